This design comes from an exercise in tuning for small area on the open sky130 flow, not from production work.
At most, simulation tests tie the RTL to the original design; equivalence was not proved.
Order is by start time. A run may have started before the one above it ended, and the first run may already hold edits.
The series may have gaps, and a smaller design here may also do less where the tests do not look.
For runs 1 and 3, only the layout was checked, not whether the RTL still works.
No activity file was given, so power comes from the tool's default toggle rates.

## design.v

```verilog
package rv32_pkg;
  localparam int unsigned XLEN = 32;
  localparam logic [6:0] OPC_LUI    = 7'b0110111;
  localparam logic [6:0] OPC_AUIPC  = 7'b0010111;
  localparam logic [6:0] OPC_JAL    = 7'b1101111;
  localparam logic [6:0] OPC_JALR   = 7'b1100111;
  localparam logic [6:0] OPC_BRANCH = 7'b1100011;
  localparam logic [6:0] OPC_LOAD   = 7'b0000011;
  localparam logic [6:0] OPC_STORE  = 7'b0100011;
  localparam logic [6:0] OPC_OP_IMM = 7'b0010011;
  localparam logic [6:0] OPC_OP     = 7'b0110011;
  localparam logic [6:0] OPC_FENCE  = 7'b0001111;
  localparam logic [6:0] OPC_SYSTEM = 7'b1110011;
endpackage
module rv32_alu (
  input  logic [32:0] a,
  input  logic [33:0] b,
  input  logic [32:0] c,
  input  logic        cin,
  output logic [63:0] p
);
  logic [16:0] x1, x2, ng;
  logic pp_0_0;
  logic pp_0_1;
  logic pp_0_2;
  logic pp_0_3;
  logic pp_0_4;
  logic pp_0_5;
  logic pp_0_6;
  logic pp_0_7;
  logic pp_0_8;
  logic pp_0_9;
  logic pp_0_10;
  logic pp_0_11;
  logic pp_0_12;
  logic pp_0_13;
  logic pp_0_14;
  logic pp_0_15;
  logic pp_0_16;
  logic pp_0_17;
  logic pp_0_18;
  logic pp_0_19;
  logic pp_0_20;
  logic pp_0_21;
  logic pp_0_22;
  logic pp_0_23;
  logic pp_0_24;
  logic pp_0_25;
  logic pp_0_26;
  logic pp_0_27;
  logic pp_0_28;
  logic pp_0_29;
  logic pp_0_30;
  logic pp_0_31;
  logic pp_0_32;
  logic pp_0_33;
  logic ng0c;
  logic pp_1_0;
  logic pp_1_1;
  logic pp_1_2;
  logic pp_1_3;
  logic pp_1_4;
  logic pp_1_5;
  logic pp_1_6;
  logic pp_1_7;
  logic pp_1_8;
  logic pp_1_9;
  logic pp_1_10;
  logic pp_1_11;
  logic pp_1_12;
  logic pp_1_13;
  logic pp_1_14;
  logic pp_1_15;
  logic pp_1_16;
  logic pp_1_17;
  logic pp_1_18;
  logic pp_1_19;
  logic pp_1_20;
  logic pp_1_21;
  logic pp_1_22;
  logic pp_1_23;
  logic pp_1_24;
  logic pp_1_25;
  logic pp_1_26;
  logic pp_1_27;
  logic pp_1_28;
  logic pp_1_29;
  logic pp_1_30;
  logic pp_1_31;
  logic pp_1_32;
  logic pp_1_33;
  logic pp_2_0;
  logic pp_2_1;
  logic pp_2_2;
  logic pp_2_3;
  logic pp_2_4;
  logic pp_2_5;
  logic pp_2_6;
  logic pp_2_7;
  logic pp_2_8;
  logic pp_2_9;
  logic pp_2_10;
  logic pp_2_11;
  logic pp_2_12;
  logic pp_2_13;
  logic pp_2_14;
  logic pp_2_15;
  logic pp_2_16;
  logic pp_2_17;
  logic pp_2_18;
  logic pp_2_19;
  logic pp_2_20;
  logic pp_2_21;
  logic pp_2_22;
  logic pp_2_23;
  logic pp_2_24;
  logic pp_2_25;
  logic pp_2_26;
  logic pp_2_27;
  logic pp_2_28;
  logic pp_2_29;
  logic pp_2_30;
  logic pp_2_31;
  logic pp_2_32;
  logic pp_2_33;
  logic pp_3_0;
  logic pp_3_1;
  logic pp_3_2;
  logic pp_3_3;
  logic pp_3_4;
  logic pp_3_5;
  logic pp_3_6;
  logic pp_3_7;
  logic pp_3_8;
  logic pp_3_9;
  logic pp_3_10;
  logic pp_3_11;
  logic pp_3_12;
  logic pp_3_13;
  logic pp_3_14;
  logic pp_3_15;
  logic pp_3_16;
  logic pp_3_17;
  logic pp_3_18;
  logic pp_3_19;
  logic pp_3_20;
  logic pp_3_21;
  logic pp_3_22;
  logic pp_3_23;
  logic pp_3_24;
  logic pp_3_25;
  logic pp_3_26;
  logic pp_3_27;
  logic pp_3_28;
  logic pp_3_29;
  logic pp_3_30;
  logic pp_3_31;
  logic pp_3_32;
  logic pp_3_33;
  logic pp_4_0;
  logic pp_4_1;
  logic pp_4_2;
  logic pp_4_3;
  logic pp_4_4;
  logic pp_4_5;
  logic pp_4_6;
  logic pp_4_7;
  logic pp_4_8;
  logic pp_4_9;
  logic pp_4_10;
  logic pp_4_11;
  logic pp_4_12;
  logic pp_4_13;
  logic pp_4_14;
  logic pp_4_15;
  logic pp_4_16;
  logic pp_4_17;
  logic pp_4_18;
  logic pp_4_19;
  logic pp_4_20;
  logic pp_4_21;
  logic pp_4_22;
  logic pp_4_23;
  logic pp_4_24;
  logic pp_4_25;
  logic pp_4_26;
  logic pp_4_27;
  logic pp_4_28;
  logic pp_4_29;
  logic pp_4_30;
  logic pp_4_31;
  logic pp_4_32;
  logic pp_4_33;
  logic pp_5_0;
  logic pp_5_1;
  logic pp_5_2;
  logic pp_5_3;
  logic pp_5_4;
  logic pp_5_5;
  logic pp_5_6;
  logic pp_5_7;
  logic pp_5_8;
  logic pp_5_9;
  logic pp_5_10;
  logic pp_5_11;
  logic pp_5_12;
  logic pp_5_13;
  logic pp_5_14;
  logic pp_5_15;
  logic pp_5_16;
  logic pp_5_17;
  logic pp_5_18;
  logic pp_5_19;
  logic pp_5_20;
  logic pp_5_21;
  logic pp_5_22;
  logic pp_5_23;
  logic pp_5_24;
  logic pp_5_25;
  logic pp_5_26;
  logic pp_5_27;
  logic pp_5_28;
  logic pp_5_29;
  logic pp_5_30;
  logic pp_5_31;
  logic pp_5_32;
  logic pp_5_33;
  logic pp_6_0;
  logic pp_6_1;
  logic pp_6_2;
  logic pp_6_3;
  logic pp_6_4;
  logic pp_6_5;
  logic pp_6_6;
  logic pp_6_7;
  logic pp_6_8;
  logic pp_6_9;
  logic pp_6_10;
  logic pp_6_11;
  logic pp_6_12;
  logic pp_6_13;
  logic pp_6_14;
  logic pp_6_15;
  logic pp_6_16;
  logic pp_6_17;
  logic pp_6_18;
  logic pp_6_19;
  logic pp_6_20;
  logic pp_6_21;
  logic pp_6_22;
  logic pp_6_23;
  logic pp_6_24;
  logic pp_6_25;
  logic pp_6_26;
  logic pp_6_27;
  logic pp_6_28;
  logic pp_6_29;
  logic pp_6_30;
  logic pp_6_31;
  logic pp_6_32;
  logic pp_6_33;
  logic pp_7_0;
  logic pp_7_1;
  logic pp_7_2;
  logic pp_7_3;
  logic pp_7_4;
  logic pp_7_5;
  logic pp_7_6;
  logic pp_7_7;
  logic pp_7_8;
  logic pp_7_9;
  logic pp_7_10;
  logic pp_7_11;
  logic pp_7_12;
  logic pp_7_13;
  logic pp_7_14;
  logic pp_7_15;
  logic pp_7_16;
  logic pp_7_17;
  logic pp_7_18;
  logic pp_7_19;
  logic pp_7_20;
  logic pp_7_21;
  logic pp_7_22;
  logic pp_7_23;
  logic pp_7_24;
  logic pp_7_25;
  logic pp_7_26;
  logic pp_7_27;
  logic pp_7_28;
  logic pp_7_29;
  logic pp_7_30;
  logic pp_7_31;
  logic pp_7_32;
  logic pp_7_33;
  logic pp_8_0;
  logic pp_8_1;
  logic pp_8_2;
  logic pp_8_3;
  logic pp_8_4;
  logic pp_8_5;
  logic pp_8_6;
  logic pp_8_7;
  logic pp_8_8;
  logic pp_8_9;
  logic pp_8_10;
  logic pp_8_11;
  logic pp_8_12;
  logic pp_8_13;
  logic pp_8_14;
  logic pp_8_15;
  logic pp_8_16;
  logic pp_8_17;
  logic pp_8_18;
  logic pp_8_19;
  logic pp_8_20;
  logic pp_8_21;
  logic pp_8_22;
  logic pp_8_23;
  logic pp_8_24;
  logic pp_8_25;
  logic pp_8_26;
  logic pp_8_27;
  logic pp_8_28;
  logic pp_8_29;
  logic pp_8_30;
  logic pp_8_31;
  logic pp_8_32;
  logic pp_8_33;
  logic pp_9_0;
  logic pp_9_1;
  logic pp_9_2;
  logic pp_9_3;
  logic pp_9_4;
  logic pp_9_5;
  logic pp_9_6;
  logic pp_9_7;
  logic pp_9_8;
  logic pp_9_9;
  logic pp_9_10;
  logic pp_9_11;
  logic pp_9_12;
  logic pp_9_13;
  logic pp_9_14;
  logic pp_9_15;
  logic pp_9_16;
  logic pp_9_17;
  logic pp_9_18;
  logic pp_9_19;
  logic pp_9_20;
  logic pp_9_21;
  logic pp_9_22;
  logic pp_9_23;
  logic pp_9_24;
  logic pp_9_25;
  logic pp_9_26;
  logic pp_9_27;
  logic pp_9_28;
  logic pp_9_29;
  logic pp_9_30;
  logic pp_9_31;
  logic pp_9_32;
  logic pp_9_33;
  logic pp_10_0;
  logic pp_10_1;
  logic pp_10_2;
  logic pp_10_3;
  logic pp_10_4;
  logic pp_10_5;
  logic pp_10_6;
  logic pp_10_7;
  logic pp_10_8;
  logic pp_10_9;
  logic pp_10_10;
  logic pp_10_11;
  logic pp_10_12;
  logic pp_10_13;
  logic pp_10_14;
  logic pp_10_15;
  logic pp_10_16;
  logic pp_10_17;
  logic pp_10_18;
  logic pp_10_19;
  logic pp_10_20;
  logic pp_10_21;
  logic pp_10_22;
  logic pp_10_23;
  logic pp_10_24;
  logic pp_10_25;
  logic pp_10_26;
  logic pp_10_27;
  logic pp_10_28;
  logic pp_10_29;
  logic pp_10_30;
  logic pp_10_31;
  logic pp_10_32;
  logic pp_10_33;
  logic pp_11_0;
  logic pp_11_1;
  logic pp_11_2;
  logic pp_11_3;
  logic pp_11_4;
  logic pp_11_5;
  logic pp_11_6;
  logic pp_11_7;
  logic pp_11_8;
  logic pp_11_9;
  logic pp_11_10;
  logic pp_11_11;
  logic pp_11_12;
  logic pp_11_13;
  logic pp_11_14;
  logic pp_11_15;
  logic pp_11_16;
  logic pp_11_17;
  logic pp_11_18;
  logic pp_11_19;
  logic pp_11_20;
  logic pp_11_21;
  logic pp_11_22;
  logic pp_11_23;
  logic pp_11_24;
  logic pp_11_25;
  logic pp_11_26;
  logic pp_11_27;
  logic pp_11_28;
  logic pp_11_29;
  logic pp_11_30;
  logic pp_11_31;
  logic pp_11_32;
  logic pp_11_33;
  logic pp_12_0;
  logic pp_12_1;
  logic pp_12_2;
  logic pp_12_3;
  logic pp_12_4;
  logic pp_12_5;
  logic pp_12_6;
  logic pp_12_7;
  logic pp_12_8;
  logic pp_12_9;
  logic pp_12_10;
  logic pp_12_11;
  logic pp_12_12;
  logic pp_12_13;
  logic pp_12_14;
  logic pp_12_15;
  logic pp_12_16;
  logic pp_12_17;
  logic pp_12_18;
  logic pp_12_19;
  logic pp_12_20;
  logic pp_12_21;
  logic pp_12_22;
  logic pp_12_23;
  logic pp_12_24;
  logic pp_12_25;
  logic pp_12_26;
  logic pp_12_27;
  logic pp_12_28;
  logic pp_12_29;
  logic pp_12_30;
  logic pp_12_31;
  logic pp_12_32;
  logic pp_12_33;
  logic pp_13_0;
  logic pp_13_1;
  logic pp_13_2;
  logic pp_13_3;
  logic pp_13_4;
  logic pp_13_5;
  logic pp_13_6;
  logic pp_13_7;
  logic pp_13_8;
  logic pp_13_9;
  logic pp_13_10;
  logic pp_13_11;
  logic pp_13_12;
  logic pp_13_13;
  logic pp_13_14;
  logic pp_13_15;
  logic pp_13_16;
  logic pp_13_17;
  logic pp_13_18;
  logic pp_13_19;
  logic pp_13_20;
  logic pp_13_21;
  logic pp_13_22;
  logic pp_13_23;
  logic pp_13_24;
  logic pp_13_25;
  logic pp_13_26;
  logic pp_13_27;
  logic pp_13_28;
  logic pp_13_29;
  logic pp_13_30;
  logic pp_13_31;
  logic pp_13_32;
  logic pp_13_33;
  logic pp_14_0;
  logic pp_14_1;
  logic pp_14_2;
  logic pp_14_3;
  logic pp_14_4;
  logic pp_14_5;
  logic pp_14_6;
  logic pp_14_7;
  logic pp_14_8;
  logic pp_14_9;
  logic pp_14_10;
  logic pp_14_11;
  logic pp_14_12;
  logic pp_14_13;
  logic pp_14_14;
  logic pp_14_15;
  logic pp_14_16;
  logic pp_14_17;
  logic pp_14_18;
  logic pp_14_19;
  logic pp_14_20;
  logic pp_14_21;
  logic pp_14_22;
  logic pp_14_23;
  logic pp_14_24;
  logic pp_14_25;
  logic pp_14_26;
  logic pp_14_27;
  logic pp_14_28;
  logic pp_14_29;
  logic pp_14_30;
  logic pp_14_31;
  logic pp_14_32;
  logic pp_14_33;
  logic pp_15_0;
  logic pp_15_1;
  logic pp_15_2;
  logic pp_15_3;
  logic pp_15_4;
  logic pp_15_5;
  logic pp_15_6;
  logic pp_15_7;
  logic pp_15_8;
  logic pp_15_9;
  logic pp_15_10;
  logic pp_15_11;
  logic pp_15_12;
  logic pp_15_13;
  logic pp_15_14;
  logic pp_15_15;
  logic pp_15_16;
  logic pp_15_17;
  logic pp_15_18;
  logic pp_15_19;
  logic pp_15_20;
  logic pp_15_21;
  logic pp_15_22;
  logic pp_15_23;
  logic pp_15_24;
  logic pp_15_25;
  logic pp_15_26;
  logic pp_15_27;
  logic pp_15_28;
  logic pp_15_29;
  logic pp_15_30;
  logic pp_15_31;
  logic pp_15_32;
  logic pp_15_33;
  logic pp_16_0;
  logic pp_16_1;
  logic pp_16_2;
  logic pp_16_3;
  logic pp_16_4;
  logic pp_16_5;
  logic pp_16_6;
  logic pp_16_7;
  logic pp_16_8;
  logic pp_16_9;
  logic pp_16_10;
  logic pp_16_11;
  logic pp_16_12;
  logic pp_16_13;
  logic pp_16_14;
  logic pp_16_15;
  logic pp_16_16;
  logic pp_16_17;
  logic pp_16_18;
  logic pp_16_19;
  logic pp_16_20;
  logic pp_16_21;
  logic pp_16_22;
  logic pp_16_23;
  logic pp_16_24;
  logic pp_16_25;
  logic pp_16_26;
  logic pp_16_27;
  logic pp_16_28;
  logic pp_16_29;
  logic pp_16_30;
  logic pp_16_31;
  logic s1;
  logic c2;
  logic s3;
  logic c4;
  logic s5;
  logic c6;
  logic s7;
  logic c8;
  logic s9;
  logic c10;
  logic s11;
  logic c12;
  logic s13;
  logic c14;
  logic s15;
  logic c16;
  logic s17;
  logic c18;
  logic s19;
  logic c20;
  logic s21;
  logic c22;
  logic s23;
  logic c24;
  logic s25;
  logic c26;
  logic s27;
  logic c28;
  logic s29;
  logic c30;
  logic s31;
  logic c32;
  logic s33;
  logic c34;
  logic s35;
  logic c36;
  logic s37;
  logic c38;
  logic s39;
  logic c40;
  logic s41;
  logic c42;
  logic s43;
  logic c44;
  logic s45;
  logic c46;
  logic s47;
  logic c48;
  logic s49;
  logic c50;
  logic s51;
  logic c52;
  logic s53;
  logic c54;
  logic s55;
  logic c56;
  logic s57;
  logic c58;
  logic s59;
  logic c60;
  logic s61;
  logic c62;
  logic s63;
  logic c64;
  logic s65;
  logic c66;
  logic s67;
  logic c68;
  logic s69;
  logic c70;
  logic s71;
  logic c72;
  logic s73;
  logic c74;
  logic s75;
  logic c76;
  logic s77;
  logic c78;
  logic s79;
  logic c80;
  logic s81;
  logic c82;
  logic s83;
  logic c84;
  logic s85;
  logic c86;
  logic s87;
  logic c88;
  logic s89;
  logic c90;
  logic s91;
  logic c92;
  logic s93;
  logic c94;
  logic s95;
  logic c96;
  logic s97;
  logic c98;
  logic s99;
  logic c100;
  logic s101;
  logic c102;
  logic s103;
  logic c104;
  logic s105;
  logic c106;
  logic s107;
  logic c108;
  logic s109;
  logic c110;
  logic s111;
  logic c112;
  logic s113;
  logic c114;
  logic s115;
  logic c116;
  logic s117;
  logic c118;
  logic s119;
  logic c120;
  logic s121;
  logic c122;
  logic s123;
  logic c124;
  logic s125;
  logic c126;
  logic s127;
  logic c128;
  logic s129;
  logic c130;
  logic s131;
  logic c132;
  logic s133;
  logic c134;
  logic s135;
  logic c136;
  logic s137;
  logic c138;
  logic s139;
  logic c140;
  logic s141;
  logic c142;
  logic s143;
  logic c144;
  logic s145;
  logic c146;
  logic s147;
  logic c148;
  logic s149;
  logic c150;
  logic s151;
  logic c152;
  logic s153;
  logic c154;
  logic s155;
  logic c156;
  logic s157;
  logic c158;
  logic s159;
  logic c160;
  logic s161;
  logic c162;
  logic s163;
  logic c164;
  logic s165;
  logic c166;
  logic s167;
  logic c168;
  logic s169;
  logic c170;
  logic s171;
  logic c172;
  logic s173;
  logic c174;
  logic s175;
  logic c176;
  logic s177;
  logic c178;
  logic s179;
  logic c180;
  logic s181;
  logic c182;
  logic s183;
  logic c184;
  logic s185;
  logic c186;
  logic s187;
  logic c188;
  logic s189;
  logic c190;
  logic s191;
  logic c192;
  logic s193;
  logic c194;
  logic s195;
  logic c196;
  logic s197;
  logic c198;
  logic s199;
  logic c200;
  logic s201;
  logic c202;
  logic s203;
  logic c204;
  logic s205;
  logic c206;
  logic s207;
  logic c208;
  logic s209;
  logic c210;
  logic s211;
  logic c212;
  logic s213;
  logic c214;
  logic s215;
  logic c216;
  logic s217;
  logic c218;
  logic s219;
  logic c220;
  logic s221;
  logic c222;
  logic s223;
  logic c224;
  logic s225;
  logic c226;
  logic s227;
  logic c228;
  logic s229;
  logic c230;
  logic s231;
  logic c232;
  logic s233;
  logic c234;
  logic s235;
  logic c236;
  logic s237;
  logic c238;
  logic s239;
  logic c240;
  logic s241;
  logic c242;
  logic s243;
  logic c244;
  logic s245;
  logic c246;
  logic s247;
  logic c248;
  logic s249;
  logic c250;
  logic s251;
  logic c252;
  logic s253;
  logic c254;
  logic s255;
  logic c256;
  logic s257;
  logic c258;
  logic s259;
  logic c260;
  logic s261;
  logic c262;
  logic s263;
  logic c264;
  logic s265;
  logic c266;
  logic s267;
  logic c268;
  logic s269;
  logic c270;
  logic s271;
  logic c272;
  logic s273;
  logic c274;
  logic s275;
  logic c276;
  logic s277;
  logic c278;
  logic s279;
  logic c280;
  logic s281;
  logic c282;
  logic s283;
  logic c284;
  logic s285;
  logic c286;
  logic s287;
  logic c288;
  logic s289;
  logic c290;
  logic s291;
  logic c292;
  logic s293;
  logic c294;
  logic s295;
  logic c296;
  logic s297;
  logic c298;
  logic s299;
  logic c300;
  logic s301;
  logic c302;
  logic s303;
  logic c304;
  logic s305;
  logic c306;
  logic s307;
  logic c308;
  logic s309;
  logic c310;
  logic s311;
  logic c312;
  logic s313;
  logic c314;
  logic s315;
  logic c316;
  logic s317;
  logic c318;
  logic s319;
  logic c320;
  logic s321;
  logic c322;
  logic s323;
  logic c324;
  logic s325;
  logic c326;
  logic s327;
  logic c328;
  logic s329;
  logic c330;
  logic s331;
  logic c332;
  logic s333;
  logic c334;
  logic s335;
  logic c336;
  logic s337;
  logic c338;
  logic s339;
  logic c340;
  logic s341;
  logic c342;
  logic s343;
  logic c344;
  logic s345;
  logic c346;
  logic s347;
  logic c348;
  logic s349;
  logic c350;
  logic s351;
  logic c352;
  logic s353;
  logic c354;
  logic s355;
  logic c356;
  logic s357;
  logic c358;
  logic s359;
  logic c360;
  logic s361;
  logic c362;
  logic s363;
  logic c364;
  logic s365;
  logic c366;
  logic s367;
  logic c368;
  logic s369;
  logic c370;
  logic s371;
  logic c372;
  logic s373;
  logic c374;
  logic s375;
  logic c376;
  logic s377;
  logic c378;
  logic s379;
  logic c380;
  logic s381;
  logic c382;
  logic s383;
  logic c384;
  logic s385;
  logic c386;
  logic s387;
  logic c388;
  logic s389;
  logic c390;
  logic s391;
  logic c392;
  logic s393;
  logic c394;
  logic s395;
  logic c396;
  logic s397;
  logic c398;
  logic s399;
  logic c400;
  logic s401;
  logic c402;
  logic s403;
  logic c404;
  logic s405;
  logic c406;
  logic s407;
  logic c408;
  logic s409;
  logic c410;
  logic s411;
  logic c412;
  logic s413;
  logic c414;
  logic s415;
  logic c416;
  logic s417;
  logic c418;
  logic s419;
  logic c420;
  logic s421;
  logic c422;
  logic s423;
  logic c424;
  logic s425;
  logic c426;
  logic s427;
  logic c428;
  logic s429;
  logic c430;
  logic s431;
  logic c432;
  logic s433;
  logic c434;
  logic s435;
  logic c436;
  logic s437;
  logic c438;
  logic s439;
  logic c440;
  logic s441;
  logic c442;
  logic s443;
  logic c444;
  logic s445;
  logic c446;
  logic s447;
  logic c448;
  logic s449;
  logic c450;
  logic s451;
  logic c452;
  logic s453;
  logic c454;
  logic s455;
  logic c456;
  logic s457;
  logic c458;
  logic s459;
  logic c460;
  logic s461;
  logic c462;
  logic s463;
  logic c464;
  logic s465;
  logic c466;
  logic s467;
  logic c468;
  logic s469;
  logic c470;
  logic s471;
  logic c472;
  logic s473;
  logic c474;
  logic s475;
  logic c476;
  logic s477;
  logic c478;
  logic s479;
  logic c480;
  logic s481;
  logic c482;
  logic s483;
  logic c484;
  logic s485;
  logic c486;
  logic s487;
  logic c488;
  logic s489;
  logic c490;
  logic s491;
  logic c492;
  logic s493;
  logic c494;
  logic s495;
  logic c496;
  logic s497;
  logic c498;
  logic s499;
  logic c500;
  logic s501;
  logic c502;
  logic s503;
  logic c504;
  logic s505;
  logic c506;
  logic s507;
  logic c508;
  logic s509;
  logic c510;
  logic s511;
  logic c512;
  logic s513;
  logic c514;
  logic s515;
  logic c516;
  logic s517;
  logic c518;
  logic s519;
  logic c520;
  logic s521;
  logic c522;
  logic s523;
  logic c524;
  logic s525;
  logic c526;
  logic s527;
  logic c528;
  logic s529;
  logic c530;
  logic s531;
  logic c532;
  logic s533;
  logic c534;
  logic s535;
  logic c536;
  logic s537;
  logic c538;
  logic s539;
  logic c540;
  logic s541;
  logic c542;
  logic s543;
  logic c544;
  logic s545;
  logic c546;
  logic s547;
  logic c548;
  logic s549;
  logic c550;
  logic s551;
  logic c552;
  logic s553;
  logic c554;
  logic s555;
  logic c556;
  logic s557;
  logic c558;
  logic s559;
  logic c560;
  logic s561;
  logic c562;
  logic s563;
  logic c564;
  logic s565;
  logic c566;
  logic s567;
  logic c568;
  logic s569;
  logic c570;
  logic s571;
  logic c572;
  logic s573;
  logic c574;
  logic s575;
  logic c576;
  logic s577;
  logic c578;
  logic s579;
  logic c580;
  logic s581;
  logic c582;
  logic s583;
  logic c584;
  logic s585;
  logic c586;
  logic s587;
  logic c588;
  logic s589;
  logic c590;
  logic s591;
  logic c592;
  logic s593;
  logic c594;
  logic s595;
  logic c596;
  logic s597;
  logic c598;
  logic s599;
  logic c600;
  logic s601;
  logic c602;
  logic s603;
  logic c604;
  logic s605;
  logic c606;
  logic s607;
  logic c608;
  logic s609;
  logic c610;
  logic s611;
  logic c612;
  logic s613;
  logic c614;
  logic s615;
  logic c616;
  logic s617;
  logic c618;
  logic s619;
  logic c620;
  logic s621;
  logic c622;
  logic s623;
  logic c624;
  logic s625;
  logic c626;
  logic s627;
  logic c628;
  logic s629;
  logic c630;
  logic s631;
  logic c632;
  logic s633;
  logic c634;
  logic s635;
  logic c636;
  logic s637;
  logic c638;
  logic s639;
  logic c640;
  logic s641;
  logic c642;
  logic s643;
  logic c644;
  logic s645;
  logic c646;
  logic s647;
  logic c648;
  logic s649;
  logic c650;
  logic s651;
  logic c652;
  logic s653;
  logic c654;
  logic s655;
  logic c656;
  logic s657;
  logic c658;
  logic s659;
  logic c660;
  logic s661;
  logic c662;
  logic s663;
  logic c664;
  logic s665;
  logic c666;
  logic s667;
  logic c668;
  logic s669;
  logic c670;
  logic s671;
  logic c672;
  logic s673;
  logic c674;
  logic s675;
  logic c676;
  logic s677;
  logic c678;
  logic s679;
  logic c680;
  logic s681;
  logic c682;
  logic s683;
  logic c684;
  logic s685;
  logic c686;
  logic s687;
  logic c688;
  logic s689;
  logic c690;
  logic s691;
  logic c692;
  logic s693;
  logic c694;
  logic s695;
  logic c696;
  logic s697;
  logic c698;
  logic s699;
  logic c700;
  logic s701;
  logic c702;
  logic s703;
  logic c704;
  logic s705;
  logic c706;
  logic s707;
  logic c708;
  logic s709;
  logic c710;
  logic s711;
  logic c712;
  logic s713;
  logic c714;
  logic s715;
  logic c716;
  logic s717;
  logic c718;
  logic s719;
  logic c720;
  logic s721;
  logic c722;
  logic s723;
  logic c724;
  logic s725;
  logic c726;
  logic s727;
  logic c728;
  logic s729;
  logic c730;
  logic s731;
  logic c732;
  logic s733;
  logic c734;
  logic s735;
  logic c736;
  logic s737;
  logic c738;
  logic s739;
  logic c740;
  logic s741;
  logic c742;
  logic s743;
  logic c744;
  logic s745;
  logic c746;
  logic s747;
  logic c748;
  logic s749;
  logic c750;
  logic s751;
  logic c752;
  logic s753;
  logic c754;
  logic s755;
  logic c756;
  logic s757;
  logic c758;
  logic s759;
  logic c760;
  logic s761;
  logic c762;
  logic s763;
  logic c764;
  logic s765;
  logic c766;
  logic s767;
  logic c768;
  logic s769;
  logic c770;
  logic s771;
  logic c772;
  logic s773;
  logic c774;
  logic s775;
  logic c776;
  logic s777;
  logic c778;
  logic s779;
  logic c780;
  logic s781;
  logic c782;
  logic s783;
  logic c784;
  logic s785;
  logic c786;
  logic s787;
  logic c788;
  logic s789;
  logic c790;
  logic s791;
  logic c792;
  logic s793;
  logic c794;
  logic s795;
  logic c796;
  logic s797;
  logic c798;
  logic s799;
  logic c800;
  logic s801;
  logic c802;
  logic s803;
  logic c804;
  logic s805;
  logic c806;
  logic s807;
  logic c808;
  logic s809;
  logic c810;
  logic s811;
  logic c812;
  logic s813;
  logic c814;
  logic s815;
  logic c816;
  logic s817;
  logic c818;
  logic s819;
  logic c820;
  logic s821;
  logic c822;
  logic s823;
  logic c824;
  logic s825;
  logic c826;
  logic s827;
  logic c828;
  logic s829;
  logic c830;
  logic s831;
  logic c832;
  logic s833;
  logic c834;
  logic s835;
  logic c836;
  logic s837;
  logic c838;
  logic s839;
  logic c840;
  logic s841;
  logic c842;
  logic s843;
  logic c844;
  logic s845;
  logic c846;
  logic s847;
  logic c848;
  logic s849;
  logic c850;
  logic s851;
  logic c852;
  logic s853;
  logic c854;
  logic s855;
  logic c856;
  logic s857;
  logic c858;
  logic s859;
  logic c860;
  logic s861;
  logic c862;
  logic s863;
  logic c864;
  logic s865;
  logic c866;
  logic s867;
  logic c868;
  logic s869;
  logic c870;
  logic s871;
  logic c872;
  logic s873;
  logic c874;
  logic s875;
  logic c876;
  logic s877;
  logic c878;
  logic s879;
  logic c880;
  logic s881;
  logic c882;
  logic s883;
  logic c884;
  logic s885;
  logic c886;
  logic s887;
  logic c888;
  logic s889;
  logic c890;
  logic s891;
  logic c892;
  logic s893;
  logic c894;
  logic s895;
  logic c896;
  logic s897;
  logic c898;
  logic s899;
  logic c900;
  logic s901;
  logic c902;
  logic s903;
  logic c904;
  logic s905;
  logic c906;
  logic s907;
  logic c908;
  logic s909;
  logic c910;
  logic s911;
  logic c912;
  logic s913;
  logic c914;
  logic s915;
  logic c916;
  logic s917;
  logic c918;
  logic s919;
  logic c920;
  logic s921;
  logic c922;
  logic s923;
  logic c924;
  logic s925;
  logic c926;
  logic s927;
  logic c928;
  logic s929;
  logic c930;
  logic s931;
  logic c932;
  logic s933;
  logic c934;
  logic s935;
  logic c936;
  logic s937;
  logic c938;
  logic s939;
  logic c940;
  logic s941;
  logic c942;
  logic s943;
  logic c944;
  logic s945;
  logic c946;
  logic s947;
  logic c948;
  logic s949;
  logic c950;
  logic s951;
  logic c952;
  logic s953;
  logic c954;
  logic s955;
  logic c956;
  logic s957;
  logic c958;
  logic s959;
  logic c960;
  logic s961;
  logic c962;
  logic s963;
  logic c964;
  logic s965;
  logic c966;
  logic s967;
  logic c968;
  logic s969;
  logic c970;
  logic s971;
  logic c972;
  logic s973;
  logic c974;
  logic s975;
  logic c976;
  logic s977;
  logic c978;
  logic s979;
  logic c980;
  logic s981;
  logic c982;
  logic s983;
  logic c984;
  logic s985;
  logic c986;
  logic s987;
  logic c988;
  logic s989;
  logic c990;
  logic s991;
  logic c992;
  logic s993;
  logic c994;
  logic s995;
  logic c996;
  logic s997;
  logic c998;
  logic s999;
  logic c1000;
  logic s1001;
  logic c1002;
  logic s1003;
  logic c1004;
  logic s1005;
  logic c1006;
  logic s1007;
  logic c1008;
  logic s1009;
  logic c1010;
  logic s1011;
  logic c1012;
  logic s1013;
  logic c1014;
  logic s1015;
  logic c1016;
  logic s1017;
  logic c1018;
  logic s1019;
  logic c1020;
  logic s1021;
  logic c1022;
  logic s1023;
  logic c1024;
  logic s1025;
  logic c1026;
  logic s1027;
  logic c1028;
  logic s1029;
  logic c1030;
  logic s1031;
  logic c1032;
  logic s1033;
  logic c1034;
  logic s1035;
  logic c1036;
  logic s1037;
  logic c1038;
  logic s1039;
  logic c1040;
  logic s1041;
  logic c1042;
  logic s1043;
  logic c1044;
  logic s1045;
  logic c1046;
  logic s1047;
  logic c1048;
  logic s1049;
  logic c1050;
  logic s1051;
  logic c1052;
  logic s1053;
  logic c1054;
  logic s1055;
  logic c1056;
  logic s1057;
  logic c1058;
  logic s1059;
  logic c1060;
  logic s1061;
  logic c1062;
  logic s1063;
  logic c1064;
  logic s1065;
  logic c1066;
  logic s1067;
  logic c1068;
  logic s1069;
  logic c1070;
  logic s1071;
  logic c1072;
  logic s1073;
  logic c1074;
  logic s1075;
  logic c1076;
  logic s1077;
  logic c1078;
  logic s1079;
  logic c1080;
  logic s1081;
  logic c1082;
  logic s1083;
  logic c1084;
  logic s1085;
  logic c1086;
  logic s1087;
  logic c1088;
  logic s1089;
  logic c1090;
  logic s1091;
  logic c1092;
  logic s1093;
  logic c1094;
  logic s1095;
  logic c1096;
  logic s1097;
  logic c1098;
  logic s1099;
  logic c1100;
  logic s1101;
  logic c1102;
  logic s1103;
  logic c1104;
  logic s1105;
  logic c1106;
  logic s1107;
  logic c1108;
  logic s1109;
  logic c1110;
  logic s1111;
  logic c1112;
  logic s1113;
  logic c1114;
  logic s1115;
  logic c1116;
  logic s1117;
  logic c1118;
  logic s1119;
  logic c1120;
  logic s1121;
  logic c1122;
  logic g1123;
  logic p1124;
  logic g1125;
  logic p1126;
  logic g1127;
  logic p1128;
  logic g1129;
  logic p1130;
  logic g1131;
  logic p1132;
  logic g1133;
  logic p1134;
  logic g1135;
  logic p1136;
  logic g1137;
  logic p1138;
  logic g1139;
  logic p1140;
  logic g1141;
  logic p1142;
  logic g1143;
  logic p1144;
  logic g1145;
  logic p1146;
  logic g1147;
  logic p1148;
  logic g1149;
  logic p1150;
  logic g1151;
  logic p1152;
  logic g1153;
  logic p1154;
  logic g1155;
  logic p1156;
  logic g1157;
  logic p1158;
  logic g1159;
  logic p1160;
  logic g1161;
  logic p1162;
  logic g1163;
  logic p1164;
  logic g1165;
  logic p1166;
  logic g1167;
  logic p1168;
  logic g1169;
  logic p1170;
  logic g1171;
  logic p1172;
  logic g1173;
  logic p1174;
  logic g1175;
  logic p1176;
  logic g1177;
  logic p1178;
  logic g1179;
  logic p1180;
  logic g1181;
  logic p1182;
  logic g1183;
  logic p1184;
  logic g1185;
  logic p1186;
  logic g1187;
  logic p1188;
  logic g1189;
  logic p1190;
  logic g1191;
  logic p1192;
  logic g1193;
  logic p1194;
  logic g1195;
  logic p1196;
  logic g1197;
  logic p1198;
  logic g1199;
  logic p1200;
  logic g1201;
  logic p1202;
  logic g1203;
  logic p1204;
  logic g1205;
  logic p1206;
  logic g1207;
  logic p1208;
  logic g1209;
  logic p1210;
  logic g1211;
  logic p1212;
  logic g1213;
  logic p1214;
  logic g1215;
  logic p1216;
  logic g1217;
  logic p1218;
  logic g1219;
  logic p1220;
  logic g1221;
  logic p1222;
  logic g1223;
  logic p1224;
  logic g1225;
  logic p1226;
  logic g1227;
  logic p1228;
  logic g1229;
  logic p1230;
  logic g1231;
  logic p1232;
  logic g1233;
  logic p1234;
  logic g1235;
  logic p1236;
  logic g1237;
  logic p1238;
  logic g1239;
  logic p1240;
  logic g1241;
  logic p1242;
  logic g1243;
  logic p1244;
  logic g1245;
  logic p1246;
  logic g1247;
  logic p1248;
  logic g1249;
  logic p1250;
  logic g1251;
  logic p1252;
  logic g1253;
  logic p1254;
  logic g1255;
  logic p1256;
  logic g1257;
  logic p1258;
  logic g1259;
  logic p1260;
  logic g1261;
  logic p1262;
  logic g1263;
  logic p1264;
  logic g1265;
  logic p1266;
  logic g1267;
  logic p1268;
  logic g1269;
  logic p1270;
  logic g1271;
  logic p1272;
  logic g1273;
  logic p1274;
  logic g1275;
  logic p1276;
  logic g1277;
  logic p1278;
  logic g1279;
  logic p1280;
  logic g1281;
  logic p1282;
  logic g1283;
  logic p1284;
  logic g1285;
  logic p1286;
  logic g1287;
  logic p1288;
  logic g1289;
  logic p1290;
  logic g1291;
  logic p1292;
  logic g1293;
  logic p1294;
  logic g1295;
  logic p1296;
  logic g1297;
  logic p1298;
  logic g1299;
  logic p1300;
  logic g1301;
  logic p1302;
  logic g1303;
  logic p1304;
  logic g1305;
  logic p1306;
  logic g1307;
  logic p1308;
  logic g1309;
  logic p1310;
  logic g1311;
  logic p1312;
  logic g1313;
  logic p1314;
  logic g1315;
  logic p1316;
  logic g1317;
  logic p1318;
  logic g1319;
  logic p1320;
  logic g1321;
  logic p1322;
  logic g1323;
  logic p1324;
  logic g1325;
  logic p1326;
  logic g1327;
  logic p1328;
  logic g1329;
  logic p1330;
  logic g1331;
  logic p1332;
  logic g1333;
  logic p1334;
  logic g1335;
  logic p1336;
  logic g1337;
  logic p1338;
  logic g1339;
  logic p1340;
  logic g1341;
  logic p1342;
  logic g1343;
  logic p1344;
  logic g1345;
  logic p1346;
  logic g1347;
  logic p1348;
  logic g1349;
  logic p1350;
  logic g1351;
  logic p1352;
  logic g1353;
  logic p1354;
  logic g1355;
  logic p1356;
  logic g1357;
  logic p1358;
  logic g1359;
  logic p1360;
  logic g1361;
  logic p1362;
  logic g1363;
  logic p1364;
  logic g1365;
  logic p1366;
  logic g1367;
  logic p1368;
  logic g1369;
  logic p1370;
  logic g1371;
  logic p1372;
  logic g1373;
  logic p1374;
  logic g1375;
  logic p1376;
  logic g1377;
  logic p1378;
  logic g1379;
  logic p1380;
  logic g1381;
  logic p1382;
  logic g1383;
  logic p1384;
  logic g1385;
  logic p1386;
  logic g1387;
  logic p1388;
  logic g1389;
  logic p1390;
  logic g1391;
  logic p1392;
  logic g1393;
  logic p1394;
  logic g1395;
  logic p1396;
  logic g1397;
  logic p1398;
  logic g1399;
  logic p1400;
  logic g1401;
  logic p1402;
  logic g1403;
  logic p1404;
  logic g1405;
  logic p1406;
  logic g1407;
  logic p1408;
  logic g1409;
  logic p1410;
  logic g1411;
  logic p1412;
  logic g1413;
  logic p1414;
  logic g1415;
  logic p1416;
  logic g1417;
  logic p1418;
  logic g1419;
  logic p1420;
  logic g1421;
  logic p1422;
  logic g1423;
  logic p1424;
  logic g1425;
  logic p1426;
  logic g1427;
  logic p1428;
  logic g1429;
  logic p1430;
  logic g1431;
  logic p1432;
  logic g1433;
  logic p1434;
  logic g1435;
  logic p1436;
  logic g1437;
  logic p1438;
  logic g1439;
  logic p1440;
  logic g1441;
  logic p1442;
  logic g1443;
  logic p1444;
  logic g1445;
  logic p1446;
  logic g1447;
  logic p1448;
  logic g1449;
  logic p1450;
  logic g1451;
  logic p1452;
  logic g1453;
  logic p1454;
  logic g1455;
  logic p1456;
  logic g1457;
  logic p1458;
  logic g1459;
  logic p1460;
  logic g1461;
  logic p1462;
  logic g1463;
  logic p1464;
  logic g1465;
  logic p1466;
  logic g1467;
  logic p1468;
  logic g1469;
  logic p1470;
  logic g1471;
  logic p1472;
  logic g1473;
  logic p1474;
  logic g1475;
  logic p1476;
  logic g1477;
  logic p1478;
  logic g1479;
  logic p1480;
  logic g1481;
  logic p1482;
  logic g1483;
  logic p1484;
  logic g1485;
  logic p1486;
  logic g1487;
  logic p1488;
  logic g1489;
  logic p1490;
  assign x1[0] = b[0] ^ 1'b0;
  assign x2[0] = (b[1] & ~b[0] & ~1'b0) | (~b[1] & b[0] & 1'b0);
  assign ng[0] = b[1];
  assign x1[1] = b[2] ^ b[1];
  assign x2[1] = (b[3] & ~b[2] & ~b[1]) | (~b[3] & b[2] & b[1]);
  assign ng[1] = b[3];
  assign x1[2] = b[4] ^ b[3];
  assign x2[2] = (b[5] & ~b[4] & ~b[3]) | (~b[5] & b[4] & b[3]);
  assign ng[2] = b[5];
  assign x1[3] = b[6] ^ b[5];
  assign x2[3] = (b[7] & ~b[6] & ~b[5]) | (~b[7] & b[6] & b[5]);
  assign ng[3] = b[7];
  assign x1[4] = b[8] ^ b[7];
  assign x2[4] = (b[9] & ~b[8] & ~b[7]) | (~b[9] & b[8] & b[7]);
  assign ng[4] = b[9];
  assign x1[5] = b[10] ^ b[9];
  assign x2[5] = (b[11] & ~b[10] & ~b[9]) | (~b[11] & b[10] & b[9]);
  assign ng[5] = b[11];
  assign x1[6] = b[12] ^ b[11];
  assign x2[6] = (b[13] & ~b[12] & ~b[11]) | (~b[13] & b[12] & b[11]);
  assign ng[6] = b[13];
  assign x1[7] = b[14] ^ b[13];
  assign x2[7] = (b[15] & ~b[14] & ~b[13]) | (~b[15] & b[14] & b[13]);
  assign ng[7] = b[15];
  assign x1[8] = b[16] ^ b[15];
  assign x2[8] = (b[17] & ~b[16] & ~b[15]) | (~b[17] & b[16] & b[15]);
  assign ng[8] = b[17];
  assign x1[9] = b[18] ^ b[17];
  assign x2[9] = (b[19] & ~b[18] & ~b[17]) | (~b[19] & b[18] & b[17]);
  assign ng[9] = b[19];
  assign x1[10] = b[20] ^ b[19];
  assign x2[10] = (b[21] & ~b[20] & ~b[19]) | (~b[21] & b[20] & b[19]);
  assign ng[10] = b[21];
  assign x1[11] = b[22] ^ b[21];
  assign x2[11] = (b[23] & ~b[22] & ~b[21]) | (~b[23] & b[22] & b[21]);
  assign ng[11] = b[23];
  assign x1[12] = b[24] ^ b[23];
  assign x2[12] = (b[25] & ~b[24] & ~b[23]) | (~b[25] & b[24] & b[23]);
  assign ng[12] = b[25];
  assign x1[13] = b[26] ^ b[25];
  assign x2[13] = (b[27] & ~b[26] & ~b[25]) | (~b[27] & b[26] & b[25]);
  assign ng[13] = b[27];
  assign x1[14] = b[28] ^ b[27];
  assign x2[14] = (b[29] & ~b[28] & ~b[27]) | (~b[29] & b[28] & b[27]);
  assign ng[14] = b[29];
  assign x1[15] = b[30] ^ b[29];
  assign x2[15] = (b[31] & ~b[30] & ~b[29]) | (~b[31] & b[30] & b[29]);
  assign ng[15] = b[31];
  assign x1[16] = b[32] ^ b[31];
  assign x2[16] = (b[33] & ~b[32] & ~b[31]) | (~b[33] & b[32] & b[31]);
  assign ng[16] = b[33];
  assign pp_0_0 = ((x1[0] & a[0]) | (x2[0] & 1'b0)) ^ ng[0];
  assign pp_0_1 = ((x1[0] & a[1]) | (x2[0] & a[0])) ^ ng[0];
  assign pp_0_2 = ((x1[0] & a[2]) | (x2[0] & a[1])) ^ ng[0];
  assign pp_0_3 = ((x1[0] & a[3]) | (x2[0] & a[2])) ^ ng[0];
  assign pp_0_4 = ((x1[0] & a[4]) | (x2[0] & a[3])) ^ ng[0];
  assign pp_0_5 = ((x1[0] & a[5]) | (x2[0] & a[4])) ^ ng[0];
  assign pp_0_6 = ((x1[0] & a[6]) | (x2[0] & a[5])) ^ ng[0];
  assign pp_0_7 = ((x1[0] & a[7]) | (x2[0] & a[6])) ^ ng[0];
  assign pp_0_8 = ((x1[0] & a[8]) | (x2[0] & a[7])) ^ ng[0];
  assign pp_0_9 = ((x1[0] & a[9]) | (x2[0] & a[8])) ^ ng[0];
  assign pp_0_10 = ((x1[0] & a[10]) | (x2[0] & a[9])) ^ ng[0];
  assign pp_0_11 = ((x1[0] & a[11]) | (x2[0] & a[10])) ^ ng[0];
  assign pp_0_12 = ((x1[0] & a[12]) | (x2[0] & a[11])) ^ ng[0];
  assign pp_0_13 = ((x1[0] & a[13]) | (x2[0] & a[12])) ^ ng[0];
  assign pp_0_14 = ((x1[0] & a[14]) | (x2[0] & a[13])) ^ ng[0];
  assign pp_0_15 = ((x1[0] & a[15]) | (x2[0] & a[14])) ^ ng[0];
  assign pp_0_16 = ((x1[0] & a[16]) | (x2[0] & a[15])) ^ ng[0];
  assign pp_0_17 = ((x1[0] & a[17]) | (x2[0] & a[16])) ^ ng[0];
  assign pp_0_18 = ((x1[0] & a[18]) | (x2[0] & a[17])) ^ ng[0];
  assign pp_0_19 = ((x1[0] & a[19]) | (x2[0] & a[18])) ^ ng[0];
  assign pp_0_20 = ((x1[0] & a[20]) | (x2[0] & a[19])) ^ ng[0];
  assign pp_0_21 = ((x1[0] & a[21]) | (x2[0] & a[20])) ^ ng[0];
  assign pp_0_22 = ((x1[0] & a[22]) | (x2[0] & a[21])) ^ ng[0];
  assign pp_0_23 = ((x1[0] & a[23]) | (x2[0] & a[22])) ^ ng[0];
  assign pp_0_24 = ((x1[0] & a[24]) | (x2[0] & a[23])) ^ ng[0];
  assign pp_0_25 = ((x1[0] & a[25]) | (x2[0] & a[24])) ^ ng[0];
  assign pp_0_26 = ((x1[0] & a[26]) | (x2[0] & a[25])) ^ ng[0];
  assign pp_0_27 = ((x1[0] & a[27]) | (x2[0] & a[26])) ^ ng[0];
  assign pp_0_28 = ((x1[0] & a[28]) | (x2[0] & a[27])) ^ ng[0];
  assign pp_0_29 = ((x1[0] & a[29]) | (x2[0] & a[28])) ^ ng[0];
  assign pp_0_30 = ((x1[0] & a[30]) | (x2[0] & a[29])) ^ ng[0];
  assign pp_0_31 = ((x1[0] & a[31]) | (x2[0] & a[30])) ^ ng[0];
  assign pp_0_32 = ((x1[0] & a[32]) | (x2[0] & a[31])) ^ ng[0];
  assign pp_0_33 = ~(((x1[0] & a[32]) | (x2[0] & a[32])) ^ ng[0]);
  assign ng0c = ng[0] | cin;
  assign pp_1_0 = ((x1[1] & a[0]) | (x2[1] & 1'b0)) ^ ng[1];
  assign pp_1_1 = ((x1[1] & a[1]) | (x2[1] & a[0])) ^ ng[1];
  assign pp_1_2 = ((x1[1] & a[2]) | (x2[1] & a[1])) ^ ng[1];
  assign pp_1_3 = ((x1[1] & a[3]) | (x2[1] & a[2])) ^ ng[1];
  assign pp_1_4 = ((x1[1] & a[4]) | (x2[1] & a[3])) ^ ng[1];
  assign pp_1_5 = ((x1[1] & a[5]) | (x2[1] & a[4])) ^ ng[1];
  assign pp_1_6 = ((x1[1] & a[6]) | (x2[1] & a[5])) ^ ng[1];
  assign pp_1_7 = ((x1[1] & a[7]) | (x2[1] & a[6])) ^ ng[1];
  assign pp_1_8 = ((x1[1] & a[8]) | (x2[1] & a[7])) ^ ng[1];
  assign pp_1_9 = ((x1[1] & a[9]) | (x2[1] & a[8])) ^ ng[1];
  assign pp_1_10 = ((x1[1] & a[10]) | (x2[1] & a[9])) ^ ng[1];
  assign pp_1_11 = ((x1[1] & a[11]) | (x2[1] & a[10])) ^ ng[1];
  assign pp_1_12 = ((x1[1] & a[12]) | (x2[1] & a[11])) ^ ng[1];
  assign pp_1_13 = ((x1[1] & a[13]) | (x2[1] & a[12])) ^ ng[1];
  assign pp_1_14 = ((x1[1] & a[14]) | (x2[1] & a[13])) ^ ng[1];
  assign pp_1_15 = ((x1[1] & a[15]) | (x2[1] & a[14])) ^ ng[1];
  assign pp_1_16 = ((x1[1] & a[16]) | (x2[1] & a[15])) ^ ng[1];
  assign pp_1_17 = ((x1[1] & a[17]) | (x2[1] & a[16])) ^ ng[1];
  assign pp_1_18 = ((x1[1] & a[18]) | (x2[1] & a[17])) ^ ng[1];
  assign pp_1_19 = ((x1[1] & a[19]) | (x2[1] & a[18])) ^ ng[1];
  assign pp_1_20 = ((x1[1] & a[20]) | (x2[1] & a[19])) ^ ng[1];
  assign pp_1_21 = ((x1[1] & a[21]) | (x2[1] & a[20])) ^ ng[1];
  assign pp_1_22 = ((x1[1] & a[22]) | (x2[1] & a[21])) ^ ng[1];
  assign pp_1_23 = ((x1[1] & a[23]) | (x2[1] & a[22])) ^ ng[1];
  assign pp_1_24 = ((x1[1] & a[24]) | (x2[1] & a[23])) ^ ng[1];
  assign pp_1_25 = ((x1[1] & a[25]) | (x2[1] & a[24])) ^ ng[1];
  assign pp_1_26 = ((x1[1] & a[26]) | (x2[1] & a[25])) ^ ng[1];
  assign pp_1_27 = ((x1[1] & a[27]) | (x2[1] & a[26])) ^ ng[1];
  assign pp_1_28 = ((x1[1] & a[28]) | (x2[1] & a[27])) ^ ng[1];
  assign pp_1_29 = ((x1[1] & a[29]) | (x2[1] & a[28])) ^ ng[1];
  assign pp_1_30 = ((x1[1] & a[30]) | (x2[1] & a[29])) ^ ng[1];
  assign pp_1_31 = ((x1[1] & a[31]) | (x2[1] & a[30])) ^ ng[1];
  assign pp_1_32 = ((x1[1] & a[32]) | (x2[1] & a[31])) ^ ng[1];
  assign pp_1_33 = ~(((x1[1] & a[32]) | (x2[1] & a[32])) ^ ng[1]);
  assign pp_2_0 = ((x1[2] & a[0]) | (x2[2] & 1'b0)) ^ ng[2];
  assign pp_2_1 = ((x1[2] & a[1]) | (x2[2] & a[0])) ^ ng[2];
  assign pp_2_2 = ((x1[2] & a[2]) | (x2[2] & a[1])) ^ ng[2];
  assign pp_2_3 = ((x1[2] & a[3]) | (x2[2] & a[2])) ^ ng[2];
  assign pp_2_4 = ((x1[2] & a[4]) | (x2[2] & a[3])) ^ ng[2];
  assign pp_2_5 = ((x1[2] & a[5]) | (x2[2] & a[4])) ^ ng[2];
  assign pp_2_6 = ((x1[2] & a[6]) | (x2[2] & a[5])) ^ ng[2];
  assign pp_2_7 = ((x1[2] & a[7]) | (x2[2] & a[6])) ^ ng[2];
  assign pp_2_8 = ((x1[2] & a[8]) | (x2[2] & a[7])) ^ ng[2];
  assign pp_2_9 = ((x1[2] & a[9]) | (x2[2] & a[8])) ^ ng[2];
  assign pp_2_10 = ((x1[2] & a[10]) | (x2[2] & a[9])) ^ ng[2];
  assign pp_2_11 = ((x1[2] & a[11]) | (x2[2] & a[10])) ^ ng[2];
  assign pp_2_12 = ((x1[2] & a[12]) | (x2[2] & a[11])) ^ ng[2];
  assign pp_2_13 = ((x1[2] & a[13]) | (x2[2] & a[12])) ^ ng[2];
  assign pp_2_14 = ((x1[2] & a[14]) | (x2[2] & a[13])) ^ ng[2];
  assign pp_2_15 = ((x1[2] & a[15]) | (x2[2] & a[14])) ^ ng[2];
  assign pp_2_16 = ((x1[2] & a[16]) | (x2[2] & a[15])) ^ ng[2];
  assign pp_2_17 = ((x1[2] & a[17]) | (x2[2] & a[16])) ^ ng[2];
  assign pp_2_18 = ((x1[2] & a[18]) | (x2[2] & a[17])) ^ ng[2];
  assign pp_2_19 = ((x1[2] & a[19]) | (x2[2] & a[18])) ^ ng[2];
  assign pp_2_20 = ((x1[2] & a[20]) | (x2[2] & a[19])) ^ ng[2];
  assign pp_2_21 = ((x1[2] & a[21]) | (x2[2] & a[20])) ^ ng[2];
  assign pp_2_22 = ((x1[2] & a[22]) | (x2[2] & a[21])) ^ ng[2];
  assign pp_2_23 = ((x1[2] & a[23]) | (x2[2] & a[22])) ^ ng[2];
  assign pp_2_24 = ((x1[2] & a[24]) | (x2[2] & a[23])) ^ ng[2];
  assign pp_2_25 = ((x1[2] & a[25]) | (x2[2] & a[24])) ^ ng[2];
  assign pp_2_26 = ((x1[2] & a[26]) | (x2[2] & a[25])) ^ ng[2];
  assign pp_2_27 = ((x1[2] & a[27]) | (x2[2] & a[26])) ^ ng[2];
  assign pp_2_28 = ((x1[2] & a[28]) | (x2[2] & a[27])) ^ ng[2];
  assign pp_2_29 = ((x1[2] & a[29]) | (x2[2] & a[28])) ^ ng[2];
  assign pp_2_30 = ((x1[2] & a[30]) | (x2[2] & a[29])) ^ ng[2];
  assign pp_2_31 = ((x1[2] & a[31]) | (x2[2] & a[30])) ^ ng[2];
  assign pp_2_32 = ((x1[2] & a[32]) | (x2[2] & a[31])) ^ ng[2];
  assign pp_2_33 = ~(((x1[2] & a[32]) | (x2[2] & a[32])) ^ ng[2]);
  assign pp_3_0 = ((x1[3] & a[0]) | (x2[3] & 1'b0)) ^ ng[3];
  assign pp_3_1 = ((x1[3] & a[1]) | (x2[3] & a[0])) ^ ng[3];
  assign pp_3_2 = ((x1[3] & a[2]) | (x2[3] & a[1])) ^ ng[3];
  assign pp_3_3 = ((x1[3] & a[3]) | (x2[3] & a[2])) ^ ng[3];
  assign pp_3_4 = ((x1[3] & a[4]) | (x2[3] & a[3])) ^ ng[3];
  assign pp_3_5 = ((x1[3] & a[5]) | (x2[3] & a[4])) ^ ng[3];
  assign pp_3_6 = ((x1[3] & a[6]) | (x2[3] & a[5])) ^ ng[3];
  assign pp_3_7 = ((x1[3] & a[7]) | (x2[3] & a[6])) ^ ng[3];
  assign pp_3_8 = ((x1[3] & a[8]) | (x2[3] & a[7])) ^ ng[3];
  assign pp_3_9 = ((x1[3] & a[9]) | (x2[3] & a[8])) ^ ng[3];
  assign pp_3_10 = ((x1[3] & a[10]) | (x2[3] & a[9])) ^ ng[3];
  assign pp_3_11 = ((x1[3] & a[11]) | (x2[3] & a[10])) ^ ng[3];
  assign pp_3_12 = ((x1[3] & a[12]) | (x2[3] & a[11])) ^ ng[3];
  assign pp_3_13 = ((x1[3] & a[13]) | (x2[3] & a[12])) ^ ng[3];
  assign pp_3_14 = ((x1[3] & a[14]) | (x2[3] & a[13])) ^ ng[3];
  assign pp_3_15 = ((x1[3] & a[15]) | (x2[3] & a[14])) ^ ng[3];
  assign pp_3_16 = ((x1[3] & a[16]) | (x2[3] & a[15])) ^ ng[3];
  assign pp_3_17 = ((x1[3] & a[17]) | (x2[3] & a[16])) ^ ng[3];
  assign pp_3_18 = ((x1[3] & a[18]) | (x2[3] & a[17])) ^ ng[3];
  assign pp_3_19 = ((x1[3] & a[19]) | (x2[3] & a[18])) ^ ng[3];
  assign pp_3_20 = ((x1[3] & a[20]) | (x2[3] & a[19])) ^ ng[3];
  assign pp_3_21 = ((x1[3] & a[21]) | (x2[3] & a[20])) ^ ng[3];
  assign pp_3_22 = ((x1[3] & a[22]) | (x2[3] & a[21])) ^ ng[3];
  assign pp_3_23 = ((x1[3] & a[23]) | (x2[3] & a[22])) ^ ng[3];
  assign pp_3_24 = ((x1[3] & a[24]) | (x2[3] & a[23])) ^ ng[3];
  assign pp_3_25 = ((x1[3] & a[25]) | (x2[3] & a[24])) ^ ng[3];
  assign pp_3_26 = ((x1[3] & a[26]) | (x2[3] & a[25])) ^ ng[3];
  assign pp_3_27 = ((x1[3] & a[27]) | (x2[3] & a[26])) ^ ng[3];
  assign pp_3_28 = ((x1[3] & a[28]) | (x2[3] & a[27])) ^ ng[3];
  assign pp_3_29 = ((x1[3] & a[29]) | (x2[3] & a[28])) ^ ng[3];
  assign pp_3_30 = ((x1[3] & a[30]) | (x2[3] & a[29])) ^ ng[3];
  assign pp_3_31 = ((x1[3] & a[31]) | (x2[3] & a[30])) ^ ng[3];
  assign pp_3_32 = ((x1[3] & a[32]) | (x2[3] & a[31])) ^ ng[3];
  assign pp_3_33 = ~(((x1[3] & a[32]) | (x2[3] & a[32])) ^ ng[3]);
  assign pp_4_0 = ((x1[4] & a[0]) | (x2[4] & 1'b0)) ^ ng[4];
  assign pp_4_1 = ((x1[4] & a[1]) | (x2[4] & a[0])) ^ ng[4];
  assign pp_4_2 = ((x1[4] & a[2]) | (x2[4] & a[1])) ^ ng[4];
  assign pp_4_3 = ((x1[4] & a[3]) | (x2[4] & a[2])) ^ ng[4];
  assign pp_4_4 = ((x1[4] & a[4]) | (x2[4] & a[3])) ^ ng[4];
  assign pp_4_5 = ((x1[4] & a[5]) | (x2[4] & a[4])) ^ ng[4];
  assign pp_4_6 = ((x1[4] & a[6]) | (x2[4] & a[5])) ^ ng[4];
  assign pp_4_7 = ((x1[4] & a[7]) | (x2[4] & a[6])) ^ ng[4];
  assign pp_4_8 = ((x1[4] & a[8]) | (x2[4] & a[7])) ^ ng[4];
  assign pp_4_9 = ((x1[4] & a[9]) | (x2[4] & a[8])) ^ ng[4];
  assign pp_4_10 = ((x1[4] & a[10]) | (x2[4] & a[9])) ^ ng[4];
  assign pp_4_11 = ((x1[4] & a[11]) | (x2[4] & a[10])) ^ ng[4];
  assign pp_4_12 = ((x1[4] & a[12]) | (x2[4] & a[11])) ^ ng[4];
  assign pp_4_13 = ((x1[4] & a[13]) | (x2[4] & a[12])) ^ ng[4];
  assign pp_4_14 = ((x1[4] & a[14]) | (x2[4] & a[13])) ^ ng[4];
  assign pp_4_15 = ((x1[4] & a[15]) | (x2[4] & a[14])) ^ ng[4];
  assign pp_4_16 = ((x1[4] & a[16]) | (x2[4] & a[15])) ^ ng[4];
  assign pp_4_17 = ((x1[4] & a[17]) | (x2[4] & a[16])) ^ ng[4];
  assign pp_4_18 = ((x1[4] & a[18]) | (x2[4] & a[17])) ^ ng[4];
  assign pp_4_19 = ((x1[4] & a[19]) | (x2[4] & a[18])) ^ ng[4];
  assign pp_4_20 = ((x1[4] & a[20]) | (x2[4] & a[19])) ^ ng[4];
  assign pp_4_21 = ((x1[4] & a[21]) | (x2[4] & a[20])) ^ ng[4];
  assign pp_4_22 = ((x1[4] & a[22]) | (x2[4] & a[21])) ^ ng[4];
  assign pp_4_23 = ((x1[4] & a[23]) | (x2[4] & a[22])) ^ ng[4];
  assign pp_4_24 = ((x1[4] & a[24]) | (x2[4] & a[23])) ^ ng[4];
  assign pp_4_25 = ((x1[4] & a[25]) | (x2[4] & a[24])) ^ ng[4];
  assign pp_4_26 = ((x1[4] & a[26]) | (x2[4] & a[25])) ^ ng[4];
  assign pp_4_27 = ((x1[4] & a[27]) | (x2[4] & a[26])) ^ ng[4];
  assign pp_4_28 = ((x1[4] & a[28]) | (x2[4] & a[27])) ^ ng[4];
  assign pp_4_29 = ((x1[4] & a[29]) | (x2[4] & a[28])) ^ ng[4];
  assign pp_4_30 = ((x1[4] & a[30]) | (x2[4] & a[29])) ^ ng[4];
  assign pp_4_31 = ((x1[4] & a[31]) | (x2[4] & a[30])) ^ ng[4];
  assign pp_4_32 = ((x1[4] & a[32]) | (x2[4] & a[31])) ^ ng[4];
  assign pp_4_33 = ~(((x1[4] & a[32]) | (x2[4] & a[32])) ^ ng[4]);
  assign pp_5_0 = ((x1[5] & a[0]) | (x2[5] & 1'b0)) ^ ng[5];
  assign pp_5_1 = ((x1[5] & a[1]) | (x2[5] & a[0])) ^ ng[5];
  assign pp_5_2 = ((x1[5] & a[2]) | (x2[5] & a[1])) ^ ng[5];
  assign pp_5_3 = ((x1[5] & a[3]) | (x2[5] & a[2])) ^ ng[5];
  assign pp_5_4 = ((x1[5] & a[4]) | (x2[5] & a[3])) ^ ng[5];
  assign pp_5_5 = ((x1[5] & a[5]) | (x2[5] & a[4])) ^ ng[5];
  assign pp_5_6 = ((x1[5] & a[6]) | (x2[5] & a[5])) ^ ng[5];
  assign pp_5_7 = ((x1[5] & a[7]) | (x2[5] & a[6])) ^ ng[5];
  assign pp_5_8 = ((x1[5] & a[8]) | (x2[5] & a[7])) ^ ng[5];
  assign pp_5_9 = ((x1[5] & a[9]) | (x2[5] & a[8])) ^ ng[5];
  assign pp_5_10 = ((x1[5] & a[10]) | (x2[5] & a[9])) ^ ng[5];
  assign pp_5_11 = ((x1[5] & a[11]) | (x2[5] & a[10])) ^ ng[5];
  assign pp_5_12 = ((x1[5] & a[12]) | (x2[5] & a[11])) ^ ng[5];
  assign pp_5_13 = ((x1[5] & a[13]) | (x2[5] & a[12])) ^ ng[5];
  assign pp_5_14 = ((x1[5] & a[14]) | (x2[5] & a[13])) ^ ng[5];
  assign pp_5_15 = ((x1[5] & a[15]) | (x2[5] & a[14])) ^ ng[5];
  assign pp_5_16 = ((x1[5] & a[16]) | (x2[5] & a[15])) ^ ng[5];
  assign pp_5_17 = ((x1[5] & a[17]) | (x2[5] & a[16])) ^ ng[5];
  assign pp_5_18 = ((x1[5] & a[18]) | (x2[5] & a[17])) ^ ng[5];
  assign pp_5_19 = ((x1[5] & a[19]) | (x2[5] & a[18])) ^ ng[5];
  assign pp_5_20 = ((x1[5] & a[20]) | (x2[5] & a[19])) ^ ng[5];
  assign pp_5_21 = ((x1[5] & a[21]) | (x2[5] & a[20])) ^ ng[5];
  assign pp_5_22 = ((x1[5] & a[22]) | (x2[5] & a[21])) ^ ng[5];
  assign pp_5_23 = ((x1[5] & a[23]) | (x2[5] & a[22])) ^ ng[5];
  assign pp_5_24 = ((x1[5] & a[24]) | (x2[5] & a[23])) ^ ng[5];
  assign pp_5_25 = ((x1[5] & a[25]) | (x2[5] & a[24])) ^ ng[5];
  assign pp_5_26 = ((x1[5] & a[26]) | (x2[5] & a[25])) ^ ng[5];
  assign pp_5_27 = ((x1[5] & a[27]) | (x2[5] & a[26])) ^ ng[5];
  assign pp_5_28 = ((x1[5] & a[28]) | (x2[5] & a[27])) ^ ng[5];
  assign pp_5_29 = ((x1[5] & a[29]) | (x2[5] & a[28])) ^ ng[5];
  assign pp_5_30 = ((x1[5] & a[30]) | (x2[5] & a[29])) ^ ng[5];
  assign pp_5_31 = ((x1[5] & a[31]) | (x2[5] & a[30])) ^ ng[5];
  assign pp_5_32 = ((x1[5] & a[32]) | (x2[5] & a[31])) ^ ng[5];
  assign pp_5_33 = ~(((x1[5] & a[32]) | (x2[5] & a[32])) ^ ng[5]);
  assign pp_6_0 = ((x1[6] & a[0]) | (x2[6] & 1'b0)) ^ ng[6];
  assign pp_6_1 = ((x1[6] & a[1]) | (x2[6] & a[0])) ^ ng[6];
  assign pp_6_2 = ((x1[6] & a[2]) | (x2[6] & a[1])) ^ ng[6];
  assign pp_6_3 = ((x1[6] & a[3]) | (x2[6] & a[2])) ^ ng[6];
  assign pp_6_4 = ((x1[6] & a[4]) | (x2[6] & a[3])) ^ ng[6];
  assign pp_6_5 = ((x1[6] & a[5]) | (x2[6] & a[4])) ^ ng[6];
  assign pp_6_6 = ((x1[6] & a[6]) | (x2[6] & a[5])) ^ ng[6];
  assign pp_6_7 = ((x1[6] & a[7]) | (x2[6] & a[6])) ^ ng[6];
  assign pp_6_8 = ((x1[6] & a[8]) | (x2[6] & a[7])) ^ ng[6];
  assign pp_6_9 = ((x1[6] & a[9]) | (x2[6] & a[8])) ^ ng[6];
  assign pp_6_10 = ((x1[6] & a[10]) | (x2[6] & a[9])) ^ ng[6];
  assign pp_6_11 = ((x1[6] & a[11]) | (x2[6] & a[10])) ^ ng[6];
  assign pp_6_12 = ((x1[6] & a[12]) | (x2[6] & a[11])) ^ ng[6];
  assign pp_6_13 = ((x1[6] & a[13]) | (x2[6] & a[12])) ^ ng[6];
  assign pp_6_14 = ((x1[6] & a[14]) | (x2[6] & a[13])) ^ ng[6];
  assign pp_6_15 = ((x1[6] & a[15]) | (x2[6] & a[14])) ^ ng[6];
  assign pp_6_16 = ((x1[6] & a[16]) | (x2[6] & a[15])) ^ ng[6];
  assign pp_6_17 = ((x1[6] & a[17]) | (x2[6] & a[16])) ^ ng[6];
  assign pp_6_18 = ((x1[6] & a[18]) | (x2[6] & a[17])) ^ ng[6];
  assign pp_6_19 = ((x1[6] & a[19]) | (x2[6] & a[18])) ^ ng[6];
  assign pp_6_20 = ((x1[6] & a[20]) | (x2[6] & a[19])) ^ ng[6];
  assign pp_6_21 = ((x1[6] & a[21]) | (x2[6] & a[20])) ^ ng[6];
  assign pp_6_22 = ((x1[6] & a[22]) | (x2[6] & a[21])) ^ ng[6];
  assign pp_6_23 = ((x1[6] & a[23]) | (x2[6] & a[22])) ^ ng[6];
  assign pp_6_24 = ((x1[6] & a[24]) | (x2[6] & a[23])) ^ ng[6];
  assign pp_6_25 = ((x1[6] & a[25]) | (x2[6] & a[24])) ^ ng[6];
  assign pp_6_26 = ((x1[6] & a[26]) | (x2[6] & a[25])) ^ ng[6];
  assign pp_6_27 = ((x1[6] & a[27]) | (x2[6] & a[26])) ^ ng[6];
  assign pp_6_28 = ((x1[6] & a[28]) | (x2[6] & a[27])) ^ ng[6];
  assign pp_6_29 = ((x1[6] & a[29]) | (x2[6] & a[28])) ^ ng[6];
  assign pp_6_30 = ((x1[6] & a[30]) | (x2[6] & a[29])) ^ ng[6];
  assign pp_6_31 = ((x1[6] & a[31]) | (x2[6] & a[30])) ^ ng[6];
  assign pp_6_32 = ((x1[6] & a[32]) | (x2[6] & a[31])) ^ ng[6];
  assign pp_6_33 = ~(((x1[6] & a[32]) | (x2[6] & a[32])) ^ ng[6]);
  assign pp_7_0 = ((x1[7] & a[0]) | (x2[7] & 1'b0)) ^ ng[7];
  assign pp_7_1 = ((x1[7] & a[1]) | (x2[7] & a[0])) ^ ng[7];
  assign pp_7_2 = ((x1[7] & a[2]) | (x2[7] & a[1])) ^ ng[7];
  assign pp_7_3 = ((x1[7] & a[3]) | (x2[7] & a[2])) ^ ng[7];
  assign pp_7_4 = ((x1[7] & a[4]) | (x2[7] & a[3])) ^ ng[7];
  assign pp_7_5 = ((x1[7] & a[5]) | (x2[7] & a[4])) ^ ng[7];
  assign pp_7_6 = ((x1[7] & a[6]) | (x2[7] & a[5])) ^ ng[7];
  assign pp_7_7 = ((x1[7] & a[7]) | (x2[7] & a[6])) ^ ng[7];
  assign pp_7_8 = ((x1[7] & a[8]) | (x2[7] & a[7])) ^ ng[7];
  assign pp_7_9 = ((x1[7] & a[9]) | (x2[7] & a[8])) ^ ng[7];
  assign pp_7_10 = ((x1[7] & a[10]) | (x2[7] & a[9])) ^ ng[7];
  assign pp_7_11 = ((x1[7] & a[11]) | (x2[7] & a[10])) ^ ng[7];
  assign pp_7_12 = ((x1[7] & a[12]) | (x2[7] & a[11])) ^ ng[7];
  assign pp_7_13 = ((x1[7] & a[13]) | (x2[7] & a[12])) ^ ng[7];
  assign pp_7_14 = ((x1[7] & a[14]) | (x2[7] & a[13])) ^ ng[7];
  assign pp_7_15 = ((x1[7] & a[15]) | (x2[7] & a[14])) ^ ng[7];
  assign pp_7_16 = ((x1[7] & a[16]) | (x2[7] & a[15])) ^ ng[7];
  assign pp_7_17 = ((x1[7] & a[17]) | (x2[7] & a[16])) ^ ng[7];
  assign pp_7_18 = ((x1[7] & a[18]) | (x2[7] & a[17])) ^ ng[7];
  assign pp_7_19 = ((x1[7] & a[19]) | (x2[7] & a[18])) ^ ng[7];
  assign pp_7_20 = ((x1[7] & a[20]) | (x2[7] & a[19])) ^ ng[7];
  assign pp_7_21 = ((x1[7] & a[21]) | (x2[7] & a[20])) ^ ng[7];
  assign pp_7_22 = ((x1[7] & a[22]) | (x2[7] & a[21])) ^ ng[7];
  assign pp_7_23 = ((x1[7] & a[23]) | (x2[7] & a[22])) ^ ng[7];
  assign pp_7_24 = ((x1[7] & a[24]) | (x2[7] & a[23])) ^ ng[7];
  assign pp_7_25 = ((x1[7] & a[25]) | (x2[7] & a[24])) ^ ng[7];
  assign pp_7_26 = ((x1[7] & a[26]) | (x2[7] & a[25])) ^ ng[7];
  assign pp_7_27 = ((x1[7] & a[27]) | (x2[7] & a[26])) ^ ng[7];
  assign pp_7_28 = ((x1[7] & a[28]) | (x2[7] & a[27])) ^ ng[7];
  assign pp_7_29 = ((x1[7] & a[29]) | (x2[7] & a[28])) ^ ng[7];
  assign pp_7_30 = ((x1[7] & a[30]) | (x2[7] & a[29])) ^ ng[7];
  assign pp_7_31 = ((x1[7] & a[31]) | (x2[7] & a[30])) ^ ng[7];
  assign pp_7_32 = ((x1[7] & a[32]) | (x2[7] & a[31])) ^ ng[7];
  assign pp_7_33 = ~(((x1[7] & a[32]) | (x2[7] & a[32])) ^ ng[7]);
  assign pp_8_0 = ((x1[8] & a[0]) | (x2[8] & 1'b0)) ^ ng[8];
  assign pp_8_1 = ((x1[8] & a[1]) | (x2[8] & a[0])) ^ ng[8];
  assign pp_8_2 = ((x1[8] & a[2]) | (x2[8] & a[1])) ^ ng[8];
  assign pp_8_3 = ((x1[8] & a[3]) | (x2[8] & a[2])) ^ ng[8];
  assign pp_8_4 = ((x1[8] & a[4]) | (x2[8] & a[3])) ^ ng[8];
  assign pp_8_5 = ((x1[8] & a[5]) | (x2[8] & a[4])) ^ ng[8];
  assign pp_8_6 = ((x1[8] & a[6]) | (x2[8] & a[5])) ^ ng[8];
  assign pp_8_7 = ((x1[8] & a[7]) | (x2[8] & a[6])) ^ ng[8];
  assign pp_8_8 = ((x1[8] & a[8]) | (x2[8] & a[7])) ^ ng[8];
  assign pp_8_9 = ((x1[8] & a[9]) | (x2[8] & a[8])) ^ ng[8];
  assign pp_8_10 = ((x1[8] & a[10]) | (x2[8] & a[9])) ^ ng[8];
  assign pp_8_11 = ((x1[8] & a[11]) | (x2[8] & a[10])) ^ ng[8];
  assign pp_8_12 = ((x1[8] & a[12]) | (x2[8] & a[11])) ^ ng[8];
  assign pp_8_13 = ((x1[8] & a[13]) | (x2[8] & a[12])) ^ ng[8];
  assign pp_8_14 = ((x1[8] & a[14]) | (x2[8] & a[13])) ^ ng[8];
  assign pp_8_15 = ((x1[8] & a[15]) | (x2[8] & a[14])) ^ ng[8];
  assign pp_8_16 = ((x1[8] & a[16]) | (x2[8] & a[15])) ^ ng[8];
  assign pp_8_17 = ((x1[8] & a[17]) | (x2[8] & a[16])) ^ ng[8];
  assign pp_8_18 = ((x1[8] & a[18]) | (x2[8] & a[17])) ^ ng[8];
  assign pp_8_19 = ((x1[8] & a[19]) | (x2[8] & a[18])) ^ ng[8];
  assign pp_8_20 = ((x1[8] & a[20]) | (x2[8] & a[19])) ^ ng[8];
  assign pp_8_21 = ((x1[8] & a[21]) | (x2[8] & a[20])) ^ ng[8];
  assign pp_8_22 = ((x1[8] & a[22]) | (x2[8] & a[21])) ^ ng[8];
  assign pp_8_23 = ((x1[8] & a[23]) | (x2[8] & a[22])) ^ ng[8];
  assign pp_8_24 = ((x1[8] & a[24]) | (x2[8] & a[23])) ^ ng[8];
  assign pp_8_25 = ((x1[8] & a[25]) | (x2[8] & a[24])) ^ ng[8];
  assign pp_8_26 = ((x1[8] & a[26]) | (x2[8] & a[25])) ^ ng[8];
  assign pp_8_27 = ((x1[8] & a[27]) | (x2[8] & a[26])) ^ ng[8];
  assign pp_8_28 = ((x1[8] & a[28]) | (x2[8] & a[27])) ^ ng[8];
  assign pp_8_29 = ((x1[8] & a[29]) | (x2[8] & a[28])) ^ ng[8];
  assign pp_8_30 = ((x1[8] & a[30]) | (x2[8] & a[29])) ^ ng[8];
  assign pp_8_31 = ((x1[8] & a[31]) | (x2[8] & a[30])) ^ ng[8];
  assign pp_8_32 = ((x1[8] & a[32]) | (x2[8] & a[31])) ^ ng[8];
  assign pp_8_33 = ~(((x1[8] & a[32]) | (x2[8] & a[32])) ^ ng[8]);
  assign pp_9_0 = ((x1[9] & a[0]) | (x2[9] & 1'b0)) ^ ng[9];
  assign pp_9_1 = ((x1[9] & a[1]) | (x2[9] & a[0])) ^ ng[9];
  assign pp_9_2 = ((x1[9] & a[2]) | (x2[9] & a[1])) ^ ng[9];
  assign pp_9_3 = ((x1[9] & a[3]) | (x2[9] & a[2])) ^ ng[9];
  assign pp_9_4 = ((x1[9] & a[4]) | (x2[9] & a[3])) ^ ng[9];
  assign pp_9_5 = ((x1[9] & a[5]) | (x2[9] & a[4])) ^ ng[9];
  assign pp_9_6 = ((x1[9] & a[6]) | (x2[9] & a[5])) ^ ng[9];
  assign pp_9_7 = ((x1[9] & a[7]) | (x2[9] & a[6])) ^ ng[9];
  assign pp_9_8 = ((x1[9] & a[8]) | (x2[9] & a[7])) ^ ng[9];
  assign pp_9_9 = ((x1[9] & a[9]) | (x2[9] & a[8])) ^ ng[9];
  assign pp_9_10 = ((x1[9] & a[10]) | (x2[9] & a[9])) ^ ng[9];
  assign pp_9_11 = ((x1[9] & a[11]) | (x2[9] & a[10])) ^ ng[9];
  assign pp_9_12 = ((x1[9] & a[12]) | (x2[9] & a[11])) ^ ng[9];
  assign pp_9_13 = ((x1[9] & a[13]) | (x2[9] & a[12])) ^ ng[9];
  assign pp_9_14 = ((x1[9] & a[14]) | (x2[9] & a[13])) ^ ng[9];
  assign pp_9_15 = ((x1[9] & a[15]) | (x2[9] & a[14])) ^ ng[9];
  assign pp_9_16 = ((x1[9] & a[16]) | (x2[9] & a[15])) ^ ng[9];
  assign pp_9_17 = ((x1[9] & a[17]) | (x2[9] & a[16])) ^ ng[9];
  assign pp_9_18 = ((x1[9] & a[18]) | (x2[9] & a[17])) ^ ng[9];
  assign pp_9_19 = ((x1[9] & a[19]) | (x2[9] & a[18])) ^ ng[9];
  assign pp_9_20 = ((x1[9] & a[20]) | (x2[9] & a[19])) ^ ng[9];
  assign pp_9_21 = ((x1[9] & a[21]) | (x2[9] & a[20])) ^ ng[9];
  assign pp_9_22 = ((x1[9] & a[22]) | (x2[9] & a[21])) ^ ng[9];
  assign pp_9_23 = ((x1[9] & a[23]) | (x2[9] & a[22])) ^ ng[9];
  assign pp_9_24 = ((x1[9] & a[24]) | (x2[9] & a[23])) ^ ng[9];
  assign pp_9_25 = ((x1[9] & a[25]) | (x2[9] & a[24])) ^ ng[9];
  assign pp_9_26 = ((x1[9] & a[26]) | (x2[9] & a[25])) ^ ng[9];
  assign pp_9_27 = ((x1[9] & a[27]) | (x2[9] & a[26])) ^ ng[9];
  assign pp_9_28 = ((x1[9] & a[28]) | (x2[9] & a[27])) ^ ng[9];
  assign pp_9_29 = ((x1[9] & a[29]) | (x2[9] & a[28])) ^ ng[9];
  assign pp_9_30 = ((x1[9] & a[30]) | (x2[9] & a[29])) ^ ng[9];
  assign pp_9_31 = ((x1[9] & a[31]) | (x2[9] & a[30])) ^ ng[9];
  assign pp_9_32 = ((x1[9] & a[32]) | (x2[9] & a[31])) ^ ng[9];
  assign pp_9_33 = ~(((x1[9] & a[32]) | (x2[9] & a[32])) ^ ng[9]);
  assign pp_10_0 = ((x1[10] & a[0]) | (x2[10] & 1'b0)) ^ ng[10];
  assign pp_10_1 = ((x1[10] & a[1]) | (x2[10] & a[0])) ^ ng[10];
  assign pp_10_2 = ((x1[10] & a[2]) | (x2[10] & a[1])) ^ ng[10];
  assign pp_10_3 = ((x1[10] & a[3]) | (x2[10] & a[2])) ^ ng[10];
  assign pp_10_4 = ((x1[10] & a[4]) | (x2[10] & a[3])) ^ ng[10];
  assign pp_10_5 = ((x1[10] & a[5]) | (x2[10] & a[4])) ^ ng[10];
  assign pp_10_6 = ((x1[10] & a[6]) | (x2[10] & a[5])) ^ ng[10];
  assign pp_10_7 = ((x1[10] & a[7]) | (x2[10] & a[6])) ^ ng[10];
  assign pp_10_8 = ((x1[10] & a[8]) | (x2[10] & a[7])) ^ ng[10];
  assign pp_10_9 = ((x1[10] & a[9]) | (x2[10] & a[8])) ^ ng[10];
  assign pp_10_10 = ((x1[10] & a[10]) | (x2[10] & a[9])) ^ ng[10];
  assign pp_10_11 = ((x1[10] & a[11]) | (x2[10] & a[10])) ^ ng[10];
  assign pp_10_12 = ((x1[10] & a[12]) | (x2[10] & a[11])) ^ ng[10];
  assign pp_10_13 = ((x1[10] & a[13]) | (x2[10] & a[12])) ^ ng[10];
  assign pp_10_14 = ((x1[10] & a[14]) | (x2[10] & a[13])) ^ ng[10];
  assign pp_10_15 = ((x1[10] & a[15]) | (x2[10] & a[14])) ^ ng[10];
  assign pp_10_16 = ((x1[10] & a[16]) | (x2[10] & a[15])) ^ ng[10];
  assign pp_10_17 = ((x1[10] & a[17]) | (x2[10] & a[16])) ^ ng[10];
  assign pp_10_18 = ((x1[10] & a[18]) | (x2[10] & a[17])) ^ ng[10];
  assign pp_10_19 = ((x1[10] & a[19]) | (x2[10] & a[18])) ^ ng[10];
  assign pp_10_20 = ((x1[10] & a[20]) | (x2[10] & a[19])) ^ ng[10];
  assign pp_10_21 = ((x1[10] & a[21]) | (x2[10] & a[20])) ^ ng[10];
  assign pp_10_22 = ((x1[10] & a[22]) | (x2[10] & a[21])) ^ ng[10];
  assign pp_10_23 = ((x1[10] & a[23]) | (x2[10] & a[22])) ^ ng[10];
  assign pp_10_24 = ((x1[10] & a[24]) | (x2[10] & a[23])) ^ ng[10];
  assign pp_10_25 = ((x1[10] & a[25]) | (x2[10] & a[24])) ^ ng[10];
  assign pp_10_26 = ((x1[10] & a[26]) | (x2[10] & a[25])) ^ ng[10];
  assign pp_10_27 = ((x1[10] & a[27]) | (x2[10] & a[26])) ^ ng[10];
  assign pp_10_28 = ((x1[10] & a[28]) | (x2[10] & a[27])) ^ ng[10];
  assign pp_10_29 = ((x1[10] & a[29]) | (x2[10] & a[28])) ^ ng[10];
  assign pp_10_30 = ((x1[10] & a[30]) | (x2[10] & a[29])) ^ ng[10];
  assign pp_10_31 = ((x1[10] & a[31]) | (x2[10] & a[30])) ^ ng[10];
  assign pp_10_32 = ((x1[10] & a[32]) | (x2[10] & a[31])) ^ ng[10];
  assign pp_10_33 = ~(((x1[10] & a[32]) | (x2[10] & a[32])) ^ ng[10]);
  assign pp_11_0 = ((x1[11] & a[0]) | (x2[11] & 1'b0)) ^ ng[11];
  assign pp_11_1 = ((x1[11] & a[1]) | (x2[11] & a[0])) ^ ng[11];
  assign pp_11_2 = ((x1[11] & a[2]) | (x2[11] & a[1])) ^ ng[11];
  assign pp_11_3 = ((x1[11] & a[3]) | (x2[11] & a[2])) ^ ng[11];
  assign pp_11_4 = ((x1[11] & a[4]) | (x2[11] & a[3])) ^ ng[11];
  assign pp_11_5 = ((x1[11] & a[5]) | (x2[11] & a[4])) ^ ng[11];
  assign pp_11_6 = ((x1[11] & a[6]) | (x2[11] & a[5])) ^ ng[11];
  assign pp_11_7 = ((x1[11] & a[7]) | (x2[11] & a[6])) ^ ng[11];
  assign pp_11_8 = ((x1[11] & a[8]) | (x2[11] & a[7])) ^ ng[11];
  assign pp_11_9 = ((x1[11] & a[9]) | (x2[11] & a[8])) ^ ng[11];
  assign pp_11_10 = ((x1[11] & a[10]) | (x2[11] & a[9])) ^ ng[11];
  assign pp_11_11 = ((x1[11] & a[11]) | (x2[11] & a[10])) ^ ng[11];
  assign pp_11_12 = ((x1[11] & a[12]) | (x2[11] & a[11])) ^ ng[11];
  assign pp_11_13 = ((x1[11] & a[13]) | (x2[11] & a[12])) ^ ng[11];
  assign pp_11_14 = ((x1[11] & a[14]) | (x2[11] & a[13])) ^ ng[11];
  assign pp_11_15 = ((x1[11] & a[15]) | (x2[11] & a[14])) ^ ng[11];
  assign pp_11_16 = ((x1[11] & a[16]) | (x2[11] & a[15])) ^ ng[11];
  assign pp_11_17 = ((x1[11] & a[17]) | (x2[11] & a[16])) ^ ng[11];
  assign pp_11_18 = ((x1[11] & a[18]) | (x2[11] & a[17])) ^ ng[11];
  assign pp_11_19 = ((x1[11] & a[19]) | (x2[11] & a[18])) ^ ng[11];
  assign pp_11_20 = ((x1[11] & a[20]) | (x2[11] & a[19])) ^ ng[11];
  assign pp_11_21 = ((x1[11] & a[21]) | (x2[11] & a[20])) ^ ng[11];
  assign pp_11_22 = ((x1[11] & a[22]) | (x2[11] & a[21])) ^ ng[11];
  assign pp_11_23 = ((x1[11] & a[23]) | (x2[11] & a[22])) ^ ng[11];
  assign pp_11_24 = ((x1[11] & a[24]) | (x2[11] & a[23])) ^ ng[11];
  assign pp_11_25 = ((x1[11] & a[25]) | (x2[11] & a[24])) ^ ng[11];
  assign pp_11_26 = ((x1[11] & a[26]) | (x2[11] & a[25])) ^ ng[11];
  assign pp_11_27 = ((x1[11] & a[27]) | (x2[11] & a[26])) ^ ng[11];
  assign pp_11_28 = ((x1[11] & a[28]) | (x2[11] & a[27])) ^ ng[11];
  assign pp_11_29 = ((x1[11] & a[29]) | (x2[11] & a[28])) ^ ng[11];
  assign pp_11_30 = ((x1[11] & a[30]) | (x2[11] & a[29])) ^ ng[11];
  assign pp_11_31 = ((x1[11] & a[31]) | (x2[11] & a[30])) ^ ng[11];
  assign pp_11_32 = ((x1[11] & a[32]) | (x2[11] & a[31])) ^ ng[11];
  assign pp_11_33 = ~(((x1[11] & a[32]) | (x2[11] & a[32])) ^ ng[11]);
  assign pp_12_0 = ((x1[12] & a[0]) | (x2[12] & 1'b0)) ^ ng[12];
  assign pp_12_1 = ((x1[12] & a[1]) | (x2[12] & a[0])) ^ ng[12];
  assign pp_12_2 = ((x1[12] & a[2]) | (x2[12] & a[1])) ^ ng[12];
  assign pp_12_3 = ((x1[12] & a[3]) | (x2[12] & a[2])) ^ ng[12];
  assign pp_12_4 = ((x1[12] & a[4]) | (x2[12] & a[3])) ^ ng[12];
  assign pp_12_5 = ((x1[12] & a[5]) | (x2[12] & a[4])) ^ ng[12];
  assign pp_12_6 = ((x1[12] & a[6]) | (x2[12] & a[5])) ^ ng[12];
  assign pp_12_7 = ((x1[12] & a[7]) | (x2[12] & a[6])) ^ ng[12];
  assign pp_12_8 = ((x1[12] & a[8]) | (x2[12] & a[7])) ^ ng[12];
  assign pp_12_9 = ((x1[12] & a[9]) | (x2[12] & a[8])) ^ ng[12];
  assign pp_12_10 = ((x1[12] & a[10]) | (x2[12] & a[9])) ^ ng[12];
  assign pp_12_11 = ((x1[12] & a[11]) | (x2[12] & a[10])) ^ ng[12];
  assign pp_12_12 = ((x1[12] & a[12]) | (x2[12] & a[11])) ^ ng[12];
  assign pp_12_13 = ((x1[12] & a[13]) | (x2[12] & a[12])) ^ ng[12];
  assign pp_12_14 = ((x1[12] & a[14]) | (x2[12] & a[13])) ^ ng[12];
  assign pp_12_15 = ((x1[12] & a[15]) | (x2[12] & a[14])) ^ ng[12];
  assign pp_12_16 = ((x1[12] & a[16]) | (x2[12] & a[15])) ^ ng[12];
  assign pp_12_17 = ((x1[12] & a[17]) | (x2[12] & a[16])) ^ ng[12];
  assign pp_12_18 = ((x1[12] & a[18]) | (x2[12] & a[17])) ^ ng[12];
  assign pp_12_19 = ((x1[12] & a[19]) | (x2[12] & a[18])) ^ ng[12];
  assign pp_12_20 = ((x1[12] & a[20]) | (x2[12] & a[19])) ^ ng[12];
  assign pp_12_21 = ((x1[12] & a[21]) | (x2[12] & a[20])) ^ ng[12];
  assign pp_12_22 = ((x1[12] & a[22]) | (x2[12] & a[21])) ^ ng[12];
  assign pp_12_23 = ((x1[12] & a[23]) | (x2[12] & a[22])) ^ ng[12];
  assign pp_12_24 = ((x1[12] & a[24]) | (x2[12] & a[23])) ^ ng[12];
  assign pp_12_25 = ((x1[12] & a[25]) | (x2[12] & a[24])) ^ ng[12];
  assign pp_12_26 = ((x1[12] & a[26]) | (x2[12] & a[25])) ^ ng[12];
  assign pp_12_27 = ((x1[12] & a[27]) | (x2[12] & a[26])) ^ ng[12];
  assign pp_12_28 = ((x1[12] & a[28]) | (x2[12] & a[27])) ^ ng[12];
  assign pp_12_29 = ((x1[12] & a[29]) | (x2[12] & a[28])) ^ ng[12];
  assign pp_12_30 = ((x1[12] & a[30]) | (x2[12] & a[29])) ^ ng[12];
  assign pp_12_31 = ((x1[12] & a[31]) | (x2[12] & a[30])) ^ ng[12];
  assign pp_12_32 = ((x1[12] & a[32]) | (x2[12] & a[31])) ^ ng[12];
  assign pp_12_33 = ~(((x1[12] & a[32]) | (x2[12] & a[32])) ^ ng[12]);
  assign pp_13_0 = ((x1[13] & a[0]) | (x2[13] & 1'b0)) ^ ng[13];
  assign pp_13_1 = ((x1[13] & a[1]) | (x2[13] & a[0])) ^ ng[13];
  assign pp_13_2 = ((x1[13] & a[2]) | (x2[13] & a[1])) ^ ng[13];
  assign pp_13_3 = ((x1[13] & a[3]) | (x2[13] & a[2])) ^ ng[13];
  assign pp_13_4 = ((x1[13] & a[4]) | (x2[13] & a[3])) ^ ng[13];
  assign pp_13_5 = ((x1[13] & a[5]) | (x2[13] & a[4])) ^ ng[13];
  assign pp_13_6 = ((x1[13] & a[6]) | (x2[13] & a[5])) ^ ng[13];
  assign pp_13_7 = ((x1[13] & a[7]) | (x2[13] & a[6])) ^ ng[13];
  assign pp_13_8 = ((x1[13] & a[8]) | (x2[13] & a[7])) ^ ng[13];
  assign pp_13_9 = ((x1[13] & a[9]) | (x2[13] & a[8])) ^ ng[13];
  assign pp_13_10 = ((x1[13] & a[10]) | (x2[13] & a[9])) ^ ng[13];
  assign pp_13_11 = ((x1[13] & a[11]) | (x2[13] & a[10])) ^ ng[13];
  assign pp_13_12 = ((x1[13] & a[12]) | (x2[13] & a[11])) ^ ng[13];
  assign pp_13_13 = ((x1[13] & a[13]) | (x2[13] & a[12])) ^ ng[13];
  assign pp_13_14 = ((x1[13] & a[14]) | (x2[13] & a[13])) ^ ng[13];
  assign pp_13_15 = ((x1[13] & a[15]) | (x2[13] & a[14])) ^ ng[13];
  assign pp_13_16 = ((x1[13] & a[16]) | (x2[13] & a[15])) ^ ng[13];
  assign pp_13_17 = ((x1[13] & a[17]) | (x2[13] & a[16])) ^ ng[13];
  assign pp_13_18 = ((x1[13] & a[18]) | (x2[13] & a[17])) ^ ng[13];
  assign pp_13_19 = ((x1[13] & a[19]) | (x2[13] & a[18])) ^ ng[13];
  assign pp_13_20 = ((x1[13] & a[20]) | (x2[13] & a[19])) ^ ng[13];
  assign pp_13_21 = ((x1[13] & a[21]) | (x2[13] & a[20])) ^ ng[13];
  assign pp_13_22 = ((x1[13] & a[22]) | (x2[13] & a[21])) ^ ng[13];
  assign pp_13_23 = ((x1[13] & a[23]) | (x2[13] & a[22])) ^ ng[13];
  assign pp_13_24 = ((x1[13] & a[24]) | (x2[13] & a[23])) ^ ng[13];
  assign pp_13_25 = ((x1[13] & a[25]) | (x2[13] & a[24])) ^ ng[13];
  assign pp_13_26 = ((x1[13] & a[26]) | (x2[13] & a[25])) ^ ng[13];
  assign pp_13_27 = ((x1[13] & a[27]) | (x2[13] & a[26])) ^ ng[13];
  assign pp_13_28 = ((x1[13] & a[28]) | (x2[13] & a[27])) ^ ng[13];
  assign pp_13_29 = ((x1[13] & a[29]) | (x2[13] & a[28])) ^ ng[13];
  assign pp_13_30 = ((x1[13] & a[30]) | (x2[13] & a[29])) ^ ng[13];
  assign pp_13_31 = ((x1[13] & a[31]) | (x2[13] & a[30])) ^ ng[13];
  assign pp_13_32 = ((x1[13] & a[32]) | (x2[13] & a[31])) ^ ng[13];
  assign pp_13_33 = ~(((x1[13] & a[32]) | (x2[13] & a[32])) ^ ng[13]);
  assign pp_14_0 = ((x1[14] & a[0]) | (x2[14] & 1'b0)) ^ ng[14];
  assign pp_14_1 = ((x1[14] & a[1]) | (x2[14] & a[0])) ^ ng[14];
  assign pp_14_2 = ((x1[14] & a[2]) | (x2[14] & a[1])) ^ ng[14];
  assign pp_14_3 = ((x1[14] & a[3]) | (x2[14] & a[2])) ^ ng[14];
  assign pp_14_4 = ((x1[14] & a[4]) | (x2[14] & a[3])) ^ ng[14];
  assign pp_14_5 = ((x1[14] & a[5]) | (x2[14] & a[4])) ^ ng[14];
  assign pp_14_6 = ((x1[14] & a[6]) | (x2[14] & a[5])) ^ ng[14];
  assign pp_14_7 = ((x1[14] & a[7]) | (x2[14] & a[6])) ^ ng[14];
  assign pp_14_8 = ((x1[14] & a[8]) | (x2[14] & a[7])) ^ ng[14];
  assign pp_14_9 = ((x1[14] & a[9]) | (x2[14] & a[8])) ^ ng[14];
  assign pp_14_10 = ((x1[14] & a[10]) | (x2[14] & a[9])) ^ ng[14];
  assign pp_14_11 = ((x1[14] & a[11]) | (x2[14] & a[10])) ^ ng[14];
  assign pp_14_12 = ((x1[14] & a[12]) | (x2[14] & a[11])) ^ ng[14];
  assign pp_14_13 = ((x1[14] & a[13]) | (x2[14] & a[12])) ^ ng[14];
  assign pp_14_14 = ((x1[14] & a[14]) | (x2[14] & a[13])) ^ ng[14];
  assign pp_14_15 = ((x1[14] & a[15]) | (x2[14] & a[14])) ^ ng[14];
  assign pp_14_16 = ((x1[14] & a[16]) | (x2[14] & a[15])) ^ ng[14];
  assign pp_14_17 = ((x1[14] & a[17]) | (x2[14] & a[16])) ^ ng[14];
  assign pp_14_18 = ((x1[14] & a[18]) | (x2[14] & a[17])) ^ ng[14];
  assign pp_14_19 = ((x1[14] & a[19]) | (x2[14] & a[18])) ^ ng[14];
  assign pp_14_20 = ((x1[14] & a[20]) | (x2[14] & a[19])) ^ ng[14];
  assign pp_14_21 = ((x1[14] & a[21]) | (x2[14] & a[20])) ^ ng[14];
  assign pp_14_22 = ((x1[14] & a[22]) | (x2[14] & a[21])) ^ ng[14];
  assign pp_14_23 = ((x1[14] & a[23]) | (x2[14] & a[22])) ^ ng[14];
  assign pp_14_24 = ((x1[14] & a[24]) | (x2[14] & a[23])) ^ ng[14];
  assign pp_14_25 = ((x1[14] & a[25]) | (x2[14] & a[24])) ^ ng[14];
  assign pp_14_26 = ((x1[14] & a[26]) | (x2[14] & a[25])) ^ ng[14];
  assign pp_14_27 = ((x1[14] & a[27]) | (x2[14] & a[26])) ^ ng[14];
  assign pp_14_28 = ((x1[14] & a[28]) | (x2[14] & a[27])) ^ ng[14];
  assign pp_14_29 = ((x1[14] & a[29]) | (x2[14] & a[28])) ^ ng[14];
  assign pp_14_30 = ((x1[14] & a[30]) | (x2[14] & a[29])) ^ ng[14];
  assign pp_14_31 = ((x1[14] & a[31]) | (x2[14] & a[30])) ^ ng[14];
  assign pp_14_32 = ((x1[14] & a[32]) | (x2[14] & a[31])) ^ ng[14];
  assign pp_14_33 = ~(((x1[14] & a[32]) | (x2[14] & a[32])) ^ ng[14]);
  assign pp_15_0 = ((x1[15] & a[0]) | (x2[15] & 1'b0)) ^ ng[15];
  assign pp_15_1 = ((x1[15] & a[1]) | (x2[15] & a[0])) ^ ng[15];
  assign pp_15_2 = ((x1[15] & a[2]) | (x2[15] & a[1])) ^ ng[15];
  assign pp_15_3 = ((x1[15] & a[3]) | (x2[15] & a[2])) ^ ng[15];
  assign pp_15_4 = ((x1[15] & a[4]) | (x2[15] & a[3])) ^ ng[15];
  assign pp_15_5 = ((x1[15] & a[5]) | (x2[15] & a[4])) ^ ng[15];
  assign pp_15_6 = ((x1[15] & a[6]) | (x2[15] & a[5])) ^ ng[15];
  assign pp_15_7 = ((x1[15] & a[7]) | (x2[15] & a[6])) ^ ng[15];
  assign pp_15_8 = ((x1[15] & a[8]) | (x2[15] & a[7])) ^ ng[15];
  assign pp_15_9 = ((x1[15] & a[9]) | (x2[15] & a[8])) ^ ng[15];
  assign pp_15_10 = ((x1[15] & a[10]) | (x2[15] & a[9])) ^ ng[15];
  assign pp_15_11 = ((x1[15] & a[11]) | (x2[15] & a[10])) ^ ng[15];
  assign pp_15_12 = ((x1[15] & a[12]) | (x2[15] & a[11])) ^ ng[15];
  assign pp_15_13 = ((x1[15] & a[13]) | (x2[15] & a[12])) ^ ng[15];
  assign pp_15_14 = ((x1[15] & a[14]) | (x2[15] & a[13])) ^ ng[15];
  assign pp_15_15 = ((x1[15] & a[15]) | (x2[15] & a[14])) ^ ng[15];
  assign pp_15_16 = ((x1[15] & a[16]) | (x2[15] & a[15])) ^ ng[15];
  assign pp_15_17 = ((x1[15] & a[17]) | (x2[15] & a[16])) ^ ng[15];
  assign pp_15_18 = ((x1[15] & a[18]) | (x2[15] & a[17])) ^ ng[15];
  assign pp_15_19 = ((x1[15] & a[19]) | (x2[15] & a[18])) ^ ng[15];
  assign pp_15_20 = ((x1[15] & a[20]) | (x2[15] & a[19])) ^ ng[15];
  assign pp_15_21 = ((x1[15] & a[21]) | (x2[15] & a[20])) ^ ng[15];
  assign pp_15_22 = ((x1[15] & a[22]) | (x2[15] & a[21])) ^ ng[15];
  assign pp_15_23 = ((x1[15] & a[23]) | (x2[15] & a[22])) ^ ng[15];
  assign pp_15_24 = ((x1[15] & a[24]) | (x2[15] & a[23])) ^ ng[15];
  assign pp_15_25 = ((x1[15] & a[25]) | (x2[15] & a[24])) ^ ng[15];
  assign pp_15_26 = ((x1[15] & a[26]) | (x2[15] & a[25])) ^ ng[15];
  assign pp_15_27 = ((x1[15] & a[27]) | (x2[15] & a[26])) ^ ng[15];
  assign pp_15_28 = ((x1[15] & a[28]) | (x2[15] & a[27])) ^ ng[15];
  assign pp_15_29 = ((x1[15] & a[29]) | (x2[15] & a[28])) ^ ng[15];
  assign pp_15_30 = ((x1[15] & a[30]) | (x2[15] & a[29])) ^ ng[15];
  assign pp_15_31 = ((x1[15] & a[31]) | (x2[15] & a[30])) ^ ng[15];
  assign pp_15_32 = ((x1[15] & a[32]) | (x2[15] & a[31])) ^ ng[15];
  assign pp_15_33 = ~(((x1[15] & a[32]) | (x2[15] & a[32])) ^ ng[15]);
  assign pp_16_0 = ((x1[16] & a[0]) | (x2[16] & 1'b0)) ^ ng[16];
  assign pp_16_1 = ((x1[16] & a[1]) | (x2[16] & a[0])) ^ ng[16];
  assign pp_16_2 = ((x1[16] & a[2]) | (x2[16] & a[1])) ^ ng[16];
  assign pp_16_3 = ((x1[16] & a[3]) | (x2[16] & a[2])) ^ ng[16];
  assign pp_16_4 = ((x1[16] & a[4]) | (x2[16] & a[3])) ^ ng[16];
  assign pp_16_5 = ((x1[16] & a[5]) | (x2[16] & a[4])) ^ ng[16];
  assign pp_16_6 = ((x1[16] & a[6]) | (x2[16] & a[5])) ^ ng[16];
  assign pp_16_7 = ((x1[16] & a[7]) | (x2[16] & a[6])) ^ ng[16];
  assign pp_16_8 = ((x1[16] & a[8]) | (x2[16] & a[7])) ^ ng[16];
  assign pp_16_9 = ((x1[16] & a[9]) | (x2[16] & a[8])) ^ ng[16];
  assign pp_16_10 = ((x1[16] & a[10]) | (x2[16] & a[9])) ^ ng[16];
  assign pp_16_11 = ((x1[16] & a[11]) | (x2[16] & a[10])) ^ ng[16];
  assign pp_16_12 = ((x1[16] & a[12]) | (x2[16] & a[11])) ^ ng[16];
  assign pp_16_13 = ((x1[16] & a[13]) | (x2[16] & a[12])) ^ ng[16];
  assign pp_16_14 = ((x1[16] & a[14]) | (x2[16] & a[13])) ^ ng[16];
  assign pp_16_15 = ((x1[16] & a[15]) | (x2[16] & a[14])) ^ ng[16];
  assign pp_16_16 = ((x1[16] & a[16]) | (x2[16] & a[15])) ^ ng[16];
  assign pp_16_17 = ((x1[16] & a[17]) | (x2[16] & a[16])) ^ ng[16];
  assign pp_16_18 = ((x1[16] & a[18]) | (x2[16] & a[17])) ^ ng[16];
  assign pp_16_19 = ((x1[16] & a[19]) | (x2[16] & a[18])) ^ ng[16];
  assign pp_16_20 = ((x1[16] & a[20]) | (x2[16] & a[19])) ^ ng[16];
  assign pp_16_21 = ((x1[16] & a[21]) | (x2[16] & a[20])) ^ ng[16];
  assign pp_16_22 = ((x1[16] & a[22]) | (x2[16] & a[21])) ^ ng[16];
  assign pp_16_23 = ((x1[16] & a[23]) | (x2[16] & a[22])) ^ ng[16];
  assign pp_16_24 = ((x1[16] & a[24]) | (x2[16] & a[23])) ^ ng[16];
  assign pp_16_25 = ((x1[16] & a[25]) | (x2[16] & a[24])) ^ ng[16];
  assign pp_16_26 = ((x1[16] & a[26]) | (x2[16] & a[25])) ^ ng[16];
  assign pp_16_27 = ((x1[16] & a[27]) | (x2[16] & a[26])) ^ ng[16];
  assign pp_16_28 = ((x1[16] & a[28]) | (x2[16] & a[27])) ^ ng[16];
  assign pp_16_29 = ((x1[16] & a[29]) | (x2[16] & a[28])) ^ ng[16];
  assign pp_16_30 = ((x1[16] & a[30]) | (x2[16] & a[29])) ^ ng[16];
  assign pp_16_31 = ((x1[16] & a[31]) | (x2[16] & a[30])) ^ ng[16];
  assign s1 = ng[11] ^ c[22];
  assign c2 = ng[11] & c[22];
  assign s3 = c[23] ^ pp_0_23;
  assign c4 = c[23] & pp_0_23;
  assign s5 = ng[12] ^ c[24] ^ pp_0_24;
  assign c6 = (ng[12] & c[24]) | (pp_0_24 & (ng[12] ^ c[24]));
  assign s7 = pp_1_22 ^ pp_2_20;
  assign c8 = pp_1_22 & pp_2_20;
  assign s9 = c[25] ^ pp_0_25 ^ pp_1_23;
  assign c10 = (c[25] & pp_0_25) | (pp_1_23 & (c[25] ^ pp_0_25));
  assign s11 = pp_2_21 ^ pp_3_19;
  assign c12 = pp_2_21 & pp_3_19;
  assign s13 = ng[13] ^ c[26] ^ pp_0_26;
  assign c14 = (ng[13] & c[26]) | (pp_0_26 & (ng[13] ^ c[26]));
  assign s15 = pp_1_24 ^ pp_2_22 ^ pp_3_20;
  assign c16 = (pp_1_24 & pp_2_22) | (pp_3_20 & (pp_1_24 ^ pp_2_22));
  assign s17 = pp_4_18 ^ pp_5_16;
  assign c18 = pp_4_18 & pp_5_16;
  assign s19 = c[27] ^ pp_0_27 ^ pp_1_25;
  assign c20 = (c[27] & pp_0_27) | (pp_1_25 & (c[27] ^ pp_0_27));
  assign s21 = pp_2_23 ^ pp_3_21 ^ pp_4_19;
  assign c22 = (pp_2_23 & pp_3_21) | (pp_4_19 & (pp_2_23 ^ pp_3_21));
  assign s23 = pp_5_17 ^ pp_6_15;
  assign c24 = pp_5_17 & pp_6_15;
  assign s25 = ng[14] ^ c[28] ^ pp_0_28;
  assign c26 = (ng[14] & c[28]) | (pp_0_28 & (ng[14] ^ c[28]));
  assign s27 = pp_1_26 ^ pp_2_24 ^ pp_3_22;
  assign c28 = (pp_1_26 & pp_2_24) | (pp_3_22 & (pp_1_26 ^ pp_2_24));
  assign s29 = pp_4_20 ^ pp_5_18 ^ pp_6_16;
  assign c30 = (pp_4_20 & pp_5_18) | (pp_6_16 & (pp_4_20 ^ pp_5_18));
  assign s31 = pp_7_14 ^ pp_8_12;
  assign c32 = pp_7_14 & pp_8_12;
  assign s33 = c[29] ^ pp_0_29 ^ pp_1_27;
  assign c34 = (c[29] & pp_0_29) | (pp_1_27 & (c[29] ^ pp_0_29));
  assign s35 = pp_2_25 ^ pp_3_23 ^ pp_4_21;
  assign c36 = (pp_2_25 & pp_3_23) | (pp_4_21 & (pp_2_25 ^ pp_3_23));
  assign s37 = pp_5_19 ^ pp_6_17 ^ pp_7_15;
  assign c38 = (pp_5_19 & pp_6_17) | (pp_7_15 & (pp_5_19 ^ pp_6_17));
  assign s39 = pp_8_13 ^ pp_9_11;
  assign c40 = pp_8_13 & pp_9_11;
  assign s41 = ng[15] ^ c[30] ^ pp_0_30;
  assign c42 = (ng[15] & c[30]) | (pp_0_30 & (ng[15] ^ c[30]));
  assign s43 = pp_1_28 ^ pp_2_26 ^ pp_3_24;
  assign c44 = (pp_1_28 & pp_2_26) | (pp_3_24 & (pp_1_28 ^ pp_2_26));
  assign s45 = pp_4_22 ^ pp_5_20 ^ pp_6_18;
  assign c46 = (pp_4_22 & pp_5_20) | (pp_6_18 & (pp_4_22 ^ pp_5_20));
  assign s47 = pp_7_16 ^ pp_8_14 ^ pp_9_12;
  assign c48 = (pp_7_16 & pp_8_14) | (pp_9_12 & (pp_7_16 ^ pp_8_14));
  assign s49 = pp_10_10 ^ pp_11_8;
  assign c50 = pp_10_10 & pp_11_8;
  assign s51 = c[31] ^ pp_0_31 ^ pp_1_29;
  assign c52 = (c[31] & pp_0_31) | (pp_1_29 & (c[31] ^ pp_0_31));
  assign s53 = pp_2_27 ^ pp_3_25 ^ pp_4_23;
  assign c54 = (pp_2_27 & pp_3_25) | (pp_4_23 & (pp_2_27 ^ pp_3_25));
  assign s55 = pp_5_21 ^ pp_6_19 ^ pp_7_17;
  assign c56 = (pp_5_21 & pp_6_19) | (pp_7_17 & (pp_5_21 ^ pp_6_19));
  assign s57 = pp_8_15 ^ pp_9_13 ^ pp_10_11;
  assign c58 = (pp_8_15 & pp_9_13) | (pp_10_11 & (pp_8_15 ^ pp_9_13));
  assign s59 = pp_11_9 ^ pp_12_7;
  assign c60 = pp_11_9 & pp_12_7;
  assign s61 = ng[16] ^ c[32] ^ pp_0_32;
  assign c62 = (ng[16] & c[32]) | (pp_0_32 & (ng[16] ^ c[32]));
  assign s63 = pp_1_30 ^ pp_2_28 ^ pp_3_26;
  assign c64 = (pp_1_30 & pp_2_28) | (pp_3_26 & (pp_1_30 ^ pp_2_28));
  assign s65 = pp_4_24 ^ pp_5_22 ^ pp_6_20;
  assign c66 = (pp_4_24 & pp_5_22) | (pp_6_20 & (pp_4_24 ^ pp_5_22));
  assign s67 = pp_7_18 ^ pp_8_16 ^ pp_9_14;
  assign c68 = (pp_7_18 & pp_8_16) | (pp_9_14 & (pp_7_18 ^ pp_8_16));
  assign s69 = pp_10_12 ^ pp_11_10 ^ pp_12_8;
  assign c70 = (pp_10_12 & pp_11_10) | (pp_12_8 & (pp_10_12 ^ pp_11_10));
  assign s71 = pp_13_6 ^ pp_14_4;
  assign c72 = pp_13_6 & pp_14_4;
  assign s73 = 1'b1 ^ pp_0_33 ^ pp_1_31;
  assign c74 = (1'b1 & pp_0_33) | (pp_1_31 & (1'b1 ^ pp_0_33));
  assign s75 = pp_2_29 ^ pp_3_27 ^ pp_4_25;
  assign c76 = (pp_2_29 & pp_3_27) | (pp_4_25 & (pp_2_29 ^ pp_3_27));
  assign s77 = pp_5_23 ^ pp_6_21 ^ pp_7_19;
  assign c78 = (pp_5_23 & pp_6_21) | (pp_7_19 & (pp_5_23 ^ pp_6_21));
  assign s79 = pp_8_17 ^ pp_9_15 ^ pp_10_13;
  assign c80 = (pp_8_17 & pp_9_15) | (pp_10_13 & (pp_8_17 ^ pp_9_15));
  assign s81 = pp_11_11 ^ pp_12_9 ^ pp_13_7;
  assign c82 = (pp_11_11 & pp_12_9) | (pp_13_7 & (pp_11_11 ^ pp_12_9));
  assign s83 = pp_14_5 ^ pp_15_3;
  assign c84 = pp_14_5 & pp_15_3;
  assign s85 = 1'b1 ^ pp_1_32 ^ pp_2_30;
  assign c86 = (1'b1 & pp_1_32) | (pp_2_30 & (1'b1 ^ pp_1_32));
  assign s87 = pp_3_28 ^ pp_4_26 ^ pp_5_24;
  assign c88 = (pp_3_28 & pp_4_26) | (pp_5_24 & (pp_3_28 ^ pp_4_26));
  assign s89 = pp_6_22 ^ pp_7_20 ^ pp_8_18;
  assign c90 = (pp_6_22 & pp_7_20) | (pp_8_18 & (pp_6_22 ^ pp_7_20));
  assign s91 = pp_9_16 ^ pp_10_14 ^ pp_11_12;
  assign c92 = (pp_9_16 & pp_10_14) | (pp_11_12 & (pp_9_16 ^ pp_10_14));
  assign s93 = pp_12_10 ^ pp_13_8 ^ pp_14_6;
  assign c94 = (pp_12_10 & pp_13_8) | (pp_14_6 & (pp_12_10 ^ pp_13_8));
  assign s95 = pp_1_33 ^ pp_2_31 ^ pp_3_29;
  assign c96 = (pp_1_33 & pp_2_31) | (pp_3_29 & (pp_1_33 ^ pp_2_31));
  assign s97 = pp_4_27 ^ pp_5_25 ^ pp_6_23;
  assign c98 = (pp_4_27 & pp_5_25) | (pp_6_23 & (pp_4_27 ^ pp_5_25));
  assign s99 = pp_7_21 ^ pp_8_19 ^ pp_9_17;
  assign c100 = (pp_7_21 & pp_8_19) | (pp_9_17 & (pp_7_21 ^ pp_8_19));
  assign s101 = pp_10_15 ^ pp_11_13 ^ pp_12_11;
  assign c102 = (pp_10_15 & pp_11_13) | (pp_12_11 & (pp_10_15 ^ pp_11_13));
  assign s103 = 1'b1 ^ pp_2_32 ^ pp_3_30;
  assign c104 = (1'b1 & pp_2_32) | (pp_3_30 & (1'b1 ^ pp_2_32));
  assign s105 = pp_4_28 ^ pp_5_26 ^ pp_6_24;
  assign c106 = (pp_4_28 & pp_5_26) | (pp_6_24 & (pp_4_28 ^ pp_5_26));
  assign s107 = pp_7_22 ^ pp_8_20 ^ pp_9_18;
  assign c108 = (pp_7_22 & pp_8_20) | (pp_9_18 & (pp_7_22 ^ pp_8_20));
  assign s109 = pp_10_16 ^ pp_11_14;
  assign c110 = pp_10_16 & pp_11_14;
  assign s111 = pp_2_33 ^ pp_3_31 ^ pp_4_29;
  assign c112 = (pp_2_33 & pp_3_31) | (pp_4_29 & (pp_2_33 ^ pp_3_31));
  assign s113 = pp_5_27 ^ pp_6_25 ^ pp_7_23;
  assign c114 = (pp_5_27 & pp_6_25) | (pp_7_23 & (pp_5_27 ^ pp_6_25));
  assign s115 = pp_8_21 ^ pp_9_19 ^ pp_10_17;
  assign c116 = (pp_8_21 & pp_9_19) | (pp_10_17 & (pp_8_21 ^ pp_9_19));
  assign s117 = 1'b1 ^ pp_3_32 ^ pp_4_30;
  assign c118 = (1'b1 & pp_3_32) | (pp_4_30 & (1'b1 ^ pp_3_32));
  assign s119 = pp_5_28 ^ pp_6_26 ^ pp_7_24;
  assign c120 = (pp_5_28 & pp_6_26) | (pp_7_24 & (pp_5_28 ^ pp_6_26));
  assign s121 = pp_8_22 ^ pp_9_20;
  assign c122 = pp_8_22 & pp_9_20;
  assign s123 = pp_3_33 ^ pp_4_31 ^ pp_5_29;
  assign c124 = (pp_3_33 & pp_4_31) | (pp_5_29 & (pp_3_33 ^ pp_4_31));
  assign s125 = pp_6_27 ^ pp_7_25 ^ pp_8_23;
  assign c126 = (pp_6_27 & pp_7_25) | (pp_8_23 & (pp_6_27 ^ pp_7_25));
  assign s127 = 1'b1 ^ pp_4_32 ^ pp_5_30;
  assign c128 = (1'b1 & pp_4_32) | (pp_5_30 & (1'b1 ^ pp_4_32));
  assign s129 = pp_6_28 ^ pp_7_26;
  assign c130 = pp_6_28 & pp_7_26;
  assign s131 = pp_4_33 ^ pp_5_31 ^ pp_6_29;
  assign c132 = (pp_4_33 & pp_5_31) | (pp_6_29 & (pp_4_33 ^ pp_5_31));
  assign s133 = 1'b1 ^ pp_5_32;
  assign c134 = 1'b1 & pp_5_32;
  assign s135 = ng[7] ^ c[14];
  assign c136 = ng[7] & c[14];
  assign s137 = c[15] ^ pp_0_15;
  assign c138 = c[15] & pp_0_15;
  assign s139 = ng[8] ^ c[16] ^ pp_0_16;
  assign c140 = (ng[8] & c[16]) | (pp_0_16 & (ng[8] ^ c[16]));
  assign s141 = pp_1_14 ^ pp_2_12;
  assign c142 = pp_1_14 & pp_2_12;
  assign s143 = c[17] ^ pp_0_17 ^ pp_1_15;
  assign c144 = (c[17] & pp_0_17) | (pp_1_15 & (c[17] ^ pp_0_17));
  assign s145 = pp_2_13 ^ pp_3_11;
  assign c146 = pp_2_13 & pp_3_11;
  assign s147 = ng[9] ^ c[18] ^ pp_0_18;
  assign c148 = (ng[9] & c[18]) | (pp_0_18 & (ng[9] ^ c[18]));
  assign s149 = pp_1_16 ^ pp_2_14 ^ pp_3_12;
  assign c150 = (pp_1_16 & pp_2_14) | (pp_3_12 & (pp_1_16 ^ pp_2_14));
  assign s151 = pp_4_10 ^ pp_5_8;
  assign c152 = pp_4_10 & pp_5_8;
  assign s153 = c[19] ^ pp_0_19 ^ pp_1_17;
  assign c154 = (c[19] & pp_0_19) | (pp_1_17 & (c[19] ^ pp_0_19));
  assign s155 = pp_2_15 ^ pp_3_13 ^ pp_4_11;
  assign c156 = (pp_2_15 & pp_3_13) | (pp_4_11 & (pp_2_15 ^ pp_3_13));
  assign s157 = pp_5_9 ^ pp_6_7;
  assign c158 = pp_5_9 & pp_6_7;
  assign s159 = ng[10] ^ c[20] ^ pp_0_20;
  assign c160 = (ng[10] & c[20]) | (pp_0_20 & (ng[10] ^ c[20]));
  assign s161 = pp_1_18 ^ pp_2_16 ^ pp_3_14;
  assign c162 = (pp_1_18 & pp_2_16) | (pp_3_14 & (pp_1_18 ^ pp_2_16));
  assign s163 = pp_4_12 ^ pp_5_10 ^ pp_6_8;
  assign c164 = (pp_4_12 & pp_5_10) | (pp_6_8 & (pp_4_12 ^ pp_5_10));
  assign s165 = pp_7_6 ^ pp_8_4;
  assign c166 = pp_7_6 & pp_8_4;
  assign s167 = c[21] ^ pp_0_21 ^ pp_1_19;
  assign c168 = (c[21] & pp_0_21) | (pp_1_19 & (c[21] ^ pp_0_21));
  assign s169 = pp_2_17 ^ pp_3_15 ^ pp_4_13;
  assign c170 = (pp_2_17 & pp_3_15) | (pp_4_13 & (pp_2_17 ^ pp_3_15));
  assign s171 = pp_5_11 ^ pp_6_9 ^ pp_7_7;
  assign c172 = (pp_5_11 & pp_6_9) | (pp_7_7 & (pp_5_11 ^ pp_6_9));
  assign s173 = pp_8_5 ^ pp_9_3;
  assign c174 = pp_8_5 & pp_9_3;
  assign s175 = s1 ^ pp_0_22 ^ pp_1_20;
  assign c176 = (s1 & pp_0_22) | (pp_1_20 & (s1 ^ pp_0_22));
  assign s177 = pp_2_18 ^ pp_3_16 ^ pp_4_14;
  assign c178 = (pp_2_18 & pp_3_16) | (pp_4_14 & (pp_2_18 ^ pp_3_16));
  assign s179 = pp_5_12 ^ pp_6_10 ^ pp_7_8;
  assign c180 = (pp_5_12 & pp_6_10) | (pp_7_8 & (pp_5_12 ^ pp_6_10));
  assign s181 = pp_8_6 ^ pp_9_4 ^ pp_10_2;
  assign c182 = (pp_8_6 & pp_9_4) | (pp_10_2 & (pp_8_6 ^ pp_9_4));
  assign s183 = c2 ^ pp_1_21 ^ pp_2_19;
  assign c184 = (c2 & pp_1_21) | (pp_2_19 & (c2 ^ pp_1_21));
  assign s185 = pp_3_17 ^ pp_4_15 ^ pp_5_13;
  assign c186 = (pp_3_17 & pp_4_15) | (pp_5_13 & (pp_3_17 ^ pp_4_15));
  assign s187 = pp_6_11 ^ pp_7_9 ^ pp_8_7;
  assign c188 = (pp_6_11 & pp_7_9) | (pp_8_7 & (pp_6_11 ^ pp_7_9));
  assign s189 = pp_9_5 ^ pp_10_3 ^ pp_11_1;
  assign c190 = (pp_9_5 & pp_10_3) | (pp_11_1 & (pp_9_5 ^ pp_10_3));
  assign s191 = pp_3_18 ^ pp_4_16 ^ pp_5_14;
  assign c192 = (pp_3_18 & pp_4_16) | (pp_5_14 & (pp_3_18 ^ pp_4_16));
  assign s193 = pp_6_12 ^ pp_7_10 ^ pp_8_8;
  assign c194 = (pp_6_12 & pp_7_10) | (pp_8_8 & (pp_6_12 ^ pp_7_10));
  assign s195 = pp_9_6 ^ pp_10_4 ^ pp_11_2;
  assign c196 = (pp_9_6 & pp_10_4) | (pp_11_2 & (pp_9_6 ^ pp_10_4));
  assign s197 = pp_12_0 ^ c4 ^ s5;
  assign c198 = (pp_12_0 & c4) | (s5 & (pp_12_0 ^ c4));
  assign s199 = pp_4_17 ^ pp_5_15 ^ pp_6_13;
  assign c200 = (pp_4_17 & pp_5_15) | (pp_6_13 & (pp_4_17 ^ pp_5_15));
  assign s201 = pp_7_11 ^ pp_8_9 ^ pp_9_7;
  assign c202 = (pp_7_11 & pp_8_9) | (pp_9_7 & (pp_7_11 ^ pp_8_9));
  assign s203 = pp_10_5 ^ pp_11_3 ^ pp_12_1;
  assign c204 = (pp_10_5 & pp_11_3) | (pp_12_1 & (pp_10_5 ^ pp_11_3));
  assign s205 = c6 ^ c8 ^ s9;
  assign c206 = (c6 & c8) | (s9 & (c6 ^ c8));
  assign s207 = pp_6_14 ^ pp_7_12 ^ pp_8_10;
  assign c208 = (pp_6_14 & pp_7_12) | (pp_8_10 & (pp_6_14 ^ pp_7_12));
  assign s209 = pp_9_8 ^ pp_10_6 ^ pp_11_4;
  assign c210 = (pp_9_8 & pp_10_6) | (pp_11_4 & (pp_9_8 ^ pp_10_6));
  assign s211 = pp_12_2 ^ pp_13_0 ^ c10;
  assign c212 = (pp_12_2 & pp_13_0) | (c10 & (pp_12_2 ^ pp_13_0));
  assign s213 = c12 ^ s13 ^ s15;
  assign c214 = (c12 & s13) | (s15 & (c12 ^ s13));
  assign s215 = pp_7_13 ^ pp_8_11 ^ pp_9_9;
  assign c216 = (pp_7_13 & pp_8_11) | (pp_9_9 & (pp_7_13 ^ pp_8_11));
  assign s217 = pp_10_7 ^ pp_11_5 ^ pp_12_3;
  assign c218 = (pp_10_7 & pp_11_5) | (pp_12_3 & (pp_10_7 ^ pp_11_5));
  assign s219 = pp_13_1 ^ c14 ^ c16;
  assign c220 = (pp_13_1 & c14) | (c16 & (pp_13_1 ^ c14));
  assign s221 = c18 ^ s19 ^ s21;
  assign c222 = (c18 & s19) | (s21 & (c18 ^ s19));
  assign s223 = pp_9_10 ^ pp_10_8 ^ pp_11_6;
  assign c224 = (pp_9_10 & pp_10_8) | (pp_11_6 & (pp_9_10 ^ pp_10_8));
  assign s225 = pp_12_4 ^ pp_13_2 ^ pp_14_0;
  assign c226 = (pp_12_4 & pp_13_2) | (pp_14_0 & (pp_12_4 ^ pp_13_2));
  assign s227 = c20 ^ c22 ^ c24;
  assign c228 = (c20 & c22) | (c24 & (c20 ^ c22));
  assign s229 = s25 ^ s27 ^ s29;
  assign c230 = (s25 & s27) | (s29 & (s25 ^ s27));
  assign s231 = pp_10_9 ^ pp_11_7 ^ pp_12_5;
  assign c232 = (pp_10_9 & pp_11_7) | (pp_12_5 & (pp_10_9 ^ pp_11_7));
  assign s233 = pp_13_3 ^ pp_14_1 ^ c26;
  assign c234 = (pp_13_3 & pp_14_1) | (c26 & (pp_13_3 ^ pp_14_1));
  assign s235 = c28 ^ c30 ^ c32;
  assign c236 = (c28 & c30) | (c32 & (c28 ^ c30));
  assign s237 = s33 ^ s35 ^ s37;
  assign c238 = (s33 & s35) | (s37 & (s33 ^ s35));
  assign s239 = pp_12_6 ^ pp_13_4 ^ pp_14_2;
  assign c240 = (pp_12_6 & pp_13_4) | (pp_14_2 & (pp_12_6 ^ pp_13_4));
  assign s241 = pp_15_0 ^ c34 ^ c36;
  assign c242 = (pp_15_0 & c34) | (c36 & (pp_15_0 ^ c34));
  assign s243 = c38 ^ c40 ^ s41;
  assign c244 = (c38 & c40) | (s41 & (c38 ^ c40));
  assign s245 = s43 ^ s45 ^ s47;
  assign c246 = (s43 & s45) | (s47 & (s43 ^ s45));
  assign s247 = pp_13_5 ^ pp_14_3 ^ pp_15_1;
  assign c248 = (pp_13_5 & pp_14_3) | (pp_15_1 & (pp_13_5 ^ pp_14_3));
  assign s249 = c42 ^ c44 ^ c46;
  assign c250 = (c42 & c44) | (c46 & (c42 ^ c44));
  assign s251 = c48 ^ c50 ^ s51;
  assign c252 = (c48 & c50) | (s51 & (c48 ^ c50));
  assign s253 = s53 ^ s55 ^ s57;
  assign c254 = (s53 & s55) | (s57 & (s53 ^ s55));
  assign s255 = pp_15_2 ^ pp_16_0 ^ c52;
  assign c256 = (pp_15_2 & pp_16_0) | (c52 & (pp_15_2 ^ pp_16_0));
  assign s257 = c54 ^ c56 ^ c58;
  assign c258 = (c54 & c56) | (c58 & (c54 ^ c56));
  assign s259 = c60 ^ s61 ^ s63;
  assign c260 = (c60 & s61) | (s63 & (c60 ^ s61));
  assign s261 = s65 ^ s67 ^ s69;
  assign c262 = (s65 & s67) | (s69 & (s65 ^ s67));
  assign s263 = pp_16_1 ^ c62 ^ c64;
  assign c264 = (pp_16_1 & c62) | (c64 & (pp_16_1 ^ c62));
  assign s265 = c66 ^ c68 ^ c70;
  assign c266 = (c66 & c68) | (c70 & (c66 ^ c68));
  assign s267 = c72 ^ s73 ^ s75;
  assign c268 = (c72 & s73) | (s75 & (c72 ^ s73));
  assign s269 = s77 ^ s79 ^ s81;
  assign c270 = (s77 & s79) | (s81 & (s77 ^ s79));
  assign s271 = pp_15_4 ^ pp_16_2 ^ c74;
  assign c272 = (pp_15_4 & pp_16_2) | (c74 & (pp_15_4 ^ pp_16_2));
  assign s273 = c76 ^ c78 ^ c80;
  assign c274 = (c76 & c78) | (c80 & (c76 ^ c78));
  assign s275 = c82 ^ c84 ^ s85;
  assign c276 = (c82 & c84) | (s85 & (c82 ^ c84));
  assign s277 = s87 ^ s89 ^ s91;
  assign c278 = (s87 & s89) | (s91 & (s87 ^ s89));
  assign s279 = pp_13_9 ^ pp_14_7 ^ pp_15_5;
  assign c280 = (pp_13_9 & pp_14_7) | (pp_15_5 & (pp_13_9 ^ pp_14_7));
  assign s281 = pp_16_3 ^ c86 ^ c88;
  assign c282 = (pp_16_3 & c86) | (c88 & (pp_16_3 ^ c86));
  assign s283 = c90 ^ c92 ^ c94;
  assign c284 = (c90 & c92) | (c94 & (c90 ^ c92));
  assign s285 = s95 ^ s97 ^ s99;
  assign c286 = (s95 & s97) | (s99 & (s95 ^ s97));
  assign s287 = pp_12_12 ^ pp_13_10 ^ pp_14_8;
  assign c288 = (pp_12_12 & pp_13_10) | (pp_14_8 & (pp_12_12 ^ pp_13_10));
  assign s289 = pp_15_6 ^ pp_16_4 ^ c96;
  assign c290 = (pp_15_6 & pp_16_4) | (c96 & (pp_15_6 ^ pp_16_4));
  assign s291 = c98 ^ c100 ^ c102;
  assign c292 = (c98 & c100) | (c102 & (c98 ^ c100));
  assign s293 = s103 ^ s105 ^ s107;
  assign c294 = (s103 & s105) | (s107 & (s103 ^ s105));
  assign s295 = pp_11_15 ^ pp_12_13 ^ pp_13_11;
  assign c296 = (pp_11_15 & pp_12_13) | (pp_13_11 & (pp_11_15 ^ pp_12_13));
  assign s297 = pp_14_9 ^ pp_15_7 ^ pp_16_5;
  assign c298 = (pp_14_9 & pp_15_7) | (pp_16_5 & (pp_14_9 ^ pp_15_7));
  assign s299 = c104 ^ c106 ^ c108;
  assign c300 = (c104 & c106) | (c108 & (c104 ^ c106));
  assign s301 = c110 ^ s111 ^ s113;
  assign c302 = (c110 & s111) | (s113 & (c110 ^ s111));
  assign s303 = pp_10_18 ^ pp_11_16 ^ pp_12_14;
  assign c304 = (pp_10_18 & pp_11_16) | (pp_12_14 & (pp_10_18 ^ pp_11_16));
  assign s305 = pp_13_12 ^ pp_14_10 ^ pp_15_8;
  assign c306 = (pp_13_12 & pp_14_10) | (pp_15_8 & (pp_13_12 ^ pp_14_10));
  assign s307 = pp_16_6 ^ c112 ^ c114;
  assign c308 = (pp_16_6 & c112) | (c114 & (pp_16_6 ^ c112));
  assign s309 = c116 ^ s117 ^ s119;
  assign c310 = (c116 & s117) | (s119 & (c116 ^ s117));
  assign s311 = pp_9_21 ^ pp_10_19 ^ pp_11_17;
  assign c312 = (pp_9_21 & pp_10_19) | (pp_11_17 & (pp_9_21 ^ pp_10_19));
  assign s313 = pp_12_15 ^ pp_13_13 ^ pp_14_11;
  assign c314 = (pp_12_15 & pp_13_13) | (pp_14_11 & (pp_12_15 ^ pp_13_13));
  assign s315 = pp_15_9 ^ pp_16_7 ^ c118;
  assign c316 = (pp_15_9 & pp_16_7) | (c118 & (pp_15_9 ^ pp_16_7));
  assign s317 = c120 ^ c122 ^ s123;
  assign c318 = (c120 & c122) | (s123 & (c120 ^ c122));
  assign s319 = pp_8_24 ^ pp_9_22 ^ pp_10_20;
  assign c320 = (pp_8_24 & pp_9_22) | (pp_10_20 & (pp_8_24 ^ pp_9_22));
  assign s321 = pp_11_18 ^ pp_12_16 ^ pp_13_14;
  assign c322 = (pp_11_18 & pp_12_16) | (pp_13_14 & (pp_11_18 ^ pp_12_16));
  assign s323 = pp_14_12 ^ pp_15_10 ^ pp_16_8;
  assign c324 = (pp_14_12 & pp_15_10) | (pp_16_8 & (pp_14_12 ^ pp_15_10));
  assign s325 = c124 ^ c126 ^ s127;
  assign c326 = (c124 & c126) | (s127 & (c124 ^ c126));
  assign s327 = pp_7_27 ^ pp_8_25 ^ pp_9_23;
  assign c328 = (pp_7_27 & pp_8_25) | (pp_9_23 & (pp_7_27 ^ pp_8_25));
  assign s329 = pp_10_21 ^ pp_11_19 ^ pp_12_17;
  assign c330 = (pp_10_21 & pp_11_19) | (pp_12_17 & (pp_10_21 ^ pp_11_19));
  assign s331 = pp_13_15 ^ pp_14_13 ^ pp_15_11;
  assign c332 = (pp_13_15 & pp_14_13) | (pp_15_11 & (pp_13_15 ^ pp_14_13));
  assign s333 = pp_16_9 ^ c128 ^ c130;
  assign c334 = (pp_16_9 & c128) | (c130 & (pp_16_9 ^ c128));
  assign s335 = pp_6_30 ^ pp_7_28 ^ pp_8_26;
  assign c336 = (pp_6_30 & pp_7_28) | (pp_8_26 & (pp_6_30 ^ pp_7_28));
  assign s337 = pp_9_24 ^ pp_10_22 ^ pp_11_20;
  assign c338 = (pp_9_24 & pp_10_22) | (pp_11_20 & (pp_9_24 ^ pp_10_22));
  assign s339 = pp_12_18 ^ pp_13_16 ^ pp_14_14;
  assign c340 = (pp_12_18 & pp_13_16) | (pp_14_14 & (pp_12_18 ^ pp_13_16));
  assign s341 = pp_15_12 ^ pp_16_10 ^ c132;
  assign c342 = (pp_15_12 & pp_16_10) | (c132 & (pp_15_12 ^ pp_16_10));
  assign s343 = pp_5_33 ^ pp_6_31 ^ pp_7_29;
  assign c344 = (pp_5_33 & pp_6_31) | (pp_7_29 & (pp_5_33 ^ pp_6_31));
  assign s345 = pp_8_27 ^ pp_9_25 ^ pp_10_23;
  assign c346 = (pp_8_27 & pp_9_25) | (pp_10_23 & (pp_8_27 ^ pp_9_25));
  assign s347 = pp_11_21 ^ pp_12_19 ^ pp_13_17;
  assign c348 = (pp_11_21 & pp_12_19) | (pp_13_17 & (pp_11_21 ^ pp_12_19));
  assign s349 = pp_14_15 ^ pp_15_13 ^ pp_16_11;
  assign c350 = (pp_14_15 & pp_15_13) | (pp_16_11 & (pp_14_15 ^ pp_15_13));
  assign s351 = 1'b1 ^ pp_6_32 ^ pp_7_30;
  assign c352 = (1'b1 & pp_6_32) | (pp_7_30 & (1'b1 ^ pp_6_32));
  assign s353 = pp_8_28 ^ pp_9_26 ^ pp_10_24;
  assign c354 = (pp_8_28 & pp_9_26) | (pp_10_24 & (pp_8_28 ^ pp_9_26));
  assign s355 = pp_11_22 ^ pp_12_20 ^ pp_13_18;
  assign c356 = (pp_11_22 & pp_12_20) | (pp_13_18 & (pp_11_22 ^ pp_12_20));
  assign s357 = pp_14_16 ^ pp_15_14;
  assign c358 = pp_14_16 & pp_15_14;
  assign s359 = pp_6_33 ^ pp_7_31 ^ pp_8_29;
  assign c360 = (pp_6_33 & pp_7_31) | (pp_8_29 & (pp_6_33 ^ pp_7_31));
  assign s361 = pp_9_27 ^ pp_10_25 ^ pp_11_23;
  assign c362 = (pp_9_27 & pp_10_25) | (pp_11_23 & (pp_9_27 ^ pp_10_25));
  assign s363 = pp_12_21 ^ pp_13_19 ^ pp_14_17;
  assign c364 = (pp_12_21 & pp_13_19) | (pp_14_17 & (pp_12_21 ^ pp_13_19));
  assign s365 = 1'b1 ^ pp_7_32 ^ pp_8_30;
  assign c366 = (1'b1 & pp_7_32) | (pp_8_30 & (1'b1 ^ pp_7_32));
  assign s367 = pp_9_28 ^ pp_10_26 ^ pp_11_24;
  assign c368 = (pp_9_28 & pp_10_26) | (pp_11_24 & (pp_9_28 ^ pp_10_26));
  assign s369 = pp_12_22 ^ pp_13_20;
  assign c370 = pp_12_22 & pp_13_20;
  assign s371 = pp_7_33 ^ pp_8_31 ^ pp_9_29;
  assign c372 = (pp_7_33 & pp_8_31) | (pp_9_29 & (pp_7_33 ^ pp_8_31));
  assign s373 = pp_10_27 ^ pp_11_25 ^ pp_12_23;
  assign c374 = (pp_10_27 & pp_11_25) | (pp_12_23 & (pp_10_27 ^ pp_11_25));
  assign s375 = 1'b1 ^ pp_8_32 ^ pp_9_30;
  assign c376 = (1'b1 & pp_8_32) | (pp_9_30 & (1'b1 ^ pp_8_32));
  assign s377 = pp_10_28 ^ pp_11_26;
  assign c378 = pp_10_28 & pp_11_26;
  assign s379 = pp_8_33 ^ pp_9_31 ^ pp_10_29;
  assign c380 = (pp_8_33 & pp_9_31) | (pp_10_29 & (pp_8_33 ^ pp_9_31));
  assign s381 = 1'b1 ^ pp_9_32;
  assign c382 = 1'b1 & pp_9_32;
  assign s383 = ng[4] ^ c[8];
  assign c384 = ng[4] & c[8];
  assign s385 = c[9] ^ pp_0_9;
  assign c386 = c[9] & pp_0_9;
  assign s387 = ng[5] ^ c[10] ^ pp_0_10;
  assign c388 = (ng[5] & c[10]) | (pp_0_10 & (ng[5] ^ c[10]));
  assign s389 = pp_1_8 ^ pp_2_6;
  assign c390 = pp_1_8 & pp_2_6;
  assign s391 = c[11] ^ pp_0_11 ^ pp_1_9;
  assign c392 = (c[11] & pp_0_11) | (pp_1_9 & (c[11] ^ pp_0_11));
  assign s393 = pp_2_7 ^ pp_3_5;
  assign c394 = pp_2_7 & pp_3_5;
  assign s395 = ng[6] ^ c[12] ^ pp_0_12;
  assign c396 = (ng[6] & c[12]) | (pp_0_12 & (ng[6] ^ c[12]));
  assign s397 = pp_1_10 ^ pp_2_8 ^ pp_3_6;
  assign c398 = (pp_1_10 & pp_2_8) | (pp_3_6 & (pp_1_10 ^ pp_2_8));
  assign s399 = pp_4_4 ^ pp_5_2;
  assign c400 = pp_4_4 & pp_5_2;
  assign s401 = c[13] ^ pp_0_13 ^ pp_1_11;
  assign c402 = (c[13] & pp_0_13) | (pp_1_11 & (c[13] ^ pp_0_13));
  assign s403 = pp_2_9 ^ pp_3_7 ^ pp_4_5;
  assign c404 = (pp_2_9 & pp_3_7) | (pp_4_5 & (pp_2_9 ^ pp_3_7));
  assign s405 = pp_5_3 ^ pp_6_1;
  assign c406 = pp_5_3 & pp_6_1;
  assign s407 = s135 ^ pp_0_14 ^ pp_1_12;
  assign c408 = (s135 & pp_0_14) | (pp_1_12 & (s135 ^ pp_0_14));
  assign s409 = pp_2_10 ^ pp_3_8 ^ pp_4_6;
  assign c410 = (pp_2_10 & pp_3_8) | (pp_4_6 & (pp_2_10 ^ pp_3_8));
  assign s411 = pp_5_4 ^ pp_6_2 ^ pp_7_0;
  assign c412 = (pp_5_4 & pp_6_2) | (pp_7_0 & (pp_5_4 ^ pp_6_2));
  assign s413 = c136 ^ pp_1_13 ^ pp_2_11;
  assign c414 = (c136 & pp_1_13) | (pp_2_11 & (c136 ^ pp_1_13));
  assign s415 = pp_3_9 ^ pp_4_7 ^ pp_5_5;
  assign c416 = (pp_3_9 & pp_4_7) | (pp_5_5 & (pp_3_9 ^ pp_4_7));
  assign s417 = pp_6_3 ^ pp_7_1 ^ s137;
  assign c418 = (pp_6_3 & pp_7_1) | (s137 & (pp_6_3 ^ pp_7_1));
  assign s419 = pp_3_10 ^ pp_4_8 ^ pp_5_6;
  assign c420 = (pp_3_10 & pp_4_8) | (pp_5_6 & (pp_3_10 ^ pp_4_8));
  assign s421 = pp_6_4 ^ pp_7_2 ^ pp_8_0;
  assign c422 = (pp_6_4 & pp_7_2) | (pp_8_0 & (pp_6_4 ^ pp_7_2));
  assign s423 = c138 ^ s139 ^ s141;
  assign c424 = (c138 & s139) | (s141 & (c138 ^ s139));
  assign s425 = pp_4_9 ^ pp_5_7 ^ pp_6_5;
  assign c426 = (pp_4_9 & pp_5_7) | (pp_6_5 & (pp_4_9 ^ pp_5_7));
  assign s427 = pp_7_3 ^ pp_8_1 ^ c140;
  assign c428 = (pp_7_3 & pp_8_1) | (c140 & (pp_7_3 ^ pp_8_1));
  assign s429 = c142 ^ s143 ^ s145;
  assign c430 = (c142 & s143) | (s145 & (c142 ^ s143));
  assign s431 = pp_6_6 ^ pp_7_4 ^ pp_8_2;
  assign c432 = (pp_6_6 & pp_7_4) | (pp_8_2 & (pp_6_6 ^ pp_7_4));
  assign s433 = pp_9_0 ^ c144 ^ c146;
  assign c434 = (pp_9_0 & c144) | (c146 & (pp_9_0 ^ c144));
  assign s435 = s147 ^ s149 ^ s151;
  assign c436 = (s147 & s149) | (s151 & (s147 ^ s149));
  assign s437 = pp_7_5 ^ pp_8_3 ^ pp_9_1;
  assign c438 = (pp_7_5 & pp_8_3) | (pp_9_1 & (pp_7_5 ^ pp_8_3));
  assign s439 = c148 ^ c150 ^ c152;
  assign c440 = (c148 & c150) | (c152 & (c148 ^ c150));
  assign s441 = s153 ^ s155 ^ s157;
  assign c442 = (s153 & s155) | (s157 & (s153 ^ s155));
  assign s443 = pp_9_2 ^ pp_10_0 ^ c154;
  assign c444 = (pp_9_2 & pp_10_0) | (c154 & (pp_9_2 ^ pp_10_0));
  assign s445 = c156 ^ c158 ^ s159;
  assign c446 = (c156 & c158) | (s159 & (c156 ^ c158));
  assign s447 = s161 ^ s163 ^ s165;
  assign c448 = (s161 & s163) | (s165 & (s161 ^ s163));
  assign s449 = pp_10_1 ^ c160 ^ c162;
  assign c450 = (pp_10_1 & c160) | (c162 & (pp_10_1 ^ c160));
  assign s451 = c164 ^ c166 ^ s167;
  assign c452 = (c164 & c166) | (s167 & (c164 ^ c166));
  assign s453 = s169 ^ s171 ^ s173;
  assign c454 = (s169 & s171) | (s173 & (s169 ^ s171));
  assign s455 = pp_11_0 ^ c168 ^ c170;
  assign c456 = (pp_11_0 & c168) | (c170 & (pp_11_0 ^ c168));
  assign s457 = c172 ^ c174 ^ s175;
  assign c458 = (c172 & c174) | (s175 & (c172 ^ c174));
  assign s459 = s177 ^ s179 ^ s181;
  assign c460 = (s177 & s179) | (s181 & (s177 ^ s179));
  assign s461 = c176 ^ c178 ^ c180;
  assign c462 = (c176 & c178) | (c180 & (c176 ^ c178));
  assign s463 = c182 ^ s183 ^ s185;
  assign c464 = (c182 & s183) | (s185 & (c182 ^ s183));
  assign s465 = s187 ^ s189 ^ s3;
  assign c466 = (s187 & s189) | (s3 & (s187 ^ s189));
  assign s467 = c184 ^ c186 ^ c188;
  assign c468 = (c184 & c186) | (c188 & (c184 ^ c186));
  assign s469 = c190 ^ s191 ^ s193;
  assign c470 = (c190 & s191) | (s193 & (c190 ^ s191));
  assign s471 = s195 ^ s7 ^ s197;
  assign c472 = (s195 & s7) | (s197 & (s195 ^ s7));
  assign s473 = c192 ^ c194 ^ c196;
  assign c474 = (c192 & c194) | (c196 & (c192 ^ c194));
  assign s475 = s199 ^ s201 ^ s203;
  assign c476 = (s199 & s201) | (s203 & (s199 ^ s201));
  assign s477 = s11 ^ c198 ^ s205;
  assign c478 = (s11 & c198) | (s205 & (s11 ^ c198));
  assign s479 = c200 ^ c202 ^ c204;
  assign c480 = (c200 & c202) | (c204 & (c200 ^ c202));
  assign s481 = s207 ^ s209 ^ s17;
  assign c482 = (s207 & s209) | (s17 & (s207 ^ s209));
  assign s483 = c206 ^ s211 ^ s213;
  assign c484 = (c206 & s211) | (s213 & (c206 ^ s211));
  assign s485 = c208 ^ c210 ^ s215;
  assign c486 = (c208 & c210) | (s215 & (c208 ^ c210));
  assign s487 = s217 ^ s23 ^ c212;
  assign c488 = (s217 & s23) | (c212 & (s217 ^ s23));
  assign s489 = c214 ^ s219 ^ s221;
  assign c490 = (c214 & s219) | (s221 & (c214 ^ s219));
  assign s491 = c216 ^ c218 ^ s223;
  assign c492 = (c216 & c218) | (s223 & (c216 ^ c218));
  assign s493 = s225 ^ s31 ^ c220;
  assign c494 = (s225 & s31) | (c220 & (s225 ^ s31));
  assign s495 = c222 ^ s227 ^ s229;
  assign c496 = (c222 & s227) | (s229 & (c222 ^ s227));
  assign s497 = c224 ^ c226 ^ s231;
  assign c498 = (c224 & c226) | (s231 & (c224 ^ c226));
  assign s499 = s39 ^ c228 ^ c230;
  assign c500 = (s39 & c228) | (c230 & (s39 ^ c228));
  assign s501 = s233 ^ s235 ^ s237;
  assign c502 = (s233 & s235) | (s237 & (s233 ^ s235));
  assign s503 = c232 ^ s239 ^ s49;
  assign c504 = (c232 & s239) | (s49 & (c232 ^ s239));
  assign s505 = c234 ^ c236 ^ c238;
  assign c506 = (c234 & c236) | (c238 & (c234 ^ c236));
  assign s507 = s241 ^ s243 ^ s245;
  assign c508 = (s241 & s243) | (s245 & (s241 ^ s243));
  assign s509 = c240 ^ s247 ^ s59;
  assign c510 = (c240 & s247) | (s59 & (c240 ^ s247));
  assign s511 = c242 ^ c244 ^ c246;
  assign c512 = (c242 & c244) | (c246 & (c242 ^ c244));
  assign s513 = s249 ^ s251 ^ s253;
  assign c514 = (s249 & s251) | (s253 & (s249 ^ s251));
  assign s515 = c248 ^ s71 ^ c250;
  assign c516 = (c248 & s71) | (c250 & (c248 ^ s71));
  assign s517 = c252 ^ c254 ^ s255;
  assign c518 = (c252 & c254) | (s255 & (c252 ^ c254));
  assign s519 = s257 ^ s259 ^ s261;
  assign c520 = (s257 & s259) | (s261 & (s257 ^ s259));
  assign s521 = s83 ^ c256 ^ c258;
  assign c522 = (s83 & c256) | (c258 & (s83 ^ c256));
  assign s523 = c260 ^ c262 ^ s263;
  assign c524 = (c260 & c262) | (s263 & (c260 ^ c262));
  assign s525 = s265 ^ s267 ^ s269;
  assign c526 = (s265 & s267) | (s269 & (s265 ^ s267));
  assign s527 = s93 ^ c264 ^ c266;
  assign c528 = (s93 & c264) | (c266 & (s93 ^ c264));
  assign s529 = c268 ^ c270 ^ s271;
  assign c530 = (c268 & c270) | (s271 & (c268 ^ c270));
  assign s531 = s273 ^ s275 ^ s277;
  assign c532 = (s273 & s275) | (s277 & (s273 ^ s275));
  assign s533 = s279 ^ s101 ^ c272;
  assign c534 = (s279 & s101) | (c272 & (s279 ^ s101));
  assign s535 = c274 ^ c276 ^ c278;
  assign c536 = (c274 & c276) | (c278 & (c274 ^ c276));
  assign s537 = s281 ^ s283 ^ s285;
  assign c538 = (s281 & s283) | (s285 & (s281 ^ s283));
  assign s539 = c280 ^ s287 ^ s109;
  assign c540 = (c280 & s287) | (s109 & (c280 ^ s287));
  assign s541 = c282 ^ c284 ^ c286;
  assign c542 = (c282 & c284) | (c286 & (c282 ^ c284));
  assign s543 = s289 ^ s291 ^ s293;
  assign c544 = (s289 & s291) | (s293 & (s289 ^ s291));
  assign s545 = c288 ^ s295 ^ s297;
  assign c546 = (c288 & s295) | (s297 & (c288 ^ s295));
  assign s547 = s115 ^ c290 ^ c292;
  assign c548 = (s115 & c290) | (c292 & (s115 ^ c290));
  assign s549 = c294 ^ s299 ^ s301;
  assign c550 = (c294 & s299) | (s301 & (c294 ^ s299));
  assign s551 = c296 ^ c298 ^ s303;
  assign c552 = (c296 & c298) | (s303 & (c296 ^ c298));
  assign s553 = s305 ^ s121 ^ c300;
  assign c554 = (s305 & s121) | (c300 & (s305 ^ s121));
  assign s555 = c302 ^ s307 ^ s309;
  assign c556 = (c302 & s307) | (s309 & (c302 ^ s307));
  assign s557 = c304 ^ c306 ^ s311;
  assign c558 = (c304 & c306) | (s311 & (c304 ^ c306));
  assign s559 = s313 ^ s125 ^ c308;
  assign c560 = (s313 & s125) | (c308 & (s313 ^ s125));
  assign s561 = c310 ^ s315 ^ s317;
  assign c562 = (c310 & s315) | (s317 & (c310 ^ s315));
  assign s563 = c312 ^ c314 ^ s319;
  assign c564 = (c312 & c314) | (s319 & (c312 ^ c314));
  assign s565 = s321 ^ s323 ^ s129;
  assign c566 = (s321 & s323) | (s129 & (s321 ^ s323));
  assign s567 = c316 ^ c318 ^ s325;
  assign c568 = (c316 & c318) | (s325 & (c316 ^ c318));
  assign s569 = c320 ^ c322 ^ c324;
  assign c570 = (c320 & c322) | (c324 & (c320 ^ c322));
  assign s571 = s327 ^ s329 ^ s331;
  assign c572 = (s327 & s329) | (s331 & (s327 ^ s329));
  assign s573 = s131 ^ c326 ^ s333;
  assign c574 = (s131 & c326) | (s333 & (s131 ^ c326));
  assign s575 = c328 ^ c330 ^ c332;
  assign c576 = (c328 & c330) | (c332 & (c328 ^ c330));
  assign s577 = s335 ^ s337 ^ s339;
  assign c578 = (s335 & s337) | (s339 & (s335 ^ s337));
  assign s579 = s133 ^ c334 ^ s341;
  assign c580 = (s133 & c334) | (s341 & (s133 ^ c334));
  assign s581 = c336 ^ c338 ^ c340;
  assign c582 = (c336 & c338) | (c340 & (c336 ^ c338));
  assign s583 = s343 ^ s345 ^ s347;
  assign c584 = (s343 & s345) | (s347 & (s343 ^ s345));
  assign s585 = s349 ^ c134 ^ c342;
  assign c586 = (s349 & c134) | (c342 & (s349 ^ c134));
  assign s587 = pp_16_12 ^ c344 ^ c346;
  assign c588 = (pp_16_12 & c344) | (c346 & (pp_16_12 ^ c344));
  assign s589 = c348 ^ c350 ^ s351;
  assign c590 = (c348 & c350) | (s351 & (c348 ^ c350));
  assign s591 = s353 ^ s355 ^ s357;
  assign c592 = (s353 & s355) | (s357 & (s353 ^ s355));
  assign s593 = pp_15_15 ^ pp_16_13 ^ c352;
  assign c594 = (pp_15_15 & pp_16_13) | (c352 & (pp_15_15 ^ pp_16_13));
  assign s595 = c354 ^ c356 ^ c358;
  assign c596 = (c354 & c356) | (c358 & (c354 ^ c356));
  assign s597 = s359 ^ s361 ^ s363;
  assign c598 = (s359 & s361) | (s363 & (s359 ^ s361));
  assign s599 = pp_14_18 ^ pp_15_16 ^ pp_16_14;
  assign c600 = (pp_14_18 & pp_15_16) | (pp_16_14 & (pp_14_18 ^ pp_15_16));
  assign s601 = c360 ^ c362 ^ c364;
  assign c602 = (c360 & c362) | (c364 & (c360 ^ c362));
  assign s603 = s365 ^ s367 ^ s369;
  assign c604 = (s365 & s367) | (s369 & (s365 ^ s367));
  assign s605 = pp_13_21 ^ pp_14_19 ^ pp_15_17;
  assign c606 = (pp_13_21 & pp_14_19) | (pp_15_17 & (pp_13_21 ^ pp_14_19));
  assign s607 = pp_16_15 ^ c366 ^ c368;
  assign c608 = (pp_16_15 & c366) | (c368 & (pp_16_15 ^ c366));
  assign s609 = c370 ^ s371 ^ s373;
  assign c610 = (c370 & s371) | (s373 & (c370 ^ s371));
  assign s611 = pp_12_24 ^ pp_13_22 ^ pp_14_20;
  assign c612 = (pp_12_24 & pp_13_22) | (pp_14_20 & (pp_12_24 ^ pp_13_22));
  assign s613 = pp_15_18 ^ pp_16_16 ^ c372;
  assign c614 = (pp_15_18 & pp_16_16) | (c372 & (pp_15_18 ^ pp_16_16));
  assign s615 = c374 ^ s375 ^ s377;
  assign c616 = (c374 & s375) | (s377 & (c374 ^ s375));
  assign s617 = pp_11_27 ^ pp_12_25 ^ pp_13_23;
  assign c618 = (pp_11_27 & pp_12_25) | (pp_13_23 & (pp_11_27 ^ pp_12_25));
  assign s619 = pp_14_21 ^ pp_15_19 ^ pp_16_17;
  assign c620 = (pp_14_21 & pp_15_19) | (pp_16_17 & (pp_14_21 ^ pp_15_19));
  assign s621 = c376 ^ c378 ^ s379;
  assign c622 = (c376 & c378) | (s379 & (c376 ^ c378));
  assign s623 = pp_10_30 ^ pp_11_28 ^ pp_12_26;
  assign c624 = (pp_10_30 & pp_11_28) | (pp_12_26 & (pp_10_30 ^ pp_11_28));
  assign s625 = pp_13_24 ^ pp_14_22 ^ pp_15_20;
  assign c626 = (pp_13_24 & pp_14_22) | (pp_15_20 & (pp_13_24 ^ pp_14_22));
  assign s627 = pp_16_18 ^ c380 ^ s381;
  assign c628 = (pp_16_18 & c380) | (s381 & (pp_16_18 ^ c380));
  assign s629 = pp_9_33 ^ pp_10_31 ^ pp_11_29;
  assign c630 = (pp_9_33 & pp_10_31) | (pp_11_29 & (pp_9_33 ^ pp_10_31));
  assign s631 = pp_12_27 ^ pp_13_25 ^ pp_14_23;
  assign c632 = (pp_12_27 & pp_13_25) | (pp_14_23 & (pp_12_27 ^ pp_13_25));
  assign s633 = pp_15_21 ^ pp_16_19 ^ c382;
  assign c634 = (pp_15_21 & pp_16_19) | (c382 & (pp_15_21 ^ pp_16_19));
  assign s635 = 1'b1 ^ pp_10_32 ^ pp_11_30;
  assign c636 = (1'b1 & pp_10_32) | (pp_11_30 & (1'b1 ^ pp_10_32));
  assign s637 = pp_12_28 ^ pp_13_26 ^ pp_14_24;
  assign c638 = (pp_12_28 & pp_13_26) | (pp_14_24 & (pp_12_28 ^ pp_13_26));
  assign s639 = pp_15_22 ^ pp_16_20;
  assign c640 = pp_15_22 & pp_16_20;
  assign s641 = pp_10_33 ^ pp_11_31 ^ pp_12_29;
  assign c642 = (pp_10_33 & pp_11_31) | (pp_12_29 & (pp_10_33 ^ pp_11_31));
  assign s643 = pp_13_27 ^ pp_14_25 ^ pp_15_23;
  assign c644 = (pp_13_27 & pp_14_25) | (pp_15_23 & (pp_13_27 ^ pp_14_25));
  assign s645 = 1'b1 ^ pp_11_32 ^ pp_12_30;
  assign c646 = (1'b1 & pp_11_32) | (pp_12_30 & (1'b1 ^ pp_11_32));
  assign s647 = pp_13_28 ^ pp_14_26;
  assign c648 = pp_13_28 & pp_14_26;
  assign s649 = pp_11_33 ^ pp_12_31 ^ pp_13_29;
  assign c650 = (pp_11_33 & pp_12_31) | (pp_13_29 & (pp_11_33 ^ pp_12_31));
  assign s651 = 1'b1 ^ pp_12_32;
  assign c652 = 1'b1 & pp_12_32;
  assign s653 = ng[2] ^ c[4];
  assign c654 = ng[2] & c[4];
  assign s655 = c[5] ^ pp_0_5;
  assign c656 = c[5] & pp_0_5;
  assign s657 = ng[3] ^ c[6] ^ pp_0_6;
  assign c658 = (ng[3] & c[6]) | (pp_0_6 & (ng[3] ^ c[6]));
  assign s659 = pp_1_4 ^ pp_2_2;
  assign c660 = pp_1_4 & pp_2_2;
  assign s661 = c[7] ^ pp_0_7 ^ pp_1_5;
  assign c662 = (c[7] & pp_0_7) | (pp_1_5 & (c[7] ^ pp_0_7));
  assign s663 = pp_2_3 ^ pp_3_1;
  assign c664 = pp_2_3 & pp_3_1;
  assign s665 = s383 ^ pp_0_8 ^ pp_1_6;
  assign c666 = (s383 & pp_0_8) | (pp_1_6 & (s383 ^ pp_0_8));
  assign s667 = pp_2_4 ^ pp_3_2 ^ pp_4_0;
  assign c668 = (pp_2_4 & pp_3_2) | (pp_4_0 & (pp_2_4 ^ pp_3_2));
  assign s669 = c384 ^ pp_1_7 ^ pp_2_5;
  assign c670 = (c384 & pp_1_7) | (pp_2_5 & (c384 ^ pp_1_7));
  assign s671 = pp_3_3 ^ pp_4_1 ^ s385;
  assign c672 = (pp_3_3 & pp_4_1) | (s385 & (pp_3_3 ^ pp_4_1));
  assign s673 = pp_3_4 ^ pp_4_2 ^ pp_5_0;
  assign c674 = (pp_3_4 & pp_4_2) | (pp_5_0 & (pp_3_4 ^ pp_4_2));
  assign s675 = c386 ^ s387 ^ s389;
  assign c676 = (c386 & s387) | (s389 & (c386 ^ s387));
  assign s677 = pp_4_3 ^ pp_5_1 ^ c388;
  assign c678 = (pp_4_3 & pp_5_1) | (c388 & (pp_4_3 ^ pp_5_1));
  assign s679 = c390 ^ s391 ^ s393;
  assign c680 = (c390 & s391) | (s393 & (c390 ^ s391));
  assign s681 = pp_6_0 ^ c392 ^ c394;
  assign c682 = (pp_6_0 & c392) | (c394 & (pp_6_0 ^ c392));
  assign s683 = s395 ^ s397 ^ s399;
  assign c684 = (s395 & s397) | (s399 & (s395 ^ s397));
  assign s685 = c396 ^ c398 ^ c400;
  assign c686 = (c396 & c398) | (c400 & (c396 ^ c398));
  assign s687 = s401 ^ s403 ^ s405;
  assign c688 = (s401 & s403) | (s405 & (s401 ^ s403));
  assign s689 = c402 ^ c404 ^ c406;
  assign c690 = (c402 & c404) | (c406 & (c402 ^ c404));
  assign s691 = s407 ^ s409 ^ s411;
  assign c692 = (s407 & s409) | (s411 & (s407 ^ s409));
  assign s693 = c408 ^ c410 ^ c412;
  assign c694 = (c408 & c410) | (c412 & (c408 ^ c410));
  assign s695 = s413 ^ s415 ^ s417;
  assign c696 = (s413 & s415) | (s417 & (s413 ^ s415));
  assign s697 = c414 ^ c416 ^ s419;
  assign c698 = (c414 & c416) | (s419 & (c414 ^ c416));
  assign s699 = s421 ^ c418 ^ s423;
  assign c700 = (s421 & c418) | (s423 & (s421 ^ c418));
  assign s701 = c420 ^ c422 ^ s425;
  assign c702 = (c420 & c422) | (s425 & (c420 ^ c422));
  assign s703 = c424 ^ s427 ^ s429;
  assign c704 = (c424 & s427) | (s429 & (c424 ^ s427));
  assign s705 = c426 ^ s431 ^ c428;
  assign c706 = (c426 & s431) | (c428 & (c426 ^ s431));
  assign s707 = c430 ^ s433 ^ s435;
  assign c708 = (c430 & s433) | (s435 & (c430 ^ s433));
  assign s709 = c432 ^ s437 ^ c434;
  assign c710 = (c432 & s437) | (c434 & (c432 ^ s437));
  assign s711 = c436 ^ s439 ^ s441;
  assign c712 = (c436 & s439) | (s441 & (c436 ^ s439));
  assign s713 = c438 ^ c440 ^ c442;
  assign c714 = (c438 & c440) | (c442 & (c438 ^ c440));
  assign s715 = s443 ^ s445 ^ s447;
  assign c716 = (s443 & s445) | (s447 & (s443 ^ s445));
  assign s717 = c444 ^ c446 ^ c448;
  assign c718 = (c444 & c446) | (c448 & (c444 ^ c446));
  assign s719 = s449 ^ s451 ^ s453;
  assign c720 = (s449 & s451) | (s453 & (s449 ^ s451));
  assign s721 = c450 ^ c452 ^ c454;
  assign c722 = (c450 & c452) | (c454 & (c450 ^ c452));
  assign s723 = s455 ^ s457 ^ s459;
  assign c724 = (s455 & s457) | (s459 & (s455 ^ s457));
  assign s725 = c456 ^ c458 ^ c460;
  assign c726 = (c456 & c458) | (c460 & (c456 ^ c458));
  assign s727 = s461 ^ s463 ^ s465;
  assign c728 = (s461 & s463) | (s465 & (s461 ^ s463));
  assign s729 = c462 ^ c464 ^ c466;
  assign c730 = (c462 & c464) | (c466 & (c462 ^ c464));
  assign s731 = s467 ^ s469 ^ s471;
  assign c732 = (s467 & s469) | (s471 & (s467 ^ s469));
  assign s733 = c468 ^ c470 ^ s473;
  assign c734 = (c468 & c470) | (s473 & (c468 ^ c470));
  assign s735 = s475 ^ c472 ^ s477;
  assign c736 = (s475 & c472) | (s477 & (s475 ^ c472));
  assign s737 = c474 ^ c476 ^ s479;
  assign c738 = (c474 & c476) | (s479 & (c474 ^ c476));
  assign s739 = s481 ^ c478 ^ s483;
  assign c740 = (s481 & c478) | (s483 & (s481 ^ c478));
  assign s741 = c480 ^ c482 ^ s485;
  assign c742 = (c480 & c482) | (s485 & (c480 ^ c482));
  assign s743 = c484 ^ s487 ^ s489;
  assign c744 = (c484 & s487) | (s489 & (c484 ^ s487));
  assign s745 = c486 ^ s491 ^ c488;
  assign c746 = (c486 & s491) | (c488 & (c486 ^ s491));
  assign s747 = c490 ^ s493 ^ s495;
  assign c748 = (c490 & s493) | (s495 & (c490 ^ s493));
  assign s749 = c492 ^ s497 ^ c494;
  assign c750 = (c492 & s497) | (c494 & (c492 ^ s497));
  assign s751 = c496 ^ s499 ^ s501;
  assign c752 = (c496 & s499) | (s501 & (c496 ^ s499));
  assign s753 = c498 ^ s503 ^ c500;
  assign c754 = (c498 & s503) | (c500 & (c498 ^ s503));
  assign s755 = c502 ^ s505 ^ s507;
  assign c756 = (c502 & s505) | (s507 & (c502 ^ s505));
  assign s757 = c504 ^ s509 ^ c506;
  assign c758 = (c504 & s509) | (c506 & (c504 ^ s509));
  assign s759 = c508 ^ s511 ^ s513;
  assign c760 = (c508 & s511) | (s513 & (c508 ^ s511));
  assign s761 = c510 ^ c512 ^ c514;
  assign c762 = (c510 & c512) | (c514 & (c510 ^ c512));
  assign s763 = s515 ^ s517 ^ s519;
  assign c764 = (s515 & s517) | (s519 & (s515 ^ s517));
  assign s765 = c516 ^ c518 ^ c520;
  assign c766 = (c516 & c518) | (c520 & (c516 ^ c518));
  assign s767 = s521 ^ s523 ^ s525;
  assign c768 = (s521 & s523) | (s525 & (s521 ^ s523));
  assign s769 = c522 ^ c524 ^ c526;
  assign c770 = (c522 & c524) | (c526 & (c522 ^ c524));
  assign s771 = s527 ^ s529 ^ s531;
  assign c772 = (s527 & s529) | (s531 & (s527 ^ s529));
  assign s773 = c528 ^ c530 ^ c532;
  assign c774 = (c528 & c530) | (c532 & (c528 ^ c530));
  assign s775 = s533 ^ s535 ^ s537;
  assign c776 = (s533 & s535) | (s537 & (s533 ^ s535));
  assign s777 = s539 ^ c534 ^ c536;
  assign c778 = (s539 & c534) | (c536 & (s539 ^ c534));
  assign s779 = c538 ^ s541 ^ s543;
  assign c780 = (c538 & s541) | (s543 & (c538 ^ s541));
  assign s781 = c540 ^ s545 ^ c542;
  assign c782 = (c540 & s545) | (c542 & (c540 ^ s545));
  assign s783 = c544 ^ s547 ^ s549;
  assign c784 = (c544 & s547) | (s549 & (c544 ^ s547));
  assign s785 = c546 ^ s551 ^ c548;
  assign c786 = (c546 & s551) | (c548 & (c546 ^ s551));
  assign s787 = c550 ^ s553 ^ s555;
  assign c788 = (c550 & s553) | (s555 & (c550 ^ s553));
  assign s789 = c552 ^ s557 ^ c554;
  assign c790 = (c552 & s557) | (c554 & (c552 ^ s557));
  assign s791 = c556 ^ s559 ^ s561;
  assign c792 = (c556 & s559) | (s561 & (c556 ^ s559));
  assign s793 = c558 ^ s563 ^ s565;
  assign c794 = (c558 & s563) | (s565 & (c558 ^ s563));
  assign s795 = c560 ^ c562 ^ s567;
  assign c796 = (c560 & c562) | (s567 & (c560 ^ c562));
  assign s797 = c564 ^ c566 ^ s569;
  assign c798 = (c564 & c566) | (s569 & (c564 ^ c566));
  assign s799 = s571 ^ c568 ^ s573;
  assign c800 = (s571 & c568) | (s573 & (s571 ^ c568));
  assign s801 = c570 ^ c572 ^ s575;
  assign c802 = (c570 & c572) | (s575 & (c570 ^ c572));
  assign s803 = s577 ^ c574 ^ s579;
  assign c804 = (s577 & c574) | (s579 & (s577 ^ c574));
  assign s805 = c576 ^ c578 ^ s581;
  assign c806 = (c576 & c578) | (s581 & (c576 ^ c578));
  assign s807 = s583 ^ c580 ^ s585;
  assign c808 = (s583 & c580) | (s585 & (s583 ^ c580));
  assign s809 = c582 ^ c584 ^ s587;
  assign c810 = (c582 & c584) | (s587 & (c582 ^ c584));
  assign s811 = s589 ^ s591 ^ c586;
  assign c812 = (s589 & s591) | (c586 & (s589 ^ s591));
  assign s813 = c588 ^ c590 ^ c592;
  assign c814 = (c588 & c590) | (c592 & (c588 ^ c590));
  assign s815 = s593 ^ s595 ^ s597;
  assign c816 = (s593 & s595) | (s597 & (s593 ^ s595));
  assign s817 = s599 ^ c594 ^ c596;
  assign c818 = (s599 & c594) | (c596 & (s599 ^ c594));
  assign s819 = c598 ^ s601 ^ s603;
  assign c820 = (c598 & s601) | (s603 & (c598 ^ s601));
  assign s821 = c600 ^ s605 ^ c602;
  assign c822 = (c600 & s605) | (c602 & (c600 ^ s605));
  assign s823 = c604 ^ s607 ^ s609;
  assign c824 = (c604 & s607) | (s609 & (c604 ^ s607));
  assign s825 = c606 ^ s611 ^ c608;
  assign c826 = (c606 & s611) | (c608 & (c606 ^ s611));
  assign s827 = c610 ^ s613 ^ s615;
  assign c828 = (c610 & s613) | (s615 & (c610 ^ s613));
  assign s829 = c612 ^ s617 ^ s619;
  assign c830 = (c612 & s617) | (s619 & (c612 ^ s617));
  assign s831 = c614 ^ c616 ^ s621;
  assign c832 = (c614 & c616) | (s621 & (c614 ^ c616));
  assign s833 = c618 ^ c620 ^ s623;
  assign c834 = (c618 & c620) | (s623 & (c618 ^ c620));
  assign s835 = s625 ^ c622 ^ s627;
  assign c836 = (s625 & c622) | (s627 & (s625 ^ c622));
  assign s837 = c624 ^ c626 ^ s629;
  assign c838 = (c624 & c626) | (s629 & (c624 ^ c626));
  assign s839 = s631 ^ c628 ^ s633;
  assign c840 = (s631 & c628) | (s633 & (s631 ^ c628));
  assign s841 = c630 ^ c632 ^ s635;
  assign c842 = (c630 & c632) | (s635 & (c630 ^ c632));
  assign s843 = s637 ^ s639 ^ c634;
  assign c844 = (s637 & s639) | (c634 & (s637 ^ s639));
  assign s845 = pp_16_21 ^ c636 ^ c638;
  assign c846 = (pp_16_21 & c636) | (c638 & (pp_16_21 ^ c636));
  assign s847 = c640 ^ s641 ^ s643;
  assign c848 = (c640 & s641) | (s643 & (c640 ^ s641));
  assign s849 = pp_15_24 ^ pp_16_22 ^ c642;
  assign c850 = (pp_15_24 & pp_16_22) | (c642 & (pp_15_24 ^ pp_16_22));
  assign s851 = c644 ^ s645 ^ s647;
  assign c852 = (c644 & s645) | (s647 & (c644 ^ s645));
  assign s853 = pp_14_27 ^ pp_15_25 ^ pp_16_23;
  assign c854 = (pp_14_27 & pp_15_25) | (pp_16_23 & (pp_14_27 ^ pp_15_25));
  assign s855 = c646 ^ c648 ^ s649;
  assign c856 = (c646 & c648) | (s649 & (c646 ^ c648));
  assign s857 = pp_13_30 ^ pp_14_28 ^ pp_15_26;
  assign c858 = (pp_13_30 & pp_14_28) | (pp_15_26 & (pp_13_30 ^ pp_14_28));
  assign s859 = pp_16_24 ^ c650 ^ s651;
  assign c860 = (pp_16_24 & c650) | (s651 & (pp_16_24 ^ c650));
  assign s861 = pp_12_33 ^ pp_13_31 ^ pp_14_29;
  assign c862 = (pp_12_33 & pp_13_31) | (pp_14_29 & (pp_12_33 ^ pp_13_31));
  assign s863 = pp_15_27 ^ pp_16_25 ^ c652;
  assign c864 = (pp_15_27 & pp_16_25) | (c652 & (pp_15_27 ^ pp_16_25));
  assign s865 = 1'b1 ^ pp_13_32 ^ pp_14_30;
  assign c866 = (1'b1 & pp_13_32) | (pp_14_30 & (1'b1 ^ pp_13_32));
  assign s867 = pp_15_28 ^ pp_16_26;
  assign c868 = pp_15_28 & pp_16_26;
  assign s869 = pp_13_33 ^ pp_14_31 ^ pp_15_29;
  assign c870 = (pp_13_33 & pp_14_31) | (pp_15_29 & (pp_13_33 ^ pp_14_31));
  assign s871 = 1'b1 ^ pp_14_32;
  assign c872 = 1'b1 & pp_14_32;
  assign s873 = ng[1] ^ c[2];
  assign c874 = ng[1] & c[2];
  assign s875 = c[3] ^ pp_0_3;
  assign c876 = c[3] & pp_0_3;
  assign s877 = s653 ^ pp_0_4 ^ pp_1_2;
  assign c878 = (s653 & pp_0_4) | (pp_1_2 & (s653 ^ pp_0_4));
  assign s879 = c654 ^ pp_1_3 ^ pp_2_1;
  assign c880 = (c654 & pp_1_3) | (pp_2_1 & (c654 ^ pp_1_3));
  assign s881 = pp_3_0 ^ c656 ^ s657;
  assign c882 = (pp_3_0 & c656) | (s657 & (pp_3_0 ^ c656));
  assign s883 = c658 ^ c660 ^ s661;
  assign c884 = (c658 & c660) | (s661 & (c658 ^ c660));
  assign s885 = c662 ^ c664 ^ s665;
  assign c886 = (c662 & c664) | (s665 & (c662 ^ c664));
  assign s887 = c666 ^ c668 ^ s669;
  assign c888 = (c666 & c668) | (s669 & (c666 ^ c668));
  assign s889 = c670 ^ s673 ^ c672;
  assign c890 = (c670 & s673) | (c672 & (c670 ^ s673));
  assign s891 = c674 ^ c676 ^ s677;
  assign c892 = (c674 & c676) | (s677 & (c674 ^ c676));
  assign s893 = c678 ^ c680 ^ s681;
  assign c894 = (c678 & c680) | (s681 & (c678 ^ c680));
  assign s895 = c682 ^ c684 ^ s685;
  assign c896 = (c682 & c684) | (s685 & (c682 ^ c684));
  assign s897 = c686 ^ c688 ^ s689;
  assign c898 = (c686 & c688) | (s689 & (c686 ^ c688));
  assign s899 = c690 ^ c692 ^ s693;
  assign c900 = (c690 & c692) | (s693 & (c690 ^ c692));
  assign s901 = c694 ^ s697 ^ c696;
  assign c902 = (c694 & s697) | (c696 & (c694 ^ s697));
  assign s903 = c698 ^ s701 ^ c700;
  assign c904 = (c698 & s701) | (c700 & (c698 ^ s701));
  assign s905 = c702 ^ c704 ^ s705;
  assign c906 = (c702 & c704) | (s705 & (c702 ^ c704));
  assign s907 = c706 ^ c708 ^ s709;
  assign c908 = (c706 & c708) | (s709 & (c706 ^ c708));
  assign s909 = c710 ^ c712 ^ s713;
  assign c910 = (c710 & c712) | (s713 & (c710 ^ c712));
  assign s911 = c714 ^ c716 ^ s717;
  assign c912 = (c714 & c716) | (s717 & (c714 ^ c716));
  assign s913 = c718 ^ c720 ^ s721;
  assign c914 = (c718 & c720) | (s721 & (c718 ^ c720));
  assign s915 = c722 ^ c724 ^ s725;
  assign c916 = (c722 & c724) | (s725 & (c722 ^ c724));
  assign s917 = c726 ^ c728 ^ s729;
  assign c918 = (c726 & c728) | (s729 & (c726 ^ c728));
  assign s919 = c730 ^ s733 ^ c732;
  assign c920 = (c730 & s733) | (c732 & (c730 ^ s733));
  assign s921 = c734 ^ s737 ^ c736;
  assign c922 = (c734 & s737) | (c736 & (c734 ^ s737));
  assign s923 = c738 ^ s741 ^ c740;
  assign c924 = (c738 & s741) | (c740 & (c738 ^ s741));
  assign s925 = c742 ^ c744 ^ s745;
  assign c926 = (c742 & c744) | (s745 & (c742 ^ c744));
  assign s927 = c746 ^ c748 ^ s749;
  assign c928 = (c746 & c748) | (s749 & (c746 ^ c748));
  assign s929 = c750 ^ c752 ^ s753;
  assign c930 = (c750 & c752) | (s753 & (c750 ^ c752));
  assign s931 = c754 ^ c756 ^ s757;
  assign c932 = (c754 & c756) | (s757 & (c754 ^ c756));
  assign s933 = c758 ^ c760 ^ s761;
  assign c934 = (c758 & c760) | (s761 & (c758 ^ c760));
  assign s935 = c762 ^ c764 ^ s765;
  assign c936 = (c762 & c764) | (s765 & (c762 ^ c764));
  assign s937 = c766 ^ c768 ^ s769;
  assign c938 = (c766 & c768) | (s769 & (c766 ^ c768));
  assign s939 = c770 ^ c772 ^ s773;
  assign c940 = (c770 & c772) | (s773 & (c770 ^ c772));
  assign s941 = c774 ^ c776 ^ s777;
  assign c942 = (c774 & c776) | (s777 & (c774 ^ c776));
  assign s943 = c778 ^ c780 ^ s781;
  assign c944 = (c778 & c780) | (s781 & (c778 ^ c780));
  assign s945 = c782 ^ c784 ^ s785;
  assign c946 = (c782 & c784) | (s785 & (c782 ^ c784));
  assign s947 = c786 ^ c788 ^ s789;
  assign c948 = (c786 & c788) | (s789 & (c786 ^ c788));
  assign s949 = s793 ^ c790 ^ c792;
  assign c950 = (s793 & c790) | (c792 & (s793 ^ c790));
  assign s951 = c794 ^ s797 ^ c796;
  assign c952 = (c794 & s797) | (c796 & (c794 ^ s797));
  assign s953 = c798 ^ s801 ^ c800;
  assign c954 = (c798 & s801) | (c800 & (c798 ^ s801));
  assign s955 = c802 ^ s805 ^ c804;
  assign c956 = (c802 & s805) | (c804 & (c802 ^ s805));
  assign s957 = c806 ^ s809 ^ c808;
  assign c958 = (c806 & s809) | (c808 & (c806 ^ s809));
  assign s959 = c810 ^ s813 ^ s815;
  assign c960 = (c810 & s813) | (s815 & (c810 ^ s813));
  assign s961 = c814 ^ c816 ^ s817;
  assign c962 = (c814 & c816) | (s817 & (c814 ^ c816));
  assign s963 = c818 ^ c820 ^ s821;
  assign c964 = (c818 & c820) | (s821 & (c818 ^ c820));
  assign s965 = c822 ^ c824 ^ s825;
  assign c966 = (c822 & c824) | (s825 & (c822 ^ c824));
  assign s967 = s829 ^ c826 ^ c828;
  assign c968 = (s829 & c826) | (c828 & (s829 ^ c826));
  assign s969 = c830 ^ s833 ^ c832;
  assign c970 = (c830 & s833) | (c832 & (c830 ^ s833));
  assign s971 = c834 ^ s837 ^ c836;
  assign c972 = (c834 & s837) | (c836 & (c834 ^ s837));
  assign s973 = c838 ^ s841 ^ c840;
  assign c974 = (c838 & s841) | (c840 & (c838 ^ s841));
  assign s975 = c842 ^ s845 ^ s847;
  assign c976 = (c842 & s845) | (s847 & (c842 ^ s845));
  assign s977 = c846 ^ c848 ^ s849;
  assign c978 = (c846 & c848) | (s849 & (c846 ^ c848));
  assign s979 = s853 ^ c850 ^ c852;
  assign c980 = (s853 & c850) | (c852 & (s853 ^ c850));
  assign s981 = c854 ^ s857 ^ c856;
  assign c982 = (c854 & s857) | (c856 & (c854 ^ s857));
  assign s983 = c858 ^ s861 ^ c860;
  assign c984 = (c858 & s861) | (c860 & (c858 ^ s861));
  assign s985 = c862 ^ s865 ^ s867;
  assign c986 = (c862 & s865) | (s867 & (c862 ^ s865));
  assign s987 = pp_16_27 ^ c866 ^ c868;
  assign c988 = (pp_16_27 & c866) | (c868 & (pp_16_27 ^ c866));
  assign s989 = pp_15_30 ^ pp_16_28 ^ c870;
  assign c990 = (pp_15_30 & pp_16_28) | (c870 & (pp_15_30 ^ pp_16_28));
  assign s991 = pp_14_33 ^ pp_15_31 ^ pp_16_29;
  assign c992 = (pp_14_33 & pp_15_31) | (pp_16_29 & (pp_14_33 ^ pp_15_31));
  assign s993 = 1'b1 ^ pp_15_32;
  assign c994 = 1'b1 & pp_15_32;
  assign s995 = ng0c ^ c[0];
  assign c996 = ng0c & c[0];
  assign s997 = c[1] ^ pp_0_1;
  assign c998 = c[1] & pp_0_1;
  assign s999 = s873 ^ pp_0_2 ^ pp_1_0;
  assign c1000 = (s873 & pp_0_2) | (pp_1_0 & (s873 ^ pp_0_2));
  assign s1001 = c874 ^ pp_1_1 ^ s875;
  assign c1002 = (c874 & pp_1_1) | (s875 & (c874 ^ pp_1_1));
  assign s1003 = pp_2_0 ^ c876 ^ s877;
  assign c1004 = (pp_2_0 & c876) | (s877 & (pp_2_0 ^ c876));
  assign s1005 = c878 ^ s879 ^ s655;
  assign c1006 = (c878 & s879) | (s655 & (c878 ^ s879));
  assign s1007 = c880 ^ s659 ^ s881;
  assign c1008 = (c880 & s659) | (s881 & (c880 ^ s659));
  assign s1009 = s663 ^ c882 ^ s883;
  assign c1010 = (s663 & c882) | (s883 & (s663 ^ c882));
  assign s1011 = s667 ^ c884 ^ s885;
  assign c1012 = (s667 & c884) | (s885 & (s667 ^ c884));
  assign s1013 = c886 ^ s887 ^ s671;
  assign c1014 = (c886 & s887) | (s671 & (c886 ^ s887));
  assign s1015 = c888 ^ s675 ^ s889;
  assign c1016 = (c888 & s675) | (s889 & (c888 ^ s675));
  assign s1017 = s679 ^ c890 ^ s891;
  assign c1018 = (s679 & c890) | (s891 & (s679 ^ c890));
  assign s1019 = s683 ^ c892 ^ s893;
  assign c1020 = (s683 & c892) | (s893 & (s683 ^ c892));
  assign s1021 = s687 ^ c894 ^ s895;
  assign c1022 = (s687 & c894) | (s895 & (s687 ^ c894));
  assign s1023 = s691 ^ c896 ^ s897;
  assign c1024 = (s691 & c896) | (s897 & (s691 ^ c896));
  assign s1025 = c898 ^ s899 ^ s695;
  assign c1026 = (c898 & s899) | (s695 & (c898 ^ s899));
  assign s1027 = c900 ^ s699 ^ s901;
  assign c1028 = (c900 & s699) | (s901 & (c900 ^ s699));
  assign s1029 = s703 ^ c902 ^ s903;
  assign c1030 = (s703 & c902) | (s903 & (s703 ^ c902));
  assign s1031 = s707 ^ c904 ^ s905;
  assign c1032 = (s707 & c904) | (s905 & (s707 ^ c904));
  assign s1033 = s711 ^ c906 ^ s907;
  assign c1034 = (s711 & c906) | (s907 & (s711 ^ c906));
  assign s1035 = s715 ^ c908 ^ s909;
  assign c1036 = (s715 & c908) | (s909 & (s715 ^ c908));
  assign s1037 = s719 ^ c910 ^ s911;
  assign c1038 = (s719 & c910) | (s911 & (s719 ^ c910));
  assign s1039 = s723 ^ c912 ^ s913;
  assign c1040 = (s723 & c912) | (s913 & (s723 ^ c912));
  assign s1041 = s727 ^ c914 ^ s915;
  assign c1042 = (s727 & c914) | (s915 & (s727 ^ c914));
  assign s1043 = c916 ^ s917 ^ s731;
  assign c1044 = (c916 & s917) | (s731 & (c916 ^ s917));
  assign s1045 = c918 ^ s735 ^ s919;
  assign c1046 = (c918 & s735) | (s919 & (c918 ^ s735));
  assign s1047 = s739 ^ c920 ^ s921;
  assign c1048 = (s739 & c920) | (s921 & (s739 ^ c920));
  assign s1049 = s743 ^ c922 ^ s923;
  assign c1050 = (s743 & c922) | (s923 & (s743 ^ c922));
  assign s1051 = s747 ^ c924 ^ s925;
  assign c1052 = (s747 & c924) | (s925 & (s747 ^ c924));
  assign s1053 = s751 ^ c926 ^ s927;
  assign c1054 = (s751 & c926) | (s927 & (s751 ^ c926));
  assign s1055 = s755 ^ c928 ^ s929;
  assign c1056 = (s755 & c928) | (s929 & (s755 ^ c928));
  assign s1057 = s759 ^ c930 ^ s931;
  assign c1058 = (s759 & c930) | (s931 & (s759 ^ c930));
  assign s1059 = s763 ^ c932 ^ s933;
  assign c1060 = (s763 & c932) | (s933 & (s763 ^ c932));
  assign s1061 = s767 ^ c934 ^ s935;
  assign c1062 = (s767 & c934) | (s935 & (s767 ^ c934));
  assign s1063 = s771 ^ c936 ^ s937;
  assign c1064 = (s771 & c936) | (s937 & (s771 ^ c936));
  assign s1065 = s775 ^ c938 ^ s939;
  assign c1066 = (s775 & c938) | (s939 & (s775 ^ c938));
  assign s1067 = s779 ^ c940 ^ s941;
  assign c1068 = (s779 & c940) | (s941 & (s779 ^ c940));
  assign s1069 = s783 ^ c942 ^ s943;
  assign c1070 = (s783 & c942) | (s943 & (s783 ^ c942));
  assign s1071 = s787 ^ c944 ^ s945;
  assign c1072 = (s787 & c944) | (s945 & (s787 ^ c944));
  assign s1073 = s791 ^ c946 ^ s947;
  assign c1074 = (s791 & c946) | (s947 & (s791 ^ c946));
  assign s1075 = s795 ^ c948 ^ s949;
  assign c1076 = (s795 & c948) | (s949 & (s795 ^ c948));
  assign s1077 = s799 ^ c950 ^ s951;
  assign c1078 = (s799 & c950) | (s951 & (s799 ^ c950));
  assign s1079 = s803 ^ c952 ^ s953;
  assign c1080 = (s803 & c952) | (s953 & (s803 ^ c952));
  assign s1081 = s807 ^ c954 ^ s955;
  assign c1082 = (s807 & c954) | (s955 & (s807 ^ c954));
  assign s1083 = s811 ^ c956 ^ s957;
  assign c1084 = (s811 & c956) | (s957 & (s811 ^ c956));
  assign s1085 = s959 ^ c812 ^ c958;
  assign c1086 = (s959 & c812) | (c958 & (s959 ^ c812));
  assign s1087 = s819 ^ c960 ^ s961;
  assign c1088 = (s819 & c960) | (s961 & (s819 ^ c960));
  assign s1089 = s823 ^ c962 ^ s963;
  assign c1090 = (s823 & c962) | (s963 & (s823 ^ c962));
  assign s1091 = s827 ^ c964 ^ s965;
  assign c1092 = (s827 & c964) | (s965 & (s827 ^ c964));
  assign s1093 = s831 ^ c966 ^ s967;
  assign c1094 = (s831 & c966) | (s967 & (s831 ^ c966));
  assign s1095 = s835 ^ c968 ^ s969;
  assign c1096 = (s835 & c968) | (s969 & (s835 ^ c968));
  assign s1097 = s839 ^ c970 ^ s971;
  assign c1098 = (s839 & c970) | (s971 & (s839 ^ c970));
  assign s1099 = s843 ^ c972 ^ s973;
  assign c1100 = (s843 & c972) | (s973 & (s843 ^ c972));
  assign s1101 = s975 ^ c844 ^ c974;
  assign c1102 = (s975 & c844) | (c974 & (s975 ^ c844));
  assign s1103 = s851 ^ c976 ^ s977;
  assign c1104 = (s851 & c976) | (s977 & (s851 ^ c976));
  assign s1105 = s855 ^ c978 ^ s979;
  assign c1106 = (s855 & c978) | (s979 & (s855 ^ c978));
  assign s1107 = s859 ^ c980 ^ s981;
  assign c1108 = (s859 & c980) | (s981 & (s859 ^ c980));
  assign s1109 = s863 ^ c982 ^ s983;
  assign c1110 = (s863 & c982) | (s983 & (s863 ^ c982));
  assign s1111 = s985 ^ c864 ^ c984;
  assign c1112 = (s985 & c864) | (c984 & (s985 ^ c864));
  assign s1113 = s869 ^ c986 ^ s987;
  assign c1114 = (s869 & c986) | (s987 & (s869 ^ c986));
  assign s1115 = s871 ^ c988 ^ s989;
  assign c1116 = (s871 & c988) | (s989 & (s871 ^ c988));
  assign s1117 = s991 ^ c872 ^ c990;
  assign c1118 = (s991 & c872) | (c990 & (s991 ^ c872));
  assign s1119 = pp_16_30 ^ c992 ^ s993;
  assign c1120 = (pp_16_30 & c992) | (s993 & (pp_16_30 ^ c992));
  assign s1121 = pp_15_33 ^ pp_16_31 ^ c994;
  assign c1122 = (pp_15_33 & pp_16_31) | (c994 & (pp_15_33 ^ pp_16_31));
  assign g1123 = s995 & pp_0_0;
  assign p1124 = s995 ^ pp_0_0;
  assign g1125 = c996 & s997;
  assign p1126 = c996 ^ s997;
  assign g1127 = c998 & s999;
  assign p1128 = c998 ^ s999;
  assign g1129 = c1000 & s1001;
  assign p1130 = c1000 ^ s1001;
  assign g1131 = c1002 & s1003;
  assign p1132 = c1002 ^ s1003;
  assign g1133 = c1004 & s1005;
  assign p1134 = c1004 ^ s1005;
  assign g1135 = c1006 & s1007;
  assign p1136 = c1006 ^ s1007;
  assign g1137 = c1008 & s1009;
  assign p1138 = c1008 ^ s1009;
  assign g1139 = c1010 & s1011;
  assign p1140 = c1010 ^ s1011;
  assign g1141 = c1012 & s1013;
  assign p1142 = c1012 ^ s1013;
  assign g1143 = c1014 & s1015;
  assign p1144 = c1014 ^ s1015;
  assign g1145 = c1016 & s1017;
  assign p1146 = c1016 ^ s1017;
  assign g1147 = c1018 & s1019;
  assign p1148 = c1018 ^ s1019;
  assign g1149 = c1020 & s1021;
  assign p1150 = c1020 ^ s1021;
  assign g1151 = c1022 & s1023;
  assign p1152 = c1022 ^ s1023;
  assign g1153 = c1024 & s1025;
  assign p1154 = c1024 ^ s1025;
  assign g1155 = c1026 & s1027;
  assign p1156 = c1026 ^ s1027;
  assign g1157 = c1028 & s1029;
  assign p1158 = c1028 ^ s1029;
  assign g1159 = c1030 & s1031;
  assign p1160 = c1030 ^ s1031;
  assign g1161 = c1032 & s1033;
  assign p1162 = c1032 ^ s1033;
  assign g1163 = c1034 & s1035;
  assign p1164 = c1034 ^ s1035;
  assign g1165 = c1036 & s1037;
  assign p1166 = c1036 ^ s1037;
  assign g1167 = c1038 & s1039;
  assign p1168 = c1038 ^ s1039;
  assign g1169 = c1040 & s1041;
  assign p1170 = c1040 ^ s1041;
  assign g1171 = c1042 & s1043;
  assign p1172 = c1042 ^ s1043;
  assign g1173 = c1044 & s1045;
  assign p1174 = c1044 ^ s1045;
  assign g1175 = c1046 & s1047;
  assign p1176 = c1046 ^ s1047;
  assign g1177 = c1048 & s1049;
  assign p1178 = c1048 ^ s1049;
  assign g1179 = c1050 & s1051;
  assign p1180 = c1050 ^ s1051;
  assign g1181 = c1052 & s1053;
  assign p1182 = c1052 ^ s1053;
  assign g1183 = c1054 & s1055;
  assign p1184 = c1054 ^ s1055;
  assign g1185 = c1056 & s1057;
  assign p1186 = c1056 ^ s1057;
  assign g1187 = c1058 & s1059;
  assign p1188 = c1058 ^ s1059;
  assign g1189 = c1060 & s1061;
  assign p1190 = c1060 ^ s1061;
  assign g1191 = c1062 & s1063;
  assign p1192 = c1062 ^ s1063;
  assign g1193 = c1064 & s1065;
  assign p1194 = c1064 ^ s1065;
  assign g1195 = c1066 & s1067;
  assign p1196 = c1066 ^ s1067;
  assign g1197 = c1068 & s1069;
  assign p1198 = c1068 ^ s1069;
  assign g1199 = c1070 & s1071;
  assign p1200 = c1070 ^ s1071;
  assign g1201 = c1072 & s1073;
  assign p1202 = c1072 ^ s1073;
  assign g1203 = c1074 & s1075;
  assign p1204 = c1074 ^ s1075;
  assign g1205 = c1076 & s1077;
  assign p1206 = c1076 ^ s1077;
  assign g1207 = c1078 & s1079;
  assign p1208 = c1078 ^ s1079;
  assign g1209 = c1080 & s1081;
  assign p1210 = c1080 ^ s1081;
  assign g1211 = c1082 & s1083;
  assign p1212 = c1082 ^ s1083;
  assign g1213 = c1084 & s1085;
  assign p1214 = c1084 ^ s1085;
  assign g1215 = c1086 & s1087;
  assign p1216 = c1086 ^ s1087;
  assign g1217 = c1088 & s1089;
  assign p1218 = c1088 ^ s1089;
  assign g1219 = c1090 & s1091;
  assign p1220 = c1090 ^ s1091;
  assign g1221 = c1092 & s1093;
  assign p1222 = c1092 ^ s1093;
  assign g1223 = c1094 & s1095;
  assign p1224 = c1094 ^ s1095;
  assign g1225 = c1096 & s1097;
  assign p1226 = c1096 ^ s1097;
  assign g1227 = c1098 & s1099;
  assign p1228 = c1098 ^ s1099;
  assign g1229 = c1100 & s1101;
  assign p1230 = c1100 ^ s1101;
  assign g1231 = c1102 & s1103;
  assign p1232 = c1102 ^ s1103;
  assign g1233 = c1104 & s1105;
  assign p1234 = c1104 ^ s1105;
  assign g1235 = c1106 & s1107;
  assign p1236 = c1106 ^ s1107;
  assign g1237 = c1108 & s1109;
  assign p1238 = c1108 ^ s1109;
  assign g1239 = c1110 & s1111;
  assign p1240 = c1110 ^ s1111;
  assign g1241 = c1112 & s1113;
  assign p1242 = c1112 ^ s1113;
  assign g1243 = c1114 & s1115;
  assign p1244 = c1114 ^ s1115;
  assign g1245 = c1116 & s1117;
  assign p1246 = c1116 ^ s1117;
  assign g1247 = c1118 & s1119;
  assign p1248 = c1118 ^ s1119;
  assign g1249 = c1120 & s1121;
  assign p1250 = c1120 ^ s1121;
  assign g1251 = g1125 | (p1126 & g1123);
  assign p1252 = p1126 & p1124;
  assign g1253 = g1129 | (p1130 & g1127);
  assign p1254 = p1130 & p1128;
  assign g1255 = g1133 | (p1134 & g1131);
  assign p1256 = p1134 & p1132;
  assign g1257 = g1137 | (p1138 & g1135);
  assign p1258 = p1138 & p1136;
  assign g1259 = g1141 | (p1142 & g1139);
  assign p1260 = p1142 & p1140;
  assign g1261 = g1145 | (p1146 & g1143);
  assign p1262 = p1146 & p1144;
  assign g1263 = g1149 | (p1150 & g1147);
  assign p1264 = p1150 & p1148;
  assign g1265 = g1153 | (p1154 & g1151);
  assign p1266 = p1154 & p1152;
  assign g1267 = g1157 | (p1158 & g1155);
  assign p1268 = p1158 & p1156;
  assign g1269 = g1161 | (p1162 & g1159);
  assign p1270 = p1162 & p1160;
  assign g1271 = g1165 | (p1166 & g1163);
  assign p1272 = p1166 & p1164;
  assign g1273 = g1169 | (p1170 & g1167);
  assign p1274 = p1170 & p1168;
  assign g1275 = g1173 | (p1174 & g1171);
  assign p1276 = p1174 & p1172;
  assign g1277 = g1177 | (p1178 & g1175);
  assign p1278 = p1178 & p1176;
  assign g1279 = g1181 | (p1182 & g1179);
  assign p1280 = p1182 & p1180;
  assign g1281 = g1185 | (p1186 & g1183);
  assign p1282 = p1186 & p1184;
  assign g1283 = g1189 | (p1190 & g1187);
  assign p1284 = p1190 & p1188;
  assign g1285 = g1193 | (p1194 & g1191);
  assign p1286 = p1194 & p1192;
  assign g1287 = g1197 | (p1198 & g1195);
  assign p1288 = p1198 & p1196;
  assign g1289 = g1201 | (p1202 & g1199);
  assign p1290 = p1202 & p1200;
  assign g1291 = g1205 | (p1206 & g1203);
  assign p1292 = p1206 & p1204;
  assign g1293 = g1209 | (p1210 & g1207);
  assign p1294 = p1210 & p1208;
  assign g1295 = g1213 | (p1214 & g1211);
  assign p1296 = p1214 & p1212;
  assign g1297 = g1217 | (p1218 & g1215);
  assign p1298 = p1218 & p1216;
  assign g1299 = g1221 | (p1222 & g1219);
  assign p1300 = p1222 & p1220;
  assign g1301 = g1225 | (p1226 & g1223);
  assign p1302 = p1226 & p1224;
  assign g1303 = g1229 | (p1230 & g1227);
  assign p1304 = p1230 & p1228;
  assign g1305 = g1233 | (p1234 & g1231);
  assign p1306 = p1234 & p1232;
  assign g1307 = g1237 | (p1238 & g1235);
  assign p1308 = p1238 & p1236;
  assign g1309 = g1241 | (p1242 & g1239);
  assign p1310 = p1242 & p1240;
  assign g1311 = g1245 | (p1246 & g1243);
  assign p1312 = p1246 & p1244;
  assign g1313 = g1249 | (p1250 & g1247);
  assign p1314 = p1250 & p1248;
  assign g1315 = g1253 | (p1254 & g1251);
  assign p1316 = p1254 & p1252;
  assign g1317 = g1257 | (p1258 & g1255);
  assign p1318 = p1258 & p1256;
  assign g1319 = g1261 | (p1262 & g1259);
  assign p1320 = p1262 & p1260;
  assign g1321 = g1265 | (p1266 & g1263);
  assign p1322 = p1266 & p1264;
  assign g1323 = g1269 | (p1270 & g1267);
  assign p1324 = p1270 & p1268;
  assign g1325 = g1273 | (p1274 & g1271);
  assign p1326 = p1274 & p1272;
  assign g1327 = g1277 | (p1278 & g1275);
  assign p1328 = p1278 & p1276;
  assign g1329 = g1281 | (p1282 & g1279);
  assign p1330 = p1282 & p1280;
  assign g1331 = g1285 | (p1286 & g1283);
  assign p1332 = p1286 & p1284;
  assign g1333 = g1289 | (p1290 & g1287);
  assign p1334 = p1290 & p1288;
  assign g1335 = g1293 | (p1294 & g1291);
  assign p1336 = p1294 & p1292;
  assign g1337 = g1297 | (p1298 & g1295);
  assign p1338 = p1298 & p1296;
  assign g1339 = g1301 | (p1302 & g1299);
  assign p1340 = p1302 & p1300;
  assign g1341 = g1305 | (p1306 & g1303);
  assign p1342 = p1306 & p1304;
  assign g1343 = g1309 | (p1310 & g1307);
  assign p1344 = p1310 & p1308;
  assign g1345 = g1313 | (p1314 & g1311);
  assign p1346 = p1314 & p1312;
  assign g1347 = g1317 | (p1318 & g1315);
  assign p1348 = p1318 & p1316;
  assign g1349 = g1321 | (p1322 & g1319);
  assign p1350 = p1322 & p1320;
  assign g1351 = g1325 | (p1326 & g1323);
  assign p1352 = p1326 & p1324;
  assign g1353 = g1329 | (p1330 & g1327);
  assign p1354 = p1330 & p1328;
  assign g1355 = g1333 | (p1334 & g1331);
  assign p1356 = p1334 & p1332;
  assign g1357 = g1337 | (p1338 & g1335);
  assign p1358 = p1338 & p1336;
  assign g1359 = g1341 | (p1342 & g1339);
  assign p1360 = p1342 & p1340;
  assign g1361 = g1345 | (p1346 & g1343);
  assign p1362 = p1346 & p1344;
  assign g1363 = g1349 | (p1350 & g1347);
  assign p1364 = p1350 & p1348;
  assign g1365 = g1353 | (p1354 & g1351);
  assign p1366 = p1354 & p1352;
  assign g1367 = g1357 | (p1358 & g1355);
  assign p1368 = p1358 & p1356;
  assign g1369 = g1361 | (p1362 & g1359);
  assign p1370 = p1362 & p1360;
  assign g1371 = g1365 | (p1366 & g1363);
  assign p1372 = p1366 & p1364;
  assign g1373 = g1369 | (p1370 & g1367);
  assign p1374 = p1370 & p1368;
  assign g1375 = g1373 | (p1374 & g1371);
  assign p1376 = p1374 & p1372;
  assign g1377 = g1367 | (p1368 & g1371);
  assign p1378 = p1368 & p1372;
  assign g1379 = g1351 | (p1352 & g1363);
  assign p1380 = p1352 & p1364;
  assign g1381 = g1355 | (p1356 & g1371);
  assign p1382 = p1356 & p1372;
  assign g1383 = g1359 | (p1360 & g1377);
  assign p1384 = p1360 & p1378;
  assign g1385 = g1319 | (p1320 & g1347);
  assign p1386 = p1320 & p1348;
  assign g1387 = g1323 | (p1324 & g1363);
  assign p1388 = p1324 & p1364;
  assign g1389 = g1327 | (p1328 & g1379);
  assign p1390 = p1328 & p1380;
  assign g1391 = g1331 | (p1332 & g1371);
  assign p1392 = p1332 & p1372;
  assign g1393 = g1335 | (p1336 & g1381);
  assign p1394 = p1336 & p1382;
  assign g1395 = g1339 | (p1340 & g1377);
  assign p1396 = p1340 & p1378;
  assign g1397 = g1343 | (p1344 & g1383);
  assign p1398 = p1344 & p1384;
  assign g1399 = g1255 | (p1256 & g1315);
  assign p1400 = p1256 & p1316;
  assign g1401 = g1259 | (p1260 & g1347);
  assign p1402 = p1260 & p1348;
  assign g1403 = g1263 | (p1264 & g1385);
  assign p1404 = p1264 & p1386;
  assign g1405 = g1267 | (p1268 & g1363);
  assign p1406 = p1268 & p1364;
  assign g1407 = g1271 | (p1272 & g1387);
  assign p1408 = p1272 & p1388;
  assign g1409 = g1275 | (p1276 & g1379);
  assign p1410 = p1276 & p1380;
  assign g1411 = g1279 | (p1280 & g1389);
  assign p1412 = p1280 & p1390;
  assign g1413 = g1283 | (p1284 & g1371);
  assign p1414 = p1284 & p1372;
  assign g1415 = g1287 | (p1288 & g1391);
  assign p1416 = p1288 & p1392;
  assign g1417 = g1291 | (p1292 & g1381);
  assign p1418 = p1292 & p1382;
  assign g1419 = g1295 | (p1296 & g1393);
  assign p1420 = p1296 & p1394;
  assign g1421 = g1299 | (p1300 & g1377);
  assign p1422 = p1300 & p1378;
  assign g1423 = g1303 | (p1304 & g1395);
  assign p1424 = p1304 & p1396;
  assign g1425 = g1307 | (p1308 & g1383);
  assign p1426 = p1308 & p1384;
  assign g1427 = g1311 | (p1312 & g1397);
  assign p1428 = p1312 & p1398;
  assign g1429 = g1127 | (p1128 & g1251);
  assign p1430 = p1128 & p1252;
  assign g1431 = g1131 | (p1132 & g1315);
  assign p1432 = p1132 & p1316;
  assign g1433 = g1135 | (p1136 & g1399);
  assign p1434 = p1136 & p1400;
  assign g1435 = g1139 | (p1140 & g1347);
  assign p1436 = p1140 & p1348;
  assign g1437 = g1143 | (p1144 & g1401);
  assign p1438 = p1144 & p1402;
  assign g1439 = g1147 | (p1148 & g1385);
  assign p1440 = p1148 & p1386;
  assign g1441 = g1151 | (p1152 & g1403);
  assign p1442 = p1152 & p1404;
  assign g1443 = g1155 | (p1156 & g1363);
  assign p1444 = p1156 & p1364;
  assign g1445 = g1159 | (p1160 & g1405);
  assign p1446 = p1160 & p1406;
  assign g1447 = g1163 | (p1164 & g1387);
  assign p1448 = p1164 & p1388;
  assign g1449 = g1167 | (p1168 & g1407);
  assign p1450 = p1168 & p1408;
  assign g1451 = g1171 | (p1172 & g1379);
  assign p1452 = p1172 & p1380;
  assign g1453 = g1175 | (p1176 & g1409);
  assign p1454 = p1176 & p1410;
  assign g1455 = g1179 | (p1180 & g1389);
  assign p1456 = p1180 & p1390;
  assign g1457 = g1183 | (p1184 & g1411);
  assign p1458 = p1184 & p1412;
  assign g1459 = g1187 | (p1188 & g1371);
  assign p1460 = p1188 & p1372;
  assign g1461 = g1191 | (p1192 & g1413);
  assign p1462 = p1192 & p1414;
  assign g1463 = g1195 | (p1196 & g1391);
  assign p1464 = p1196 & p1392;
  assign g1465 = g1199 | (p1200 & g1415);
  assign p1466 = p1200 & p1416;
  assign g1467 = g1203 | (p1204 & g1381);
  assign p1468 = p1204 & p1382;
  assign g1469 = g1207 | (p1208 & g1417);
  assign p1470 = p1208 & p1418;
  assign g1471 = g1211 | (p1212 & g1393);
  assign p1472 = p1212 & p1394;
  assign g1473 = g1215 | (p1216 & g1419);
  assign p1474 = p1216 & p1420;
  assign g1475 = g1219 | (p1220 & g1377);
  assign p1476 = p1220 & p1378;
  assign g1477 = g1223 | (p1224 & g1421);
  assign p1478 = p1224 & p1422;
  assign g1479 = g1227 | (p1228 & g1395);
  assign p1480 = p1228 & p1396;
  assign g1481 = g1231 | (p1232 & g1423);
  assign p1482 = p1232 & p1424;
  assign g1483 = g1235 | (p1236 & g1383);
  assign p1484 = p1236 & p1384;
  assign g1485 = g1239 | (p1240 & g1425);
  assign p1486 = p1240 & p1426;
  assign g1487 = g1243 | (p1244 & g1397);
  assign p1488 = p1244 & p1398;
  assign g1489 = g1247 | (p1248 & g1427);
  assign p1490 = p1248 & p1428;
  assign p[0] = p1124 ^ 1'b0;
  assign p[1] = p1126 ^ g1123;
  assign p[2] = p1128 ^ g1251;
  assign p[3] = p1130 ^ g1429;
  assign p[4] = p1132 ^ g1315;
  assign p[5] = p1134 ^ g1431;
  assign p[6] = p1136 ^ g1399;
  assign p[7] = p1138 ^ g1433;
  assign p[8] = p1140 ^ g1347;
  assign p[9] = p1142 ^ g1435;
  assign p[10] = p1144 ^ g1401;
  assign p[11] = p1146 ^ g1437;
  assign p[12] = p1148 ^ g1385;
  assign p[13] = p1150 ^ g1439;
  assign p[14] = p1152 ^ g1403;
  assign p[15] = p1154 ^ g1441;
  assign p[16] = p1156 ^ g1363;
  assign p[17] = p1158 ^ g1443;
  assign p[18] = p1160 ^ g1405;
  assign p[19] = p1162 ^ g1445;
  assign p[20] = p1164 ^ g1387;
  assign p[21] = p1166 ^ g1447;
  assign p[22] = p1168 ^ g1407;
  assign p[23] = p1170 ^ g1449;
  assign p[24] = p1172 ^ g1379;
  assign p[25] = p1174 ^ g1451;
  assign p[26] = p1176 ^ g1409;
  assign p[27] = p1178 ^ g1453;
  assign p[28] = p1180 ^ g1389;
  assign p[29] = p1182 ^ g1455;
  assign p[30] = p1184 ^ g1411;
  assign p[31] = p1186 ^ g1457;
  assign p[32] = p1188 ^ g1371;
  assign p[33] = p1190 ^ g1459;
  assign p[34] = p1192 ^ g1413;
  assign p[35] = p1194 ^ g1461;
  assign p[36] = p1196 ^ g1391;
  assign p[37] = p1198 ^ g1463;
  assign p[38] = p1200 ^ g1415;
  assign p[39] = p1202 ^ g1465;
  assign p[40] = p1204 ^ g1381;
  assign p[41] = p1206 ^ g1467;
  assign p[42] = p1208 ^ g1417;
  assign p[43] = p1210 ^ g1469;
  assign p[44] = p1212 ^ g1393;
  assign p[45] = p1214 ^ g1471;
  assign p[46] = p1216 ^ g1419;
  assign p[47] = p1218 ^ g1473;
  assign p[48] = p1220 ^ g1377;
  assign p[49] = p1222 ^ g1475;
  assign p[50] = p1224 ^ g1421;
  assign p[51] = p1226 ^ g1477;
  assign p[52] = p1228 ^ g1395;
  assign p[53] = p1230 ^ g1479;
  assign p[54] = p1232 ^ g1423;
  assign p[55] = p1234 ^ g1481;
  assign p[56] = p1236 ^ g1383;
  assign p[57] = p1238 ^ g1483;
  assign p[58] = p1240 ^ g1425;
  assign p[59] = p1242 ^ g1485;
  assign p[60] = p1244 ^ g1397;
  assign p[61] = p1246 ^ g1487;
  assign p[62] = p1248 ^ g1427;
  assign p[63] = p1250 ^ g1489;
endmodule
import rv32_pkg::*;
module rv32_decode_execute (
  input  logic                 clk,
  input  logic                 reset_n,
  input  logic                 valid_in,
  input  logic                 stall,
  input  logic [XLEN-1:0]      instr,
  input  logic [XLEN-1:0]      pc,
  input  logic [XLEN-1:0]      rs1_val,
  input  logic [XLEN-1:0]      rs2_val,
  output logic [4:0]           rs1_addr,
  output logic [4:0]           rs2_addr,
  output logic                 valid_out,
  output logic [4:0]           rd_addr,
  output logic                 reg_write,
  output logic [XLEN-1:0]      result,
  output logic [XLEN-1:0]      mem_addr,
  output logic [XLEN-1:0]      store_data,
  output logic                 is_load,
  output logic                 is_store,
  output logic [2:0]           load_type,
  output logic [2:0]           store_type,
  output logic                 branch_taken,
  output logic [XLEN-1:0]      pc_target,
  output logic                 is_div,
  output logic [1:0]           div_op,
  output logic                 illegal,
  output logic                 halt,
  output logic                 misaligned
);
  logic [6:0] opc;
  logic [2:0] f3;
  logic [6:0] f7;
  logic [4:0] rd;
  assign opc = instr[6:0];
  assign f3  = instr[14:12];
  assign f7  = instr[31:25];
  assign rd  = instr[11:7];
  assign rs1_addr = instr[19:15];
  assign rs2_addr = instr[24:20];
  logic op_lui, op_auipc, op_jal, op_jalr, op_br, op_ld, op_st, op_imm, op_op, op_fence, op_sys;
  assign op_lui   = (opc == OPC_LUI);
  assign op_auipc = (opc == OPC_AUIPC);
  assign op_jal   = (opc == OPC_JAL);
  assign op_jalr  = (opc == OPC_JALR);
  assign op_br    = (opc == OPC_BRANCH);
  assign op_ld    = (opc == OPC_LOAD);
  assign op_st    = (opc == OPC_STORE);
  assign op_imm   = (opc == OPC_OP_IMM);
  assign op_op    = (opc == OPC_OP);
  assign op_fence = (opc == OPC_FENCE);
  assign op_sys   = (opc == OPC_SYSTEM);
  logic f7_base, f7_alt, f7_m;
  assign f7_base = (f7 == 7'b0000000);
  assign f7_alt  = (f7 == 7'b0100000);
  assign f7_m    = (f7 == 7'b0000001);
  logic br_ok, ld_ok, st_ok, imm_ok, op_ok, sys_ok, legal;
  assign br_ok  = (f3[2:1] != 2'b01);
  assign ld_ok  = !(f3[1] & f3[0]) & !(f3[2] & f3[1]);
  assign st_ok  = !f3[2] & !(f3[1] & f3[0]);
  assign imm_ok = !((f3 == 3'b001) & !f7_base) & !((f3 == 3'b101) & !f7_base & !f7_alt);
  assign op_ok  = f7_base | f7_m | (f7_alt & ((f3 == 3'b000) | (f3 == 3'b101)));
  assign sys_ok = (instr[31:21] == 11'd0) & (instr[19:7] == 13'd0);
  assign legal  = op_lui | op_auipc | op_jal | op_jalr | (op_br & br_ok) | (op_ld & ld_ok) |
                  (op_st & st_ok) | (op_imm & imm_ok) | (op_op & op_ok) | op_fence |
                  (op_sys & sys_ok);
  logic writes_rd;
  assign writes_rd = op_lui | op_auipc | op_jal | op_jalr | op_ld | op_imm | op_op;
  logic alu, opreg, mul7, sub, slt, shift, inv, sgn, lui;
  assign alu   = !opc[6] & !opc[2] & opc[4];           
  assign opreg = opc[5];                               
  assign mul7  = alu & opreg & instr[25];              
  assign sub   = alu & opreg & !instr[25] & instr[30] & (f3 == 3'b000);
  assign slt   = alu & !mul7 & (f3[2:1] == 2'b01);
  assign shift = alu & !mul7 & (f3[1:0] == 2'b01);
  assign lui   = !opc[6] & opc[2] & opc[5];
  assign inv   = (opc[6] & !opc[2]) | sub | slt;       
  assign sgn   = (opc[6] & !opc[2]) ? !f3[1] : !f3[0];
  logic use_rs2;
  logic [31:0] imm, bsel, lg;
  assign use_rs2 = (alu & opreg) | (opc[6] & !opc[2]);
  always_comb begin
    if (opc[2] & !opc[6])              
      imm = {instr[31:12], 12'd0};
    else if (!opc[6] & opc[5] & !opc[4])  
      imm = {{20{instr[31]}}, instr[31:25], instr[11:7]};
    else
      imm = {{20{instr[31]}}, instr[31:20]};
  end
  assign bsel = use_rs2 ? rs2_val : imm;
  assign lg = f3[1] ? (f3[0] ? (rs1_val & bsel) : (rs1_val | bsel)) : (rs1_val ^ bsel);
  logic [32:0] ma, mc;
  logic [33:0] mb;
  logic        a_sgn, b_sgn, czero;
  logic [4:0]  shamt;
  logic [31:0] dec;
  logic        left;
  logic [63:0] mp;
  assign a_sgn = mul7 ? (f3[1] ^ f3[0]) : (shift ? instr[30] : sgn);
  assign ma    = {a_sgn & rs1_val[31], rs1_val};
  assign b_sgn = (f3[1:0] == 2'b01) & rs2_val[31];
  assign shamt = bsel[4:0];
  assign left  = !f3[2];
  always_comb begin
    dec = 32'd0;
    dec[shamt] = 1'b1;
  end
  always_comb begin
    if (mul7)
      mb = {b_sgn, b_sgn, rs2_val};
    else if (shift) begin
      mb = 34'd0;
      mb[0] = left & dec[0];
      for (int j = 1; j < 32; j++)
        mb[j] = left ? dec[j] : dec[32-j];
      mb[32] = !left & dec[0];
    end else
      mb = {33'd0, !lui};
  end
  assign czero = mul7 | shift;
  assign mc    = czero ? 33'd0 : {inv & !(sgn & bsel[31]), bsel ^ {32{inv}}};
  rv32_alu u_alu (
    .a   (ma),
    .b   (mb),
    .c   (mc),
    .cin (inv),
    .p   (mp)
  );
  logic lt, eq, br_cond;
  assign lt      = mp[32];
  assign eq      = (mp[31:0] == 32'd0);
  assign br_cond = f3[2] ? (lt ^ f3[0]) : (eq ^ f3[0]);
  logic [31:0] immpc, pcsum, pc4;
  always_comb begin
    if (!opc[6])                       
      immpc = {instr[31:12], 12'd0};
    else if (opc[2])                   
      immpc = {{12{instr[31]}}, instr[19:12], instr[20], instr[30:21], 1'b0};
    else                               
      immpc = {{20{instr[31]}}, instr[7], instr[30:25], instr[11:8], 1'b0};
  end
  assign pcsum = pc + immpc;
  assign pc4   = {pc[31:2] + 30'd1, pc[1:0]};
  logic sel_lo, sel_hi, sel_slt, sel_lg, sel_pc4, sel_auipc;
  assign sel_pc4   = opc[6];
  assign sel_auipc = !opc[6] & opc[2] & !opc[5];
  assign sel_lo    = lui | (!opc[6] & !opc[2] & !opc[4]) |
                     (alu & (mul7 ? (f3 == 3'b000) : (f3[2:1] == 2'b00)));
  assign sel_hi    = alu & (mul7 ? (f3[2] == 1'b0) & (f3[1:0] != 2'b00) : (f3 == 3'b101));
  assign sel_slt   = slt;
  assign sel_lg    = alu & !mul7 & f3[2] & (f3[1:0] != 2'b01);
  logic [31:0] r1_d, r2_d;
  assign r1_d = ({32{sel_lo}}    & mp[31:0])  |
                ({32{sel_hi}}    & mp[63:32]) |
                ({32{sel_lg}}    & lg)        |
                ({32{sel_pc4}}   & pc4)       |
                ({32{sel_auipc}} & pcsum)     |
                {31'd0, sel_slt & lt};
  always_comb begin
    if (!opc[6])                       
      r2_d = rs2_val;
    else if (!opc[3] & opc[2])         
      r2_d = {mp[31:1], 1'b0};
    else                               
      r2_d = pcsum;
  end
  logic v_q, rw_q, ld_q, st_q, bt_q, div_q, ill_q, halt_q;
  logic [31:0] r1_q, r2_q;
  logic [4:0]  rd_q;
  logic [2:0]  f3_q;
  always_ff @(posedge clk) begin
    if (!reset_n) begin
      v_q    <= 1'b0;
      rw_q   <= 1'b0;
      ld_q   <= 1'b0;
      st_q   <= 1'b0;
      bt_q   <= 1'b0;
      div_q  <= 1'b0;
      ill_q  <= 1'b0;
      halt_q <= 1'b0;
    end else if (!stall) begin
      v_q    <= valid_in;
      rw_q   <= valid_in & legal & writes_rd & (rd != 5'd0);
      ld_q   <= valid_in & op_ld & ld_ok;
      st_q   <= valid_in & op_st & st_ok;
      bt_q   <= valid_in & (op_jal | op_jalr | (op_br & br_ok & br_cond));
      div_q  <= valid_in & op_op & f7_m & f3[2];
      ill_q  <= valid_in & !legal;
      halt_q <= valid_in & op_sys & sys_ok;
    end
  end
  always_ff @(posedge clk) begin
    if (!stall) begin
      r1_q <= r1_d;
      r2_q <= r2_d;
      rd_q <= rd;
      f3_q <= f3;
    end
  end
  assign valid_out    = v_q;
  assign reg_write    = rw_q;
  assign is_load      = ld_q;
  assign is_store     = st_q;
  assign branch_taken = bt_q;
  assign is_div       = div_q;
  assign illegal      = ill_q;
  assign halt         = halt_q;
  assign rd_addr      = rd_q;
  assign result       = r1_q;
  assign mem_addr     = r1_q;
  assign store_data   = r2_q;
  assign pc_target    = r2_q;
  assign load_type    = f3_q;
  assign store_type   = f3_q;
  assign div_op       = f3_q[1:0];
  assign misaligned   = (f3_q[1:0] == 2'b10) ? (r1_q[1:0] != 2'b00) :
                        (f3_q[1:0] == 2'b01) ? r1_q[0] : 1'b0;
endmodule
```

## run.sh

```bash
#!/bin/bash
# synth_recipe.tcl (not shown) runs the flow's synth.tcl, then flattens the netlist and writes it again
# the make line also repeats each setting of config.mk as NAME=value (left out here)
make -C /OpenROAD-flow-scripts/flow DESIGN_CONFIG=/design/flow/config.mk WORK_HOME=/design/flow/orfs CLKGATE_MAP_FILE= SYNTH_SCRIPT=/design/flow/synth_recipe.tcl finish
```

## config.mk

```make
export PLATFORM = sky130hd
export DESIGN_NAME = rv32_decode_execute
export DESIGN_NICKNAME = rv32_decode_execute
export VERILOG_FILES = /design/flow/design.v
export SDC_FILE = /design/flow/constraint.sdc
export NUM_CORES = 4
export LEC_CHECK = 0
export ABC_AREA = 1
export CAP_MARGIN = 20
export CORE_MARGIN = 2
export CORE_UTILIZATION = 40
export SLEW_MARGIN = 20
```

## constraint.sdc

```tcl
create_clock -name core_clock -period 14.0 [get_ports {clk}]
set_input_delay 2.8000 -clock core_clock [delete_from_list [all_inputs] [get_ports {clk}]]
set_output_delay 2.8000 -clock core_clock [all_outputs]
set_load 0.01 [all_outputs]
```

==> impl_metrics.toml, run 1 <==
[run_status]
status = "finished clean"

[detailed_routing]
highest_layer = "met5"
dr_wl_met2_um = 75400
wire_per_inst_um = 30.0
drtIter0Drc = 4582
dr_total_vias = 35600
dr_wl_met3_um = 20500
wirelength_met1_um = 66500
drcViolationCount = 0
drt-total-wl_um = 175000
via_per_inst = 6.07
ant_nets = 0
drt-pass1-iter-count = 6

[floorplan]
ios = 292
start_util_pct = 40.3
die_w_um = 305
dieHeight_um = 305
rows = 110
die_area_mm2 = 0.0930
fp.coreArea_mm2 = 0.0899

[layout]
final_common_cell = "inv_1"
postLayoutCoreUtil_pct = 45.3
register_area_mm2 = 0.00232
nNetsFinal = 5553
final_cell_area_mm2 = 0.0407
drive_gt1_share_pct = 7.98
final_cell_mix = "inv_1 (745), xor2_1 (550), fa_1 (533), nand2_1 (485), o22ai_1 (473)"
synthToLayoutAreaGrowth_pct = 12.4
multi_input_area_mm2 = 0.0291
nFillCells = 9094

[logic_synthesis]
ys_seq_area_share_pct = 6.41
synth_fp_nets = 5444
synth_largest_area_cell = "fa_1"
synthTopCellsByArea = "fa_1 (30%), xor2_1 (13%), o22ai_1 (8.2%), inv_1 (7.8%), ha_1 (7.5%)"
synth-edff-count = 72
ys.flop_type = "edfxtp_1"
synth-async-reset-ratio_pct = 0
synth.avg_cell_area_um2 = 7.94
syn_inst = 4561
synth_top_area_share_pct = 29.5
synth_cell_types = 62
ys_warn_count = 1
synth_seq_cells = 80
synth_area_mm2 = 0.0362

[global_route]
grt-ovfl-total = 0
grt.total_usage_pct = 37.1
grt_pass1_vias = 34900
antenna_found_initial = 6
grt_max_degree = 65
grt_pass1_wl_um = 251000

[clock_network]
numCtsBuffers = 9
clock_latency_ns = 0.37
cts_tree = "done"
cts_root_buf = "clkbuf_16"
htree_num_levels = 3
clk_pin_slew_worst_paths_ns = 0.07
hold_buffers = 0
clockBufferDepth = 2
clock-sinks = 80

[timing]
fmax_mhz = 73.6
fin_setup_tns_ns = 0
period_minus_slack_ns = 13.59
rsz0062_at_grt = "false"
tightest_slew_ns = 1.16
slew_headroom_pct = 22.3
fin_crit_sh_pct = 97.1
hold_violations = 0
fin_worst_skew_ns = 0
final-setup-viol-count = 0
report.final.slew_viol_count = 0
whs_ns = 0.467

[setup_path]
cp-end-kind = "register"
required_ns = 14.04
max_stage_delay_ns = 0.77
slowest_stage = "fa_1"
critical_path.most_common_cell = "fa_1"
worstSetupStartpointType = "input pin"
cp_max_fo = 14
path_class = "input pin to register"
worstPathArrival_ns = 13.63

[pwr]
sequentialPowerShare_pct = 7.7
p_comb_share_pct = 87.1
power_switching_mw = 2.91
pwr-share-clk_pct = 5.2
p_per_area_mw_per_mm2 = 116
p_total_mw = 4.73
internal_power_mw = 1.82
switching_share_pct = 61.6
vdd_drop_max_v = 0.000170
p_leak_nw = 20.0

[place]
portBuffers = 291
place_hpwl_um = 141000
post_dp_cell_area_mm2 = 0.0403
gp_congestion = 1.10

[worst_hold_path]
hold_class = "register to register"

[run]
drv_cap = 0
==> per-stage QoR <==
step,worst slack [ns],instances
finish,0.406,5855
global route,0.0265,5851
CTS,0.0261,5851
detailed placement,-0.423,5835
global placement,-0.430,5835
floorplan,2.67,4561
==> state kept, by name, indices dropped and copies added, names as in the netlist <==
| register | cells |
|---|---|
| r1_q | 32 |
| ld_q | 1 |
| st_q | 1 |
| halt_q | 1 |
| v_q | 1 |
| ill_q | 1 |
| rw_q | 1 |
| rd_q | 5 |
| div_q | 1 |
| bt_q | 1 |
| f3_q | 3 |
| r2_q | 32 |
==> area by class of cell <==
class | count | area share [%]
Inverter | 778 | 7.18
Tap cell | 1176 | 3.61
Timing Repair Buffer | 502 | 11.2
Multi-Input combinational cell | 3299 | 71.6
Clock buffer | 9 | 0.553
Antenna cell | 4 | 0.0246
Sequential cell | 80 | 5.70
Clock inverter | 7 | 0.184
==> worst max-delay path: cells and delay by family <==
| family | cells | cell delay [ns] |
|---|---|---|
| XOR/XNOR | 1 | 0.22 |
| adder cells (fa/ha/maj) | 8 | 3.95 |
| AO/OA/AOI/OAI | 7 | 1.35 |
| AND/OR/NAND/NOR | 20 | 3.72 |
| buffers and inverters | 7 | 1.56 |
==> what timing repair did <==
item	4_1_cts	5_1_grt
resized for setup	2	23
endpoints found under the setup margin	1	17
pin swaps	0	0
setup buffers	0	0
==> synth_stat cells (all sizes together) (10+ instances only) <==
cell	instances
a21o	13
a21oi	166
a221oi	10
a31oi	13
buf	273
clkbuf	131
edfxtp	72
fa	534
ha	217
inv	770
nand2	508
nand3	114
nand4	22
nor2	176
nor3	33
nor4	12
o211ai	27
o21ai	278
o221ai	15
o22ai	509
or2	16
xnor2	36
xor2	550
==> kinds of logic after synthesis <==
| group | after synthesis | synth area share [%] |
|---|---|---|
| flip-flops | 80 | 6.41 |
| AND/OR/NAND/NOR | 885 | 10.4 |
| adder cells (fa/ha/maj) | 751 | 37.0 |
| buffers and inverters | 1182 | 13.6 |
| XOR/XNOR | 586 | 14.2 |
| AO/OA/AOI/OAI | 1077 | 18.4 |
==> routing by layer <==
| metal | vias to the layer above | GRT usage, % |
|---|---|---|
| li1 | 15000 | - |
| met5 | - | 0 |
| met3 | 606 | 9.52 |
| met4 | 10 | 21.7 |
| met1 | 17300 | 47.7 |
| met2 | 2601 | 56.2 |
==> power groups by stage <==
| stage | clock, mW | combinational, mW | sequential, mW |
|---|---|---|---|
| global route | 0.255 | 4.32 | 0.372 |
| floorplan | 0 | 1.95 | 0.380 |
| detailed placement | 0 | 3.90 | 0.373 |
| global placement | 0 | 3.91 | 0.370 |
| CTS | 0.247 | 3.92 | 0.367 |
| finish | 0.244 | 4.12 | 0.366 |
==> path summary, 6_finish.rpt <==
check	startpoint	endpoint	slack, ns	cells past startpoint
worst max-delay path	instr[5]	r1_q[14]	0.41	43
worst min-delay path	bt_q	bt_q	0.47	2
worst max register to register	div_q	div_q	13.39	2
worst min register to register	bt_q	bt_q	0.47	2
--- run 2: outline of the changes from run 1 ---
design.v: 4490 -> 4313 lines; modules unchanged: 0
  rv32_alu: edited, 4258 -> 3589 lines, shown in part
  rv32_pcadd: new, 338 lines
  rv32_inc: new, 119 lines
  rv32_fa: new, 4 lines
  rv32_ha: new, 4 lines
  rv32_decode_execute: edited, 217 -> 244 lines
==> module rv32_alu, changes in run 2, first 108 of 3342 lines <==
@@ -1,9 +1,10 @@
 module rv32_alu (
-  input  logic [32:0] a,
-  input  logic [33:0] b,
-  input  logic [32:0] c,
-  input  logic        cin,
+  input  logic [32:0] a,     
+  input  logic [16:0] x1,    
+  input  logic [15:0] x2,    
+  input  logic [15:0] ng,    
+  input  logic [32:0] c,     
+  input  logic        cin,   
   output logic [63:0] p
 );
-  logic [16:0] x1, x2, ng;
   logic pp_0_0;
@@ -1220,229 +1221,229 @@
   logic s635;
-  logic c636;
-  logic s637;
-  logic c638;
-  logic s639;
-  logic c640;
-  logic s641;
-  logic c642;
-  logic s643;
-  logic c644;
-  logic s645;
-  logic c646;
-  logic s647;
-  logic c648;
-  logic s649;
-  logic c650;
-  logic s651;
-  logic c652;
-  logic s653;
-  logic c654;
-  logic s655;
-  logic c656;
-  logic s657;
-  logic c658;
-  logic s659;
-  logic c660;
-  logic s661;
-  logic c662;
-  logic s663;
-  logic c664;
-  logic s665;
-  logic c666;
-  logic s667;
-  logic c668;
-  logic s669;
-  logic c670;
-  logic s671;
-  logic c672;
-  logic s673;
-  logic c674;
-  logic s675;
-  logic c676;
-  logic s677;
-  logic c678;
-  logic s679;
-  logic c680;
-  logic s681;
-  logic c682;
-  logic s683;
-  logic c684;
-  logic s685;
-  logic c686;
-  logic s687;
-  logic c688;
-  logic s689;
-  logic c690;
-  logic s691;
-  logic c692;
-  logic s693;
-  logic c694;
-  logic s695;
-  logic c696;
-  logic s697;
-  logic c698;
-  logic s699;
-  logic c700;
-  logic s701;
-  logic c702;
-  logic s703;
-  logic c704;
-  logic s705;
-  logic c706;
-  logic s707;
-  logic c708;
-  logic s709;
-  logic c710;
-  logic s711;
-  logic c712;
-  logic s713;
-  logic c714;
-  logic s715;
-  logic c716;
-  logic s717;
-  logic c718;
-  logic s719;
-  logic c720;
-  logic s721;
-  logic c722;
-  logic s723;
-  logic c724;
-  logic s725;
==> module rv32_pcadd as of run 2 <==
module rv32_pcadd (
  input  logic [30:0] x,
  input  logic [30:0] y,
  output logic [30:0] s
);
  logic s1;
  logic c2;
  logic s3;
  logic c4;
  logic s5;
  logic c6;
  logic s7;
  logic c8;
  logic s9;
  logic c10;
  logic s11;
  logic c12;
  logic s13;
  logic c14;
  logic s15;
  logic c16;
  logic s17;
  logic c18;
  logic s19;
  logic c20;
  logic s21;
  logic c22;
  logic s23;
  logic c24;
  logic s25;
  logic c26;
  logic s27;
  logic c28;
  logic s29;
  logic c30;
  logic s31;
  logic c32;
  logic s33;
  logic c34;
  logic s35;
  logic c36;
  logic s37;
  logic c38;
  logic s39;
  logic c40;
  logic s41;
  logic c42;
  logic s43;
  logic c44;
  logic s45;
  logic c46;
  logic s47;
  logic c48;
  logic s49;
  logic c50;
  logic s51;
  logic c52;
  logic s53;
  logic c54;
  logic s55;
  logic c56;
  logic s57;
  logic c58;
  logic s59;
  logic c60;
  logic s61;
  logic c62;
  logic g63;
  logic p64;
  logic g65;
  logic p66;
  logic g67;
  logic p68;
  logic g69;
  logic p70;
  logic g71;
  logic p72;
  logic g73;
  logic p74;
  logic g75;
  logic p76;
  logic g77;
  logic p78;
  logic g79;
  logic p80;
  logic g81;
  logic p82;
  logic g83;
  logic p84;
  logic g85;
  logic p86;
  logic g87;
  logic p88;
  logic g89;
  logic p90;
  logic g91;
  logic p92;
  logic g93;
  logic p94;
  logic g95;
  logic p96;
  logic g97;
  logic p98;
  logic g99;
  logic p100;
  logic g101;
  logic p102;
  logic g103;
  logic p104;
  logic g105;
  logic p106;
  logic g107;
  logic p108;
  logic g109;
  logic p110;
  logic g111;
  logic p112;
  logic g113;
  logic p114;
  logic g115;
  logic p116;
  logic g117;
  logic p118;
  logic g119;
  logic p120;
  logic g121;
  logic p122;
  logic g123;
  logic p124;
  logic g125;
  logic p126;
  logic g127;
  logic p128;
  logic g129;
  logic p130;
  logic g131;
  logic p132;
  logic g133;
  logic p134;
  logic g135;
  logic p136;
  logic g137;
  logic p138;
  logic g139;
  logic p140;
  logic g141;
  logic p142;
  logic g143;
  logic p144;
  logic g145;
  logic p146;
  logic g147;
  logic p148;
  logic g149;
  logic p150;
  logic g151;
  logic p152;
  logic g153;
  logic p154;
  logic g155;
  logic p156;
  logic g157;
  logic p158;
  logic g159;
  logic p160;
  logic g161;
  logic p162;
  logic g163;
  logic p164;
  logic g165;
  logic p166;
  rv32_ha u_s1 (.a(x[0]), .b(y[0]), .s(s1), .co(c2));
  rv32_ha u_s3 (.a(x[1]), .b(y[1]), .s(s3), .co(c4));
  rv32_ha u_s5 (.a(x[2]), .b(y[2]), .s(s5), .co(c6));
  rv32_ha u_s7 (.a(x[3]), .b(y[3]), .s(s7), .co(c8));
  rv32_ha u_s9 (.a(x[4]), .b(y[4]), .s(s9), .co(c10));
  rv32_ha u_s11 (.a(x[5]), .b(y[5]), .s(s11), .co(c12));
  rv32_ha u_s13 (.a(x[6]), .b(y[6]), .s(s13), .co(c14));
  rv32_ha u_s15 (.a(x[7]), .b(y[7]), .s(s15), .co(c16));
  rv32_ha u_s17 (.a(x[8]), .b(y[8]), .s(s17), .co(c18));
  rv32_ha u_s19 (.a(x[9]), .b(y[9]), .s(s19), .co(c20));
  rv32_ha u_s21 (.a(x[10]), .b(y[10]), .s(s21), .co(c22));
  rv32_ha u_s23 (.a(x[11]), .b(y[11]), .s(s23), .co(c24));
  rv32_ha u_s25 (.a(x[12]), .b(y[12]), .s(s25), .co(c26));
  rv32_ha u_s27 (.a(x[13]), .b(y[13]), .s(s27), .co(c28));
  rv32_ha u_s29 (.a(x[14]), .b(y[14]), .s(s29), .co(c30));
  rv32_ha u_s31 (.a(x[15]), .b(y[15]), .s(s31), .co(c32));
  rv32_ha u_s33 (.a(x[16]), .b(y[16]), .s(s33), .co(c34));
  rv32_ha u_s35 (.a(x[17]), .b(y[17]), .s(s35), .co(c36));
  rv32_ha u_s37 (.a(x[18]), .b(y[18]), .s(s37), .co(c38));
  rv32_ha u_s39 (.a(x[19]), .b(y[19]), .s(s39), .co(c40));
  rv32_ha u_s41 (.a(x[20]), .b(y[20]), .s(s41), .co(c42));
  rv32_ha u_s43 (.a(x[21]), .b(y[21]), .s(s43), .co(c44));
  rv32_ha u_s45 (.a(x[22]), .b(y[22]), .s(s45), .co(c46));
  rv32_ha u_s47 (.a(x[23]), .b(y[23]), .s(s47), .co(c48));
  rv32_ha u_s49 (.a(x[24]), .b(y[24]), .s(s49), .co(c50));
  rv32_ha u_s51 (.a(x[25]), .b(y[25]), .s(s51), .co(c52));
  rv32_ha u_s53 (.a(x[26]), .b(y[26]), .s(s53), .co(c54));
  rv32_ha u_s55 (.a(x[27]), .b(y[27]), .s(s55), .co(c56));
  rv32_ha u_s57 (.a(x[28]), .b(y[28]), .s(s57), .co(c58));
  rv32_ha u_s59 (.a(x[29]), .b(y[29]), .s(s59), .co(c60));
  rv32_ha u_s61 (.a(x[30]), .b(y[30]), .s(s61), .co(c62));
  assign g63 = c4 | (s3 & c2);
  assign p64 = s3 & s1;
  assign g65 = c8 | (s7 & c6);
  assign p66 = s7 & s5;
  assign g67 = c12 | (s11 & c10);
  assign p68 = s11 & s9;
  assign g69 = c16 | (s15 & c14);
  assign p70 = s15 & s13;
  assign g71 = c20 | (s19 & c18);
  assign p72 = s19 & s17;
  assign g73 = c24 | (s23 & c22);
  assign p74 = s23 & s21;
  assign g75 = c28 | (s27 & c26);
  assign p76 = s27 & s25;
  assign g77 = c32 | (s31 & c30);
  assign p78 = s31 & s29;
  assign g79 = c36 | (s35 & c34);
  assign p80 = s35 & s33;
  assign g81 = c40 | (s39 & c38);
  assign p82 = s39 & s37;
  assign g83 = c44 | (s43 & c42);
  assign p84 = s43 & s41;
  assign g85 = c48 | (s47 & c46);
  assign p86 = s47 & s45;
  assign g87 = c52 | (s51 & c50);
  assign p88 = s51 & s49;
  assign g89 = c56 | (s55 & c54);
  assign p90 = s55 & s53;
  assign g91 = c60 | (s59 & c58);
  assign p92 = s59 & s57;
  assign g93 = g65 | (p66 & g63);
  assign p94 = p66 & p64;
  assign g95 = g69 | (p70 & g67);
  assign p96 = p70 & p68;
  assign g97 = g73 | (p74 & g71);
  assign p98 = p74 & p72;
  assign g99 = g77 | (p78 & g75);
  assign p100 = p78 & p76;
  assign g101 = g81 | (p82 & g79);
  assign p102 = p82 & p80;
  assign g103 = g85 | (p86 & g83);
  assign p104 = p86 & p84;
  assign g105 = g89 | (p90 & g87);
  assign p106 = p90 & p88;
  assign g107 = g95 | (p96 & g93);
  assign p108 = p96 & p94;
  assign g109 = g99 | (p100 & g97);
  assign p110 = p100 & p98;
  assign g111 = g103 | (p104 & g101);
  assign p112 = p104 & p102;
  assign g113 = g109 | (p110 & g107);
  assign p114 = p110 & p108;
  assign g115 = g111 | (p112 & g113);
  assign p116 = p112 & p114;
  assign g117 = g97 | (p98 & g107);
  assign p118 = p98 & p108;
  assign g119 = g101 | (p102 & g113);
  assign p120 = p102 & p114;
  assign g121 = g105 | (p106 & g115);
  assign p122 = p106 & p116;
  assign g123 = g67 | (p68 & g93);
  assign p124 = p68 & p94;
  assign g125 = g71 | (p72 & g107);
  assign p126 = p72 & p108;
  assign g127 = g75 | (p76 & g117);
  assign p128 = p76 & p118;
  assign g129 = g79 | (p80 & g113);
  assign p130 = p80 & p114;
  assign g131 = g83 | (p84 & g119);
  assign p132 = p84 & p120;
  assign g133 = g87 | (p88 & g115);
  assign p134 = p88 & p116;
  assign g135 = g91 | (p92 & g121);
  assign p136 = p92 & p122;
  assign g137 = c6 | (s5 & g63);
  assign p138 = s5 & p64;
  assign g139 = c10 | (s9 & g93);
  assign p140 = s9 & p94;
  assign g141 = c14 | (s13 & g123);
  assign p142 = s13 & p124;
  assign g143 = c18 | (s17 & g107);
  assign p144 = s17 & p108;
  assign g145 = c22 | (s21 & g125);
  assign p146 = s21 & p126;
  assign g147 = c26 | (s25 & g117);
  assign p148 = s25 & p118;
  assign g149 = c30 | (s29 & g127);
  assign p150 = s29 & p128;
  assign g151 = c34 | (s33 & g113);
  assign p152 = s33 & p114;
  assign g153 = c38 | (s37 & g129);
  assign p154 = s37 & p130;
  assign g155 = c42 | (s41 & g119);
  assign p156 = s41 & p120;
  assign g157 = c46 | (s45 & g131);
  assign p158 = s45 & p132;
  assign g159 = c50 | (s49 & g115);
  assign p160 = s49 & p116;
  assign g161 = c54 | (s53 & g133);
  assign p162 = s53 & p134;
  assign g163 = c58 | (s57 & g121);
  assign p164 = s57 & p122;
  assign g165 = c62 | (s61 & g135);
  assign p166 = s61 & p136;
  assign s[0] = s1;
  assign s[1] = s3 ^ c2;
  assign s[2] = s5 ^ g63;
  assign s[3] = s7 ^ g137;
  assign s[4] = s9 ^ g93;
  assign s[5] = s11 ^ g139;
  assign s[6] = s13 ^ g123;
  assign s[7] = s15 ^ g141;
  assign s[8] = s17 ^ g107;
  assign s[9] = s19 ^ g143;
  assign s[10] = s21 ^ g125;
  assign s[11] = s23 ^ g145;
  assign s[12] = s25 ^ g117;
  assign s[13] = s27 ^ g147;
  assign s[14] = s29 ^ g127;
  assign s[15] = s31 ^ g149;
  assign s[16] = s33 ^ g113;
  assign s[17] = s35 ^ g151;
  assign s[18] = s37 ^ g129;
  assign s[19] = s39 ^ g153;
  assign s[20] = s41 ^ g119;
  assign s[21] = s43 ^ g155;
  assign s[22] = s45 ^ g131;
  assign s[23] = s47 ^ g157;
  assign s[24] = s49 ^ g115;
  assign s[25] = s51 ^ g159;
  assign s[26] = s53 ^ g133;
  assign s[27] = s55 ^ g161;
  assign s[28] = s57 ^ g121;
  assign s[29] = s59 ^ g163;
  assign s[30] = s61 ^ g135;
endmodule
==> module rv32_inc as of run 2 <==
module rv32_inc (
  input  logic [29:0] x,
  output logic [29:0] s
);
  logic s1;
  logic c2;
  logic s3;
  logic c4;
  logic s5;
  logic c6;
  logic s7;
  logic c8;
  logic s9;
  logic c10;
  logic s11;
  logic c12;
  logic s13;
  logic c14;
  logic s15;
  logic c16;
  logic s17;
  logic c18;
  logic s19;
  logic c20;
  logic s21;
  logic c22;
  logic s23;
  logic c24;
  logic s25;
  logic c26;
  logic s27;
  logic c28;
  logic s29;
  logic c30;
  logic s31;
  logic c32;
  logic s33;
  logic c34;
  logic s35;
  logic c36;
  logic s37;
  logic c38;
  logic s39;
  logic c40;
  logic s41;
  logic c42;
  logic s43;
  logic c44;
  logic s45;
  logic c46;
  logic s47;
  logic c48;
  logic s49;
  logic c50;
  logic s51;
  logic c52;
  logic s53;
  logic c54;
  logic s55;
  logic c56;
  assign s[0] = ~x[0];
  rv32_ha u_s1 (.a(x[1]), .b(x[0]), .s(s1), .co(c2));
  assign s[1] = s1;
  rv32_ha u_s3 (.a(x[2]), .b(c2), .s(s3), .co(c4));
  assign s[2] = s3;
  rv32_ha u_s5 (.a(x[3]), .b(c4), .s(s5), .co(c6));
  assign s[3] = s5;
  rv32_ha u_s7 (.a(x[4]), .b(c6), .s(s7), .co(c8));
  assign s[4] = s7;
  rv32_ha u_s9 (.a(x[5]), .b(c8), .s(s9), .co(c10));
  assign s[5] = s9;
  rv32_ha u_s11 (.a(x[6]), .b(c10), .s(s11), .co(c12));
  assign s[6] = s11;
  rv32_ha u_s13 (.a(x[7]), .b(c12), .s(s13), .co(c14));
  assign s[7] = s13;
  rv32_ha u_s15 (.a(x[8]), .b(c14), .s(s15), .co(c16));
  assign s[8] = s15;
  rv32_ha u_s17 (.a(x[9]), .b(c16), .s(s17), .co(c18));
  assign s[9] = s17;
  rv32_ha u_s19 (.a(x[10]), .b(c18), .s(s19), .co(c20));
  assign s[10] = s19;
  rv32_ha u_s21 (.a(x[11]), .b(c20), .s(s21), .co(c22));
  assign s[11] = s21;
  rv32_ha u_s23 (.a(x[12]), .b(c22), .s(s23), .co(c24));
  assign s[12] = s23;
  rv32_ha u_s25 (.a(x[13]), .b(c24), .s(s25), .co(c26));
  assign s[13] = s25;
  rv32_ha u_s27 (.a(x[14]), .b(c26), .s(s27), .co(c28));
  assign s[14] = s27;
  rv32_ha u_s29 (.a(x[15]), .b(c28), .s(s29), .co(c30));
  assign s[15] = s29;
  rv32_ha u_s31 (.a(x[16]), .b(c30), .s(s31), .co(c32));
  assign s[16] = s31;
  rv32_ha u_s33 (.a(x[17]), .b(c32), .s(s33), .co(c34));
  assign s[17] = s33;
  rv32_ha u_s35 (.a(x[18]), .b(c34), .s(s35), .co(c36));
  assign s[18] = s35;
  rv32_ha u_s37 (.a(x[19]), .b(c36), .s(s37), .co(c38));
  assign s[19] = s37;
  rv32_ha u_s39 (.a(x[20]), .b(c38), .s(s39), .co(c40));
  assign s[20] = s39;
  rv32_ha u_s41 (.a(x[21]), .b(c40), .s(s41), .co(c42));
  assign s[21] = s41;
  rv32_ha u_s43 (.a(x[22]), .b(c42), .s(s43), .co(c44));
  assign s[22] = s43;
  rv32_ha u_s45 (.a(x[23]), .b(c44), .s(s45), .co(c46));
  assign s[23] = s45;
  rv32_ha u_s47 (.a(x[24]), .b(c46), .s(s47), .co(c48));
  assign s[24] = s47;
  rv32_ha u_s49 (.a(x[25]), .b(c48), .s(s49), .co(c50));
  assign s[25] = s49;
  rv32_ha u_s51 (.a(x[26]), .b(c50), .s(s51), .co(c52));
  assign s[26] = s51;
  rv32_ha u_s53 (.a(x[27]), .b(c52), .s(s53), .co(c54));
  assign s[27] = s53;
  rv32_ha u_s55 (.a(x[28]), .b(c54), .s(s55), .co(c56));
  assign s[28] = s55;
  assign s[29] = x[29] ^ c56;
endmodule
==> module rv32_fa as of run 2 <==
module rv32_fa (input logic a, input logic b, input logic ci, output logic s, output logic co);
  assign s  = a ^ b ^ ci;
  assign co = (a & b) | (ci & (a ^ b));
endmodule
==> module rv32_ha as of run 2 <==
module rv32_ha (input logic a, input logic b, output logic s, output logic co);
  assign s  = a ^ b;
  assign co = a & b;
endmodule
==> module rv32_decode_execute, changes in run 2 <==
@@ -91,3 +91,4 @@
   logic [32:0] ma, mc;
-  logic [33:0] mb;
+  logic [16:0] x1;
+  logic [15:0] x2, ng;
   logic        a_sgn, b_sgn, czero;
@@ -95,2 +96,4 @@
   logic [31:0] dec;
+  logic [32:0] onehot;
+  logic [33:0] rb;
   logic        left;
@@ -100,2 +103,3 @@
   assign b_sgn = (f3[1:0] == 2'b01) & rs2_val[31];
+  assign rb    = {b_sgn, b_sgn, rs2_val};
   assign shamt = bsel[4:0];
@@ -107,12 +111,24 @@
   always_comb begin
-    if (mul7)
-      mb = {b_sgn, b_sgn, rs2_val};
-    else if (shift) begin
-      mb = 34'd0;
-      mb[0] = left & dec[0];
+    if (shift) begin
+      onehot[0] = left & dec[0];
       for (int j = 1; j < 32; j++)
-        mb[j] = left ? dec[j] : dec[32-j];
-      mb[32] = !left & dec[0];
+        onehot[j] = left ? dec[j] : dec[32-j];
+      onehot[32] = !left & dec[0];
     end else
-      mb = {33'd0, !lui};
+      onehot = {32'd0, !lui};
+  end
+  always_comb begin
+    for (int i = 0; i < 16; i++) begin
+      if (mul7) begin
+        x1[i] = rb[2*i] ^ ((i == 0) ? 1'b0 : rb[2*i-1]);
+        x2[i] = (rb[2*i+1] & !rb[2*i] & !((i == 0) ? 1'b0 : rb[2*i-1])) |
+                (!rb[2*i+1] & rb[2*i] & ((i == 0) ? 1'b0 : rb[2*i-1]));
+        ng[i] = rb[2*i+1];
+      end else begin
+        x1[i] = onehot[2*i];
+        x2[i] = onehot[2*i+1];
+        ng[i] = 1'b0;
+      end
+    end
+    x1[16] = mul7 ? (rb[32] ^ rb[31]) : onehot[32];
   end
@@ -122,3 +138,5 @@
     .a   (ma),
-    .b   (mb),
+    .x1  (x1),
+    .x2  (x2),
+    .ng  (ng),
     .c   (mc),
@@ -129,3 +147,3 @@
   assign lt      = mp[32];
-  assign eq      = (mp[31:0] == 32'd0);
+  assign eq      = ((rs1_val ^ bsel) == 32'd0);
   assign br_cond = f3[2] ? (lt ^ f3[0]) : (eq ^ f3[0]);
@@ -140,4 +158,13 @@
   end
-  assign pcsum = pc + immpc;
-  assign pc4   = {pc[31:2] + 30'd1, pc[1:0]};
+  rv32_pcadd u_pcadd (
+    .x (pc[31:1]),
+    .y (immpc[31:1]),
+    .s (pcsum[31:1])
+  );
+  assign pcsum[0] = pc[0];
+  rv32_inc u_inc (
+    .x (pc[31:2]),
+    .s (pc4[31:2])
+  );
+  assign pc4[1:0] = pc[1:0];
   logic sel_lo, sel_hi, sel_slt, sel_lg, sel_pc4, sel_auipc;
removed: run.sh
==> flow/run.sh (new file) <==
#!/bin/bash
# The standard layout (standard.sh, unchanged synthesis), except that the port
# buffers are the smallest buffer cell. make's full output goes to standard.log.
set -uo pipefail
export BUFFER_PORTS_ARGS="-buffer_cell sky130_fd_sc_hd__buf_1"
bash standard.sh BUFFER_PORTS_ARGS="$BUFFER_PORTS_ARGS" finish > standard.log 2>&1
rc=$?
tail -30 standard.log
exit $rc
==> standard.sh (new file) <==
#!/bin/bash
# synth_recipe.tcl (not shown) runs the flow's synth.tcl, then flattens the netlist and writes it again
# the make line also repeats each setting of config.mk as NAME=value (left out here)
make -C /OpenROAD-flow-scripts/flow DESIGN_CONFIG=/design/flow/config.mk WORK_HOME=/design/flow/orfs CLKGATE_MAP_FILE= SYNTH_SCRIPT=/design/flow/synth_recipe.tcl "${@:-finish}"
--- a/config.mk
+++ b/config.mk
@@ -10,3 +10,4 @@
 export CORE_MARGIN = 2
-export CORE_UTILIZATION = 40
+export CORE_UTILIZATION = 60
 export SLEW_MARGIN = 20
+export SYNTH_HIERARCHICAL = 1
==> run 2 against run 1 <==
Net effect:
- die area fell by 36%
- hold slack improved by 0.0052 ns
- synthesized area fell by 5.3%
- sequential power down 5%
- critical path depth shrank 8
- combinational power is 41% lower
- power shrank 36%
- register-to-register slack got worse by 0.02 ns
- clock skew did not move
- critical endpoint is now r2_q[31]
- highest routed layer unchanged
==> impl_metrics.toml, run 2 <==
[detailed_routing]
via_per_inst = 7.01
drt-total-wl_um = 151000
dr_total_vias = 33900
drcViolationCount = 0
drt-pass1-iter-count = 8
ant_nets = 0
drtIter0Drc = 4864
wire_per_inst_um = 31.3

[timing]
period_minus_slack_ns = 12.67
final-setup-viol-count = 0
whs_ns = 0.472
fin_setup_tns_ns = 0
fin_worst_skew_ns = 0
fin_crit_sh_pct = 90.5
report.final.slew_viol_count = 0
hold_violations = 0
tightest_slew_ns = 1.24
rsz0062_at_grt = "false"
slew_headroom_pct = 16.4
fmax_mhz = 78.9
setup_ws_ns = 1.33

[clock_network]
clock_latency_ns = 0.38
numCtsBuffers = 9
post_cts_buffers = 0
clk_pin_slew_worst_paths_ns = 0.08
clock-sinks = 80
htree_num_levels = 3
hold_buffers = 0
clockBufferDepth = 2
cts_root_buf = "clkbuf_16"
cts_tree = "done"
cts_resized = 0

[global_route]
antenna_found_initial = 5
grt_pass1_vias = 33800
grt_max_degree = 74
grt.total_usage_pct = 50.3
grt_pass1_wl_um = 220000
grt-ovfl-total = 0

[floorplan]
start_util_pct = 60.7
die_w_um = 243
dieHeight_um = 243
rows = 87
ios = 292
die_area_mm2 = 0.0591
fp.coreArea_mm2 = 0.0565

[place]
gp_congestion = 1.04
placed_cells = 4818
dp_slack_ns = 1.94
portBuffers = 291
place_hpwl_um = 112000
post_dp_cell_area_mm2 = 0.0351

[setup_path]
slowest_stage = "clkinv_1"
required_ns = 14.06
critical_path.most_common_cell = "nand2_1"
path_class = "input pin to register"
max_stage_delay_ns = 0.95
cp_max_fo = 37
worstSetupStartpointType = "input pin"
cp-end-kind = "register"
worstPathArrival_ns = 12.74
crit_family = "adder cells"
path_buf_inv = 5

[logic_synthesis]
synth_area_mm2 = 0.0343
ys_warn_count = 7
synth_most_common_cell = "xor2_1"
synth_seq_cells = 80
synth-async-reset-ratio_pct = 0
synth_commonest_cells = "xor2_1 (530), o22ai_1 (524), fa_1 (498)"
synth_largest_area_cell = "fa_1"
ys_seq_area_share_pct = 6.77
synth_fp_nets = 5041
syn_inst = 4117
ys.flop_type = "edfxtp_1"
synth_cell_types = 47
synthTopCellsByArea = "fa_1 (29%), xor2_1 (14%), ha_1 (11%), o22ai_1 (9.6%), edfxtp_1 (6.3%)"
synth_top_area_share_pct = 29.1
synth-edff-count = 72
synth.avg_cell_area_um2 = 8.33

[pwr]
pwr-share-clk_pct = 8.5
p_total_mw = 3.03
p_leak_nw = 19.3
switching_share_pct = 59.1
p_per_area_mw_per_mm2 = 85.7
sequentialPowerShare_pct = 11.5
internal_power_mw = 1.24
power_switching_mw = 1.79
p_comb_share_pct = 80.0
vdd_drop_max_v = 0.000100

[layout]
reg_top3 = "r1_q x32, r2_q x32, rd_q x5"
final_common_cell = "xor2_1"
final_cell_area_mm2 = 0.0354
final_cells = 4837
synthToLayoutAreaGrowth_pct = 3.15
nNetsFinal = 4997
postLayoutCoreUtil_pct = 62.6
final_cell_mix = "xor2_1 (530), o22ai_1 (523), fa_1 (498), inv_1 (387), nand2_1 (380)"
drive_gt1_share_pct = 5.62

[run]
drv_cap = 0

[run_status]
status = "finished clean"

[worst_hold_path]
hold_class = "register to register"
## run 2: layer usage
metal,track usage (%),wire [um],share of wire (%),vias up
met1,62.2,52200,35,16100
met4,34.8,13500,8.9,5
li1,-,-,-,13700
met5,0.735,92,0.061,-
met2,73.0,62200,41,3181
met3,18.1,23300,15,902
## run 2: cells by family (layout without fill, tap and decap cells)
group,Yosys count,count (layout),share of synthesized area (%)
xor gates and xnor gates,589,589,15.0
DFF,80,80,6.77
adders and majority gates,792,792,39.8
buffers and inverters,866,827,11.0
other,0,3,0
and+or+nand+nor,794,794,10.3
AOI/OAI and AO/OA,996,996,17.2
## run 2: worst reg2reg max path: stages (launching register included)
cell     delay (ns)
dfxtp_1        0.34
nand2_1        0.06
a21oi_1        0.17
## run 2: area by class of cell
| cell class | count | area [um^2] |
|---|---|---|
| Clock buffer | 9 | 225 |
| Fill cell | 5069 | 21100 |
| Multi-Input combinational cell | 3171 | 28400 |
| Sequential cell | 80 | 2320 |
| Clock inverter | 7 | 72.6 |
| Timing Repair Buffer | 395 | 1880 |
| Inverter | 416 | 1560 |
| Tap cell | 756 | 946 |
| Antenna cell | 3 | 7.51 |
## run 2: path summary, 6_finish.rpt
kind	from	slack, ns	end	cells after the start
worst max-delay path	instr[6]	1.33	r2_q[31]	35
worst min register to register	div_q	0.47	div_q	2
worst max register to register	halt_q	13.37	halt_q	2
worst min-delay path	div_q	0.47	div_q	2
## run 2: per-module statistics from Yosys (local to each module, per instance)
module | flip-flops and latches | area [um^2] | cells inside | times used
rv32_alu | 0 | 11800 | 1830 | 1
rv32_inc | 0 | 233 | 34 | 1
rv32_pcadd | 0 | 842 | 133 | 1
rv32_ha | 0 | 12.5 | 1 | 168
rv32_decode_execute | 80 | 9380 | 1454 | 1
rv32_fa | 0 | 20.0 | 1 | 498
## run 2: power by group through the flow
| stage | combinational [mW] | sequential (mW) | clock [mW] |
|---|---|---|---|
| after floorplan | 1.38 | 0.362 | 0 |
| after CTS | 2.30 | 0.349 | 0.258 |
| final | 2.43 | 0.349 | 0.258 |
| after detailed placement | 2.28 | 0.355 | 0 |
| after global placement | 2.26 | 0.352 | 0 |
| after global routing | 2.53 | 0.353 | 0.265 |
==> inputs of run 3 (changes only) <==
--- a/design.v
+++ b/design.v
@@ -20,3 +20,2 @@
   input  logic [32:0] c,     
-  input  logic        cin,   
   output logic [63:0] p
@@ -57,3 +56,2 @@
   logic pp_0_33;
-  logic ng0c;
   logic pp_1_0;
@@ -2118,3 +2116,2 @@
   assign pp_0_33 = ~(((x1[0] & a[32]) | (x2[0] & a[32])) ^ ng[0]);
-  assign ng0c = ng[0] | cin;
   assign pp_1_0 = ((x1[1] & a[0]) | (x2[1] & 1'b0)) ^ ng[1];
@@ -3168,3 +3165,3 @@
   rv32_ha u_s987 (.a(pp_15_32), .b(pp_16_30), .s(s987), .co(c988));
-  rv32_ha u_s989 (.a(ng0c), .b(c[0]), .s(s989), .co(c990));
+  rv32_ha u_s989 (.a(ng[0]), .b(c[0]), .s(s989), .co(c990));
   rv32_ha u_s991 (.a(c[1]), .b(pp_0_1), .s(s991), .co(c992));
@@ -4068,2 +4065,40 @@
 endmodule
+module rv32_slice (
+  input  logic rs1,
+  input  logic rs2,
+  input  logic imm,
+  input  logic oh,        
+  input  logic lo,        
+  input  logic hi,        
+  input  logic jl,        
+  input  logic p4,        
+  input  logic ps,        
+  input  logic use_rs2,
+  input  logic shift,
+  input  logic czero,
+  input  logic sel_lo,
+  input  logic sel_hi,
+  input  logic sel_x,
+  input  logic sel_n,
+  input  logic sel_p4,
+  input  logic sel_ps,
+  input  logic r2_st,
+  input  logic r2_jalr,
+  output logic bsel,
+  output logic ma,
+  output logic mc,
+  output logic x,
+  output logic r1,
+  output logic r2
+);
+  logic n;
+  assign bsel = use_rs2 ? rs2 : imm;
+  assign ma   = shift ? oh : bsel;
+  assign mc   = !czero & rs1;
+  assign x    = rs1 ^ bsel;
+  assign n    = rs1 & bsel;
+  assign r1   = (sel_lo & lo) | (sel_hi & hi) | (sel_x & x) | (sel_n & n) |
+                (sel_p4 & p4) | (sel_ps & ps);
+  assign r2   = r2_st ? rs2 : (r2_jalr ? jl : ps);
+endmodule
 import rv32_pkg::*;
@@ -4147,3 +4182,3 @@
   logic use_rs2;
-  logic [31:0] imm, bsel, lg;
+  logic [31:0] imm, bsel, bx;
   assign use_rs2 = (alu & opreg) | (opc[6] & !opc[2]);
@@ -4157,4 +4192,2 @@
   end
-  assign bsel = use_rs2 ? rs2_val : imm;
-  assign lg = f3[1] ? (f3[0] ? (rs1_val & bsel) : (rs1_val | bsel)) : (rs1_val ^ bsel);
   logic [32:0] ma, mc;
@@ -4162,31 +4195,14 @@
   logic [15:0] x2, ng;
-  logic        a_sgn, b_sgn, czero;
-  logic [4:0]  shamt;
-  logic [31:0] dec;
-  logic [32:0] onehot;
+  logic        bdig, r_sgn, m_sgn, czero;
   logic [33:0] rb;
+  logic [4:0]  shamt;
+  logic [31:0] dec, onehot;
   logic        left;
   logic [63:0] mp;
-  assign a_sgn = mul7 ? (f3[1] ^ f3[0]) : (shift ? instr[30] : sgn);
-  assign ma    = {a_sgn & rs1_val[31], rs1_val};
-  assign b_sgn = (f3[1:0] == 2'b01) & rs2_val[31];
-  assign rb    = {b_sgn, b_sgn, rs2_val};
-  assign shamt = bsel[4:0];
-  assign left  = !f3[2];
-  always_comb begin
-    dec = 32'd0;
-    dec[shamt] = 1'b1;
-  end
-  always_comb begin
-    if (shift) begin
-      onehot[0] = left & dec[0];
-      for (int j = 1; j < 32; j++)
-        onehot[j] = left ? dec[j] : dec[32-j];
-      onehot[32] = !left & dec[0];
-    end else
-      onehot = {32'd0, !lui};
-  end
+  assign bdig  = mul7 | shift;
+  assign r_sgn = mul7 ? (f3[1] ^ f3[0]) : instr[30];
+  assign rb    = {{2{r_sgn & rs1_val[31]}}, rs1_val};
   always_comb begin
     for (int i = 0; i < 16; i++) begin
-      if (mul7) begin
+      if (bdig) begin
         x1[i] = rb[2*i] ^ ((i == 0) ? 1'b0 : rb[2*i-1]);
@@ -4196,11 +4212,24 @@
       end else begin
-        x1[i] = onehot[2*i];
-        x2[i] = onehot[2*i+1];
-        ng[i] = 1'b0;
+        x1[i] = (i == 0);
+        x2[i] = 1'b0;
+        ng[i] = (i == 0) & inv;
       end
     end
-    x1[16] = mul7 ? (rb[32] ^ rb[31]) : onehot[32];
+    x1[16] = bdig & (rb[32] ^ rb[31]);
   end
-  assign czero = mul7 | shift;
-  assign mc    = czero ? 33'd0 : {inv & !(sgn & bsel[31]), bsel ^ {32{inv}}};
+  assign shamt = bsel[4:0];
+  assign left  = !f3[2];
+  always_comb begin
+    dec = 32'd0;
+    dec[shamt] = 1'b1;
+  end
+  always_comb begin
+    onehot[0] = dec[0];
+    for (int j = 1; j < 32; j++)
+      onehot[j] = left ? dec[j] : dec[32-j];
+  end
+  assign m_sgn = mul7 ? (f3[1:0] == 2'b01) : sgn;
+  assign ma[32] = !shift & m_sgn & bsel[31];
+  assign czero = bdig | lui;
+  assign mc[32] = !czero & sgn & rs1_val[31];
   rv32_alu u_alu (
@@ -4211,3 +4240,2 @@
     .c   (mc),
-    .cin (inv),
     .p   (mp)
@@ -4216,3 +4244,3 @@
   assign lt      = mp[32];
-  assign eq      = ((rs1_val ^ bsel) == 32'd0);
+  assign eq      = (bx == 32'd0);
   assign br_cond = f3[2] ? (lt ^ f3[0]) : (eq ^ f3[0]);
@@ -4242,21 +4270,43 @@
   assign sel_lo    = lui | (!opc[6] & !opc[2] & !opc[4]) |
-                     (alu & (mul7 ? (f3 == 3'b000) : (f3[2:1] == 2'b00)));
-  assign sel_hi    = alu & (mul7 ? (f3[2] == 1'b0) & (f3[1:0] != 2'b00) : (f3 == 3'b101));
+                     (alu & (mul7 ? (f3 == 3'b000) : ((f3[2:1] == 2'b00) | ((f3 == 3'b101) & dec[0]))));
+  assign sel_hi    = alu & (mul7 ? (f3[2] == 1'b0) & (f3[1:0] != 2'b00) : ((f3 == 3'b101) & !dec[0]));
   assign sel_slt   = slt;
   assign sel_lg    = alu & !mul7 & f3[2] & (f3[1:0] != 2'b01);
-  logic [31:0] r1_d, r2_d;
-  assign r1_d = ({32{sel_lo}}    & mp[31:0])  |
-                ({32{sel_hi}}    & mp[63:32]) |
-                ({32{sel_lg}}    & lg)        |
-                ({32{sel_pc4}}   & pc4)       |
-                ({32{sel_auipc}} & pcsum)     |
-                {31'd0, sel_slt & lt};
-  always_comb begin
-    if (!opc[6])                       
-      r2_d = rs2_val;
-    else if (!opc[3] & opc[2])         
-      r2_d = {mp[31:1], 1'b0};
-    else                               
-      r2_d = pcsum;
+  logic sel_x, sel_n, r2_st, r2_jalr;
+  assign sel_x   = sel_lg & !(f3[1] & f3[0]);
+  assign sel_n   = sel_lg & f3[1];
+  assign r2_st   = !opc[6];                   
+  assign r2_jalr = !opc[3] & opc[2];          
+  logic [31:0] r1_d, r1_s, r2_d;
+  for (genvar j = 0; j < 32; j++) begin : g_bit
+    rv32_slice u_slice (
+      .rs1     (rs1_val[j]),
+      .rs2     (rs2_val[j]),
+      .imm     (imm[j]),
+      .oh      (onehot[j]),
+      .lo      (mp[j]),
+      .hi      (mp[32+j]),
+      .jl      ((j == 0) ? 1'b0 : mp[j]),
+      .p4      (pc4[j]),
+      .ps      (pcsum[j]),
+      .use_rs2 (use_rs2),
+      .shift   (shift),
+      .czero   (czero),
+      .sel_lo  (sel_lo),
+      .sel_hi  (sel_hi),
+      .sel_x   (sel_x),
+      .sel_n   (sel_n),
+      .sel_p4  (sel_pc4),
+      .sel_ps  (sel_auipc),
+      .r2_st   (r2_st),
+      .r2_jalr (r2_jalr),
+      .bsel    (bsel[j]),
+      .ma      (ma[j]),
+      .mc      (mc[j]),
+      .x       (bx[j]),
+      .r1      (r1_s[j]),
+      .r2      (r2_d[j])
+    );
   end
+  assign r1_d = {r1_s[31:1], r1_s[0] | (sel_slt & lt)};
   logic v_q, rw_q, ld_q, st_q, bt_q, div_q, ill_q, halt_q;
--- a/config.mk
+++ b/config.mk
@@ -7,3 +7,2 @@
 export LEC_CHECK = 0
-export ABC_AREA = 1
 export CAP_MARGIN = 20
==> run 3 against run 2 <==
Net effect:
- still clean on timing, DRC and antenna
- critical endpoint is now r1_q[29]
- clock skew stayed put
- core utilization grew 0.35 points
- critical path depth rose by 3
==> impl_metrics.toml, run 3 <==
[timing]
slew_headroom_pct = 16.8
rsz0062_at_grt = "false"
hold_violations = 0
tightest_slew_ns = 1.25
fin_setup_tns_ns = 0
period_minus_slack_ns = 13.55
fmax_mhz = 73.8
final-setup-viol-count = 0
fin_worst_skew_ns = 0
fin_crit_sh_pct = 96.8
report.final.slew_viol_count = 0

[detailed_routing]
drt-total-wl_um = 139000
dr_total_vias = 30600
wire_per_inst_um = 32.3
drcViolationCount = 0
drt-pass1-iter-count = 7
ant_nets = 0
via_per_inst = 7.09
drtIter0Drc = 3945

[logic_synthesis]
syn_inst = 3577
synth_most_common_cell = "a22oi_1"
synth_area_mm2 = 0.0339
ys.flop_type = "edfxtp_1"
synth_commonest_cells = "a22oi_1 (618), xnor2_1 (592), fa_1 (498)"
synth_seq_cells = 80
synth-edff-count = 72
synth-async-reset-ratio_pct = 0
synth.avg_cell_area_um2 = 9.47
ys_warn_count = 7
synth_fp_nets = 4475
synth_largest_area_cell = "fa_1"
ys_seq_area_share_pct = 6.86
synth_cell_types = 81
synthTopCellsByArea = "fa_1 (29%), xnor2_1 (15%), a22oi_1 (14%), ha_1 (9.9%), edfxtp_1 (6.4%)"
synth_top_area_share_pct = 29.4

[floorplan]
die_w_um = 242
fp.coreArea_mm2 = 0.0561
die_area_mm2 = 0.0584
dieHeight_um = 242
rows = 87
ios = 292
start_util_pct = 60.4

[global_route]
grt-ovfl-total = 0
grt_pass1_vias = 31000
grt_pass1_wl_um = 204000
antenna_found_initial = 5
grt.total_usage_pct = 46.8
grt_max_degree = 50

[setup_path]
crit_family = "adder cells"
path_class = "input pin to register"
worstPathArrival_ns = 13.67
required_ns = 14.12
worstSetupStartpointType = "input pin"
cp-end-kind = "register"
slowest_stage = "fa_1"
critical_path.most_common_cell = "fa_1"
path_buf_inv = 4
max_stage_delay_ns = 0.59
cp_max_fo = 17

[pwr]
p_leak_nw = 14.3
vdd_drop_max_v = 0.000216
p_per_area_mw_per_mm2 = 120

[run]
drv_cap = 0

[clock_network]
cts_resized = 0
clock_latency_ns = 0.36
hold_buffers = 0
clockBufferDepth = 2
post_cts_buffers = 0
clock-sinks = 80
cts_root_buf = "clkbuf_16"
htree_num_levels = 3
numCtsBuffers = 9
clk_pin_slew_worst_paths_ns = 0.07
cts_tree = "done"

[layout]
final_cell_mix = "a22oi_1 (618), xnor2_1 (592), fa_1 (498), buf_1 (290), ha_1 (268)"
nNetsFinal = 4453
final_common_cell = "a22oi_1"
drive_gt1_share_pct = 8.82
synthToLayoutAreaGrowth_pct = 4.26
postLayoutCoreUtil_pct = 63.0
reg_top3 = "r1_q x32, r2_q x32, rd_q x5"

[worst_hold_path]
hold_class = "register to register"

[run_status]
status = "finished clean"

[place]
gp_congestion = 1.03
place_hpwl_um = 105000
portBuffers = 291
-- run 3: changes by cell type in the layout (fill, tap and decap cells not counted), moves of 46 or more --
cell     change
a21oi_1     -64
a22oi_1    +618
inv_1      -289
nand2_1    -220
nand3_1     -69
nand4_1     -46
nor2b_1     +47
o21ai_0    -163
o22ai_1    -507
xnor2_1    +533
xor2_1     -509
-- run 3: cells by family (layout without fill, tap and decap cells) --
group	Yosys count	in the layout	synth area share (%)
buffers and inverters	562	545	7.49
adder cells (fa/ha/maj)	766	766	39.3
other	1	6	0.0111
multiplexers	103	103	3.64
XOR/XNOR	613	613	15.9
AND/OR/NAND/NOR	570	570	7.97
flip-flops	80	80	6.86
AO/OA/AOI/OAI	882	882	18.8
-- run 3: layer usage --
| metal | up-vias | part of all wire, % | GRT usage (%) |
|---|---|---|---|
| li1 | 12400 | - | - |
| met5 | - | 0.010 | 0 |
| met2 | 2549 | 44 | 72.4 |
| met4 | 2 | 7.4 | 28.6 |
| met1 | 15200 | 36 | 59.1 |
| met3 | 586 | 12 | 11.7 |
-- run 3: metrics by stage --
stage                     hold WS (ns)  area [um^2]  setup WS [ns]  power (mW)  std cells
final                            0.486        35300          0.445        4.23       4321
after global routing             0.519        35300         0.0362        4.37       4318
after CTS                        0.490        35300          0.651        4.05       4316
after detailed placement         0.479        35000          0.270        3.77       4300
after global placement           0.465        35000          0.407        3.73       4300
after floorplan                  0.492        33900         0.0756        2.41       3577
-- run 3: path summary, 6_finish.rpt --
check                           cells after the start  endpoint      from  slack, ns
worst min register to register                      2      ld_q      ld_q       0.49
worst max-delay path                               38  r1_q[29]  instr[5]       0.45
worst max register to register                      3      bt_q      bt_q      13.05
worst min-delay path                                2      ld_q      ld_q       0.49
-- run 3: worst reg2reg max path: stages (launching register included) --
cell and delay [ns]:
dfxtp_1 0.32, nand2_1 0.07, o21ai_0 0.09, o311a_1 0.35
-- run 3: cell type report --
| cell class | instances | area [um^2] |
|---|---|---|
| Clock buffer | 9 | 225 |
| Inverter | 100 | 375 |
| Fill cell | 4786 | 20800 |
| Timing Repair Buffer | 429 | 2170 |
| Clock inverter | 7 | 76.3 |
| Antenna cell | 5 | 12.5 |
| Multi-Input combinational cell | 2935 | 29200 |
| Tap cell | 756 | 946 |
| Sequential cell | 80 | 2320 |
-- run 3: power breakdown --
| group | switching, mW | total, mW | internal (mW) |
|---|---|---|---|
| logic | 2.37 | 3.61 | 1.24 |
| registers | 0.0335 | 0.368 | 0.335 |
| clock network | 0.114 | 0.254 | 0.140 |
| total | 2.51 | 4.23 | 1.71 |
-- run 3: Yosys stat by module, one instance, submodules excluded --
module / flip-flops and latches / times used / area, um^2
rv32_fa: 0 / 498 / 20.0
rv32_alu: 0 / 1 / 12300
rv32_inc: 0 / 1 / 223
rv32_slice: 0 / 32 / 91.3
rv32_decode_execute: 80 / 1 / 5490
rv32_ha: 0 / 168 / 12.5
rv32_pcadd: 0 / 1 / 861
## Run 4: large edit since run 3, in outline
design.v: 4363 -> 4167 lines; modules unchanged: 2
  rv32_alu: edited, 3586 -> 3586 lines, shown in part
  rv32_pcadd: edited, 338 -> 252 lines
  rv32_slice: edited, 38 -> 41 lines
  rv32_decode_execute: edited, 259 -> 265 lines
  removed: rv32_inc
==> module rv32_alu, changes in run 4, first 34 of 1164 lines <==
@@ -1,5 +1,5 @@
 module rv32_alu (
-  input  logic [32:0] a,     
-  input  logic [16:0] x1,    
-  input  logic [15:0] x2,    
+  input  logic [32:0] an,    
+  input  logic [16:0] x1n,   
+  input  logic [15:0] x2n,   
   input  logic [15:0] ng,    
@@ -2068,578 +2068,578 @@
   logic p1484;
-  assign pp_0_0 = ((x1[0] & a[0]) | (x2[0] & 1'b0)) ^ ng[0];
-  assign pp_0_1 = ((x1[0] & a[1]) | (x2[0] & a[0])) ^ ng[0];
-  assign pp_0_2 = ((x1[0] & a[2]) | (x2[0] & a[1])) ^ ng[0];
-  assign pp_0_3 = ((x1[0] & a[3]) | (x2[0] & a[2])) ^ ng[0];
-  assign pp_0_4 = ((x1[0] & a[4]) | (x2[0] & a[3])) ^ ng[0];
-  assign pp_0_5 = ((x1[0] & a[5]) | (x2[0] & a[4])) ^ ng[0];
-  assign pp_0_6 = ((x1[0] & a[6]) | (x2[0] & a[5])) ^ ng[0];
-  assign pp_0_7 = ((x1[0] & a[7]) | (x2[0] & a[6])) ^ ng[0];
-  assign pp_0_8 = ((x1[0] & a[8]) | (x2[0] & a[7])) ^ ng[0];
-  assign pp_0_9 = ((x1[0] & a[9]) | (x2[0] & a[8])) ^ ng[0];
-  assign pp_0_10 = ((x1[0] & a[10]) | (x2[0] & a[9])) ^ ng[0];
-  assign pp_0_11 = ((x1[0] & a[11]) | (x2[0] & a[10])) ^ ng[0];
-  assign pp_0_12 = ((x1[0] & a[12]) | (x2[0] & a[11])) ^ ng[0];
-  assign pp_0_13 = ((x1[0] & a[13]) | (x2[0] & a[12])) ^ ng[0];
-  assign pp_0_14 = ((x1[0] & a[14]) | (x2[0] & a[13])) ^ ng[0];
-  assign pp_0_15 = ((x1[0] & a[15]) | (x2[0] & a[14])) ^ ng[0];
-  assign pp_0_16 = ((x1[0] & a[16]) | (x2[0] & a[15])) ^ ng[0];
-  assign pp_0_17 = ((x1[0] & a[17]) | (x2[0] & a[16])) ^ ng[0];
-  assign pp_0_18 = ((x1[0] & a[18]) | (x2[0] & a[17])) ^ ng[0];
-  assign pp_0_19 = ((x1[0] & a[19]) | (x2[0] & a[18])) ^ ng[0];
-  assign pp_0_20 = ((x1[0] & a[20]) | (x2[0] & a[19])) ^ ng[0];
-  assign pp_0_21 = ((x1[0] & a[21]) | (x2[0] & a[20])) ^ ng[0];
-  assign pp_0_22 = ((x1[0] & a[22]) | (x2[0] & a[21])) ^ ng[0];
==> module rv32_pcadd as of run 4 <==
module rv32_pcadd (
  input  logic [30:0] x,
  input  logic [30:0] y,
  output logic [30:0] s
);
  logic s1;
  logic c2;
  logic s3;
  logic c4;
  logic s5;
  logic c6;
  logic s7;
  logic c8;
  logic s9;
  logic c10;
  logic s11;
  logic c12;
  logic s13;
  logic c14;
  logic s15;
  logic c16;
  logic s17;
  logic c18;
  logic s19;
  logic c20;
  logic s21;
  logic c22;
  logic s23;
  logic c24;
  logic s25;
  logic c26;
  logic s27;
  logic c28;
  logic s29;
  logic c30;
  logic s31;
  logic c32;
  logic s33;
  logic c34;
  logic s35;
  logic c36;
  logic s37;
  logic c38;
  logic s39;
  logic c40;
  logic s41;
  logic c42;
  logic s43;
  logic c44;
  logic s45;
  logic c46;
  logic s47;
  logic c48;
  logic s49;
  logic c50;
  logic s51;
  logic c52;
  logic s53;
  logic c54;
  logic s55;
  logic c56;
  logic s57;
  logic c58;
  logic s59;
  logic c60;
  logic s61;
  logic c62;
  logic g63;
  logic g64;
  logic p65;
  logic g66;
  logic p67;
  logic g68;
  logic p69;
  logic g70;
  logic p71;
  logic g72;
  logic p73;
  logic g74;
  logic p75;
  logic g76;
  logic p77;
  logic g78;
  logic p79;
  logic g80;
  logic p81;
  logic g82;
  logic p83;
  logic g84;
  logic p85;
  logic g86;
  logic p87;
  logic g88;
  logic p89;
  logic g90;
  logic p91;
  logic g92;
  logic p93;
  logic g94;
  logic p95;
  logic g96;
  logic p97;
  logic g98;
  logic p99;
  logic g100;
  logic p101;
  logic g102;
  logic p103;
  logic g104;
  logic p105;
  logic g106;
  logic p107;
  logic g108;
  logic p109;
  logic g110;
  logic p111;
  logic g112;
  logic p113;
  logic g114;
  logic p115;
  logic g116;
  logic p117;
  logic g118;
  logic p119;
  logic g120;
  logic p121;
  logic g122;
  logic p123;
  rv32_ha u_s1 (.a(x[0]), .b(y[0]), .s(s1), .co(c2));
  assign s[0] = s1;
  rv32_fa u_s3 (.a(x[1]), .b(y[1]), .ci(c2), .s(s3), .co(c4));
  assign s[1] = s3;
  rv32_fa u_s5 (.a(x[2]), .b(y[2]), .ci(c4), .s(s5), .co(c6));
  assign s[2] = s5;
  rv32_fa u_s7 (.a(x[3]), .b(y[3]), .ci(c6), .s(s7), .co(c8));
  assign s[3] = s7;
  rv32_fa u_s9 (.a(x[4]), .b(y[4]), .ci(c8), .s(s9), .co(c10));
  assign s[4] = s9;
  rv32_fa u_s11 (.a(x[5]), .b(y[5]), .ci(c10), .s(s11), .co(c12));
  assign s[5] = s11;
  rv32_fa u_s13 (.a(x[6]), .b(y[6]), .ci(c12), .s(s13), .co(c14));
  assign s[6] = s13;
  rv32_fa u_s15 (.a(x[7]), .b(y[7]), .ci(c14), .s(s15), .co(c16));
  assign s[7] = s15;
  rv32_fa u_s17 (.a(x[8]), .b(y[8]), .ci(c16), .s(s17), .co(c18));
  assign s[8] = s17;
  rv32_fa u_s19 (.a(x[9]), .b(y[9]), .ci(c18), .s(s19), .co(c20));
  assign s[9] = s19;
  rv32_fa u_s21 (.a(x[10]), .b(y[10]), .ci(c20), .s(s21), .co(c22));
  assign s[10] = s21;
  rv32_fa u_s23 (.a(x[11]), .b(y[11]), .ci(c22), .s(s23), .co(c24));
  assign s[11] = s23;
  rv32_ha u_s25 (.a(x[12]), .b(y[12]), .s(s25), .co(c26));
  rv32_ha u_s27 (.a(x[13]), .b(y[13]), .s(s27), .co(c28));
  rv32_ha u_s29 (.a(x[14]), .b(y[14]), .s(s29), .co(c30));
  rv32_ha u_s31 (.a(x[15]), .b(y[15]), .s(s31), .co(c32));
  rv32_ha u_s33 (.a(x[16]), .b(y[16]), .s(s33), .co(c34));
  rv32_ha u_s35 (.a(x[17]), .b(y[17]), .s(s35), .co(c36));
  rv32_ha u_s37 (.a(x[18]), .b(y[18]), .s(s37), .co(c38));
  rv32_ha u_s39 (.a(x[19]), .b(y[19]), .s(s39), .co(c40));
  rv32_ha u_s41 (.a(x[20]), .b(y[20]), .s(s41), .co(c42));
  rv32_ha u_s43 (.a(x[21]), .b(y[21]), .s(s43), .co(c44));
  rv32_ha u_s45 (.a(x[22]), .b(y[22]), .s(s45), .co(c46));
  rv32_ha u_s47 (.a(x[23]), .b(y[23]), .s(s47), .co(c48));
  rv32_ha u_s49 (.a(x[24]), .b(y[24]), .s(s49), .co(c50));
  rv32_ha u_s51 (.a(x[25]), .b(y[25]), .s(s51), .co(c52));
  rv32_ha u_s53 (.a(x[26]), .b(y[26]), .s(s53), .co(c54));
  rv32_ha u_s55 (.a(x[27]), .b(y[27]), .s(s55), .co(c56));
  rv32_ha u_s57 (.a(x[28]), .b(y[28]), .s(s57), .co(c58));
  rv32_ha u_s59 (.a(x[29]), .b(y[29]), .s(s59), .co(c60));
  rv32_ha u_s61 (.a(x[30]), .b(y[30]), .s(s61), .co(c62));
  assign g63 = c26 | (s25 & c24);
  assign g64 = c28 | (s27 & g63);
  assign p65 = s27 & s25;
  assign g66 = c32 | (s31 & c30);
  assign p67 = s31 & s29;
  assign g68 = c36 | (s35 & c34);
  assign p69 = s35 & s33;
  assign g70 = c40 | (s39 & c38);
  assign p71 = s39 & s37;
  assign g72 = c44 | (s43 & c42);
  assign p73 = s43 & s41;
  assign g74 = c48 | (s47 & c46);
  assign p75 = s47 & s45;
  assign g76 = c52 | (s51 & c50);
  assign p77 = s51 & s49;
  assign g78 = c56 | (s55 & c54);
  assign p79 = s55 & s53;
  assign g80 = c60 | (s59 & c58);
  assign p81 = s59 & s57;
  assign g82 = g66 | (p67 & g64);
  assign p83 = p67 & p65;
  assign g84 = g70 | (p71 & g68);
  assign p85 = p71 & p69;
  assign g86 = g74 | (p75 & g72);
  assign p87 = p75 & p73;
  assign g88 = g78 | (p79 & g76);
  assign p89 = p79 & p77;
  assign g90 = g84 | (p85 & g82);
  assign p91 = p85 & p83;
  assign g92 = g88 | (p89 & g86);
  assign p93 = p89 & p87;
  assign g94 = g92 | (p93 & g90);
  assign p95 = p93 & p91;
  assign g96 = g86 | (p87 & g90);
  assign p97 = p87 & p91;
  assign g98 = g68 | (p69 & g82);
  assign p99 = p69 & p83;
  assign g100 = g72 | (p73 & g90);
  assign p101 = p73 & p91;
  assign g102 = g76 | (p77 & g96);
  assign p103 = p77 & p97;
  assign g104 = g80 | (p81 & g94);
  assign p105 = p81 & p95;
  assign g106 = c30 | (s29 & g64);
  assign p107 = s29 & p65;
  assign g108 = c34 | (s33 & g82);
  assign p109 = s33 & p83;
  assign g110 = c38 | (s37 & g98);
  assign p111 = s37 & p99;
  assign g112 = c42 | (s41 & g90);
  assign p113 = s41 & p91;
  assign g114 = c46 | (s45 & g100);
  assign p115 = s45 & p101;
  assign g116 = c50 | (s49 & g96);
  assign p117 = s49 & p97;
  assign g118 = c54 | (s53 & g102);
  assign p119 = s53 & p103;
  assign g120 = c58 | (s57 & g94);
  assign p121 = s57 & p95;
  assign g122 = c62 | (s61 & g104);
  assign p123 = s61 & p105;
  assign s[12] = s25 ^ c24;
  assign s[13] = s27 ^ g63;
  assign s[14] = s29 ^ g64;
  assign s[15] = s31 ^ g106;
  assign s[16] = s33 ^ g82;
  assign s[17] = s35 ^ g108;
  assign s[18] = s37 ^ g98;
  assign s[19] = s39 ^ g110;
  assign s[20] = s41 ^ g90;
  assign s[21] = s43 ^ g112;
  assign s[22] = s45 ^ g100;
  assign s[23] = s47 ^ g114;
  assign s[24] = s49 ^ g96;
  assign s[25] = s51 ^ g116;
  assign s[26] = s53 ^ g102;
  assign s[27] = s55 ^ g118;
  assign s[28] = s57 ^ g94;
  assign s[29] = s59 ^ g120;
  assign s[30] = s61 ^ g104;
endmodule
==> module rv32_slice as of run 4 <==
module rv32_slice (
  input  logic rs1,
  input  logic rs2,
  input  logic imm,
  input  logic oh,        
  input  logic lo,        
  input  logic hi,        
  input  logic jl,        
  input  logic pc,        
  input  logic ps,        
  input  logic use_rs2,
  input  logic shift,
  input  logic czero,
  input  logic sel_lo,
  input  logic sel_hi,
  input  logic sel_x,
  input  logic sel_n,
  input  logic mc_pc,
  input  logic sel_ps,
  input  logic r2_st,
  input  logic r2_jalr,
  input  logic stall,
  input  logic q1,        
  input  logic q2,        
  output logic bsel,
  output logic ma,
  output logic mc,
  output logic x,
  output logic r1,
  output logic r2
);
  logic n;
  assign bsel = use_rs2 ? rs2 : imm;
  assign ma   = shift ? oh : bsel;
  assign mc   = !czero & (mc_pc ? pc : rs1);
  assign x    = rs1 ^ bsel;
  assign n    = rs1 & bsel;
  assign r1   = stall ? q1 : ((sel_lo & lo) | (sel_hi & hi) | (sel_x & x) | (sel_n & n) |
                               (sel_ps & ps));
  assign r2   = stall ? q2 : (r2_st ? rs2 : (r2_jalr ? jl : ps));
endmodule
==> module rv32_decode_execute, changes in run 4 <==
@@ -81,3 +81,5 @@
   always_comb begin
-    if (opc[2] & !opc[6])              
+    if (opc[6] & opc[3])               
+      imm = 32'd4;
+    else if (opc[2] & !opc[6])         
       imm = {instr[31:12], 12'd0};
@@ -94,3 +96,3 @@
   logic [4:0]  shamt;
-  logic [31:0] dec, onehot;
+  logic [31:0] onehot;
   logic        left;
@@ -115,12 +117,9 @@
   end
-  assign shamt = bsel[4:0];
+  logic [4:0] k;
+  assign shamt = opc[5] ? rs2_val[4:0] : instr[24:20];    
   assign left  = !f3[2];
-  always_comb begin
-    dec = 32'd0;
-    dec[shamt] = 1'b1;
-  end
-  always_comb begin
-    onehot[0] = dec[0];
-    for (int j = 1; j < 32; j++)
-      onehot[j] = left ? dec[j] : dec[32-j];
+  assign k     = left ? shamt : (5'd0 - shamt);
+  always_comb begin
+    onehot = 32'd0;
+    onehot[k] = 1'b1;
   end
@@ -131,5 +130,5 @@
   rv32_alu u_alu (
-    .a   (ma),
-    .x1  (x1),
-    .x2  (x2),
+    .an  (~ma),
+    .x1n (~x1),
+    .x2n (~x2),
     .ng  (ng),
@@ -142,3 +141,3 @@
   assign br_cond = f3[2] ? (lt ^ f3[0]) : (eq ^ f3[0]);
-  logic [31:0] immpc, pcsum, pc4;
+  logic [31:0] immpc, pcsum;
   always_comb begin
@@ -146,4 +145,6 @@
       immpc = {instr[31:12], 12'd0};
+    else if (opc[2] & opc[3])          
+      immpc = {{12{instr[31]}}, instr[19:12], instr[20], instr[30:21], 1'b0};
     else if (opc[2])                   
-      immpc = {{12{instr[31]}}, instr[19:12], instr[20], instr[30:21], 1'b0};
+      immpc = 32'd4;
     else                               
@@ -157,13 +158,8 @@
   assign pcsum[0] = pc[0];
-  rv32_inc u_inc (
-    .x (pc[31:2]),
-    .s (pc4[31:2])
-  );
-  assign pc4[1:0] = pc[1:0];
-  logic sel_lo, sel_hi, sel_slt, sel_lg, sel_pc4, sel_auipc;
-  assign sel_pc4   = opc[6];
-  assign sel_auipc = !opc[6] & opc[2] & !opc[5];
-  assign sel_lo    = lui | (!opc[6] & !opc[2] & !opc[4]) |
-                     (alu & (mul7 ? (f3 == 3'b000) : ((f3[2:1] == 2'b00) | ((f3 == 3'b101) & dec[0]))));
-  assign sel_hi    = alu & (mul7 ? (f3[2] == 1'b0) & (f3[1:0] != 2'b00) : ((f3 == 3'b101) & !dec[0]));
+  logic sel_lo, sel_hi, sel_slt, sel_lg, sel_ps, mc_pc;
+  assign sel_ps    = (!opc[6] & opc[2] & !opc[5]) | (opc[6] & opc[2] & !opc[3]);    
+  assign mc_pc     = opc[6] & opc[3];                                              
+  assign sel_lo    = lui | mc_pc | (!opc[6] & !opc[2] & !opc[4]) |
+                     (alu & (mul7 ? (f3 == 3'b000) : ((f3[2:1] == 2'b00) | ((f3 == 3'b101) & onehot[0]))));
+  assign sel_hi    = alu & (mul7 ? (f3[2] == 1'b0) & (f3[1:0] != 2'b00) : ((f3 == 3'b101) & !onehot[0]));
   assign sel_slt   = slt;
@@ -176,2 +172,3 @@
   logic [31:0] r1_d, r1_s, r2_d;
+  logic [31:0] r1_q, r2_q;
   for (genvar j = 0; j < 32; j++) begin : g_bit
@@ -185,3 +182,3 @@
       .jl      ((j == 0) ? 1'b0 : mp[j]),
-      .p4      (pc4[j]),
+      .pc      (pc[j]),
       .ps      (pcsum[j]),
@@ -194,6 +191,9 @@
       .sel_n   (sel_n),
-      .sel_p4  (sel_pc4),
-      .sel_ps  (sel_auipc),
+      .mc_pc   (mc_pc),
+      .sel_ps  (sel_ps),
       .r2_st   (r2_st),
       .r2_jalr (r2_jalr),
+      .stall   (stall),
+      .q1      (r1_q[j]),
+      .q2      (r2_q[j]),
       .bsel    (bsel[j]),
@@ -206,27 +206,35 @@
   end
-  assign r1_d = {r1_s[31:1], r1_s[0] | (sel_slt & lt)};
-  logic v_q, rw_q, ld_q, st_q, bt_q, div_q, ill_q, halt_q;
-  logic [31:0] r1_q, r2_q;
+  assign r1_d = {r1_s[31:1], r1_s[0] | (!stall & sel_slt & lt)};
+  logic        rw_q;
+  logic [2:0]  cls_q, cls_c;
   logic [4:0]  rd_q;
   logic [2:0]  f3_q;
+  always_comb begin
+    if (!legal)
+      cls_c = 3'd2;
+    else if (op_sys)
+      cls_c = 3'd3;
+    else if (op_ld)
+      cls_c = 3'd4;
+    else if (op_st)
+      cls_c = 3'd5;
+    else if (op_jal | op_jalr | (op_br & br_cond))
+      cls_c = 3'd6;
+    else if (op_op & f7_m & f3[2])
+      cls_c = 3'd7;
+    else
+      cls_c = 3'd1;
+  end
   always_ff @(posedge clk) begin
     if (!reset_n) begin
-      v_q    <= 1'b0;
-      rw_q   <= 1'b0;
-      ld_q   <= 1'b0;
-      st_q   <= 1'b0;
-      bt_q   <= 1'b0;
-      div_q  <= 1'b0;
-      ill_q  <= 1'b0;
-      halt_q <= 1'b0;
+      rw_q  <= 1'b0;
+      cls_q <= 3'd0;
     end else if (!stall) begin
-      v_q    <= valid_in;
-      rw_q   <= valid_in & legal & writes_rd & (rd != 5'd0);
-      ld_q   <= valid_in & op_ld & ld_ok;
-      st_q   <= valid_in & op_st & st_ok;
-      bt_q   <= valid_in & (op_jal | op_jalr | (op_br & br_ok & br_cond));
-      div_q  <= valid_in & op_op & f7_m & f3[2];
-      ill_q  <= valid_in & !legal;
-      halt_q <= valid_in & op_sys & sys_ok;
+      rw_q  <= valid_in & legal & writes_rd & (rd != 5'd0);
+      cls_q <= valid_in ? cls_c : 3'd0;
     end
+  end
+  always_ff @(posedge clk) begin
+    r1_q <= r1_d;
+    r2_q <= r2_d;
   end
@@ -234,4 +242,2 @@
     if (!stall) begin
-      r1_q <= r1_d;
-      r2_q <= r2_d;
       rd_q <= rd;
@@ -240,10 +246,10 @@
   end
-  assign valid_out    = v_q;
+  assign valid_out    = (cls_q != 3'd0);
   assign reg_write    = rw_q;
-  assign is_load      = ld_q;
-  assign is_store     = st_q;
-  assign branch_taken = bt_q;
-  assign is_div       = div_q;
-  assign illegal      = ill_q;
-  assign halt         = halt_q;
+  assign illegal      = (cls_q == 3'd2);
+  assign halt         = (cls_q == 3'd3);
+  assign is_load      = (cls_q == 3'd4);
+  assign is_store     = (cls_q == 3'd5);
+  assign branch_taken = (cls_q == 3'd6);
+  assign is_div       = (cls_q == 3'd7);
   assign rd_addr      = rd_q;
removed: flow/run.sh
removed: standard.sh
==> run.sh (new file) <==
#!/bin/bash
# synth_recipe.tcl (not shown) runs the flow's synth.tcl, then flattens the netlist and writes it again
# the make line also repeats each setting of config.mk as NAME=value (left out here)
make -C /OpenROAD-flow-scripts/flow DESIGN_CONFIG=/design/flow/config.mk WORK_HOME=/design/flow/orfs CLKGATE_MAP_FILE= SYNTH_SCRIPT=/design/flow/synth_recipe.tcl finish
--- a/config.mk
+++ b/config.mk
@@ -7,2 +7,3 @@
 export LEC_CHECK = 0
+export ABC_AREA = 1
 export CAP_MARGIN = 20
==> run 4 against run 3 <==
Net effect:
- combinational power up 25%
- critical endpoint is now r1_q[17]
- count of clock-buffer cells in the layout is the same
- critical path depth grew 1
- core utilization rose by 3.4 points
- via count grew 7.6%
- highest routed layer unchanged
- critical path type unchanged
- power is 21% higher
==> impl_metrics.toml, run 4 <==
[run_status]
status = "finished clean"

[setup_path]
crit_cells = 39
crit_family = "adder cells"
worstPathArrival_ns = 12.94
reg2reg_to = "r1_q[0]"
slowest_stage = "clkinv_1"
path_class = "input pin to register"
critical_path.most_common_cell = "fa_1"
required_ns = 14.33
r2r-start = "r1_q[0]"
crit_start = "instr[5]"
max_stage_delay_ns = 0.93
worstSetupStartpointType = "input pin"
cp_max_fo = 23
path_buf_inv = 5
cp-end-kind = "register"
reg2reg_depth = 3
regToRegSetupSlack_ns = 13.12
endpoint = "r1_q[17]"

[timing]
tightest_slew_ns = 1.32
slew_headroom_pct = 11.5
period_minus_slack_ns = 12.60
fin_crit_sh_pct = 90.0
rsz0062_at_grt = "false"
fmax_mhz = 79.3
whs_ns = 0.464
report.final.slew_viol_count = 0
final-setup-viol-count = 0
fin_worst_skew_ns = 0
fin_setup_tns_ns = 0
hold_violations = 0

[floorplan]
die_area_mm2 = 0.0576
fp.coreArea_mm2 = 0.0551
dieHeight_um = 240
rows = 86
die_w_um = 240
start_util_pct = 60.7
ios = 292

[logic_synthesis]
ys.flop_type = "dfxtp_1"
synth_top_area_share_pct = 30.5
synth_largest_area_cell = "fa_1"
synth_area_mm2 = 0.0334
synth-edff-count = 8
synth_cell_types = 55
synth_seq_cells = 76
synth.avg_cell_area_um2 = 7.83
synth-async-reset-ratio_pct = 0
syn_inst = 4270
synth_most_common_cell = "nand2_1"
synth_commonest_cells = "nand2_1 (662), xor2_1 (529), o22ai_1 (512)"
synth_fp_nets = 5135
ys_warn_count = 7
ys_seq_area_share_pct = 4.79
synthTopCellsByArea = "fa_1 (30%), xor2_1 (14%), o22ai_1 (9.6%), ha_1 (8.4%), nand2_1 (7.4%)"

[clock_network]
cts_tree = "done"
post_cts_buffers = 0
clock_latency_ns = 0.40
htree_num_levels = 3
clock-sinks = 76
cts_resized = 0
hold_buffers = 0
clk_pin_slew_worst_paths_ns = 0.07
numCtsBuffers = 9
clockBufferDepth = 2
cts_root_buf = "clkbuf_16"

[layout]
synthToLayoutAreaGrowth_pct = 9.37
final_cell_mix = "nand2_1 (661), xor2_1 (529), o22ai_1 (512), fa_1 (509), inv_1 (359)"
register_area_mm2 = 0.00160
nNetsFinal = 5138
reg_top3 = "r1_q x32, r2_q x32, rd_q x5"
drive_gt1_share_pct = 6.15
final_common_cell = "nand2_1"
nFillCells = 4949
multi_input_area_mm2 = 0.0283

[place]
portBuffers = 291
place_hpwl_um = 99200
gp_congestion = 1.01

[pwr]
p_per_area_mw_per_mm2 = 140
vdd_drop_max_v = 0.000161
p_leak_nw = 20.0

[detailed_routing]
drt-pass1-iter-count = 13
drtIter0Drc = 4707
wire_per_inst_um = 27.1
wirelength_met1_um = 49900
drt-total-wl_um = 136000
dr_wl_met3_um = 18700
ant_nets = 0
drcViolationCount = 0
via_per_inst = 6.55
dr_wl_met2_um = 57400
dr_total_vias = 33000
highest_layer = "met5"

[worst_hold_path]
hp-start = "rw_q"
hold_class = "register to register"
min_delay_path_depth = 2

[global_route]
grt-ovfl-total = 0
grt_pass1_vias = 32400
antenna_found_initial = 6
grt_pass1_wl_um = 201000
grt.total_usage_pct = 47.3
grt_max_degree = 76

[run]
drv_cap = 0
run 4: layer usage:
| layer | vias to the layer above | GRT usage (%) |
|---|---|---|
| met2 | 2773 | 69.7 |
| met5 | - | 0 |
| met3 | 662 | 14.0 |
| met1 | 15600 | 60.8 |
| li1 | 13900 | - |
| met4 | 2 | 30.0 |
run 4: report_power, final:
group / switching, mW / internal (mW) / leakage (nW)
Sequential: 0.0670 / 0.294 / 0.650
Combinational: 2.76 / 1.73 / 19.3
Clock: 0.143 / 0.123 / 0.135
Total: 2.97 / 2.15 / 20.0
run 4: area by class of cell:
type	count	area share [%]
Multi-Input combinational cell	3361	77.3
Timing Repair Buffer	428	10.8
Sequential cell	76	4.38
Inverter	397	4.08
Tap cell	748	2.56
Clock buffer	9	0.616
Clock inverter	7	0.157
Antenna cell	5	0.0342
run 4: kinds of logic after synthesis:
logic type | count (synthesis) | share of synthesized area [%]
AND/OR/NAND/NOR | 1160 | 14.3
adder cells (fa/ha/maj) | 733 | 38.9
AO/OA/AOI/OAI | 881 | 15.9
buffers and inverters | 833 | 10.7
other | 1 | 0.0112
multiplexers | 1 | 0.0337
XOR/XNOR | 585 | 15.4
flip-flops | 76 | 4.79
run 4: worst min-delay path by stage:
stage | endpoint
final | rw_q
after CTS | rw_q
after floorplan | cls_q[2]
after global placement | r2_q[18]
after detailed placement | rw_q
after global routing | r2_q[7]
run 4: worst min-delay path, cell delays in order (launching register included):
cell and delay [ns]:
dfxtp_1 0.31, nand2_1 0.06, a21oi_1 0.05
run 4: per-stage QoR:
| stage | worst slack [ns] | area [um^2] | cells | util, % | power, mW |
|---|---|---|---|---|---|
| 6_report | 1.40 | 36600 | 5031 | 66.4 | 5.12 |
| 3_3_place_gp | 1.59 | 36200 | 5008 | 65.7 | 4.67 |
| 5_1_grt | 0.929 | 36600 | 5028 | 66.4 | 5.42 |
| 4_1_cts | 1.96 | 36500 | 5024 | 66.3 | 4.99 |
| 2_1_floorplan | 2.40 | 33400 | 4270 | - | 3.11 |
| 3_5_place_dp | 1.54 | 36200 | 5008 | 65.7 | 4.69 |
run 4: modules after synthesis (local to each module, per instance):
module,cell area [um^2],cells,times used,flops+latches
rv32_pcadd,646,99,1,0
rv32_slice,131,30,32,0
rv32_fa,20.0,1,509,0
rv32_alu,11700,1809,1,0
rv32_ha,12.5,1,129,0
rv32_decode_execute,5060,764,1,76
==> inputs of run 5 (changes only) <==
==> flow/run.sh (new file) <==
#!/bin/bash
# 1. the standard synthesis (standard.sh synth), unchanged.
# 2. Its combinational logic re-mapped for area by Yosys/ABC (flow/remap.sh, ABC script
#    flow/area.abc); registers, full/half adder cells and tie cells are left as they are.
# 3. the standard layout (standard.sh finish) of the re-mapped netlist, with the port
#    buffers made from the smallest buffer cell; its timing repair restores the 14 ns clock.
# Each step's full output goes to its own log in this folder.
set -uo pipefail
export BUFFER_PORTS_ARGS="-buffer_cell sky130_fd_sc_hd__buf_1"
LIB=$FLOW_HOME/platforms/$FLOW_PLATFORM/lib/sky130_fd_sc_hd__tt_025C_1v80.lib
R=$PWD/orfs/results/$FLOW_PLATFORM/rv32_decode_execute/base

bash standard.sh synth > synth.log 2>&1 || { tail -20 synth.log; exit 1; }
cp "$R/1_2_yosys.v" standard_synth.v
python3 flow/mkmodels.py "$LIB" models.v > mkmodels.log 2>&1 || { tail -20 mkmodels.log; exit 1; }
bash flow/remap.sh standard_synth.v remapped.v "$LIB" "$PWD/flow/area.abc" models.v \
  > remap.log 2>&1 || { tail -20 remap.log; exit 1; }
cp remapped.v "$R/1_2_yosys.v"
rm -f "$R/1_synth.odb" "$R/1_synth.sdc"
bash standard.sh BUFFER_PORTS_ARGS="$BUFFER_PORTS_ARGS" finish > standard.log 2>&1
rc=$?
tail -30 standard.log
exit $rc
==> flow/area.abc (new file) <==
strash; ifraig; dc2; dch -f; map -B 0.9; topo; stime -c; buffer -c; dnsize -c
==> flow/mkmodels.py (new file) <==
#!/usr/bin/env python3
"""Write Verilog models (assign statements) of the library's combinational cells from the
liberty 'function' attributes, so that Yosys can re-map them. Cells that are kept as they
are (flip-flops, latches, full/half adders, tie cells and special cells) get no model.
usage: mkmodels.py LIBERTY OUT.v"""
import re
import sys

lib = open(sys.argv[1]).read()
keep = re.compile(r'__(fa|ha|fah|df|edf|sdf|sedf|dl|conb|probe|lpflow|tap|fill|decap|diode|'
                  r'ebuf|einv|clkdly|dlygate|dlymetal|macro)')
out = []
for c in re.split(r'\n\s*cell\s*\(', lib)[1:]:
    name = re.match(r'\s*"?(\w+)"?', c).group(1)
    if keep.search(name):
        continue
    starts = list(re.finditer(r'\bpin\s*\(\s*"?(\w+)"?\s*\)', c))
    ins, outs, ok = [], [], True
    for k, m in enumerate(starts):
        body = c[m.end(): starts[k + 1].start() if k + 1 < len(starts) else len(c)]
        d = re.search(r'direction\s*:\s*"?(\w+)"?', body)
        if not d:
            ok = False
            break
        if d.group(1) == 'input':
            ins.append(m.group(1))
        elif d.group(1) == 'output':
            f = re.search(r'\bfunction\s*:\s*"([^"]*)"', body)
            if not f:
                ok = False
                break
            outs.append((m.group(1), f.group(1)))
    if not ok or not outs:
        continue
    ports = ', '.join([f'input {i}' for i in ins] + [f'output {o}' for o, _ in outs])
    out.append(f'module {name} ({ports});')
    for o, f in outs:
        out.append(f'  assign {o} = {f.replace("!", "~")};')
    out.append('endmodule')
open(sys.argv[2], 'w').write('\n'.join(out) + '\n')
==> flow/remap.sh (new file) <==
#!/bin/bash
# Re-map the combinational logic of a synthesized netlist for area with Yosys/ABC.
# Flip-flops, full/half adder cells and tie cells are kept as they are (no model), so the
# registers keep their cells and names.
# usage: remap.sh IN.v OUT.v LIBERTY ABC_SCRIPT MODELS.v
set -euo pipefail
IN=$1; OUT=$2; LIB=$3; ABCS=$4; MODELS=$5
DU=""
for c in probe_p_8 probec_p_8 lpflow_bleeder_1 lpflow_clkbufkapwr_1 lpflow_clkbufkapwr_16 \
  lpflow_clkbufkapwr_2 lpflow_clkbufkapwr_4 lpflow_clkbufkapwr_8 lpflow_clkinvkapwr_1 \
  lpflow_clkinvkapwr_16 lpflow_clkinvkapwr_2 lpflow_clkinvkapwr_4 lpflow_clkinvkapwr_8 \
  lpflow_decapkapwr_12 lpflow_decapkapwr_3 lpflow_decapkapwr_4 lpflow_decapkapwr_6 \
  lpflow_decapkapwr_8 lpflow_inputiso0n_1 lpflow_inputiso0p_1 lpflow_inputiso1n_1 \
  lpflow_inputiso1p_1 lpflow_inputisolatch_1 lpflow_isobufsrc_1 lpflow_isobufsrc_16 \
  lpflow_isobufsrc_2 lpflow_isobufsrc_4 lpflow_isobufsrc_8 lpflow_isobufsrckapwr_16 \
  lpflow_lsbuf_lh_hl_isowell_tap_1 lpflow_lsbuf_lh_hl_isowell_tap_2 \
  lpflow_lsbuf_lh_hl_isowell_tap_4 lpflow_lsbuf_lh_isowell_4 lpflow_lsbuf_lh_isowell_tap_1 \
  lpflow_lsbuf_lh_isowell_tap_2 lpflow_lsbuf_lh_isowell_tap_4; do
  DU="$DU -dont_use sky130_fd_sc_hd__$c"
done
printf 'set_driving_cell sky130_fd_sc_hd__buf_1\nset_load 5\n' > remap.constr
cat > remap.ys <<EOF
read_verilog $MODELS
read_liberty -lib -ignore_redef $LIB
read_verilog $IN
hierarchy -check -top $FLOW_TOP
tee -o remap_stat_in.txt stat -liberty $LIB
flatten
opt_clean
techmap
opt -fast
abc -D 14000 -constr $PWD/remap.constr -liberty $LIB $DU -script $ABCS
setundef -zero
splitnets
opt_clean -purge
hilomap -singleton -hicell sky130_fd_sc_hd__conb_1 HI -locell sky130_fd_sc_hd__conb_1 LO
insbuf -buf sky130_fd_sc_hd__buf_4 A X
tee -o remap_stat_out.txt stat -liberty $LIB
write_verilog -noattr -noexpr -nohex -nodec $OUT
EOF
yosys -s remap.ys
==> standard.sh (new file) <==
#!/bin/bash
# synth_recipe.tcl (not shown) runs the flow's synth.tcl, then flattens the netlist and writes it again
# the make line also repeats each setting of config.mk as NAME=value (left out here)
make -C /OpenROAD-flow-scripts/flow DESIGN_CONFIG=/design/flow/config.mk WORK_HOME=/design/flow/orfs CLKGATE_MAP_FILE= SYNTH_SCRIPT=/design/flow/synth_recipe.tcl "${@:-finish}"
--- a/config.mk
+++ b/config.mk
@@ -8,6 +8,7 @@
 export ABC_AREA = 1
-export CAP_MARGIN = 20
+export CAP_MARGIN = 10
 export CORE_MARGIN = 2
 export CORE_UTILIZATION = 60
-export SLEW_MARGIN = 20
+export CTS_BUF_LIST = sky130_fd_sc_hd__clkbuf_4 sky130_fd_sc_hd__clkbuf_8
+export SLEW_MARGIN = 10
 export SYNTH_HIERARCHICAL = 1
removed: run.sh
==> run 5 against run 4 <==
Net effect:
- still clean
- cell area is 11% lower
- hold slack better by 0.016 ns
- core utilization fell by 3.2 points
==> impl_metrics.toml, run 5 <==
[run_status]
status = "finished clean"

[detailed_routing]
wirelength_met1_um = 47200
drcViolationCount = 0
dr_wl_met3_um = 17800
dr_wl_met2_um = 57700
highest_layer = "met5"
via_per_inst = 7.07
drt-pass1-iter-count = 8
wire_per_inst_um = 30.3
dr_total_vias = 31200
drt-total-wl_um = 134000
ant_nets = 0
drtIter0Drc = 4429

[setup_path]
cp-end-kind = "register"
worstPathArrival_ns = 13.58
slowest_stage = "fa_1"
max_stage_delay_ns = 0.51
path_class = "input pin to register"
critical_path.most_common_cell = "nand2_1"
worstSetupStartpointType = "input pin"
reg2reg_depth = 2
cp_max_fo = 28
required_ns = 14.36

[place]
gp_congestion = 1.07
portBuffers = 291
place_hpwl_um = 101000
post_dp_cell_area_mm2 = 0.0323

[floorplan]
die_w_um = 233
dieHeight_um = 233
rows = 83
start_util_pct = 60.9
fp.coreArea_mm2 = 0.0515
ios = 292
die_area_mm2 = 0.0541

[pwr]
vdd_drop_max_v = 0.000118
p_total_mw = 4.29
p_leak_nw = 17.4
p_per_area_mw_per_mm2 = 132

[global_route]
grt_pass1_vias = 30700
grt_pass1_wl_um = 195000
antenna_found_initial = 5
grt.total_usage_pct = 48.8
grt-ovfl-total = 0
grt_max_degree = 69

[layout]
synthToLayoutAreaGrowth_pct = 3.80
final_cell_area_mm2 = 0.0325
drive_gt1_share_pct = 6.15
final_cell_mix = "o22ai_1 (552), xor2_1 (543), fa_1 (509), nand2_1 (390), buf_1 (288)"
nNetsFinal = 4585
final_common_cell = "o22ai_1"
postLayoutCoreUtil_pct = 63.2
reg_top3 = "r1_q x32, r2_q x32, rd_q x5"
nFillCells = 4544

[timing]
final-setup-viol-count = 0
hold_violations = 0
period_minus_slack_ns = 13.22
report.final.slew_viol_count = 0
fmax_mhz = 75.6
slew_headroom_pct = 26.1
fin_setup_tns_ns = 0
whs_ns = 0.480
tightest_slew_ns = 1.10
fin_worst_skew_ns = 0
fin_crit_sh_pct = 94.4

[clock_network]
cts_root_buf = "clkbuf_8"
cts_tree = "done"
htree_num_levels = 3
clock-sinks = 76
numCtsBuffers = 9
clk_pin_slew_worst_paths_ns = 0.11
hold_buffers = 0
clockBufferDepth = 2
clock_latency_ns = 0.40

[logic_synthesis]
synth.avg_cell_area_um2 = 8.41
ys_warn_count = 7
syn_inst = 3727
synth_area_mm2 = 0.0313
synth_fp_nets = 4592

[worst_hold_path]
hold_class = "register to register"
min_delay_path_depth = 2

[run]
drv_cap = 0
-- run 5: report_power, final --
| group | internal, mW | leakage, nW | switching (mW) |
|---|---|---|---|
| Sequential | 0.295 | 0.650 | 0.0822 |
| Combinational | 1.29 | 16.7 | 2.45 |
| Clock | 0.0678 | 0.0833 | 0.109 |
-- run 5: stage by stage --
stage               setup slack [ns]  std cells
floorplan                       2.02       3727
global placement               0.536       4389
detailed placement             0.320       4389
CTS                            0.766       4405
global route                 -0.0107       4406
finish                         0.779       4408
-- run 5: worst max-delay path, delay by kind of cell --
kind	cells	cell delay [ns]
AO/OA/AOI/OAI	5	1.06
XOR/XNOR	3	0.47
adder cells (fa/ha/maj)	9	3.04
buffers and inverters	10	1.58
AND/OR/NAND/NOR	59	4.56
-- run 5: layout make-up --
type	count	area, um^2	share of cell area, %
antenna	3	7.51	0.0231
sequential	76	1600	4.92
timing repair buffer	444	2270	6.99
tap	680	851	2.61
clock inverter	6	46.3	0.142
inverter	237	890	2.73
clock buffer	10	131	0.404
multi-input combinational	2952	26700	82.2
-- run 5: per-layer routing --
layer,track usage [%],up-vias
met3,13.6,733
met1,60.7,15000
met2,74.5,2826
met4,31.7,6
li1,-,12600
met5,0,-
-- run 5: final timing paths --
| kind | slack (ns) | to | from |
|---|---|---|---|
| worst max register to register | 13.15 | r1_q[16] | r1_q[16] |
| worst max-delay path | 0.78 | r1_q[31] | instr[20] |
| worst min-delay path | 0.48 | rw_q | rw_q |
| worst min register to register | 0.48 | rw_q | rw_q |
-- run 5: repair_timing --
action                                  CTS  global route
endpoints found under the setup margin    0             9
resized for setup                         0             6
setup buffers                             0             0
==> inputs of run 6 (changes only) <==
==> flow/area.abc (replaced) <==
strash; ifraig; dc2; dc2; dch -f; map -B 0.9; topo; stime -c; buffer -c; dnsize -c
==> run 6 against run 5 <==
Net effect:
- cell count rose by 0.66%
- first-iteration DRC count rose by 3.0%
- clock power rose by 19%
- hold slack improved by 0.011 ns
- core utilization rose by 0.75 points
- register-to-register slack barely moved
- clock skew did not move
- setup slack got worse by 0.12 ns
- synthesized area fell by 0.16%
- flip-flop and latch count did not move
- die area fell by 0.16%
- largest cell class unchanged
==> impl_metrics.toml, run 6 <==
[timing]
rsz0062_at_grt = "false"
setup_ws_ns = 0.661
fin_setup_tns_ns = 0
hold_violations = 0
fmax_mhz = 75.0
slew_headroom_pct = 18.6
tightest_slew_ns = 1.22
fin_crit_sh_pct = 95.3
report.final.slew_viol_count = 0
final-setup-viol-count = 0
fin_worst_skew_ns = 0
period_minus_slack_ns = 13.34

[global_route]
grt_max_degree = 79
grt_pass1_vias = 31500
antenna_found_initial = 4
grt-ovfl-total = 0
grt.total_usage_pct = 50.1
grt_pass1_wl_um = 200000

[setup_path]
max_stage_delay_ns = 0.67
r2r-start = "r1_q[19]"
worstSetupStartpointType = "input pin"
required_ns = 14.32
worstPathArrival_ns = 13.66
slowest_stage = "fa_1"
path_buf_inv = 8
crit_family = "adder cells"
path_class = "input pin to register"
cp_max_fo = 13
cp-end-kind = "register"
crit_start = "instr[5]"
critical_path.most_common_cell = "nand2_1"

[clock_network]
clock_latency_ns = 0.40
clk_pin_slew_worst_paths_ns = 0.09
cts_resized = 0
hold_buffers = 0
clockBufferDepth = 2
clock-sinks = 76
cts_root_buf = "clkbuf_8"
post_cts_buffers = 0
cts_tree = "done"
numCtsBuffers = 9
htree_num_levels = 3

[layout]
nFillCells = 4463
multi_input_area_mm2 = 0.0268
drive_gt1_share_pct = 7.19
reg_top3 = "r1_q x32, r2_q x32, rd_q x5"
final_cell_mix = "o22ai_1 (548), xor2_1 (536), fa_1 (509), nand2_1 (421), buf_1 (289)"
final_common_cell = "o22ai_1"
nNetsFinal = 4614
synthToLayoutAreaGrowth_pct = 5.00
postLayoutCoreUtil_pct = 63.9
register_area_mm2 = 0.00160
final_cell_area_mm2 = 0.0329

[pwr]
sequentialPowerShare_pct = 8.6
pwr-share-clk_pct = 4.9
p_per_area_mw_per_mm2 = 132
p_leak_nw = 17.5
vdd_drop_max_v = 0.000202
power_switching_mw = 2.54
internal_power_mw = 1.79
p_comb_share_pct = 86.6
switching_share_pct = 58.6

[floorplan]
start_util_pct = 60.9
rows = 83
dieHeight_um = 232
die_w_um = 232
fp.coreArea_mm2 = 0.0514
ios = 292
die_area_mm2 = 0.0540

[place]
place_hpwl_um = 104000
portBuffers = 291
gp_congestion = 1.04
post_dp_cell_area_mm2 = 0.0326
dp_slack_ns = 0.572

[worst_hold_path]
hold_class = "register to register"
hp-start = "r2_q[3]"

[logic_synthesis]
ys_warn_count = 7
synth.avg_cell_area_um2 = 8.43
synth_area_mm2 = 0.0313
synth_fp_nets = 4578
syn_inst = 3713

[detailed_routing]
wire_per_inst_um = 30.8
via_per_inst = 7.10
drtIter0Drc = 4564
dr_total_vias = 31500
drt-pass1-iter-count = 7
drcViolationCount = 0
drt-total-wl_um = 137000
ant_nets = 0

[run]
drv_cap = 0

[run_status]
status = "finished clean"
run 6: cell types whose count changed in the layout (fill, tap and decap cells not counted), sizes merged, moves of 7 or more:
cell,previous run,this run
buf,441,484
o21ai,184,141
inv,239,202
nand2,391,422
a21oi,106,120
nand3,26,33
nor2,210,217
xor2,543,536
run 6: worst paths after layout:
kind	slack, ns	cells past startpoint	to
setup / recovery	0.66	69	r1_q[31]
setup reg to reg	13.15	2	r1_q[19]
hold reg to reg	0.49	2	r2_q[3]
hold / removal	0.49	2	r2_q[3]
run 6: layer usage:
metal / vias to the layer above / share of wire [%] / track usage [%] / wire [um]
met4: 4 / 7.8 / 31.9 / 10700
met5: - / 0.017 / 0 / 23
met1: 15200 / 35 / 62.1 / 47500
met3: 764 / 14 / 15.3 / 19400
li1: 12600 / - / - / -
met2: 2928 / 43 / 76.0 / 58900
run 6: worst register-to-register path, delay by kind of cell, from the launching register on:
family / cells / cell delay [ns]
flip-flops: 1 / 0.49
AO/OA/AOI/OAI: 1 / 0.19
AND/OR/NAND/NOR: 1 / 0.09
run 6: cell type report:
cell class / instances / area share [%]
antenna: 3 / 0.0228
clock buffer: 11 / 0.442
clock inverter: 5 / 0.251
multi-input combinational: 2970 / 81.5
sequential: 76 / 4.87
timing repair buffer: 486 / 7.94
inverter: 206 / 2.35
tap: 680 / 2.59
run 6: metrics by stage:
stage | hold slack [ns] | cells | power, mW
finish | 0.491 | 4437 | 4.33
global route | 0.497 | 4436 | 4.57
CTS | 0.485 | 4434 | 4.15
detailed placement | 0.471 | 4418 | 3.91
global placement | 0.458 | 4418 | 3.83
floorplan | 0.449 | 3713 | 2.54
run 6: power groups by stage:
stage | clock network [mW] | logic, mW | registers (mW)
2_1_floorplan | 0 | 2.20 | 0.339
3_3_place_gp | 0 | 3.46 | 0.368
3_5_place_dp | 0 | 3.54 | 0.373
4_1_cts | 0.212 | 3.57 | 0.368
5_1_grt | 0.219 | 3.97 | 0.378
6_report | 0.210 | 3.75 | 0.371

## what the ideal ports hide
In the flow no input, the clock included, has a driving cell. The finished layouts below were timed again as built, in two steps. Step 1 sets driving cells, clkbuf_16 on the clock port and buf_2 on the other inputs (assumed; they add their load-dependent delay and slew). Step 2 also shifts input and output timing later by t, the mid clock arrival at the registers, as if the neighbouring blocks saw the same clock. Slacks: no drivers / after step 1 / after step 2; pairs: no drivers / after step 1.
run	t (ns)	setup slack, ns	clock arrival spread, ns	slew at the worst register clock pin (ns)	worst slew at a driven data input, ns
run 1	0.420	0.406 / 0.420 / 0.000	0.013 / 0.014	0.07 / 0.07	0.11
run 2	0.426	1.326 / 1.349 / 0.923	0.016 / 0.016	0.08 / 0.08	0.13
run 3	0.410	0.445 / 0.470 / 0.059	0.021 / 0.021	0.08 / 0.08	0.13
run 4	0.476	1.396 / 1.429 / 0.953	0.021 / 0.022	0.09 / 0.09	0.10
run 5	0.455	0.779 / 0.803 / 0.348	0.034 / 0.034	0.12 / 0.12	0.11
run 6	0.454	0.661 / 0.643 / 0.189	0.015 / 0.015	0.10 / 0.10	0.13
The setup slack of run 6, which loses most, moves by -0.018 ns with the drivers and by -0.472 ns with both steps.
